This is an optimization exercise on Yosys and OpenROAD, whose aim is small area, a short achievable clock period and few clock cycles per item, not a production implementation. At most, simulation tests tie the RTL to the original design; equivalence was not proved. Order is by start time. A run may have started before the one above it ended, and the first run may already hold edits. Not every run is shown, and edits may drop behaviour that the tests do not exercise. The RTL of runs 6 and 7 was laid out without a check of its function. Power is estimated from default activity; no workload was simulated.

`design/flow/design.v`:
```
module fc_1st_mac_engine #(
    parameter int Bit_width   = 16,
    parameter int Frac_bits   = 8,
    parameter int In_Len      = 32,
    parameter int Out_Len     = 16,
    parameter int Waddr_width = 8
) (
    input  logic                        CLK,
    input  logic                        RST_N,
    input  logic                        Start,
    output logic                        Busy,
    output logic                        Done,
    output logic                        Read_Enable,
    output logic [4:0]                  Read_Width,
    input  logic signed [Bit_width-1:0] data_in_0,
    input  logic signed [Bit_width-1:0] data_in_1,
    input  logic signed [Bit_width-1:0] data_in_2,
    input  logic signed [Bit_width-1:0] data_in_3,
    input  logic signed [Bit_width-1:0] data_in_4,
    output logic [Waddr_width-1:0]      Weight_Addr,
    input  logic signed [Bit_width-1:0] weight_in_0,
    input  logic signed [Bit_width-1:0] weight_in_1,
    input  logic signed [Bit_width-1:0] weight_in_2,
    input  logic signed [Bit_width-1:0] weight_in_3,
    input  logic signed [Bit_width-1:0] weight_in_4,
    output logic [3:0]                  Neuron_Idx,
    input  logic signed [Bit_width-1:0] bias_in,
    output logic                        Out_Valid,
    input  logic                        Out_Ready,
    output logic [Bit_width-1:0]        Out_Data
);
    logic        busy_q, done_q, ov_q, re_q;
    logic [4:0]  rw_q;
    logic [7:0]  row_q;
    logic [3:0]  ineu_q;
    logic [15:0] out_q;
    logic        idle_q, empty_q, issuing, olast_q;
    logic [7:0]  nrow, cbase;
    logic [3:0]  nineu, cn;
    logic [2:0]  nstep;
    logic        t1_first, t1_last, t2_first, t2_nfirst, t2_last, t3_last, t4_last;
    logic [15:0] result;
    assign Busy        = busy_q;
    assign Done        = done_q;
    assign Read_Enable = re_q;
    assign Read_Width  = rw_q;
    assign Weight_Addr = row_q;
    assign Neuron_Idx  = ineu_q;
    assign Out_Valid   = ov_q;
    assign Out_Data    = out_q;
    wire       hs       = ~empty_q & Out_Ready;      
    wire       conflict = t4_last & ~empty_q;        
    wire       commit   = t4_last & empty_q;         
    wire       fin      = hs & olast_q;              
    wire [7:0] row      = ~nrow;
    wire [3:0] ineu     = ~nineu;
    wire [2:0] step     = ~nstep;
    logic       busy_n, ov_n, iss_n;
    logic [7:0] row_n;
    logic [3:0] ineu_n;
    logic [2:0] step_n;
    always_comb begin
        busy_n = idle_q ? Start : ~fin;
        ov_n   = empty_q ? commit : ~Out_Ready;
        iss_n  = issuing;
        row_n  = row;
        ineu_n = ineu;
        step_n = step;
        if (idle_q) begin
            iss_n  = Start;
            row_n  = '0;
            ineu_n = '0;
            step_n = '0;
        end else if (conflict) begin
            iss_n  = 1'b1;
            row_n  = cbase;
            ineu_n = cn;
            step_n = '0;
        end else if (issuing) begin
            row_n = row + 8'd1;
            if (step == 3'd6) begin
                step_n = '0;
                ineu_n = ineu + 4'd1;
                if (ineu == 4'd15) iss_n = 1'b0;
            end else begin
                step_n = step + 3'd1;
            end
        end
    end
    always_ff @(posedge CLK) begin
        if (!RST_N) begin
            busy_q   <= 1'b0;
            idle_q   <= 1'b1;
            done_q   <= 1'b0;
            ov_q     <= 1'b0;
            empty_q  <= 1'b1;
            re_q     <= 1'b0;
            issuing  <= 1'b0;
            olast_q  <= 1'b0;
            rw_q     <= '0;
            row_q    <= '0;
            nrow     <= '1;
            ineu_q   <= '0;
            nineu    <= '1;
            nstep    <= '1;
            cbase    <= '0;
            cn       <= '0;
            t1_first <= 1'b0;
            t1_last  <= 1'b0;
            t2_first <= 1'b0;
            t2_nfirst <= 1'b1;
            t2_last  <= 1'b0;
            t3_last  <= 1'b0;
            t4_last  <= 1'b0;
        end else begin
            busy_q   <= busy_n;
            idle_q   <= ~busy_n;
            done_q   <= fin;
            ov_q     <= ov_n;
            empty_q  <= ~ov_n;
            issuing  <= iss_n;
            re_q     <= iss_n | issuing;
            rw_q     <= {step_n, 2'b00} + {2'b00, step_n};
            row_q    <= row_n;
            nrow     <= ~row_n;
            ineu_q   <= ineu_n;
            nineu    <= ~ineu_n;
            nstep    <= ~step_n;
            if (idle_q) begin
                cn      <= '0;
                cbase   <= '0;
                olast_q <= 1'b0;
            end else if (commit) begin
                cn      <= cn + 4'd1;
                cbase   <= cbase + 8'd7;
                olast_q <= (cn == 4'd15);
            end
            t1_first <= issuing & (step == 3'd0) & ~conflict;
            t1_last  <= issuing & (step == 3'd6) & ~conflict;
            t2_first <= t1_first & ~conflict;
            t2_nfirst <= ~(t1_first & ~conflict);    
            t2_last  <= t1_last & ~conflict;
            t3_last  <= t2_last & ~conflict;
            t4_last  <= t3_last & ~conflict;
        end
    end
    always_ff @(posedge CLK) begin
        if (commit) out_q <= result;
    end
    logic [15:0] xr0, xr1, xr2, xr3, xr4;
    logic [23:0] be0, be1, be2, be3, be4;
    logic [23:0] ben0, ben1, ben2, ben3, ben4;
    logic [15:0] br;
    logic [221:0] pr;
    logic [36:0] acc0, acc1, accg0, accg1, acc_n0, acc_n1;
    always_ff @(posedge CLK) begin
        xr0 <= data_in_0;
        xr1 <= data_in_1;
        xr2 <= data_in_2;
        xr3 <= data_in_3;
        xr4 <= data_in_4;
        be0 <= ben0;
        be1 <= ben1;
        be2 <= ben2;
        be3 <= ben3;
        be4 <= ben4;
        br <= bias_in;
    end
    assign ben0[0] = weight_in_0[0] ^ 1'b0;
    assign ben0[1] = (weight_in_0[1] & ~weight_in_0[0] & ~1'b0) | (~weight_in_0[1] & weight_in_0[0] & 1'b0);
    assign ben0[2] = weight_in_0[1] & ~(weight_in_0[0] & 1'b0);
    assign ben0[3] = weight_in_0[2] ^ weight_in_0[1];
    assign ben0[4] = (weight_in_0[3] & ~weight_in_0[2] & ~weight_in_0[1]) | (~weight_in_0[3] & weight_in_0[2] & weight_in_0[1]);
    assign ben0[5] = weight_in_0[3] & ~(weight_in_0[2] & weight_in_0[1]);
    assign ben0[6] = weight_in_0[4] ^ weight_in_0[3];
    assign ben0[7] = (weight_in_0[5] & ~weight_in_0[4] & ~weight_in_0[3]) | (~weight_in_0[5] & weight_in_0[4] & weight_in_0[3]);
    assign ben0[8] = weight_in_0[5] & ~(weight_in_0[4] & weight_in_0[3]);
    assign ben0[9] = weight_in_0[6] ^ weight_in_0[5];
    assign ben0[10] = (weight_in_0[7] & ~weight_in_0[6] & ~weight_in_0[5]) | (~weight_in_0[7] & weight_in_0[6] & weight_in_0[5]);
    assign ben0[11] = weight_in_0[7] & ~(weight_in_0[6] & weight_in_0[5]);
    assign ben0[12] = weight_in_0[8] ^ weight_in_0[7];
    assign ben0[13] = (weight_in_0[9] & ~weight_in_0[8] & ~weight_in_0[7]) | (~weight_in_0[9] & weight_in_0[8] & weight_in_0[7]);
    assign ben0[14] = weight_in_0[9] & ~(weight_in_0[8] & weight_in_0[7]);
    assign ben0[15] = weight_in_0[10] ^ weight_in_0[9];
    assign ben0[16] = (weight_in_0[11] & ~weight_in_0[10] & ~weight_in_0[9]) | (~weight_in_0[11] & weight_in_0[10] & weight_in_0[9]);
    assign ben0[17] = weight_in_0[11] & ~(weight_in_0[10] & weight_in_0[9]);
    assign ben0[18] = weight_in_0[12] ^ weight_in_0[11];
    assign ben0[19] = (weight_in_0[13] & ~weight_in_0[12] & ~weight_in_0[11]) | (~weight_in_0[13] & weight_in_0[12] & weight_in_0[11]);
    assign ben0[20] = weight_in_0[13] & ~(weight_in_0[12] & weight_in_0[11]);
    assign ben0[21] = weight_in_0[14] ^ weight_in_0[13];
    assign ben0[22] = (weight_in_0[15] & ~weight_in_0[14] & ~weight_in_0[13]) | (~weight_in_0[15] & weight_in_0[14] & weight_in_0[13]);
    assign ben0[23] = weight_in_0[15] & ~(weight_in_0[14] & weight_in_0[13]);
    assign ben1[0] = weight_in_1[0] ^ 1'b0;
    assign ben1[1] = (weight_in_1[1] & ~weight_in_1[0] & ~1'b0) | (~weight_in_1[1] & weight_in_1[0] & 1'b0);
    assign ben1[2] = weight_in_1[1] & ~(weight_in_1[0] & 1'b0);
    assign ben1[3] = weight_in_1[2] ^ weight_in_1[1];
    assign ben1[4] = (weight_in_1[3] & ~weight_in_1[2] & ~weight_in_1[1]) | (~weight_in_1[3] & weight_in_1[2] & weight_in_1[1]);
    assign ben1[5] = weight_in_1[3] & ~(weight_in_1[2] & weight_in_1[1]);
    assign ben1[6] = weight_in_1[4] ^ weight_in_1[3];
    assign ben1[7] = (weight_in_1[5] & ~weight_in_1[4] & ~weight_in_1[3]) | (~weight_in_1[5] & weight_in_1[4] & weight_in_1[3]);
    assign ben1[8] = weight_in_1[5] & ~(weight_in_1[4] & weight_in_1[3]);
    assign ben1[9] = weight_in_1[6] ^ weight_in_1[5];
    assign ben1[10] = (weight_in_1[7] & ~weight_in_1[6] & ~weight_in_1[5]) | (~weight_in_1[7] & weight_in_1[6] & weight_in_1[5]);
    assign ben1[11] = weight_in_1[7] & ~(weight_in_1[6] & weight_in_1[5]);
    assign ben1[12] = weight_in_1[8] ^ weight_in_1[7];
    assign ben1[13] = (weight_in_1[9] & ~weight_in_1[8] & ~weight_in_1[7]) | (~weight_in_1[9] & weight_in_1[8] & weight_in_1[7]);
    assign ben1[14] = weight_in_1[9] & ~(weight_in_1[8] & weight_in_1[7]);
    assign ben1[15] = weight_in_1[10] ^ weight_in_1[9];
    assign ben1[16] = (weight_in_1[11] & ~weight_in_1[10] & ~weight_in_1[9]) | (~weight_in_1[11] & weight_in_1[10] & weight_in_1[9]);
    assign ben1[17] = weight_in_1[11] & ~(weight_in_1[10] & weight_in_1[9]);
    assign ben1[18] = weight_in_1[12] ^ weight_in_1[11];
    assign ben1[19] = (weight_in_1[13] & ~weight_in_1[12] & ~weight_in_1[11]) | (~weight_in_1[13] & weight_in_1[12] & weight_in_1[11]);
    assign ben1[20] = weight_in_1[13] & ~(weight_in_1[12] & weight_in_1[11]);
    assign ben1[21] = weight_in_1[14] ^ weight_in_1[13];
    assign ben1[22] = (weight_in_1[15] & ~weight_in_1[14] & ~weight_in_1[13]) | (~weight_in_1[15] & weight_in_1[14] & weight_in_1[13]);
    assign ben1[23] = weight_in_1[15] & ~(weight_in_1[14] & weight_in_1[13]);
    assign ben2[0] = weight_in_2[0] ^ 1'b0;
    assign ben2[1] = (weight_in_2[1] & ~weight_in_2[0] & ~1'b0) | (~weight_in_2[1] & weight_in_2[0] & 1'b0);
    assign ben2[2] = weight_in_2[1] & ~(weight_in_2[0] & 1'b0);
    assign ben2[3] = weight_in_2[2] ^ weight_in_2[1];
    assign ben2[4] = (weight_in_2[3] & ~weight_in_2[2] & ~weight_in_2[1]) | (~weight_in_2[3] & weight_in_2[2] & weight_in_2[1]);
    assign ben2[5] = weight_in_2[3] & ~(weight_in_2[2] & weight_in_2[1]);
    assign ben2[6] = weight_in_2[4] ^ weight_in_2[3];
    assign ben2[7] = (weight_in_2[5] & ~weight_in_2[4] & ~weight_in_2[3]) | (~weight_in_2[5] & weight_in_2[4] & weight_in_2[3]);
    assign ben2[8] = weight_in_2[5] & ~(weight_in_2[4] & weight_in_2[3]);
    assign ben2[9] = weight_in_2[6] ^ weight_in_2[5];
    assign ben2[10] = (weight_in_2[7] & ~weight_in_2[6] & ~weight_in_2[5]) | (~weight_in_2[7] & weight_in_2[6] & weight_in_2[5]);
    assign ben2[11] = weight_in_2[7] & ~(weight_in_2[6] & weight_in_2[5]);
    assign ben2[12] = weight_in_2[8] ^ weight_in_2[7];
    assign ben2[13] = (weight_in_2[9] & ~weight_in_2[8] & ~weight_in_2[7]) | (~weight_in_2[9] & weight_in_2[8] & weight_in_2[7]);
    assign ben2[14] = weight_in_2[9] & ~(weight_in_2[8] & weight_in_2[7]);
    assign ben2[15] = weight_in_2[10] ^ weight_in_2[9];
    assign ben2[16] = (weight_in_2[11] & ~weight_in_2[10] & ~weight_in_2[9]) | (~weight_in_2[11] & weight_in_2[10] & weight_in_2[9]);
    assign ben2[17] = weight_in_2[11] & ~(weight_in_2[10] & weight_in_2[9]);
    assign ben2[18] = weight_in_2[12] ^ weight_in_2[11];
    assign ben2[19] = (weight_in_2[13] & ~weight_in_2[12] & ~weight_in_2[11]) | (~weight_in_2[13] & weight_in_2[12] & weight_in_2[11]);
    assign ben2[20] = weight_in_2[13] & ~(weight_in_2[12] & weight_in_2[11]);
    assign ben2[21] = weight_in_2[14] ^ weight_in_2[13];
    assign ben2[22] = (weight_in_2[15] & ~weight_in_2[14] & ~weight_in_2[13]) | (~weight_in_2[15] & weight_in_2[14] & weight_in_2[13]);
    assign ben2[23] = weight_in_2[15] & ~(weight_in_2[14] & weight_in_2[13]);
    assign ben3[0] = weight_in_3[0] ^ 1'b0;
    assign ben3[1] = (weight_in_3[1] & ~weight_in_3[0] & ~1'b0) | (~weight_in_3[1] & weight_in_3[0] & 1'b0);
    assign ben3[2] = weight_in_3[1] & ~(weight_in_3[0] & 1'b0);
    assign ben3[3] = weight_in_3[2] ^ weight_in_3[1];
    assign ben3[4] = (weight_in_3[3] & ~weight_in_3[2] & ~weight_in_3[1]) | (~weight_in_3[3] & weight_in_3[2] & weight_in_3[1]);
    assign ben3[5] = weight_in_3[3] & ~(weight_in_3[2] & weight_in_3[1]);
    assign ben3[6] = weight_in_3[4] ^ weight_in_3[3];
    assign ben3[7] = (weight_in_3[5] & ~weight_in_3[4] & ~weight_in_3[3]) | (~weight_in_3[5] & weight_in_3[4] & weight_in_3[3]);
    assign ben3[8] = weight_in_3[5] & ~(weight_in_3[4] & weight_in_3[3]);
    assign ben3[9] = weight_in_3[6] ^ weight_in_3[5];
    assign ben3[10] = (weight_in_3[7] & ~weight_in_3[6] & ~weight_in_3[5]) | (~weight_in_3[7] & weight_in_3[6] & weight_in_3[5]);
    assign ben3[11] = weight_in_3[7] & ~(weight_in_3[6] & weight_in_3[5]);
    assign ben3[12] = weight_in_3[8] ^ weight_in_3[7];
    assign ben3[13] = (weight_in_3[9] & ~weight_in_3[8] & ~weight_in_3[7]) | (~weight_in_3[9] & weight_in_3[8] & weight_in_3[7]);
    assign ben3[14] = weight_in_3[9] & ~(weight_in_3[8] & weight_in_3[7]);
    assign ben3[15] = weight_in_3[10] ^ weight_in_3[9];
    assign ben3[16] = (weight_in_3[11] & ~weight_in_3[10] & ~weight_in_3[9]) | (~weight_in_3[11] & weight_in_3[10] & weight_in_3[9]);
    assign ben3[17] = weight_in_3[11] & ~(weight_in_3[10] & weight_in_3[9]);
    assign ben3[18] = weight_in_3[12] ^ weight_in_3[11];
    assign ben3[19] = (weight_in_3[13] & ~weight_in_3[12] & ~weight_in_3[11]) | (~weight_in_3[13] & weight_in_3[12] & weight_in_3[11]);
    assign ben3[20] = weight_in_3[13] & ~(weight_in_3[12] & weight_in_3[11]);
    assign ben3[21] = weight_in_3[14] ^ weight_in_3[13];
    assign ben3[22] = (weight_in_3[15] & ~weight_in_3[14] & ~weight_in_3[13]) | (~weight_in_3[15] & weight_in_3[14] & weight_in_3[13]);
    assign ben3[23] = weight_in_3[15] & ~(weight_in_3[14] & weight_in_3[13]);
    assign ben4[0] = weight_in_4[0] ^ 1'b0;
    assign ben4[1] = (weight_in_4[1] & ~weight_in_4[0] & ~1'b0) | (~weight_in_4[1] & weight_in_4[0] & 1'b0);
    assign ben4[2] = weight_in_4[1] & ~(weight_in_4[0] & 1'b0);
    assign ben4[3] = weight_in_4[2] ^ weight_in_4[1];
    assign ben4[4] = (weight_in_4[3] & ~weight_in_4[2] & ~weight_in_4[1]) | (~weight_in_4[3] & weight_in_4[2] & weight_in_4[1]);
    assign ben4[5] = weight_in_4[3] & ~(weight_in_4[2] & weight_in_4[1]);
    assign ben4[6] = weight_in_4[4] ^ weight_in_4[3];
    assign ben4[7] = (weight_in_4[5] & ~weight_in_4[4] & ~weight_in_4[3]) | (~weight_in_4[5] & weight_in_4[4] & weight_in_4[3]);
    assign ben4[8] = weight_in_4[5] & ~(weight_in_4[4] & weight_in_4[3]);
    assign ben4[9] = weight_in_4[6] ^ weight_in_4[5];
    assign ben4[10] = (weight_in_4[7] & ~weight_in_4[6] & ~weight_in_4[5]) | (~weight_in_4[7] & weight_in_4[6] & weight_in_4[5]);
    assign ben4[11] = weight_in_4[7] & ~(weight_in_4[6] & weight_in_4[5]);
    assign ben4[12] = weight_in_4[8] ^ weight_in_4[7];
    assign ben4[13] = (weight_in_4[9] & ~weight_in_4[8] & ~weight_in_4[7]) | (~weight_in_4[9] & weight_in_4[8] & weight_in_4[7]);
    assign ben4[14] = weight_in_4[9] & ~(weight_in_4[8] & weight_in_4[7]);
    assign ben4[15] = weight_in_4[10] ^ weight_in_4[9];
    assign ben4[16] = (weight_in_4[11] & ~weight_in_4[10] & ~weight_in_4[9]) | (~weight_in_4[11] & weight_in_4[10] & weight_in_4[9]);
    assign ben4[17] = weight_in_4[11] & ~(weight_in_4[10] & weight_in_4[9]);
    assign ben4[18] = weight_in_4[12] ^ weight_in_4[11];
    assign ben4[19] = (weight_in_4[13] & ~weight_in_4[12] & ~weight_in_4[11]) | (~weight_in_4[13] & weight_in_4[12] & weight_in_4[11]);
    assign ben4[20] = weight_in_4[13] & ~(weight_in_4[12] & weight_in_4[11]);
    assign ben4[21] = weight_in_4[14] ^ weight_in_4[13];
    assign ben4[22] = (weight_in_4[15] & ~weight_in_4[14] & ~weight_in_4[13]) | (~weight_in_4[15] & weight_in_4[14] & weight_in_4[13]);
    assign ben4[23] = weight_in_4[15] & ~(weight_in_4[14] & weight_in_4[13]);
    assign accg0 = acc0 & {37{~t2_first}};
    assign accg1 = acc1 & {37{t2_nfirst}};
    wire pp0_0_0 = ((be0[0] & xr0[0]) | (be0[1] & 1'b0)) ^ be0[2];
    wire pp0_0_1 = ((be0[0] & xr0[1]) | (be0[1] & xr0[0])) ^ be0[2];
    wire pp0_0_2 = ((be0[0] & xr0[2]) | (be0[1] & xr0[1])) ^ be0[2];
    wire pp0_0_3 = ((be0[0] & xr0[3]) | (be0[1] & xr0[2])) ^ be0[2];
    wire pp0_0_4 = ((be0[0] & xr0[4]) | (be0[1] & xr0[3])) ^ be0[2];
    wire pp0_0_5 = ((be0[0] & xr0[5]) | (be0[1] & xr0[4])) ^ be0[2];
    wire pp0_0_6 = ((be0[0] & xr0[6]) | (be0[1] & xr0[5])) ^ be0[2];
    wire pp0_0_7 = ((be0[0] & xr0[7]) | (be0[1] & xr0[6])) ^ be0[2];
    wire pp0_0_8 = ((be0[0] & xr0[8]) | (be0[1] & xr0[7])) ^ be0[2];
    wire pp0_0_9 = ((be0[0] & xr0[9]) | (be0[1] & xr0[8])) ^ be0[2];
    wire pp0_0_10 = ((be0[0] & xr0[10]) | (be0[1] & xr0[9])) ^ be0[2];
    wire pp0_0_11 = ((be0[0] & xr0[11]) | (be0[1] & xr0[10])) ^ be0[2];
    wire pp0_0_12 = ((be0[0] & xr0[12]) | (be0[1] & xr0[11])) ^ be0[2];
    wire pp0_0_13 = ((be0[0] & xr0[13]) | (be0[1] & xr0[12])) ^ be0[2];
    wire pp0_0_14 = ((be0[0] & xr0[14]) | (be0[1] & xr0[13])) ^ be0[2];
    wire pp0_0_15 = ((be0[0] & xr0[15]) | (be0[1] & xr0[14])) ^ be0[2];
    wire pp0_0_16 = ~(((be0[0] | be0[1]) & xr0[15]) ^ be0[2]);
    wire pp0_1_0 = ((be0[3] & xr0[0]) | (be0[4] & 1'b0)) ^ be0[5];
    wire pp0_1_1 = ((be0[3] & xr0[1]) | (be0[4] & xr0[0])) ^ be0[5];
    wire pp0_1_2 = ((be0[3] & xr0[2]) | (be0[4] & xr0[1])) ^ be0[5];
    wire pp0_1_3 = ((be0[3] & xr0[3]) | (be0[4] & xr0[2])) ^ be0[5];
    wire pp0_1_4 = ((be0[3] & xr0[4]) | (be0[4] & xr0[3])) ^ be0[5];
    wire pp0_1_5 = ((be0[3] & xr0[5]) | (be0[4] & xr0[4])) ^ be0[5];
    wire pp0_1_6 = ((be0[3] & xr0[6]) | (be0[4] & xr0[5])) ^ be0[5];
    wire pp0_1_7 = ((be0[3] & xr0[7]) | (be0[4] & xr0[6])) ^ be0[5];
    wire pp0_1_8 = ((be0[3] & xr0[8]) | (be0[4] & xr0[7])) ^ be0[5];
    wire pp0_1_9 = ((be0[3] & xr0[9]) | (be0[4] & xr0[8])) ^ be0[5];
    wire pp0_1_10 = ((be0[3] & xr0[10]) | (be0[4] & xr0[9])) ^ be0[5];
    wire pp0_1_11 = ((be0[3] & xr0[11]) | (be0[4] & xr0[10])) ^ be0[5];
    wire pp0_1_12 = ((be0[3] & xr0[12]) | (be0[4] & xr0[11])) ^ be0[5];
    wire pp0_1_13 = ((be0[3] & xr0[13]) | (be0[4] & xr0[12])) ^ be0[5];
    wire pp0_1_14 = ((be0[3] & xr0[14]) | (be0[4] & xr0[13])) ^ be0[5];
    wire pp0_1_15 = ((be0[3] & xr0[15]) | (be0[4] & xr0[14])) ^ be0[5];
    wire pp0_1_16 = ~(((be0[3] | be0[4]) & xr0[15]) ^ be0[5]);
    wire pp0_2_0 = ((be0[6] & xr0[0]) | (be0[7] & 1'b0)) ^ be0[8];
    wire pp0_2_1 = ((be0[6] & xr0[1]) | (be0[7] & xr0[0])) ^ be0[8];
    wire pp0_2_2 = ((be0[6] & xr0[2]) | (be0[7] & xr0[1])) ^ be0[8];
    wire pp0_2_3 = ((be0[6] & xr0[3]) | (be0[7] & xr0[2])) ^ be0[8];
    wire pp0_2_4 = ((be0[6] & xr0[4]) | (be0[7] & xr0[3])) ^ be0[8];
    wire pp0_2_5 = ((be0[6] & xr0[5]) | (be0[7] & xr0[4])) ^ be0[8];
    wire pp0_2_6 = ((be0[6] & xr0[6]) | (be0[7] & xr0[5])) ^ be0[8];
    wire pp0_2_7 = ((be0[6] & xr0[7]) | (be0[7] & xr0[6])) ^ be0[8];
    wire pp0_2_8 = ((be0[6] & xr0[8]) | (be0[7] & xr0[7])) ^ be0[8];
    wire pp0_2_9 = ((be0[6] & xr0[9]) | (be0[7] & xr0[8])) ^ be0[8];
    wire pp0_2_10 = ((be0[6] & xr0[10]) | (be0[7] & xr0[9])) ^ be0[8];
    wire pp0_2_11 = ((be0[6] & xr0[11]) | (be0[7] & xr0[10])) ^ be0[8];
    wire pp0_2_12 = ((be0[6] & xr0[12]) | (be0[7] & xr0[11])) ^ be0[8];
    wire pp0_2_13 = ((be0[6] & xr0[13]) | (be0[7] & xr0[12])) ^ be0[8];
    wire pp0_2_14 = ((be0[6] & xr0[14]) | (be0[7] & xr0[13])) ^ be0[8];
    wire pp0_2_15 = ((be0[6] & xr0[15]) | (be0[7] & xr0[14])) ^ be0[8];
    wire pp0_2_16 = ~(((be0[6] | be0[7]) & xr0[15]) ^ be0[8]);
    wire pp0_3_0 = ((be0[9] & xr0[0]) | (be0[10] & 1'b0)) ^ be0[11];
    wire pp0_3_1 = ((be0[9] & xr0[1]) | (be0[10] & xr0[0])) ^ be0[11];
    wire pp0_3_2 = ((be0[9] & xr0[2]) | (be0[10] & xr0[1])) ^ be0[11];
    wire pp0_3_3 = ((be0[9] & xr0[3]) | (be0[10] & xr0[2])) ^ be0[11];
    wire pp0_3_4 = ((be0[9] & xr0[4]) | (be0[10] & xr0[3])) ^ be0[11];
    wire pp0_3_5 = ((be0[9] & xr0[5]) | (be0[10] & xr0[4])) ^ be0[11];
    wire pp0_3_6 = ((be0[9] & xr0[6]) | (be0[10] & xr0[5])) ^ be0[11];
    wire pp0_3_7 = ((be0[9] & xr0[7]) | (be0[10] & xr0[6])) ^ be0[11];
    wire pp0_3_8 = ((be0[9] & xr0[8]) | (be0[10] & xr0[7])) ^ be0[11];
    wire pp0_3_9 = ((be0[9] & xr0[9]) | (be0[10] & xr0[8])) ^ be0[11];
    wire pp0_3_10 = ((be0[9] & xr0[10]) | (be0[10] & xr0[9])) ^ be0[11];
    wire pp0_3_11 = ((be0[9] & xr0[11]) | (be0[10] & xr0[10])) ^ be0[11];
    wire pp0_3_12 = ((be0[9] & xr0[12]) | (be0[10] & xr0[11])) ^ be0[11];
    wire pp0_3_13 = ((be0[9] & xr0[13]) | (be0[10] & xr0[12])) ^ be0[11];
    wire pp0_3_14 = ((be0[9] & xr0[14]) | (be0[10] & xr0[13])) ^ be0[11];
    wire pp0_3_15 = ((be0[9] & xr0[15]) | (be0[10] & xr0[14])) ^ be0[11];
    wire pp0_3_16 = ~(((be0[9] | be0[10]) & xr0[15]) ^ be0[11]);
    wire pp0_4_0 = ((be0[12] & xr0[0]) | (be0[13] & 1'b0)) ^ be0[14];
    wire pp0_4_1 = ((be0[12] & xr0[1]) | (be0[13] & xr0[0])) ^ be0[14];
    wire pp0_4_2 = ((be0[12] & xr0[2]) | (be0[13] & xr0[1])) ^ be0[14];
    wire pp0_4_3 = ((be0[12] & xr0[3]) | (be0[13] & xr0[2])) ^ be0[14];
    wire pp0_4_4 = ((be0[12] & xr0[4]) | (be0[13] & xr0[3])) ^ be0[14];
    wire pp0_4_5 = ((be0[12] & xr0[5]) | (be0[13] & xr0[4])) ^ be0[14];
    wire pp0_4_6 = ((be0[12] & xr0[6]) | (be0[13] & xr0[5])) ^ be0[14];
    wire pp0_4_7 = ((be0[12] & xr0[7]) | (be0[13] & xr0[6])) ^ be0[14];
    wire pp0_4_8 = ((be0[12] & xr0[8]) | (be0[13] & xr0[7])) ^ be0[14];
    wire pp0_4_9 = ((be0[12] & xr0[9]) | (be0[13] & xr0[8])) ^ be0[14];
    wire pp0_4_10 = ((be0[12] & xr0[10]) | (be0[13] & xr0[9])) ^ be0[14];
    wire pp0_4_11 = ((be0[12] & xr0[11]) | (be0[13] & xr0[10])) ^ be0[14];
    wire pp0_4_12 = ((be0[12] & xr0[12]) | (be0[13] & xr0[11])) ^ be0[14];
    wire pp0_4_13 = ((be0[12] & xr0[13]) | (be0[13] & xr0[12])) ^ be0[14];
    wire pp0_4_14 = ((be0[12] & xr0[14]) | (be0[13] & xr0[13])) ^ be0[14];
    wire pp0_4_15 = ((be0[12] & xr0[15]) | (be0[13] & xr0[14])) ^ be0[14];
    wire pp0_4_16 = ~(((be0[12] | be0[13]) & xr0[15]) ^ be0[14]);
    wire pp0_5_0 = ((be0[15] & xr0[0]) | (be0[16] & 1'b0)) ^ be0[17];
    wire pp0_5_1 = ((be0[15] & xr0[1]) | (be0[16] & xr0[0])) ^ be0[17];
    wire pp0_5_2 = ((be0[15] & xr0[2]) | (be0[16] & xr0[1])) ^ be0[17];
    wire pp0_5_3 = ((be0[15] & xr0[3]) | (be0[16] & xr0[2])) ^ be0[17];
    wire pp0_5_4 = ((be0[15] & xr0[4]) | (be0[16] & xr0[3])) ^ be0[17];
    wire pp0_5_5 = ((be0[15] & xr0[5]) | (be0[16] & xr0[4])) ^ be0[17];
    wire pp0_5_6 = ((be0[15] & xr0[6]) | (be0[16] & xr0[5])) ^ be0[17];
    wire pp0_5_7 = ((be0[15] & xr0[7]) | (be0[16] & xr0[6])) ^ be0[17];
    wire pp0_5_8 = ((be0[15] & xr0[8]) | (be0[16] & xr0[7])) ^ be0[17];
    wire pp0_5_9 = ((be0[15] & xr0[9]) | (be0[16] & xr0[8])) ^ be0[17];
    wire pp0_5_10 = ((be0[15] & xr0[10]) | (be0[16] & xr0[9])) ^ be0[17];
    wire pp0_5_11 = ((be0[15] & xr0[11]) | (be0[16] & xr0[10])) ^ be0[17];
    wire pp0_5_12 = ((be0[15] & xr0[12]) | (be0[16] & xr0[11])) ^ be0[17];
    wire pp0_5_13 = ((be0[15] & xr0[13]) | (be0[16] & xr0[12])) ^ be0[17];
    wire pp0_5_14 = ((be0[15] & xr0[14]) | (be0[16] & xr0[13])) ^ be0[17];
    wire pp0_5_15 = ((be0[15] & xr0[15]) | (be0[16] & xr0[14])) ^ be0[17];
    wire pp0_5_16 = ~(((be0[15] | be0[16]) & xr0[15]) ^ be0[17]);
    wire pp0_6_0 = ((be0[18] & xr0[0]) | (be0[19] & 1'b0)) ^ be0[20];
    wire pp0_6_1 = ((be0[18] & xr0[1]) | (be0[19] & xr0[0])) ^ be0[20];
    wire pp0_6_2 = ((be0[18] & xr0[2]) | (be0[19] & xr0[1])) ^ be0[20];
    wire pp0_6_3 = ((be0[18] & xr0[3]) | (be0[19] & xr0[2])) ^ be0[20];
    wire pp0_6_4 = ((be0[18] & xr0[4]) | (be0[19] & xr0[3])) ^ be0[20];
    wire pp0_6_5 = ((be0[18] & xr0[5]) | (be0[19] & xr0[4])) ^ be0[20];
    wire pp0_6_6 = ((be0[18] & xr0[6]) | (be0[19] & xr0[5])) ^ be0[20];
    wire pp0_6_7 = ((be0[18] & xr0[7]) | (be0[19] & xr0[6])) ^ be0[20];
    wire pp0_6_8 = ((be0[18] & xr0[8]) | (be0[19] & xr0[7])) ^ be0[20];
    wire pp0_6_9 = ((be0[18] & xr0[9]) | (be0[19] & xr0[8])) ^ be0[20];
    wire pp0_6_10 = ((be0[18] & xr0[10]) | (be0[19] & xr0[9])) ^ be0[20];
    wire pp0_6_11 = ((be0[18] & xr0[11]) | (be0[19] & xr0[10])) ^ be0[20];
    wire pp0_6_12 = ((be0[18] & xr0[12]) | (be0[19] & xr0[11])) ^ be0[20];
    wire pp0_6_13 = ((be0[18] & xr0[13]) | (be0[19] & xr0[12])) ^ be0[20];
    wire pp0_6_14 = ((be0[18] & xr0[14]) | (be0[19] & xr0[13])) ^ be0[20];
    wire pp0_6_15 = ((be0[18] & xr0[15]) | (be0[19] & xr0[14])) ^ be0[20];
    wire pp0_6_16 = ~(((be0[18] | be0[19]) & xr0[15]) ^ be0[20]);
    wire pp0_7_0 = ((be0[21] & xr0[0]) | (be0[22] & 1'b0)) ^ be0[23];
    wire pp0_7_1 = ((be0[21] & xr0[1]) | (be0[22] & xr0[0])) ^ be0[23];
    wire pp0_7_2 = ((be0[21] & xr0[2]) | (be0[22] & xr0[1])) ^ be0[23];
    wire pp0_7_3 = ((be0[21] & xr0[3]) | (be0[22] & xr0[2])) ^ be0[23];
    wire pp0_7_4 = ((be0[21] & xr0[4]) | (be0[22] & xr0[3])) ^ be0[23];
    wire pp0_7_5 = ((be0[21] & xr0[5]) | (be0[22] & xr0[4])) ^ be0[23];
    wire pp0_7_6 = ((be0[21] & xr0[6]) | (be0[22] & xr0[5])) ^ be0[23];
    wire pp0_7_7 = ((be0[21] & xr0[7]) | (be0[22] & xr0[6])) ^ be0[23];
    wire pp0_7_8 = ((be0[21] & xr0[8]) | (be0[22] & xr0[7])) ^ be0[23];
    wire pp0_7_9 = ((be0[21] & xr0[9]) | (be0[22] & xr0[8])) ^ be0[23];
    wire pp0_7_10 = ((be0[21] & xr0[10]) | (be0[22] & xr0[9])) ^ be0[23];
    wire pp0_7_11 = ((be0[21] & xr0[11]) | (be0[22] & xr0[10])) ^ be0[23];
    wire pp0_7_12 = ((be0[21] & xr0[12]) | (be0[22] & xr0[11])) ^ be0[23];
    wire pp0_7_13 = ((be0[21] & xr0[13]) | (be0[22] & xr0[12])) ^ be0[23];
    wire pp0_7_14 = ((be0[21] & xr0[14]) | (be0[22] & xr0[13])) ^ be0[23];
    wire pp0_7_15 = ((be0[21] & xr0[15]) | (be0[22] & xr0[14])) ^ be0[23];
    wire pp0_7_16 = ~(((be0[21] | be0[22]) & xr0[15]) ^ be0[23]);
    wire pp1_0_0 = ((be1[0] & xr1[0]) | (be1[1] & 1'b0)) ^ be1[2];
    wire pp1_0_1 = ((be1[0] & xr1[1]) | (be1[1] & xr1[0])) ^ be1[2];
    wire pp1_0_2 = ((be1[0] & xr1[2]) | (be1[1] & xr1[1])) ^ be1[2];
    wire pp1_0_3 = ((be1[0] & xr1[3]) | (be1[1] & xr1[2])) ^ be1[2];
    wire pp1_0_4 = ((be1[0] & xr1[4]) | (be1[1] & xr1[3])) ^ be1[2];
    wire pp1_0_5 = ((be1[0] & xr1[5]) | (be1[1] & xr1[4])) ^ be1[2];
    wire pp1_0_6 = ((be1[0] & xr1[6]) | (be1[1] & xr1[5])) ^ be1[2];
    wire pp1_0_7 = ((be1[0] & xr1[7]) | (be1[1] & xr1[6])) ^ be1[2];
    wire pp1_0_8 = ((be1[0] & xr1[8]) | (be1[1] & xr1[7])) ^ be1[2];
    wire pp1_0_9 = ((be1[0] & xr1[9]) | (be1[1] & xr1[8])) ^ be1[2];
    wire pp1_0_10 = ((be1[0] & xr1[10]) | (be1[1] & xr1[9])) ^ be1[2];
    wire pp1_0_11 = ((be1[0] & xr1[11]) | (be1[1] & xr1[10])) ^ be1[2];
    wire pp1_0_12 = ((be1[0] & xr1[12]) | (be1[1] & xr1[11])) ^ be1[2];
    wire pp1_0_13 = ((be1[0] & xr1[13]) | (be1[1] & xr1[12])) ^ be1[2];
    wire pp1_0_14 = ((be1[0] & xr1[14]) | (be1[1] & xr1[13])) ^ be1[2];
    wire pp1_0_15 = ((be1[0] & xr1[15]) | (be1[1] & xr1[14])) ^ be1[2];
    wire pp1_0_16 = ~(((be1[0] | be1[1]) & xr1[15]) ^ be1[2]);
    wire pp1_1_0 = ((be1[3] & xr1[0]) | (be1[4] & 1'b0)) ^ be1[5];
    wire pp1_1_1 = ((be1[3] & xr1[1]) | (be1[4] & xr1[0])) ^ be1[5];
    wire pp1_1_2 = ((be1[3] & xr1[2]) | (be1[4] & xr1[1])) ^ be1[5];
    wire pp1_1_3 = ((be1[3] & xr1[3]) | (be1[4] & xr1[2])) ^ be1[5];
    wire pp1_1_4 = ((be1[3] & xr1[4]) | (be1[4] & xr1[3])) ^ be1[5];
    wire pp1_1_5 = ((be1[3] & xr1[5]) | (be1[4] & xr1[4])) ^ be1[5];
    wire pp1_1_6 = ((be1[3] & xr1[6]) | (be1[4] & xr1[5])) ^ be1[5];
    wire pp1_1_7 = ((be1[3] & xr1[7]) | (be1[4] & xr1[6])) ^ be1[5];
    wire pp1_1_8 = ((be1[3] & xr1[8]) | (be1[4] & xr1[7])) ^ be1[5];
    wire pp1_1_9 = ((be1[3] & xr1[9]) | (be1[4] & xr1[8])) ^ be1[5];
    wire pp1_1_10 = ((be1[3] & xr1[10]) | (be1[4] & xr1[9])) ^ be1[5];
    wire pp1_1_11 = ((be1[3] & xr1[11]) | (be1[4] & xr1[10])) ^ be1[5];
    wire pp1_1_12 = ((be1[3] & xr1[12]) | (be1[4] & xr1[11])) ^ be1[5];
    wire pp1_1_13 = ((be1[3] & xr1[13]) | (be1[4] & xr1[12])) ^ be1[5];
    wire pp1_1_14 = ((be1[3] & xr1[14]) | (be1[4] & xr1[13])) ^ be1[5];
    wire pp1_1_15 = ((be1[3] & xr1[15]) | (be1[4] & xr1[14])) ^ be1[5];
    wire pp1_1_16 = ~(((be1[3] | be1[4]) & xr1[15]) ^ be1[5]);
    wire pp1_2_0 = ((be1[6] & xr1[0]) | (be1[7] & 1'b0)) ^ be1[8];
    wire pp1_2_1 = ((be1[6] & xr1[1]) | (be1[7] & xr1[0])) ^ be1[8];
    wire pp1_2_2 = ((be1[6] & xr1[2]) | (be1[7] & xr1[1])) ^ be1[8];
    wire pp1_2_3 = ((be1[6] & xr1[3]) | (be1[7] & xr1[2])) ^ be1[8];
    wire pp1_2_4 = ((be1[6] & xr1[4]) | (be1[7] & xr1[3])) ^ be1[8];
    wire pp1_2_5 = ((be1[6] & xr1[5]) | (be1[7] & xr1[4])) ^ be1[8];
    wire pp1_2_6 = ((be1[6] & xr1[6]) | (be1[7] & xr1[5])) ^ be1[8];
    wire pp1_2_7 = ((be1[6] & xr1[7]) | (be1[7] & xr1[6])) ^ be1[8];
    wire pp1_2_8 = ((be1[6] & xr1[8]) | (be1[7] & xr1[7])) ^ be1[8];
    wire pp1_2_9 = ((be1[6] & xr1[9]) | (be1[7] & xr1[8])) ^ be1[8];
    wire pp1_2_10 = ((be1[6] & xr1[10]) | (be1[7] & xr1[9])) ^ be1[8];
    wire pp1_2_11 = ((be1[6] & xr1[11]) | (be1[7] & xr1[10])) ^ be1[8];
    wire pp1_2_12 = ((be1[6] & xr1[12]) | (be1[7] & xr1[11])) ^ be1[8];
    wire pp1_2_13 = ((be1[6] & xr1[13]) | (be1[7] & xr1[12])) ^ be1[8];
    wire pp1_2_14 = ((be1[6] & xr1[14]) | (be1[7] & xr1[13])) ^ be1[8];
    wire pp1_2_15 = ((be1[6] & xr1[15]) | (be1[7] & xr1[14])) ^ be1[8];
    wire pp1_2_16 = ~(((be1[6] | be1[7]) & xr1[15]) ^ be1[8]);
    wire pp1_3_0 = ((be1[9] & xr1[0]) | (be1[10] & 1'b0)) ^ be1[11];
    wire pp1_3_1 = ((be1[9] & xr1[1]) | (be1[10] & xr1[0])) ^ be1[11];
    wire pp1_3_2 = ((be1[9] & xr1[2]) | (be1[10] & xr1[1])) ^ be1[11];
    wire pp1_3_3 = ((be1[9] & xr1[3]) | (be1[10] & xr1[2])) ^ be1[11];
    wire pp1_3_4 = ((be1[9] & xr1[4]) | (be1[10] & xr1[3])) ^ be1[11];
    wire pp1_3_5 = ((be1[9] & xr1[5]) | (be1[10] & xr1[4])) ^ be1[11];
    wire pp1_3_6 = ((be1[9] & xr1[6]) | (be1[10] & xr1[5])) ^ be1[11];
    wire pp1_3_7 = ((be1[9] & xr1[7]) | (be1[10] & xr1[6])) ^ be1[11];
    wire pp1_3_8 = ((be1[9] & xr1[8]) | (be1[10] & xr1[7])) ^ be1[11];
    wire pp1_3_9 = ((be1[9] & xr1[9]) | (be1[10] & xr1[8])) ^ be1[11];
    wire pp1_3_10 = ((be1[9] & xr1[10]) | (be1[10] & xr1[9])) ^ be1[11];
    wire pp1_3_11 = ((be1[9] & xr1[11]) | (be1[10] & xr1[10])) ^ be1[11];
    wire pp1_3_12 = ((be1[9] & xr1[12]) | (be1[10] & xr1[11])) ^ be1[11];
    wire pp1_3_13 = ((be1[9] & xr1[13]) | (be1[10] & xr1[12])) ^ be1[11];
    wire pp1_3_14 = ((be1[9] & xr1[14]) | (be1[10] & xr1[13])) ^ be1[11];
    wire pp1_3_15 = ((be1[9] & xr1[15]) | (be1[10] & xr1[14])) ^ be1[11];
    wire pp1_3_16 = ~(((be1[9] | be1[10]) & xr1[15]) ^ be1[11]);
    wire pp1_4_0 = ((be1[12] & xr1[0]) | (be1[13] & 1'b0)) ^ be1[14];
    wire pp1_4_1 = ((be1[12] & xr1[1]) | (be1[13] & xr1[0])) ^ be1[14];
    wire pp1_4_2 = ((be1[12] & xr1[2]) | (be1[13] & xr1[1])) ^ be1[14];
    wire pp1_4_3 = ((be1[12] & xr1[3]) | (be1[13] & xr1[2])) ^ be1[14];
    wire pp1_4_4 = ((be1[12] & xr1[4]) | (be1[13] & xr1[3])) ^ be1[14];
    wire pp1_4_5 = ((be1[12] & xr1[5]) | (be1[13] & xr1[4])) ^ be1[14];
    wire pp1_4_6 = ((be1[12] & xr1[6]) | (be1[13] & xr1[5])) ^ be1[14];
    wire pp1_4_7 = ((be1[12] & xr1[7]) | (be1[13] & xr1[6])) ^ be1[14];
    wire pp1_4_8 = ((be1[12] & xr1[8]) | (be1[13] & xr1[7])) ^ be1[14];
    wire pp1_4_9 = ((be1[12] & xr1[9]) | (be1[13] & xr1[8])) ^ be1[14];
    wire pp1_4_10 = ((be1[12] & xr1[10]) | (be1[13] & xr1[9])) ^ be1[14];
    wire pp1_4_11 = ((be1[12] & xr1[11]) | (be1[13] & xr1[10])) ^ be1[14];
    wire pp1_4_12 = ((be1[12] & xr1[12]) | (be1[13] & xr1[11])) ^ be1[14];
    wire pp1_4_13 = ((be1[12] & xr1[13]) | (be1[13] & xr1[12])) ^ be1[14];
    wire pp1_4_14 = ((be1[12] & xr1[14]) | (be1[13] & xr1[13])) ^ be1[14];
    wire pp1_4_15 = ((be1[12] & xr1[15]) | (be1[13] & xr1[14])) ^ be1[14];
    wire pp1_4_16 = ~(((be1[12] | be1[13]) & xr1[15]) ^ be1[14]);
    wire pp1_5_0 = ((be1[15] & xr1[0]) | (be1[16] & 1'b0)) ^ be1[17];
    wire pp1_5_1 = ((be1[15] & xr1[1]) | (be1[16] & xr1[0])) ^ be1[17];
    wire pp1_5_2 = ((be1[15] & xr1[2]) | (be1[16] & xr1[1])) ^ be1[17];
    wire pp1_5_3 = ((be1[15] & xr1[3]) | (be1[16] & xr1[2])) ^ be1[17];
    wire pp1_5_4 = ((be1[15] & xr1[4]) | (be1[16] & xr1[3])) ^ be1[17];
    wire pp1_5_5 = ((be1[15] & xr1[5]) | (be1[16] & xr1[4])) ^ be1[17];
    wire pp1_5_6 = ((be1[15] & xr1[6]) | (be1[16] & xr1[5])) ^ be1[17];
    wire pp1_5_7 = ((be1[15] & xr1[7]) | (be1[16] & xr1[6])) ^ be1[17];
    wire pp1_5_8 = ((be1[15] & xr1[8]) | (be1[16] & xr1[7])) ^ be1[17];
    wire pp1_5_9 = ((be1[15] & xr1[9]) | (be1[16] & xr1[8])) ^ be1[17];
    wire pp1_5_10 = ((be1[15] & xr1[10]) | (be1[16] & xr1[9])) ^ be1[17];
    wire pp1_5_11 = ((be1[15] & xr1[11]) | (be1[16] & xr1[10])) ^ be1[17];
    wire pp1_5_12 = ((be1[15] & xr1[12]) | (be1[16] & xr1[11])) ^ be1[17];
    wire pp1_5_13 = ((be1[15] & xr1[13]) | (be1[16] & xr1[12])) ^ be1[17];
    wire pp1_5_14 = ((be1[15] & xr1[14]) | (be1[16] & xr1[13])) ^ be1[17];
    wire pp1_5_15 = ((be1[15] & xr1[15]) | (be1[16] & xr1[14])) ^ be1[17];
    wire pp1_5_16 = ~(((be1[15] | be1[16]) & xr1[15]) ^ be1[17]);
    wire pp1_6_0 = ((be1[18] & xr1[0]) | (be1[19] & 1'b0)) ^ be1[20];
    wire pp1_6_1 = ((be1[18] & xr1[1]) | (be1[19] & xr1[0])) ^ be1[20];
    wire pp1_6_2 = ((be1[18] & xr1[2]) | (be1[19] & xr1[1])) ^ be1[20];
    wire pp1_6_3 = ((be1[18] & xr1[3]) | (be1[19] & xr1[2])) ^ be1[20];
    wire pp1_6_4 = ((be1[18] & xr1[4]) | (be1[19] & xr1[3])) ^ be1[20];
    wire pp1_6_5 = ((be1[18] & xr1[5]) | (be1[19] & xr1[4])) ^ be1[20];
    wire pp1_6_6 = ((be1[18] & xr1[6]) | (be1[19] & xr1[5])) ^ be1[20];
    wire pp1_6_7 = ((be1[18] & xr1[7]) | (be1[19] & xr1[6])) ^ be1[20];
    wire pp1_6_8 = ((be1[18] & xr1[8]) | (be1[19] & xr1[7])) ^ be1[20];
    wire pp1_6_9 = ((be1[18] & xr1[9]) | (be1[19] & xr1[8])) ^ be1[20];
    wire pp1_6_10 = ((be1[18] & xr1[10]) | (be1[19] & xr1[9])) ^ be1[20];
    wire pp1_6_11 = ((be1[18] & xr1[11]) | (be1[19] & xr1[10])) ^ be1[20];
    wire pp1_6_12 = ((be1[18] & xr1[12]) | (be1[19] & xr1[11])) ^ be1[20];
    wire pp1_6_13 = ((be1[18] & xr1[13]) | (be1[19] & xr1[12])) ^ be1[20];
    wire pp1_6_14 = ((be1[18] & xr1[14]) | (be1[19] & xr1[13])) ^ be1[20];
    wire pp1_6_15 = ((be1[18] & xr1[15]) | (be1[19] & xr1[14])) ^ be1[20];
    wire pp1_6_16 = ~(((be1[18] | be1[19]) & xr1[15]) ^ be1[20]);
    wire pp1_7_0 = ((be1[21] & xr1[0]) | (be1[22] & 1'b0)) ^ be1[23];
    wire pp1_7_1 = ((be1[21] & xr1[1]) | (be1[22] & xr1[0])) ^ be1[23];
    wire pp1_7_2 = ((be1[21] & xr1[2]) | (be1[22] & xr1[1])) ^ be1[23];
    wire pp1_7_3 = ((be1[21] & xr1[3]) | (be1[22] & xr1[2])) ^ be1[23];
    wire pp1_7_4 = ((be1[21] & xr1[4]) | (be1[22] & xr1[3])) ^ be1[23];
    wire pp1_7_5 = ((be1[21] & xr1[5]) | (be1[22] & xr1[4])) ^ be1[23];
    wire pp1_7_6 = ((be1[21] & xr1[6]) | (be1[22] & xr1[5])) ^ be1[23];
    wire pp1_7_7 = ((be1[21] & xr1[7]) | (be1[22] & xr1[6])) ^ be1[23];
    wire pp1_7_8 = ((be1[21] & xr1[8]) | (be1[22] & xr1[7])) ^ be1[23];
    wire pp1_7_9 = ((be1[21] & xr1[9]) | (be1[22] & xr1[8])) ^ be1[23];
    wire pp1_7_10 = ((be1[21] & xr1[10]) | (be1[22] & xr1[9])) ^ be1[23];
    wire pp1_7_11 = ((be1[21] & xr1[11]) | (be1[22] & xr1[10])) ^ be1[23];
    wire pp1_7_12 = ((be1[21] & xr1[12]) | (be1[22] & xr1[11])) ^ be1[23];
    wire pp1_7_13 = ((be1[21] & xr1[13]) | (be1[22] & xr1[12])) ^ be1[23];
    wire pp1_7_14 = ((be1[21] & xr1[14]) | (be1[22] & xr1[13])) ^ be1[23];
    wire pp1_7_15 = ((be1[21] & xr1[15]) | (be1[22] & xr1[14])) ^ be1[23];
    wire pp1_7_16 = ~(((be1[21] | be1[22]) & xr1[15]) ^ be1[23]);
    wire pp2_0_0 = ((be2[0] & xr2[0]) | (be2[1] & 1'b0)) ^ be2[2];
    wire pp2_0_1 = ((be2[0] & xr2[1]) | (be2[1] & xr2[0])) ^ be2[2];
    wire pp2_0_2 = ((be2[0] & xr2[2]) | (be2[1] & xr2[1])) ^ be2[2];
    wire pp2_0_3 = ((be2[0] & xr2[3]) | (be2[1] & xr2[2])) ^ be2[2];
    wire pp2_0_4 = ((be2[0] & xr2[4]) | (be2[1] & xr2[3])) ^ be2[2];
    wire pp2_0_5 = ((be2[0] & xr2[5]) | (be2[1] & xr2[4])) ^ be2[2];
    wire pp2_0_6 = ((be2[0] & xr2[6]) | (be2[1] & xr2[5])) ^ be2[2];
    wire pp2_0_7 = ((be2[0] & xr2[7]) | (be2[1] & xr2[6])) ^ be2[2];
    wire pp2_0_8 = ((be2[0] & xr2[8]) | (be2[1] & xr2[7])) ^ be2[2];
    wire pp2_0_9 = ((be2[0] & xr2[9]) | (be2[1] & xr2[8])) ^ be2[2];
    wire pp2_0_10 = ((be2[0] & xr2[10]) | (be2[1] & xr2[9])) ^ be2[2];
    wire pp2_0_11 = ((be2[0] & xr2[11]) | (be2[1] & xr2[10])) ^ be2[2];
    wire pp2_0_12 = ((be2[0] & xr2[12]) | (be2[1] & xr2[11])) ^ be2[2];
    wire pp2_0_13 = ((be2[0] & xr2[13]) | (be2[1] & xr2[12])) ^ be2[2];
    wire pp2_0_14 = ((be2[0] & xr2[14]) | (be2[1] & xr2[13])) ^ be2[2];
    wire pp2_0_15 = ((be2[0] & xr2[15]) | (be2[1] & xr2[14])) ^ be2[2];
    wire pp2_0_16 = ~(((be2[0] | be2[1]) & xr2[15]) ^ be2[2]);
    wire pp2_1_0 = ((be2[3] & xr2[0]) | (be2[4] & 1'b0)) ^ be2[5];
    wire pp2_1_1 = ((be2[3] & xr2[1]) | (be2[4] & xr2[0])) ^ be2[5];
    wire pp2_1_2 = ((be2[3] & xr2[2]) | (be2[4] & xr2[1])) ^ be2[5];
    wire pp2_1_3 = ((be2[3] & xr2[3]) | (be2[4] & xr2[2])) ^ be2[5];
    wire pp2_1_4 = ((be2[3] & xr2[4]) | (be2[4] & xr2[3])) ^ be2[5];
    wire pp2_1_5 = ((be2[3] & xr2[5]) | (be2[4] & xr2[4])) ^ be2[5];
    wire pp2_1_6 = ((be2[3] & xr2[6]) | (be2[4] & xr2[5])) ^ be2[5];
    wire pp2_1_7 = ((be2[3] & xr2[7]) | (be2[4] & xr2[6])) ^ be2[5];
    wire pp2_1_8 = ((be2[3] & xr2[8]) | (be2[4] & xr2[7])) ^ be2[5];
    wire pp2_1_9 = ((be2[3] & xr2[9]) | (be2[4] & xr2[8])) ^ be2[5];
    wire pp2_1_10 = ((be2[3] & xr2[10]) | (be2[4] & xr2[9])) ^ be2[5];
    wire pp2_1_11 = ((be2[3] & xr2[11]) | (be2[4] & xr2[10])) ^ be2[5];
    wire pp2_1_12 = ((be2[3] & xr2[12]) | (be2[4] & xr2[11])) ^ be2[5];
    wire pp2_1_13 = ((be2[3] & xr2[13]) | (be2[4] & xr2[12])) ^ be2[5];
    wire pp2_1_14 = ((be2[3] & xr2[14]) | (be2[4] & xr2[13])) ^ be2[5];
    wire pp2_1_15 = ((be2[3] & xr2[15]) | (be2[4] & xr2[14])) ^ be2[5];
    wire pp2_1_16 = ~(((be2[3] | be2[4]) & xr2[15]) ^ be2[5]);
    wire pp2_2_0 = ((be2[6] & xr2[0]) | (be2[7] & 1'b0)) ^ be2[8];
    wire pp2_2_1 = ((be2[6] & xr2[1]) | (be2[7] & xr2[0])) ^ be2[8];
    wire pp2_2_2 = ((be2[6] & xr2[2]) | (be2[7] & xr2[1])) ^ be2[8];
    wire pp2_2_3 = ((be2[6] & xr2[3]) | (be2[7] & xr2[2])) ^ be2[8];
    wire pp2_2_4 = ((be2[6] & xr2[4]) | (be2[7] & xr2[3])) ^ be2[8];
    wire pp2_2_5 = ((be2[6] & xr2[5]) | (be2[7] & xr2[4])) ^ be2[8];
    wire pp2_2_6 = ((be2[6] & xr2[6]) | (be2[7] & xr2[5])) ^ be2[8];
    wire pp2_2_7 = ((be2[6] & xr2[7]) | (be2[7] & xr2[6])) ^ be2[8];
    wire pp2_2_8 = ((be2[6] & xr2[8]) | (be2[7] & xr2[7])) ^ be2[8];
    wire pp2_2_9 = ((be2[6] & xr2[9]) | (be2[7] & xr2[8])) ^ be2[8];
    wire pp2_2_10 = ((be2[6] & xr2[10]) | (be2[7] & xr2[9])) ^ be2[8];
    wire pp2_2_11 = ((be2[6] & xr2[11]) | (be2[7] & xr2[10])) ^ be2[8];
    wire pp2_2_12 = ((be2[6] & xr2[12]) | (be2[7] & xr2[11])) ^ be2[8];
    wire pp2_2_13 = ((be2[6] & xr2[13]) | (be2[7] & xr2[12])) ^ be2[8];
    wire pp2_2_14 = ((be2[6] & xr2[14]) | (be2[7] & xr2[13])) ^ be2[8];
    wire pp2_2_15 = ((be2[6] & xr2[15]) | (be2[7] & xr2[14])) ^ be2[8];
    wire pp2_2_16 = ~(((be2[6] | be2[7]) & xr2[15]) ^ be2[8]);
    wire pp2_3_0 = ((be2[9] & xr2[0]) | (be2[10] & 1'b0)) ^ be2[11];
    wire pp2_3_1 = ((be2[9] & xr2[1]) | (be2[10] & xr2[0])) ^ be2[11];
    wire pp2_3_2 = ((be2[9] & xr2[2]) | (be2[10] & xr2[1])) ^ be2[11];
    wire pp2_3_3 = ((be2[9] & xr2[3]) | (be2[10] & xr2[2])) ^ be2[11];
    wire pp2_3_4 = ((be2[9] & xr2[4]) | (be2[10] & xr2[3])) ^ be2[11];
    wire pp2_3_5 = ((be2[9] & xr2[5]) | (be2[10] & xr2[4])) ^ be2[11];
    wire pp2_3_6 = ((be2[9] & xr2[6]) | (be2[10] & xr2[5])) ^ be2[11];
    wire pp2_3_7 = ((be2[9] & xr2[7]) | (be2[10] & xr2[6])) ^ be2[11];
    wire pp2_3_8 = ((be2[9] & xr2[8]) | (be2[10] & xr2[7])) ^ be2[11];
    wire pp2_3_9 = ((be2[9] & xr2[9]) | (be2[10] & xr2[8])) ^ be2[11];
    wire pp2_3_10 = ((be2[9] & xr2[10]) | (be2[10] & xr2[9])) ^ be2[11];
    wire pp2_3_11 = ((be2[9] & xr2[11]) | (be2[10] & xr2[10])) ^ be2[11];
    wire pp2_3_12 = ((be2[9] & xr2[12]) | (be2[10] & xr2[11])) ^ be2[11];
    wire pp2_3_13 = ((be2[9] & xr2[13]) | (be2[10] & xr2[12])) ^ be2[11];
    wire pp2_3_14 = ((be2[9] & xr2[14]) | (be2[10] & xr2[13])) ^ be2[11];
    wire pp2_3_15 = ((be2[9] & xr2[15]) | (be2[10] & xr2[14])) ^ be2[11];
    wire pp2_3_16 = ~(((be2[9] | be2[10]) & xr2[15]) ^ be2[11]);
    wire pp2_4_0 = ((be2[12] & xr2[0]) | (be2[13] & 1'b0)) ^ be2[14];
    wire pp2_4_1 = ((be2[12] & xr2[1]) | (be2[13] & xr2[0])) ^ be2[14];
    wire pp2_4_2 = ((be2[12] & xr2[2]) | (be2[13] & xr2[1])) ^ be2[14];
    wire pp2_4_3 = ((be2[12] & xr2[3]) | (be2[13] & xr2[2])) ^ be2[14];
    wire pp2_4_4 = ((be2[12] & xr2[4]) | (be2[13] & xr2[3])) ^ be2[14];
    wire pp2_4_5 = ((be2[12] & xr2[5]) | (be2[13] & xr2[4])) ^ be2[14];
    wire pp2_4_6 = ((be2[12] & xr2[6]) | (be2[13] & xr2[5])) ^ be2[14];
    wire pp2_4_7 = ((be2[12] & xr2[7]) | (be2[13] & xr2[6])) ^ be2[14];
    wire pp2_4_8 = ((be2[12] & xr2[8]) | (be2[13] & xr2[7])) ^ be2[14];
    wire pp2_4_9 = ((be2[12] & xr2[9]) | (be2[13] & xr2[8])) ^ be2[14];
    wire pp2_4_10 = ((be2[12] & xr2[10]) | (be2[13] & xr2[9])) ^ be2[14];
    wire pp2_4_11 = ((be2[12] & xr2[11]) | (be2[13] & xr2[10])) ^ be2[14];
    wire pp2_4_12 = ((be2[12] & xr2[12]) | (be2[13] & xr2[11])) ^ be2[14];
    wire pp2_4_13 = ((be2[12] & xr2[13]) | (be2[13] & xr2[12])) ^ be2[14];
    wire pp2_4_14 = ((be2[12] & xr2[14]) | (be2[13] & xr2[13])) ^ be2[14];
    wire pp2_4_15 = ((be2[12] & xr2[15]) | (be2[13] & xr2[14])) ^ be2[14];
    wire pp2_4_16 = ~(((be2[12] | be2[13]) & xr2[15]) ^ be2[14]);
    wire pp2_5_0 = ((be2[15] & xr2[0]) | (be2[16] & 1'b0)) ^ be2[17];
    wire pp2_5_1 = ((be2[15] & xr2[1]) | (be2[16] & xr2[0])) ^ be2[17];
    wire pp2_5_2 = ((be2[15] & xr2[2]) | (be2[16] & xr2[1])) ^ be2[17];
    wire pp2_5_3 = ((be2[15] & xr2[3]) | (be2[16] & xr2[2])) ^ be2[17];
    wire pp2_5_4 = ((be2[15] & xr2[4]) | (be2[16] & xr2[3])) ^ be2[17];
    wire pp2_5_5 = ((be2[15] & xr2[5]) | (be2[16] & xr2[4])) ^ be2[17];
    wire pp2_5_6 = ((be2[15] & xr2[6]) | (be2[16] & xr2[5])) ^ be2[17];
    wire pp2_5_7 = ((be2[15] & xr2[7]) | (be2[16] & xr2[6])) ^ be2[17];
    wire pp2_5_8 = ((be2[15] & xr2[8]) | (be2[16] & xr2[7])) ^ be2[17];
    wire pp2_5_9 = ((be2[15] & xr2[9]) | (be2[16] & xr2[8])) ^ be2[17];
    wire pp2_5_10 = ((be2[15] & xr2[10]) | (be2[16] & xr2[9])) ^ be2[17];
    wire pp2_5_11 = ((be2[15] & xr2[11]) | (be2[16] & xr2[10])) ^ be2[17];
    wire pp2_5_12 = ((be2[15] & xr2[12]) | (be2[16] & xr2[11])) ^ be2[17];
    wire pp2_5_13 = ((be2[15] & xr2[13]) | (be2[16] & xr2[12])) ^ be2[17];
    wire pp2_5_14 = ((be2[15] & xr2[14]) | (be2[16] & xr2[13])) ^ be2[17];
    wire pp2_5_15 = ((be2[15] & xr2[15]) | (be2[16] & xr2[14])) ^ be2[17];
    wire pp2_5_16 = ~(((be2[15] | be2[16]) & xr2[15]) ^ be2[17]);
    wire pp2_6_0 = ((be2[18] & xr2[0]) | (be2[19] & 1'b0)) ^ be2[20];
    wire pp2_6_1 = ((be2[18] & xr2[1]) | (be2[19] & xr2[0])) ^ be2[20];
    wire pp2_6_2 = ((be2[18] & xr2[2]) | (be2[19] & xr2[1])) ^ be2[20];
    wire pp2_6_3 = ((be2[18] & xr2[3]) | (be2[19] & xr2[2])) ^ be2[20];
    wire pp2_6_4 = ((be2[18] & xr2[4]) | (be2[19] & xr2[3])) ^ be2[20];
    wire pp2_6_5 = ((be2[18] & xr2[5]) | (be2[19] & xr2[4])) ^ be2[20];
    wire pp2_6_6 = ((be2[18] & xr2[6]) | (be2[19] & xr2[5])) ^ be2[20];
    wire pp2_6_7 = ((be2[18] & xr2[7]) | (be2[19] & xr2[6])) ^ be2[20];
    wire pp2_6_8 = ((be2[18] & xr2[8]) | (be2[19] & xr2[7])) ^ be2[20];
    wire pp2_6_9 = ((be2[18] & xr2[9]) | (be2[19] & xr2[8])) ^ be2[20];
    wire pp2_6_10 = ((be2[18] & xr2[10]) | (be2[19] & xr2[9])) ^ be2[20];
    wire pp2_6_11 = ((be2[18] & xr2[11]) | (be2[19] & xr2[10])) ^ be2[20];
    wire pp2_6_12 = ((be2[18] & xr2[12]) | (be2[19] & xr2[11])) ^ be2[20];
    wire pp2_6_13 = ((be2[18] & xr2[13]) | (be2[19] & xr2[12])) ^ be2[20];
    wire pp2_6_14 = ((be2[18] & xr2[14]) | (be2[19] & xr2[13])) ^ be2[20];
    wire pp2_6_15 = ((be2[18] & xr2[15]) | (be2[19] & xr2[14])) ^ be2[20];
    wire pp2_6_16 = ~(((be2[18] | be2[19]) & xr2[15]) ^ be2[20]);
    wire pp2_7_0 = ((be2[21] & xr2[0]) | (be2[22] & 1'b0)) ^ be2[23];
    wire pp2_7_1 = ((be2[21] & xr2[1]) | (be2[22] & xr2[0])) ^ be2[23];
    wire pp2_7_2 = ((be2[21] & xr2[2]) | (be2[22] & xr2[1])) ^ be2[23];
    wire pp2_7_3 = ((be2[21] & xr2[3]) | (be2[22] & xr2[2])) ^ be2[23];
    wire pp2_7_4 = ((be2[21] & xr2[4]) | (be2[22] & xr2[3])) ^ be2[23];
    wire pp2_7_5 = ((be2[21] & xr2[5]) | (be2[22] & xr2[4])) ^ be2[23];
    wire pp2_7_6 = ((be2[21] & xr2[6]) | (be2[22] & xr2[5])) ^ be2[23];
    wire pp2_7_7 = ((be2[21] & xr2[7]) | (be2[22] & xr2[6])) ^ be2[23];
    wire pp2_7_8 = ((be2[21] & xr2[8]) | (be2[22] & xr2[7])) ^ be2[23];
    wire pp2_7_9 = ((be2[21] & xr2[9]) | (be2[22] & xr2[8])) ^ be2[23];
    wire pp2_7_10 = ((be2[21] & xr2[10]) | (be2[22] & xr2[9])) ^ be2[23];
    wire pp2_7_11 = ((be2[21] & xr2[11]) | (be2[22] & xr2[10])) ^ be2[23];
    wire pp2_7_12 = ((be2[21] & xr2[12]) | (be2[22] & xr2[11])) ^ be2[23];
    wire pp2_7_13 = ((be2[21] & xr2[13]) | (be2[22] & xr2[12])) ^ be2[23];
    wire pp2_7_14 = ((be2[21] & xr2[14]) | (be2[22] & xr2[13])) ^ be2[23];
    wire pp2_7_15 = ((be2[21] & xr2[15]) | (be2[22] & xr2[14])) ^ be2[23];
    wire pp2_7_16 = ~(((be2[21] | be2[22]) & xr2[15]) ^ be2[23]);
    wire pp3_0_0 = ((be3[0] & xr3[0]) | (be3[1] & 1'b0)) ^ be3[2];
    wire pp3_0_1 = ((be3[0] & xr3[1]) | (be3[1] & xr3[0])) ^ be3[2];
    wire pp3_0_2 = ((be3[0] & xr3[2]) | (be3[1] & xr3[1])) ^ be3[2];
    wire pp3_0_3 = ((be3[0] & xr3[3]) | (be3[1] & xr3[2])) ^ be3[2];
    wire pp3_0_4 = ((be3[0] & xr3[4]) | (be3[1] & xr3[3])) ^ be3[2];
    wire pp3_0_5 = ((be3[0] & xr3[5]) | (be3[1] & xr3[4])) ^ be3[2];
    wire pp3_0_6 = ((be3[0] & xr3[6]) | (be3[1] & xr3[5])) ^ be3[2];
    wire pp3_0_7 = ((be3[0] & xr3[7]) | (be3[1] & xr3[6])) ^ be3[2];
    wire pp3_0_8 = ((be3[0] & xr3[8]) | (be3[1] & xr3[7])) ^ be3[2];
    wire pp3_0_9 = ((be3[0] & xr3[9]) | (be3[1] & xr3[8])) ^ be3[2];
    wire pp3_0_10 = ((be3[0] & xr3[10]) | (be3[1] & xr3[9])) ^ be3[2];
    wire pp3_0_11 = ((be3[0] & xr3[11]) | (be3[1] & xr3[10])) ^ be3[2];
    wire pp3_0_12 = ((be3[0] & xr3[12]) | (be3[1] & xr3[11])) ^ be3[2];
    wire pp3_0_13 = ((be3[0] & xr3[13]) | (be3[1] & xr3[12])) ^ be3[2];
    wire pp3_0_14 = ((be3[0] & xr3[14]) | (be3[1] & xr3[13])) ^ be3[2];
    wire pp3_0_15 = ((be3[0] & xr3[15]) | (be3[1] & xr3[14])) ^ be3[2];
    wire pp3_0_16 = ~(((be3[0] | be3[1]) & xr3[15]) ^ be3[2]);
    wire pp3_1_0 = ((be3[3] & xr3[0]) | (be3[4] & 1'b0)) ^ be3[5];
    wire pp3_1_1 = ((be3[3] & xr3[1]) | (be3[4] & xr3[0])) ^ be3[5];
    wire pp3_1_2 = ((be3[3] & xr3[2]) | (be3[4] & xr3[1])) ^ be3[5];
    wire pp3_1_3 = ((be3[3] & xr3[3]) | (be3[4] & xr3[2])) ^ be3[5];
    wire pp3_1_4 = ((be3[3] & xr3[4]) | (be3[4] & xr3[3])) ^ be3[5];
    wire pp3_1_5 = ((be3[3] & xr3[5]) | (be3[4] & xr3[4])) ^ be3[5];
    wire pp3_1_6 = ((be3[3] & xr3[6]) | (be3[4] & xr3[5])) ^ be3[5];
    wire pp3_1_7 = ((be3[3] & xr3[7]) | (be3[4] & xr3[6])) ^ be3[5];
    wire pp3_1_8 = ((be3[3] & xr3[8]) | (be3[4] & xr3[7])) ^ be3[5];
    wire pp3_1_9 = ((be3[3] & xr3[9]) | (be3[4] & xr3[8])) ^ be3[5];
    wire pp3_1_10 = ((be3[3] & xr3[10]) | (be3[4] & xr3[9])) ^ be3[5];
    wire pp3_1_11 = ((be3[3] & xr3[11]) | (be3[4] & xr3[10])) ^ be3[5];
    wire pp3_1_12 = ((be3[3] & xr3[12]) | (be3[4] & xr3[11])) ^ be3[5];
    wire pp3_1_13 = ((be3[3] & xr3[13]) | (be3[4] & xr3[12])) ^ be3[5];
    wire pp3_1_14 = ((be3[3] & xr3[14]) | (be3[4] & xr3[13])) ^ be3[5];
    wire pp3_1_15 = ((be3[3] & xr3[15]) | (be3[4] & xr3[14])) ^ be3[5];
    wire pp3_1_16 = ~(((be3[3] | be3[4]) & xr3[15]) ^ be3[5]);
    wire pp3_2_0 = ((be3[6] & xr3[0]) | (be3[7] & 1'b0)) ^ be3[8];
    wire pp3_2_1 = ((be3[6] & xr3[1]) | (be3[7] & xr3[0])) ^ be3[8];
    wire pp3_2_2 = ((be3[6] & xr3[2]) | (be3[7] & xr3[1])) ^ be3[8];
    wire pp3_2_3 = ((be3[6] & xr3[3]) | (be3[7] & xr3[2])) ^ be3[8];
    wire pp3_2_4 = ((be3[6] & xr3[4]) | (be3[7] & xr3[3])) ^ be3[8];
    wire pp3_2_5 = ((be3[6] & xr3[5]) | (be3[7] & xr3[4])) ^ be3[8];
    wire pp3_2_6 = ((be3[6] & xr3[6]) | (be3[7] & xr3[5])) ^ be3[8];
    wire pp3_2_7 = ((be3[6] & xr3[7]) | (be3[7] & xr3[6])) ^ be3[8];
    wire pp3_2_8 = ((be3[6] & xr3[8]) | (be3[7] & xr3[7])) ^ be3[8];
    wire pp3_2_9 = ((be3[6] & xr3[9]) | (be3[7] & xr3[8])) ^ be3[8];
    wire pp3_2_10 = ((be3[6] & xr3[10]) | (be3[7] & xr3[9])) ^ be3[8];
    wire pp3_2_11 = ((be3[6] & xr3[11]) | (be3[7] & xr3[10])) ^ be3[8];
    wire pp3_2_12 = ((be3[6] & xr3[12]) | (be3[7] & xr3[11])) ^ be3[8];
    wire pp3_2_13 = ((be3[6] & xr3[13]) | (be3[7] & xr3[12])) ^ be3[8];
    wire pp3_2_14 = ((be3[6] & xr3[14]) | (be3[7] & xr3[13])) ^ be3[8];
    wire pp3_2_15 = ((be3[6] & xr3[15]) | (be3[7] & xr3[14])) ^ be3[8];
    wire pp3_2_16 = ~(((be3[6] | be3[7]) & xr3[15]) ^ be3[8]);
    wire pp3_3_0 = ((be3[9] & xr3[0]) | (be3[10] & 1'b0)) ^ be3[11];
    wire pp3_3_1 = ((be3[9] & xr3[1]) | (be3[10] & xr3[0])) ^ be3[11];
    wire pp3_3_2 = ((be3[9] & xr3[2]) | (be3[10] & xr3[1])) ^ be3[11];
    wire pp3_3_3 = ((be3[9] & xr3[3]) | (be3[10] & xr3[2])) ^ be3[11];
    wire pp3_3_4 = ((be3[9] & xr3[4]) | (be3[10] & xr3[3])) ^ be3[11];
    wire pp3_3_5 = ((be3[9] & xr3[5]) | (be3[10] & xr3[4])) ^ be3[11];
    wire pp3_3_6 = ((be3[9] & xr3[6]) | (be3[10] & xr3[5])) ^ be3[11];
    wire pp3_3_7 = ((be3[9] & xr3[7]) | (be3[10] & xr3[6])) ^ be3[11];
    wire pp3_3_8 = ((be3[9] & xr3[8]) | (be3[10] & xr3[7])) ^ be3[11];
    wire pp3_3_9 = ((be3[9] & xr3[9]) | (be3[10] & xr3[8])) ^ be3[11];
    wire pp3_3_10 = ((be3[9] & xr3[10]) | (be3[10] & xr3[9])) ^ be3[11];
    wire pp3_3_11 = ((be3[9] & xr3[11]) | (be3[10] & xr3[10])) ^ be3[11];
    wire pp3_3_12 = ((be3[9] & xr3[12]) | (be3[10] & xr3[11])) ^ be3[11];
    wire pp3_3_13 = ((be3[9] & xr3[13]) | (be3[10] & xr3[12])) ^ be3[11];
    wire pp3_3_14 = ((be3[9] & xr3[14]) | (be3[10] & xr3[13])) ^ be3[11];
    wire pp3_3_15 = ((be3[9] & xr3[15]) | (be3[10] & xr3[14])) ^ be3[11];
    wire pp3_3_16 = ~(((be3[9] | be3[10]) & xr3[15]) ^ be3[11]);
    wire pp3_4_0 = ((be3[12] & xr3[0]) | (be3[13] & 1'b0)) ^ be3[14];
    wire pp3_4_1 = ((be3[12] & xr3[1]) | (be3[13] & xr3[0])) ^ be3[14];
    wire pp3_4_2 = ((be3[12] & xr3[2]) | (be3[13] & xr3[1])) ^ be3[14];
    wire pp3_4_3 = ((be3[12] & xr3[3]) | (be3[13] & xr3[2])) ^ be3[14];
    wire pp3_4_4 = ((be3[12] & xr3[4]) | (be3[13] & xr3[3])) ^ be3[14];
    wire pp3_4_5 = ((be3[12] & xr3[5]) | (be3[13] & xr3[4])) ^ be3[14];
    wire pp3_4_6 = ((be3[12] & xr3[6]) | (be3[13] & xr3[5])) ^ be3[14];
    wire pp3_4_7 = ((be3[12] & xr3[7]) | (be3[13] & xr3[6])) ^ be3[14];
    wire pp3_4_8 = ((be3[12] & xr3[8]) | (be3[13] & xr3[7])) ^ be3[14];
    wire pp3_4_9 = ((be3[12] & xr3[9]) | (be3[13] & xr3[8])) ^ be3[14];
    wire pp3_4_10 = ((be3[12] & xr3[10]) | (be3[13] & xr3[9])) ^ be3[14];
    wire pp3_4_11 = ((be3[12] & xr3[11]) | (be3[13] & xr3[10])) ^ be3[14];
    wire pp3_4_12 = ((be3[12] & xr3[12]) | (be3[13] & xr3[11])) ^ be3[14];
    wire pp3_4_13 = ((be3[12] & xr3[13]) | (be3[13] & xr3[12])) ^ be3[14];
    wire pp3_4_14 = ((be3[12] & xr3[14]) | (be3[13] & xr3[13])) ^ be3[14];
    wire pp3_4_15 = ((be3[12] & xr3[15]) | (be3[13] & xr3[14])) ^ be3[14];
    wire pp3_4_16 = ~(((be3[12] | be3[13]) & xr3[15]) ^ be3[14]);
    wire pp3_5_0 = ((be3[15] & xr3[0]) | (be3[16] & 1'b0)) ^ be3[17];
    wire pp3_5_1 = ((be3[15] & xr3[1]) | (be3[16] & xr3[0])) ^ be3[17];
    wire pp3_5_2 = ((be3[15] & xr3[2]) | (be3[16] & xr3[1])) ^ be3[17];
    wire pp3_5_3 = ((be3[15] & xr3[3]) | (be3[16] & xr3[2])) ^ be3[17];
    wire pp3_5_4 = ((be3[15] & xr3[4]) | (be3[16] & xr3[3])) ^ be3[17];
    wire pp3_5_5 = ((be3[15] & xr3[5]) | (be3[16] & xr3[4])) ^ be3[17];
    wire pp3_5_6 = ((be3[15] & xr3[6]) | (be3[16] & xr3[5])) ^ be3[17];
    wire pp3_5_7 = ((be3[15] & xr3[7]) | (be3[16] & xr3[6])) ^ be3[17];
    wire pp3_5_8 = ((be3[15] & xr3[8]) | (be3[16] & xr3[7])) ^ be3[17];
    wire pp3_5_9 = ((be3[15] & xr3[9]) | (be3[16] & xr3[8])) ^ be3[17];
    wire pp3_5_10 = ((be3[15] & xr3[10]) | (be3[16] & xr3[9])) ^ be3[17];
    wire pp3_5_11 = ((be3[15] & xr3[11]) | (be3[16] & xr3[10])) ^ be3[17];
    wire pp3_5_12 = ((be3[15] & xr3[12]) | (be3[16] & xr3[11])) ^ be3[17];
    wire pp3_5_13 = ((be3[15] & xr3[13]) | (be3[16] & xr3[12])) ^ be3[17];
    wire pp3_5_14 = ((be3[15] & xr3[14]) | (be3[16] & xr3[13])) ^ be3[17];
    wire pp3_5_15 = ((be3[15] & xr3[15]) | (be3[16] & xr3[14])) ^ be3[17];
    wire pp3_5_16 = ~(((be3[15] | be3[16]) & xr3[15]) ^ be3[17]);
    wire pp3_6_0 = ((be3[18] & xr3[0]) | (be3[19] & 1'b0)) ^ be3[20];
    wire pp3_6_1 = ((be3[18] & xr3[1]) | (be3[19] & xr3[0])) ^ be3[20];
    wire pp3_6_2 = ((be3[18] & xr3[2]) | (be3[19] & xr3[1])) ^ be3[20];
    wire pp3_6_3 = ((be3[18] & xr3[3]) | (be3[19] & xr3[2])) ^ be3[20];
    wire pp3_6_4 = ((be3[18] & xr3[4]) | (be3[19] & xr3[3])) ^ be3[20];
    wire pp3_6_5 = ((be3[18] & xr3[5]) | (be3[19] & xr3[4])) ^ be3[20];
    wire pp3_6_6 = ((be3[18] & xr3[6]) | (be3[19] & xr3[5])) ^ be3[20];
    wire pp3_6_7 = ((be3[18] & xr3[7]) | (be3[19] & xr3[6])) ^ be3[20];
    wire pp3_6_8 = ((be3[18] & xr3[8]) | (be3[19] & xr3[7])) ^ be3[20];
    wire pp3_6_9 = ((be3[18] & xr3[9]) | (be3[19] & xr3[8])) ^ be3[20];
    wire pp3_6_10 = ((be3[18] & xr3[10]) | (be3[19] & xr3[9])) ^ be3[20];
    wire pp3_6_11 = ((be3[18] & xr3[11]) | (be3[19] & xr3[10])) ^ be3[20];
    wire pp3_6_12 = ((be3[18] & xr3[12]) | (be3[19] & xr3[11])) ^ be3[20];
    wire pp3_6_13 = ((be3[18] & xr3[13]) | (be3[19] & xr3[12])) ^ be3[20];
    wire pp3_6_14 = ((be3[18] & xr3[14]) | (be3[19] & xr3[13])) ^ be3[20];
    wire pp3_6_15 = ((be3[18] & xr3[15]) | (be3[19] & xr3[14])) ^ be3[20];
    wire pp3_6_16 = ~(((be3[18] | be3[19]) & xr3[15]) ^ be3[20]);
    wire pp3_7_0 = ((be3[21] & xr3[0]) | (be3[22] & 1'b0)) ^ be3[23];
    wire pp3_7_1 = ((be3[21] & xr3[1]) | (be3[22] & xr3[0])) ^ be3[23];
    wire pp3_7_2 = ((be3[21] & xr3[2]) | (be3[22] & xr3[1])) ^ be3[23];
    wire pp3_7_3 = ((be3[21] & xr3[3]) | (be3[22] & xr3[2])) ^ be3[23];
    wire pp3_7_4 = ((be3[21] & xr3[4]) | (be3[22] & xr3[3])) ^ be3[23];
    wire pp3_7_5 = ((be3[21] & xr3[5]) | (be3[22] & xr3[4])) ^ be3[23];
    wire pp3_7_6 = ((be3[21] & xr3[6]) | (be3[22] & xr3[5])) ^ be3[23];
    wire pp3_7_7 = ((be3[21] & xr3[7]) | (be3[22] & xr3[6])) ^ be3[23];
    wire pp3_7_8 = ((be3[21] & xr3[8]) | (be3[22] & xr3[7])) ^ be3[23];
    wire pp3_7_9 = ((be3[21] & xr3[9]) | (be3[22] & xr3[8])) ^ be3[23];
    wire pp3_7_10 = ((be3[21] & xr3[10]) | (be3[22] & xr3[9])) ^ be3[23];
    wire pp3_7_11 = ((be3[21] & xr3[11]) | (be3[22] & xr3[10])) ^ be3[23];
    wire pp3_7_12 = ((be3[21] & xr3[12]) | (be3[22] & xr3[11])) ^ be3[23];
    wire pp3_7_13 = ((be3[21] & xr3[13]) | (be3[22] & xr3[12])) ^ be3[23];
    wire pp3_7_14 = ((be3[21] & xr3[14]) | (be3[22] & xr3[13])) ^ be3[23];
    wire pp3_7_15 = ((be3[21] & xr3[15]) | (be3[22] & xr3[14])) ^ be3[23];
    wire pp3_7_16 = ~(((be3[21] | be3[22]) & xr3[15]) ^ be3[23]);
    wire pp4_0_0 = ((be4[0] & xr4[0]) | (be4[1] & 1'b0)) ^ be4[2];
    wire pp4_0_1 = ((be4[0] & xr4[1]) | (be4[1] & xr4[0])) ^ be4[2];
    wire pp4_0_2 = ((be4[0] & xr4[2]) | (be4[1] & xr4[1])) ^ be4[2];
    wire pp4_0_3 = ((be4[0] & xr4[3]) | (be4[1] & xr4[2])) ^ be4[2];
    wire pp4_0_4 = ((be4[0] & xr4[4]) | (be4[1] & xr4[3])) ^ be4[2];
    wire pp4_0_5 = ((be4[0] & xr4[5]) | (be4[1] & xr4[4])) ^ be4[2];
    wire pp4_0_6 = ((be4[0] & xr4[6]) | (be4[1] & xr4[5])) ^ be4[2];
    wire pp4_0_7 = ((be4[0] & xr4[7]) | (be4[1] & xr4[6])) ^ be4[2];
    wire pp4_0_8 = ((be4[0] & xr4[8]) | (be4[1] & xr4[7])) ^ be4[2];
    wire pp4_0_9 = ((be4[0] & xr4[9]) | (be4[1] & xr4[8])) ^ be4[2];
    wire pp4_0_10 = ((be4[0] & xr4[10]) | (be4[1] & xr4[9])) ^ be4[2];
    wire pp4_0_11 = ((be4[0] & xr4[11]) | (be4[1] & xr4[10])) ^ be4[2];
    wire pp4_0_12 = ((be4[0] & xr4[12]) | (be4[1] & xr4[11])) ^ be4[2];
    wire pp4_0_13 = ((be4[0] & xr4[13]) | (be4[1] & xr4[12])) ^ be4[2];
    wire pp4_0_14 = ((be4[0] & xr4[14]) | (be4[1] & xr4[13])) ^ be4[2];
    wire pp4_0_15 = ((be4[0] & xr4[15]) | (be4[1] & xr4[14])) ^ be4[2];
    wire pp4_0_16 = ~(((be4[0] | be4[1]) & xr4[15]) ^ be4[2]);
    wire pp4_1_0 = ((be4[3] & xr4[0]) | (be4[4] & 1'b0)) ^ be4[5];
    wire pp4_1_1 = ((be4[3] & xr4[1]) | (be4[4] & xr4[0])) ^ be4[5];
    wire pp4_1_2 = ((be4[3] & xr4[2]) | (be4[4] & xr4[1])) ^ be4[5];
    wire pp4_1_3 = ((be4[3] & xr4[3]) | (be4[4] & xr4[2])) ^ be4[5];
    wire pp4_1_4 = ((be4[3] & xr4[4]) | (be4[4] & xr4[3])) ^ be4[5];
    wire pp4_1_5 = ((be4[3] & xr4[5]) | (be4[4] & xr4[4])) ^ be4[5];
    wire pp4_1_6 = ((be4[3] & xr4[6]) | (be4[4] & xr4[5])) ^ be4[5];
    wire pp4_1_7 = ((be4[3] & xr4[7]) | (be4[4] & xr4[6])) ^ be4[5];
    wire pp4_1_8 = ((be4[3] & xr4[8]) | (be4[4] & xr4[7])) ^ be4[5];
    wire pp4_1_9 = ((be4[3] & xr4[9]) | (be4[4] & xr4[8])) ^ be4[5];
    wire pp4_1_10 = ((be4[3] & xr4[10]) | (be4[4] & xr4[9])) ^ be4[5];
    wire pp4_1_11 = ((be4[3] & xr4[11]) | (be4[4] & xr4[10])) ^ be4[5];
    wire pp4_1_12 = ((be4[3] & xr4[12]) | (be4[4] & xr4[11])) ^ be4[5];
    wire pp4_1_13 = ((be4[3] & xr4[13]) | (be4[4] & xr4[12])) ^ be4[5];
    wire pp4_1_14 = ((be4[3] & xr4[14]) | (be4[4] & xr4[13])) ^ be4[5];
    wire pp4_1_15 = ((be4[3] & xr4[15]) | (be4[4] & xr4[14])) ^ be4[5];
    wire pp4_1_16 = ~(((be4[3] | be4[4]) & xr4[15]) ^ be4[5]);
    wire pp4_2_0 = ((be4[6] & xr4[0]) | (be4[7] & 1'b0)) ^ be4[8];
    wire pp4_2_1 = ((be4[6] & xr4[1]) | (be4[7] & xr4[0])) ^ be4[8];
    wire pp4_2_2 = ((be4[6] & xr4[2]) | (be4[7] & xr4[1])) ^ be4[8];
    wire pp4_2_3 = ((be4[6] & xr4[3]) | (be4[7] & xr4[2])) ^ be4[8];
    wire pp4_2_4 = ((be4[6] & xr4[4]) | (be4[7] & xr4[3])) ^ be4[8];
    wire pp4_2_5 = ((be4[6] & xr4[5]) | (be4[7] & xr4[4])) ^ be4[8];
    wire pp4_2_6 = ((be4[6] & xr4[6]) | (be4[7] & xr4[5])) ^ be4[8];
    wire pp4_2_7 = ((be4[6] & xr4[7]) | (be4[7] & xr4[6])) ^ be4[8];
    wire pp4_2_8 = ((be4[6] & xr4[8]) | (be4[7] & xr4[7])) ^ be4[8];
    wire pp4_2_9 = ((be4[6] & xr4[9]) | (be4[7] & xr4[8])) ^ be4[8];
    wire pp4_2_10 = ((be4[6] & xr4[10]) | (be4[7] & xr4[9])) ^ be4[8];
    wire pp4_2_11 = ((be4[6] & xr4[11]) | (be4[7] & xr4[10])) ^ be4[8];
    wire pp4_2_12 = ((be4[6] & xr4[12]) | (be4[7] & xr4[11])) ^ be4[8];
    wire pp4_2_13 = ((be4[6] & xr4[13]) | (be4[7] & xr4[12])) ^ be4[8];
    wire pp4_2_14 = ((be4[6] & xr4[14]) | (be4[7] & xr4[13])) ^ be4[8];
    wire pp4_2_15 = ((be4[6] & xr4[15]) | (be4[7] & xr4[14])) ^ be4[8];
    wire pp4_2_16 = ~(((be4[6] | be4[7]) & xr4[15]) ^ be4[8]);
    wire pp4_3_0 = ((be4[9] & xr4[0]) | (be4[10] & 1'b0)) ^ be4[11];
    wire pp4_3_1 = ((be4[9] & xr4[1]) | (be4[10] & xr4[0])) ^ be4[11];
    wire pp4_3_2 = ((be4[9] & xr4[2]) | (be4[10] & xr4[1])) ^ be4[11];
    wire pp4_3_3 = ((be4[9] & xr4[3]) | (be4[10] & xr4[2])) ^ be4[11];
    wire pp4_3_4 = ((be4[9] & xr4[4]) | (be4[10] & xr4[3])) ^ be4[11];
    wire pp4_3_5 = ((be4[9] & xr4[5]) | (be4[10] & xr4[4])) ^ be4[11];
    wire pp4_3_6 = ((be4[9] & xr4[6]) | (be4[10] & xr4[5])) ^ be4[11];
    wire pp4_3_7 = ((be4[9] & xr4[7]) | (be4[10] & xr4[6])) ^ be4[11];
    wire pp4_3_8 = ((be4[9] & xr4[8]) | (be4[10] & xr4[7])) ^ be4[11];
    wire pp4_3_9 = ((be4[9] & xr4[9]) | (be4[10] & xr4[8])) ^ be4[11];
    wire pp4_3_10 = ((be4[9] & xr4[10]) | (be4[10] & xr4[9])) ^ be4[11];
    wire pp4_3_11 = ((be4[9] & xr4[11]) | (be4[10] & xr4[10])) ^ be4[11];
    wire pp4_3_12 = ((be4[9] & xr4[12]) | (be4[10] & xr4[11])) ^ be4[11];
    wire pp4_3_13 = ((be4[9] & xr4[13]) | (be4[10] & xr4[12])) ^ be4[11];
    wire pp4_3_14 = ((be4[9] & xr4[14]) | (be4[10] & xr4[13])) ^ be4[11];
    wire pp4_3_15 = ((be4[9] & xr4[15]) | (be4[10] & xr4[14])) ^ be4[11];
    wire pp4_3_16 = ~(((be4[9] | be4[10]) & xr4[15]) ^ be4[11]);
    wire pp4_4_0 = ((be4[12] & xr4[0]) | (be4[13] & 1'b0)) ^ be4[14];
    wire pp4_4_1 = ((be4[12] & xr4[1]) | (be4[13] & xr4[0])) ^ be4[14];
    wire pp4_4_2 = ((be4[12] & xr4[2]) | (be4[13] & xr4[1])) ^ be4[14];
    wire pp4_4_3 = ((be4[12] & xr4[3]) | (be4[13] & xr4[2])) ^ be4[14];
    wire pp4_4_4 = ((be4[12] & xr4[4]) | (be4[13] & xr4[3])) ^ be4[14];
    wire pp4_4_5 = ((be4[12] & xr4[5]) | (be4[13] & xr4[4])) ^ be4[14];
    wire pp4_4_6 = ((be4[12] & xr4[6]) | (be4[13] & xr4[5])) ^ be4[14];
    wire pp4_4_7 = ((be4[12] & xr4[7]) | (be4[13] & xr4[6])) ^ be4[14];
    wire pp4_4_8 = ((be4[12] & xr4[8]) | (be4[13] & xr4[7])) ^ be4[14];
    wire pp4_4_9 = ((be4[12] & xr4[9]) | (be4[13] & xr4[8])) ^ be4[14];
    wire pp4_4_10 = ((be4[12] & xr4[10]) | (be4[13] & xr4[9])) ^ be4[14];
    wire pp4_4_11 = ((be4[12] & xr4[11]) | (be4[13] & xr4[10])) ^ be4[14];
    wire pp4_4_12 = ((be4[12] & xr4[12]) | (be4[13] & xr4[11])) ^ be4[14];
    wire pp4_4_13 = ((be4[12] & xr4[13]) | (be4[13] & xr4[12])) ^ be4[14];
    wire pp4_4_14 = ((be4[12] & xr4[14]) | (be4[13] & xr4[13])) ^ be4[14];
    wire pp4_4_15 = ((be4[12] & xr4[15]) | (be4[13] & xr4[14])) ^ be4[14];
    wire pp4_4_16 = ~(((be4[12] | be4[13]) & xr4[15]) ^ be4[14]);
    wire pp4_5_0 = ((be4[15] & xr4[0]) | (be4[16] & 1'b0)) ^ be4[17];
    wire pp4_5_1 = ((be4[15] & xr4[1]) | (be4[16] & xr4[0])) ^ be4[17];
    wire pp4_5_2 = ((be4[15] & xr4[2]) | (be4[16] & xr4[1])) ^ be4[17];
    wire pp4_5_3 = ((be4[15] & xr4[3]) | (be4[16] & xr4[2])) ^ be4[17];
    wire pp4_5_4 = ((be4[15] & xr4[4]) | (be4[16] & xr4[3])) ^ be4[17];
    wire pp4_5_5 = ((be4[15] & xr4[5]) | (be4[16] & xr4[4])) ^ be4[17];
    wire pp4_5_6 = ((be4[15] & xr4[6]) | (be4[16] & xr4[5])) ^ be4[17];
    wire pp4_5_7 = ((be4[15] & xr4[7]) | (be4[16] & xr4[6])) ^ be4[17];
    wire pp4_5_8 = ((be4[15] & xr4[8]) | (be4[16] & xr4[7])) ^ be4[17];
    wire pp4_5_9 = ((be4[15] & xr4[9]) | (be4[16] & xr4[8])) ^ be4[17];
    wire pp4_5_10 = ((be4[15] & xr4[10]) | (be4[16] & xr4[9])) ^ be4[17];
    wire pp4_5_11 = ((be4[15] & xr4[11]) | (be4[16] & xr4[10])) ^ be4[17];
    wire pp4_5_12 = ((be4[15] & xr4[12]) | (be4[16] & xr4[11])) ^ be4[17];
    wire pp4_5_13 = ((be4[15] & xr4[13]) | (be4[16] & xr4[12])) ^ be4[17];
    wire pp4_5_14 = ((be4[15] & xr4[14]) | (be4[16] & xr4[13])) ^ be4[17];
    wire pp4_5_15 = ((be4[15] & xr4[15]) | (be4[16] & xr4[14])) ^ be4[17];
    wire pp4_5_16 = ~(((be4[15] | be4[16]) & xr4[15]) ^ be4[17]);
    wire pp4_6_0 = ((be4[18] & xr4[0]) | (be4[19] & 1'b0)) ^ be4[20];
    wire pp4_6_1 = ((be4[18] & xr4[1]) | (be4[19] & xr4[0])) ^ be4[20];
    wire pp4_6_2 = ((be4[18] & xr4[2]) | (be4[19] & xr4[1])) ^ be4[20];
    wire pp4_6_3 = ((be4[18] & xr4[3]) | (be4[19] & xr4[2])) ^ be4[20];
    wire pp4_6_4 = ((be4[18] & xr4[4]) | (be4[19] & xr4[3])) ^ be4[20];
    wire pp4_6_5 = ((be4[18] & xr4[5]) | (be4[19] & xr4[4])) ^ be4[20];
    wire pp4_6_6 = ((be4[18] & xr4[6]) | (be4[19] & xr4[5])) ^ be4[20];
    wire pp4_6_7 = ((be4[18] & xr4[7]) | (be4[19] & xr4[6])) ^ be4[20];
    wire pp4_6_8 = ((be4[18] & xr4[8]) | (be4[19] & xr4[7])) ^ be4[20];
    wire pp4_6_9 = ((be4[18] & xr4[9]) | (be4[19] & xr4[8])) ^ be4[20];
    wire pp4_6_10 = ((be4[18] & xr4[10]) | (be4[19] & xr4[9])) ^ be4[20];
    wire pp4_6_11 = ((be4[18] & xr4[11]) | (be4[19] & xr4[10])) ^ be4[20];
    wire pp4_6_12 = ((be4[18] & xr4[12]) | (be4[19] & xr4[11])) ^ be4[20];
    wire pp4_6_13 = ((be4[18] & xr4[13]) | (be4[19] & xr4[12])) ^ be4[20];
    wire pp4_6_14 = ((be4[18] & xr4[14]) | (be4[19] & xr4[13])) ^ be4[20];
    wire pp4_6_15 = ((be4[18] & xr4[15]) | (be4[19] & xr4[14])) ^ be4[20];
    wire pp4_6_16 = ~(((be4[18] | be4[19]) & xr4[15]) ^ be4[20]);
    wire pp4_7_0 = ((be4[21] & xr4[0]) | (be4[22] & 1'b0)) ^ be4[23];
    wire pp4_7_1 = ((be4[21] & xr4[1]) | (be4[22] & xr4[0])) ^ be4[23];
    wire pp4_7_2 = ((be4[21] & xr4[2]) | (be4[22] & xr4[1])) ^ be4[23];
    wire pp4_7_3 = ((be4[21] & xr4[3]) | (be4[22] & xr4[2])) ^ be4[23];
    wire pp4_7_4 = ((be4[21] & xr4[4]) | (be4[22] & xr4[3])) ^ be4[23];
    wire pp4_7_5 = ((be4[21] & xr4[5]) | (be4[22] & xr4[4])) ^ be4[23];
    wire pp4_7_6 = ((be4[21] & xr4[6]) | (be4[22] & xr4[5])) ^ be4[23];
    wire pp4_7_7 = ((be4[21] & xr4[7]) | (be4[22] & xr4[6])) ^ be4[23];
    wire pp4_7_8 = ((be4[21] & xr4[8]) | (be4[22] & xr4[7])) ^ be4[23];
    wire pp4_7_9 = ((be4[21] & xr4[9]) | (be4[22] & xr4[8])) ^ be4[23];
    wire pp4_7_10 = ((be4[21] & xr4[10]) | (be4[22] & xr4[9])) ^ be4[23];
    wire pp4_7_11 = ((be4[21] & xr4[11]) | (be4[22] & xr4[10])) ^ be4[23];
    wire pp4_7_12 = ((be4[21] & xr4[12]) | (be4[22] & xr4[11])) ^ be4[23];
    wire pp4_7_13 = ((be4[21] & xr4[13]) | (be4[22] & xr4[12])) ^ be4[23];
    wire pp4_7_14 = ((be4[21] & xr4[14]) | (be4[22] & xr4[13])) ^ be4[23];
    wire pp4_7_15 = ((be4[21] & xr4[15]) | (be4[22] & xr4[14])) ^ be4[23];
    wire pp4_7_16 = ~(((be4[21] | be4[22]) & xr4[15]) ^ be4[23]);
    wire bb1 = t1_first & br[0];
    wire bb2 = t1_first & br[1];
    wire bb3 = t1_first & br[2];
    wire bb4 = t1_first & br[3];
    wire bb5 = t1_first & br[4];
    wire bb6 = t1_first & br[5];
    wire bb7 = t1_first & br[6];
    wire bb8 = t1_first & br[7];
    wire bb9 = t1_first & br[8];
    wire bb10 = t1_first & br[9];
    wire bb11 = t1_first & br[10];
    wire bb12 = t1_first & br[11];
    wire bb13 = t1_first & br[12];
    wire bb14 = t1_first & br[13];
    wire bb15 = t1_first & br[14];
    wire bb16 = t1_first & br[15];
    assign s17 = be0[2] ^ be1[2] ^ be2[2];
    assign c18 = (be0[2] & be1[2]) | (be0[2] & be2[2]) | (be1[2] & be2[2]);
    assign s19 = be3[2] ^ be4[2] ^ pp0_0_0;
    assign c20 = (be3[2] & be4[2]) | (be3[2] & pp0_0_0) | (be4[2] & pp0_0_0);
    assign s21 = pp1_0_0 ^ pp2_0_0 ^ pp3_0_0;
    assign c22 = (pp1_0_0 & pp2_0_0) | (pp1_0_0 & pp3_0_0) | (pp2_0_0 & pp3_0_0);
    assign s23 = pp4_0_0 ^ s17 ^ s19;
    assign c24 = (pp4_0_0 & s17) | (pp4_0_0 & s19) | (s17 & s19);
    assign s25 = pp0_0_1 ^ pp1_0_1 ^ pp2_0_1;
    assign c26 = (pp0_0_1 & pp1_0_1) | (pp0_0_1 & pp2_0_1) | (pp1_0_1 & pp2_0_1);
    assign s27 = pp3_0_1 ^ pp4_0_1 ^ c18;
    assign c28 = (pp3_0_1 & pp4_0_1) | (pp3_0_1 & c18) | (pp4_0_1 & c18);
    assign s29 = c20 ^ c22 ^ s25;
    assign c30 = (c20 & c22) | (c20 & s25) | (c22 & s25);
    assign s31 = s27 ^ c24 ^ s29;
    assign c32 = (s27 & c24) | (s27 & s29) | (c24 & s29);
    assign s33 = be0[5] ^ be1[5] ^ be2[5];
    assign c34 = (be0[5] & be1[5]) | (be0[5] & be2[5]) | (be1[5] & be2[5]);
    assign s35 = be3[5] ^ be4[5] ^ pp0_0_2;
    assign c36 = (be3[5] & be4[5]) | (be3[5] & pp0_0_2) | (be4[5] & pp0_0_2);
    assign s37 = pp0_1_0 ^ pp1_0_2 ^ pp1_1_0;
    assign c38 = (pp0_1_0 & pp1_0_2) | (pp0_1_0 & pp1_1_0) | (pp1_0_2 & pp1_1_0);
    assign s39 = pp2_0_2 ^ pp2_1_0 ^ pp3_0_2;
    assign c40 = (pp2_0_2 & pp2_1_0) | (pp2_0_2 & pp3_0_2) | (pp2_1_0 & pp3_0_2);
    assign s41 = pp3_1_0 ^ pp4_0_2 ^ pp4_1_0;
    assign c42 = (pp3_1_0 & pp4_0_2) | (pp3_1_0 & pp4_1_0) | (pp4_0_2 & pp4_1_0);
    assign s43 = s33 ^ c26 ^ s35;
    assign c44 = (s33 & c26) | (s33 & s35) | (c26 & s35);
    assign s45 = s37 ^ s39 ^ s41;
    assign c46 = (s37 & s39) | (s37 & s41) | (s39 & s41);
    assign s47 = c28 ^ c30 ^ s43;
    assign c48 = (c28 & c30) | (c28 & s43) | (c30 & s43);
    assign s49 = pp0_0_3 ^ pp0_1_1 ^ pp1_0_3;
    assign c50 = (pp0_0_3 & pp0_1_1) | (pp0_0_3 & pp1_0_3) | (pp0_1_1 & pp1_0_3);
    assign s51 = pp1_1_1 ^ pp2_0_3 ^ pp2_1_1;
    assign c52 = (pp1_1_1 & pp2_0_3) | (pp1_1_1 & pp2_1_1) | (pp2_0_3 & pp2_1_1);
    assign s53 = pp3_0_3 ^ pp3_1_1 ^ pp4_0_3;
    assign c54 = (pp3_0_3 & pp3_1_1) | (pp3_0_3 & pp4_0_3) | (pp3_1_1 & pp4_0_3);
    assign s55 = pp4_1_1 ^ c34 ^ c36;
    assign c56 = (pp4_1_1 & c34) | (pp4_1_1 & c36) | (c34 & c36);
    assign s57 = c38 ^ c40 ^ c42;
    assign c58 = (c38 & c40) | (c38 & c42) | (c40 & c42);
    assign s59 = s49 ^ s51 ^ s53;
    assign c60 = (s49 & s51) | (s49 & s53) | (s51 & s53);
    assign s61 = s55 ^ s57 ^ c44;
    assign c62 = (s55 & s57) | (s55 & c44) | (s57 & c44);
    assign s63 = be0[8] ^ be1[8] ^ be2[8];
    assign c64 = (be0[8] & be1[8]) | (be0[8] & be2[8]) | (be1[8] & be2[8]);
    assign s65 = be3[8] ^ be4[8] ^ pp0_0_4;
    assign c66 = (be3[8] & be4[8]) | (be3[8] & pp0_0_4) | (be4[8] & pp0_0_4);
    assign s67 = pp0_1_2 ^ pp0_2_0 ^ pp1_0_4;
    assign c68 = (pp0_1_2 & pp0_2_0) | (pp0_1_2 & pp1_0_4) | (pp0_2_0 & pp1_0_4);
    assign s69 = pp1_1_2 ^ pp1_2_0 ^ pp2_0_4;
    assign c70 = (pp1_1_2 & pp1_2_0) | (pp1_1_2 & pp2_0_4) | (pp1_2_0 & pp2_0_4);
    assign s71 = pp2_1_2 ^ pp2_2_0 ^ pp3_0_4;
    assign c72 = (pp2_1_2 & pp2_2_0) | (pp2_1_2 & pp3_0_4) | (pp2_2_0 & pp3_0_4);
    assign s73 = pp3_1_2 ^ pp3_2_0 ^ pp4_0_4;
    assign c74 = (pp3_1_2 & pp3_2_0) | (pp3_1_2 & pp4_0_4) | (pp3_2_0 & pp4_0_4);
    assign s75 = pp4_1_2 ^ pp4_2_0 ^ s63;
    assign c76 = (pp4_1_2 & pp4_2_0) | (pp4_1_2 & s63) | (pp4_2_0 & s63);
    assign s77 = c50 ^ c52 ^ c54;
    assign c78 = (c50 & c52) | (c50 & c54) | (c52 & c54);
    assign s79 = s65 ^ s67 ^ s69;
    assign c80 = (s65 & s67) | (s65 & s69) | (s67 & s69);
    assign s81 = s71 ^ s73 ^ s75;
    assign c82 = (s71 & s73) | (s71 & s75) | (s73 & s75);
    assign s83 = c56 ^ c58 ^ s77;
    assign c84 = (c56 & c58) | (c56 & s77) | (c58 & s77);
    assign s85 = c60 ^ s79 ^ s81;
    assign c86 = (c60 & s79) | (c60 & s81) | (s79 & s81);
    assign s87 = pp0_0_5 ^ pp0_1_3 ^ pp0_2_1;
    assign c88 = (pp0_0_5 & pp0_1_3) | (pp0_0_5 & pp0_2_1) | (pp0_1_3 & pp0_2_1);
    assign s89 = pp1_0_5 ^ pp1_1_3 ^ pp1_2_1;
    assign c90 = (pp1_0_5 & pp1_1_3) | (pp1_0_5 & pp1_2_1) | (pp1_1_3 & pp1_2_1);
    assign s91 = pp2_0_5 ^ pp2_1_3 ^ pp2_2_1;
    assign c92 = (pp2_0_5 & pp2_1_3) | (pp2_0_5 & pp2_2_1) | (pp2_1_3 & pp2_2_1);
    assign s93 = pp3_0_5 ^ pp3_1_3 ^ pp3_2_1;
    assign c94 = (pp3_0_5 & pp3_1_3) | (pp3_0_5 & pp3_2_1) | (pp3_1_3 & pp3_2_1);
    assign s95 = pp4_0_5 ^ pp4_1_3 ^ pp4_2_1;
    assign c96 = (pp4_0_5 & pp4_1_3) | (pp4_0_5 & pp4_2_1) | (pp4_1_3 & pp4_2_1);
    assign s97 = c64 ^ c66 ^ c68;
    assign c98 = (c64 & c66) | (c64 & c68) | (c66 & c68);
    assign s99 = c70 ^ c72 ^ c74;
    assign c100 = (c70 & c72) | (c70 & c74) | (c72 & c74);
    assign s101 = s87 ^ s89 ^ s91;
    assign c102 = (s87 & s89) | (s87 & s91) | (s89 & s91);
    assign s103 = s93 ^ s95 ^ c76;
    assign c104 = (s93 & s95) | (s93 & c76) | (s95 & c76);
    assign s105 = c78 ^ s97 ^ s99;
    assign c106 = (c78 & s97) | (c78 & s99) | (s97 & s99);
    assign s107 = c80 ^ s101 ^ s103;
    assign c108 = (c80 & s101) | (c80 & s103) | (s101 & s103);
    assign s109 = be0[11] ^ be1[11] ^ be2[11];
    assign c110 = (be0[11] & be1[11]) | (be0[11] & be2[11]) | (be1[11] & be2[11]);
    assign s111 = be3[11] ^ be4[11] ^ pp0_0_6;
    assign c112 = (be3[11] & be4[11]) | (be3[11] & pp0_0_6) | (be4[11] & pp0_0_6);
    assign s113 = pp0_1_4 ^ pp0_2_2 ^ pp0_3_0;
    assign c114 = (pp0_1_4 & pp0_2_2) | (pp0_1_4 & pp0_3_0) | (pp0_2_2 & pp0_3_0);
    assign s115 = pp1_0_6 ^ pp1_1_4 ^ pp1_2_2;
    assign c116 = (pp1_0_6 & pp1_1_4) | (pp1_0_6 & pp1_2_2) | (pp1_1_4 & pp1_2_2);
    assign s117 = pp1_3_0 ^ pp2_0_6 ^ pp2_1_4;
    assign c118 = (pp1_3_0 & pp2_0_6) | (pp1_3_0 & pp2_1_4) | (pp2_0_6 & pp2_1_4);
    assign s119 = pp2_2_2 ^ pp2_3_0 ^ pp3_0_6;
    assign c120 = (pp2_2_2 & pp2_3_0) | (pp2_2_2 & pp3_0_6) | (pp2_3_0 & pp3_0_6);
    assign s121 = pp3_1_4 ^ pp3_2_2 ^ pp3_3_0;
    assign c122 = (pp3_1_4 & pp3_2_2) | (pp3_1_4 & pp3_3_0) | (pp3_2_2 & pp3_3_0);
    assign s123 = pp4_0_6 ^ pp4_1_4 ^ pp4_2_2;
    assign c124 = (pp4_0_6 & pp4_1_4) | (pp4_0_6 & pp4_2_2) | (pp4_1_4 & pp4_2_2);
    assign s125 = pp4_3_0 ^ s109 ^ c88;
    assign c126 = (pp4_3_0 & s109) | (pp4_3_0 & c88) | (s109 & c88);
    assign s127 = c90 ^ c92 ^ c94;
    assign c128 = (c90 & c92) | (c90 & c94) | (c92 & c94);
    assign s129 = c96 ^ s111 ^ s113;
    assign c130 = (c96 & s111) | (c96 & s113) | (s111 & s113);
    assign s131 = s115 ^ s117 ^ s119;
    assign c132 = (s115 & s117) | (s115 & s119) | (s117 & s119);
    assign s133 = s121 ^ s123 ^ c98;
    assign c134 = (s121 & s123) | (s121 & c98) | (s123 & c98);
    assign s135 = c100 ^ s125 ^ s127;
    assign c136 = (c100 & s125) | (c100 & s127) | (s125 & s127);
    assign s137 = c102 ^ s129 ^ s131;
    assign c138 = (c102 & s129) | (c102 & s131) | (s129 & s131);
    assign s139 = pp0_0_7 ^ pp0_1_5 ^ pp0_2_3;
    assign c140 = (pp0_0_7 & pp0_1_5) | (pp0_0_7 & pp0_2_3) | (pp0_1_5 & pp0_2_3);
    assign s141 = pp0_3_1 ^ pp1_0_7 ^ pp1_1_5;
    assign c142 = (pp0_3_1 & pp1_0_7) | (pp0_3_1 & pp1_1_5) | (pp1_0_7 & pp1_1_5);
    assign s143 = pp1_2_3 ^ pp1_3_1 ^ pp2_0_7;
    assign c144 = (pp1_2_3 & pp1_3_1) | (pp1_2_3 & pp2_0_7) | (pp1_3_1 & pp2_0_7);
    assign s145 = pp2_1_5 ^ pp2_2_3 ^ pp2_3_1;
    assign c146 = (pp2_1_5 & pp2_2_3) | (pp2_1_5 & pp2_3_1) | (pp2_2_3 & pp2_3_1);
    assign s147 = pp3_0_7 ^ pp3_1_5 ^ pp3_2_3;
    assign c148 = (pp3_0_7 & pp3_1_5) | (pp3_0_7 & pp3_2_3) | (pp3_1_5 & pp3_2_3);
    assign s149 = pp3_3_1 ^ pp4_0_7 ^ pp4_1_5;
    assign c150 = (pp3_3_1 & pp4_0_7) | (pp3_3_1 & pp4_1_5) | (pp4_0_7 & pp4_1_5);
    assign s151 = pp4_2_3 ^ pp4_3_1 ^ c110;
    assign c152 = (pp4_2_3 & pp4_3_1) | (pp4_2_3 & c110) | (pp4_3_1 & c110);
    assign s153 = c112 ^ c114 ^ c116;
    assign c154 = (c112 & c114) | (c112 & c116) | (c114 & c116);
    assign s155 = c118 ^ c120 ^ c122;
    assign c156 = (c118 & c120) | (c118 & c122) | (c120 & c122);
    assign s157 = c124 ^ s139 ^ s141;
    assign c158 = (c124 & s139) | (c124 & s141) | (s139 & s141);
    assign s159 = s143 ^ s145 ^ s147;
    assign c160 = (s143 & s145) | (s143 & s147) | (s145 & s147);
    assign s161 = s149 ^ s151 ^ c126;
    assign c162 = (s149 & s151) | (s149 & c126) | (s151 & c126);
    assign s163 = c128 ^ s153 ^ s155;
    assign c164 = (c128 & s153) | (c128 & s155) | (s153 & s155);
    assign s165 = c130 ^ c132 ^ s157;
    assign c166 = (c130 & c132) | (c130 & s157) | (c132 & s157);
    assign s167 = s159 ^ c134 ^ s161;
    assign c168 = (s159 & c134) | (s159 & s161) | (c134 & s161);
    assign s169 = bb1 ^ be0[14] ^ be1[14];
    assign c170 = (bb1 & be0[14]) | (bb1 & be1[14]) | (be0[14] & be1[14]);
    assign s171 = be2[14] ^ be3[14] ^ be4[14];
    assign c172 = (be2[14] & be3[14]) | (be2[14] & be4[14]) | (be3[14] & be4[14]);
    assign s173 = pp0_0_8 ^ pp0_1_6 ^ pp0_2_4;
    assign c174 = (pp0_0_8 & pp0_1_6) | (pp0_0_8 & pp0_2_4) | (pp0_1_6 & pp0_2_4);
    assign s175 = pp0_3_2 ^ pp0_4_0 ^ pp1_0_8;
    assign c176 = (pp0_3_2 & pp0_4_0) | (pp0_3_2 & pp1_0_8) | (pp0_4_0 & pp1_0_8);
    assign s177 = pp1_1_6 ^ pp1_2_4 ^ pp1_3_2;
    assign c178 = (pp1_1_6 & pp1_2_4) | (pp1_1_6 & pp1_3_2) | (pp1_2_4 & pp1_3_2);
    assign s179 = pp1_4_0 ^ pp2_0_8 ^ pp2_1_6;
    assign c180 = (pp1_4_0 & pp2_0_8) | (pp1_4_0 & pp2_1_6) | (pp2_0_8 & pp2_1_6);
    assign s181 = pp2_2_4 ^ pp2_3_2 ^ pp2_4_0;
    assign c182 = (pp2_2_4 & pp2_3_2) | (pp2_2_4 & pp2_4_0) | (pp2_3_2 & pp2_4_0);
    assign s183 = pp3_0_8 ^ pp3_1_6 ^ pp3_2_4;
    assign c184 = (pp3_0_8 & pp3_1_6) | (pp3_0_8 & pp3_2_4) | (pp3_1_6 & pp3_2_4);
    assign s185 = pp3_3_2 ^ pp3_4_0 ^ pp4_0_8;
    assign c186 = (pp3_3_2 & pp3_4_0) | (pp3_3_2 & pp4_0_8) | (pp3_4_0 & pp4_0_8);
    assign s187 = pp4_1_6 ^ pp4_2_4 ^ pp4_3_2;
    assign c188 = (pp4_1_6 & pp4_2_4) | (pp4_1_6 & pp4_3_2) | (pp4_2_4 & pp4_3_2);
    assign s189 = pp4_4_0 ^ s169 ^ s171;
    assign c190 = (pp4_4_0 & s169) | (pp4_4_0 & s171) | (s169 & s171);
    assign s191 = c140 ^ c142 ^ c144;
    assign c192 = (c140 & c142) | (c140 & c144) | (c142 & c144);
    assign s193 = c146 ^ c148 ^ c150;
    assign c194 = (c146 & c148) | (c146 & c150) | (c148 & c150);
    assign s195 = s173 ^ s175 ^ s177;
    assign c196 = (s173 & s175) | (s173 & s177) | (s175 & s177);
    assign s197 = s179 ^ s181 ^ s183;
    assign c198 = (s179 & s181) | (s179 & s183) | (s181 & s183);
    assign s199 = s185 ^ s187 ^ c152;
    assign c200 = (s185 & s187) | (s185 & c152) | (s187 & c152);
    assign s201 = s189 ^ c154 ^ c156;
    assign c202 = (s189 & c154) | (s189 & c156) | (c154 & c156);
    assign s203 = s191 ^ s193 ^ c158;
    assign c204 = (s191 & s193) | (s191 & c158) | (s193 & c158);
    assign s205 = c160 ^ s195 ^ s197;
    assign c206 = (c160 & s195) | (c160 & s197) | (s195 & s197);
    assign s207 = s199 ^ c162 ^ s201;
    assign c208 = (s199 & c162) | (s199 & s201) | (c162 & s201);
    assign s209 = bb2 ^ pp0_0_9 ^ pp0_1_7;
    assign c210 = (bb2 & pp0_0_9) | (bb2 & pp0_1_7) | (pp0_0_9 & pp0_1_7);
    assign s211 = pp0_2_5 ^ pp0_3_3 ^ pp0_4_1;
    assign c212 = (pp0_2_5 & pp0_3_3) | (pp0_2_5 & pp0_4_1) | (pp0_3_3 & pp0_4_1);
    assign s213 = pp1_0_9 ^ pp1_1_7 ^ pp1_2_5;
    assign c214 = (pp1_0_9 & pp1_1_7) | (pp1_0_9 & pp1_2_5) | (pp1_1_7 & pp1_2_5);
    assign s215 = pp1_3_3 ^ pp1_4_1 ^ pp2_0_9;
    assign c216 = (pp1_3_3 & pp1_4_1) | (pp1_3_3 & pp2_0_9) | (pp1_4_1 & pp2_0_9);
    assign s217 = pp2_1_7 ^ pp2_2_5 ^ pp2_3_3;
    assign c218 = (pp2_1_7 & pp2_2_5) | (pp2_1_7 & pp2_3_3) | (pp2_2_5 & pp2_3_3);
    assign s219 = pp2_4_1 ^ pp3_0_9 ^ pp3_1_7;
    assign c220 = (pp2_4_1 & pp3_0_9) | (pp2_4_1 & pp3_1_7) | (pp3_0_9 & pp3_1_7);
    assign s221 = pp3_2_5 ^ pp3_3_3 ^ pp3_4_1;
    assign c222 = (pp3_2_5 & pp3_3_3) | (pp3_2_5 & pp3_4_1) | (pp3_3_3 & pp3_4_1);
    assign s223 = pp4_0_9 ^ pp4_1_7 ^ pp4_2_5;
    assign c224 = (pp4_0_9 & pp4_1_7) | (pp4_0_9 & pp4_2_5) | (pp4_1_7 & pp4_2_5);
    assign s225 = pp4_3_3 ^ pp4_4_1 ^ c170;
    assign c226 = (pp4_3_3 & pp4_4_1) | (pp4_3_3 & c170) | (pp4_4_1 & c170);
    assign s227 = c172 ^ c174 ^ c176;
    assign c228 = (c172 & c174) | (c172 & c176) | (c174 & c176);
    assign s229 = c178 ^ c180 ^ c182;
    assign c230 = (c178 & c180) | (c178 & c182) | (c180 & c182);
    assign s231 = c184 ^ c186 ^ c188;
    assign c232 = (c184 & c186) | (c184 & c188) | (c186 & c188);
    assign s233 = s209 ^ s211 ^ s213;
    assign c234 = (s209 & s211) | (s209 & s213) | (s211 & s213);
    assign s235 = s215 ^ s217 ^ s219;
    assign c236 = (s215 & s217) | (s215 & s219) | (s217 & s219);
    assign s237 = s221 ^ s223 ^ c190;
    assign c238 = (s221 & s223) | (s221 & c190) | (s223 & c190);
    assign s239 = s225 ^ c192 ^ c194;
    assign c240 = (s225 & c192) | (s225 & c194) | (c192 & c194);
    assign s241 = s227 ^ s229 ^ s231;
    assign c242 = (s227 & s229) | (s227 & s231) | (s229 & s231);
    assign s243 = c196 ^ c198 ^ s233;
    assign c244 = (c196 & c198) | (c196 & s233) | (c198 & s233);
    assign s245 = s235 ^ c200 ^ s237;
    assign c246 = (s235 & c200) | (s235 & s237) | (c200 & s237);
    assign s247 = bb3 ^ be0[17] ^ be1[17];
    assign c248 = (bb3 & be0[17]) | (bb3 & be1[17]) | (be0[17] & be1[17]);
    assign s249 = be2[17] ^ be3[17] ^ be4[17];
    assign c250 = (be2[17] & be3[17]) | (be2[17] & be4[17]) | (be3[17] & be4[17]);
    assign s251 = pp0_0_10 ^ pp0_1_8 ^ pp0_2_6;
    assign c252 = (pp0_0_10 & pp0_1_8) | (pp0_0_10 & pp0_2_6) | (pp0_1_8 & pp0_2_6);
    assign s253 = pp0_3_4 ^ pp0_4_2 ^ pp0_5_0;
    assign c254 = (pp0_3_4 & pp0_4_2) | (pp0_3_4 & pp0_5_0) | (pp0_4_2 & pp0_5_0);
    assign s255 = pp1_0_10 ^ pp1_1_8 ^ pp1_2_6;
    assign c256 = (pp1_0_10 & pp1_1_8) | (pp1_0_10 & pp1_2_6) | (pp1_1_8 & pp1_2_6);
    assign s257 = pp1_3_4 ^ pp1_4_2 ^ pp1_5_0;
    assign c258 = (pp1_3_4 & pp1_4_2) | (pp1_3_4 & pp1_5_0) | (pp1_4_2 & pp1_5_0);
    assign s259 = pp2_0_10 ^ pp2_1_8 ^ pp2_2_6;
    assign c260 = (pp2_0_10 & pp2_1_8) | (pp2_0_10 & pp2_2_6) | (pp2_1_8 & pp2_2_6);
    assign s261 = pp2_3_4 ^ pp2_4_2 ^ pp2_5_0;
    assign c262 = (pp2_3_4 & pp2_4_2) | (pp2_3_4 & pp2_5_0) | (pp2_4_2 & pp2_5_0);
    assign s263 = pp3_0_10 ^ pp3_1_8 ^ pp3_2_6;
    assign c264 = (pp3_0_10 & pp3_1_8) | (pp3_0_10 & pp3_2_6) | (pp3_1_8 & pp3_2_6);
    assign s265 = pp3_3_4 ^ pp3_4_2 ^ pp3_5_0;
    assign c266 = (pp3_3_4 & pp3_4_2) | (pp3_3_4 & pp3_5_0) | (pp3_4_2 & pp3_5_0);
    assign s267 = pp4_0_10 ^ pp4_1_8 ^ pp4_2_6;
    assign c268 = (pp4_0_10 & pp4_1_8) | (pp4_0_10 & pp4_2_6) | (pp4_1_8 & pp4_2_6);
    assign s269 = pp4_3_4 ^ pp4_4_2 ^ pp4_5_0;
    assign c270 = (pp4_3_4 & pp4_4_2) | (pp4_3_4 & pp4_5_0) | (pp4_4_2 & pp4_5_0);
    assign s271 = s247 ^ s249 ^ c210;
    assign c272 = (s247 & s249) | (s247 & c210) | (s249 & c210);
    assign s273 = c212 ^ c214 ^ c216;
    assign c274 = (c212 & c214) | (c212 & c216) | (c214 & c216);
    assign s275 = c218 ^ c220 ^ c222;
    assign c276 = (c218 & c220) | (c218 & c222) | (c220 & c222);
    assign s277 = c224 ^ s251 ^ s253;
    assign c278 = (c224 & s251) | (c224 & s253) | (s251 & s253);
    assign s279 = s255 ^ s257 ^ s259;
    assign c280 = (s255 & s257) | (s255 & s259) | (s257 & s259);
    assign s281 = s261 ^ s263 ^ s265;
    assign c282 = (s261 & s263) | (s261 & s265) | (s263 & s265);
    assign s283 = s267 ^ s269 ^ c226;
    assign c284 = (s267 & s269) | (s267 & c226) | (s269 & c226);
    assign s285 = c228 ^ c230 ^ c232;
    assign c286 = (c228 & c230) | (c228 & c232) | (c230 & c232);
    assign s287 = s271 ^ s273 ^ s275;
    assign c288 = (s271 & s273) | (s271 & s275) | (s273 & s275);
    assign s289 = c234 ^ c236 ^ s277;
    assign c290 = (c234 & c236) | (c234 & s277) | (c236 & s277);
    assign s291 = s279 ^ s281 ^ c238;
    assign c292 = (s279 & s281) | (s279 & c238) | (s281 & c238);
    assign s293 = s283 ^ c240 ^ s285;
    assign c294 = (s283 & c240) | (s283 & s285) | (c240 & s285);
    assign s295 = bb4 ^ pp0_0_11 ^ pp0_1_9;
    assign c296 = (bb4 & pp0_0_11) | (bb4 & pp0_1_9) | (pp0_0_11 & pp0_1_9);
    assign s297 = pp0_2_7 ^ pp0_3_5 ^ pp0_4_3;
    assign c298 = (pp0_2_7 & pp0_3_5) | (pp0_2_7 & pp0_4_3) | (pp0_3_5 & pp0_4_3);
    assign s299 = pp0_5_1 ^ pp1_0_11 ^ pp1_1_9;
    assign c300 = (pp0_5_1 & pp1_0_11) | (pp0_5_1 & pp1_1_9) | (pp1_0_11 & pp1_1_9);
    assign s301 = pp1_2_7 ^ pp1_3_5 ^ pp1_4_3;
    assign c302 = (pp1_2_7 & pp1_3_5) | (pp1_2_7 & pp1_4_3) | (pp1_3_5 & pp1_4_3);
    assign s303 = pp1_5_1 ^ pp2_0_11 ^ pp2_1_9;
    assign c304 = (pp1_5_1 & pp2_0_11) | (pp1_5_1 & pp2_1_9) | (pp2_0_11 & pp2_1_9);
    assign s305 = pp2_2_7 ^ pp2_3_5 ^ pp2_4_3;
    assign c306 = (pp2_2_7 & pp2_3_5) | (pp2_2_7 & pp2_4_3) | (pp2_3_5 & pp2_4_3);
    assign s307 = pp2_5_1 ^ pp3_0_11 ^ pp3_1_9;
    assign c308 = (pp2_5_1 & pp3_0_11) | (pp2_5_1 & pp3_1_9) | (pp3_0_11 & pp3_1_9);
    assign s309 = pp3_2_7 ^ pp3_3_5 ^ pp3_4_3;
    assign c310 = (pp3_2_7 & pp3_3_5) | (pp3_2_7 & pp3_4_3) | (pp3_3_5 & pp3_4_3);
    assign s311 = pp3_5_1 ^ pp4_0_11 ^ pp4_1_9;
    assign c312 = (pp3_5_1 & pp4_0_11) | (pp3_5_1 & pp4_1_9) | (pp4_0_11 & pp4_1_9);
    assign s313 = pp4_2_7 ^ pp4_3_5 ^ pp4_4_3;
    assign c314 = (pp4_2_7 & pp4_3_5) | (pp4_2_7 & pp4_4_3) | (pp4_3_5 & pp4_4_3);
    assign s315 = pp4_5_1 ^ c248 ^ c250;
    assign c316 = (pp4_5_1 & c248) | (pp4_5_1 & c250) | (c248 & c250);
    assign s317 = c252 ^ c254 ^ c256;
    assign c318 = (c252 & c254) | (c252 & c256) | (c254 & c256);
    assign s319 = c258 ^ c260 ^ c262;
    assign c320 = (c258 & c260) | (c258 & c262) | (c260 & c262);
    assign s321 = c264 ^ c266 ^ c268;
    assign c322 = (c264 & c266) | (c264 & c268) | (c266 & c268);
    assign s323 = c270 ^ s295 ^ s297;
    assign c324 = (c270 & s295) | (c270 & s297) | (s295 & s297);
    assign s325 = s299 ^ s301 ^ s303;
    assign c326 = (s299 & s301) | (s299 & s303) | (s301 & s303);
    assign s327 = s305 ^ s307 ^ s309;
    assign c328 = (s305 & s307) | (s305 & s309) | (s307 & s309);
    assign s329 = s311 ^ s313 ^ s315;
    assign c330 = (s311 & s313) | (s311 & s315) | (s313 & s315);
    assign s331 = c272 ^ c274 ^ c276;
    assign c332 = (c272 & c274) | (c272 & c276) | (c274 & c276);
    assign s333 = s317 ^ s319 ^ s321;
    assign c334 = (s317 & s319) | (s317 & s321) | (s319 & s321);
    assign s335 = c278 ^ c280 ^ c282;
    assign c336 = (c278 & c280) | (c278 & c282) | (c280 & c282);
    assign s337 = s323 ^ s325 ^ s327;
    assign c338 = (s323 & s325) | (s323 & s327) | (s325 & s327);
    assign s339 = c284 ^ s329 ^ c286;
    assign c340 = (c284 & s329) | (c284 & c286) | (s329 & c286);
    assign s341 = bb5 ^ be0[20] ^ be1[20];
    assign c342 = (bb5 & be0[20]) | (bb5 & be1[20]) | (be0[20] & be1[20]);
    assign s343 = be2[20] ^ be3[20] ^ be4[20];
    assign c344 = (be2[20] & be3[20]) | (be2[20] & be4[20]) | (be3[20] & be4[20]);
    assign s345 = pp0_0_12 ^ pp0_1_10 ^ pp0_2_8;
    assign c346 = (pp0_0_12 & pp0_1_10) | (pp0_0_12 & pp0_2_8) | (pp0_1_10 & pp0_2_8);
    assign s347 = pp0_3_6 ^ pp0_4_4 ^ pp0_5_2;
    assign c348 = (pp0_3_6 & pp0_4_4) | (pp0_3_6 & pp0_5_2) | (pp0_4_4 & pp0_5_2);
    assign s349 = pp0_6_0 ^ pp1_0_12 ^ pp1_1_10;
    assign c350 = (pp0_6_0 & pp1_0_12) | (pp0_6_0 & pp1_1_10) | (pp1_0_12 & pp1_1_10);
    assign s351 = pp1_2_8 ^ pp1_3_6 ^ pp1_4_4;
    assign c352 = (pp1_2_8 & pp1_3_6) | (pp1_2_8 & pp1_4_4) | (pp1_3_6 & pp1_4_4);
    assign s353 = pp1_5_2 ^ pp1_6_0 ^ pp2_0_12;
    assign c354 = (pp1_5_2 & pp1_6_0) | (pp1_5_2 & pp2_0_12) | (pp1_6_0 & pp2_0_12);
    assign s355 = pp2_1_10 ^ pp2_2_8 ^ pp2_3_6;
    assign c356 = (pp2_1_10 & pp2_2_8) | (pp2_1_10 & pp2_3_6) | (pp2_2_8 & pp2_3_6);
    assign s357 = pp2_4_4 ^ pp2_5_2 ^ pp2_6_0;
    assign c358 = (pp2_4_4 & pp2_5_2) | (pp2_4_4 & pp2_6_0) | (pp2_5_2 & pp2_6_0);
    assign s359 = pp3_0_12 ^ pp3_1_10 ^ pp3_2_8;
    assign c360 = (pp3_0_12 & pp3_1_10) | (pp3_0_12 & pp3_2_8) | (pp3_1_10 & pp3_2_8);
    assign s361 = pp3_3_6 ^ pp3_4_4 ^ pp3_5_2;
    assign c362 = (pp3_3_6 & pp3_4_4) | (pp3_3_6 & pp3_5_2) | (pp3_4_4 & pp3_5_2);
    assign s363 = pp3_6_0 ^ pp4_0_12 ^ pp4_1_10;
    assign c364 = (pp3_6_0 & pp4_0_12) | (pp3_6_0 & pp4_1_10) | (pp4_0_12 & pp4_1_10);
    assign s365 = pp4_2_8 ^ pp4_3_6 ^ pp4_4_4;
    assign c366 = (pp4_2_8 & pp4_3_6) | (pp4_2_8 & pp4_4_4) | (pp4_3_6 & pp4_4_4);
    assign s367 = pp4_5_2 ^ pp4_6_0 ^ s341;
    assign c368 = (pp4_5_2 & pp4_6_0) | (pp4_5_2 & s341) | (pp4_6_0 & s341);
    assign s369 = s343 ^ c296 ^ c298;
    assign c370 = (s343 & c296) | (s343 & c298) | (c296 & c298);
    assign s371 = c300 ^ c302 ^ c304;
    assign c372 = (c300 & c302) | (c300 & c304) | (c302 & c304);
    assign s373 = c306 ^ c308 ^ c310;
    assign c374 = (c306 & c308) | (c306 & c310) | (c308 & c310);
    assign s375 = c312 ^ c314 ^ s345;
    assign c376 = (c312 & c314) | (c312 & s345) | (c314 & s345);
    assign s377 = s347 ^ s349 ^ s351;
    assign c378 = (s347 & s349) | (s347 & s351) | (s349 & s351);
    assign s379 = s353 ^ s355 ^ s357;
    assign c380 = (s353 & s355) | (s353 & s357) | (s355 & s357);
    assign s381 = s359 ^ s361 ^ s363;
    assign c382 = (s359 & s361) | (s359 & s363) | (s361 & s363);
    assign s383 = s365 ^ c316 ^ s367;
    assign c384 = (s365 & c316) | (s365 & s367) | (c316 & s367);
    assign s385 = c318 ^ c320 ^ c322;
    assign c386 = (c318 & c320) | (c318 & c322) | (c320 & c322);
    assign s387 = s369 ^ s371 ^ s373;
    assign c388 = (s369 & s371) | (s369 & s373) | (s371 & s373);
    assign s389 = c324 ^ c326 ^ c328;
    assign c390 = (c324 & c326) | (c324 & c328) | (c326 & c328);
    assign s391 = s375 ^ s377 ^ s379;
    assign c392 = (s375 & s377) | (s375 & s379) | (s377 & s379);
    assign s393 = s381 ^ c330 ^ s383;
    assign c394 = (s381 & c330) | (s381 & s383) | (c330 & s383);
    assign s395 = bb6 ^ pp0_0_13 ^ pp0_1_11;
    assign c396 = (bb6 & pp0_0_13) | (bb6 & pp0_1_11) | (pp0_0_13 & pp0_1_11);
    assign s397 = pp0_2_9 ^ pp0_3_7 ^ pp0_4_5;
    assign c398 = (pp0_2_9 & pp0_3_7) | (pp0_2_9 & pp0_4_5) | (pp0_3_7 & pp0_4_5);
    assign s399 = pp0_5_3 ^ pp0_6_1 ^ pp1_0_13;
    assign c400 = (pp0_5_3 & pp0_6_1) | (pp0_5_3 & pp1_0_13) | (pp0_6_1 & pp1_0_13);
    assign s401 = pp1_1_11 ^ pp1_2_9 ^ pp1_3_7;
    assign c402 = (pp1_1_11 & pp1_2_9) | (pp1_1_11 & pp1_3_7) | (pp1_2_9 & pp1_3_7);
    assign s403 = pp1_4_5 ^ pp1_5_3 ^ pp1_6_1;
    assign c404 = (pp1_4_5 & pp1_5_3) | (pp1_4_5 & pp1_6_1) | (pp1_5_3 & pp1_6_1);
    assign s405 = pp2_0_13 ^ pp2_1_11 ^ pp2_2_9;
    assign c406 = (pp2_0_13 & pp2_1_11) | (pp2_0_13 & pp2_2_9) | (pp2_1_11 & pp2_2_9);
    assign s407 = pp2_3_7 ^ pp2_4_5 ^ pp2_5_3;
    assign c408 = (pp2_3_7 & pp2_4_5) | (pp2_3_7 & pp2_5_3) | (pp2_4_5 & pp2_5_3);
    assign s409 = pp2_6_1 ^ pp3_0_13 ^ pp3_1_11;
    assign c410 = (pp2_6_1 & pp3_0_13) | (pp2_6_1 & pp3_1_11) | (pp3_0_13 & pp3_1_11);
    assign s411 = pp3_2_9 ^ pp3_3_7 ^ pp3_4_5;
    assign c412 = (pp3_2_9 & pp3_3_7) | (pp3_2_9 & pp3_4_5) | (pp3_3_7 & pp3_4_5);
    assign s413 = pp3_5_3 ^ pp3_6_1 ^ pp4_0_13;
    assign c414 = (pp3_5_3 & pp3_6_1) | (pp3_5_3 & pp4_0_13) | (pp3_6_1 & pp4_0_13);
    assign s415 = pp4_1_11 ^ pp4_2_9 ^ pp4_3_7;
    assign c416 = (pp4_1_11 & pp4_2_9) | (pp4_1_11 & pp4_3_7) | (pp4_2_9 & pp4_3_7);
    assign s417 = pp4_4_5 ^ pp4_5_3 ^ pp4_6_1;
    assign c418 = (pp4_4_5 & pp4_5_3) | (pp4_4_5 & pp4_6_1) | (pp4_5_3 & pp4_6_1);
    assign s419 = c342 ^ c344 ^ c346;
    assign c420 = (c342 & c344) | (c342 & c346) | (c344 & c346);
    assign s421 = c348 ^ c350 ^ c352;
    assign c422 = (c348 & c350) | (c348 & c352) | (c350 & c352);
    assign s423 = c354 ^ c356 ^ c358;
    assign c424 = (c354 & c356) | (c354 & c358) | (c356 & c358);
    assign s425 = c360 ^ c362 ^ c364;
    assign c426 = (c360 & c362) | (c360 & c364) | (c362 & c364);
    assign s427 = c366 ^ s395 ^ s397;
    assign c428 = (c366 & s395) | (c366 & s397) | (s395 & s397);
    assign s429 = s399 ^ s401 ^ s403;
    assign c430 = (s399 & s401) | (s399 & s403) | (s401 & s403);
    assign s431 = s405 ^ s407 ^ s409;
    assign c432 = (s405 & s407) | (s405 & s409) | (s407 & s409);
    assign s433 = s411 ^ s413 ^ s415;
    assign c434 = (s411 & s413) | (s411 & s415) | (s413 & s415);
    assign s435 = s417 ^ c368 ^ c370;
    assign c436 = (s417 & c368) | (s417 & c370) | (c368 & c370);
    assign s437 = c372 ^ c374 ^ s419;
    assign c438 = (c372 & c374) | (c372 & s419) | (c374 & s419);
    assign s439 = s421 ^ s423 ^ s425;
    assign c440 = (s421 & s423) | (s421 & s425) | (s423 & s425);
    assign s441 = c376 ^ c378 ^ c380;
    assign c442 = (c376 & c378) | (c376 & c380) | (c378 & c380);
    assign s443 = c382 ^ s427 ^ s429;
    assign c444 = (c382 & s427) | (c382 & s429) | (s427 & s429);
    assign s445 = s431 ^ s433 ^ c384;
    assign c446 = (s431 & s433) | (s431 & c384) | (s433 & c384);
    assign s447 = bb7 ^ be0[23] ^ be1[23];
    assign c448 = (bb7 & be0[23]) | (bb7 & be1[23]) | (be0[23] & be1[23]);
    assign s449 = be2[23] ^ be3[23] ^ be4[23];
    assign c450 = (be2[23] & be3[23]) | (be2[23] & be4[23]) | (be3[23] & be4[23]);
    assign s451 = pp0_0_14 ^ pp0_1_12 ^ pp0_2_10;
    assign c452 = (pp0_0_14 & pp0_1_12) | (pp0_0_14 & pp0_2_10) | (pp0_1_12 & pp0_2_10);
    assign s453 = pp0_3_8 ^ pp0_4_6 ^ pp0_5_4;
    assign c454 = (pp0_3_8 & pp0_4_6) | (pp0_3_8 & pp0_5_4) | (pp0_4_6 & pp0_5_4);
    assign s455 = pp0_6_2 ^ pp0_7_0 ^ pp1_0_14;
    assign c456 = (pp0_6_2 & pp0_7_0) | (pp0_6_2 & pp1_0_14) | (pp0_7_0 & pp1_0_14);
    assign s457 = pp1_1_12 ^ pp1_2_10 ^ pp1_3_8;
    assign c458 = (pp1_1_12 & pp1_2_10) | (pp1_1_12 & pp1_3_8) | (pp1_2_10 & pp1_3_8);
    assign s459 = pp1_4_6 ^ pp1_5_4 ^ pp1_6_2;
    assign c460 = (pp1_4_6 & pp1_5_4) | (pp1_4_6 & pp1_6_2) | (pp1_5_4 & pp1_6_2);
    assign s461 = pp1_7_0 ^ pp2_0_14 ^ pp2_1_12;
    assign c462 = (pp1_7_0 & pp2_0_14) | (pp1_7_0 & pp2_1_12) | (pp2_0_14 & pp2_1_12);
    assign s463 = pp2_2_10 ^ pp2_3_8 ^ pp2_4_6;
    assign c464 = (pp2_2_10 & pp2_3_8) | (pp2_2_10 & pp2_4_6) | (pp2_3_8 & pp2_4_6);
    assign s465 = pp2_5_4 ^ pp2_6_2 ^ pp2_7_0;
    assign c466 = (pp2_5_4 & pp2_6_2) | (pp2_5_4 & pp2_7_0) | (pp2_6_2 & pp2_7_0);
    assign s467 = pp3_0_14 ^ pp3_1_12 ^ pp3_2_10;
    assign c468 = (pp3_0_14 & pp3_1_12) | (pp3_0_14 & pp3_2_10) | (pp3_1_12 & pp3_2_10);
    assign s469 = pp3_3_8 ^ pp3_4_6 ^ pp3_5_4;
    assign c470 = (pp3_3_8 & pp3_4_6) | (pp3_3_8 & pp3_5_4) | (pp3_4_6 & pp3_5_4);
    assign s471 = pp3_6_2 ^ pp3_7_0 ^ pp4_0_14;
    assign c472 = (pp3_6_2 & pp3_7_0) | (pp3_6_2 & pp4_0_14) | (pp3_7_0 & pp4_0_14);
    assign s473 = pp4_1_12 ^ pp4_2_10 ^ pp4_3_8;
    assign c474 = (pp4_1_12 & pp4_2_10) | (pp4_1_12 & pp4_3_8) | (pp4_2_10 & pp4_3_8);
    assign s475 = pp4_4_6 ^ pp4_5_4 ^ pp4_6_2;
    assign c476 = (pp4_4_6 & pp4_5_4) | (pp4_4_6 & pp4_6_2) | (pp4_5_4 & pp4_6_2);
    assign s477 = pp4_7_0 ^ s447 ^ s449;
    assign c478 = (pp4_7_0 & s447) | (pp4_7_0 & s449) | (s447 & s449);
    assign s479 = c396 ^ c398 ^ c400;
    assign c480 = (c396 & c398) | (c396 & c400) | (c398 & c400);
    assign s481 = c402 ^ c404 ^ c406;
    assign c482 = (c402 & c404) | (c402 & c406) | (c404 & c406);
    assign s483 = c408 ^ c410 ^ c412;
    assign c484 = (c408 & c410) | (c408 & c412) | (c410 & c412);
    assign s485 = c414 ^ c416 ^ c418;
    assign c486 = (c414 & c416) | (c414 & c418) | (c416 & c418);
    assign s487 = s451 ^ s453 ^ s455;
    assign c488 = (s451 & s453) | (s451 & s455) | (s453 & s455);
    assign s489 = s457 ^ s459 ^ s461;
    assign c490 = (s457 & s459) | (s457 & s461) | (s459 & s461);
    assign s491 = s463 ^ s465 ^ s467;
    assign c492 = (s463 & s465) | (s463 & s467) | (s465 & s467);
    assign s493 = s469 ^ s471 ^ s473;
    assign c494 = (s469 & s471) | (s469 & s473) | (s471 & s473);
    assign s495 = s475 ^ s477 ^ c420;
    assign c496 = (s475 & s477) | (s475 & c420) | (s477 & c420);
    assign s497 = c422 ^ c424 ^ c426;
    assign c498 = (c422 & c424) | (c422 & c426) | (c424 & c426);
    assign s499 = s479 ^ s481 ^ s483;
    assign c500 = (s479 & s481) | (s479 & s483) | (s481 & s483);
    assign s501 = s485 ^ c428 ^ c430;
    assign c502 = (s485 & c428) | (s485 & c430) | (c428 & c430);
    assign s503 = c432 ^ c434 ^ s487;
    assign c504 = (c432 & c434) | (c432 & s487) | (c434 & s487);
    assign s505 = s489 ^ s491 ^ s493;
    assign c506 = (s489 & s491) | (s489 & s493) | (s491 & s493);
    assign s507 = c436 ^ s495 ^ s497;
    assign c508 = (c436 & s495) | (c436 & s497) | (s495 & s497);
    assign s509 = bb8 ^ pp0_0_15 ^ pp0_1_13;
    assign c510 = (bb8 & pp0_0_15) | (bb8 & pp0_1_13) | (pp0_0_15 & pp0_1_13);
    assign s511 = pp0_2_11 ^ pp0_3_9 ^ pp0_4_7;
    assign c512 = (pp0_2_11 & pp0_3_9) | (pp0_2_11 & pp0_4_7) | (pp0_3_9 & pp0_4_7);
    assign s513 = pp0_5_5 ^ pp0_6_3 ^ pp0_7_1;
    assign c514 = (pp0_5_5 & pp0_6_3) | (pp0_5_5 & pp0_7_1) | (pp0_6_3 & pp0_7_1);
    assign s515 = pp1_0_15 ^ pp1_1_13 ^ pp1_2_11;
    assign c516 = (pp1_0_15 & pp1_1_13) | (pp1_0_15 & pp1_2_11) | (pp1_1_13 & pp1_2_11);
    assign s517 = pp1_3_9 ^ pp1_4_7 ^ pp1_5_5;
    assign c518 = (pp1_3_9 & pp1_4_7) | (pp1_3_9 & pp1_5_5) | (pp1_4_7 & pp1_5_5);
    assign s519 = pp1_6_3 ^ pp1_7_1 ^ pp2_0_15;
    assign c520 = (pp1_6_3 & pp1_7_1) | (pp1_6_3 & pp2_0_15) | (pp1_7_1 & pp2_0_15);
    assign s521 = pp2_1_13 ^ pp2_2_11 ^ pp2_3_9;
    assign c522 = (pp2_1_13 & pp2_2_11) | (pp2_1_13 & pp2_3_9) | (pp2_2_11 & pp2_3_9);
    assign s523 = pp2_4_7 ^ pp2_5_5 ^ pp2_6_3;
    assign c524 = (pp2_4_7 & pp2_5_5) | (pp2_4_7 & pp2_6_3) | (pp2_5_5 & pp2_6_3);
    assign s525 = pp2_7_1 ^ pp3_0_15 ^ pp3_1_13;
    assign c526 = (pp2_7_1 & pp3_0_15) | (pp2_7_1 & pp3_1_13) | (pp3_0_15 & pp3_1_13);
    assign s527 = pp3_2_11 ^ pp3_3_9 ^ pp3_4_7;
    assign c528 = (pp3_2_11 & pp3_3_9) | (pp3_2_11 & pp3_4_7) | (pp3_3_9 & pp3_4_7);
    assign s529 = pp3_5_5 ^ pp3_6_3 ^ pp3_7_1;
    assign c530 = (pp3_5_5 & pp3_6_3) | (pp3_5_5 & pp3_7_1) | (pp3_6_3 & pp3_7_1);
    assign s531 = pp4_0_15 ^ pp4_1_13 ^ pp4_2_11;
    assign c532 = (pp4_0_15 & pp4_1_13) | (pp4_0_15 & pp4_2_11) | (pp4_1_13 & pp4_2_11);
    assign s533 = pp4_3_9 ^ pp4_4_7 ^ pp4_5_5;
    assign c534 = (pp4_3_9 & pp4_4_7) | (pp4_3_9 & pp4_5_5) | (pp4_4_7 & pp4_5_5);
    assign s535 = pp4_6_3 ^ pp4_7_1 ^ c448;
    assign c536 = (pp4_6_3 & pp4_7_1) | (pp4_6_3 & c448) | (pp4_7_1 & c448);
    assign s537 = c450 ^ c452 ^ c454;
    assign c538 = (c450 & c452) | (c450 & c454) | (c452 & c454);
    assign s539 = c456 ^ c458 ^ c460;
    assign c540 = (c456 & c458) | (c456 & c460) | (c458 & c460);
    assign s541 = c462 ^ c464 ^ c466;
    assign c542 = (c462 & c464) | (c462 & c466) | (c464 & c466);
    assign s543 = c468 ^ c470 ^ c472;
    assign c544 = (c468 & c470) | (c468 & c472) | (c470 & c472);
    assign s545 = c474 ^ c476 ^ s509;
    assign c546 = (c474 & c476) | (c474 & s509) | (c476 & s509);
    assign s547 = s511 ^ s513 ^ s515;
    assign c548 = (s511 & s513) | (s511 & s515) | (s513 & s515);
    assign s549 = s517 ^ s519 ^ s521;
    assign c550 = (s517 & s519) | (s517 & s521) | (s519 & s521);
    assign s551 = s523 ^ s525 ^ s527;
    assign c552 = (s523 & s525) | (s523 & s527) | (s525 & s527);
    assign s553 = s529 ^ s531 ^ s533;
    assign c554 = (s529 & s531) | (s529 & s533) | (s531 & s533);
    assign s555 = c478 ^ s535 ^ c480;
    assign c556 = (c478 & s535) | (c478 & c480) | (s535 & c480);
    assign s557 = c482 ^ c484 ^ c486;
    assign c558 = (c482 & c484) | (c482 & c486) | (c484 & c486);
    assign s559 = s537 ^ s539 ^ s541;
    assign c560 = (s537 & s539) | (s537 & s541) | (s539 & s541);
    assign s561 = s543 ^ c488 ^ c490;
    assign c562 = (s543 & c488) | (s543 & c490) | (c488 & c490);
    assign s563 = c492 ^ c494 ^ s545;
    assign c564 = (c492 & c494) | (c492 & s545) | (c494 & s545);
    assign s565 = s547 ^ s549 ^ s551;
    assign c566 = (s547 & s549) | (s547 & s551) | (s549 & s551);
    assign s567 = s553 ^ c496 ^ c498;
    assign c568 = (s553 & c496) | (s553 & c498) | (c496 & c498);
    assign s569 = ~(bb9 ^ pp0_0_16);
    assign c570 = bb9 | pp0_0_16;
    assign s571 = pp0_1_14 ^ pp0_2_12 ^ pp0_3_10;
    assign c572 = (pp0_1_14 & pp0_2_12) | (pp0_1_14 & pp0_3_10) | (pp0_2_12 & pp0_3_10);
    assign s573 = pp0_4_8 ^ pp0_5_6 ^ pp0_6_4;
    assign c574 = (pp0_4_8 & pp0_5_6) | (pp0_4_8 & pp0_6_4) | (pp0_5_6 & pp0_6_4);
    assign s575 = pp0_7_2 ^ pp1_0_16 ^ pp1_1_14;
    assign c576 = (pp0_7_2 & pp1_0_16) | (pp0_7_2 & pp1_1_14) | (pp1_0_16 & pp1_1_14);
    assign s577 = pp1_2_12 ^ pp1_3_10 ^ pp1_4_8;
    assign c578 = (pp1_2_12 & pp1_3_10) | (pp1_2_12 & pp1_4_8) | (pp1_3_10 & pp1_4_8);
    assign s579 = pp1_5_6 ^ pp1_6_4 ^ pp1_7_2;
    assign c580 = (pp1_5_6 & pp1_6_4) | (pp1_5_6 & pp1_7_2) | (pp1_6_4 & pp1_7_2);
    assign s581 = pp2_0_16 ^ pp2_1_14 ^ pp2_2_12;
    assign c582 = (pp2_0_16 & pp2_1_14) | (pp2_0_16 & pp2_2_12) | (pp2_1_14 & pp2_2_12);
    assign s583 = pp2_3_10 ^ pp2_4_8 ^ pp2_5_6;
    assign c584 = (pp2_3_10 & pp2_4_8) | (pp2_3_10 & pp2_5_6) | (pp2_4_8 & pp2_5_6);
    assign s585 = pp2_6_4 ^ pp2_7_2 ^ pp3_0_16;
    assign c586 = (pp2_6_4 & pp2_7_2) | (pp2_6_4 & pp3_0_16) | (pp2_7_2 & pp3_0_16);
    assign s587 = pp3_1_14 ^ pp3_2_12 ^ pp3_3_10;
    assign c588 = (pp3_1_14 & pp3_2_12) | (pp3_1_14 & pp3_3_10) | (pp3_2_12 & pp3_3_10);
    assign s589 = pp3_4_8 ^ pp3_5_6 ^ pp3_6_4;
    assign c590 = (pp3_4_8 & pp3_5_6) | (pp3_4_8 & pp3_6_4) | (pp3_5_6 & pp3_6_4);
    assign s591 = pp3_7_2 ^ pp4_0_16 ^ pp4_1_14;
    assign c592 = (pp3_7_2 & pp4_0_16) | (pp3_7_2 & pp4_1_14) | (pp4_0_16 & pp4_1_14);
    assign s593 = pp4_2_12 ^ pp4_3_10 ^ pp4_4_8;
    assign c594 = (pp4_2_12 & pp4_3_10) | (pp4_2_12 & pp4_4_8) | (pp4_3_10 & pp4_4_8);
    assign s595 = pp4_5_6 ^ pp4_6_4 ^ pp4_7_2;
    assign c596 = (pp4_5_6 & pp4_6_4) | (pp4_5_6 & pp4_7_2) | (pp4_6_4 & pp4_7_2);
    assign s597 = c510 ^ c512 ^ c514;
    assign c598 = (c510 & c512) | (c510 & c514) | (c512 & c514);
    assign s599 = c516 ^ c518 ^ c520;
    assign c600 = (c516 & c518) | (c516 & c520) | (c518 & c520);
    assign s601 = c522 ^ c524 ^ c526;
    assign c602 = (c522 & c524) | (c522 & c526) | (c524 & c526);
    assign s603 = c528 ^ c530 ^ c532;
    assign c604 = (c528 & c530) | (c528 & c532) | (c530 & c532);
    assign s605 = c534 ^ s569 ^ s571;
    assign c606 = (c534 & s569) | (c534 & s571) | (s569 & s571);
    assign s607 = s573 ^ s575 ^ s577;
    assign c608 = (s573 & s575) | (s573 & s577) | (s575 & s577);
    assign s609 = s579 ^ s581 ^ s583;
    assign c610 = (s579 & s581) | (s579 & s583) | (s581 & s583);
    assign s611 = s585 ^ s587 ^ s589;
    assign c612 = (s585 & s587) | (s585 & s589) | (s587 & s589);
    assign s613 = s591 ^ s593 ^ s595;
    assign c614 = (s591 & s593) | (s591 & s595) | (s593 & s595);
    assign s615 = c536 ^ c538 ^ c540;
    assign c616 = (c536 & c538) | (c536 & c540) | (c538 & c540);
    assign s617 = c542 ^ c544 ^ s597;
    assign c618 = (c542 & c544) | (c542 & s597) | (c544 & s597);
    assign s619 = s599 ^ s601 ^ s603;
    assign c620 = (s599 & s601) | (s599 & s603) | (s601 & s603);
    assign s621 = c546 ^ c548 ^ c550;
    assign c622 = (c546 & c548) | (c546 & c550) | (c548 & c550);
    assign s623 = c552 ^ c554 ^ s605;
    assign c624 = (c552 & c554) | (c552 & s605) | (c554 & s605);
    assign s625 = s607 ^ s609 ^ s611;
    assign c626 = (s607 & s609) | (s607 & s611) | (s609 & s611);
    assign s627 = s613 ^ c556 ^ c558;
    assign c628 = (s613 & c556) | (s613 & c558) | (c556 & c558);
    assign s629 = ~(bb10 ^ pp0_1_15);
    assign c630 = bb10 | pp0_1_15;
    assign s631 = pp0_2_13 ^ pp0_3_11 ^ pp0_4_9;
    assign c632 = (pp0_2_13 & pp0_3_11) | (pp0_2_13 & pp0_4_9) | (pp0_3_11 & pp0_4_9);
    assign s633 = pp0_5_7 ^ pp0_6_5 ^ pp0_7_3;
    assign c634 = (pp0_5_7 & pp0_6_5) | (pp0_5_7 & pp0_7_3) | (pp0_6_5 & pp0_7_3);
    assign s635 = pp1_1_15 ^ pp1_2_13 ^ pp1_3_11;
    assign c636 = (pp1_1_15 & pp1_2_13) | (pp1_1_15 & pp1_3_11) | (pp1_2_13 & pp1_3_11);
    assign s637 = pp1_4_9 ^ pp1_5_7 ^ pp1_6_5;
    assign c638 = (pp1_4_9 & pp1_5_7) | (pp1_4_9 & pp1_6_5) | (pp1_5_7 & pp1_6_5);
    assign s639 = pp1_7_3 ^ pp2_1_15 ^ pp2_2_13;
    assign c640 = (pp1_7_3 & pp2_1_15) | (pp1_7_3 & pp2_2_13) | (pp2_1_15 & pp2_2_13);
    assign s641 = pp2_3_11 ^ pp2_4_9 ^ pp2_5_7;
    assign c642 = (pp2_3_11 & pp2_4_9) | (pp2_3_11 & pp2_5_7) | (pp2_4_9 & pp2_5_7);
    assign s643 = pp2_6_5 ^ pp2_7_3 ^ pp3_1_15;
    assign c644 = (pp2_6_5 & pp2_7_3) | (pp2_6_5 & pp3_1_15) | (pp2_7_3 & pp3_1_15);
    assign s645 = pp3_2_13 ^ pp3_3_11 ^ pp3_4_9;
    assign c646 = (pp3_2_13 & pp3_3_11) | (pp3_2_13 & pp3_4_9) | (pp3_3_11 & pp3_4_9);
    assign s647 = pp3_5_7 ^ pp3_6_5 ^ pp3_7_3;
    assign c648 = (pp3_5_7 & pp3_6_5) | (pp3_5_7 & pp3_7_3) | (pp3_6_5 & pp3_7_3);
    assign s649 = pp4_1_15 ^ pp4_2_13 ^ pp4_3_11;
    assign c650 = (pp4_1_15 & pp4_2_13) | (pp4_1_15 & pp4_3_11) | (pp4_2_13 & pp4_3_11);
    assign s651 = pp4_4_9 ^ pp4_5_7 ^ pp4_6_5;
    assign c652 = (pp4_4_9 & pp4_5_7) | (pp4_4_9 & pp4_6_5) | (pp4_5_7 & pp4_6_5);
    assign s653 = pp4_7_3 ^ c570 ^ c572;
    assign c654 = (pp4_7_3 & c570) | (pp4_7_3 & c572) | (c570 & c572);
    assign s655 = c574 ^ c576 ^ c578;
    assign c656 = (c574 & c576) | (c574 & c578) | (c576 & c578);
    assign s657 = c580 ^ c582 ^ c584;
    assign c658 = (c580 & c582) | (c580 & c584) | (c582 & c584);
    assign s659 = c586 ^ c588 ^ c590;
    assign c660 = (c586 & c588) | (c586 & c590) | (c588 & c590);
    assign s661 = c592 ^ c594 ^ c596;
    assign c662 = (c592 & c594) | (c592 & c596) | (c594 & c596);
    assign s663 = s629 ^ s631 ^ s633;
    assign c664 = (s629 & s631) | (s629 & s633) | (s631 & s633);
    assign s665 = s635 ^ s637 ^ s639;
    assign c666 = (s635 & s637) | (s635 & s639) | (s637 & s639);
    assign s667 = s641 ^ s643 ^ s645;
    assign c668 = (s641 & s643) | (s641 & s645) | (s643 & s645);
    assign s669 = s647 ^ s649 ^ s651;
    assign c670 = (s647 & s649) | (s647 & s651) | (s649 & s651);
    assign s671 = c598 ^ c600 ^ c602;
    assign c672 = (c598 & c600) | (c598 & c602) | (c600 & c602);
    assign s673 = c604 ^ s653 ^ s655;
    assign c674 = (c604 & s653) | (c604 & s655) | (s653 & s655);
    assign s675 = s657 ^ s659 ^ s661;
    assign c676 = (s657 & s659) | (s657 & s661) | (s659 & s661);
    assign s677 = c606 ^ c608 ^ c610;
    assign c678 = (c606 & c608) | (c606 & c610) | (c608 & c610);
    assign s679 = c612 ^ c614 ^ s663;
    assign c680 = (c612 & c614) | (c612 & s663) | (c614 & s663);
    assign s681 = s665 ^ s667 ^ s669;
    assign c682 = (s665 & s667) | (s665 & s669) | (s667 & s669);
    assign s683 = ~(bb11 ^ pp0_1_16);
    assign c684 = bb11 | pp0_1_16;
    assign s685 = pp0_2_14 ^ pp0_3_12 ^ pp0_4_10;
    assign c686 = (pp0_2_14 & pp0_3_12) | (pp0_2_14 & pp0_4_10) | (pp0_3_12 & pp0_4_10);
    assign s687 = pp0_5_8 ^ pp0_6_6 ^ pp0_7_4;
    assign c688 = (pp0_5_8 & pp0_6_6) | (pp0_5_8 & pp0_7_4) | (pp0_6_6 & pp0_7_4);
    assign s689 = pp1_1_16 ^ pp1_2_14 ^ pp1_3_12;
    assign c690 = (pp1_1_16 & pp1_2_14) | (pp1_1_16 & pp1_3_12) | (pp1_2_14 & pp1_3_12);
    assign s691 = pp1_4_10 ^ pp1_5_8 ^ pp1_6_6;
    assign c692 = (pp1_4_10 & pp1_5_8) | (pp1_4_10 & pp1_6_6) | (pp1_5_8 & pp1_6_6);
    assign s693 = pp1_7_4 ^ pp2_1_16 ^ pp2_2_14;
    assign c694 = (pp1_7_4 & pp2_1_16) | (pp1_7_4 & pp2_2_14) | (pp2_1_16 & pp2_2_14);
    assign s695 = pp2_3_12 ^ pp2_4_10 ^ pp2_5_8;
    assign c696 = (pp2_3_12 & pp2_4_10) | (pp2_3_12 & pp2_5_8) | (pp2_4_10 & pp2_5_8);
    assign s697 = pp2_6_6 ^ pp2_7_4 ^ pp3_1_16;
    assign c698 = (pp2_6_6 & pp2_7_4) | (pp2_6_6 & pp3_1_16) | (pp2_7_4 & pp3_1_16);
    assign s699 = pp3_2_14 ^ pp3_3_12 ^ pp3_4_10;
    assign c700 = (pp3_2_14 & pp3_3_12) | (pp3_2_14 & pp3_4_10) | (pp3_3_12 & pp3_4_10);
    assign s701 = pp3_5_8 ^ pp3_6_6 ^ pp3_7_4;
    assign c702 = (pp3_5_8 & pp3_6_6) | (pp3_5_8 & pp3_7_4) | (pp3_6_6 & pp3_7_4);
    assign s703 = pp4_1_16 ^ pp4_2_14 ^ pp4_3_12;
    assign c704 = (pp4_1_16 & pp4_2_14) | (pp4_1_16 & pp4_3_12) | (pp4_2_14 & pp4_3_12);
    assign s705 = pp4_4_10 ^ pp4_5_8 ^ pp4_6_6;
    assign c706 = (pp4_4_10 & pp4_5_8) | (pp4_4_10 & pp4_6_6) | (pp4_5_8 & pp4_6_6);
    assign s707 = pp4_7_4 ^ c630 ^ c632;
    assign c708 = (pp4_7_4 & c630) | (pp4_7_4 & c632) | (c630 & c632);
    assign s709 = c634 ^ c636 ^ c638;
    assign c710 = (c634 & c636) | (c634 & c638) | (c636 & c638);
    assign s711 = c640 ^ c642 ^ c644;
    assign c712 = (c640 & c642) | (c640 & c644) | (c642 & c644);
    assign s713 = c646 ^ c648 ^ c650;
    assign c714 = (c646 & c648) | (c646 & c650) | (c648 & c650);
    assign s715 = c652 ^ s683 ^ s685;
    assign c716 = (c652 & s683) | (c652 & s685) | (s683 & s685);
    assign s717 = s687 ^ s689 ^ s691;
    assign c718 = (s687 & s689) | (s687 & s691) | (s689 & s691);
    assign s719 = s693 ^ s695 ^ s697;
    assign c720 = (s693 & s695) | (s693 & s697) | (s695 & s697);
    assign s721 = s699 ^ s701 ^ s703;
    assign c722 = (s699 & s701) | (s699 & s703) | (s701 & s703);
    assign s723 = s705 ^ c654 ^ c656;
    assign c724 = (s705 & c654) | (s705 & c656) | (c654 & c656);
    assign s725 = c658 ^ c660 ^ c662;
    assign c726 = (c658 & c660) | (c658 & c662) | (c660 & c662);
    assign s727 = s707 ^ s709 ^ s711;
    assign c728 = (s707 & s709) | (s707 & s711) | (s709 & s711);
    assign s729 = s713 ^ c664 ^ c666;
    assign c730 = (s713 & c664) | (s713 & c666) | (c664 & c666);
    assign s731 = c668 ^ c670 ^ s715;
    assign c732 = (c668 & c670) | (c668 & s715) | (c670 & s715);
    assign s733 = s717 ^ s719 ^ s721;
    assign c734 = (s717 & s719) | (s717 & s721) | (s719 & s721);
    assign s735 = c672 ^ s723 ^ s725;
    assign c736 = (c672 & s723) | (c672 & s725) | (s723 & s725);
    assign s737 = bb12 ^ pp0_2_15 ^ pp0_3_13;
    assign c738 = (bb12 & pp0_2_15) | (bb12 & pp0_3_13) | (pp0_2_15 & pp0_3_13);
    assign s739 = pp0_4_11 ^ pp0_5_9 ^ pp0_6_7;
    assign c740 = (pp0_4_11 & pp0_5_9) | (pp0_4_11 & pp0_6_7) | (pp0_5_9 & pp0_6_7);
    assign s741 = pp0_7_5 ^ pp1_2_15 ^ pp1_3_13;
    assign c742 = (pp0_7_5 & pp1_2_15) | (pp0_7_5 & pp1_3_13) | (pp1_2_15 & pp1_3_13);
    assign s743 = pp1_4_11 ^ pp1_5_9 ^ pp1_6_7;
    assign c744 = (pp1_4_11 & pp1_5_9) | (pp1_4_11 & pp1_6_7) | (pp1_5_9 & pp1_6_7);
    assign s745 = pp1_7_5 ^ pp2_2_15 ^ pp2_3_13;
    assign c746 = (pp1_7_5 & pp2_2_15) | (pp1_7_5 & pp2_3_13) | (pp2_2_15 & pp2_3_13);
    assign s747 = pp2_4_11 ^ pp2_5_9 ^ pp2_6_7;
    assign c748 = (pp2_4_11 & pp2_5_9) | (pp2_4_11 & pp2_6_7) | (pp2_5_9 & pp2_6_7);
    assign s749 = pp2_7_5 ^ pp3_2_15 ^ pp3_3_13;
    assign c750 = (pp2_7_5 & pp3_2_15) | (pp2_7_5 & pp3_3_13) | (pp3_2_15 & pp3_3_13);
    assign s751 = pp3_4_11 ^ pp3_5_9 ^ pp3_6_7;
    assign c752 = (pp3_4_11 & pp3_5_9) | (pp3_4_11 & pp3_6_7) | (pp3_5_9 & pp3_6_7);
    assign s753 = pp3_7_5 ^ pp4_2_15 ^ pp4_3_13;
    assign c754 = (pp3_7_5 & pp4_2_15) | (pp3_7_5 & pp4_3_13) | (pp4_2_15 & pp4_3_13);
    assign s755 = pp4_4_11 ^ pp4_5_9 ^ pp4_6_7;
    assign c756 = (pp4_4_11 & pp4_5_9) | (pp4_4_11 & pp4_6_7) | (pp4_5_9 & pp4_6_7);
    assign s757 = pp4_7_5 ^ c684 ^ c686;
    assign c758 = (pp4_7_5 & c684) | (pp4_7_5 & c686) | (c684 & c686);
    assign s759 = c688 ^ c690 ^ c692;
    assign c760 = (c688 & c690) | (c688 & c692) | (c690 & c692);
    assign s761 = c694 ^ c696 ^ c698;
    assign c762 = (c694 & c696) | (c694 & c698) | (c696 & c698);
    assign s763 = c700 ^ c702 ^ c704;
    assign c764 = (c700 & c702) | (c700 & c704) | (c702 & c704);
    assign s765 = c706 ^ s737 ^ s739;
    assign c766 = (c706 & s737) | (c706 & s739) | (s737 & s739);
    assign s767 = s741 ^ s743 ^ s745;
    assign c768 = (s741 & s743) | (s741 & s745) | (s743 & s745);
    assign s769 = s747 ^ s749 ^ s751;
    assign c770 = (s747 & s749) | (s747 & s751) | (s749 & s751);
    assign s771 = s753 ^ s755 ^ c708;
    assign c772 = (s753 & s755) | (s753 & c708) | (s755 & c708);
    assign s773 = c710 ^ c712 ^ c714;
    assign c774 = (c710 & c712) | (c710 & c714) | (c712 & c714);
    assign s775 = s757 ^ s759 ^ s761;
    assign c776 = (s757 & s759) | (s757 & s761) | (s759 & s761);
    assign s777 = s763 ^ c716 ^ c718;
    assign c778 = (s763 & c716) | (s763 & c718) | (c716 & c718);
    assign s779 = c720 ^ c722 ^ s765;
    assign c780 = (c720 & c722) | (c720 & s765) | (c722 & s765);
    assign s781 = s767 ^ s769 ^ c724;
    assign c782 = (s767 & s769) | (s767 & c724) | (s769 & c724);
    assign s783 = c726 ^ s771 ^ s773;
    assign c784 = (c726 & s771) | (c726 & s773) | (s771 & s773);
    assign s785 = ~(bb13 ^ pp0_2_16);
    assign c786 = bb13 | pp0_2_16;
    assign s787 = pp0_3_14 ^ pp0_4_12 ^ pp0_5_10;
    assign c788 = (pp0_3_14 & pp0_4_12) | (pp0_3_14 & pp0_5_10) | (pp0_4_12 & pp0_5_10);
    assign s789 = pp0_6_8 ^ pp0_7_6 ^ pp1_2_16;
    assign c790 = (pp0_6_8 & pp0_7_6) | (pp0_6_8 & pp1_2_16) | (pp0_7_6 & pp1_2_16);
    assign s791 = pp1_3_14 ^ pp1_4_12 ^ pp1_5_10;
    assign c792 = (pp1_3_14 & pp1_4_12) | (pp1_3_14 & pp1_5_10) | (pp1_4_12 & pp1_5_10);
    assign s793 = pp1_6_8 ^ pp1_7_6 ^ pp2_2_16;
    assign c794 = (pp1_6_8 & pp1_7_6) | (pp1_6_8 & pp2_2_16) | (pp1_7_6 & pp2_2_16);
    assign s795 = pp2_3_14 ^ pp2_4_12 ^ pp2_5_10;
    assign c796 = (pp2_3_14 & pp2_4_12) | (pp2_3_14 & pp2_5_10) | (pp2_4_12 & pp2_5_10);
    assign s797 = pp2_6_8 ^ pp2_7_6 ^ pp3_2_16;
    assign c798 = (pp2_6_8 & pp2_7_6) | (pp2_6_8 & pp3_2_16) | (pp2_7_6 & pp3_2_16);
    assign s799 = pp3_3_14 ^ pp3_4_12 ^ pp3_5_10;
    assign c800 = (pp3_3_14 & pp3_4_12) | (pp3_3_14 & pp3_5_10) | (pp3_4_12 & pp3_5_10);
    assign s801 = pp3_6_8 ^ pp3_7_6 ^ pp4_2_16;
    assign c802 = (pp3_6_8 & pp3_7_6) | (pp3_6_8 & pp4_2_16) | (pp3_7_6 & pp4_2_16);
    assign s803 = pp4_3_14 ^ pp4_4_12 ^ pp4_5_10;
    assign c804 = (pp4_3_14 & pp4_4_12) | (pp4_3_14 & pp4_5_10) | (pp4_4_12 & pp4_5_10);
    assign s805 = pp4_6_8 ^ pp4_7_6 ^ c738;
    assign c806 = (pp4_6_8 & pp4_7_6) | (pp4_6_8 & c738) | (pp4_7_6 & c738);
    assign s807 = c740 ^ c742 ^ c744;
    assign c808 = (c740 & c742) | (c740 & c744) | (c742 & c744);
    assign s809 = c746 ^ c748 ^ c750;
    assign c810 = (c746 & c748) | (c746 & c750) | (c748 & c750);
    assign s811 = c752 ^ c754 ^ c756;
    assign c812 = (c752 & c754) | (c752 & c756) | (c754 & c756);
    assign s813 = s785 ^ s787 ^ s789;
    assign c814 = (s785 & s787) | (s785 & s789) | (s787 & s789);
    assign s815 = s791 ^ s793 ^ s795;
    assign c816 = (s791 & s793) | (s791 & s795) | (s793 & s795);
    assign s817 = s797 ^ s799 ^ s801;
    assign c818 = (s797 & s799) | (s797 & s801) | (s799 & s801);
    assign s819 = s803 ^ c758 ^ c760;
    assign c820 = (s803 & c758) | (s803 & c760) | (c758 & c760);
    assign s821 = c762 ^ c764 ^ s805;
    assign c822 = (c762 & c764) | (c762 & s805) | (c764 & s805);
    assign s823 = s807 ^ s809 ^ s811;
    assign c824 = (s807 & s809) | (s807 & s811) | (s809 & s811);
    assign s825 = c766 ^ c768 ^ c770;
    assign c826 = (c766 & c768) | (c766 & c770) | (c768 & c770);
    assign s827 = s813 ^ s815 ^ s817;
    assign c828 = (s813 & s815) | (s813 & s817) | (s815 & s817);
    assign s829 = c772 ^ c774 ^ s819;
    assign c830 = (c772 & c774) | (c772 & s819) | (c774 & s819);
    assign s831 = bb14 ^ pp0_3_15 ^ pp0_4_13;
    assign c832 = (bb14 & pp0_3_15) | (bb14 & pp0_4_13) | (pp0_3_15 & pp0_4_13);
    assign s833 = pp0_5_11 ^ pp0_6_9 ^ pp0_7_7;
    assign c834 = (pp0_5_11 & pp0_6_9) | (pp0_5_11 & pp0_7_7) | (pp0_6_9 & pp0_7_7);
    assign s835 = pp1_3_15 ^ pp1_4_13 ^ pp1_5_11;
    assign c836 = (pp1_3_15 & pp1_4_13) | (pp1_3_15 & pp1_5_11) | (pp1_4_13 & pp1_5_11);
    assign s837 = pp1_6_9 ^ pp1_7_7 ^ pp2_3_15;
    assign c838 = (pp1_6_9 & pp1_7_7) | (pp1_6_9 & pp2_3_15) | (pp1_7_7 & pp2_3_15);
    assign s839 = pp2_4_13 ^ pp2_5_11 ^ pp2_6_9;
    assign c840 = (pp2_4_13 & pp2_5_11) | (pp2_4_13 & pp2_6_9) | (pp2_5_11 & pp2_6_9);
    assign s841 = pp2_7_7 ^ pp3_3_15 ^ pp3_4_13;
    assign c842 = (pp2_7_7 & pp3_3_15) | (pp2_7_7 & pp3_4_13) | (pp3_3_15 & pp3_4_13);
    assign s843 = pp3_5_11 ^ pp3_6_9 ^ pp3_7_7;
    assign c844 = (pp3_5_11 & pp3_6_9) | (pp3_5_11 & pp3_7_7) | (pp3_6_9 & pp3_7_7);
    assign s845 = pp4_3_15 ^ pp4_4_13 ^ pp4_5_11;
    assign c846 = (pp4_3_15 & pp4_4_13) | (pp4_3_15 & pp4_5_11) | (pp4_4_13 & pp4_5_11);
    assign s847 = pp4_6_9 ^ pp4_7_7 ^ c786;
    assign c848 = (pp4_6_9 & pp4_7_7) | (pp4_6_9 & c786) | (pp4_7_7 & c786);
    assign s849 = c788 ^ c790 ^ c792;
    assign c850 = (c788 & c790) | (c788 & c792) | (c790 & c792);
    assign s851 = c794 ^ c796 ^ c798;
    assign c852 = (c794 & c796) | (c794 & c798) | (c796 & c798);
    assign s853 = c800 ^ c802 ^ c804;
    assign c854 = (c800 & c802) | (c800 & c804) | (c802 & c804);
    assign s855 = s831 ^ s833 ^ s835;
    assign c856 = (s831 & s833) | (s831 & s835) | (s833 & s835);
    assign s857 = s837 ^ s839 ^ s841;
    assign c858 = (s837 & s839) | (s837 & s841) | (s839 & s841);
    assign s859 = s843 ^ s845 ^ c806;
    assign c860 = (s843 & s845) | (s843 & c806) | (s845 & c806);
    assign s861 = c808 ^ c810 ^ c812;
    assign c862 = (c808 & c810) | (c808 & c812) | (c810 & c812);
    assign s863 = s847 ^ s849 ^ s851;
    assign c864 = (s847 & s849) | (s847 & s851) | (s849 & s851);
    assign s865 = s853 ^ c814 ^ c816;
    assign c866 = (s853 & c814) | (s853 & c816) | (c814 & c816);
    assign s867 = c818 ^ s855 ^ s857;
    assign c868 = (c818 & s855) | (c818 & s857) | (s855 & s857);
    assign s869 = c820 ^ s859 ^ s861;
    assign c870 = (c820 & s859) | (c820 & s861) | (s859 & s861);
    assign s871 = ~(bb15 ^ pp0_3_16);
    assign c872 = bb15 | pp0_3_16;
    assign s873 = pp0_4_14 ^ pp0_5_12 ^ pp0_6_10;
    assign c874 = (pp0_4_14 & pp0_5_12) | (pp0_4_14 & pp0_6_10) | (pp0_5_12 & pp0_6_10);
    assign s875 = pp0_7_8 ^ pp1_3_16 ^ pp1_4_14;
    assign c876 = (pp0_7_8 & pp1_3_16) | (pp0_7_8 & pp1_4_14) | (pp1_3_16 & pp1_4_14);
    assign s877 = pp1_5_12 ^ pp1_6_10 ^ pp1_7_8;
    assign c878 = (pp1_5_12 & pp1_6_10) | (pp1_5_12 & pp1_7_8) | (pp1_6_10 & pp1_7_8);
    assign s879 = pp2_3_16 ^ pp2_4_14 ^ pp2_5_12;
    assign c880 = (pp2_3_16 & pp2_4_14) | (pp2_3_16 & pp2_5_12) | (pp2_4_14 & pp2_5_12);
    assign s881 = pp2_6_10 ^ pp2_7_8 ^ pp3_3_16;
    assign c882 = (pp2_6_10 & pp2_7_8) | (pp2_6_10 & pp3_3_16) | (pp2_7_8 & pp3_3_16);
    assign s883 = pp3_4_14 ^ pp3_5_12 ^ pp3_6_10;
    assign c884 = (pp3_4_14 & pp3_5_12) | (pp3_4_14 & pp3_6_10) | (pp3_5_12 & pp3_6_10);
    assign s885 = pp3_7_8 ^ pp4_3_16 ^ pp4_4_14;
    assign c886 = (pp3_7_8 & pp4_3_16) | (pp3_7_8 & pp4_4_14) | (pp4_3_16 & pp4_4_14);
    assign s887 = pp4_5_12 ^ pp4_6_10 ^ pp4_7_8;
    assign c888 = (pp4_5_12 & pp4_6_10) | (pp4_5_12 & pp4_7_8) | (pp4_6_10 & pp4_7_8);
    assign s889 = c832 ^ c834 ^ c836;
    assign c890 = (c832 & c834) | (c832 & c836) | (c834 & c836);
    assign s891 = c838 ^ c840 ^ c842;
    assign c892 = (c838 & c840) | (c838 & c842) | (c840 & c842);
    assign s893 = c844 ^ c846 ^ s871;
    assign c894 = (c844 & c846) | (c844 & s871) | (c846 & s871);
    assign s895 = s873 ^ s875 ^ s877;
    assign c896 = (s873 & s875) | (s873 & s877) | (s875 & s877);
    assign s897 = s879 ^ s881 ^ s883;
    assign c898 = (s879 & s881) | (s879 & s883) | (s881 & s883);
    assign s899 = s885 ^ s887 ^ c848;
    assign c900 = (s885 & s887) | (s885 & c848) | (s887 & c848);
    assign s901 = c850 ^ c852 ^ c854;
    assign c902 = (c850 & c852) | (c850 & c854) | (c852 & c854);
    assign s903 = s889 ^ s891 ^ c856;
    assign c904 = (s889 & s891) | (s889 & c856) | (s891 & c856);
    assign s905 = c858 ^ s893 ^ s895;
    assign c906 = (c858 & s893) | (c858 & s895) | (s893 & s895);
    assign s907 = s897 ^ c860 ^ c862;
    assign c908 = (s897 & c860) | (s897 & c862) | (c860 & c862);
    assign s909 = bb16 ^ pp0_4_15 ^ pp0_5_13;
    assign c910 = (bb16 & pp0_4_15) | (bb16 & pp0_5_13) | (pp0_4_15 & pp0_5_13);
    assign s911 = pp0_6_11 ^ pp0_7_9 ^ pp1_4_15;
    assign c912 = (pp0_6_11 & pp0_7_9) | (pp0_6_11 & pp1_4_15) | (pp0_7_9 & pp1_4_15);
    assign s913 = pp1_5_13 ^ pp1_6_11 ^ pp1_7_9;
    assign c914 = (pp1_5_13 & pp1_6_11) | (pp1_5_13 & pp1_7_9) | (pp1_6_11 & pp1_7_9);
    assign s915 = pp2_4_15 ^ pp2_5_13 ^ pp2_6_11;
    assign c916 = (pp2_4_15 & pp2_5_13) | (pp2_4_15 & pp2_6_11) | (pp2_5_13 & pp2_6_11);
    assign s917 = pp2_7_9 ^ pp3_4_15 ^ pp3_5_13;
    assign c918 = (pp2_7_9 & pp3_4_15) | (pp2_7_9 & pp3_5_13) | (pp3_4_15 & pp3_5_13);
    assign s919 = pp3_6_11 ^ pp3_7_9 ^ pp4_4_15;
    assign c920 = (pp3_6_11 & pp3_7_9) | (pp3_6_11 & pp4_4_15) | (pp3_7_9 & pp4_4_15);
    assign s921 = pp4_5_13 ^ pp4_6_11 ^ pp4_7_9;
    assign c922 = (pp4_5_13 & pp4_6_11) | (pp4_5_13 & pp4_7_9) | (pp4_6_11 & pp4_7_9);
    assign s923 = c872 ^ c874 ^ c876;
    assign c924 = (c872 & c874) | (c872 & c876) | (c874 & c876);
    assign s925 = c878 ^ c880 ^ c882;
    assign c926 = (c878 & c880) | (c878 & c882) | (c880 & c882);
    assign s927 = c884 ^ c886 ^ c888;
    assign c928 = (c884 & c886) | (c884 & c888) | (c886 & c888);
    assign s929 = s909 ^ s911 ^ s913;
    assign c930 = (s909 & s911) | (s909 & s913) | (s911 & s913);
    assign s931 = s915 ^ s917 ^ s919;
    assign c932 = (s915 & s917) | (s915 & s919) | (s917 & s919);
    assign s933 = s921 ^ c890 ^ c892;
    assign c934 = (s921 & c890) | (s921 & c892) | (c890 & c892);
    assign s935 = s923 ^ s925 ^ s927;
    assign c936 = (s923 & s925) | (s923 & s927) | (s925 & s927);
    assign s937 = c894 ^ c896 ^ c898;
    assign c938 = (c894 & c896) | (c894 & c898) | (c896 & c898);
    assign s939 = s929 ^ s931 ^ c900;
    assign c940 = (s929 & s931) | (s929 & c900) | (s931 & c900);
    assign s941 = ~(bb16 ^ pp0_4_16);
    assign c942 = bb16 | pp0_4_16;
    assign s943 = pp0_5_14 ^ pp0_6_12 ^ pp0_7_10;
    assign c944 = (pp0_5_14 & pp0_6_12) | (pp0_5_14 & pp0_7_10) | (pp0_6_12 & pp0_7_10);
    assign s945 = pp1_4_16 ^ pp1_5_14 ^ pp1_6_12;
    assign c946 = (pp1_4_16 & pp1_5_14) | (pp1_4_16 & pp1_6_12) | (pp1_5_14 & pp1_6_12);
    assign s947 = pp1_7_10 ^ pp2_4_16 ^ pp2_5_14;
    assign c948 = (pp1_7_10 & pp2_4_16) | (pp1_7_10 & pp2_5_14) | (pp2_4_16 & pp2_5_14);
    assign s949 = pp2_6_12 ^ pp2_7_10 ^ pp3_4_16;
    assign c950 = (pp2_6_12 & pp2_7_10) | (pp2_6_12 & pp3_4_16) | (pp2_7_10 & pp3_4_16);
    assign s951 = pp3_5_14 ^ pp3_6_12 ^ pp3_7_10;
    assign c952 = (pp3_5_14 & pp3_6_12) | (pp3_5_14 & pp3_7_10) | (pp3_6_12 & pp3_7_10);
    assign s953 = pp4_4_16 ^ pp4_5_14 ^ pp4_6_12;
    assign c954 = (pp4_4_16 & pp4_5_14) | (pp4_4_16 & pp4_6_12) | (pp4_5_14 & pp4_6_12);
    assign s955 = pp4_7_10 ^ c910 ^ c912;
    assign c956 = (pp4_7_10 & c910) | (pp4_7_10 & c912) | (c910 & c912);
    assign s957 = c914 ^ c916 ^ c918;
    assign c958 = (c914 & c916) | (c914 & c918) | (c916 & c918);
    assign s959 = c920 ^ c922 ^ s941;
    assign c960 = (c920 & c922) | (c920 & s941) | (c922 & s941);
    assign s961 = s943 ^ s945 ^ s947;
    assign c962 = (s943 & s945) | (s943 & s947) | (s945 & s947);
    assign s963 = s949 ^ s951 ^ s953;
    assign c964 = (s949 & s951) | (s949 & s953) | (s951 & s953);
    assign s965 = c924 ^ c926 ^ c928;
    assign c966 = (c924 & c926) | (c924 & c928) | (c926 & c928);
    assign s967 = s955 ^ s957 ^ c930;
    assign c968 = (s955 & s957) | (s955 & c930) | (s957 & c930);
    assign s969 = c932 ^ s959 ^ s961;
    assign c970 = (c932 & s959) | (c932 & s961) | (s959 & s961);
    assign s971 = s963 ^ c934 ^ s965;
    assign c972 = (s963 & c934) | (s963 & s965) | (c934 & s965);
    assign s973 = bb16 ^ pp0_5_15 ^ pp0_6_13;
    assign c974 = (bb16 & pp0_5_15) | (bb16 & pp0_6_13) | (pp0_5_15 & pp0_6_13);
    assign s975 = pp0_7_11 ^ pp1_5_15 ^ pp1_6_13;
    assign c976 = (pp0_7_11 & pp1_5_15) | (pp0_7_11 & pp1_6_13) | (pp1_5_15 & pp1_6_13);
    assign s977 = pp1_7_11 ^ pp2_5_15 ^ pp2_6_13;
    assign c978 = (pp1_7_11 & pp2_5_15) | (pp1_7_11 & pp2_6_13) | (pp2_5_15 & pp2_6_13);
    assign s979 = pp2_7_11 ^ pp3_5_15 ^ pp3_6_13;
    assign c980 = (pp2_7_11 & pp3_5_15) | (pp2_7_11 & pp3_6_13) | (pp3_5_15 & pp3_6_13);
    assign s981 = pp3_7_11 ^ pp4_5_15 ^ pp4_6_13;
    assign c982 = (pp3_7_11 & pp4_5_15) | (pp3_7_11 & pp4_6_13) | (pp4_5_15 & pp4_6_13);
    assign s983 = pp4_7_11 ^ c942 ^ c944;
    assign c984 = (pp4_7_11 & c942) | (pp4_7_11 & c944) | (c942 & c944);
    assign s985 = c946 ^ c948 ^ c950;
    assign c986 = (c946 & c948) | (c946 & c950) | (c948 & c950);
    assign s987 = c952 ^ c954 ^ s973;
    assign c988 = (c952 & c954) | (c952 & s973) | (c954 & s973);
    assign s989 = s975 ^ s977 ^ s979;
    assign c990 = (s975 & s977) | (s975 & s979) | (s977 & s979);
    assign s991 = s981 ^ c956 ^ c958;
    assign c992 = (s981 & c956) | (s981 & c958) | (c956 & c958);
    assign s993 = s983 ^ s985 ^ c960;
    assign c994 = (s983 & s985) | (s983 & c960) | (s985 & c960);
    assign s995 = c962 ^ c964 ^ s987;
    assign c996 = (c962 & c964) | (c962 & s987) | (c964 & s987);
    assign s997 = s989 ^ c966 ^ s991;
    assign c998 = (s989 & c966) | (s989 & s991) | (c966 & s991);
    assign s999 = ~(bb16 ^ pp0_5_16);
    assign c1000 = bb16 | pp0_5_16;
    assign s1001 = pp0_6_14 ^ pp0_7_12 ^ pp1_5_16;
    assign c1002 = (pp0_6_14 & pp0_7_12) | (pp0_6_14 & pp1_5_16) | (pp0_7_12 & pp1_5_16);
    assign s1003 = pp1_6_14 ^ pp1_7_12 ^ pp2_5_16;
    assign c1004 = (pp1_6_14 & pp1_7_12) | (pp1_6_14 & pp2_5_16) | (pp1_7_12 & pp2_5_16);
    assign s1005 = pp2_6_14 ^ pp2_7_12 ^ pp3_5_16;
    assign c1006 = (pp2_6_14 & pp2_7_12) | (pp2_6_14 & pp3_5_16) | (pp2_7_12 & pp3_5_16);
    assign s1007 = pp3_6_14 ^ pp3_7_12 ^ pp4_5_16;
    assign c1008 = (pp3_6_14 & pp3_7_12) | (pp3_6_14 & pp4_5_16) | (pp3_7_12 & pp4_5_16);
    assign s1009 = pp4_6_14 ^ pp4_7_12 ^ c974;
    assign c1010 = (pp4_6_14 & pp4_7_12) | (pp4_6_14 & c974) | (pp4_7_12 & c974);
    assign s1011 = c976 ^ c978 ^ c980;
    assign c1012 = (c976 & c978) | (c976 & c980) | (c978 & c980);
    assign s1013 = c982 ^ s999 ^ s1001;
    assign c1014 = (c982 & s999) | (c982 & s1001) | (s999 & s1001);
    assign s1015 = s1003 ^ s1005 ^ s1007;
    assign c1016 = (s1003 & s1005) | (s1003 & s1007) | (s1005 & s1007);
    assign s1017 = c984 ^ c986 ^ s1009;
    assign c1018 = (c984 & c986) | (c984 & s1009) | (c986 & s1009);
    assign s1019 = s1011 ^ c988 ^ c990;
    assign c1020 = (s1011 & c988) | (s1011 & c990) | (c988 & c990);
    assign s1021 = s1013 ^ s1015 ^ c992;
    assign c1022 = (s1013 & s1015) | (s1013 & c992) | (s1015 & c992);
    assign s1023 = bb16 ^ pp0_6_15 ^ pp0_7_13;
    assign c1024 = (bb16 & pp0_6_15) | (bb16 & pp0_7_13) | (pp0_6_15 & pp0_7_13);
    assign s1025 = pp1_6_15 ^ pp1_7_13 ^ pp2_6_15;
    assign c1026 = (pp1_6_15 & pp1_7_13) | (pp1_6_15 & pp2_6_15) | (pp1_7_13 & pp2_6_15);
    assign s1027 = pp2_7_13 ^ pp3_6_15 ^ pp3_7_13;
    assign c1028 = (pp2_7_13 & pp3_6_15) | (pp2_7_13 & pp3_7_13) | (pp3_6_15 & pp3_7_13);
    assign s1029 = pp4_6_15 ^ pp4_7_13 ^ c1000;
    assign c1030 = (pp4_6_15 & pp4_7_13) | (pp4_6_15 & c1000) | (pp4_7_13 & c1000);
    assign s1031 = c1002 ^ c1004 ^ c1006;
    assign c1032 = (c1002 & c1004) | (c1002 & c1006) | (c1004 & c1006);
    assign s1033 = c1008 ^ s1023 ^ s1025;
    assign c1034 = (c1008 & s1023) | (c1008 & s1025) | (s1023 & s1025);
    assign s1035 = s1027 ^ c1010 ^ c1012;
    assign c1036 = (s1027 & c1010) | (s1027 & c1012) | (c1010 & c1012);
    assign s1037 = s1029 ^ s1031 ^ c1014;
    assign c1038 = (s1029 & s1031) | (s1029 & c1014) | (s1031 & c1014);
    assign s1039 = c1016 ^ s1033 ^ s1035;
    assign c1040 = (c1016 & s1033) | (c1016 & s1035) | (s1033 & s1035);
    assign s1041 = ~(bb16 ^ pp0_6_16);
    assign c1042 = bb16 | pp0_6_16;
    assign s1043 = pp0_7_14 ^ pp1_6_16 ^ pp1_7_14;
    assign c1044 = (pp0_7_14 & pp1_6_16) | (pp0_7_14 & pp1_7_14) | (pp1_6_16 & pp1_7_14);
    assign s1045 = pp2_6_16 ^ pp2_7_14 ^ pp3_6_16;
    assign c1046 = (pp2_6_16 & pp2_7_14) | (pp2_6_16 & pp3_6_16) | (pp2_7_14 & pp3_6_16);
    assign s1047 = pp3_7_14 ^ pp4_6_16 ^ pp4_7_14;
    assign c1048 = (pp3_7_14 & pp4_6_16) | (pp3_7_14 & pp4_7_14) | (pp4_6_16 & pp4_7_14);
    assign s1049 = c1024 ^ c1026 ^ c1028;
    assign c1050 = (c1024 & c1026) | (c1024 & c1028) | (c1026 & c1028);
    assign s1051 = s1041 ^ s1043 ^ s1045;
    assign c1052 = (s1041 & s1043) | (s1041 & s1045) | (s1043 & s1045);
    assign s1053 = s1047 ^ c1030 ^ c1032;
    assign c1054 = (s1047 & c1030) | (s1047 & c1032) | (c1030 & c1032);
    assign s1055 = s1049 ^ c1034 ^ s1051;
    assign c1056 = (s1049 & c1034) | (s1049 & s1051) | (c1034 & s1051);
    assign s1057 = bb16 ^ pp0_7_15 ^ pp1_7_15;
    assign c1058 = (bb16 & pp0_7_15) | (bb16 & pp1_7_15) | (pp0_7_15 & pp1_7_15);
    assign s1059 = pp2_7_15 ^ pp3_7_15 ^ pp4_7_15;
    assign c1060 = (pp2_7_15 & pp3_7_15) | (pp2_7_15 & pp4_7_15) | (pp3_7_15 & pp4_7_15);
    assign s1061 = c1042 ^ c1044 ^ c1046;
    assign c1062 = (c1042 & c1044) | (c1042 & c1046) | (c1044 & c1046);
    assign s1063 = c1048 ^ s1057 ^ s1059;
    assign c1064 = (c1048 & s1057) | (c1048 & s1059) | (s1057 & s1059);
    assign s1065 = c1050 ^ s1061 ^ c1052;
    assign c1066 = (c1050 & s1061) | (c1050 & c1052) | (s1061 & c1052);
    assign s1067 = ~(bb16 ^ pp0_7_16);
    assign c1068 = bb16 | pp0_7_16;
    assign s1069 = pp1_7_16 ^ pp2_7_16 ^ pp3_7_16;
    assign c1070 = (pp1_7_16 & pp2_7_16) | (pp1_7_16 & pp3_7_16) | (pp2_7_16 & pp3_7_16);
    assign s1071 = pp4_7_16 ^ c1058 ^ c1060;
    assign c1072 = (pp4_7_16 & c1058) | (pp4_7_16 & c1060) | (c1058 & c1060);
    assign s1073 = s1067 ^ s1069 ^ c1062;
    assign c1074 = (s1067 & s1069) | (s1067 & c1062) | (s1069 & c1062);
    assign s1075 = s1071 ^ c1064 ^ s1073;
    assign c1076 = (s1071 & c1064) | (s1071 & s1073) | (c1064 & s1073);
    assign s1077 = bb16 ^ c1068 ^ c1070;
    assign c1078 = (bb16 & c1068) | (bb16 & c1070) | (c1068 & c1070);
    assign s1079 = c1072 ^ s1077 ^ c1074;
    assign c1080 = (c1072 & s1077) | (c1072 & c1074) | (s1077 & c1074);
    assign s1081 = pr[0] ^ pr[1] ^ accg0[0];
    assign c1082 = (pr[0] & pr[1]) | (pr[0] & accg0[0]) | (pr[1] & accg0[0]);
    assign s1083 = pr[2] ^ accg0[1] ^ accg1[1];
    assign c1084 = (pr[2] & accg0[1]) | (pr[2] & accg1[1]) | (accg0[1] & accg1[1]);
    assign s1085 = pr[3] ^ pr[4] ^ pr[5];
    assign c1086 = (pr[3] & pr[4]) | (pr[3] & pr[5]) | (pr[4] & pr[5]);
    assign s1087 = accg0[2] ^ accg1[2] ^ s1085;
    assign c1088 = (accg0[2] & accg1[2]) | (accg0[2] & s1085) | (accg1[2] & s1085);
    assign s1089 = pr[6] ^ pr[7] ^ pr[8];
    assign c1090 = (pr[6] & pr[7]) | (pr[6] & pr[8]) | (pr[7] & pr[8]);
    assign s1091 = pr[9] ^ accg0[3] ^ accg1[3];
    assign c1092 = (pr[9] & accg0[3]) | (pr[9] & accg1[3]) | (accg0[3] & accg1[3]);
    assign s1093 = c1086 ^ s1089 ^ s1091;
    assign c1094 = (c1086 & s1089) | (c1086 & s1091) | (s1089 & s1091);
    assign s1095 = pr[10] ^ pr[11] ^ pr[12];
    assign c1096 = (pr[10] & pr[11]) | (pr[10] & pr[12]) | (pr[11] & pr[12]);
    assign s1097 = accg0[4] ^ accg1[4] ^ c1090;
    assign c1098 = (accg0[4] & accg1[4]) | (accg0[4] & c1090) | (accg1[4] & c1090);
    assign s1099 = s1095 ^ c1092 ^ s1097;
    assign c1100 = (s1095 & c1092) | (s1095 & s1097) | (c1092 & s1097);
    assign s1101 = pr[13] ^ pr[14] ^ pr[15];
    assign c1102 = (pr[13] & pr[14]) | (pr[13] & pr[15]) | (pr[14] & pr[15]);
    assign s1103 = pr[16] ^ pr[17] ^ accg0[5];
    assign c1104 = (pr[16] & pr[17]) | (pr[16] & accg0[5]) | (pr[17] & accg0[5]);
    assign s1105 = accg1[5] ^ c1096 ^ s1101;
    assign c1106 = (accg1[5] & c1096) | (accg1[5] & s1101) | (c1096 & s1101);
    assign s1107 = c1098 ^ s1103 ^ s1105;
    assign c1108 = (c1098 & s1103) | (c1098 & s1105) | (s1103 & s1105);
    assign s1109 = pr[18] ^ pr[19] ^ pr[20];
    assign c1110 = (pr[18] & pr[19]) | (pr[18] & pr[20]) | (pr[19] & pr[20]);
    assign s1111 = pr[21] ^ pr[22] ^ pr[23];
    assign c1112 = (pr[21] & pr[22]) | (pr[21] & pr[23]) | (pr[22] & pr[23]);
    assign s1113 = accg0[6] ^ accg1[6] ^ c1102;
    assign c1114 = (accg0[6] & accg1[6]) | (accg0[6] & c1102) | (accg1[6] & c1102);
    assign s1115 = s1109 ^ s1111 ^ c1104;
    assign c1116 = (s1109 & s1111) | (s1109 & c1104) | (s1111 & c1104);
    assign s1117 = c1106 ^ s1113 ^ s1115;
    assign c1118 = (c1106 & s1113) | (c1106 & s1115) | (s1113 & s1115);
    assign s1119 = pr[24] ^ pr[25] ^ pr[26];
    assign c1120 = (pr[24] & pr[25]) | (pr[24] & pr[26]) | (pr[25] & pr[26]);
    assign s1121 = pr[27] ^ pr[28] ^ accg0[7];
    assign c1122 = (pr[27] & pr[28]) | (pr[27] & accg0[7]) | (pr[28] & accg0[7]);
    assign s1123 = accg1[7] ^ c1110 ^ c1112;
    assign c1124 = (accg1[7] & c1110) | (accg1[7] & c1112) | (c1110 & c1112);
    assign s1125 = s1119 ^ c1114 ^ s1121;
    assign c1126 = (s1119 & c1114) | (s1119 & s1121) | (c1114 & s1121);
    assign s1127 = s1123 ^ c1116 ^ s1125;
    assign c1128 = (s1123 & c1116) | (s1123 & s1125) | (c1116 & s1125);
    assign s1129 = pr[29] ^ pr[30] ^ pr[31];
    assign c1130 = (pr[29] & pr[30]) | (pr[29] & pr[31]) | (pr[30] & pr[31]);
    assign s1131 = pr[32] ^ pr[33] ^ pr[34];
    assign c1132 = (pr[32] & pr[33]) | (pr[32] & pr[34]) | (pr[33] & pr[34]);
    assign s1133 = accg0[8] ^ accg1[8] ^ c1120;
    assign c1134 = (accg0[8] & accg1[8]) | (accg0[8] & c1120) | (accg1[8] & c1120);
    assign s1135 = s1129 ^ s1131 ^ c1122;
    assign c1136 = (s1129 & s1131) | (s1129 & c1122) | (s1131 & c1122);
    assign s1137 = c1124 ^ s1133 ^ c1126;
    assign c1138 = (c1124 & s1133) | (c1124 & c1126) | (s1133 & c1126);
    assign s1139 = s1135 ^ s1137;
    assign c1140 = s1135 & s1137;
    assign s1141 = pr[35] ^ pr[36] ^ pr[37];
    assign c1142 = (pr[35] & pr[36]) | (pr[35] & pr[37]) | (pr[36] & pr[37]);
    assign s1143 = pr[38] ^ pr[39] ^ pr[40];
    assign c1144 = (pr[38] & pr[39]) | (pr[38] & pr[40]) | (pr[39] & pr[40]);
    assign s1145 = pr[41] ^ pr[42] ^ accg0[9];
    assign c1146 = (pr[41] & pr[42]) | (pr[41] & accg0[9]) | (pr[42] & accg0[9]);
    assign s1147 = accg1[9] ^ c1130 ^ c1132;
    assign c1148 = (accg1[9] & c1130) | (accg1[9] & c1132) | (c1130 & c1132);
    assign s1149 = s1141 ^ s1143 ^ c1134;
    assign c1150 = (s1141 & s1143) | (s1141 & c1134) | (s1143 & c1134);
    assign s1151 = s1145 ^ s1147 ^ c1136;
    assign c1152 = (s1145 & s1147) | (s1145 & c1136) | (s1147 & c1136);
    assign s1153 = s1149 ^ c1138 ^ s1151;
    assign c1154 = (s1149 & c1138) | (s1149 & s1151) | (c1138 & s1151);
    assign s1155 = pr[43] ^ pr[44] ^ pr[45];
    assign c1156 = (pr[43] & pr[44]) | (pr[43] & pr[45]) | (pr[44] & pr[45]);
    assign s1157 = pr[46] ^ pr[47] ^ pr[48];
    assign c1158 = (pr[46] & pr[47]) | (pr[46] & pr[48]) | (pr[47] & pr[48]);
    assign s1159 = pr[49] ^ accg0[10] ^ accg1[10];
    assign c1160 = (pr[49] & accg0[10]) | (pr[49] & accg1[10]) | (accg0[10] & accg1[10]);
    assign s1161 = c1142 ^ c1144 ^ s1155;
    assign c1162 = (c1142 & c1144) | (c1142 & s1155) | (c1144 & s1155);
    assign s1163 = s1157 ^ c1146 ^ c1148;
    assign c1164 = (s1157 & c1146) | (s1157 & c1148) | (c1146 & c1148);
    assign s1165 = s1159 ^ s1161 ^ c1150;
    assign c1166 = (s1159 & s1161) | (s1159 & c1150) | (s1161 & c1150);
    assign s1167 = s1163 ^ c1152 ^ s1165;
    assign c1168 = (s1163 & c1152) | (s1163 & s1165) | (c1152 & s1165);
    assign s1169 = pr[50] ^ pr[51] ^ pr[52];
    assign c1170 = (pr[50] & pr[51]) | (pr[50] & pr[52]) | (pr[51] & pr[52]);
    assign s1171 = pr[53] ^ pr[54] ^ pr[55];
    assign c1172 = (pr[53] & pr[54]) | (pr[53] & pr[55]) | (pr[54] & pr[55]);
    assign s1173 = pr[56] ^ pr[57] ^ pr[58];
    assign c1174 = (pr[56] & pr[57]) | (pr[56] & pr[58]) | (pr[57] & pr[58]);
    assign s1175 = accg0[11] ^ accg1[11] ^ c1156;
    assign c1176 = (accg0[11] & accg1[11]) | (accg0[11] & c1156) | (accg1[11] & c1156);
    assign s1177 = c1158 ^ s1169 ^ s1171;
    assign c1178 = (c1158 & s1169) | (c1158 & s1171) | (s1169 & s1171);
    assign s1179 = s1173 ^ c1160 ^ c1162;
    assign c1180 = (s1173 & c1160) | (s1173 & c1162) | (c1160 & c1162);
    assign s1181 = s1175 ^ s1177 ^ c1164;
    assign c1182 = (s1175 & s1177) | (s1175 & c1164) | (s1177 & c1164);
    assign s1183 = s1179 ^ c1166 ^ s1181;
    assign c1184 = (s1179 & c1166) | (s1179 & s1181) | (c1166 & s1181);
    assign s1185 = pr[59] ^ pr[60] ^ pr[61];
    assign c1186 = (pr[59] & pr[60]) | (pr[59] & pr[61]) | (pr[60] & pr[61]);
    assign s1187 = pr[62] ^ pr[63] ^ pr[64];
    assign c1188 = (pr[62] & pr[63]) | (pr[62] & pr[64]) | (pr[63] & pr[64]);
    assign s1189 = pr[65] ^ pr[66] ^ pr[67];
    assign c1190 = (pr[65] & pr[66]) | (pr[65] & pr[67]) | (pr[66] & pr[67]);
    assign s1191 = pr[68] ^ accg0[12] ^ accg1[12];
    assign c1192 = (pr[68] & accg0[12]) | (pr[68] & accg1[12]) | (accg0[12] & accg1[12]);
    assign s1193 = c1170 ^ c1172 ^ c1174;
    assign c1194 = (c1170 & c1172) | (c1170 & c1174) | (c1172 & c1174);
    assign s1195 = s1185 ^ s1187 ^ s1189;
    assign c1196 = (s1185 & s1187) | (s1185 & s1189) | (s1187 & s1189);
    assign s1197 = c1176 ^ s1191 ^ c1178;
    assign c1198 = (c1176 & s1191) | (c1176 & c1178) | (s1191 & c1178);
    assign s1199 = s1193 ^ s1195 ^ c1180;
    assign c1200 = (s1193 & s1195) | (s1193 & c1180) | (s1195 & c1180);
    assign s1201 = s1197 ^ c1182 ^ s1199;
    assign c1202 = (s1197 & c1182) | (s1197 & s1199) | (c1182 & s1199);
    assign s1203 = pr[69] ^ pr[70] ^ pr[71];
    assign c1204 = (pr[69] & pr[70]) | (pr[69] & pr[71]) | (pr[70] & pr[71]);
    assign s1205 = pr[72] ^ pr[73] ^ pr[74];
    assign c1206 = (pr[72] & pr[73]) | (pr[72] & pr[74]) | (pr[73] & pr[74]);
    assign s1207 = pr[75] ^ pr[76] ^ pr[77];
    assign c1208 = (pr[75] & pr[76]) | (pr[75] & pr[77]) | (pr[76] & pr[77]);
    assign s1209 = pr[78] ^ pr[79] ^ accg0[13];
    assign c1210 = (pr[78] & pr[79]) | (pr[78] & accg0[13]) | (pr[79] & accg0[13]);
    assign s1211 = accg1[13] ^ c1186 ^ c1188;
    assign c1212 = (accg1[13] & c1186) | (accg1[13] & c1188) | (c1186 & c1188);
    assign s1213 = c1190 ^ s1203 ^ s1205;
    assign c1214 = (c1190 & s1203) | (c1190 & s1205) | (s1203 & s1205);
    assign s1215 = s1207 ^ c1192 ^ c1194;
    assign c1216 = (s1207 & c1192) | (s1207 & c1194) | (c1192 & c1194);
    assign s1217 = s1209 ^ c1196 ^ s1211;
    assign c1218 = (s1209 & c1196) | (s1209 & s1211) | (c1196 & s1211);
    assign s1219 = s1213 ^ c1198 ^ s1215;
    assign c1220 = (s1213 & c1198) | (s1213 & s1215) | (c1198 & s1215);
    assign s1221 = s1217 ^ c1200 ^ s1219;
    assign c1222 = (s1217 & c1200) | (s1217 & s1219) | (c1200 & s1219);
    assign s1223 = pr[80] ^ pr[81] ^ pr[82];
    assign c1224 = (pr[80] & pr[81]) | (pr[80] & pr[82]) | (pr[81] & pr[82]);
    assign s1225 = pr[83] ^ pr[84] ^ pr[85];
    assign c1226 = (pr[83] & pr[84]) | (pr[83] & pr[85]) | (pr[84] & pr[85]);
    assign s1227 = pr[86] ^ pr[87] ^ pr[88];
    assign c1228 = (pr[86] & pr[87]) | (pr[86] & pr[88]) | (pr[87] & pr[88]);
    assign s1229 = pr[89] ^ accg0[14] ^ accg1[14];
    assign c1230 = (pr[89] & accg0[14]) | (pr[89] & accg1[14]) | (accg0[14] & accg1[14]);
    assign s1231 = c1204 ^ c1206 ^ c1208;
    assign c1232 = (c1204 & c1206) | (c1204 & c1208) | (c1206 & c1208);
    assign s1233 = s1223 ^ s1225 ^ s1227;
    assign c1234 = (s1223 & s1225) | (s1223 & s1227) | (s1225 & s1227);
    assign s1235 = c1210 ^ c1212 ^ s1229;
    assign c1236 = (c1210 & c1212) | (c1210 & s1229) | (c1212 & s1229);
    assign s1237 = c1214 ^ s1231 ^ s1233;
    assign c1238 = (c1214 & s1231) | (c1214 & s1233) | (s1231 & s1233);
    assign s1239 = c1216 ^ c1218 ^ s1235;
    assign c1240 = (c1216 & c1218) | (c1216 & s1235) | (c1218 & s1235);
    assign s1241 = s1237 ^ c1220 ^ s1239;
    assign c1242 = (s1237 & c1220) | (s1237 & s1239) | (c1220 & s1239);
    assign s1243 = pr[90] ^ pr[91] ^ pr[92];
    assign c1244 = (pr[90] & pr[91]) | (pr[90] & pr[92]) | (pr[91] & pr[92]);
    assign s1245 = pr[93] ^ pr[94] ^ pr[95];
    assign c1246 = (pr[93] & pr[94]) | (pr[93] & pr[95]) | (pr[94] & pr[95]);
    assign s1247 = pr[96] ^ pr[97] ^ pr[98];
    assign c1248 = (pr[96] & pr[97]) | (pr[96] & pr[98]) | (pr[97] & pr[98]);
    assign s1249 = pr[99] ^ pr[100] ^ pr[101];
    assign c1250 = (pr[99] & pr[100]) | (pr[99] & pr[101]) | (pr[100] & pr[101]);
    assign s1251 = accg0[15] ^ accg1[15] ^ c1224;
    assign c1252 = (accg0[15] & accg1[15]) | (accg0[15] & c1224) | (accg1[15] & c1224);
    assign s1253 = c1226 ^ c1228 ^ s1243;
    assign c1254 = (c1226 & c1228) | (c1226 & s1243) | (c1228 & s1243);
    assign s1255 = s1245 ^ s1247 ^ s1249;
    assign c1256 = (s1245 & s1247) | (s1245 & s1249) | (s1247 & s1249);
    assign s1257 = c1230 ^ c1232 ^ c1234;
    assign c1258 = (c1230 & c1232) | (c1230 & c1234) | (c1232 & c1234);
    assign s1259 = s1251 ^ s1253 ^ s1255;
    assign c1260 = (s1251 & s1253) | (s1251 & s1255) | (s1253 & s1255);
    assign s1261 = c1236 ^ s1257 ^ c1238;
    assign c1262 = (c1236 & s1257) | (c1236 & c1238) | (s1257 & c1238);
    assign s1263 = s1259 ^ c1240 ^ s1261;
    assign c1264 = (s1259 & c1240) | (s1259 & s1261) | (c1240 & s1261);
    assign s1265 = pr[102] ^ pr[103] ^ pr[104];
    assign c1266 = (pr[102] & pr[103]) | (pr[102] & pr[104]) | (pr[103] & pr[104]);
    assign s1267 = pr[105] ^ pr[106] ^ pr[107];
    assign c1268 = (pr[105] & pr[106]) | (pr[105] & pr[107]) | (pr[106] & pr[107]);
    assign s1269 = pr[108] ^ pr[109] ^ pr[110];
    assign c1270 = (pr[108] & pr[109]) | (pr[108] & pr[110]) | (pr[109] & pr[110]);
    assign s1271 = pr[111] ^ pr[112] ^ pr[113];
    assign c1272 = (pr[111] & pr[112]) | (pr[111] & pr[113]) | (pr[112] & pr[113]);
    assign s1273 = accg0[16] ^ accg1[16] ^ c1244;
    assign c1274 = (accg0[16] & accg1[16]) | (accg0[16] & c1244) | (accg1[16] & c1244);
    assign s1275 = c1246 ^ c1248 ^ c1250;
    assign c1276 = (c1246 & c1248) | (c1246 & c1250) | (c1248 & c1250);
    assign s1277 = s1265 ^ s1267 ^ s1269;
    assign c1278 = (s1265 & s1267) | (s1265 & s1269) | (s1267 & s1269);
    assign s1279 = s1271 ^ c1252 ^ c1254;
    assign c1280 = (s1271 & c1252) | (s1271 & c1254) | (c1252 & c1254);
    assign s1281 = c1256 ^ s1273 ^ s1275;
    assign c1282 = (c1256 & s1273) | (c1256 & s1275) | (s1273 & s1275);
    assign s1283 = s1277 ^ c1258 ^ s1279;
    assign c1284 = (s1277 & c1258) | (s1277 & s1279) | (c1258 & s1279);
    assign s1285 = s1281 ^ c1260 ^ c1262;
    assign c1286 = (s1281 & c1260) | (s1281 & c1262) | (c1260 & c1262);
    assign s1287 = s1283 ^ s1285;
    assign c1288 = s1283 & s1285;
    assign s1289 = pr[114] ^ pr[115] ^ pr[116];
    assign c1290 = (pr[114] & pr[115]) | (pr[114] & pr[116]) | (pr[115] & pr[116]);
    assign s1291 = pr[117] ^ pr[118] ^ pr[119];
    assign c1292 = (pr[117] & pr[118]) | (pr[117] & pr[119]) | (pr[118] & pr[119]);
    assign s1293 = pr[120] ^ pr[121] ^ pr[122];
    assign c1294 = (pr[120] & pr[121]) | (pr[120] & pr[122]) | (pr[121] & pr[122]);
    assign s1295 = pr[123] ^ pr[124] ^ pr[125];
    assign c1296 = (pr[123] & pr[124]) | (pr[123] & pr[125]) | (pr[124] & pr[125]);
    assign s1297 = pr[126] ^ accg0[17] ^ accg1[17];
    assign c1298 = (pr[126] & accg0[17]) | (pr[126] & accg1[17]) | (accg0[17] & accg1[17]);
    assign s1299 = c1266 ^ c1268 ^ c1270;
    assign c1300 = (c1266 & c1268) | (c1266 & c1270) | (c1268 & c1270);
    assign s1301 = c1272 ^ s1289 ^ s1291;
    assign c1302 = (c1272 & s1289) | (c1272 & s1291) | (s1289 & s1291);
    assign s1303 = s1293 ^ s1295 ^ c1274;
    assign c1304 = (s1293 & s1295) | (s1293 & c1274) | (s1295 & c1274);
    assign s1305 = c1276 ^ s1297 ^ c1278;
    assign c1306 = (c1276 & s1297) | (c1276 & c1278) | (s1297 & c1278);
    assign s1307 = s1299 ^ s1301 ^ c1280;
    assign c1308 = (s1299 & s1301) | (s1299 & c1280) | (s1301 & c1280);
    assign s1309 = c1282 ^ s1303 ^ s1305;
    assign c1310 = (c1282 & s1303) | (c1282 & s1305) | (s1303 & s1305);
    assign s1311 = c1284 ^ s1307 ^ s1309;
    assign c1312 = (c1284 & s1307) | (c1284 & s1309) | (s1307 & s1309);
    assign s1313 = c1286 ^ s1311;
    assign c1314 = c1286 & s1311;
    assign s1315 = pr[127] ^ pr[128] ^ pr[129];
    assign c1316 = (pr[127] & pr[128]) | (pr[127] & pr[129]) | (pr[128] & pr[129]);
    assign s1317 = pr[130] ^ pr[131] ^ pr[132];
    assign c1318 = (pr[130] & pr[131]) | (pr[130] & pr[132]) | (pr[131] & pr[132]);
    assign s1319 = pr[133] ^ pr[134] ^ pr[135];
    assign c1320 = (pr[133] & pr[134]) | (pr[133] & pr[135]) | (pr[134] & pr[135]);
    assign s1321 = pr[136] ^ accg0[18] ^ accg1[18];
    assign c1322 = (pr[136] & accg0[18]) | (pr[136] & accg1[18]) | (accg0[18] & accg1[18]);
    assign s1323 = c1290 ^ c1292 ^ c1294;
    assign c1324 = (c1290 & c1292) | (c1290 & c1294) | (c1292 & c1294);
    assign s1325 = c1296 ^ s1315 ^ s1317;
    assign c1326 = (c1296 & s1315) | (c1296 & s1317) | (s1315 & s1317);
    assign s1327 = s1319 ^ c1298 ^ c1300;
    assign c1328 = (s1319 & c1298) | (s1319 & c1300) | (c1298 & c1300);
    assign s1329 = s1321 ^ c1302 ^ s1323;
    assign c1330 = (s1321 & c1302) | (s1321 & s1323) | (c1302 & s1323);
    assign s1331 = s1325 ^ c1304 ^ c1306;
    assign c1332 = (s1325 & c1304) | (s1325 & c1306) | (c1304 & c1306);
    assign s1333 = s1327 ^ s1329 ^ c1308;
    assign c1334 = (s1327 & s1329) | (s1327 & c1308) | (s1329 & c1308);
    assign s1335 = c1310 ^ s1331 ^ s1333;
    assign c1336 = (c1310 & s1331) | (c1310 & s1333) | (s1331 & s1333);
    assign s1337 = c1312 ^ c1314;
    assign c1338 = c1312 & c1314;
    assign s1339 = pr[137] ^ pr[138] ^ pr[139];
    assign c1340 = (pr[137] & pr[138]) | (pr[137] & pr[139]) | (pr[138] & pr[139]);
    assign s1341 = pr[140] ^ pr[141] ^ pr[142];
    assign c1342 = (pr[140] & pr[141]) | (pr[140] & pr[142]) | (pr[141] & pr[142]);
    assign s1343 = pr[143] ^ pr[144] ^ pr[145];
    assign c1344 = (pr[143] & pr[144]) | (pr[143] & pr[145]) | (pr[144] & pr[145]);
    assign s1345 = pr[146] ^ accg0[19] ^ accg1[19];
    assign c1346 = (pr[146] & accg0[19]) | (pr[146] & accg1[19]) | (accg0[19] & accg1[19]);
    assign s1347 = c1316 ^ c1318 ^ c1320;
    assign c1348 = (c1316 & c1318) | (c1316 & c1320) | (c1318 & c1320);
    assign s1349 = s1339 ^ s1341 ^ s1343;
    assign c1350 = (s1339 & s1341) | (s1339 & s1343) | (s1341 & s1343);
    assign s1351 = c1322 ^ c1324 ^ s1345;
    assign c1352 = (c1322 & c1324) | (c1322 & s1345) | (c1324 & s1345);
    assign s1353 = c1326 ^ s1347 ^ s1349;
    assign c1354 = (c1326 & s1347) | (c1326 & s1349) | (s1347 & s1349);
    assign s1355 = c1328 ^ c1330 ^ s1351;
    assign c1356 = (c1328 & c1330) | (c1328 & s1351) | (c1330 & s1351);
    assign s1357 = s1353 ^ c1332 ^ s1355;
    assign c1358 = (s1353 & c1332) | (s1353 & s1355) | (c1332 & s1355);
    assign s1359 = c1334 ^ s1357 ^ c1336;
    assign c1360 = (c1334 & s1357) | (c1334 & c1336) | (s1357 & c1336);
    assign s1361 = pr[147] ^ pr[148] ^ pr[149];
    assign c1362 = (pr[147] & pr[148]) | (pr[147] & pr[149]) | (pr[148] & pr[149]);
    assign s1363 = pr[150] ^ pr[151] ^ pr[152];
    assign c1364 = (pr[150] & pr[151]) | (pr[150] & pr[152]) | (pr[151] & pr[152]);
    assign s1365 = pr[153] ^ pr[154] ^ pr[155];
    assign c1366 = (pr[153] & pr[154]) | (pr[153] & pr[155]) | (pr[154] & pr[155]);
    assign s1367 = pr[156] ^ accg0[20] ^ accg1[20];
    assign c1368 = (pr[156] & accg0[20]) | (pr[156] & accg1[20]) | (accg0[20] & accg1[20]);
    assign s1369 = c1340 ^ c1342 ^ c1344;
    assign c1370 = (c1340 & c1342) | (c1340 & c1344) | (c1342 & c1344);
    assign s1371 = s1361 ^ s1363 ^ s1365;
    assign c1372 = (s1361 & s1363) | (s1361 & s1365) | (s1363 & s1365);
    assign s1373 = c1346 ^ c1348 ^ s1367;
    assign c1374 = (c1346 & c1348) | (c1346 & s1367) | (c1348 & s1367);
    assign s1375 = c1350 ^ s1369 ^ s1371;
    assign c1376 = (c1350 & s1369) | (c1350 & s1371) | (s1369 & s1371);
    assign s1377 = c1352 ^ s1373 ^ c1354;
    assign c1378 = (c1352 & s1373) | (c1352 & c1354) | (s1373 & c1354);
    assign s1379 = s1375 ^ c1356 ^ s1377;
    assign c1380 = (s1375 & c1356) | (s1375 & s1377) | (c1356 & s1377);
    assign s1381 = c1358 ^ s1379;
    assign c1382 = c1358 & s1379;
    assign s1383 = pr[157] ^ pr[158] ^ pr[159];
    assign c1384 = (pr[157] & pr[158]) | (pr[157] & pr[159]) | (pr[158] & pr[159]);
    assign s1385 = pr[160] ^ pr[161] ^ pr[162];
    assign c1386 = (pr[160] & pr[161]) | (pr[160] & pr[162]) | (pr[161] & pr[162]);
    assign s1387 = pr[163] ^ pr[164] ^ pr[165];
    assign c1388 = (pr[163] & pr[164]) | (pr[163] & pr[165]) | (pr[164] & pr[165]);
    assign s1389 = accg0[21] ^ accg1[21] ^ c1362;
    assign c1390 = (accg0[21] & accg1[21]) | (accg0[21] & c1362) | (accg1[21] & c1362);
    assign s1391 = c1364 ^ c1366 ^ s1383;
    assign c1392 = (c1364 & c1366) | (c1364 & s1383) | (c1366 & s1383);
    assign s1393 = s1385 ^ s1387 ^ c1368;
    assign c1394 = (s1385 & s1387) | (s1385 & c1368) | (s1387 & c1368);
    assign s1395 = c1370 ^ c1372 ^ s1389;
    assign c1396 = (c1370 & c1372) | (c1370 & s1389) | (c1372 & s1389);
    assign s1397 = s1391 ^ c1374 ^ s1393;
    assign c1398 = (s1391 & c1374) | (s1391 & s1393) | (c1374 & s1393);
    assign s1399 = s1395 ^ c1376 ^ s1397;
    assign c1400 = (s1395 & c1376) | (s1395 & s1397) | (c1376 & s1397);
    assign s1401 = c1378 ^ s1399 ^ c1380;
    assign c1402 = (c1378 & s1399) | (c1378 & c1380) | (s1399 & c1380);
    assign s1403 = pr[166] ^ pr[167] ^ pr[168];
    assign c1404 = (pr[166] & pr[167]) | (pr[166] & pr[168]) | (pr[167] & pr[168]);
    assign s1405 = pr[169] ^ pr[170] ^ pr[171];
    assign c1406 = (pr[169] & pr[170]) | (pr[169] & pr[171]) | (pr[170] & pr[171]);
    assign s1407 = pr[172] ^ pr[173] ^ pr[174];
    assign c1408 = (pr[172] & pr[173]) | (pr[172] & pr[174]) | (pr[173] & pr[174]);
    assign s1409 = accg0[22] ^ accg1[22] ^ c1384;
    assign c1410 = (accg0[22] & accg1[22]) | (accg0[22] & c1384) | (accg1[22] & c1384);
    assign s1411 = c1386 ^ c1388 ^ s1403;
    assign c1412 = (c1386 & c1388) | (c1386 & s1403) | (c1388 & s1403);
    assign s1413 = s1405 ^ s1407 ^ c1390;
    assign c1414 = (s1405 & s1407) | (s1405 & c1390) | (s1407 & c1390);
    assign s1415 = c1392 ^ s1409 ^ s1411;
    assign c1416 = (c1392 & s1409) | (c1392 & s1411) | (s1409 & s1411);
    assign s1417 = c1394 ^ c1396 ^ s1413;
    assign c1418 = (c1394 & c1396) | (c1394 & s1413) | (c1396 & s1413);
    assign s1419 = s1415 ^ c1398 ^ s1417;
    assign c1420 = (s1415 & c1398) | (s1415 & s1417) | (c1398 & s1417);
    assign s1421 = c1400 ^ s1419;
    assign c1422 = c1400 & s1419;
    assign s1423 = pr[175] ^ pr[176] ^ pr[177];
    assign c1424 = (pr[175] & pr[176]) | (pr[175] & pr[177]) | (pr[176] & pr[177]);
    assign s1425 = pr[178] ^ pr[179] ^ pr[180];
    assign c1426 = (pr[178] & pr[179]) | (pr[178] & pr[180]) | (pr[179] & pr[180]);
    assign s1427 = pr[181] ^ pr[182] ^ accg0[23];
    assign c1428 = (pr[181] & pr[182]) | (pr[181] & accg0[23]) | (pr[182] & accg0[23]);
    assign s1429 = accg1[23] ^ c1404 ^ c1406;
    assign c1430 = (accg1[23] & c1404) | (accg1[23] & c1406) | (c1404 & c1406);
    assign s1431 = c1408 ^ s1423 ^ s1425;
    assign c1432 = (c1408 & s1423) | (c1408 & s1425) | (s1423 & s1425);
    assign s1433 = c1410 ^ s1427 ^ c1412;
    assign c1434 = (c1410 & s1427) | (c1410 & c1412) | (s1427 & c1412);
    assign s1435 = s1429 ^ s1431 ^ c1414;
    assign c1436 = (s1429 & s1431) | (s1429 & c1414) | (s1431 & c1414);
    assign s1437 = s1433 ^ c1416 ^ s1435;
    assign c1438 = (s1433 & c1416) | (s1433 & s1435) | (c1416 & s1435);
    assign s1439 = c1418 ^ c1420 ^ s1437;
    assign c1440 = (c1418 & c1420) | (c1418 & s1437) | (c1420 & s1437);
    assign s1441 = pr[183] ^ pr[184] ^ pr[185];
    assign c1442 = (pr[183] & pr[184]) | (pr[183] & pr[185]) | (pr[184] & pr[185]);
    assign s1443 = pr[186] ^ pr[187] ^ pr[188];
    assign c1444 = (pr[186] & pr[187]) | (pr[186] & pr[188]) | (pr[187] & pr[188]);
    assign s1445 = accg0[24] ^ accg1[24] ^ c1424;
    assign c1446 = (accg0[24] & accg1[24]) | (accg0[24] & c1424) | (accg1[24] & c1424);
    assign s1447 = c1426 ^ s1441 ^ s1443;
    assign c1448 = (c1426 & s1441) | (c1426 & s1443) | (s1441 & s1443);
    assign s1449 = c1428 ^ c1430 ^ c1432;
    assign c1450 = (c1428 & c1430) | (c1428 & c1432) | (c1430 & c1432);
    assign s1451 = s1445 ^ s1447 ^ c1434;
    assign c1452 = (s1445 & s1447) | (s1445 & c1434) | (s1447 & c1434);
    assign s1453 = s1449 ^ c1436 ^ s1451;
    assign c1454 = (s1449 & c1436) | (s1449 & s1451) | (c1436 & s1451);
    assign s1455 = c1438 ^ s1453;
    assign c1456 = c1438 & s1453;
    assign s1457 = pr[189] ^ pr[190] ^ pr[191];
    assign c1458 = (pr[189] & pr[190]) | (pr[189] & pr[191]) | (pr[190] & pr[191]);
    assign s1459 = pr[192] ^ pr[193] ^ pr[194];
    assign c1460 = (pr[192] & pr[193]) | (pr[192] & pr[194]) | (pr[193] & pr[194]);
    assign s1461 = accg0[25] ^ accg1[25] ^ c1442;
    assign c1462 = (accg0[25] & accg1[25]) | (accg0[25] & c1442) | (accg1[25] & c1442);
    assign s1463 = c1444 ^ s1457 ^ s1459;
    assign c1464 = (c1444 & s1457) | (c1444 & s1459) | (s1457 & s1459);
    assign s1465 = c1446 ^ c1448 ^ s1461;
    assign c1466 = (c1446 & c1448) | (c1446 & s1461) | (c1448 & s1461);
    assign s1467 = s1463 ^ c1450 ^ s1465;
    assign c1468 = (s1463 & c1450) | (s1463 & s1465) | (c1450 & s1465);
    assign s1469 = c1452 ^ s1467 ^ c1454;
    assign c1470 = (c1452 & s1467) | (c1452 & c1454) | (s1467 & c1454);
    assign s1471 = pr[195] ^ pr[196] ^ pr[197];
    assign c1472 = (pr[195] & pr[196]) | (pr[195] & pr[197]) | (pr[196] & pr[197]);
    assign s1473 = pr[198] ^ pr[199] ^ pr[200];
    assign c1474 = (pr[198] & pr[199]) | (pr[198] & pr[200]) | (pr[199] & pr[200]);
    assign s1475 = accg0[26] ^ accg1[26] ^ c1458;
    assign c1476 = (accg0[26] & accg1[26]) | (accg0[26] & c1458) | (accg1[26] & c1458);
    assign s1477 = c1460 ^ s1471 ^ s1473;
    assign c1478 = (c1460 & s1471) | (c1460 & s1473) | (s1471 & s1473);
    assign s1479 = c1462 ^ c1464 ^ s1475;
    assign c1480 = (c1462 & c1464) | (c1462 & s1475) | (c1464 & s1475);
    assign s1481 = s1477 ^ c1466 ^ s1479;
    assign c1482 = (s1477 & c1466) | (s1477 & s1479) | (c1466 & s1479);
    assign s1483 = c1468 ^ s1481;
    assign c1484 = c1468 & s1481;
    assign s1485 = pr[201] ^ pr[202] ^ pr[203];
    assign c1486 = (pr[201] & pr[202]) | (pr[201] & pr[203]) | (pr[202] & pr[203]);
    assign s1487 = pr[204] ^ pr[205] ^ accg0[27];
    assign c1488 = (pr[204] & pr[205]) | (pr[204] & accg0[27]) | (pr[205] & accg0[27]);
    assign s1489 = accg1[27] ^ c1472 ^ c1474;
    assign c1490 = (accg1[27] & c1472) | (accg1[27] & c1474) | (c1472 & c1474);
    assign s1491 = s1485 ^ c1476 ^ s1487;
    assign c1492 = (s1485 & c1476) | (s1485 & s1487) | (c1476 & s1487);
    assign s1493 = c1478 ^ s1489 ^ c1480;
    assign c1494 = (c1478 & s1489) | (c1478 & c1480) | (s1489 & c1480);
    assign s1495 = s1491 ^ c1482 ^ s1493;
    assign c1496 = (s1491 & c1482) | (s1491 & s1493) | (c1482 & s1493);
    assign s1497 = pr[206] ^ pr[207] ^ pr[208];
    assign c1498 = (pr[206] & pr[207]) | (pr[206] & pr[208]) | (pr[207] & pr[208]);
    assign s1499 = pr[209] ^ pr[210] ^ accg0[28];
    assign c1500 = (pr[209] & pr[210]) | (pr[209] & accg0[28]) | (pr[210] & accg0[28]);
    assign s1501 = accg1[28] ^ c1486 ^ s1497;
    assign c1502 = (accg1[28] & c1486) | (accg1[28] & s1497) | (c1486 & s1497);
    assign s1503 = c1488 ^ c1490 ^ s1499;
    assign c1504 = (c1488 & c1490) | (c1488 & s1499) | (c1490 & s1499);
    assign s1505 = s1501 ^ c1492 ^ s1503;
    assign c1506 = (s1501 & c1492) | (s1501 & s1503) | (c1492 & s1503);
    assign s1507 = c1494 ^ s1505;
    assign c1508 = c1494 & s1505;
    assign s1509 = pr[211] ^ pr[212] ^ pr[213];
    assign c1510 = (pr[211] & pr[212]) | (pr[211] & pr[213]) | (pr[212] & pr[213]);
    assign s1511 = pr[214] ^ accg0[29] ^ accg1[29];
    assign c1512 = (pr[214] & accg0[29]) | (pr[214] & accg1[29]) | (accg0[29] & accg1[29]);
    assign s1513 = c1498 ^ s1509 ^ c1500;
    assign c1514 = (c1498 & s1509) | (c1498 & c1500) | (s1509 & c1500);
    assign s1515 = s1511 ^ c1502 ^ c1504;
    assign c1516 = (s1511 & c1502) | (s1511 & c1504) | (c1502 & c1504);
    assign s1517 = s1513 ^ s1515 ^ c1506;
    assign c1518 = (s1513 & s1515) | (s1513 & c1506) | (s1515 & c1506);
    assign s1519 = pr[215] ^ pr[216] ^ accg0[30];
    assign c1520 = (pr[215] & pr[216]) | (pr[215] & accg0[30]) | (pr[216] & accg0[30]);
    assign s1521 = accg1[30] ^ c1510 ^ c1512;
    assign c1522 = (accg1[30] & c1510) | (accg1[30] & c1512) | (c1510 & c1512);
    assign s1523 = s1519 ^ c1514 ^ s1521;
    assign c1524 = (s1519 & c1514) | (s1519 & s1521) | (c1514 & s1521);
    assign s1525 = c1516 ^ s1523;
    assign c1526 = c1516 & s1523;
    assign s1527 = pr[217] ^ pr[218] ^ accg0[31];
    assign c1528 = (pr[217] & pr[218]) | (pr[217] & accg0[31]) | (pr[218] & accg0[31]);
    assign s1529 = accg1[31] ^ c1520 ^ s1527;
    assign c1530 = (accg1[31] & c1520) | (accg1[31] & s1527) | (c1520 & s1527);
    assign s1531 = c1522 ^ s1529 ^ c1524;
    assign c1532 = (c1522 & s1529) | (c1522 & c1524) | (s1529 & c1524);
    assign s1533 = pr[219] ^ pr[220] ^ pr[221];
    assign c1534 = (pr[219] & pr[220]) | (pr[219] & pr[221]) | (pr[220] & pr[221]);
    assign s1535 = accg0[32] ^ accg1[32] ^ s1533;
    assign c1536 = (accg0[32] & accg1[32]) | (accg0[32] & s1533) | (accg1[32] & s1533);
    assign s1537 = c1528 ^ s1535 ^ c1530;
    assign c1538 = (c1528 & s1535) | (c1528 & c1530) | (s1535 & c1530);
    assign s1539 = ~(pr[219] ^ accg0[33]);
    assign c1540 = pr[219] | accg0[33];
    assign s1541 = accg1[33] ^ c1534 ^ s1539;
    assign c1542 = (accg1[33] & c1534) | (accg1[33] & s1539) | (c1534 & s1539);
    assign s1543 = c1536 ^ s1541;
    assign c1544 = c1536 & s1541;
    assign s1545 = ~(pr[219] ^ accg0[34]);
    assign c1546 = pr[219] | accg0[34];
    assign s1547 = accg1[34] ^ c1540 ^ s1545;
    assign c1548 = (accg1[34] & c1540) | (accg1[34] & s1545) | (c1540 & s1545);
    assign s1549 = c1542 ^ s1547;
    assign c1550 = c1542 & s1547;
    assign s1551 = ~(pr[219] ^ accg0[35]);
    assign c1552 = pr[219] | accg0[35];
    assign s1553 = accg1[35] ^ c1546 ^ s1551;
    assign c1554 = (accg1[35] & c1546) | (accg1[35] & s1551) | (c1546 & s1551);
    assign s1555 = c1548 ^ s1553;
    assign c1556 = c1548 & s1553;
    assign s1557 = ~(pr[219] ^ accg0[36]);
    assign c1558 = pr[219] | accg0[36];
    assign s1559 = accg1[36] ^ c1552 ^ s1557;
    assign c1560 = (accg1[36] & c1552) | (accg1[36] & s1557) | (c1552 & s1557);
    assign s1561 = c1554 ^ s1559;
    assign c1562 = c1554 & s1559;
    always_ff @(posedge CLK) begin
        pr[0] <= s21;
        pr[1] <= s23;
        pr[2] <= s31;
        pr[3] <= s45;
        pr[4] <= c32;
        pr[5] <= s47;
        pr[6] <= c46;
        pr[7] <= s59;
        pr[8] <= c48;
        pr[9] <= s61;
        pr[10] <= c62;
        pr[11] <= s83;
        pr[12] <= s85;
        pr[13] <= c82;
        pr[14] <= c84;
        pr[15] <= s105;
        pr[16] <= c86;
        pr[17] <= s107;
        pr[18] <= c104;
        pr[19] <= s133;
        pr[20] <= c106;
        pr[21] <= s135;
        pr[22] <= s137;
        pr[23] <= c108;
        pr[24] <= c136;
        pr[25] <= c138;
        pr[26] <= s163;
        pr[27] <= s165;
        pr[28] <= s167;
        pr[29] <= c164;
        pr[30] <= c166;
        pr[31] <= s203;
        pr[32] <= s205;
        pr[33] <= c168;
        pr[34] <= s207;
        pr[35] <= c202;
        pr[36] <= s239;
        pr[37] <= c204;
        pr[38] <= c206;
        pr[39] <= s241;
        pr[40] <= s243;
        pr[41] <= s245;
        pr[42] <= c208;
        pr[43] <= c242;
        pr[44] <= c244;
        pr[45] <= s287;
        pr[46] <= s289;
        pr[47] <= s291;
        pr[48] <= c246;
        pr[49] <= s293;
        pr[50] <= s331;
        pr[51] <= c288;
        pr[52] <= c290;
        pr[53] <= s333;
        pr[54] <= s335;
        pr[55] <= s337;
        pr[56] <= c292;
        pr[57] <= s339;
        pr[58] <= c294;
        pr[59] <= c332;
        pr[60] <= s385;
        pr[61] <= c334;
        pr[62] <= c336;
        pr[63] <= c338;
        pr[64] <= s387;
        pr[65] <= s389;
        pr[66] <= s391;
        pr[67] <= s393;
        pr[68] <= c340;
        pr[69] <= c386;
        pr[70] <= s435;
        pr[71] <= c388;
        pr[72] <= c390;
        pr[73] <= c392;
        pr[74] <= s437;
        pr[75] <= s439;
        pr[76] <= s441;
        pr[77] <= s443;
        pr[78] <= c394;
        pr[79] <= s445;
        pr[80] <= c438;
        pr[81] <= c440;
        pr[82] <= c442;
        pr[83] <= c444;
        pr[84] <= s499;
        pr[85] <= s501;
        pr[86] <= s503;
        pr[87] <= s505;
        pr[88] <= c446;
        pr[89] <= s507;
        pr[90] <= s555;
        pr[91] <= s557;
        pr[92] <= c500;
        pr[93] <= c502;
        pr[94] <= c504;
        pr[95] <= c506;
        pr[96] <= s559;
        pr[97] <= s561;
        pr[98] <= s563;
        pr[99] <= s565;
        pr[100] <= s567;
        pr[101] <= c508;
        pr[102] <= s615;
        pr[103] <= c560;
        pr[104] <= c562;
        pr[105] <= c564;
        pr[106] <= c566;
        pr[107] <= s617;
        pr[108] <= s619;
        pr[109] <= s621;
        pr[110] <= s623;
        pr[111] <= s625;
        pr[112] <= c568;
        pr[113] <= s627;
        pr[114] <= c616;
        pr[115] <= s671;
        pr[116] <= c618;
        pr[117] <= c620;
        pr[118] <= c622;
        pr[119] <= c624;
        pr[120] <= c626;
        pr[121] <= s673;
        pr[122] <= s675;
        pr[123] <= s677;
        pr[124] <= s679;
        pr[125] <= s681;
        pr[126] <= c628;
        pr[127] <= c674;
        pr[128] <= c676;
        pr[129] <= c678;
        pr[130] <= c680;
        pr[131] <= c682;
        pr[132] <= s727;
        pr[133] <= s729;
        pr[134] <= s731;
        pr[135] <= s733;
        pr[136] <= s735;
        pr[137] <= c728;
        pr[138] <= c730;
        pr[139] <= c732;
        pr[140] <= c734;
        pr[141] <= s775;
        pr[142] <= s777;
        pr[143] <= s779;
        pr[144] <= s781;
        pr[145] <= c736;
        pr[146] <= s783;
        pr[147] <= c776;
        pr[148] <= c778;
        pr[149] <= c780;
        pr[150] <= s821;
        pr[151] <= s823;
        pr[152] <= s825;
        pr[153] <= s827;
        pr[154] <= c782;
        pr[155] <= c784;
        pr[156] <= s829;
        pr[157] <= c822;
        pr[158] <= c824;
        pr[159] <= c826;
        pr[160] <= c828;
        pr[161] <= s863;
        pr[162] <= s865;
        pr[163] <= s867;
        pr[164] <= c830;
        pr[165] <= s869;
        pr[166] <= s899;
        pr[167] <= s901;
        pr[168] <= c864;
        pr[169] <= c866;
        pr[170] <= c868;
        pr[171] <= s903;
        pr[172] <= s905;
        pr[173] <= s907;
        pr[174] <= c870;
        pr[175] <= c902;
        pr[176] <= s933;
        pr[177] <= c904;
        pr[178] <= c906;
        pr[179] <= s935;
        pr[180] <= s937;
        pr[181] <= c908;
        pr[182] <= s939;
        pr[183] <= c936;
        pr[184] <= c938;
        pr[185] <= s967;
        pr[186] <= s969;
        pr[187] <= c940;
        pr[188] <= s971;
        pr[189] <= c968;
        pr[190] <= c970;
        pr[191] <= s993;
        pr[192] <= s995;
        pr[193] <= c972;
        pr[194] <= s997;
        pr[195] <= c994;
        pr[196] <= c996;
        pr[197] <= s1017;
        pr[198] <= s1019;
        pr[199] <= s1021;
        pr[200] <= c998;
        pr[201] <= c1018;
        pr[202] <= c1020;
        pr[203] <= s1037;
        pr[204] <= c1022;
        pr[205] <= s1039;
        pr[206] <= c1036;
        pr[207] <= s1053;
        pr[208] <= c1038;
        pr[209] <= s1055;
        pr[210] <= c1040;
        pr[211] <= s1063;
        pr[212] <= c1054;
        pr[213] <= c1056;
        pr[214] <= s1065;
        pr[215] <= c1066;
        pr[216] <= s1075;
        pr[217] <= s1079;
        pr[218] <= c1076;
        pr[219] <= bb16;
        pr[220] <= c1078;
        pr[221] <= c1080;
    end
    assign acc_n0 = {c1556, c1550, c1544, s1543, s1537, c1526, s1525, c1508, s1507, c1484, s1483, c1456, s1455, c1422, s1421, c1382, s1381, c1338, s1335, c1288, c1264, c1242, c1222, c1202, c1184, c1168, c1154, c1140, c1128, c1118, c1108, c1100, c1094, c1088, c1084, c1082, accg1[0]};
    assign acc_n1 = {s1561, s1555, s1549, c1538, c1532, s1531, c1518, s1517, c1496, s1495, c1470, s1469, c1440, s1439, c1402, s1401, c1360, s1359, s1337, s1313, s1287, s1263, s1241, s1221, s1201, s1183, s1167, s1153, s1139, s1127, s1117, s1107, s1099, s1093, s1087, s1083, s1081};
    always_ff @(posedge CLK) begin
        acc0 <= acc_n0;
        acc1 <= acc_n1;
    end
    logic [36:0] sum;
    logic [36:8] sum_q;
    assign sum = acc0 + acc1;
    always_ff @(posedge CLK) begin
        sum_q <= sum[36:8];
    end
    always_comb begin
        if (&sum_q[36:23] || ~|sum_q[36:23]) result = sum_q[23:8];
        else if (sum_q[36]) result = 16'h8000;
        else result = 16'h7fff;
    end
endmodule
```
`design/flow/flow/run.sh`:
```
#!/bin/bash
# Layout flow: the standard synthesis, then a netlist pass that removes
# the inverters Yosys leaves between full adders (each fa cell may be replaced
# by its dual: same cell, inputs and outputs complemented; registers and
# every other cell keep their function), then the standard layout with the
# port buffers made of sky130_fd_sc_hd__buf_2 instead of the slow delay
# buffer the placer picks by default. Each tool's output goes to a log here.
set -euo pipefail
R="$PWD/orfs/results/$FLOW_PLATFORM/fc_1st_mac_engine/base"
bash standard.sh synth > make_synth.log 2>&1
cp "$R/1_2_yosys.v" "$R/1_2_yosys_std.v"
python3 flow/polarity.py "$R/1_2_yosys_std.v" "$R/1_2_yosys.v" > polarity.log 2>&1
rm -f "$R/1_synth.odb" "$R/1_synth.sdc"
bash standard.sh "BUFFER_PORTS_ARGS=-buffer_cell sky130_fd_sc_hd__buf_2" finish > make_finish.log 2>&1
```
`design/flow/flow/polarity.py`:
```
#!/usr/bin/env python3
"""Remove needless inverters around full adders in a mapped sky130 netlist.

A full adder is self-dual: FA(~a, ~b, ~c) = (~sum, ~cout). Yosys's extract_fa
picks the polarity of each extracted adder on its own, which leaves an
inverter between many adder pairs. This script chooses, for every fa cell, to
keep it or to use its dual (same cell, all three inputs and both outputs
complemented), so that as few inverters as possible are needed, then rewires
the netlist: every old inverter is removed and at most one new inverter is
made per signal that some reader needs complemented. Registers, ports and all
other cells keep exactly the function they had.

usage: polarity.py IN.v OUT.v
"""
import re
import sys
from collections import defaultdict

INV_RE = re.compile(r"^sky130_fd_sc_hd__(clk)?inv_\d+$")
FA_RE = re.compile(r"^sky130_fd_sc_hd__fa_\d+$")
OUT_PINS = {"X", "Y", "Q", "Q_N", "SUM", "COUT", "HI", "LO"}

src = open(sys.argv[1]).read()

# ---- parse: header (up to the first cell), cells, trailer ----
cell_re = re.compile(r"^  (\S+) (\\\S+ |\S+) \(\n(.*?)\n  \);\n", re.S | re.M)
pin_re = re.compile(r"^\s*\.(\w+)\((.*)\),?$")
cells = []
spans = []
for m in cell_re.finditer(src):
    typ, name, body = m.group(1), m.group(2), m.group(3)
    pins = []
    for line in body.split("\n"):
        pm = pin_re.match(line)
        assert pm, (name, line)
        net = pm.group(2).strip()
        assert "{" not in net and "'" not in net, (name, net)
        pins.append((pm.group(1), net))
    cells.append([typ, name, pins])
    spans.append((m.start(), m.end()))
assert cells
head = src[:spans[0][0]]
tail = src[spans[-1][1]:]
assert tail.strip() == "endmodule", tail[:200]
# everything between cells must be blank
for (s0, e0), (s1, e1) in zip(spans, spans[1:]):
    assert src[e0:s1].strip() == "", src[e0:s1][:200]

ports = set()
for m in re.finditer(r"^\s*(input|output|inout)\s+(\[[^\]]+\]\s*)?(\S+);", head, re.M):
    rng, nm = m.group(2), m.group(3)
    if rng:
        hi, lo = [int(x) for x in rng.strip()[1:-1].split(":")]
        for i in range(min(hi, lo), max(hi, lo) + 1):
            ports.add(f"{nm}[{i}]")
    ports.add(nm)

# ---- inverters: out -> (in) ----
inv_of = {}       # inverter output net -> input net
inv_cells = set()
for i, (typ, name, pins) in enumerate(cells):
    if INV_RE.match(typ):
        d = dict(pins)
        out = d.get("Y")
        if out is None or out in ports:
            continue        # keep inverters that drive ports
        inv_of[out] = d["A"]
        inv_cells.add(i)


def root(net):
    """(root net, polarity) of a net seen through removable inverters."""
    pol = 0
    seen = 0
    while net in inv_of:
        net = inv_of[net]
        pol ^= 1
        seen += 1
        assert seen < 100
    return net, pol


driver = {}   # net -> cell index
for i, (typ, name, pins) in enumerate(cells):
    for p, n in pins:
        if p in OUT_PINS:
            driver[n] = i

fa_cells = [i for i, c in enumerate(cells) if FA_RE.match(c[0])]
is_fa = set(fa_cells)

# consumers of each root: list of (cell index or None for port, pin, pol)
cons = defaultdict(list)
for i, (typ, name, pins) in enumerate(cells):
    if i in inv_cells:
        continue
    for p, n in pins:
        if p in OUT_PINS:
            continue
        r, pol = root(n)
        cons[r].append((i, p, pol))
for n in ports:
    if n in inv_of:
        r, pol = root(n)
        cons[r].append((None, n, pol))

flip = defaultdict(int)


def need_inv(r):
    d = driver.get(r)
    fd = flip[d] if d in is_fa else 0
    for (c, p, pol) in cons[r]:
        fc = flip[c] if (c is not None and c in is_fa) else 0
        if pol ^ fc ^ fd:
            return 1
    return 0


def fa_roots(i):
    """Roots whose cost depends on the flip of fa cell i."""
    rs = set()
    for p, n in cells[i][2]:
        if p in OUT_PINS:
            rs.add(n)
        else:
            rs.add(root(n)[0])
    return rs


before = sum(need_inv(r) for r in cons)
improved = True
rounds = 0
while improved and rounds < 50:
    improved = False
    rounds += 1
    for i in fa_cells:
        rs = fa_roots(i)
        c0 = sum(need_inv(r) for r in rs)
        flip[i] ^= 1
        c1 = sum(need_inv(r) for r in rs)
        if c1 < c0:
            improved = True
        else:
            flip[i] ^= 1
after = sum(need_inv(r) for r in cons)

# ---- rewrite ----
newinv = {}   # root -> complemented net name
k = 0
for r in sorted(cons):
    if need_inv(r):
        newinv[r] = f"_pol{k}_"
        k += 1

removed_nets = set(inv_of.keys())
out_cells = []
for i, (typ, name, pins) in enumerate(cells):
    if i in inv_cells:
        continue
    newpins = []
    for p, n in pins:
        if p not in OUT_PINS:
            r, pol = root(n)
            d = driver.get(r)
            fd = flip[d] if d in is_fa else 0
            fc = flip[i] if i in is_fa else 0
            n = newinv[r] if (pol ^ fc ^ fd) else r
        newpins.append((p, n))
    out_cells.append((typ, name, newpins))
for r, nn in newinv.items():
    out_cells.append(("sky130_fd_sc_hd__inv_1", f"{nn}inv", [("A", r), ("Y", nn)]))

# ports driven through an inverter that was removed cannot happen: those
# inverters were kept above.
decl = "".join(f"  wire {nn};\n" for nn in newinv.values())
# drop declarations of removed scalar inverter nets
head_lines = []
for line in head.split("\n"):
    m = re.match(r"^\s*wire\s+(\S+);\s*$", line)
    if m and m.group(1) in removed_nets:
        continue
    head_lines.append(line)
head = "\n".join(head_lines)


def fmt(typ, name, pins):
    body = ",\n".join(f"    .{p}({n + ' ' if n.startswith(chr(92)) else n})" for p, n in pins)
    return f"  {typ} {name} (\n{body}\n  );\n"


with open(sys.argv[2], "w") as f:
    f.write(head + decl + "".join(fmt(*c) for c in out_cells) + tail)

nflip = sum(1 for i in fa_cells if flip[i])
print(f"polarity: {len(fa_cells)} fa cells, {nflip} flipped, inverters "
      f"{len(inv_cells)} removable -> {len(newinv)} new "
      f"(root count {before} -> {after}), {rounds} rounds")
```
`design/flow/standard.sh`:
```
#!/bin/bash
# synth_recipe.tcl (not shown) runs the flow's synth.tcl, then flattens the netlist and writes it again
# the make line also repeats each setting of config.mk as NAME=value (left out here)
make -C /OpenROAD-flow-scripts/flow DESIGN_CONFIG=/design/flow/config.mk WORK_HOME=/design/flow/orfs CLKGATE_MAP_FILE= SYNTH_SCRIPT=/design/flow/synth_recipe.tcl "${@:-finish}"
```
`design/flow/config.mk`:
```
export PLATFORM = sky130hd
export DESIGN_NAME = fc_1st_mac_engine
export DESIGN_NICKNAME = fc_1st_mac_engine
export VERILOG_FILES = /design/flow/design.v
export SDC_FILE = /design/flow/constraint.sdc
export NUM_CORES = 4
export LEC_CHECK = 0
export CAP_MARGIN = 20
export CORE_MARGIN = 2
export CORE_UTILIZATION = 40
export CTS_CLUSTER_DIAMETER = 100
export CTS_CLUSTER_SIZE = 24
export SLEW_MARGIN = 20
```
`design/flow/constraint.sdc`:
```
create_clock -name core_clock -period 12.5 [get_ports {CLK}]
set_input_delay 2.5000 -clock core_clock [delete_from_list [all_inputs] [get_ports {CLK}]]
set_output_delay 2.5000 -clock core_clock [all_outputs]
set_load 0.01 [all_outputs]
```
==> metrics.yaml, run 1 <==
floorplan:
  initial_core_util: 0.405
  rows: 123
  die_w_microns: 342
  io_pins: 217
  die-area_sq_um: 117000
  core_sq_um: 113000
  die_h_microns: 342
critical_path:
  slowest_stage: "dfxtp_1"
  max_stage_delay_ns: 0.91
  reg2reg_from: "xr0[3]"
  crit_cells: 7
  worstPathMaxFanout: 16
  cp_top_family: "adder cells"
  cp.required_ns: 13.05
  worstPathCellList: "a22oi_1 -> xor2_1 -> fa_1 -> inv_1 -> fa_1 -> fa_1 -> fa_1"
  rr_endpoint: "pr[28]"
  reg2reg_depth: 7
  start_kind: "register"
  crit_path_frequent_cell: "fa_1"
  critPathKind: "reg -> reg"
  crit_buf_inv: 1
  worstSetupEndpointType: "register"
  cp_data_arrival_time_ns: 4.27
  r2r_slack_ns: 8.78
hold_path:
  hp-class: "reg -> reg"
  holdPathEnd: "t3_last"
  worstHoldStart: "t2_last"
  hold_path_depth: 1
place:
  dp_hpwl_mm: 131
  place.gp.congestion: 1.11
  portBuffers: 216
power_and_ir_drop:
  max-vdd-ir-drop_mv: 0.342
  power_mw: 16.6
  power_density_nw_per_um2: 340
  power.leakage_nw: 19.8
clocking:
  cts.path.max_buffers: 3
  post_cts_buffers: 0
  cts_hold_buf: 0
  post_cts_resized: 0
  insertion_delay_ns: 0.67
  htreeDepth: 2
  cts-root-buf: "clkbuf_16"
  cts_buffers: 38
  clk_pin_slew_ns: 0.10
  cts.sinks: 616
  cts_tree: "done"
grt:
  grt_usage: 0.283
  grt_max_degree: 38
  grt_pass1_wl_mm: 237
  antenna_found_initial: 4
  overflow: 0
  first_global_vias: 32371
route:
  drc: 0
  drt_wl_total_mm: 164
  ant_nets: 0
  firstDrtPassIters: 6
  first_iter_violations: 4132
  dr_total_vias: 31607
  viasPerCell: 5.64
  wl_per_cell_microns: 29.3
logic_synthesis:
  netlist_area_sq_um: 45600
  synthCells: 4167
  syn_nets: 5193
  syn_area_per_cell_sq_um: 11.0
  synth_warnings: 1547
finish:
  regArea_sq_um: 12500
  area_growth_pct: 6.76
  nFillCells: 10789
  final_net_count: 5106
  drive_gt1_frac: 0.0780
  multi_input_area_sq_um: 30400
timing:
  worst_pin_slew_ns: 1.15
  fin_crit_ns: 3.72
  grt_setup_unrepaired: "no"
  max_freq_ghz: 0.269
  setup_viol: 0
  finalCritPeriodShare: 0.298
  slew_headroom: 0.234
  tns_ns: 0
  fin_worst_skew_ns: 0.0531
  slew_viol_final: 0
  final_hold_viol_count: 0
outcome:
  status: "complete, no violations"
job:
  maxCapViolCount: 0
[sequential cells by signal, summed over array words and instances, names as in the netlist, 5 cells and up]
signal	cells
xr3	16
be1	24
acc1	37
be3	24
rw_q	5
br	16
xr4	16
sum_q	29
nrow	8
xr1	16
row_q	8
be4	24
be2	24
pr	222
be0	24
out_q	16
cbase	8
xr2	16
xr0	16
acc0	37
[per-layer routing]
| layer | GRT usage | vias up | share of wire | routed length (microns) |
|---|---|---|---|---|
| li1 | - | 13321 | - | - |
| met1 | 0.381 | 16000 | 0.40 | 65400 |
| met2 | 0.413 | 1883 | 0.42 | 69800 |
| met3 | 0.0618 | 401 | 0.10 | 16700 |
| met4 | 0.178 | 2 | 0.076 | 12500 |
| met5 | 0.000817 | - | 0.000079 | 13 |
[metrics by stage]
step	worst slack [ns]	std cells	util	instance area, sq um	hold WS [ns]
global placement	8.64	5540	0.421	47400	0.442
finish	8.78	5605	0.432	48700	0.470
floorplan	8.99	4167	-	45600	0.432
CTS	8.76	5602	0.432	48700	0.473
detailed placement	8.62	5540	0.421	47400	0.448
global route	8.73	5602	0.432	48700	0.481
[power by group]
part	internal, mW	switching (mW)
Sequential	2.98	0.577
Clock	0.631	0.791
Combinational	4.98	6.60
[worst max path at each step]
| stage | from | endpoint | slack, ns |
|---|---|---|---|
| detailed placement | RST_N | nineu[3] | 8.62 |
| global route | be4[5] | pr[89] | 8.73 |
| finish | xr0[3] | pr[28] | 8.78 |
| CTS | out_q[15] | Out_Data[15] | 8.76 |
| floorplan | pr[90] | acc1[19] | 8.99 |
| global placement | RST_N | nrow[2] | 8.64 |
[layout by cell type, fill, tap and decap left out, types with 97 or more instances in the layout]
cell type and n:
buf_2 216, ha_1 102, dfxtp_1 600, xor2_1 285
fa_1 744, a22oi_1 601, xnor2_1 445, nand2_1 183
o21ai_0 97, inv_1 346
[final cells by class]
| cell class | count | area share |
|---|---|---|
| Multi-Input combinational cell | 2829 | 0.625 |
| Sequential cell | 616 | 0.256 |
| Tap cell | 1500 | 0.0385 |
| Timing Repair Buffer | 248 | 0.0271 |
| Inverter | 347 | 0.0267 |
| Clock buffer | 41 | 0.0202 |
| Clock inverter | 21 | 0.00632 |
| Antenna cell | 3 | 0.000154 |
Testbench counts, summed over its fixed seeds: cycles 7,560, items 1,024.
==> run 2: changes to the inputs <==
==> design/flow/flow/run.sh (replaced) <==
#!/bin/bash
set -euo pipefail
bash standard.sh "BUFFER_PORTS_ARGS=-buffer_cell sky130_fd_sc_hd__buf_2" finish > flow_make.log 2>&1
removed: design/flow/flow/polarity.py
==> metrics.yaml, run 2 <==
critical_path:
  reg2reg_depth: 7  # unchanged
  cp.required_ns: 13.02  # -0.03 ns
  slowest_stage: "clkinv_1"
  crit_buf_inv: 2  # +1
  cp_data_arrival_time_ns: 4.47  # +0.20 ns
  cp_top_family: "adder cells"
  worstPathMaxFanout: 13  # -3
  max_stage_delay_ns: 0.72  # -0.19 ns
  worstSetupEndpointType: "register"
  crit_path_frequent_cell: "fa_1"
  crit_cells: 7  # unchanged
  critPathKind: "reg -> reg"
  start_kind: "register"
  worstPathCellList: "clkinv_1 -> xnor2_1 -> fa_1 -> fa_1 -> fa_1 -> inv_1 -> fa_1"
route:
  wl_met3_mm: 16.1  # -3.7%
  first_iter_violations: 4119  # -0.31%
  route.met2.wl_mm: 72.1  # +3.2%
  viasPerCell: 5.47  # -2.9%
  ant_nets: 0  # unchanged
  routed.top_layer: "met4"
  wl_per_cell_microns: 27.9  # -5.0%
  dr_total_vias: 33080  # +4.7%
  drc: 0  # unchanged
  firstDrtPassIters: 8  # +2
  drt_wl_total_mm: 168  # +2.5%
  wl_met1_mm: 69.0  # +5.5%
place:
  place.gp.congestion: 1.04  # -6.0%
  portBuffers: 216  # unchanged
  place_ws_ns: 8.60  # -0.0178 ns
  dp_hpwl_mm: 135  # +3.4%
timing:
  slew_headroom: 0.229  # -0.00419
  fin_crit_ns: 3.95  # +0.228 ns
  worst_pin_slew_ns: 1.15  # +0.00628 ns
  setup_viol: 0  # unchanged
  setup_slack_ns: 8.55  # -0.228 ns
  finalCritPeriodShare: 0.316  # +0.0183
  final_hold_viol_count: 0  # unchanged
  grt_setup_unrepaired: "no"
  tns_ns: 0  # unchanged
  slew_viol_final: 0  # unchanged
  max_freq_ghz: 0.253  # -5.8%
  fin_worst_skew_ns: 0.0317  # -0.0214 ns
clocking:
  cts_hold_buf: 0  # unchanged
  clk_pin_slew_ns: 0.09  # about the same
  post_cts_resized: 0  # unchanged
  insertion_delay_ns: 0.65  # -0.02 ns
  cts.sinks: 616  # unchanged
  cts_buffers: 39  # +2.6%
  htreeDepth: 2  # unchanged
  cts.path.max_buffers: 3  # unchanged
  cts_tree: "done"
  cts-root-buf: "clkbuf_16"
  post_cts_buffers: 0  # unchanged
grt:
  overflow: 0  # unchanged
  grt_pass1_wl_mm: 243  # +2.5%
  grt_max_degree: 38  # unchanged
  antenna_found_initial: 6  # +2
  grt_usage: 0.279  # -0.00391
  first_global_vias: 33432  # +3.3%
logic_synthesis:
  syn_nets: 5599  # +7.8%
  synth_cell_type_count: 53
  ys_ff_latch: 616
  postSynth.asyncResetShare: 0
  synthFlopType: "dfxtp_1"
  synth_warnings: 1547  # unchanged
  netlist_area_sq_um: 47200  # +3.3%
  synthTopCellsByCount: "fa_1 (744), inv_1 (744), a22oi_1 (601), dfxtp_1 (600), xnor2_1 (445)"
  synth_edf_count: 16
  synth_top_area_share: 0.316
  yosysSeqAreaShare: 0.265
  syn_area_per_cell_sq_um: 10.3  # -5.8%
  synth_area_leaders: "fa_1 (32%), dfxtp_1 (25%), a22oi_1 (9.6%), xnor2_1 (8.3%), inv_1 (5.9%)"
  synthCells: 4573  # +9.7%
  synth_top_cell_by_area: "fa_1"
floorplan:
  die_w_microns: 347  # +1.6%
  io_pins: 217  # unchanged
  rows: 125  # +1.6%
  die_h_microns: 347  # +1.6%
  initial_core_util: 0.405  # about the same
  core_sq_um: 117000  # +3.3%
  die-area_sq_um: 121000  # +3.3%
power_and_ir_drop:
  power.leakage_nw: 21.8  # +10%
  power_density_nw_per_um2: 335  # -1.5%
  max-vdd-ir-drop_mv: 0.282  # -18%
finish:
  top_register: "pr"
  area_growth_pct: 6.77  # about the same
  drive_gt1_frac: 0.0755  # -0.00255
  mostFrequentLayoutCell: "fa_1"
  largest_reg_flops: 222  # unchanged
  reg.largest.list: "pr: 222 flops, acc0: 37 flops, acc1: 37 flops"
  multi_input_area_sq_um: 30400  # about the same
  final_net_count: 5524  # +8.2%
  regArea_sq_um: 12500  # about the same
  nFillCells: 11158  # +3.4%
  final_cell_mix: "fa_1 (744), inv_1 (743), a22oi_1 (601), dfxtp_1 (599), xnor2_1 (445)"
  antenna_cells: 0  # -3
outcome:
  status: "complete, no violations"
job:
  maxCapViolCount: 0  # unchanged
hold_path:
  hp-class: "reg -> reg"
  hold_path_depth: 1  # unchanged
## run 2: layer usage
layer	vias up	global-route usage
met5	-	0
met3	331	0.0524
met1	16622	0.385
li1	14169	-
met2	1958	0.412
met4	0	0.155
## run 2: logic make-up (layout without fill, tap and decap cells)
family / count (synthesis) / in the layout / share of synthesized area
adders and majority gates: 846 / 846 / 0.343
and+or+nand+nor: 441 / 441 / 0.0445
AOI/OAI and AO/OA: 812 / 812 / 0.123
DFF: 616 / 616 / 0.265
buffers and inverters: 1128 / 1074 / 0.0898
xor gates and xnor gates: 730 / 730 / 0.136
## run 2: area by class of cell
type	count	share of cell area
Inverter	753	0.0561
Timing Repair Buffer	259	0.0279
Tap cell	1524	0.0379
Clock inverter	19	0.00512
Multi-Input combinational cell	2829	0.604
Sequential cell	616	0.248
Clock buffer	43	0.0205
## run 2: path summary, 6_finish.rpt
kind              to    start  slack, ns
max           pr[89]   be3[5]       8.55
min          t4_last  t3_last       0.47
max reg2reg   pr[89]   be3[5]       8.55
min reg2reg  t4_last  t3_last       0.47
## run 2: stage by stage
stage / power (mW) / cells / utilization / area [sq um] / hold WS [ns]
3_3_place_gp: 14.9 / 5981 / 0.421 / 49100 / 0.442
5_1_grt: 18.7 / 6043 / 0.432 / 50400 / 0.479
3_5_place_dp: 15.4 / 5981 / 0.421 / 49100 / 0.450
6_report: 16.9 / 6043 / 0.432 / 50400 / 0.468
4_1_cts: 16.8 / 6043 / 0.432 / 50400 / 0.472
2_1_floorplan: 10.9 / 4573 / - / 47200 / 0.432
## run 2: report_power, final
group          switching (mW)  internal, mW
registers               0.522          2.97
logic                    7.07          4.84
clock network           0.807         0.635
==> run 3: changes to the inputs <==
==> design/flow/flow/run.sh (replaced) <==
#!/bin/bash
# Layout flow: the standard synthesis, then a netlist pass that removes
# the inverters Yosys leaves between full adders (each fa cell may be replaced
# by its dual: same cell, inputs and outputs complemented; registers and
# every other cell keep their function), then the standard layout with the
# port buffers made of sky130_fd_sc_hd__buf_2 instead of the slow delay
# buffer the placer picks by default. Each tool's output goes to a log here.
set -euo pipefail
R="$PWD/orfs/results/$FLOW_PLATFORM/fc_1st_mac_engine/base"
bash standard.sh synth > make_synth.log 2>&1
cp "$R/1_2_yosys.v" "$R/1_2_yosys_std.v"
python3 flow/polarity.py "$R/1_2_yosys_std.v" "$R/1_2_yosys.v" > polarity.log 2>&1
rm -f "$R/1_synth.odb" "$R/1_synth.sdc"
bash standard.sh "BUFFER_PORTS_ARGS=-buffer_cell sky130_fd_sc_hd__buf_2" finish > make_finish.log 2>&1
==> design/flow/flow/polarity.py (new file) <==
#!/usr/bin/env python3
"""Remove needless inverters around full adders in a mapped sky130 netlist.

A full adder is self-dual: FA(~a, ~b, ~c) = (~sum, ~cout). Yosys's extract_fa
picks the polarity of each extracted adder on its own, which leaves an
inverter between many adder pairs. This script chooses, for every fa cell, to
keep it or to use its dual (same cell, all three inputs and both outputs
complemented), so that as few inverters as possible are needed, then rewires
the netlist: every old inverter is removed and at most one new inverter is
made per signal that some reader needs complemented. Registers, ports and all
other cells keep exactly the function they had.

usage: polarity.py IN.v OUT.v
"""
import re
import sys
from collections import defaultdict

INV_RE = re.compile(r"^sky130_fd_sc_hd__(clk)?inv_\d+$")
FA_RE = re.compile(r"^sky130_fd_sc_hd__fa_\d+$")
XOR_RE = re.compile(r"^sky130_fd_sc_hd__(xor2|xnor2)_(\d+)$")
OUT_PINS = {"X", "Y", "Q", "Q_N", "SUM", "COUT", "HI", "LO"}

src = open(sys.argv[1]).read()

# ---- parse: header (up to the first cell), cells, trailer ----
cell_re = re.compile(r"^  (\S+) (\\\S+ |\S+) \(\n(.*?)\n  \);\n", re.S | re.M)
pin_re = re.compile(r"^\s*\.(\w+)\((.*)\),?$")
cells = []
spans = []
for m in cell_re.finditer(src):
    typ, name, body = m.group(1), m.group(2), m.group(3)
    pins = []
    for line in body.split("\n"):
        pm = pin_re.match(line)
        assert pm, (name, line)
        net = pm.group(2).strip()
        assert "{" not in net and "'" not in net, (name, net)
        pins.append((pm.group(1), net))
    cells.append([typ, name, pins])
    spans.append((m.start(), m.end()))
assert cells
head = src[:spans[0][0]]
tail = src[spans[-1][1]:]
assert tail.strip() == "endmodule", tail[:200]
# everything between cells must be blank
for (s0, e0), (s1, e1) in zip(spans, spans[1:]):
    assert src[e0:s1].strip() == "", src[e0:s1][:200]

ports = set()
for m in re.finditer(r"^\s*(input|output|inout)\s+(\[[^\]]+\]\s*)?(\S+);", head, re.M):
    rng, nm = m.group(2), m.group(3)
    if rng:
        hi, lo = [int(x) for x in rng.strip()[1:-1].split(":")]
        for i in range(min(hi, lo), max(hi, lo) + 1):
            ports.add(f"{nm}[{i}]")
    ports.add(nm)

# ---- inverters: out -> (in) ----
inv_of = {}       # inverter output net -> input net
inv_cells = set()
for i, (typ, name, pins) in enumerate(cells):
    if INV_RE.match(typ):
        d = dict(pins)
        out = d.get("Y")
        if out is None or out in ports:
            continue        # keep inverters that drive ports
        inv_of[out] = d["A"]
        inv_cells.add(i)


def root(net):
    """(root net, polarity) of a net seen through removable inverters."""
    pol = 0
    seen = 0
    while net in inv_of:
        net = inv_of[net]
        pol ^= 1
        seen += 1
        assert seen < 100
    return net, pol


driver = {}   # net -> cell index
for i, (typ, name, pins) in enumerate(cells):
    for p, n in pins:
        if p in OUT_PINS:
            driver[n] = i

fa_cells = [i for i, c in enumerate(cells) if FA_RE.match(c[0])]
is_fa = set(fa_cells)
is_xor = set(i for i, c in enumerate(cells) if XOR_RE.match(c[0]))
flippable = is_fa | is_xor   # an xor/xnor can also give either output polarity

# consumers of each root: list of (cell index or None for port, pin, pol)
cons = defaultdict(list)
for i, (typ, name, pins) in enumerate(cells):
    if i in inv_cells:
        continue
    for p, n in pins:
        if p in OUT_PINS:
            continue
        r, pol = root(n)
        cons[r].append((i, p, pol))
for n in ports:
    if n in inv_of:
        r, pol = root(n)
        cons[r].append((None, n, pol))

flip = defaultdict(int)


def need_inv(r):
    d = driver.get(r)
    fd = flip[d] if d in flippable else 0
    for (c, p, pol) in cons[r]:
        if c in is_xor:
            continue        # an xor/xnor absorbs an inverted input
        fc = flip[c] if (c is not None and c in is_fa) else 0
        if pol ^ fc ^ fd:
            return 1
    return 0


def fa_roots(i):
    """Roots whose cost depends on the flip of fa cell i."""
    rs = set()
    for p, n in cells[i][2]:
        if p in OUT_PINS:
            rs.add(n)
        elif i in is_fa:
            rs.add(root(n)[0])
    return rs


before = sum(need_inv(r) for r in cons)

adj = defaultdict(list)
for r, lst in cons.items():
    d = driver.get(r)
    if d not in flippable:
        continue
    for (c, p, pol) in lst:
        if c is not None and c in is_fa:
            adj[d].append((c, pol))
            adj[c].append((d, pol))
comp_of = {}
comps = []
for s0 in sorted(flippable):
    if s0 in comp_of:
        continue
    comp = [s0]
    comp_of[s0] = len(comps)
    flip[s0] = 0
    k0 = 0
    while k0 < len(comp):
        u = comp[k0]
        k0 += 1
        for v, pol in adj[u]:
            if v not in comp_of:
                comp_of[v] = len(comps)
                flip[v] = flip[u] ^ pol
                comp.append(v)
    comps.append(comp)
for comp in comps:
    rs = set()
    for i in comp:
        rs |= fa_roots(i)
    c0 = sum(need_inv(r) for r in rs)
    for i in comp:
        flip[i] ^= 1
    c1 = sum(need_inv(r) for r in rs)
    if c1 >= c0:
        for i in comp:
            flip[i] ^= 1
propagated = sum(need_inv(r) for r in cons)

improved = True
rounds = 0
while improved and rounds < 50:
    improved = False
    rounds += 1
    for i in sorted(flippable):
        rs = fa_roots(i)
        c0 = sum(need_inv(r) for r in rs)
        flip[i] ^= 1
        c1 = sum(need_inv(r) for r in rs)
        if c1 < c0:
            improved = True
        else:
            flip[i] ^= 1
after = sum(need_inv(r) for r in cons)

# ---- rewrite ----
newinv = {}   # root -> complemented net name
k = 0
for r in sorted(cons):
    if need_inv(r):
        newinv[r] = f"_pol{k}_"
        k += 1

removed_nets = set(inv_of.keys())
ntoggle = [0]
out_cells = []
for i, (typ, name, pins) in enumerate(cells):
    if i in inv_cells:
        continue
    newpins = []
    toggle = 0
    for p, n in pins:
        if p not in OUT_PINS:
            r, pol = root(n)
            d = driver.get(r)
            fd = flip[d] if d in flippable else 0
            fc = flip[i] if i in is_fa else 0
            if i in is_xor:
                toggle ^= pol ^ fd
                n = r
            else:
                n = newinv[r] if (pol ^ fc ^ fd) else r
        newpins.append((p, n))
    if i in is_xor:
        toggle ^= flip[i]
    if toggle:
        m = XOR_RE.match(typ)
        if m.group(1) == "xor2":
            typ = f"sky130_fd_sc_hd__xnor2_{m.group(2)}"
            newpins = [("Y" if p == "X" else p, n) for p, n in newpins]
        else:
            typ = f"sky130_fd_sc_hd__xor2_{m.group(2)}"
            newpins = [("X" if p == "Y" else p, n) for p, n in newpins]
        ntoggle[0] += 1
    out_cells.append((typ, name, newpins))
for r, nn in newinv.items():
    out_cells.append(("sky130_fd_sc_hd__inv_1", f"{nn}inv", [("A", r), ("Y", nn)]))

# ports driven through an inverter that was removed cannot happen: those
# inverters were kept above.
decl = "".join(f"  wire {nn};\n" for nn in newinv.values())
# drop declarations of removed scalar inverter nets
head_lines = []
for line in head.split("\n"):
    m = re.match(r"^\s*wire\s+(\S+);\s*$", line)
    if m and m.group(1) in removed_nets:
        continue
    head_lines.append(line)
head = "\n".join(head_lines)


def fmt(typ, name, pins):
    body = ",\n".join(f"    .{p}({n + ' ' if n.startswith(chr(92)) else n})" for p, n in pins)
    return f"  {typ} {name} (\n{body}\n  );\n"


with open(sys.argv[2], "w") as f:
    f.write(head + decl + "".join(fmt(*c) for c in out_cells) + tail)

nflip = sum(1 for i in fa_cells if flip[i])
print(f"polarity: {len(fa_cells)} fa cells, {nflip} flipped, inverters "
      f"{len(inv_cells)} removable -> {len(newinv)} new "
      f"(root count {before} -> {propagated} -> {after}, {len(comps)} groups), {rounds} rounds, "
      f"{ntoggle[0]} xor/xnor swapped")

==> metrics.yaml, run 3 <==
finish:
  area_growth_pct: 7.17
  regArea_sq_um: 12500  # about the same
  drive_gt1_frac: 0.0871  # +0.0117
  nFillCells: 10582  # -5.2%
  reg.largest.list: "pr: 222 flops, acc0: 37 flops, acc1: 37 flops"
  multi_input_area_sq_um: 30400  # about the same
  antenna_cells: 0  # unchanged
  mostFrequentLayoutCell: "fa_1"
  largest_reg_flops: 222  # unchanged
  finalNonFillerCells: 5367  # -11%
  postLayoutCoreUtil: 0.433  # +0.000520
  final_net_count: 4887  # -12%
  top_register: "pr"
  final_cell_mix: "fa_1 (744), xnor2_1 (616), a22oi_1 (601), dfxtp_1 (597), buf_2 (216)"
route:
  wl_per_cell_microns: 30.2  # +8.4%
  first_iter_violations: 4276  # +3.8%
  viasPerCell: 5.77  # +5.4%
  dr_total_vias: 30958  # -6.4%
  firstDrtPassIters: 7  # -1
  drc: 0  # unchanged
  ant_nets: 0  # unchanged
  drt_wl_total_mm: 162  # -3.7%
grt:
  antenna_found_initial: 11  # +5
  grt_usage: 0.281  # +0.00236
  grt_max_degree: 38  # unchanged
  overflow: 0  # unchanged
  first_global_vias: 31372  # -6.2%
  grt_pass1_wl_mm: 232  # -4.2%
clocking:
  htreeDepth: 2  # unchanged
  clk_pin_slew_ns: 0.10  # about the same
  cts_buffers: 39  # unchanged
  cts_tree: "done"
  cts.path.max_buffers: 3  # unchanged
  post_cts_resized: 0  # unchanged
  cts.sinks: 616  # unchanged
  cts-root-buf: "clkbuf_16"
  insertion_delay_ns: 0.67  # +0.02 ns
  cts_hold_buf: 0  # unchanged
  post_cts_buffers: 0  # unchanged
floorplan:
  die-area_sq_um: 115000  # -5.1%
  rows: 122  # -2.4%
  die_h_microns: 338  # -2.6%
  io_pins: 217  # unchanged
  die_w_microns: 338  # -2.6%
  core_sq_um: 111000  # -4.9%
  initial_core_util: 0.404  # -0.00100
critical_path:
  r2r_slack_ns: 8.78  # +0.23 ns
  reg2reg_from: "t2_nfirst"
  critPathKind: "reg -> reg"
  worstSetupEndpointType: "register"
  worstPathMaxFanout: 28  # +15
  reg2reg_depth: 7  # unchanged
  rr_endpoint: "acc1[19]"
  cp.required_ns: 13.03  # about the same
  cp_data_arrival_time_ns: 4.24  # -0.23 ns
  start_kind: "register"
hold_path:
  hp-class: "reg -> reg"
  hold_path_depth: 1  # unchanged
  worstHoldStart: "t2_last"
  holdPathEnd: "t3_last"
timing:
  setup_slack_ns: 8.78  # +0.232 ns
  fin_crit_ns: 3.72  # -0.232 ns
  worst_pin_slew_ns: 1.18  # +0.0258 ns
  tns_ns: 0  # unchanged
  fin_worst_skew_ns: 0.0520  # +0.0203 ns
  setup_viol: 0  # unchanged
  final_hold_viol_count: 0  # unchanged
  slew_headroom: 0.212  # -0.0172
  grt_setup_unrepaired: "no"
  max_freq_ghz: 0.269  # +6.2%
  finalCritPeriodShare: 0.297  # -0.0186
  slew_viol_final: 0  # unchanged
logic_synthesis:
  synth_warnings: 1547  # unchanged
  syn_nets: 4955  # -12%
  netlist_area_sq_um: 44800  # -5.1%
  synthCells: 3929  # -14%
  syn_area_per_cell_sq_um: 11.4  # +10%
place:
  dp_hpwl_mm: 128  # -5.6%
  portBuffers: 216  # unchanged
  place_ws_ns: 8.66  # +0.0558 ns
  place.gp.congestion: 1.06  # +1.5%
  dp.cells: 5308  # -11%
power_and_ir_drop:
  max-vdd-ir-drop_mv: 0.260  # -7.9%
  power_density_nw_per_um2: 335  # about the same
  power.leakage_nw: 18.3  # -16%
outcome:
  status: "complete, no violations"
job:
  maxCapViolCount: 0  # unchanged
run 3: cell types whose count changed in the layout (fill, tap and decap cells not counted), moves of 2 or more:
cell and change:
inv_2 -8, buf_4 +7, xnor2_1 +171, clkbuf_8 -2
inv_8 -2, inv_1 -635, dfxtp_1 -2, dfxtp_2 +2
xor2_1 -171
run 3: final cells by class:
cell class,count,share of cell area
multi-input combinational,2829,0.635
sequential,616,0.261
timing repair buffer,266,0.0304
tap,1488,0.0388
inverter,109,0.00853
clock buffer,42,0.0215
clock inverter,17,0.00553
run 3: where the power goes:
| part | internal (mW) | switching [mW] |
|---|---|---|
| logic | 4.90 | 6.12 |
| clock network | 0.653 | 0.803 |
| registers | 2.98 | 0.591 |
run 3: per-layer routing:
layer	vias to the layer above	wire length, microns	track usage
met5	-	79	0
met4	12	9860	0.137
met3	396	21200	0.0980
met2	2099	66100	0.400
met1	15579	64900	0.380
li1	12872	-	-
run 3: critical path, stage by stage (launching register included):
cell and delay [ns]:
dfxtp_1 0.55, buf_4 0.36, and2_1 0.21, fa_1 0.45
fa_1 0.52, fa_1 0.52, fa_1 0.57, fa_1 0.41
run 3: per-stage QoR:
stage / total power [mW] / hold slack (ns) / area [sq um]
6_report: 16.1 / 0.463 / 48000
5_1_grt: 17.6 / 0.480 / 48000
4_1_cts: 16.0 / 0.468 / 48000
3_5_place_dp: 14.5 / 0.446 / 46700
3_3_place_gp: 14.1 / 0.439 / 46700
2_1_floorplan: 10.5 / 0.432 / 44800
run 3: worst max path at each step:
stage               slack, ns       from      endpoint  depth (start not counted)
finish                   8.78  t2_nfirst      acc1[19]                          7
global route             8.59  t2_nfirst      acc1[19]                          7
CTS                      8.75  out_q[15]  Out_Data[15]                          1
detailed placement       8.66      RST_N      nineu[3]                          4
global placement         8.66      RST_N       nrow[2]                          4
floorplan                8.99     pr[90]      acc1[19]                          7
==> run 4: changes to the inputs <==
--- a/design/flow/config.mk
+++ b/design/flow/config.mk
@@ -10,4 +10,4 @@
 export CORE_UTILIZATION = 40
 export CTS_CLUSTER_DIAMETER = 100
 export CTS_CLUSTER_SIZE = 24
-export SLEW_MARGIN = 20
+export SLEW_MARGIN = 70
==> metrics.yaml, run 4 <==
timing:
  fin_crit_ns: 3.70  # -0.0180 ns
  final_hold_viol_count: 0  # unchanged
  tns_ns: 0  # unchanged
  worst_pin_slew_ns: 0.486  # -0.694 ns
  slew_headroom: 0.673  # +0.461
  setup_viol: 0  # unchanged
  grt_setup_unrepaired: "no"
  slew_viol_final: 0  # unchanged
  max_freq_ghz: 0.270  # +0.49%
  finalCritPeriodShare: 0.296  # -0.00144
  fin_worst_skew_ns: 0.0436  # -0.00842 ns
critical_path:
  cp_data_arrival_time_ns: 1.20  # -3.04 ns
  slowest_stage: "edfxtp_1"
  worstSetupEndpointType: "output pin"
  cp.required_ns: 10.00  # -3.03 ns
  worstPathMaxFanout: 1  # -96%
  critPathKind: "reg -> out"
  start_kind: "register"
  worstPathCellList: "buf_2"
  crit_buf_inv: 1  # unchanged
  cp_top_family: "flip-flops"
  max_stage_delay_ns: 0.40  # -0.17 ns
place:
  place.gp.congestion: 1.06  # unchanged
  dp_hpwl_mm: 128  # +0.24%
  placed_area_sq_um: 47400  # +1.5%
  portBuffers: 216  # unchanged
finish:
  area_growth_pct: 9.02
  final_area_sq_um: 48800  # +1.7%
  reg.largest.list: "pr: 222 flops, acc0: 37 flops, acc1: 37 flops"
  nFillCells: 10454  # -1.2%
  final_net_count: 4895  # +0.16%
  multi_input_area_sq_um: 30700  # +0.84%
  drive_gt1_frac: 0.138  # +0.0511
  mostFrequentLayoutCell: "fa_1"
  top_register: "pr"
  final_cell_mix: "fa_1 (743), a22oi_1 (601), xnor2_1 (598), dfxtp_1 (445), buf_2 (216)"
  postLayoutCoreUtil: 0.440  # +0.00747
  largest_reg_flops: 222  # unchanged
  regArea_sq_um: 12900  # +2.9%
outcome:
  status: "complete, no violations"
clocking:
  post_cts_buffers: 0  # unchanged
  clk_pin_slew_ns: 0.09  # about the same
  cts.path.max_buffers: 3  # unchanged
  cts_hold_buf: 0  # unchanged
  cts_tree: "done"
  insertion_delay_ns: 0.67  # about the same
  htreeDepth: 2  # unchanged
  cts_buffers: 38  # -2.6%
  cts-root-buf: "clkbuf_16"
  post_cts_resized: 0  # unchanged
  cts.sinks: 616  # unchanged
route:
  viasPerCell: 5.78  # +0.15%
  first_iter_violations: 4278  # +0.047%
  firstDrtPassIters: 9  # +2
  ant_nets: 0  # unchanged
  drc: 0  # unchanged
  dr_total_vias: 31097  # +0.45%
  wl_per_cell_microns: 30.1  # -0.28%
  drt_wl_total_mm: 162  # about the same
floorplan:
  die_w_microns: 338  # unchanged
  initial_core_util: 0.404  # unchanged
  io_pins: 217  # unchanged
  rows: 122  # unchanged
  die-area_sq_um: 115000  # unchanged
  core_sq_um: 111000  # unchanged
  die_h_microns: 338  # unchanged
logic_synthesis:
  netlist_area_sq_um: 44800  # unchanged
  synthCells: 3929  # unchanged
  syn_nets: 4955  # unchanged
  synth_warnings: 1547  # unchanged
  syn_area_per_cell_sq_um: 11.4  # unchanged
job:
  maxCapViolCount: 0  # unchanged
power_and_ir_drop:
  power_mw: 16.1  # about the same
  max-vdd-ir-drop_mv: 0.260  # about the same
  power.leakage_nw: 18.5  # +1.3%
  power_density_nw_per_um2: 329  # -1.7%
grt:
  grt_usage: 0.282  # +0.000548
  grt_pass1_wl_mm: 233  # +0.12%
  overflow: 0  # unchanged
  antenna_found_initial: 5  # -6
  first_global_vias: 31148  # -0.71%
  grt_max_degree: 38  # unchanged
hold_path:
  hp-class: "reg -> reg"
## run 4: worst paths after layout
check | start | cells past startpoint | slack (ns) | to
min | t1_last | 1 | 0.47 | t2_last
min reg2reg | t1_last | 1 | 0.47 | t2_last
max | out_q[15] | 1 | 8.80 | Out_Data[15]
max reg2reg | t2_nfirst | 7 | 8.81 | acc1[19]
## run 4: power by group
part           switching, mW  internal (mW)
Clock                  0.794          0.638
Sequential             0.592           2.98
Combinational           6.14           4.92
Total                   7.52           8.54
## run 4: area by class of cell
class,count,area share
Multi-Input combinational cell,2829,0.629
Tap cell,1488,0.0382
Antenna cell,2,0.000103
Clock buffer,48,0.0218
Sequential cell,616,0.264
Inverter,109,0.00844
Timing Repair Buffer,275,0.0345
Clock inverter,16,0.00426
## run 4: routing by layer
metal	part of all wire	wire (microns)	up-vias	global-route usage
li1	-	-	12904	-
met1	0.40	64600	15659	0.379
met2	0.41	66400	2122	0.402
met3	0.13	21500	408	0.105
met4	0.060	9730	4	0.129
met5	0.00014	23	-	0
## run 4: through the flow
step | hold slack, ns | instances | worst slack [ns]
after global routing | 0.481 | 5381 | 8.59
after detailed placement | 0.446 | 5315 | 8.75
after global placement | 0.439 | 5308 | 8.66
after CTS | 0.469 | 5379 | 8.75
final | 0.465 | 5383 | 8.80
after floorplan | 0.432 | 3929 | 8.99
==> run 5: changes to the inputs <==
--- a/design/flow/config.mk
+++ b/design/flow/config.mk
@@ -5,9 +5,9 @@
 export SDC_FILE = /design/flow/constraint.sdc
 export NUM_CORES = 4
 export LEC_CHECK = 0
-export CAP_MARGIN = 20
+export CAP_MARGIN = 50
 export CORE_MARGIN = 2
 export CORE_UTILIZATION = 40
 export CTS_CLUSTER_DIAMETER = 100
 export CTS_CLUSTER_SIZE = 24
-export SLEW_MARGIN = 70
+export SLEW_MARGIN = 50
==> metrics.yaml, run 5 <==
timing:
  tns_ns: 0  # unchanged
  setup_viol: 0  # unchanged
  grt_setup_unrepaired: "no"
  slew_viol_final: 0  # unchanged
  slew_headroom: 0.442  # -0.231
  max_freq_ghz: 0.271  # +0.16%
  fin_worst_skew_ns: 0.0441  # +0.000484 ns
  worst_pin_slew_ns: 0.836  # +0.349 ns
  fin_crit_ns: 3.69  # -0.00597 ns
  setup_slack_ns: 8.81  # +0.00597 ns
  finalCritPeriodShare: 0.295  # -0.000478
  final_hold_viol_count: 0  # unchanged
outcome:
  status: "complete, no violations"
logic_synthesis:
  synth_warnings: 1547  # unchanged
  netlist_area_sq_um: 44800  # unchanged
  syn_nets: 4955  # unchanged
  synthCells: 3929  # unchanged
  syn_area_per_cell_sq_um: 11.4  # unchanged
clocking:
  cts_hold_buf: 0  # unchanged
  cts_tree: "done"
  cts.path.max_buffers: 3  # unchanged
  htreeDepth: 2  # unchanged
  insertion_delay_ns: 0.66  # about the same
  cts.sinks: 616  # unchanged
  post_cts_resized: 0  # unchanged
  cts-root-buf: "clkbuf_16"
  post_cts_buffers: 0  # unchanged
  cts_buffers: 38  # unchanged
  clk_pin_slew_ns: 0.10  # about the same
finish:
  final_cell_mix: "fa_1 (744), xnor2_1 (616), a22oi_1 (601), dfxtp_1 (486), buf_2 (216)"
  top_register: "pr"
  antenna_cells: 0  # -2
  area_growth_pct: 7.54
  largest_reg_flops: 222  # unchanged
  drive_gt1_frac: 0.117  # -0.0217
  reg.largest.list: "pr: 222 flops, acc0: 37 flops, acc1: 37 flops"
  nFillCells: 10501  # +0.45%
  final_net_count: 4887  # -0.16%
  mostFrequentLayoutCell: "fa_1"
  postLayoutCoreUtil: 0.434  # -0.00597
  finalNonFillerCells: 5367  # -0.30%
power_and_ir_drop:
  switching_power_mw: 7.52  # about the same
  max-vdd-ir-drop_mv: 0.263  # +1.5%
  swShare: 0.468  # -0.000694
  power.leakage_nw: 18.3  # -1.3%
  pwr-share-clk: 0.090  # about the same
  power_mw: 16.1  # about the same
  power_density_nw_per_um2: 334  # +1.5%
  p_int_mw: 8.55  # +0.22%
  combPwrFrac: 0.687  # -0.002
  p_seq_frac: 0.223  # about the same
hold_path:
  worstHoldStart: "t2_last"
  hold_path_depth: 1  # unchanged
  holdPathEnd: "t3_last"
  hp-class: "reg -> reg"
critical_path:
  worstSetupEndpointType: "register"
  worstPathMaxFanout: 28  # +27
  r2r_slack_ns: 8.81  # about the same
  cp.required_ns: 13.01  # +3.01 ns
  reg2reg_from: "t2_nfirst"
  start_kind: "register"
  reg2reg_depth: 7  # unchanged
  cp_data_arrival_time_ns: 4.21  # +3.01 ns
  rr_endpoint: "acc1[19]"
  critPathKind: "reg -> reg"
job:
  maxCapViolCount: 0  # unchanged
route:
  firstDrtPassIters: 6  # -3
  ant_nets: 0  # unchanged
  dr_total_vias: 30934  # -0.52%
  drc: 0  # unchanged
  wl_per_cell_microns: 30.2  # +0.37%
  viasPerCell: 5.76  # -0.23%
  drt_wl_total_mm: 162  # about the same
  first_iter_violations: 4446  # +3.9%
floorplan:
  die_h_microns: 338  # unchanged
  die_w_microns: 338  # unchanged
  initial_core_util: 0.404  # unchanged
  core_sq_um: 111000  # unchanged
  io_pins: 217  # unchanged
  die-area_sq_um: 115000  # unchanged
  rows: 122  # unchanged
place:
  portBuffers: 216  # unchanged
  place.gp.congestion: 1.06  # unchanged
  dp_hpwl_mm: 128  # -0.15%
  place_ws_ns: 8.77  # +0.0282 ns
  dp.cells: 5308  # -0.13%
grt:
  grt_pass1_wl_mm: 233  # +0.33%
  grt_usage: 0.282  # +0.000711
  first_global_vias: 31325  # +0.57%
  overflow: 0  # unchanged
  antenna_found_initial: 6  # +1
  grt_max_degree: 38  # unchanged
run 5: metal layers:
metal | up-vias | share of wire | track usage
met5 | - | 0.00018 | 0
met3 | 368 | 0.13 | 0.0988
met1 | 15587 | 0.40 | 0.383
met2 | 2090 | 0.41 | 0.405
met4 | 4 | 0.056 | 0.127
li1 | 12885 | - | -
run 5: worst max-delay path: stages (launching register included):
cell,delay (ns)
dfxtp_1,0.53
buf_4,0.36
and2_1,0.21
fa_1,0.45
fa_1,0.52
fa_1,0.52
fa_1,0.57
fa_1,0.41
run 5: power by group through the flow:
stage / clock network, mW / registers (mW) / logic, mW
after global routing: 1.56 / 3.63 / 12.5
after global placement: 0 / 3.58 / 10.6
after CTS: 1.50 / 3.56 / 11.0
after detailed placement: 0 / 3.61 / 11.0
after floorplan: 0 / 3.28 / 7.20
final: 1.45 / 3.58 / 11.0
run 5: worst max path at each step:
stage                         start        to  slack, ns  cells past startpoint
after detailed placement  t2_nfirst  acc1[19]       8.77                      7
after floorplan              pr[90]  acc1[19]       8.99                      7
final                     t2_nfirst  acc1[19]       8.81                      7
after CTS                 t2_nfirst  acc1[19]       8.76                      7
after global routing      t2_nfirst  acc1[19]       8.59                      7
after global placement        RST_N   nrow[2]       8.66                      4
run 5: stage by stage:
| step | hold slack, ns | instance area [sq um] |
|---|---|---|
| final | 0.464 | 48100 |
| after global routing | 0.481 | 48100 |
| after CTS | 0.466 | 48100 |
| after detailed placement | 0.444 | 46800 |
| after global placement | 0.439 | 46700 |
| after floorplan | 0.432 | 44800 |
run 5: layout make-up:
cell class,count,area [sq um],share of cell area
Multi-Input combinational cell,2829,30500,0.633
Sequential cell,616,12600,0.263
Tap cell,1488,1860,0.0387
Timing Repair Buffer,267,1470,0.0305
Clock buffer,42,1050,0.0218
Inverter,109,409,0.00850
Clock inverter,16,243,0.00504
## Run 6: large edit since run 5, in outline
design/flow/design.v: 2774 -> 2735 lines; modules unchanged: 0
  fc_1st_mac_engine: edited, 2774 -> 2735 lines, shown in part
==> module fc_1st_mac_engine as of run 6, first 43 of 2735 lines <==
module fc_1st_mac_engine #(
    parameter int Bit_width   = 16,
    parameter int Frac_bits   = 8,
    parameter int In_Len      = 32,
    parameter int Out_Len     = 16,
    parameter int Waddr_width = 8
) (
    input  logic                        CLK,
    input  logic                        RST_N,
    input  logic                        Start,
    output logic                        Busy,
    output logic                        Done,
    output logic                        Read_Enable,
    output logic [4:0]                  Read_Width,
    input  logic signed [Bit_width-1:0] data_in_0,
    input  logic signed [Bit_width-1:0] data_in_1,
    input  logic signed [Bit_width-1:0] data_in_2,
    input  logic signed [Bit_width-1:0] data_in_3,
    input  logic signed [Bit_width-1:0] data_in_4,
    output logic [Waddr_width-1:0]      Weight_Addr,
    input  logic signed [Bit_width-1:0] weight_in_0,
    input  logic signed [Bit_width-1:0] weight_in_1,
    input  logic signed [Bit_width-1:0] weight_in_2,
    input  logic signed [Bit_width-1:0] weight_in_3,
    input  logic signed [Bit_width-1:0] weight_in_4,
    output logic [3:0]                  Neuron_Idx,
    input  logic signed [Bit_width-1:0] bias_in,
    output logic                        Out_Valid,
    input  logic                        Out_Ready,
    output logic [Bit_width-1:0]        Out_Data
);
    logic        busy_q, done_q, ov_q, re_q;
    logic [4:0]  rw_q;
    logic [7:0]  row_q;
    logic [3:0]  ineu_q;
    logic [15:0] out_q;
    logic        idle_q, empty_q, issuing, olast_q;
    logic [7:0]  nrow, cbase;
    logic [3:0]  nineu, cn;
    logic [2:0]  nstep;
    logic        t1_first, t1_last, t2_first, t2_nfirst, t2_last, t3_last, t4_last;
    logic [15:0] result;
    assign Busy        = busy_q;
--- a/design/flow/config.mk
+++ b/design/flow/config.mk
@@ -5,9 +5,9 @@
 export SDC_FILE = /design/flow/constraint.sdc
 export NUM_CORES = 4
 export LEC_CHECK = 0
-export CAP_MARGIN = 50
+export CAP_MARGIN = 20
 export CORE_MARGIN = 2
 export CORE_UTILIZATION = 40
 export CTS_CLUSTER_DIAMETER = 100
 export CTS_CLUSTER_SIZE = 24
-export SLEW_MARGIN = 50
+export SLEW_MARGIN = 70
==> metrics.yaml, run 6 <==
finish:
  postLayoutCoreUtil: 0.439  # +0.00435
  final_cell_mix: "fa_1 (741), a22oi_1 (600), xnor2_1 (509), dfxtp_1 (372), buf_2 (219)"
  antenna_cells: 0  # unchanged
  finalNonFillerCells: 5290  # -1.4%
  final_area_sq_um: 47800  # -0.66%
  reg.largest.list: "pr: 183 flops, acc0: 37 flops, acc1: 37 flops"
  drive_gt1_frac: 0.147  # +0.0305
  area_growth_pct: 8.53
  largest_reg_flops: 183  # -18%
  final_net_count: 4881  # -0.12%
  top_register: "pr"
  mostFrequentLayoutCell: "fa_1"
  nFillCells: 10321  # -1.7%
critical_path:
  worstPathMaxFanout: 1  # -96%
  crit_cells: 1  # -6
  crit_buf_inv: 1  # unchanged
  rr_endpoint: "pr[100]"
  reg2reg_from: "be0[14]"
  slowest_stage: "edfxtp_1"
  cp.required_ns: 10.00  # -3.01 ns
  worstPathCellList: "buf_2"
  max_stage_delay_ns: 0.44  # -0.13 ns
  start_kind: "register"
  r2r_slack_ns: 8.99  # +0.18 ns
  cp_data_arrival_time_ns: 1.23  # -2.98 ns
  crit_end: "Out_Data[12]"
  reg2reg_depth: 6  # -1
  cp_top_family: "flip-flops"
  worstSetupEndpointType: "output pin"
  critPathKind: "reg -> out"
  critPathLaunch: "out_q[12]"
timing:
  setup_slack_ns: 8.77  # -0.0347 ns
  fin_crit_ns: 3.73  # +0.0347 ns
  grt_setup_unrepaired: "no"
  slew_headroom: 0.660  # +0.218
  slew_viol_final: 0  # unchanged
  max_freq_ghz: 0.268  # -0.93%
  whs_ns: 0.465  # +0.00140 ns
  finalCritPeriodShare: 0.298  # +0.00278
  setup_viol: 0  # unchanged
  final_hold_viol_count: 0  # unchanged
  worst_pin_slew_ns: 0.509  # -0.326 ns
  tns_ns: 0  # unchanged
  fin_worst_skew_ns: 0.0425  # -0.00159 ns
power_and_ir_drop:
  p_int_mw: 7.93  # -7.3%
  max-vdd-ir-drop_mv: 0.199  # -24%
  switching_power_mw: 7.22  # -4.0%
  p_seq_frac: 0.217  # -0.006
  power_density_nw_per_um2: 317  # -5.1%
  swShare: 0.476  # +0.00869
  combPwrFrac: 0.697  # +0.010
  power.leakage_nw: 18.1  # -0.78%
  pwr-share-clk: 0.086  # -0.004
  power_mw: 15.2  # -5.7%
grt:
  grt_usage: 0.293  # +0.0100
  antenna_found_initial: 4  # -2
  first_global_vias: 31639  # +1.0%
  overflow: 0  # unchanged
  grt_max_degree: 38  # unchanged
  grt_pass1_wl_mm: 234  # +0.36%
clocking:
  htreeDepth: 2  # unchanged
  cts.sinks: 561  # -8.9%
  cts_tree: "done"
  insertion_delay_ns: 0.64  # -0.02 ns
  clk_pin_slew_ns: 0.10  # about the same
  post_cts_buffers: 0  # unchanged
  post_cts_resized: 0  # unchanged
  cts_buffers: 35  # -7.9%
  cts.path.max_buffers: 3  # unchanged
  cts_hold_buf: 0  # unchanged
  cts-root-buf: "clkbuf_16"
place:
  place_ws_ns: 9.01  # +0.238 ns
  dp_hpwl_mm: 131  # +2.4%
  dp.cells: 5229  # -1.5%
  portBuffers: 216  # unchanged
  place.gp.congestion: 1.06  # +0.84%
  placed_area_sq_um: 46500  # -0.55%
outcome:
  status: "complete, no violations"
floorplan:
  die_w_microns: 336  # -0.77%
  initial_core_util: 0.404  # about the same
  io_pins: 217  # unchanged
  rows: 121  # -0.82%
  die_h_microns: 336  # -0.77%
  core_sq_um: 109000  # -1.6%
  die-area_sq_um: 113000  # -1.5%
route:
  ant_nets: 0  # unchanged
  drc: 0  # unchanged
  first_iter_violations: 3797  # -15%
  wl_per_cell_microns: 31.0  # +2.6%
  drt_wl_total_mm: 164  # +1.1%
  viasPerCell: 5.84  # +1.3%
  firstDrtPassIters: 9  # +3
  dr_total_vias: 30900  # -0.11%
logic_synthesis:
  syn_area_per_cell_sq_um: 11.2  # -1.9%
  synth_warnings: 1549  # +0.13%
  synthCells: 3942  # +0.33%
  syn_nets: 4969  # +0.28%
  netlist_area_sq_um: 44100  # -1.6%
job:
  maxCapViolCount: 0  # unchanged
hold_path:
  hp-class: "reg -> reg"
run 6: layer usage:
metal	global-route usage	share of wire	vias to the layer above
met5	0	0.000073	-
met4	0.162	0.071	2
met3	0.0696	0.10	416
met2	0.447	0.44	1886
met1	0.383	0.39	15709
li1	-	-	12887
run 6: worst min path at each step:
stage	slack, ns	start	to	depth (start not counted)
4_1_cts	0.46	olast_q	olast_q	2
6_report	0.47	t1_last	t2_last	1
5_1_grt	0.50	t2_last	t3_last	1
3_5_place_dp	0.45	t1_last	t2_last	1
2_1_floorplan	0.43	olast_q	olast_q	2
3_3_place_gp	0.44	t2_last	t3_last	1
run 6: worst reg2reg max path: stages (launching register included):
cell and delay [ns]:
dfxtp_2 0.60, inv_2 0.29, xor2_1 0.26, fa_1 0.71
fa_1 0.50, fa_1 0.53, fa_1 0.50
run 6: final cells by class:
cell class | instances | area [sq um] | area share
multi-input cells | 2879 | 31200 | 0.653
clock buffers | 44 | 910 | 0.0190
inverters | 119 | 449 | 0.00939
flip-flops and latches | 561 | 11800 | 0.246
well taps | 1414 | 1770 | 0.0370
clock inverters | 15 | 234 | 0.00489
repair buffers | 258 | 1440 | 0.0300
run 6: power groups by stage:
stage	combinational [mW]	clock, mW	sequential, mW
detailed placement	10.5	0	3.32
CTS	10.5	1.33	3.27
global route	12.0	1.39	3.34
finish	10.6	1.30	3.29
global placement	10.1	0	3.30
floorplan	6.96	0	2.96
## Run 7: large edit since run 6, in outline
design/flow/design.v: 2735 -> 2730 lines; modules unchanged: 0
  fc_1st_mac_engine: edited, 2735 -> 2730 lines, shown in part
==> module fc_1st_mac_engine as of run 7, first 43 of 2730 lines <==
module fc_1st_mac_engine #(
    parameter int Bit_width   = 16,
    parameter int Frac_bits   = 8,
    parameter int In_Len      = 32,
    parameter int Out_Len     = 16,
    parameter int Waddr_width = 8
) (
    input  logic                        CLK,
    input  logic                        RST_N,
    input  logic                        Start,
    output logic                        Busy,
    output logic                        Done,
    output logic                        Read_Enable,
    output logic [4:0]                  Read_Width,
    input  logic signed [Bit_width-1:0] data_in_0,
    input  logic signed [Bit_width-1:0] data_in_1,
    input  logic signed [Bit_width-1:0] data_in_2,
    input  logic signed [Bit_width-1:0] data_in_3,
    input  logic signed [Bit_width-1:0] data_in_4,
    output logic [Waddr_width-1:0]      Weight_Addr,
    input  logic signed [Bit_width-1:0] weight_in_0,
    input  logic signed [Bit_width-1:0] weight_in_1,
    input  logic signed [Bit_width-1:0] weight_in_2,
    input  logic signed [Bit_width-1:0] weight_in_3,
    input  logic signed [Bit_width-1:0] weight_in_4,
    output logic [3:0]                  Neuron_Idx,
    input  logic signed [Bit_width-1:0] bias_in,
    output logic                        Out_Valid,
    input  logic                        Out_Ready,
    output logic [Bit_width-1:0]        Out_Data
);
    logic        busy_q, done_q, ov_q, re_q;
    logic [4:0]  rw_q;
    logic [7:0]  row_q;
    logic [3:0]  ineu_q;
    logic [15:0] out_q;
    logic        idle_q, empty_q, issuing, olast_q;
    logic [7:0]  nrow, cbase;
    logic [3:0]  nineu, cn;
    logic [2:0]  nstep;
    logic        t1_first, t1_last, t2_first, t2_nfirst, t2_last, t3_last, t4_last;
    logic [15:0] result;
    assign Busy        = busy_q;
==> metrics.yaml, run 7 <==
route:
  dr_total_vias: 30443  # -1.5%
  first_iter_violations: 4185  # +10%
  wl_per_cell_microns: 30.2  # -2.7%
  viasPerCell: 5.82  # -0.42%
  firstDrtPassIters: 8  # -1
  drc: 0  # unchanged
  drt_wl_total_mm: 158  # -3.8%
  ant_nets: 0  # unchanged
timing:
  worst_pin_slew_ns: 0.528  # +0.0191 ns
  setup_viol: 0  # unchanged
  fin_worst_skew_ns: 0.0278  # -0.0147 ns
  tns_ns: 0  # unchanged
  grt_setup_unrepaired: "no"
  fin_crit_ns: 3.77  # +0.0398 ns
  max_freq_ghz: 0.265  # -1.1%
  setup_slack_ns: 8.73  # -0.0398 ns
  final_hold_viol_count: 0  # unchanged
  slew_viol_final: 0  # unchanged
  finalCritPeriodShare: 0.301  # +0.00318
  slew_headroom: 0.647  # -0.0132
logic_synthesis:
  synth_warnings: 1549  # unchanged
  netlist_area_sq_um: 43700  # -0.86%
  syn_nets: 4913  # -1.1%
  syn_area_per_cell_sq_um: 11.2  # +0.57%
  synthCells: 3886  # -1.4%
job:
  maxCapViolCount: 0  # unchanged
grt:
  grt_max_degree: 38  # unchanged
  overflow: 0  # unchanged
  grt_pass1_wl_mm: 226  # -3.7%
  grt_usage: 0.281  # -0.0120
  antenna_found_initial: 6  # +2
  first_global_vias: 30787  # -2.7%
finish:
  finalNonFillerCells: 5234  # -1.1%
  final_net_count: 4825  # -1.1%
  mostFrequentLayoutCell: "fa_1"
  nFillCells: 10096  # -2.2%
  final_cell_mix: "fa_1 (744), a22oi_1 (600), xnor2_1 (508), dfxtp_1 (368), buf_2 (218)"
  antenna_cells: 0  # unchanged
  area_growth_pct: 8.18
  regArea_sq_um: 11700  # -0.56%
  drive_gt1_frac: 0.143  # -0.00387
  top_register: "pr"
  multi_input_area_sq_um: 30900  # -1.2%
  largest_reg_flops: 178  # -2.7%
  postLayoutCoreUtil: 0.435  # -0.00335
  reg.largest.list: "pr: 178 flops, acc0: 37 flops, acc1: 37 flops"
critical_path:
  max_stage_delay_ns: 0.43  # about the same
  rr_endpoint: "pr[32]"
  critPathLaunch: "out_q[8]"
  worstSetupEndpointType: "output pin"
  reg2reg_from: "xr1[9]"
  worstPathMaxFanout: 1  # unchanged
  critPathKind: "reg -> out"
  worstPathCellList: "buf_2"
  cp_data_arrival_time_ns: 1.27  # +0.04 ns
  crit_end: "Out_Data[8]"
  slowest_stage: "edfxtp_1"
  r2r_slack_ns: 8.95  # -0.04 ns
  start_kind: "register"
  crit_cells: 1  # unchanged
  crit_buf_inv: 1  # unchanged
  cp.required_ns: 10.00  # about the same
  cp_top_family: "flip-flops"
  reg2reg_depth: 7  # +1
power_and_ir_drop:
  power_mw: 14.6  # -3.6%
  power.leakage_nw: 18.0  # -0.62%
  max-vdd-ir-drop_mv: 0.210  # +5.4%
  power_density_nw_per_um2: 309  # -2.4%
clocking:
  post_cts_resized: 0  # unchanged
  htreeDepth: 1  # -1
  cts_buffers: 31  # -11%
  insertion_delay_ns: 0.68  # +0.04 ns
  post_cts_buffers: 0  # unchanged
  cts-root-buf: "clkbuf_16"
  cts_hold_buf: 0  # unchanged
  cts.sinks: 556  # -0.89%
  clk_pin_slew_ns: 0.10  # about the same
  cts.path.max_buffers: 3  # unchanged
  cts_tree: "done"
floorplan:
  die_h_microns: 334  # -0.43%
  die-area_sq_um: 112000  # -0.85%
  core_sq_um: 109000  # -0.42%
  die_w_microns: 334  # -0.43%
  initial_core_util: 0.402  # -0.00180
  rows: 121  # unchanged
  io_pins: 217  # unchanged
place:
  portBuffers: 216  # unchanged
  dp_hpwl_mm: 125  # -4.2%
  dp.cells: 5179  # -0.96%
  place.gp.congestion: 1.02  # -4.5%
  place_ws_ns: 8.52  # -0.493 ns
outcome:
  status: "complete, no violations"
hold_path:
  hp-class: "reg -> reg"
==> run 7: cell type report <==
cell class	count	share of cell area
Multi-Input combinational cell	2830	0.653
Sequential cell	556	0.248
Tap cell	1414	0.0374
Timing Repair Buffer	254	0.0299
Clock buffer	41	0.0178
Inverter	125	0.00998
Clock inverter	14	0.00379
==> run 7: through the flow <==
step | cell area [sq um] | hold WS (ns)
6_report | 47200 | 0.471
5_1_grt | 47200 | 0.496
3_5_place_dp | 46200 | 0.456
3_3_place_gp | 45400 | 0.451
4_1_cts | 47200 | 0.476
2_1_floorplan | 43700 | 0.432
==> run 7: worst min-delay path by stage <==
stage	start	endpoint	slack [ns]	depth (start not counted)
after floorplan	olast_q	olast_q	0.43	2
after global placement	acc1[0]	acc0[0]	0.45	1
after detailed placement	acc1[0]	acc0[0]	0.46	1
after CTS	olast_q	olast_q	0.48	2
after global routing	olast_q	olast_q	0.50	2
final	t1_last	t2_last	0.47	1
==> run 7: worst reg2reg max path, delay by kind of cell, from the launching register on <==
| family | cells | cell delay [ns] |
|---|---|---|
| AOI/OAI and AO/OA | 1 | 0.18 |
| xor gates and xnor gates | 1 | 0.17 |
| adders and majority gates | 4 | 2.14 |
| buffers and inverters | 1 | 0.29 |
| DFF | 1 | 0.63 |
==> run 7: power breakdown <==
part	leakage [nW]	total, mW	internal, mW	switching, mW
Sequential	4.71	3.24	2.67	0.565
Clock	0.498	1.18	0.518	0.663
Combinational	12.8	10.2	4.55	5.64
==> run 7: routing by layer <==
metal | wire length (microns) | global-route usage
met1 | 62500 | 0.377
met2 | 66400 | 0.418
met3 | 19100 | 0.0811
met4 | 9920 | 0.129
met5 | 44 | 0
==> run 8: changes to the inputs <==
--- a/design/flow/design.v
+++ b/design/flow/design.v
@@ -144,8 +144,10 @@
             t4_last  <= t3_last & ~conflict;
         end
     end
+    logic [15:0] out_hold;
     always_ff @(posedge CLK) begin
-        if (commit) out_q <= result;
+        if (commit) out_hold <= result;
+        out_q <= empty_q ? result : out_hold;
     end
     logic [15:0] xr0, xr1, xr2, xr3, xr4;
     logic [23:0] be0, be1, be2, be3, be4;
==> metrics.yaml, run 8 <==
outcome:
  status: "complete, no violations"
critical_path:
  slowest_stage: "dfxtp_1"
  critPathKind: "reg -> out"
  cp.required_ns: 10.00  # about the same
  crit_buf_inv: 1  # unchanged
  worstSetupEndpointType: "output pin"
  max_stage_delay_ns: 0.35  # -0.08 ns
  cp_data_arrival_time_ns: 1.11  # -0.16 ns
  start_kind: "register"
  cp_top_family: "flip-flops"
  worstPathCellList: "buf_2"
  worstPathMaxFanout: 1  # unchanged
logic_synthesis:
  synth_warnings: 1549  # unchanged
  synthCells: 3878  # -0.21%
  netlist_area_sq_um: 43900  # +0.40%
  syn_nets: 4905  # -0.16%
  syn_area_per_cell_sq_um: 11.3  # +0.61%
floorplan:
  core_sq_um: 109000  # +0.28%
  rows: 121  # unchanged
  die_w_microns: 335  # +0.20%
  die_h_microns: 335  # +0.20%
  io_pins: 217  # unchanged
  initial_core_util: 0.403  # +0.000490
  die-area_sq_um: 112000  # +0.40%
route:
  drt_wl_total_mm: 159  # +0.38%
  ant_nets: 0  # unchanged
  viasPerCell: 5.78  # -0.60%
  dr_total_vias: 30295  # -0.49%
  firstDrtPassIters: 7  # -1
  drc: 0  # unchanged
  first_iter_violations: 3906  # -6.7%
  wl_per_cell_microns: 30.3  # +0.27%
power_and_ir_drop:
  power.leakage_nw: 18.2  # +0.73%
  max-vdd-ir-drop_mv: 0.184  # -13%
  power_density_nw_per_um2: 311  # +0.55%
finish:
  nFillCells: 10193  # +0.96%
  mostFrequentLayoutCell: "fa_1"
  drive_gt1_frac: 0.152  # +0.00870
  reg.largest.list: "pr: 178 flops, acc0: 37 flops, acc1: 37 flops"
  regArea_sq_um: 12000  # +2.2%
  final_cell_mix: "fa_1 (742), a22oi_1 (596), xnor2_1 (506), dfxtp_1 (379), buf_2 (221)"
  multi_input_area_sq_um: 30800  # -0.15%
  largest_reg_flops: 178  # unchanged
  finalNonFillerCells: 5240  # +0.11%
  area_growth_pct: 8.72
  top_register: "pr"
  final_net_count: 4827  # +0.041%
clocking:
  cts_tree: "done"
  cts.sinks: 572  # +2.9%
  post_cts_resized: 0  # unchanged
  htreeDepth: 2  # +1
  clk_pin_slew_ns: 0.08  # -0.02 ns
  insertion_delay_ns: 0.67  # about the same
  cts.path.max_buffers: 3  # unchanged
  cts-root-buf: "clkbuf_16"
  post_cts_buffers: 0  # unchanged
  cts_hold_buf: 0  # unchanged
  cts_buffers: 35  # +13%
timing:
  grt_setup_unrepaired: "no"
  fin_crit_ns: 3.61  # -0.152 ns
  fin_worst_skew_ns: 0.0627  # +0.0349 ns
  max_freq_ghz: 0.277  # +4.2%
  worst_pin_slew_ns: 0.495  # -0.0331 ns
  tns_ns: 0  # unchanged
  finalCritPeriodShare: 0.289  # -0.0122
  setup_viol: 0  # unchanged
  final_hold_viol_count: 0  # unchanged
  slew_viol_final: 0  # unchanged
  slew_headroom: 0.669  # +0.0224
grt:
  antenna_found_initial: 4  # -2
  grt_usage: 0.284  # +0.00384
  overflow: 0  # unchanged
  first_global_vias: 30961  # +0.57%
  grt_max_degree: 38  # unchanged
  grt_pass1_wl_mm: 228  # +1.0%
place:
  dp_hpwl_mm: 127  # +0.98%
  dp.cells: 5172  # -0.14%
  portBuffers: 216  # unchanged
  place.gp.congestion: 1.04  # +1.8%
job:
  maxCapViolCount: 0  # unchanged
hold_path:
  hp-class: "reg -> reg"
[run 8: cell types whose count changed in the layout (fill, tap and decap cells not counted), sizes merged, moves of 4 or more]
cell,previous run,this run
nor2,80,86
clkbuf,41,47
nand4,13,9
buf,252,256
a21o,21,7
inv,133,129
dfxtp,540,556
mux2,0,16
[run 8: layout make-up]
cell class	count	share of cell area
multi-input cells	2810	0.646
flip-flops and latches	572	0.251
well taps	1414	0.0371
repair buffers	259	0.0305
clock buffers	46	0.0204
inverters	122	0.00971
clock inverters	16	0.00472
diodes	1	0.0000525
[run 8: final timing paths]
path                  from             end  slack, ns  cells past startpoint
setup reg to reg   be0[14]          pr[49]       8.96                      6
setup / recovery  row_q[1]  Weight_Addr[1]       8.89                      1
hold reg to reg    t1_last         t2_last       0.47                      1
hold / removal     t1_last         t2_last       0.47                      1
[run 8: stage by stage]
| step | hold WS (ns) | instance area (sq um) | worst slack (ns) | power (mW) | util |
|---|---|---|---|---|---|
| after global placement | 0.440 | 45500 | 8.53 | 13.1 | 0.418 |
| after CTS | 0.472 | 47500 | 8.84 | 14.9 | 0.436 |
| after floorplan | 0.432 | 43900 | 8.76 | 9.73 | - |
| after global routing | 0.492 | 47700 | 8.83 | 16.4 | 0.438 |
| after detailed placement | 0.451 | 46300 | 8.53 | 13.5 | 0.425 |
| final | 0.468 | 47700 | 8.89 | 14.8 | 0.438 |
[run 8: metal layers]
metal / vias to the layer above / wire length (microns) / global-route usage
met3: 401 / 20000 / 0.106
met4: 8 / 9710 / 0.140
met1: 15303 / 61900 / 0.369
li1: 12639 / - / -
met5: - / 125 / 0
met2: 1944 / 66800 / 0.417
[run 8: power breakdown]
group	internal (mW)	leakage [nW]	total, mW	switching [mW]
logic	4.55	12.7	10.2	5.63
registers	2.76	4.84	3.31	0.554
clock network	0.603	0.578	1.33	0.729
Testbench counts for the RTL of run 8, summed over its fixed seeds: cycles 7,560, items 1,024.
==> run 9: changes to the inputs <==
--- a/design/flow/config.mk
+++ b/design/flow/config.mk
@@ -7,7 +7,7 @@
 export LEC_CHECK = 0
 export CAP_MARGIN = 20
 export CORE_MARGIN = 2
-export CORE_UTILIZATION = 40
+export CORE_UTILIZATION = 65
 export CTS_CLUSTER_DIAMETER = 100
 export CTS_CLUSTER_SIZE = 24
 export SLEW_MARGIN = 70
==> metrics.yaml, run 9 <==
logic_synthesis:
  syn_nets: 4905  # unchanged
  synth_warnings: 1549  # unchanged
  syn_area_per_cell_sq_um: 11.3  # unchanged
  synthCells: 3878  # unchanged
  netlist_area_sq_um: 43900  # unchanged
floorplan:
  initial_core_util: 0.655  # +0.252
  core_sq_um: 66900  # -39%
  io_pins: 217  # unchanged
  die_w_microns: 264  # -21%
  die-area_sq_um: 69600  # -38%
  die_h_microns: 264  # -21%
  rows: 95  # -21%
clocking:
  post_cts_buffers: 0  # unchanged
  htreeDepth: 1  # -1
  cts_tree: "done"
  cts.path.max_buffers: 3  # unchanged
  cts_hold_buf: 0  # unchanged
  insertion_delay_ns: 0.68  # about the same
  cts.sinks: 572  # unchanged
  cts_buffers: 31  # -11%
  clk_pin_slew_ns: 0.09  # about the same
  cts-root-buf: "clkbuf_16"
  post_cts_resized: 0  # unchanged
route:
  drt_wl_total_mm: 156  # -1.6%
  dr_total_vias: 31650  # +4.5%
  drc: 0  # unchanged
  firstDrtPassIters: 10  # +3
  ant_nets: 0  # unchanged
  wl_per_cell_microns: 33.3  # +10%
  viasPerCell: 6.76  # +17%
  first_iter_violations: 4922  # +26%
timing:
  worst_pin_slew_ns: 0.522  # +0.0273 ns
  final_hold_viol_count: 0  # unchanged
  finalCritPeriodShare: 0.292  # +0.00255
  tns_ns: 0  # unchanged
  slew_viol_final: 0  # unchanged
  slew_headroom: 0.651  # -0.0181
  max_freq_ghz: 0.274  # -0.88%
  fin_worst_skew_ns: 0.0253  # -0.0374 ns
  fin_crit_ns: 3.65  # +0.0319 ns
  setup_viol: 0  # unchanged
  grt_setup_unrepaired: "no"
finish:
  reg.largest.list: "pr: 178 flops, acc0: 37 flops, acc1: 37 flops"
  mostFrequentLayoutCell: "fa_1"
  final_net_count: 4818  # -0.19%
  drive_gt1_frac: 0.147  # -0.00480
  nFillCells: 4829  # -53%
  final_cell_mix: "fa_1 (742), a22oi_1 (600), xnor2_1 (504), dfxtp_1 (378), buf_2 (219)"
  top_register: "pr"
  antenna_cells: 0  # -1
  largest_reg_flops: 178  # unchanged
  postLayoutCoreUtil: 0.697  # +0.259
  multi_input_area_sq_um: 30800  # about the same
  regArea_sq_um: 11900  # -0.32%
  area_growth_pct: 6.37
critical_path:
  rr_endpoint: "pr[128]"
  crit_buf_inv: 1  # unchanged
  cp.required_ns: 10.00  # about the same
  reg2reg_from: "xr4[15]"
  cp_top_family: "flip-flops"
  worstSetupEndpointType: "output pin"
  worstPathMaxFanout: 1  # unchanged
  max_stage_delay_ns: 0.33  # -0.02 ns
  slowest_stage: "dfxtp_1"
  r2r_slack_ns: 8.92  # -0.04 ns
  worstPathCellList: "buf_2"
  critPathKind: "reg -> out"
  reg2reg_depth: 6  # unchanged
  cp_data_arrival_time_ns: 1.15  # +0.04 ns
  start_kind: "register"
grt:
  grt_most_used_layer: "met2"
  grt_usage: 0.452  # +0.168
  antenna_found_initial: 5  # +1
  first_global_vias: 32929  # +6.4%
  grt_use_met2: 0.678  # +0.261
  gr-usage-met3: 0.166  # +0.0601
  grt_max_degree: 38  # unchanged
  grt_use_met1: 0.577  # +0.207
  overflow: 0  # unchanged
  grt_pass1_wl_mm: 226  # -0.90%
power_and_ir_drop:
  max-vdd-ir-drop_mv: 0.302  # +64%
  power.leakage_nw: 18.0  # -0.82%
  power_density_nw_per_um2: 321  # +3.4%
place:
  dp_hpwl_mm: 124  # -1.8%
  portBuffers: 216  # unchanged
  place.gp.congestion: 1.12  # +7.8%
hold_path:
  hp-class: "reg -> reg"
  hold_path_depth: 1  # unchanged
  worstHoldStart: "t3_last"
  holdPathEnd: "t4_last"
job:
  maxCapViolCount: 0  # unchanged
outcome:
  status: "complete, no violations"
[run 9: worst max path at each step]
stage | start | end | cells past startpoint
floorplan | bias_in[3] | pr[45] | 3
global placement | bias_in[3] | pr[45] | 4
detailed placement | bias_in[3] | pr[45] | 4
CTS | rw_q[1] | Read_Width[1] | 1
global route | rw_q[1] | Read_Width[1] | 1
finish | rw_q[1] | Read_Width[1] | 1
[run 9: layer usage]
layer | share of wire | wire length (microns)
met5 | 0.00029 | 45
met4 | 0.072 | 11200
met3 | 0.14 | 22400
met2 | 0.43 | 67400
met1 | 0.35 | 54900
[run 9: final cells by class]
type                       count  area share
multi-input combinational   2810       0.661
tap                          873      0.0234
sequential                   572       0.256
clock inverter                 8     0.00258
clock buffer                  41      0.0177
timing repair buffer         254      0.0298
inverter                     122     0.00987
[run 9: through the flow]
| stage | std cells | cell area [sq um] | worst slack, ns | hold slack [ns] | power [mW] |
|---|---|---|---|---|---|
| after floorplan | 3878 | 43900 | 8.76 | 0.432 | 9.73 |
| after global placement | 4622 | 44800 | 8.51 | 0.445 | 12.9 |
| after detailed placement | 4627 | 45500 | 8.54 | 0.453 | 13.7 |
| after CTS | 4676 | 46400 | 8.84 | 0.473 | 14.8 |
| after global routing | 4680 | 46600 | 8.83 | 0.482 | 16.2 |
| final | 4680 | 46600 | 8.85 | 0.470 | 15.0 |
[run 9: power breakdown]
group	internal, mW	leakage (nW)	switching [mW]	total, mW
clock	0.480	0.452	0.676	1.16
sequential	2.76	4.83	0.565	3.32
combinational	4.65	12.7	5.87	10.5
total	7.89	18.0	7.11	15.0
==> run 10: changes to the inputs <==
--- a/design/flow/design.v
+++ b/design/flow/design.v
@@ -38,7 +38,7 @@
     logic [7:0]  nrow, cbase;
     logic [3:0]  nineu, cn;
     logic [2:0]  nstep;
-    logic        t1_first, t1_last, t2_first, t2_nfirst, t2_last, t3_last, t4_last;
+    logic        t1_first, t1_last, t2_first, t2_nfirst, t2_last, t3_last;
     logic [15:0] result;
     assign Busy        = busy_q;
     assign Done        = done_q;
@@ -49,8 +49,8 @@
     assign Out_Valid   = ov_q;
     assign Out_Data    = out_q;
     wire       hs       = ~empty_q & Out_Ready;      
-    wire       conflict = t4_last & ~empty_q;        
-    wire       commit   = t4_last & empty_q;         
+    wire       conflict = t3_last & ~empty_q;        
+    wire       commit   = t3_last & empty_q;         
     wire       fin      = hs & olast_q;              
     wire [7:0] row      = ~nrow;
     wire [3:0] ineu     = ~nineu;
@@ -111,7 +111,6 @@
             t2_nfirst <= 1'b1;
             t2_last  <= 1'b0;
             t3_last  <= 1'b0;
-            t4_last  <= 1'b0;
         end else begin
             busy_q   <= busy_n;
             idle_q   <= ~busy_n;
@@ -141,7 +140,6 @@
             t2_nfirst <= ~(t1_first & ~conflict);    
             t2_last  <= t1_last & ~conflict;
             t3_last  <= t2_last & ~conflict;
-            t4_last  <= t3_last & ~conflict;
         end
     end
     logic [15:0] out_hold;
@@ -2719,14 +2717,15 @@
         acc1 <= acc_n1;
     end
     logic [36:0] sum;
-    logic [36:8] sum_q;
     assign sum = acc0 + acc1;
-    always_ff @(posedge CLK) begin
-        sum_q <= sum[36:8];
-    end
+    wire [13:0] ah = acc0[36:23], bh = acc1[36:23];
+    wire [13:0] px = ah ^ bh;
+    wire z_rest = &(px[13:1] ~^ (ah[12:0] | bh[12:0]));
+    wire o_rest = &(px[13:1] ^ (ah[12:0] & bh[12:0]));
+    wire in_range = sum[23] ? o_rest : z_rest;
     always_comb begin
-        if (&sum_q[36:23] || ~|sum_q[36:23]) result = sum_q[23:8];
-        else if (sum_q[36]) result = 16'h8000;
+        if (in_range) result = sum[23:8];
+        else if (sum[36]) result = 16'h8000;
         else result = 16'h7fff;
     end
 endmodule
--- a/design/flow/config.mk
+++ b/design/flow/config.mk
@@ -7,7 +7,7 @@
 export LEC_CHECK = 0
 export CAP_MARGIN = 20
 export CORE_MARGIN = 2
-export CORE_UTILIZATION = 65
+export CORE_UTILIZATION = 40
 export CTS_CLUSTER_DIAMETER = 100
 export CTS_CLUSTER_SIZE = 24
 export SLEW_MARGIN = 70
==> metrics.yaml, run 10 <==
logic_synthesis:
  synth_warnings: 1549  # unchanged
  netlist_area_sq_um: 44000  # +0.30%
  synthCells: 3969  # +2.3%
  syn_nets: 5015  # +2.2%
  syn_area_per_cell_sq_um: 11.1  # -2.0%
clocking:
  cts_buffers: 34  # +9.7%
  cts.path.max_buffers: 3  # unchanged
  cts_tree: "done"
  post_cts_buffers: 0  # unchanged
  post_cts_resized: 0  # unchanged
  clk_pin_slew_ns: 0.10  # about the same
  htreeDepth: 2  # +1
  cts-root-buf: "clkbuf_16"
  cts.sinks: 542  # -5.2%
  insertion_delay_ns: 0.64  # -0.04 ns
  cts_hold_buf: 0  # unchanged
critical_path:
  worstSetupEndpointType: "output pin"
  critPathKind: "reg -> out"
  start_kind: "register"
  reg2reg_depth: 6  # unchanged
  cp_top_family: "flip-flops"
  max_stage_delay_ns: 0.37  # +0.04 ns
  crit_buf_inv: 1  # unchanged
  crit_cells: 1  # unchanged
  worstPathMaxFanout: 1  # unchanged
  cp.required_ns: 10.00  # about the same
  worstPathCellList: "buf_2"
  slowest_stage: "dfxtp_1"
  cp_data_arrival_time_ns: 1.14  # about the same
route:
  wl_per_cell_microns: 30.2  # -9.4%
  firstDrtPassIters: 8  # -2
  viasPerCell: 5.86  # -13%
  dr_total_vias: 31274  # -1.2%
  ant_nets: 0  # unchanged
  first_iter_violations: 4224  # -14%
  drt_wl_total_mm: 161  # +3.3%
  drc: 0  # unchanged
power_and_ir_drop:
  p_seq_frac: 0.211  # -0.010
  power_density_nw_per_um2: 315  # -2.1%
  combPwrFrac: 0.706  # +0.005
  p_int_mw: 7.86  # -0.31%
  switching_power_mw: 7.12  # +0.21%
  max-vdd-ir-drop_mv: 0.200  # -34%
  power.leakage_nw: 18.3  # +1.8%
  power_mw: 15.0  # about the same
  swShare: 0.475  # +0.00130
  pwr-share-clk: 0.083  # +0.006
job:
  maxCapViolCount: 0  # unchanged
finish:
  mostFrequentLayoutCell: "fa_1"
  reg.largest.list: "pr: 178 flops, acc0: 37 flops, acc1: 37 flops"
  drive_gt1_frac: 0.137  # -0.0104
  largest_reg_flops: 178  # unchanged
  final_net_count: 4949  # +2.7%
  antenna_cells: 0  # unchanged
  final_area_sq_um: 47600  # +2.0%
  top_register: "pr"
  area_growth_pct: 8.21
  final_cell_mix: "fa_1 (749), a22oi_1 (601), xnor2_1 (516), dfxtp_1 (372), buf_2 (223)"
grt:
  grt_max_degree: 38  # unchanged
  first_global_vias: 31687  # -3.8%
  grt_usage: 0.285  # -0.167
  antenna_found_initial: 3  # -2
  grt_pass1_wl_mm: 230  # +2.0%
  overflow: 0  # unchanged
timing:
  worst_pin_slew_ns: 0.494  # -0.0285 ns
  final_hold_viol_count: 0  # unchanged
  grt_setup_unrepaired: "no"
  slew_viol_final: 0  # unchanged
  fin_worst_skew_ns: 0.0418  # +0.0164 ns
  slew_headroom: 0.668  # +0.0170
  finalCritPeriodShare: 0.291  # -0.000741
  setup_viol: 0  # unchanged
  max_freq_ghz: 0.275  # +0.25%
  fin_crit_ns: 3.64  # -0.00926 ns
  whs_ns: 0.475  # +0.00545 ns
  tns_ns: 0  # unchanged
outcome:
  status: "complete, no violations"
floorplan:
  die_w_microns: 336  # +27%
  rows: 121  # +27%
  core_sq_um: 109000  # +63%
  initial_core_util: 0.404  # -0.252
  die-area_sq_um: 113000  # +62%
  io_pins: 217  # unchanged
  die_h_microns: 336  # +27%
place:
  placed_area_sq_um: 46300  # +1.9%
  place.gp.congestion: 1.06  # -5.3%
  portBuffers: 216  # unchanged
  dp_hpwl_mm: 125  # +0.82%
hold_path:
  hp-class: "reg -> reg"
  hold_path_depth: 1  # unchanged
==> run 10: changes by cell type in the layout (fill, tap and decap cells not counted), moves of 18 or more <==
cell,before,now
a31oi_1,1,24
buf_4,26,44
dfxtp_2,135,88
dfxtp_4,43,66
inv_1,106,135
nand2_1,174,194
o21a_1,21,3
xor2_1,185,206
==> run 10: final cells by class <==
type                            instances  area (sq um)
Multi-Input combinational cell       2891         31100
Inverter                              152           576
Fill cell                           10263         61400
Clock inverter                         15           194
Clock buffer                           40           895
Sequential cell                       542         11400
Timing Repair Buffer                  282          1650
Tap cell                             1414          1770
==> run 10: layer usage <==
metal / share of wire / vias to the layer above / global-route usage / routed length (microns)
li1: - / 12979 / - / -
met1: 0.38 / 15581 / 0.373 / 61900
met2: 0.42 / 2256 / 0.424 / 68400
met3: 0.12 / 454 / 0.0865 / 19900
met4: 0.068 / 4 / 0.152 / 10900
met5: 0.00021 / - / 0 / 34
==> run 10: power by group through the flow <==
stage	logic (mW)	clock network, mW	registers (mW)
floorplan	6.94	0	2.90
global placement	10.2	0	3.18
CTS	10.5	1.29	3.15
global route	11.9	1.35	3.20
finish	10.6	1.25	3.16
detailed placement	10.5	0	3.19
==> run 10: final timing paths <==
kind	from	end	slack [ns]
worst max-delay path	out_q[0]	Out_Data[0]	8.86
worst min-delay path	t1_last	t2_last	0.48
worst max register to register	be3[23]	pr[92]	9.00
worst min register to register	t1_last	t2_last	0.48
==> run 10: metrics by stage <==
step	setup WS, ns	cells	utilization
after floorplan	8.76	3969	-
after global placement	8.56	5265	0.420
after detailed placement	8.55	5275	0.425
after CTS	8.78	5330	0.435
after global routing	8.80	5336	0.437
final	8.86	5336	0.437
Testbench counts for the RTL of run 10, summed over its fixed seeds: cycles 7,496, items 1,024.
==> run 11: changes to the inputs <==
--- a/design/flow/config.mk
+++ b/design/flow/config.mk
@@ -10,4 +10,4 @@
 export CORE_UTILIZATION = 40
 export CTS_CLUSTER_DIAMETER = 100
 export CTS_CLUSTER_SIZE = 24
-export SLEW_MARGIN = 70
+export SLEW_MARGIN = 60
==> metrics.yaml, run 11 <==
outcome:
  status: "complete, no violations"
floorplan:
  die_h_microns: 336  # unchanged
  die_w_microns: 336  # unchanged
  core_sq_um: 109000  # unchanged
  io_pins: 217  # unchanged
  rows: 121  # unchanged
  initial_core_util: 0.404  # unchanged
  die-area_sq_um: 113000  # unchanged
clocking:
  cts.path.max_buffers: 3  # unchanged
  post_cts_buffers: 0  # unchanged
  cts_tree: "done"
  cts-root-buf: "clkbuf_16"
  insertion_delay_ns: 0.66  # +0.02 ns
  cts.sinks: 542  # unchanged
  htreeDepth: 2  # unchanged
  clk_pin_slew_ns: 0.10  # about the same
  cts_buffers: 36  # +5.9%
  cts_hold_buf: 0  # unchanged
  post_cts_resized: 0  # unchanged
critical_path:
  slowest_stage: "dfxtp_2"
  worstPathCellList: "clkinv_1 -> xor2_1 -> fa_1 -> fa_1 -> fa_1 -> fa_1"
  worstPathMaxFanout: 10  # +9
  cp.required_ns: 12.96  # +2.96 ns
  cp_data_arrival_time_ns: 4.30  # +3.16 ns
  worstSetupEndpointType: "register"
  crit_path_frequent_cell: "fa_1"
  max_stage_delay_ns: 0.56  # +0.19 ns
  critPathKind: "reg -> reg"
  start_kind: "register"
finish:
  mostFrequentLayoutCell: "fa_1"
  final_cell_mix: "fa_1 (751), a22oi_1 (601), xnor2_1 (522), dfxtp_1 (375), buf_2 (218)"
  top_register: "pr"
  postLayoutCoreUtil: 0.434  # -0.00280
  drive_gt1_frac: 0.131  # -0.00607
  final_net_count: 4937  # -0.24%
  area_growth_pct: 7.51
  largest_reg_flops: 178  # unchanged
  reg.largest.list: "pr: 178 flops, acc0: 37 flops, acc1: 37 flops"
route:
  firstDrtPassIters: 9  # +1
  viasPerCell: 5.88  # +0.26%
  ant_nets: 0  # unchanged
  wl_per_cell_microns: 30.3  # +0.23%
  first_iter_violations: 4190  # -0.80%
  dr_total_vias: 31327  # +0.17%
  drt_wl_total_mm: 161  # +0.14%
  drc: 0  # unchanged
grt:
  grt_pass1_wl_mm: 231  # +0.38%
  grt_max_degree: 38  # unchanged
  overflow: 0  # unchanged
  first_global_vias: 31904  # +0.68%
  antenna_found_initial: 3  # unchanged
  grt_usage: 0.286  # +0.000916
power_and_ir_drop:
  pwr-share-clk: 0.089  # +0.006
  switching_power_mw: 7.14  # +0.24%
  max-vdd-ir-drop_mv: 0.223  # +11%
  combPwrFrac: 0.700  # -0.006
  power.leakage_nw: 18.2  # -0.59%
  p_int_mw: 7.90  # +0.51%
  swShare: 0.475  # -0.000671
  p_seq_frac: 0.211  # about the same
  power_density_nw_per_um2: 318  # +1.0%
logic_synthesis:
  netlist_area_sq_um: 44000  # unchanged
  syn_area_per_cell_sq_um: 11.1  # unchanged
  syn_nets: 5015  # unchanged
  synth_warnings: 1549  # unchanged
  synthCells: 3969  # unchanged
timing:
  slew_headroom: 0.590  # -0.0785
  max_freq_ghz: 0.260  # -5.4%
  fin_crit_ns: 3.84  # +0.206 ns
  setup_viol: 0  # unchanged
  setup_slack_ns: 8.66  # -0.206 ns
  worst_pin_slew_ns: 0.615  # +0.121 ns
  fin_worst_skew_ns: 0.0565  # +0.0147 ns
  grt_setup_unrepaired: "no"
  final_hold_viol_count: 0  # unchanged
  finalCritPeriodShare: 0.307  # +0.0165
  tns_ns: 0  # unchanged
  slew_viol_final: 0  # unchanged
place:
  place.gp.congestion: 1.06  # unchanged
  place_ws_ns: 8.54  # -0.00358 ns
  dp_hpwl_mm: 125  # about the same
  portBuffers: 216  # unchanged
job:
  maxCapViolCount: 0  # unchanged
hold_path:
  hp-class: "reg -> reg"
[run 11: path summary, 6_finish.rpt]
path	slack, ns	start	depth (start not counted)	end
worst max-delay path	8.66	be3[17]	6	pr[92]
worst min-delay path	0.47	out_hold[15]	2	out_q[15]
worst max register to register	8.66	be3[17]	6	pr[92]
worst min register to register	0.47	out_hold[15]	2	out_q[15]
[run 11: per-stage QoR]
| stage | cell area, sq um | hold WS (ns) | power [mW] | std cells |
|---|---|---|---|---|
| after global routing | 47300 | 0.476 | 16.6 | 5327 |
| final | 47300 | 0.466 | 15.0 | 5331 |
| after floorplan | 44000 | 0.421 | 9.85 | 3969 |
| after CTS | 47200 | 0.475 | 15.1 | 5326 |
| after global placement | 45800 | 0.436 | 13.3 | 5265 |
| after detailed placement | 46000 | 0.448 | 13.7 | 5266 |
[run 11: worst max-delay path: cells and delay by family, from the launching register on]
kind	cells	cell delay (ns)
DFF	1	0.56
buffers and inverters	1	0.56
adders and majority gates	4	2.08
xor gates and xnor gates	1	0.44
[run 11: routing by layer]
layer | global-route usage | vias up | routed length [microns]
met2 | 0.424 | 2248 | 68200
met5 | 0 | - | 18
met1 | 0.377 | 15591 | 62500
met4 | 0.151 | 2 | 10800
li1 | - | 12964 | -
met3 | 0.0856 | 522 | 19900
[run 11: final cells by class]
type                    count  area, sq um
clock inverters            19          283
diodes                      4         10.0
repair buffers            268         1470
multi-input cells        2891        31000
fillers                 10336        61700
clock buffers              41          941
well taps                1414         1770
inverters                 152          571
flip-flops and latches    542        11200
[run 11: power by group through the flow]
stage	clock, mW	sequential (mW)	combinational, mW
after floorplan	0	2.90	6.94
after global placement	0	3.18	10.2
after detailed placement	0	3.20	10.5
after CTS	1.38	3.15	10.5
after global routing	1.43	3.21	11.9
final	1.34	3.17	10.5
==> run 12: changes to the inputs <==
--- a/design/flow/config.mk
+++ b/design/flow/config.mk
@@ -8,6 +8,6 @@
 export CAP_MARGIN = 20
 export CORE_MARGIN = 2
 export CORE_UTILIZATION = 40
-export CTS_CLUSTER_DIAMETER = 100
-export CTS_CLUSTER_SIZE = 24
-export SLEW_MARGIN = 60
+export CTS_CLUSTER_DIAMETER = 60
+export CTS_CLUSTER_SIZE = 16
+export SLEW_MARGIN = 70
==> metrics.yaml, run 12 <==
outcome:
  status: "complete, no violations"
route:
  viasPerCell: 5.86  # -0.24%
  ant_nets: 0  # unchanged
  drc: 0  # unchanged
  first_iter_violations: 4164  # -0.62%
  dr_total_vias: 31579  # +0.80%
  drt_wl_total_mm: 161  # -0.22%
  firstDrtPassIters: 6  # -3
  wl_per_cell_microns: 29.9  # -1.3%
power_and_ir_drop:
  power_mw: 15.6  # +3.7%
  power_density_nw_per_um2: 321  # +0.89%
  max-vdd-ir-drop_mv: 0.204  # -8.5%
  power.leakage_nw: 18.8  # +3.1%
timing:
  max_freq_ghz: 0.268  # +3.0%
  final_hold_viol_count: 0  # unchanged
  tns_ns: 0  # unchanged
  slew_headroom: 0.668  # +0.0782
  fin_crit_ns: 3.73  # -0.112 ns
  worst_pin_slew_ns: 0.494  # -0.121 ns
  finalCritPeriodShare: 0.298  # -0.00898
  fin_worst_skew_ns: 0.0549  # -0.00163 ns
  grt_setup_unrepaired: "no"
  slew_viol_final: 0  # unchanged
  setup_viol: 0  # unchanged
finish:
  area_growth_pct: 10.5
  final_area_sq_um: 48600  # +2.8%
  regArea_sq_um: 11400  # +1.4%
  antenna_cells: 0  # -4
  nFillCells: 10185  # -1.5%
  final_net_count: 4973  # +0.73%
  largest_reg_flops: 178  # unchanged
  reg.largest.list: "pr: 178 flops, acc0: 37 flops, acc1: 37 flops"
  mostFrequentLayoutCell: "fa_1"
  top_register: "pr"
  final_cell_mix: "fa_1 (749), a22oi_1 (601), xnor2_1 (516), dfxtp_1 (372), buf_2 (223)"
  multi_input_area_sq_um: 31100  # +0.35%
  drive_gt1_frac: 0.148  # +0.0172
clocking:
  cts_hold_buf: 0  # unchanged
  post_cts_resized: 0  # unchanged
  clk_pin_slew_ns: 0.07  # -0.03 ns
  cts.sinks: 542  # unchanged
  post_cts_buffers: 0  # unchanged
  cts_buffers: 60  # +67%
  insertion_delay_ns: 0.71  # +0.05 ns
  cts-root-buf: "clkbuf_16"
  cts.path.max_buffers: 3  # unchanged
  cts_tree: "done"
  htreeDepth: 2  # unchanged
floorplan:
  rows: 121  # unchanged
  die_h_microns: 336  # unchanged
  die-area_sq_um: 113000  # unchanged
  io_pins: 217  # unchanged
  core_sq_um: 109000  # unchanged
  initial_core_util: 0.404  # unchanged
  die_w_microns: 336  # unchanged
logic_synthesis:
  syn_nets: 5015  # unchanged
  netlist_area_sq_um: 44000  # unchanged
  synth_warnings: 1549  # unchanged
  synthCells: 3969  # unchanged
  syn_area_per_cell_sq_um: 11.1  # unchanged
critical_path:
  start_kind: "register"
  crit_buf_inv: 1  # unchanged
  worstPathMaxFanout: 1  # -9
  cp.required_ns: 10.00  # -2.96 ns
  slowest_stage: "dfxtp_1"
  max_stage_delay_ns: 0.36  # -0.20 ns
  critPathKind: "reg -> out"
  cp_data_arrival_time_ns: 1.23  # -3.07 ns
  worstPathCellList: "buf_2"
  cp_top_family: "flip-flops"
  worstSetupEndpointType: "output pin"
grt:
  grt_pass1_wl_mm: 231  # -0.19%
  overflow: 0  # unchanged
  first_global_vias: 32000  # +0.30%
  grt_max_degree: 38  # unchanged
  antenna_found_initial: 3  # unchanged
  grt_usage: 0.286  # -0.000698
place:
  place.gp.congestion: 1.06  # unchanged
  dp_hpwl_mm: 125  # about the same
  placed_area_sq_um: 46300  # +0.69%
  portBuffers: 216  # unchanged
hold_path:
  hp-class: "reg -> reg"
job:
  maxCapViolCount: 0  # unchanged
[run 12: layout make-up]
class / instances / area share
Multi-Input combinational cell: 2891 / 0.641
Sequential cell: 542 / 0.234
Tap cell: 1414 / 0.0364
Timing Repair Buffer: 280 / 0.0333
Clock buffer: 68 / 0.0322
Inverter: 152 / 0.0118
Clock inverter: 40 / 0.0114
[run 12: final timing paths]
| path | from | end | slack, ns | cells after the start |
|---|---|---|---|---|
| hold reg to reg | out_hold[15] | out_q[15] | 0.46 | 2 |
| setup reg to reg | xr1[3] | pr[77] | 9.05 | 6 |
| setup / recovery | out_q[0] | Out_Data[0] | 8.77 | 1 |
| hold / removal | out_hold[15] | out_q[15] | 0.46 | 2 |
[run 12: stage by stage]
step	cells	util	setup slack, ns	hold slack [ns]
floorplan	3969	-	8.76	0.421
global placement	5265	0.420	8.56	0.436
detailed placement	5275	0.425	8.55	0.453
CTS	5383	0.445	8.69	0.469
global route	5387	0.446	8.72	0.489
finish	5387	0.446	8.77	0.463
[run 12: metal layers]
layer | routed length, microns | vias to the layer above | GRT usage
met1 | 61800 | 15719 | 0.372
li1 | - | 13053 | -
met3 | 19700 | 510 | 0.0854
met4 | 11600 | 2 | 0.166
met5 | 19 | - | 0
met2 | 67800 | 2295 | 0.421
[run 12: power breakdown]
| group | internal, mW | leakage, nW | switching, mW |
|---|---|---|---|
| logic | 4.69 | 13.2 | 5.88 |
| registers | 2.63 | 4.59 | 0.531 |
| clock network | 0.995 | 1.01 | 0.875 |
| total | 8.31 | 18.8 | 7.29 |
==> run 13: changes to the inputs <==
--- a/design/flow/config.mk
+++ b/design/flow/config.mk
@@ -7,7 +7,7 @@
 export LEC_CHECK = 0
 export CAP_MARGIN = 20
 export CORE_MARGIN = 2
-export CORE_UTILIZATION = 40
-export CTS_CLUSTER_DIAMETER = 60
-export CTS_CLUSTER_SIZE = 16
+export CORE_UTILIZATION = 50
+export CTS_CLUSTER_DIAMETER = 100
+export CTS_CLUSTER_SIZE = 24
 export SLEW_MARGIN = 70
==> metrics.yaml, run 13 <==
finish:
  mostFrequentLayoutCell: "fa_1"
  top_register: "pr"
  largest_reg_flops: 178  # unchanged
  finalNonFillerCells: 5045  # -6.3%
  reg.largest.list: "pr: 178 flops, acc0: 37 flops, acc1: 37 flops"
  area_growth_pct: 6.52
  final_net_count: 4917  # -1.1%
  final_cell_mix: "fa_1 (750), a22oi_1 (601), xnor2_1 (513), dfxtp_1 (354), buf_2 (218)"
  drive_gt1_frac: 0.133  # -0.0146
  nFillCells: 7700  # -24%
clocking:
  post_cts_resized: 0  # unchanged
  cts_buffers: 28  # -53%
  cts_tree: "done"
  clk_pin_slew_ns: 0.09  # +0.02 ns
  insertion_delay_ns: 0.66  # -0.05 ns
  post_cts_buffers: 0  # unchanged
  cts-root-buf: "clkbuf_16"
  htreeDepth: 1  # -1
  cts_hold_buf: 0  # unchanged
  cts.sinks: 542  # unchanged
  cts.path.max_buffers: 3  # unchanged
power_and_ir_drop:
  power_mw: 14.6  # -6.4%
  power_density_nw_per_um2: 312  # -2.9%
  power.leakage_nw: 18.1  # -3.7%
  max-vdd-ir-drop_mv: 0.234  # +15%
critical_path:
  reg2reg_depth: 6  # unchanged
  worstPathCellList: "buf_2"
  cp.required_ns: 10.00  # about the same
  critPathKind: "reg -> out"
  rr_endpoint: "pr[96]"
  worstPathMaxFanout: 1  # unchanged
  cp_top_family: "flip-flops"
  worstSetupEndpointType: "output pin"
  cp_data_arrival_time_ns: 1.14  # -0.09 ns
  start_kind: "register"
  max_stage_delay_ns: 0.36  # about the same
  crit_buf_inv: 1  # unchanged
  r2r_slack_ns: 9.03  # -0.02 ns
  slowest_stage: "dfxtp_1"
  reg2reg_from: "be0[14]"
timing:
  fin_worst_skew_ns: 0.0273  # -0.0275 ns
  setup_slack_ns: 8.86  # +0.0920 ns
  slew_headroom: 0.673  # +0.00485
  setup_viol: 0  # unchanged
  finalCritPeriodShare: 0.291  # -0.00736
  whs_ns: 0.466  # +0.00269 ns
  final_hold_viol_count: 0  # unchanged
  worst_pin_slew_ns: 0.487  # -0.00723 ns
  max_freq_ghz: 0.275  # +2.5%
  tns_ns: 0  # unchanged
  slew_viol_final: 0  # unchanged
  grt_setup_unrepaired: "no"
  fin_crit_ns: 3.64  # -0.0920 ns
hold_path:
  hp-class: "reg -> reg"
  worstHoldStart: "t2_last"
  holdPathEnd: "t3_last"
  hold_path_depth: 1  # -1
logic_synthesis:
  syn_area_per_cell_sq_um: 11.1  # unchanged
  syn_nets: 5015  # unchanged
  netlist_area_sq_um: 44000  # unchanged
  synthCells: 3969  # unchanged
  synth_warnings: 1549  # unchanged
place:
  dp_hpwl_mm: 121  # -3.5%
  place_ws_ns: 8.57  # +0.0171 ns
  dp.cells: 4994  # -5.3%
  portBuffers: 216  # unchanged
  place.gp.congestion: 1.03  # -2.8%
grt:
  grt_pass1_wl_mm: 223  # -3.2%
  first_global_vias: 31562  # -1.4%
  grt_usage: 0.343  # +0.0576
  grt_max_degree: 37  # -2.6%
  antenna_found_initial: 3  # unchanged
  overflow: 0  # unchanged
floorplan:
  initial_core_util: 0.505  # +0.102
  io_pins: 217  # unchanged
  core_sq_um: 87000  # -20%
  die_h_microns: 301  # -10%
  die-area_sq_um: 90400  # -20%
  rows: 108  # -11%
  die_w_microns: 301  # -10%
route:
  drt_wl_total_mm: 154  # -4.1%
  dr_total_vias: 31097  # -1.5%
  first_iter_violations: 4095  # -1.7%
  viasPerCell: 6.16  # +5.1%
  drc: 0  # unchanged
  ant_nets: 0  # unchanged
  wl_per_cell_microns: 30.6  # +2.4%
  firstDrtPassIters: 8  # +2
job:
  maxCapViolCount: 0  # unchanged
outcome:
  status: "complete, no violations"
-- run 13: cell types whose count changed in the layout (fill, tap and decap cells not counted), sizes merged --
| cell | before | now |
|---|---|---|
| clkinvlp | 3 | 0 |
| bufinv | 2 | 0 |
| diode | 0 | 1 |
| buf | 278 | 255 |
| clkinv | 16 | 2 |
| clkbuf | 70 | 43 |
| inv | 171 | 156 |
-- run 13: routing by layer --
metal  GRT usage  share of wire
met2       0.506           0.43
met3       0.102           0.12
met5     0.00159        0.00020
met4       0.176          0.066
met1       0.460           0.38
-- run 13: worst max-delay path by stage --
stage,slack (ns),start,cells past startpoint,endpoint
global route,8.80,rw_q[1],1,Read_Width[1]
floorplan,8.76,bias_in[3],3,pr[45]
CTS,8.79,rw_q[1],1,Read_Width[1]
finish,8.86,ineu_q[1],1,Neuron_Idx[1]
global placement,8.58,bias_in[3],4,pr[45]
detailed placement,8.57,bias_in[3],4,pr[45]
-- run 13: power breakdown --
group	internal, mW	total, mW	switching (mW)
sequential	2.63	3.18	0.558
clock	0.453	1.07	0.618
combinational	4.60	10.3	5.74
total	7.68	14.6	6.92
-- run 13: final cells by class --
class                   count  area [sq um]  area share
inverters                 152           573      0.0122
diodes                      1          2.50   0.0000534
flip-flops and latches    542         11400       0.244
well taps                1155          1450      0.0308
clock buffers              42           795      0.0170
repair buffers            256          1410      0.0301
clock inverters             6          78.8     0.00168
multi-input cells        2891         31100       0.664
-- run 13: through the flow --
stage | cell area [sq um] | utilization
after floorplan | 44000 | -
after global placement | 45300 | 0.521
after detailed placement | 45900 | 0.527
after CTS | 46800 | 0.537
after global routing | 46800 | 0.538
final | 46800 | 0.538
==> run 14: changes to the inputs <==
==> design/flow/run.sh (new file) <==
#!/bin/bash
# synth_recipe.tcl (not shown) runs the flow's synth.tcl, then flattens the netlist and writes it again
# the make line also repeats each setting of config.mk as NAME=value (left out here)
make -C /OpenROAD-flow-scripts/flow DESIGN_CONFIG=/design/flow/config.mk WORK_HOME=/design/flow/orfs CLKGATE_MAP_FILE= SYNTH_SCRIPT=/design/flow/synth_recipe.tcl finish
--- a/design/flow/config.mk
+++ b/design/flow/config.mk
@@ -7,7 +7,7 @@
 export LEC_CHECK = 0
 export CAP_MARGIN = 20
 export CORE_MARGIN = 2
-export CORE_UTILIZATION = 50
+export CORE_UTILIZATION = 40
 export CTS_CLUSTER_DIAMETER = 100
 export CTS_CLUSTER_SIZE = 24
 export SLEW_MARGIN = 70
removed: design/flow/flow/run.sh
removed: design/flow/flow/polarity.py
removed: design/flow/standard.sh
==> metrics.yaml, run 14 <==
floorplan:
  die_w_microns: 345  # +15%
  die_h_microns: 345  # +15%
  initial_core_util: 0.402  # -0.104
  rows: 125  # +16%
  io_pins: 217  # unchanged
  die-area_sq_um: 119000  # +32%
  core_sq_um: 116000  # +33%
route:
  dr_total_vias: 33225  # +6.8%
  wl_per_cell_microns: 26.5  # -13%
  first_iter_violations: 4011  # -2.1%
  drt_wl_total_mm: 161  # +4.5%
  drc: 0  # unchanged
  ant_nets: 0  # unchanged
  viasPerCell: 5.45  # -12%
  firstDrtPassIters: 7  # -1
timing:
  setup_viol: 0  # unchanged
  grt_setup_unrepaired: "no"
  finalCritPeriodShare: 0.326  # +0.0351
  slew_viol_final: 0  # unchanged
  final_hold_viol_count: 0  # unchanged
  fin_worst_skew_ns: 0.0470  # +0.0196 ns
  tns_ns: 0  # unchanged
  slew_headroom: 0.680  # +0.00752
  max_freq_ghz: 0.245  # -11%
  worst_pin_slew_ns: 0.476  # -0.0112 ns
  whs_ns: 0.458  # -0.00830 ns
  fin_crit_ns: 4.08  # +0.438 ns
critical_path:
  worstPathCellList: "clkdlybuf4s50_1"
  crit_buf_inv: 1  # unchanged
  critPathLaunch: "row_q[1]"
  cp.required_ns: 10.00  # about the same
  start_kind: "register"
  max_stage_delay_ns: 0.57  # +0.21 ns
  cp_data_arrival_time_ns: 1.58  # +0.44 ns
  cp_top_family: "buffers and inverters"
  reg2reg_from: "be1[14]"
  worstPathMaxFanout: 1  # unchanged
  slowest_stage: "clkdlybuf4s50_1"
  r2r_slack_ns: 8.80  # -0.23 ns
  worstSetupEndpointType: "output pin"
  critPathKind: "reg -> out"
finish:
  area_growth_pct: 10.4
  drive_gt1_frac: 0.0731  # -0.0601
  final_cell_mix: "inv_1 (794), fa_1 (748), a22oi_1 (601), xnor2_1 (421), dfxtp_1 (367)"
  reg.largest.list: "pr: 178 flops, acc0: 37 flops, acc1: 37 flops"
  largest_reg_flops: 178  # unchanged
  finalNonFillerCells: 6092  # +21%
  antenna_cells: 0  # -1
  top_register: "pr"
  final_net_count: 5594  # +14%
  mostFrequentLayoutCell: "inv_1"
logic_synthesis:
  synthFlopType: "dfxtp_1"
  synth_warnings: 1549  # unchanged
  yosysSeqAreaShare: 0.237
  synth_top_cell_by_area: "fa_1"
  synthTopCellsByCount: "inv_1 (801), fa_1 (751), a22oi_1 (601), dfxtp_1 (526), xnor2_1 (454)"
  synth_area_leaders: "fa_1 (32%), dfxtp_1 (23%), a22oi_1 (9.7%), xnor2_1 (8.6%), inv_1 (6.5%)"
  synth_edf_count: 16
  syn_area_per_cell_sq_um: 10.0  # -9.5%
  synth_top_area_share: 0.324
  yosysMostFrequentCell: "inv_1"
  postSynth.asyncResetShare: 0
  synth_cell_type_count: 57
  netlist_area_sq_um: 46500  # +5.6%
  ys_ff_latch: 542
  synthCells: 4631  # +17%
  syn_nets: 5677  # +13%
place:
  place.gp.congestion: 1.02  # -0.35%
  dp_hpwl_mm: 129  # +6.6%
  portBuffers: 216  # unchanged
  dp.cells: 6036  # +21%
power_and_ir_drop:
  max-vdd-ir-drop_mv: 0.243  # +3.8%
  power.leakage_nw: 21.9  # +21%
  power_density_nw_per_um2: 299  # -3.9%
hold_path:
  worstHoldStart: "out_hold[15]"
  hp-class: "reg -> reg"
clocking:
  cts-root-buf: "clkbuf_16"
  insertion_delay_ns: 0.70  # +0.04 ns
  post_cts_resized: 0  # unchanged
  post_cts_buffers: 0  # unchanged
  cts.path.max_buffers: 3  # unchanged
  cts_buffers: 29  # +3.6%
  cts_tree: "done"
  clk_pin_slew_ns: 0.10  # about the same
  cts_hold_buf: 0  # unchanged
  htreeDepth: 1  # unchanged
  cts.sinks: 542  # unchanged
job:
  maxCapViolCount: 0  # unchanged
outcome:
  status: "complete, no violations"
grt:
  overflow: 0  # unchanged
  grt_usage: 0.271  # -0.0717
  first_global_vias: 33475  # +6.1%
  grt_pass1_wl_mm: 235  # +5.2%
  grt_max_degree: 38  # +2.7%
  antenna_found_initial: 3  # unchanged
## run 14: through the flow
step / setup slack, ns / total power [mW] / area (sq um) / util
after CTS: 8.36 / 15.4 / 51100 / 0.442
after global routing: 8.35 / 17.3 / 51300 / 0.443
final: 8.42 / 15.4 / 51300 / 0.443
after global placement: 8.05 / 13.7 / 49400 / 0.427
after floorplan: 8.76 / 10.3 / 46500 / -
after detailed placement: 8.20 / 14.2 / 50200 / 0.433
## run 14: power breakdown
group          switching (mW)  leakage [nW]  internal, mW
clock                   0.652         0.459         0.492
combinational            6.51          16.8          4.59
sequential              0.493          4.60          2.62
## run 14: area by class of cell
cell class                      instances  area, sq um
Inverter                              814         3090
Sequential cell                       542        11400
Timing Repair Buffer                  270         2610
Clock inverter                         11          169
Fill cell                           11121        64500
Clock buffer                           40          771
Multi-Input combinational cell       2891        31300
Tap cell                             1524         1910
## run 14: worst reg2reg max path, delay by kind of cell, from the launching register on
family,cells,cell delay (ns)
flops,1,0.50
fa+ha+maj,4,2.20
buf+inv,4,0.62
xor+xnor,1,0.30
## run 14: path summary, 6_finish.rpt
check,to,cells past startpoint
worst max register to register,pr[113],9
worst min register to register,out_q[15],2
worst min-delay path,out_q[15],2
worst max-delay path,Weight_Addr[1],1
## run 14: metal layers
| layer | track usage | wire [microns] | up-vias |
|---|---|---|---|
| li1 | - | - | 14267 |
| met1 | 0.365 | 65200 | 16486 |
| met2 | 0.400 | 67400 | 2071 |
| met3 | 0.0932 | 20000 | 397 |
| met4 | 0.109 | 8710 | 4 |
| met5 | 0 | 23 | - |
## run 14: kinds of logic after synthesis
group | share of synthesized area
multiplexers | 0.000242
AO/OA/AOI/OAI | 0.123
adder cells (fa/ha/maj) | 0.355
buffers and inverters | 0.0970
AND/OR/NAND/NOR | 0.0494
flip-flops | 0.237
XOR/XNOR | 0.139
==> run 15: changes to the inputs <==
==> design/flow/flow/run.sh (new file) <==
#!/bin/bash
# Layout flow: the standard synthesis, then a netlist pass that removes
# the inverters Yosys leaves between full adders (each fa cell may be replaced
# by its dual: same cell, inputs and outputs complemented; registers and
# every other cell keep their function), then the standard layout with the
# port buffers made of sky130_fd_sc_hd__buf_2 instead of the slow delay
# buffer the placer picks by default. After global placement, each register
# that only drives an output port's buffer is moved next to that buffer
# before legalization. Each tool's output goes to a log here.
set -euo pipefail
R="$PWD/orfs/results/$FLOW_PLATFORM/fc_1st_mac_engine/base"
BUF="BUFFER_PORTS_ARGS=-buffer_cell sky130_fd_sc_hd__buf_2"
bash standard.sh synth > make_synth.log 2>&1
cp "$R/1_2_yosys.v" "$R/1_2_yosys_std.v"
python3 flow/polarity.py "$R/1_2_yosys_std.v" "$R/1_2_yosys.v" > polarity.log 2>&1
rm -f "$R/1_synth.odb" "$R/1_synth.sdc"
bash standard.sh "$BUF" "$R/3_3_place_gp.odb" > make_place.log 2>&1
cp "$R/3_3_place_gp.odb" "$R/3_3_place_gp_std.odb"
MV_IN="$R/3_3_place_gp_std.odb" MV_OUT="$R/3_3_place_gp.odb" \
  openroad -no_init -exit flow/outflops.tcl > outflops.log 2>&1
bash standard.sh "$BUF" finish > make_finish.log 2>&1
==> design/flow/flow/outflops.tcl (new file) <==
# Put each flip-flop that only drives an output port's buffer next to that
# buffer (the buffer sits at the port). Detailed placement legalizes later.
read_db $::env(MV_IN)
set block [ord::get_db_block]
set moved 0
foreach term [$block getBTerms] {
  if {[$term getIoType] != "OUTPUT"} { continue }
  set net [$term getNet]
  if {$net == "NULL"} { continue }
  set buf ""
  foreach it [$net getITerms] { if {[$it isOutputSignal]} { set buf [$it getInst] } }
  if {$buf == ""} { continue }
  set innet ""
  foreach it [$buf getITerms] { if {[$it isInputSignal]} { set innet [$it getNet] } }
  if {$innet == "" || $innet == "NULL"} { continue }
  if {[llength [$innet getITerms]] != 2} { continue }
  set drv ""
  foreach it [$innet getITerms] { if {[$it isOutputSignal]} { set drv [$it getInst] } }
  if {$drv == ""} { continue }
  if {![string match "*dfxtp*" [[$drv getMaster] getName]]} { continue }
  set loc [$buf getLocation]
  set x [lindex $loc 0]
  set y [lindex $loc 1]
  $drv setLocation $x $y
  $drv setPlacementStatus PLACED
  incr moved
}
puts "outflops: moved $moved flip-flops next to their output buffers"
write_db $::env(MV_OUT)
==> design/flow/flow/polarity.py: back to that of run 3 <==
==> design/flow/standard.sh (new file) <==
#!/bin/bash
# synth_recipe.tcl (not shown) runs the flow's synth.tcl, then flattens the netlist and writes it again
# the make line also repeats each setting of config.mk as NAME=value (left out here)
make -C /OpenROAD-flow-scripts/flow DESIGN_CONFIG=/design/flow/config.mk WORK_HOME=/design/flow/orfs CLKGATE_MAP_FILE= SYNTH_SCRIPT=/design/flow/synth_recipe.tcl "${@:-finish}"
removed: design/flow/run.sh
==> metrics.yaml, run 15 <==
timing:
  grt_setup_unrepaired: "no"
  slew_headroom: 0.673  # -0.00708
  tns_ns: 0  # unchanged
  fin_worst_skew_ns: 0.0520  # +0.00506 ns
  whs_ns: 0.464  # +0.00645 ns
  max_freq_ghz: 0.280  # +14%
  finalCritPeriodShare: 0.286  # -0.0403
  worst_pin_slew_ns: 0.487  # +0.0105 ns
  setup_viol: 0  # unchanged
  final_hold_viol_count: 0  # unchanged
  slew_viol_final: 0  # unchanged
  fin_crit_ns: 3.57  # -0.504 ns
finish:
  area_growth_pct: 8.70
  reg.largest.list: "pr: 178 flops, acc0: 37 flops, acc1: 37 flops"
  regArea_sq_um: 11400  # -0.49%
  drive_gt1_frac: 0.140  # +0.0665
  multi_input_area_sq_um: 31100  # -0.50%
  finalNonFillerCells: 5345  # -12%
  final_net_count: 4955  # -11%
  top_register: "pr"
  mostFrequentLayoutCell: "fa_1"
  postLayoutCoreUtil: 0.439  # -0.00449
  nFillCells: 10197  # -8.3%
  largest_reg_flops: 178  # unchanged
  final_cell_mix: "fa_1 (747), a22oi_1 (601), xnor2_1 (515), dfxtp_1 (372), buf_2 (223)"
  antenna_cells: 0  # unchanged
floorplan:
  die_w_microns: 336  # -2.7%
  die-area_sq_um: 113000  # -5.3%
  io_pins: 217  # unchanged
  initial_core_util: 0.404  # +0.00200
  rows: 121  # -3.2%
  core_sq_um: 109000  # -5.8%
  die_h_microns: 336  # -2.7%
outcome:
  status: "complete, no violations"
power_and_ir_drop:
  swShare: 0.476  # -0.0230
  p_int_mw: 7.93  # +3.0%
  power.leakage_nw: 18.4  # -16%
  combPwrFrac: 0.703  # -0.020
  power_density_nw_per_um2: 316  # +5.6%
  pwr-share-clk: 0.088  # +0.014
  max-vdd-ir-drop_mv: 0.192  # -21%
  p_seq_frac: 0.208  # +0.005
  switching_power_mw: 7.19  # -6.1%
clocking:
  cts-root-buf: "clkbuf_16"
  cts_hold_buf: 0  # unchanged
  insertion_delay_ns: 0.65  # -0.05 ns
  cts.path.max_buffers: 3  # unchanged
  cts_tree: "done"
  post_cts_resized: 0  # unchanged
  clk_pin_slew_ns: 0.09  # about the same
  post_cts_buffers: 0  # unchanged
  cts_buffers: 36  # +24%
  cts.sinks: 542  # unchanged
  htreeDepth: 2  # +1
route:
  wl_met3_mm: 20.1  # +0.31%
  wl_per_cell_microns: 30.2  # +14%
  route.met2.wl_mm: 68.7  # +1.9%
  dr_total_vias: 31516  # -5.1%
  wl_met1_mm: 62.2  # -4.6%
  viasPerCell: 5.90  # +8.1%
  first_iter_violations: 4374  # +9.1%
  ant_nets: 0  # unchanged
  routed.top_layer: "met5"
  drt_wl_total_mm: 162  # +0.18%
  drc: 0  # unchanged
  firstDrtPassIters: 8  # +1
critical_path:
  cp_top_family: "flip-flops"
  worstPathCellList: "buf_2"
  cp_data_arrival_time_ns: 1.07  # -0.51 ns
  crit_buf_inv: 1  # unchanged
  cp.required_ns: 10.00  # about the same
  worstPathMaxFanout: 1  # unchanged
  worstSetupEndpointType: "output pin"
  max_stage_delay_ns: 0.31  # -0.26 ns
  slowest_stage: "dfxtp_1"
  critPathKind: "reg -> out"
  start_kind: "register"
logic_synthesis:
  netlist_area_sq_um: 44000  # -5.3%
  synthCells: 3969  # -14%
  synth_warnings: 1549  # unchanged
  syn_area_per_cell_sq_um: 11.1  # +10%
  syn_nets: 5015  # -12%
place:
  dp_hpwl_mm: 126  # -2.6%
  dp.cells: 5275  # -13%
  portBuffers: 216  # unchanged
  place.gp.congestion: 1.06  # +3.2%
grt:
  grt_usage: 0.286  # +0.0146
  grt_max_degree: 38  # unchanged
  grt_pass1_wl_mm: 231  # -1.6%
  antenna_found_initial: 6  # +3
  first_global_vias: 31775  # -5.1%
  overflow: 0  # unchanged
job:
  maxCapViolCount: 0  # unchanged
hold_path:
  hp-class: "reg -> reg"
-- run 15: per-layer routing --
metal | global-route usage | vias to the layer above
met5 | 0 | -
met4 | 0.142 | 6
met3 | 0.0856 | 502
met2 | 0.427 | 2226
met1 | 0.377 | 15781
li1 | - | 13001
-- run 15: final timing paths --
kind	startpoint	to	slack, ns	cells past startpoint
worst max-delay path	out_q[6]	Out_Data[6]	8.93	1
worst min-delay path	out_hold[15]	out_q[15]	0.46	2
worst max register to register	be3[23]	pr[92]	8.97	6
worst min register to register	out_hold[15]	out_q[15]	0.46	2
-- run 15: layout make-up --
cell class,instances,area share
multi-input combinational,2891,0.652
sequential,542,0.238
tap,1414,0.0370
timing repair buffer,286,0.0360
clock buffer,43,0.0205
inverter,152,0.0120
clock inverter,17,0.00516
-- run 15: power by group through the flow --
stage | clock (mW) | combinational [mW] | sequential, mW
5_1_grt | 1.43 | 12.0 | 3.20
4_1_cts | 1.37 | 10.6 | 3.15
2_1_floorplan | 0 | 6.94 | 2.90
3_3_place_gp | 0 | 10.2 | 3.18
3_5_place_dp | 0 | 10.6 | 3.19
6_report | 1.34 | 10.6 | 3.15
-- run 15: worst register-to-register path: stages (launching register included) --
cell     delay [ns]
dfxtp_2        0.58
inv_2          0.26
xor2_1         0.32
fa_1           0.51
fa_1           0.59
fa_1           0.52
fa_1           0.56
-- run 15: metrics by stage --
step           worst slack [ns]  cell area [sq um]  power (mW)
6_report                   8.93              47800        15.1
5_1_grt                    8.87              47800        16.6
4_1_cts                    8.88              47600        15.1
3_5_place_dp               8.55              46300        13.7
3_3_place_gp               8.56              45800        13.3
2_1_floorplan              8.76              44000        9.85

## port drivers added, routing unchanged
Ports are ideal in the flow. The routed layouts listed here were re-timed in OpenROAD.
Step 1 sets driving cells, clkbuf_16 on the clock port and buf_2 on the other inputs (assumed; they add their load-dependent delay and slew).
Step 2 times the ports against the registers' clock, not the clock port: input delays grow and output delays shrink by t, the midpoint of the rising clock arrivals with the driver on.
Slacks: ideal / step 1 / step 2; pairs: ideal / step 1.
run	shift t [ns]	setup slack, ns	worst hold slack (ns)
run 1	0.716	8.780 / 8.746 / 8.672	0.470 / 0.470 / 0.470
run 2	0.712	8.552 / 8.552 / 8.552	0.468 / 0.468 / 0.468
run 3	0.714	8.784 / 8.725 / 8.675	0.463 / 0.463 / 0.463
run 4	0.723	8.802 / 8.726 / 8.808	0.465 / 0.465 / 0.465
run 5	0.712	8.808 / 8.746 / 8.808	0.464 / 0.464 / 0.464
run 6	0.693	8.773 / 8.702 / 8.988	0.465 / 0.465 / 0.465
run 7	0.739	8.733 / 8.661 / 8.455	0.471 / 0.471 / 0.471
run 8	0.715	8.886 / 8.812 / 8.482	0.468 / 0.468 / 0.468
run 9	0.733	8.854 / 8.788 / 8.493	0.470 / 0.470 / 0.470
run 10	0.690	8.863 / 8.788 / 8.535	0.475 / 0.475 / 0.475
run 11	0.710	8.657 / 8.657 / 8.542	0.466 / 0.466 / 0.466
run 12	0.764	8.769 / 8.692 / 8.542	0.463 / 0.463 / 0.463
run 13	0.712	8.861 / 8.794 / 8.570	0.466 / 0.466 / 0.466
run 14	0.743	8.423 / 8.352 / 8.189	0.458 / 0.458 / 0.458
run 15	0.699	8.927 / 8.854 / 8.523	0.464 / 0.464 / 0.464
After both steps every run listed still meets setup and hold.
